Source: an optimization exercise on an open RTL-to-GDS flow (aim: a short achievable clock period and few clock cycles). Production flows keep margins and buffers that such runs may drop.
Where RTL was checked, it was by simulation tests only, not by an equivalence proof against the original.
Order is by start time. A run may have started before the one above it ended, and the first run may already hold edits.
Some runs may be left out. An edit can pass the tests and still lose a function that they never use.
Only the layout flow was run in run 3; the RTL was not checked for function there.
Power and IR drop assume default switching activity.

[config.mk]
export PLATFORM = sky130hd
export DESIGN_NAME = lc4_pipeline
export DESIGN_NICKNAME = lc4_pipeline
export VERILOG_FILES = /design/flow/design.v
export SDC_FILE = /design/flow/constraint.sdc
export NUM_CORES = 4
export LEC_CHECK = 0
export CAP_MARGIN = 20
export CORE_MARGIN = 2
export CORE_UTILIZATION = 40
export SLEW_MARGIN = 20
[constraint.sdc]
create_clock -name core_clock -period 5.0 [get_ports {gwe}]
set_input_delay 1.0000 -clock core_clock [delete_from_list [all_inputs] [get_ports {gwe}]]
set_output_delay 1.0000 -clock core_clock [all_outputs]
set_load 0.01 [all_outputs]
[design.v]
`default_nettype none
package lc4_pkg;
   typedef logic [16-1:0] word_t;
   typedef logic [3-1:0] rsel_t;
   typedef logic [2:0]             nzp_t;   
   typedef enum logic [3:0] {
      OP_BR    = 4'b0000,
      OP_ARITH = 4'b0001,
      OP_LOGIC = 4'b0101,
      OP_LDR   = 4'b0110,
      OP_STR   = 4'b0111,
      OP_CONST = 4'b1001,
      OP_JMP   = 4'b1100
   } opcode_e;
   typedef enum logic [1:0] {
      STALL_NONE  = 2'd0,
      STALL_FLUSH = 2'd2,   
      STALL_LOAD  = 2'd3    
   } stall_e;
endpackage
`default_nettype wire
`timescale 1ns/100ps
`default_nettype none
module lc4_decoder (
   input  wire lc4_pkg::word_t i_insn,
   output lc4_pkg::rsel_t      o_r1sel,
   output lc4_pkg::rsel_t      o_r2sel,
   output lc4_pkg::rsel_t      o_wsel,
   output logic                o_r1re,
   output logic                o_r2re,
   output logic                o_rf_we,
   output logic                o_nzp_we,
   output logic                o_is_load,
   output logic                o_is_store,
   output logic                o_is_branch,
   output logic                o_is_jmp
);
   logic [3:0] opcode;
   assign opcode = i_insn[15:12];
   always_comb begin
      o_r1sel     = i_insn[8:6];
      o_r2sel     = i_insn[2:0];
      o_wsel      = i_insn[11:9];
      o_r1re      = 1'b0;
      o_r2re      = 1'b0;
      o_rf_we     = 1'b0;
      o_nzp_we    = 1'b0;
      o_is_load   = 1'b0;
      o_is_store  = 1'b0;
      o_is_branch = 1'b0;
      o_is_jmp    = 1'b0;
      case (opcode)
         lc4_pkg::OP_BR: o_is_branch = 1'b1;   
         lc4_pkg::OP_ARITH: begin
            if (i_insn[5] || !i_insn[3]) begin
               o_r1re   = 1'b1;
               o_r2re   = !i_insn[5];
               o_rf_we  = 1'b1;
               o_nzp_we = 1'b1;
            end
         end
         lc4_pkg::OP_LOGIC: begin
            o_r1re   = 1'b1;
            o_r2re   = !i_insn[5] && (i_insn[4:3] != 2'b01);   
            o_rf_we  = 1'b1;
            o_nzp_we = 1'b1;
         end
         lc4_pkg::OP_LDR: begin
            o_r1re    = 1'b1;
            o_rf_we   = 1'b1;
            o_nzp_we  = 1'b1;
            o_is_load = 1'b1;
         end
         lc4_pkg::OP_STR: begin
            o_r1re     = 1'b1;   
            o_r2re     = 1'b1;
            o_r2sel    = i_insn[11:9];   
            o_is_store = 1'b1;
         end
         lc4_pkg::OP_CONST: begin
            o_rf_we  = 1'b1;
            o_nzp_we = 1'b1;
         end
         lc4_pkg::OP_JMP: o_is_jmp = i_insn[11];   
         default: ;
      endcase
   end
endmodule
`default_nettype wire
`timescale 1ns/100ps
`default_nettype none
module lc4_regfile (
   input  wire                 gwe,
   input  wire                 i_arst_n,
   input  wire lc4_pkg::rsel_t i_rs,
   input  wire lc4_pkg::rsel_t i_rt,
   output lc4_pkg::word_t      o_rs_data,
   output lc4_pkg::word_t      o_rt_data,
   input  wire lc4_pkg::rsel_t i_rd,
   input  wire lc4_pkg::word_t i_wdata,
   input  wire                 i_we
);
   lc4_pkg::word_t regs [8];
   always_ff @(posedge gwe or negedge i_arst_n) begin
      if (!i_arst_n) begin
         for (int i = 0; i < 8; i++) begin
            regs[i] <= '0;
         end
      end else if (i_we) begin
         regs[i_rd] <= i_wdata;
      end
   end
   assign o_rs_data = (i_we && (i_rd == i_rs)) ? i_wdata : regs[i_rs];
   assign o_rt_data = (i_we && (i_rd == i_rt)) ? i_wdata : regs[i_rt];
endmodule
`default_nettype wire
`timescale 1ns/100ps
`default_nettype none
module lc4_alu (
   input  wire lc4_pkg::word_t i_insn,
   input  wire lc4_pkg::word_t i_pc,
   input  wire lc4_pkg::word_t i_r1data,
   input  wire lc4_pkg::word_t i_r2data,
   output lc4_pkg::word_t      o_result
);
   lc4_pkg::word_t imm5;
   lc4_pkg::word_t imm6;
   lc4_pkg::word_t imm9;
   lc4_pkg::word_t imm11;
   lc4_pkg::word_t pc_inc;
   assign imm5   = {{(16-5){i_insn[4]}}, i_insn[4:0]};
   assign imm6   = {{(16-6){i_insn[5]}}, i_insn[5:0]};
   assign imm9   = {{(16-9){i_insn[8]}}, i_insn[8:0]};
   assign imm11  = {{(16-11){i_insn[10]}}, i_insn[10:0]};
   assign pc_inc = i_pc + 1'b1;
   always_comb begin
      case (i_insn[15:12])
         lc4_pkg::OP_ARITH: begin
            if (i_insn[5]) begin
               o_result = i_r1data + imm5;
            end else if (i_insn[4:3] == 2'b10) begin
               o_result = i_r1data - i_r2data;
            end else if (i_insn[4:3] == 2'b00) begin
               o_result = i_r1data + i_r2data;
            end else begin
               o_result = '0;   
            end
         end
         lc4_pkg::OP_LOGIC: begin
            if (i_insn[5]) begin
               o_result = i_r1data & imm5;
            end else begin
               case (i_insn[4:3])
                  2'b00:   o_result = i_r1data & i_r2data;
                  2'b01:   o_result = ~i_r1data;
                  2'b10:   o_result = i_r1data | i_r2data;
                  default: o_result = i_r1data ^ i_r2data;
               endcase
            end
         end
         lc4_pkg::OP_LDR,
         lc4_pkg::OP_STR:   o_result = i_r1data + imm6;   
         lc4_pkg::OP_CONST: o_result = imm9;
         lc4_pkg::OP_BR:    o_result = pc_inc + imm9;     
         lc4_pkg::OP_JMP:   o_result = pc_inc + imm11;
         default:           o_result = '0;
      endcase
   end
endmodule
`default_nettype wire
`timescale 1ns/100ps
`default_nettype none
module lc4_branch_unit (
   input  wire                 gwe,
   input  wire                 i_arst_n,
   input  wire lc4_pkg::word_t i_x_insn,
   input  wire                 i_x_is_branch,
   input  wire                 i_x_is_jmp,
   input  wire                 i_m_nzp_we,
   input  wire lc4_pkg::word_t i_m_value,   
   output lc4_pkg::nzp_t       o_m_nzp,
   output logic                o_taken
);
   lc4_pkg::nzp_t nzp_q;
   lc4_pkg::nzp_t nzp_x;   
   assign o_m_nzp = i_m_value[16-1] ? 3'b100 :
                    (i_m_value == '0)        ? 3'b010 :
                                               3'b001;
   always_ff @(posedge gwe or negedge i_arst_n) begin
      if (!i_arst_n) begin
         nzp_q <= '0;
      end else if (i_m_nzp_we) begin
         nzp_q <= o_m_nzp;
      end
   end
   assign nzp_x = i_m_nzp_we ? o_m_nzp : nzp_q;
   assign o_taken = i_x_is_jmp || (i_x_is_branch && |(i_x_insn[11:9] & nzp_x));
endmodule
`default_nettype wire
`timescale 1ns/100ps
`default_nettype none
module lc4_hazard_unit (
   input  wire lc4_pkg::rsel_t i_d_r1sel,
   input  wire lc4_pkg::rsel_t i_d_r2sel,
   input  wire                 i_d_r1re,
   input  wire                 i_d_r2re,
   input  wire                 i_d_is_store,
   input  wire lc4_pkg::rsel_t i_x_wsel,
   input  wire                 i_x_rf_we,
   input  wire                 i_x_is_load,
   input  wire lc4_pkg::rsel_t i_x_r1sel,
   input  wire lc4_pkg::rsel_t i_x_r2sel,
   input  wire                 i_x_r1re,
   input  wire                 i_x_r2re,
   input  wire lc4_pkg::rsel_t i_m_wsel,
   input  wire                 i_m_rf_we,
   input  wire                 i_m_is_store,
   input  wire lc4_pkg::rsel_t i_m_r2sel,
   input  wire lc4_pkg::rsel_t i_w_wsel,
   input  wire                 i_w_rf_we,
   input  wire                 i_taken,
   output logic                o_stall_load,
   output logic                o_flush,
   output logic                o_bp1_m,
   output logic                o_bp1_w,
   output logic                o_bp2_m,
   output logic                o_bp2_w,
   output logic                o_bp_store
);
   logic use_r1;
   logic use_r2;
   assign use_r1 = i_d_r1re && (i_d_r1sel == i_x_wsel);
   assign use_r2 = i_d_r2re && (i_d_r2sel == i_x_wsel) && !i_d_is_store;
   assign o_stall_load = i_x_is_load && i_x_rf_we && (use_r1 || use_r2);
   assign o_flush      = i_taken;
   assign o_bp1_m = i_x_r1re && i_m_rf_we && (i_x_r1sel == i_m_wsel);
   assign o_bp2_m = i_x_r2re && i_m_rf_we && (i_x_r2sel == i_m_wsel);
   assign o_bp1_w = i_x_r1re && i_w_rf_we && (i_x_r1sel == i_w_wsel) && !o_bp1_m;
   assign o_bp2_w = i_x_r2re && i_w_rf_we && (i_x_r2sel == i_w_wsel) && !o_bp2_m;
   assign o_bp_store = i_m_is_store && i_w_rf_we && (i_m_r2sel == i_w_wsel);   
endmodule
`default_nettype wire
`timescale 1ns/100ps
`default_nettype none
module lc4_pipeline (
   input  wire                 gwe,
   input  wire                 i_arst_n,
   output lc4_pkg::word_t      o_imem_addr,
   input  wire lc4_pkg::word_t i_imem_data,
   output lc4_pkg::word_t      o_dmem_addr,
   output logic                o_dmem_we,
   output lc4_pkg::word_t      o_dmem_wdata,
   input  wire lc4_pkg::word_t i_dmem_rdata,
   output lc4_pkg::stall_e     o_wb_stall,
   output lc4_pkg::word_t      o_wb_pc,
   output lc4_pkg::word_t      o_wb_insn,
   output logic                o_wb_rf_we,
   output lc4_pkg::rsel_t      o_wb_rf_wsel,
   output lc4_pkg::word_t      o_wb_rf_wdata,
   output logic                o_wb_nzp_we,
   output lc4_pkg::nzp_t       o_wb_nzp
);
   lc4_pkg::word_t  pc;
   lc4_pkg::word_t  d_pc, d_insn, d_r1data, d_r2data;
   lc4_pkg::stall_e d_stall;
   lc4_pkg::rsel_t  d_r1sel, d_r2sel, d_wsel;
   logic            d_r1re, d_r2re, d_rf_we, d_nzp_we;
   logic            d_is_load, d_is_store, d_is_branch, d_is_jmp;
   lc4_pkg::word_t  x_pc, x_insn, x_r1data, x_r2data, x_op1, x_op2, x_alu;
   lc4_pkg::stall_e x_stall;
   lc4_pkg::rsel_t  x_r1sel, x_r2sel, x_wsel;
   logic            x_r1re, x_r2re, x_rf_we, x_nzp_we;
   logic            x_is_load, x_is_store, x_is_branch, x_is_jmp;
   lc4_pkg::word_t  m_pc, m_insn, m_alu, m_r2data, m_value;
   lc4_pkg::stall_e m_stall;
   lc4_pkg::rsel_t  m_r2sel, m_wsel;
   lc4_pkg::nzp_t   m_nzp;
   logic            m_rf_we, m_nzp_we, m_is_load, m_is_store;
   logic            stall_load, flush, taken, x_kill;
   logic            bp1_m, bp1_w, bp2_m, bp2_w, bp_store;
   assign x_kill = flush || stall_load;   
   always_ff @(posedge gwe or negedge i_arst_n) begin
      if (!i_arst_n) begin
         pc <= 16'h8200;
      end else if (flush) begin
         pc <= x_alu;   
      end else if (!stall_load) begin
         pc <= pc + 1'b1;
      end
   end
   assign o_imem_addr = pc;
   always_ff @(posedge gwe or negedge i_arst_n) begin
      if (!i_arst_n) begin
         d_stall <= lc4_pkg::STALL_FLUSH;
         d_pc    <= '0;
         d_insn  <= '0;
      end else if (flush) begin
         d_stall <= lc4_pkg::STALL_FLUSH;
         d_insn  <= '0;   
      end else if (!stall_load) begin
         d_stall <= lc4_pkg::STALL_NONE;
         d_pc    <= pc;
         d_insn  <= i_imem_data;
      end
   end
   lc4_decoder u_decoder (
      .i_insn(d_insn), .o_r1sel(d_r1sel), .o_r2sel(d_r2sel), .o_wsel(d_wsel),
      .o_r1re(d_r1re), .o_r2re(d_r2re), .o_rf_we(d_rf_we), .o_nzp_we(d_nzp_we),
      .o_is_load(d_is_load), .o_is_store(d_is_store), .o_is_branch(d_is_branch),
      .o_is_jmp(d_is_jmp)
   );
   lc4_regfile u_regfile (
      .gwe(gwe), .i_arst_n(i_arst_n),
      .i_rs(d_r1sel), .i_rt(d_r2sel), .o_rs_data(d_r1data), .o_rt_data(d_r2data),
      .i_rd(o_wb_rf_wsel), .i_wdata(o_wb_rf_wdata), .i_we(o_wb_rf_we)
   );
   lc4_hazard_unit u_hazard (
      .i_d_r1sel(d_r1sel), .i_d_r2sel(d_r2sel), .i_d_r1re(d_r1re), .i_d_r2re(d_r2re),
      .i_d_is_store(d_is_store),
      .i_x_wsel(x_wsel), .i_x_rf_we(x_rf_we), .i_x_is_load(x_is_load),
      .i_x_r1sel(x_r1sel), .i_x_r2sel(x_r2sel), .i_x_r1re(x_r1re), .i_x_r2re(x_r2re),
      .i_m_wsel(m_wsel), .i_m_rf_we(m_rf_we), .i_m_is_store(m_is_store),
      .i_m_r2sel(m_r2sel), .i_w_wsel(o_wb_rf_wsel), .i_w_rf_we(o_wb_rf_we),
      .i_taken(taken), .o_stall_load(stall_load), .o_flush(flush),
      .o_bp1_m(bp1_m), .o_bp1_w(bp1_w), .o_bp2_m(bp2_m), .o_bp2_w(bp2_w),
      .o_bp_store(bp_store)
   );
   always_ff @(posedge gwe or negedge i_arst_n) begin
      if (!i_arst_n) begin
         x_stall     <= lc4_pkg::STALL_FLUSH;
         x_pc        <= '0;
         x_insn      <= '0;
         x_r1re      <= 1'b0;
         x_r2re      <= 1'b0;
         x_rf_we     <= 1'b0;
         x_nzp_we    <= 1'b0;
         x_is_load   <= 1'b0;
         x_is_store  <= 1'b0;
         x_is_branch <= 1'b0;
         x_is_jmp    <= 1'b0;
      end else begin
         x_stall     <= flush ? lc4_pkg::STALL_FLUSH :
                        (stall_load ? lc4_pkg::STALL_LOAD : d_stall);
         x_pc        <= d_pc;
         x_insn      <= x_kill ? '0 : d_insn;
         x_r1re      <= d_r1re && !x_kill;
         x_r2re      <= d_r2re && !x_kill;
         x_rf_we     <= d_rf_we && !x_kill;
         x_nzp_we    <= d_nzp_we && !x_kill;
         x_is_load   <= d_is_load && !x_kill;
         x_is_store  <= d_is_store && !x_kill;
         x_is_branch <= d_is_branch && !x_kill;
         x_is_jmp    <= d_is_jmp && !x_kill;
      end
   end
   always_ff @(posedge gwe) begin
      x_r1sel  <= d_r1sel;
      x_r2sel  <= d_r2sel;
      x_wsel   <= d_wsel;
      x_r1data <= d_r1data;
      x_r2data <= d_r2data;
   end
   assign x_op1 = bp1_m ? m_alu : (bp1_w ? o_wb_rf_wdata : x_r1data);
   assign x_op2 = bp2_m ? m_alu : (bp2_w ? o_wb_rf_wdata : x_r2data);
   lc4_alu u_alu (
      .i_insn(x_insn), .i_pc(x_pc), .i_r1data(x_op1), .i_r2data(x_op2), .o_result(x_alu)
   );
   lc4_branch_unit u_branch (
      .gwe(gwe), .i_arst_n(i_arst_n), .i_x_insn(x_insn),
      .i_x_is_branch(x_is_branch), .i_x_is_jmp(x_is_jmp),
      .i_m_nzp_we(m_nzp_we), .i_m_value(m_value), .o_m_nzp(m_nzp), .o_taken(taken)
   );
   always_ff @(posedge gwe or negedge i_arst_n) begin
      if (!i_arst_n) begin
         m_stall    <= lc4_pkg::STALL_FLUSH;
         m_pc       <= '0;
         m_insn     <= '0;
         m_rf_we    <= 1'b0;
         m_nzp_we   <= 1'b0;
         m_is_load  <= 1'b0;
         m_is_store <= 1'b0;
      end else begin
         m_stall    <= x_stall;
         m_pc       <= x_pc;
         m_insn     <= x_insn;
         m_rf_we    <= x_rf_we;
         m_nzp_we   <= x_nzp_we;
         m_is_load  <= x_is_load;
         m_is_store <= x_is_store;
      end
   end
   always_ff @(posedge gwe) begin
      m_r2sel  <= x_r2sel;
      m_wsel   <= x_wsel;
      m_alu    <= x_alu;
      m_r2data <= x_op2;   
   end
   assign o_dmem_addr  = (m_is_load || m_is_store) ? m_alu : '0;
   assign o_dmem_we    = m_is_store;
   assign o_dmem_wdata = m_is_store ? (bp_store ? o_wb_rf_wdata : m_r2data) : '0;
   assign m_value = m_is_load ? i_dmem_rdata : m_alu;
   always_ff @(posedge gwe or negedge i_arst_n) begin
      if (!i_arst_n) begin
         o_wb_stall  <= lc4_pkg::STALL_FLUSH;
         o_wb_pc     <= '0;
         o_wb_insn   <= '0;
         o_wb_rf_we  <= 1'b0;
         o_wb_nzp_we <= 1'b0;
      end else begin
         o_wb_stall  <= m_stall;
         o_wb_pc     <= m_pc;
         o_wb_insn   <= m_insn;
         o_wb_rf_we  <= m_rf_we;
         o_wb_nzp_we <= m_nzp_we;
      end
   end
   always_ff @(posedge gwe) begin
      o_wb_rf_wsel  <= m_wsel;
      o_wb_rf_wdata <= m_value;
      o_wb_nzp      <= m_nzp;
   end
endmodule
`default_nettype wire
[run.sh]
#!/bin/bash
# synth_recipe.tcl (not shown) runs the flow's synth.tcl, then flattens the netlist and writes it again
# the make line also repeats each setting of config.mk as NAME=value (left out here)
make -C /OpenROAD-flow-scripts/flow DESIGN_CONFIG=/design/flow/config.mk WORK_HOME=/design/flow/orfs CLKGATE_MAP_FILE= SYNTH_SCRIPT=/design/flow/synth_recipe.tcl finish
==> results.py, run 1 <==
metrics = {
    "run_status": {
        "outcome": "complete, no violations",
    },
    "power": {
        "p_per_area_mw_per_mm2": 602,
        "netSwitchingPower_mw": 6.22,
        "vdd_ir_drop_max_v": 0.000295,
        "swShare_pct": 39.8,
        "seqPwrFrac_pct": 34.4,
        "clkPwrFrac_pct": 23.4,
        "p_int_mw": 9.39,
        "p_comb_share_pct": 42.2,
        "power.leakage_nw": 11.1,
        "total_power_mw": 15.6,
    },
    "final_layout": {
        "fin_area_mm2": 0.0259,
        "num_antenna_cells": 0,
        "final_cell_mix": "dfrtp_1, nand2_1, mux2_2, a21oi_1, clkdlybuf4s50_1",
        "final_cells": 3086,
        "utilization_pct": 48.1,
        "drive_above_1_share_pct": 15.7,
        "final_nets": 2491,
        "layout_commonest_cell": "dfrtp_1",
        "area_growth_pct": 18.8,
    },
    "setup_path": {
        "crit_family": "compound AO/OA/AOI/OAI gates",
        "cp_max_fo": 7,
        "setup.worst_path.end_class": "register",
        "arrival_ns": 5.18,
        "crit_slowest_cell": "or4_1",
        "cpPeakStageDelay_ns": 0.77,
        "worstSetupPathType": "register to register",
        "cp-start-kind": "register",
        "required_ns": 5.45,
        "crit_buf_inv": 1,
        "cp_cell_sequence": "xor2_1, or4_1, mux2i_1, inv_1, ha_1, fa_1, a211oi_1, o21ai_1, a41o_1, a31oi_1, nor2_1, a2111oi_0, a32oi_1",
    },
    "place": {
        "dpl.hpwl_mm": 55.3,
        "pre_cts_ws_ns": -0.0333,
        "placed_cell_area_mm2": 0.0243,
        "dp.cells": 3003,
        "io_buffers": 140,
        "gp_congestion": 0.976,
    },
    "synth": {
        "yosysTopAreaCell": "dfrtp_1",
        "ys_warn_count": 6,
        "synth-seq-area-share_pct": 42.8,
        "syn_area_mm2": 0.0218,
        "avgSynthCellArea_um2": 9.85,
        "synth_edf_count": 0,
        "synth-seq-cells": 393,
        "ys.flop_type": "dfrtp_1",
        "yosys-top-cells-area": "dfrtp_1, dfxtp_1, mux2_2",
        "netlist_instances": 2216,
        "synth_cell_types": 91,
        "synth_top_area_share_pct": 32.9,
        "async_flop_share_pct": 74.6,
    },
    "detailed_routing": {
        "drt_iter0_drc": 1500,
        "routedWlPerCell_um": 24.4,
        "vias": 18100,
        "routed_wl_mm": 75.3,
        "first_pass_iters": 6,
        "ant_nets": 0,
        "drc": 0,
        "vias_per_cell": 5.87,
    },
    "sta": {
        "relSlewSlack_pct": 19.5,
        "tns_ns": 0,
        "fin_crit_ns": 4.73,
        "setup_slack_ns": 0.270,
        "report.final.slew_viol_count": 0,
        "setup_violations": 0,
        "fmax_ghz": 0.211,
        "rsz0062_at_grt": "false",
        "tightest_slew_ns": 1.20,
        "fin_crit_sh_pct": 94.6,
        "whs_ns": 0.340,
        "hold_viol_final": 0,
        "fin_skew_ns": 0.0391,
    },
    "die": {
        "die_w_um": 238,
        "rows": 85,
        "ios": 141,
        "core_mm2": 0.0539,
        "initial_core_util_pct": 40.5,
        "die-area_mm2": 0.0565,
        "die_y_um": 238,
    },
    "cts": {
        "cts_setup_buffers": 0,
        "clock_latency_ns": 0.60,
        "cts_hold_buf": 0,
        "cts_buffer_depth": 3,
        "h-tree-depth": 2,
        "cts_root_buffer": "clkbuf_16",
        "numCtsBuffers": 45,
        "cts_resized": 1,
        "cts.clk_slew.worst_paths_ns": 0.07,
        "clock-sinks": 393,
        "cts_tree": "built",
    },
    "run": {
        "maxCapViolCount": 0,
    },
    "worst_hold_path": {
        "min_path_type": "register to register",
    },
    "grt": {
        "antenna_found_initial": 0,
        "grt_usage_pct": 26.5,
        "overflow": 0,
        "grt_max_degree": 109,
        "grt_pass1_vias": 18000,
        "grt_pass1_wl_mm": 114,
    },
}
state kept, by name, indices dropped and copies added (netlist names), 3 cells and up:
| register | cells |
|---|---|
| d_insn | 16 |
| d_pc | 16 |
| m_alu | 16 |
| m_insn | 16 |
| m_pc | 16 |
| m_r2data | 16 |
| m_r2sel | 3 |
| m_wsel | 3 |
| o_wb_insn | 16 |
| o_wb_pc | 16 |
| o_wb_rf_wdata | 16 |
| o_wb_rf_wsel | 3 |
| pc | 16 |
| u_branch.nzp_q | 3 |
| u_regfile.regs | 128 |
| x_insn | 16 |
| x_pc | 16 |
| x_r1data | 16 |
| x_r1sel | 3 |
| x_r2data | 16 |
| x_r2sel | 3 |
| x_wsel | 3 |
power groups by stage:
stage / sequential (mW) / combinational [mW] / clock [mW]
finish: 5.37 / 6.59 / 3.65
global placement: 5.38 / 6.40 / 0
floorplan: 4.99 / 4.27 / 0
global route: 5.50 / 7.13 / 3.84
detailed placement: 5.42 / 6.44 / 0
CTS: 5.36 / 6.50 / 3.71
layout make-up:
class	instances	area (µm²)
Fill cell	4966	28000
Multi-Input combinational cell	1594	11700
Sequential cell	393	9340
Timing Repair Buffer	222	2030
Clock buffer	56	1240
Tap cell	696	871
Clock inverter	27	408
Inverter	98	368
logic make-up (layout without fill, tap and decap cells):
family | after synthesis | after routing | share of synthesized area, %
AOI/OAI and AO/OA | 531 | 531 | 15.9
adders and majority gates | 103 | 103 | 6.04
muxes | 260 | 260 | 14.0
and+or+nand+nor | 609 | 609 | 13.4
xor gates and xnor gates | 91 | 91 | 3.71
buffers and inverters | 229 | 403 | 4.13
DFF | 393 | 393 | 42.8
path summary, 6_finish.rpt:
check	start	to	slack, ns	depth (start not counted)
setup / recovery	m_wsel[2]	pc[14]	0.27	13
hold / removal	x_stall[0]	m_stall[0]	0.34	0
setup reg to reg	m_wsel[2]	pc[14]	0.27	13
max in group asynchronous	i_arst_n	u_regfile.regs[7][15]	3.48	2
hold reg to reg	x_stall[0]	m_stall[0]	0.34	0
min in group asynchronous	i_arst_n	o_wb_pc[7]	0.42	1
worst reg2reg max path: cells and delay by family, from the launching register on:
kind | cells | cell delay [ns]
AO/OA/AOI/OAI | 6 | 1.97
AND/OR/NAND/NOR | 2 | 0.84
adder cells (fa/ha/maj) | 2 | 0.72
multiplexers | 1 | 0.42
flip-flops | 1 | 0.35
XOR/XNOR | 1 | 0.19
buffers and inverters | 1 | 0.13
routing by layer:
metal	wire, µm	track usage [%]
met4	3060	10.6
met5	0	0
met1	32600	35.0
met3	3910	3.16
met2	35800	44.2
synth_stat cells (8+ instances only):
| cell type | number |
|---|---|
| dfrtp_1 | 287 |
| nand2_1 | 237 |
| mux2_2 | 156 |
| a21oi_1 | 149 |
| o21ai_0 | 120 |
| nor2_1 | 115 |
| clkbuf_1 | 104 |
| dfxtp_1 | 100 |
| ha_1 | 99 |
| inv_1 | 95 |
| mux2i_1 | 64 |
| xnor2_1 | 55 |
| nand3_1 | 47 |
| nor2b_1 | 47 |
| xor2_1 | 35 |
| nor3_1 | 33 |
| a221oi_1 | 25 |
| o21a_1 | 25 |
| o211ai_1 | 24 |
| and2_1 | 22 |
| o22ai_1 | 22 |
| a211oi_1 | 21 |
| a31oi_1 | 21 |
| and3_1 | 19 |
| mux2_1 | 17 |
| o221ai_1 | 17 |
| nand2b_1 | 16 |
| nor4_1 | 16 |
| mux4_2 | 15 |
| buf_2 | 12 |
| a221o_1 | 10 |
| a22oi_1 | 10 |
| nand4_1 | 10 |
| a21o_1 | 9 |
| buf_1 | 9 |
| nand3b_1 | 9 |
| or3_1 | 8 |
Testbench counts, summed over its fixed seeds: cycles 11,130.
==> run 2, diff against run 1 <==
==> design.v (replaced) <==
`default_nettype none
package lc4_pkg;
   typedef logic [16-1:0] word_t;
   typedef logic [3-1:0] rsel_t;
   typedef logic [2:0]             nzp_t;   
   typedef enum logic [3:0] {
      OP_BR    = 4'b0000,
      OP_ARITH = 4'b0001,
      OP_LOGIC = 4'b0101,
      OP_LDR   = 4'b0110,
      OP_STR   = 4'b0111,
      OP_CONST = 4'b1001,
      OP_JMP   = 4'b1100
   } opcode_e;
   typedef enum logic [1:0] {
      STALL_NONE  = 2'd0,
      STALL_FLUSH = 2'd2,   
      STALL_LOAD  = 2'd3    
   } stall_e;
endpackage
`default_nettype wire
`timescale 1ns/100ps
`default_nettype none
module lc4_pipeline (
   input  wire                 gwe,
   input  wire                 i_arst_n,
   output lc4_pkg::word_t      o_imem_addr,
   input  wire lc4_pkg::word_t i_imem_data,
   output lc4_pkg::word_t      o_dmem_addr,
   output logic                o_dmem_we,
   output lc4_pkg::word_t      o_dmem_wdata,
   input  wire lc4_pkg::word_t i_dmem_rdata,
   output lc4_pkg::stall_e     o_wb_stall,
   output lc4_pkg::word_t      o_wb_pc,
   output lc4_pkg::word_t      o_wb_insn,
   output logic                o_wb_rf_we,
   output lc4_pkg::rsel_t      o_wb_rf_wsel,
   output lc4_pkg::word_t      o_wb_rf_wdata,
   output logic                o_wb_nzp_we,
   output lc4_pkg::nzp_t       o_wb_nzp
);
   localparam int NB = 4;   
   function automatic logic [2:0] nzp_of(input logic [15:0] v);
      nzp_of = {v[15], v == 16'd0, !v[15] && (v != 16'd0)};
   endfunction
   logic [15:0] pc;
   logic [NB-1:0] btb_v;
   logic [15:0]   btb_tag [NB];
   logic [15:0]   btb_tgt [NB];
   logic [1:0]    btb_ptr;
   logic        d_valid, d_btb;
   logic [15:0] d_pc, d_pcp1, d_insn;
   logic        x_valid;
   logic [15:0] x_pc, x_insn, x_a, x_b, x_sd, x_alt;
   logic        x_bpa, x_bpb, x_bps;
   logic        x_we, x_ld, x_st, x_isbr, x_pred;
   logic [2:0]  x_rd, x_mask;
   logic        x_sub, x_op_add, x_op_and, x_op_or, x_op_xor;
   logic        m_valid, m_st_v;
   logic [15:0] m_pc, m_insn, m_res, m_sd;
   logic        m_we, m_ld;
   logic [2:0]  m_rd;
   logic        w_valid;
   logic [15:0] w_pc, w_insn, w_val;
   logic        w_we;
   logic [2:0]  w_rd;
   logic [15:0] rf [8];
   logic [7:0]  rf_ok;   
   logic [2:0]  cc;
   logic [15:0] pc_p1;
   logic [NB-1:0] btb_match;
   logic        btb_hit;
   logic [15:0] btb_target;
   assign pc_p1       = pc + 16'd1;
   assign o_imem_addr = pc;
   always_comb begin
      btb_target = '0;
      for (int i = 0; i < NB; i++) begin
         btb_match[i] = btb_v[i] && (btb_tag[i] == pc);
         btb_target = btb_target | (btb_match[i] ? btb_tgt[i] : 16'd0);
      end
      btb_hit = |btb_match;
   end
   logic [3:0]  d_op;
   logic [2:0]  d_rd, d_rs, d_rt;
   logic        d_arith, d_arith_ok, d_logic, d_ldr, d_str, d_const, d_br, d_jmp;
   logic        d_we, d_use_rs, d_use_rt, d_not, d_pred, d_triv, d_redirect, stall;
   logic [15:0] d_imm_b, d_off, d_tgt;
   assign d_op       = d_insn[15:12];
   assign d_rd       = d_insn[11:9];
   assign d_rs       = d_insn[8:6];
   assign d_rt       = d_insn[2:0];
   assign d_arith    = d_op == 4'b0001;
   assign d_arith_ok = d_arith && (d_insn[5] || !d_insn[3]);
   assign d_logic    = d_op == 4'b0101;
   assign d_ldr      = d_op == 4'b0110;
   assign d_str      = d_op == 4'b0111;
   assign d_const    = d_op == 4'b1001;
   assign d_br       = d_op == 4'b0000 && d_insn[11:9] != 3'b000;
   assign d_jmp      = d_op == 4'b1100 && d_insn[11];
   assign d_not      = d_logic && !d_insn[5] && d_insn[4:3] == 2'b01;
   assign d_we       = d_arith_ok || d_logic || d_ldr || d_const;
   assign d_use_rs   = d_arith_ok || d_logic || d_ldr || d_str;
   assign d_use_rt   = (d_arith_ok || d_logic) && !d_insn[5] && !d_not;
   assign d_imm_b = (d_ldr || d_str) ? {{10{d_insn[5]}}, d_insn[5:0]} :
                    d_const          ? {{7{d_insn[8]}}, d_insn[8:0]} :
                    d_not            ? 16'hFFFF :
                                       {{11{d_insn[4]}}, d_insn[4:0]};
   assign d_off  = d_insn[15] ? {{5{d_insn[10]}}, d_insn[10:0]} : {{7{d_insn[8]}}, d_insn[8:0]};
   assign d_tgt  = d_pcp1 + d_off;
   assign d_triv = d_insn[15] ? (d_insn[10:0] == 11'd0) : (d_insn[8:0] == 9'd0);
   assign d_pred = (d_jmp || (d_br && (d_insn[8] || d_insn[11:9] == 3'b111))) && !d_triv;
   assign d_redirect = d_valid && d_pred && !d_btb;
   assign stall = d_valid && x_valid && x_ld &&
                  ((d_use_rs && d_rs == x_rd) || (d_use_rt && d_rt == x_rd) || d_br);
   logic        m_hit_s, m_hit_t, m_hit_d;
   logic [15:0] rf_s, rf_t, rf_d, pre_s, pre_t, pre_d, val_s, val_t, val_d;
   function automatic logic [15:0] rf_read(input logic [2:0] r);
      if (w_valid && w_we && w_rd == r) rf_read = w_val;
      else if (rf_ok[r])                rf_read = rf[r];
      else                              rf_read = 16'd0;
   endfunction
   assign rf_s = rf_read(d_rs);
   assign rf_t = rf_read(d_rt);
   assign rf_d = rf_read(d_rd);
   assign m_hit_s = m_valid && m_we && m_rd == d_rs;
   assign m_hit_t = m_valid && m_we && m_rd == d_rt;
   assign m_hit_d = m_valid && m_we && m_rd == d_rd;
   assign pre_s = m_hit_s ? m_res : rf_s;
   assign pre_t = m_hit_t ? m_res : rf_t;
   assign pre_d = m_hit_d ? m_res : rf_d;
   assign val_s = (m_hit_s && m_ld) ? i_dmem_rdata : pre_s;
   assign val_t = (m_hit_t && m_ld) ? i_dmem_rdata : pre_t;
   assign val_d = (m_hit_d && m_ld) ? i_dmem_rdata : pre_d;
   logic [15:0] xa, xb, x_sum, x_res;
   logic [2:0]  cc_x;
   logic        x_taken, x_mis;
   assign xa    = x_bpa ? m_res : x_a;
   assign xb    = x_bpb ? m_res : x_b;
   assign x_sum = xa + (xb ^ {16{x_sub}}) + {15'd0, x_sub};
   assign x_res = ({16{x_op_add}} & x_sum) |
                  ({16{x_op_and}} & (xa & xb)) |
                  ({16{x_op_or}}  & (xa | xb)) |
                  ({16{x_op_xor}} & (xa ^ xb));
   assign cc_x    = (m_valid && m_we) ? nzp_of(m_res) :
                    (w_valid && w_we) ? nzp_of(w_val) : cc;
   assign x_taken = |(x_mask & cc_x);
   assign x_mis   = x_valid && x_isbr && (x_taken != x_pred);
   always_ff @(posedge gwe or negedge i_arst_n) begin
      if (!i_arst_n) begin
         pc      <= 16'h8200;
         d_valid <= 1'b0;
         x_valid <= 1'b0;
         m_valid <= 1'b0;
         m_st_v  <= 1'b0;
         w_valid <= 1'b0;
         btb_v   <= '0;
         btb_ptr <= '0;
         rf_ok   <= '0;
         cc      <= 3'b000;
         o_wb_stall  <= lc4_pkg::STALL_FLUSH;
         o_wb_rf_we  <= 1'b0;
         o_wb_nzp_we <= 1'b0;
      end else begin
         if (x_mis) begin
            pc      <= x_alt;
            d_valid <= 1'b0;
         end else if (!stall) begin
            pc      <= d_redirect ? d_tgt : (btb_hit ? btb_target : pc_p1);
            d_valid <= !d_redirect;
         end
         x_valid <= d_valid && !stall && !x_mis;
         m_valid <= x_valid;
         m_st_v  <= x_valid && x_st;
         w_valid <= m_valid;
         if (d_redirect && !stall) begin
            btb_v[btb_ptr] <= 1'b1;
            btb_ptr        <= btb_ptr + 2'd1;
         end
         if (w_valid && w_we) begin
            rf_ok[w_rd] <= 1'b1;
            cc          <= nzp_of(w_val);
         end
         o_wb_stall  <= w_valid ? lc4_pkg::STALL_NONE : lc4_pkg::STALL_FLUSH;
         o_wb_rf_we  <= w_valid && w_we;
         o_wb_nzp_we <= w_valid && w_we;
      end
   end
   always_ff @(posedge gwe) begin
      if (d_redirect && !stall) begin
         btb_tag[btb_ptr] <= d_pc;
         btb_tgt[btb_ptr] <= d_tgt;
      end
      if (!stall) begin
         d_insn <= i_imem_data;
         d_pc   <= pc;
         d_pcp1 <= pc_p1;
         d_btb  <= btb_hit;
      end
      x_pc     <= d_pc;
      x_insn   <= d_insn;
      x_a      <= d_const ? 16'd0 : val_s;
      x_b      <= d_use_rt ? val_t : d_imm_b;
      x_sd     <= val_d;
      x_bpa    <= d_use_rs && x_valid && x_we && x_rd == d_rs;
      x_bpb    <= d_use_rt && x_valid && x_we && x_rd == d_rt;
      x_bps    <= d_str && x_valid && x_we && x_rd == d_rd;
      x_alt    <= d_pred ? d_pcp1 : d_tgt;
      x_we     <= d_we;
      x_ld     <= d_ldr;
      x_st     <= d_str;
      x_isbr   <= d_br && !d_triv;
      x_pred   <= d_pred;
      x_rd     <= d_rd;
      x_mask   <= d_insn[11:9];
      x_sub    <= d_arith && !d_insn[5] && d_insn[4:3] == 2'b10;
      x_op_add <= !d_logic && !d_const;
      x_op_and <= d_logic && (d_insn[5] || d_insn[4:3] == 2'b00);
      x_op_or  <= d_const || (d_logic && !d_insn[5] && d_insn[4:3] == 2'b10);
      x_op_xor <= d_logic && !d_insn[5] && d_insn[3];
      m_pc   <= x_pc;
      m_insn <= x_insn;
      m_res  <= x_res;
      m_sd   <= x_bps ? (m_ld ? i_dmem_rdata : m_res) : x_sd;
      m_we   <= x_we;
      m_ld   <= x_ld;
      m_rd   <= x_rd;
      w_pc   <= m_pc;
      w_insn <= m_insn;
      w_val  <= m_ld ? i_dmem_rdata : m_res;
      w_we   <= m_we;
      w_rd   <= m_rd;
      if (w_valid && w_we) rf[w_rd] <= w_val;
      o_wb_pc       <= w_pc;
      o_wb_insn     <= w_insn;
      o_wb_rf_wsel  <= w_rd;
      o_wb_rf_wdata <= w_val;
      o_wb_nzp      <= nzp_of(w_val);
   end
   assign o_dmem_addr  = m_res;
   assign o_dmem_we    = m_st_v;
   assign o_dmem_wdata = m_sd;
endmodule
`default_nettype wire
--- a/config.mk
+++ b/config.mk
@@ -9,3 +9,4 @@
 export CORE_MARGIN = 2
 export CORE_UTILIZATION = 40
+export SETUP_SLACK_MARGIN = 3.0
 export SLEW_MARGIN = 20
==> results.py, run 2 <==
metrics = {
    "power": {
        "p_per_area_mw_per_mm2": 520,
        "vdd_ir_drop_max_v": 0.000273,
        "power.leakage_nw": 14.2,
        "total_power_mw": 19.3,
    },
    "setup_path": {
        "worstSetupPathType": "register to register",
        "arrival_ns": 3.64,
        "rrSetupSlack_ns": 1.83,
        "setup.worst_path.end_class": "register",
        "r2r-start": "x_bpb",
        "ff2ff_path_depth": 13,
        "cp_max_fo": 4,
        "r2r-end": "m_res[14]",
        "required_ns": 5.48,
        "cp-start-kind": "register",
    },
    "die": {
        "die_w_um": 264,
        "die-area_mm2": 0.0695,
        "initial_core_util_pct": 40.3,
        "core_mm2": 0.0669,
        "rows": 95,
        "ios": 141,
        "die_y_um": 264,
    },
    "grt": {
        "grt_max_degree": 41,
        "antenna_found_initial": 3,
        "grt_pass1_vias": 19200,
        "overflow": 0,
        "grt_pass1_wl_mm": 122,
        "grt_usage_pct": 23.4,
    },
    "place": {
        "io_buffers": 139,
        "dpl.hpwl_mm": 47.9,
        "dp.cells": 2940,
        "gp_congestion": 0.882,
        "placed_cell_area_mm2": 0.0297,
    },
    "final_layout": {
        "final_cell_mix": "edfxtp_1, dfxtp_1, buf_4, buf_6",
        "multi_input_comb_area_mm2": 0.0123,
        "final_nets": 2570,
        "drive_above_1_share_pct": 45.8,
        "largest_reg_flops": 128,
        "top_register": "rf",
        "final_cells": 3388,
        "fin_area_mm2": 0.0372,
        "fillers": 5158,
        "num_antenna_cells": 0,
        "top_regs": "rf x128, btb_tag x64, btb_tgt x64",
        "layout_commonest_cell": "edfxtp_1",
        "seq_area_mm2": 0.0160,
        "area_growth_pct": 38.1,
    },
    "synth": {
        "synth_top_area_share_pct": 34.0,
        "yosys-top-cells-area": "edfxtp_1, dfxtp_1, mux4_2",
        "syn_area_mm2": 0.0270,
        "ys_warn_count": 1,
        "synth-seq-area-share_pct": 58.7,
        "async_flop_share_pct": 6.37,
        "synth_edf_count": 305,
        "avgSynthCellArea_um2": 13.3,
        "netlist_instances": 2024,
        "synth_commonest_cells": "edfxtp_1, dfxtp_1, nor2_1",
        "synth_cell_types": 72,
        "yosysTopAreaCell": "edfxtp_1",
        "synth-seq-cells": 628,
        "yosysMostFrequentCell": "edfxtp_1",
        "ys.flop_type": "edfxtp_1",
    },
    "run_status": {
        "outcome": "complete, no violations",
    },
    "worst_hold_path": {
        "min_path_type": "register to register",
        "hold_end": "m_insn[8]",
        "holdPathStages": 0,
        "min_from": "x_insn[8]",
    },
    "cts": {
        "clock_latency_ns": 0.62,
        "clock-sinks": 628,
        "h-tree-depth": 3,
        "cts_tree": "built",
        "cts_buffer_depth": 3,
        "numCtsBuffers": 67,
        "cts.clk_slew.worst_paths_ns": 0.07,
        "cts_root_buffer": "clkbuf_16",
        "cts_hold_buf": 0,
    },
    "detailed_routing": {
        "first_pass_iters": 6,
        "routedWlPerCell_um": 24.9,
        "vias": 19200,
        "drt_iter0_drc": 1854,
        "routed_wl_mm": 84.5,
        "drc": 0,
        "ant_nets": 0,
        "vias_per_cell": 5.66,
    },
    "sta": {
        "fin_skew_ns": 0.0275,
        "fmax_ghz": 0.316,
        "report.final.slew_viol_count": 0,
        "rsz0062_at_grt": "true",
        "fin_crit_ns": 3.17,
        "relSlewSlack_pct": 29.3,
        "tns_ns": 0,
        "fin_crit_sh_pct": 63.3,
        "hold_viol_final": 0,
        "setup_violations": 0,
        "tightest_slew_ns": 1.06,
    },
    "run": {
        "maxCapViolCount": 0,
    },
}
run 2: cell count changes after synthesis, sizes merged, moves of 27 or more:
| cell | previous run | this run |
|---|---|---|
| edfxtp | 0 | 305 |
| dfrtp | 287 | 37 |
| dfxtp | 100 | 283 |
| nand2 | 237 | 82 |
| mux4 | 15 | 102 |
| mux2 | 176 | 93 |
| a22oi | 10 | 68 |
| o21ai | 124 | 66 |
| a21oi | 149 | 95 |
| xnor2 | 55 | 97 |
| nor2b | 47 | 6 |
| xor2 | 35 | 68 |
| inv | 97 | 68 |
| ha | 99 | 72 |
run 2: layout make-up:
class | count | share of cell area, %
Sequential cell | 628 | 43.1
Multi-Input combinational cell | 1210 | 33.0
Timing Repair Buffer | 487 | 14.3
Clock buffer | 98 | 5.11
Tap cell | 873 | 2.93
Clock inverter | 24 | 0.854
Inverter | 68 | 0.709
run 2: logic make-up after synthesis:
family / share of synthesized area [%]
adders and majority gates: 3.49
DFF: 58.7
muxes: 14.2
AOI/OAI and AO/OA: 8.65
xor gates and xnor gates: 5.36
and+or+nand+nor: 6.62
other: 0.0139
buffers and inverters: 2.90
run 2: how the worst max path moves through the flow:
stage                      from   endpoint  slack [ns]  cells past startpoint
final                     x_bpb  m_res[14]        1.83                     13
after global placement    x_bpa  m_res[14]        1.42                     12
after detailed placement  x_bpa  m_res[14]        1.35                     12
after global routing      x_sub  m_res[14]        1.67                     11
after floorplan           x_bpb  m_res[14]        2.02                     14
after CTS                 x_bpb  m_res[14]        1.91                     13
run 2: layer usage:
layer / vias up / track usage [%] / wire length [µm]
met1: 9695 / 32.4 / 35200
li1: 8419 / - / -
met2: 896 / 36.9 / 39000
met5: - / 0 / 7
met3: 177 / 4.49 / 7590
met4: 2 / 7.80 / 2750
run 2: repair_timing:
item / in CTS / in global routing
endpoints found under the setup margin: 587 / 512
cloned: 28 / 3
pin swaps: 101 / 112
setup buffers: 230 / 65
endpoints found under the hold margin: 0 / 0
resized for setup: 837 / 218
run 2: worst max-delay path: stages, from the launching register on:
cell and delay (ns):
dfxtp_4 0.42, buf_12 0.13, buf_8 0.12, mux2i_4 0.26, xnor2_2 0.15, ha_4 0.24
a211oi_4 0.24, o2bb2ai_1 0.19, a31oi_2 0.08, a221o_1 0.36, o41a_1 0.35, a31oi_1 0.19
xor2_1 0.16, o221ai_1 0.12
run 2: stage by stage:
step | hold slack, ns | util [%] | setup WS, ns
after floorplan | 0.310 | - | 2.02
after global placement | 0.310 | 44.3 | 1.42
after detailed placement | 0.312 | 44.4 | 1.35
after CTS | 0.323 | 53.3 | 1.91
after global routing | 0.326 | 55.6 | 1.67
final | 0.320 | 55.6 | 1.83
run 2: report_power, final:
group / switching, mW / internal [mW] / leakage (nW)
combinational: 3.02 / 3.17 / 7.41
sequential: 1.13 / 6.99 / 5.68
clock: 2.14 / 2.90 / 1.08
Testbench counts for the RTL of run 2, summed over its fixed seeds: cycles 10,031.
==> run 3, diff against run 2 <==
--- a/design.v
+++ b/design.v
@@ -22,4 +22,157 @@
 `timescale 1ns/100ps
 `default_nettype none
+module lc4_c_inv   (input wire a, output wire y); assign y = ~a; endmodule
+module lc4_c_buf   (input wire a, output wire y); assign y = a; endmodule
+module lc4_c_nand2 (input wire a, input wire b, output wire y); assign y = ~(a & b); endmodule
+module lc4_c_nor2  (input wire a, input wire b, output wire y); assign y = ~(a | b); endmodule
+module lc4_c_xor2  (input wire a, input wire b, output wire y); assign y = a ^ b; endmodule
+module lc4_c_aoi21 (input wire a1, input wire a2, input wire b, output wire y);
+   assign y = ~((a1 & a2) | b);
+endmodule
+module lc4_c_oai21 (input wire a1, input wire a2, input wire b, output wire y);
+   assign y = ~((a1 | a2) & b);
+endmodule
+module lc4_c_aoi22 (input wire a1, input wire a2, input wire b1, input wire b2, output wire y);
+   assign y = ~((a1 & a2) | (b1 & b2));
+endmodule
+module lc4_c_mux2  (input wire s, input wire a0, input wire a1, output wire y);
+   assign y = s ? a1 : a0;
+endmodule
+module lc4_ks_carry (
+   input  wire [15:0] g,
+   input  wire [15:0] t,
+   output wire [15:0] c
+);
+   wire [15:0] g1n, t1n, g2, t2, g3n, t3n;
+   genvar k;
+   generate
+      for (k = 0; k < 16; k++) begin : l1   
+         if (k >= 1) begin : f
+            lc4_c_aoi21 ug (.a1(t[k]), .a2(g[k-1]), .b(g[k]), .y(g1n[k]));
+            lc4_c_nand2 ut (.a(t[k]), .b(t[k-1]), .y(t1n[k]));
+         end else begin : p
+            lc4_c_inv   ug (.a(g[k]), .y(g1n[k]));
+            assign t1n[k] = 1'b1;
+         end
+      end
+      for (k = 0; k < 16; k++) begin : l2   
+         if (k >= 2) begin : f
+            lc4_c_oai21 ug (.a1(t1n[k]), .a2(g1n[k-2]), .b(g1n[k]), .y(g2[k]));
+            lc4_c_nor2  ut (.a(t1n[k]), .b(t1n[k-2]), .y(t2[k]));
+         end else begin : p
+            lc4_c_inv   ug (.a(g1n[k]), .y(g2[k]));
+            assign t2[k] = 1'b0;
+         end
+      end
+      for (k = 0; k < 16; k++) begin : l3   
+         if (k >= 4) begin : f
+            lc4_c_aoi21 ug (.a1(t2[k]), .a2(g2[k-4]), .b(g2[k]), .y(g3n[k]));
+            lc4_c_nand2 ut (.a(t2[k]), .b(t2[k-4]), .y(t3n[k]));
+         end else begin : p
+            lc4_c_inv   ug (.a(g2[k]), .y(g3n[k]));
+            assign t3n[k] = 1'b1;
+         end
+      end
+      for (k = 0; k < 16; k++) begin : l4   
+         if (k >= 8) begin : f
+            lc4_c_oai21 ug (.a1(t3n[k]), .a2(g3n[k-8]), .b(g3n[k]), .y(c[k]));
+         end else begin : p
+            lc4_c_inv   ug (.a(g3n[k]), .y(c[k]));
+         end
+      end
+   endgenerate
+endmodule
+module lc4_c_mux2i (input wire s, input wire a0, input wire a1, output wire y);
+   assign y = ~(s ? a1 : a0);
+endmodule
+module lc4_add16 (
+   input  wire [15:0] a,
+   input  wire [15:0] b,
+   output wire [15:0] s
+);
+   wire [15:0] g, t, x, c;
+   genvar i;
+   generate
+      for (i = 0; i < 16; i++) begin : bit_g
+         wire an, bn;
+         lc4_c_inv   uia (.a(a[i]), .y(an));
+         lc4_c_inv   uib (.a(b[i]), .y(bn));
+         lc4_c_nor2  ug (.a(an), .b(bn), .y(g[i]));
+         lc4_c_nand2 ut (.a(an), .b(bn), .y(t[i]));
+         lc4_c_xor2  ux (.a(a[i]), .b(b[i]), .y(x[i]));
+         lc4_c_xor2  us (.a(x[i]), .b(c[i]), .y(s[i]));
+      end
+   endgenerate
+   lc4_ks_carry uc (.g({g[14:0], 1'b0}), .t({t[14:0], 1'b0}), .c(c));
+endmodule
+module lc4_alu_bit (
+   input  wire m,            
+   input  wire mb,           
+   input  wire a_reg,        
+   input  wire b_reg,        
+   input  wire sa_m, sa_r,   
+   input  wire sb_m, sb_r,   
+   input  wire op_add, op_addxor, op_xor, op_and, op_or,
+   input  wire s_nxt,        
+   output wire g,            
+   output wire t,            
+   output wire x,            
+   output wire y0n,          
+   output wire y1n,          
+   output wire z0n,          
+   output wire z1n           
+);
+   wire an, bn, y0, y1;
+   lc4_c_aoi22 ua (.a1(sa_m), .a2(m), .b1(sa_r), .b2(a_reg), .y(an));
+   lc4_c_aoi22 ub (.a1(sb_m), .a2(mb), .b1(sb_r), .b2(b_reg), .y(bn));
+   lc4_c_nor2  ug (.a(an), .b(bn), .y(g));
+   lc4_c_nand2 ut (.a(an), .b(bn), .y(t));
+   lc4_c_xor2  ux (.a(an), .b(bn), .y(x));
+   assign y0  = (op_addxor & x) | (op_and & g) | (op_or & t);
+   assign y1  = (op_add & ~x) | (op_xor & x) | (op_and & g) | (op_or & t);
+   assign y0n = ~y0;
+   assign y1n = ~y1;
+   assign z0n = ~(y0 ^ s_nxt);
+   assign z1n = ~(y1 ^ s_nxt);
+endmodule
+module lc4_alu (
+   input  wire [15:0] i_m,
+   input  wire [15:0] i_mb,
+   input  wire [15:0] i_a,
+   input  wire [15:0] i_b,
+   input  wire [15:0] i_sa_m, i_sa_r, i_sb_m, i_sb_r,   
+   input  wire        i_sub,
+   input  wire        i_op_add, i_op_addxor, i_op_xor, i_op_and, i_op_or,
+   input  wire        i_s_nxt,
+   output wire [15:0] o_res,
+   output wire [15:0] o_resb,
+   output wire        o_zero
+);
+   wire [15:0] g, t, x, y0n, y1n, z0n, z1n, c, e;
+   genvar i;
+   generate
+      for (i = 0; i < 16; i++) begin : bit_g
+         lc4_alu_bit ub (
+            .m(i_m[i]), .mb(i_mb[i]), .a_reg(i_a[i]), .b_reg(i_b[i]),
+            .sa_m(i_sa_m[i]), .sa_r(i_sa_r[i]), .sb_m(i_sb_m[i]), .sb_r(i_sb_r[i]),
+            .op_add(i_op_add), .op_addxor(i_op_addxor), .op_xor(i_op_xor),
+            .op_and(i_op_and), .op_or(i_op_or), .s_nxt(i_s_nxt),
+            .g(g[i]), .t(t[i]), .x(x[i]), .y0n(y0n[i]), .y1n(y1n[i]), .z0n(z0n[i]), .z1n(z1n[i])
+         );
+         lc4_c_mux2i ur (.s(c[i]), .a0(y0n[i]), .a1(y1n[i]), .y(o_res[i]));
+         lc4_c_mux2i uq (.s(c[i]), .a0(z0n[i]), .a1(z1n[i]), .y(o_resb[i]));
+         if (i == 0) begin : z0
+            assign e[i] = i_op_add ? ~(x[i] ^ i_sub) : y0n[i];
+         end else begin : zn
+            assign e[i] = i_op_add ? ~(x[i] ^ t[i-1]) : y0n[i];
+         end
+      end
+   endgenerate
+   assign o_zero = &e;
+   lc4_ks_carry uc (.g({g[14:0], i_sub}), .t({t[14:0], 1'b0}), .c(c));
+endmodule
+`default_nettype wire
+`timescale 1ns/100ps
+`default_nettype none
 module lc4_pipeline (
    input  wire                 gwe,
@@ -41,4 +194,5 @@
 );
    localparam int NB = 4;   
+   localparam int NS = 4;   
    function automatic logic [2:0] nzp_of(input logic [15:0] v);
       nzp_of = {v[15], v == 16'd0, !v[15] && (v != 16'd0)};
@@ -49,15 +203,18 @@
    logic [15:0]   btb_tgt [NB];
    logic [1:0]    btb_ptr;
+   logic          bw_v;           
+   logic [15:0]   bw_pc, bw_tgt;
    logic        d_valid, d_btb;
    logic [15:0] d_pc, d_pcp1, d_insn;
    logic        x_valid;
    logic [15:0] x_pc, x_insn, x_a, x_b, x_sd, x_alt;
-   logic        x_bpa, x_bpb, x_bps;
+   logic [NS-1:0] x_sa_m, x_sa_r, x_sb_m, x_sb_r;
+   logic        x_bps;
    logic        x_we, x_ld, x_st, x_isbr, x_pred;
    logic [2:0]  x_rd, x_mask;
-   logic        x_sub, x_op_add, x_op_and, x_op_or, x_op_xor;
+   logic        x_sub, x_op_add, x_op_addxor, x_op_and, x_op_or, x_op_xor;
    logic        m_valid, m_st_v;
-   logic [15:0] m_pc, m_insn, m_res, m_sd;
-   logic        m_we, m_ld;
+   logic [15:0] m_pc, m_insn, m_res, m_mb, m_sd;
+   logic        m_we, m_ld, m_z;
    logic [2:0]  m_rd;
    logic        w_valid;
@@ -68,8 +225,8 @@
    logic [7:0]  rf_ok;   
    logic [2:0]  cc;
-   logic [15:0] pc_p1;
+   logic [15:0]   pc_p1;
    logic [NB-1:0] btb_match;
-   logic        btb_hit;
-   logic [15:0] btb_target;
+   logic          btb_hit;
+   logic [15:0]   btb_target;
    assign pc_p1       = pc + 16'd1;
    assign o_imem_addr = pc;
@@ -85,6 +242,6 @@
    logic [2:0]  d_rd, d_rs, d_rt;
    logic        d_arith, d_arith_ok, d_logic, d_ldr, d_str, d_const, d_br, d_jmp;
-   logic        d_we, d_use_rs, d_use_rt, d_not, d_pred, d_triv, d_redirect, stall;
-   logic [15:0] d_imm_b, d_off, d_tgt;
+   logic        d_we, d_use_rs, d_use_rt, d_not, d_sub, d_pred, d_triv, d_redirect, stall;
+   logic [15:0] d_imm_b, d_tgt9, d_tgt11, d_tgt;
    assign d_op       = d_insn[15:12];
    assign d_rd       = d_insn[11:9];
@@ -100,4 +257,5 @@
    assign d_jmp      = d_op == 4'b1100 && d_insn[11];
    assign d_not      = d_logic && !d_insn[5] && d_insn[4:3] == 2'b01;
+   assign d_sub      = d_arith && !d_insn[5] && d_insn[4:3] == 2'b10;
    assign d_we       = d_arith_ok || d_logic || d_ldr || d_const;
    assign d_use_rs   = d_arith_ok || d_logic || d_ldr || d_str;
@@ -107,6 +265,7 @@
                     d_not            ? 16'hFFFF :
                                        {{11{d_insn[4]}}, d_insn[4:0]};
-   assign d_off  = d_insn[15] ? {{5{d_insn[10]}}, d_insn[10:0]} : {{7{d_insn[8]}}, d_insn[8:0]};
-   assign d_tgt  = d_pcp1 + d_off;
+   lc4_add16 u_tgt9  (.a(d_pcp1), .b({{7{d_insn[8]}}, d_insn[8:0]}), .s(d_tgt9));
+   lc4_add16 u_tgt11 (.a(d_pcp1), .b({{5{d_insn[10]}}, d_insn[10:0]}), .s(d_tgt11));
+   assign d_tgt  = d_insn[15] ? d_tgt11 : d_tgt9;
    assign d_triv = d_insn[15] ? (d_insn[10:0] == 11'd0) : (d_insn[8:0] == 9'd0);
    assign d_pred = (d_jmp || (d_br && (d_insn[8] || d_insn[11:9] == 3'b111))) && !d_triv;
@@ -114,6 +273,7 @@
    assign stall = d_valid && x_valid && x_ld &&
                   ((d_use_rs && d_rs == x_rd) || (d_use_rt && d_rt == x_rd) || d_br);
-   logic        m_hit_s, m_hit_t, m_hit_d;
-   logic [15:0] rf_s, rf_t, rf_d, pre_s, pre_t, pre_d, val_s, val_t, val_d;
+   logic        m_hit_s, m_hit_t, m_hit_d, ld_s, ld_t, ld_d;
+   logic [15:0] rf_s, rf_t, rf_d, pre_s, pre_t, pre_d;
+   logic [15:0] a_nxt, b_nxt, sd_nxt;
    function automatic logic [15:0] rf_read(input logic [2:0] r);
       if (w_valid && w_we && w_rd == r) rf_read = w_val;
@@ -127,24 +287,65 @@
    assign m_hit_t = m_valid && m_we && m_rd == d_rt;
    assign m_hit_d = m_valid && m_we && m_rd == d_rd;
+   assign ld_s    = m_hit_s && m_ld && !d_const;
+   assign ld_t    = m_hit_t && m_ld && d_use_rt;
+   assign ld_d    = m_hit_d && m_ld;
    assign pre_s = m_hit_s ? m_res : rf_s;
    assign pre_t = m_hit_t ? m_res : rf_t;
    assign pre_d = m_hit_d ? m_res : rf_d;
-   assign val_s = (m_hit_s && m_ld) ? i_dmem_rdata : pre_s;
-   assign val_t = (m_hit_t && m_ld) ? i_dmem_rdata : pre_t;
-   assign val_d = (m_hit_d && m_ld) ? i_dmem_rdata : pre_d;
-   logic [15:0] xa, xb, x_sum, x_res;
-   logic [2:0]  cc_x;
+   assign a_nxt  = ld_s ? i_dmem_rdata : (d_const ? 16'd0 : pre_s);
+   assign b_nxt  = ld_t ? (i_dmem_rdata ^ {16{d_sub}}) :
+                   (d_use_rt ? (pre_t ^ {16{d_sub}}) : d_imm_b);
+   assign sd_nxt = ld_d ? i_dmem_rdata : pre_d;
+   logic bpa_nxt, bpb_nxt;
+   assign bpa_nxt = d_use_rs && x_valid && x_we && x_rd == d_rs;
+   assign bpb_nxt = d_use_rt && x_valid && x_we && x_rd == d_rt;
+   logic [NS-1:0] sa_m_nxt, sa_r_nxt, sb_m_nxt, sb_r_nxt;
+   genvar gi;
+   generate
+      for (gi = 0; gi < NS; gi++) begin : sel
+         lc4_c_buf u_sam (.a(bpa_nxt),  .y(sa_m_nxt[gi]));
+         lc4_c_inv u_sar (.a(bpa_nxt),  .y(sa_r_nxt[gi]));
+         lc4_c_buf u_sbm (.a(bpb_nxt),  .y(sb_m_nxt[gi]));
+         lc4_c_inv u_sbr (.a(bpb_nxt),  .y(sb_r_nxt[gi]));
+      end
+   endgenerate
+   logic [15:0] x_res, x_resb;
+   logic [15:0] sa_m16, sa_r16, sb_m16, sb_r16;
+   logic        x_zero;
+   logic        d_sub_nxt;
+   logic [2:0]  cc_x, m_nzp_f;
    logic        x_taken, x_mis;
-   assign xa    = x_bpa ? m_res : x_a;
-   assign xb    = x_bpb ? m_res : x_b;
-   assign x_sum = xa + (xb ^ {16{x_sub}}) + {15'd0, x_sub};
-   assign x_res = ({16{x_op_add}} & x_sum) |
-                  ({16{x_op_and}} & (xa & xb)) |
-                  ({16{x_op_or}}  & (xa | xb)) |
-                  ({16{x_op_xor}} & (xa ^ xb));
-   assign cc_x    = (m_valid && m_we) ? nzp_of(m_res) :
+   always_comb begin
+      for (int i = 0; i < 16; i++) begin
+         sa_m16[i] = x_sa_m[i / (16 / NS)];
+         sa_r16[i] = x_sa_r[i / (16 / NS)];
+         sb_m16[i] = x_sb_m[i / (16 / NS)];
+         sb_r16[i] = x_sb_r[i / (16 / NS)];
+      end
+   end
+   assign d_sub_nxt = d_sub;
+   lc4_alu u_alu (
+      .i_m(m_res), .i_mb(m_mb), .i_a(x_a), .i_b(x_b),
+      .i_sa_m(sa_m16), .i_sa_r(sa_r16), .i_sb_m(sb_m16), .i_sb_r(sb_r16),
+      .i_sub(x_sub), .i_op_add(x_op_add), .i_op_addxor(x_op_addxor), .i_op_xor(x_op_xor),
+      .i_op_and(x_op_and), .i_op_or(x_op_or), .i_s_nxt(d_sub_nxt),
+      .o_res(x_res), .o_resb(x_resb), .o_zero(x_zero)
+   );
+   assign m_nzp_f = {m_res[15], m_z, !m_res[15] && !m_z};
+   assign cc_x    = (m_valid && m_we) ? m_nzp_f :
                     (w_valid && w_we) ? nzp_of(w_val) : cc;
    assign x_taken = |(x_mask & cc_x);
    assign x_mis   = x_valid && x_isbr && (x_taken != x_pred);
+   logic        s_alt, s_hold, s_t9, s_t11, s_btb, s_inc;
+   assign s_alt  = x_mis;
+   assign s_hold = !x_mis && stall;
+   assign s_t9   = !x_mis && !stall && d_redirect && !d_insn[15];
+   assign s_t11  = !x_mis && !stall && d_redirect && d_insn[15];
+   assign s_btb  = !x_mis && !stall && !d_redirect && btb_hit;
+   assign s_inc  = !x_mis && !stall && !d_redirect && !btb_hit;
+   logic [15:0] pc_nxt;
+   assign pc_nxt = ({16{s_alt}}  & x_alt)   | ({16{s_hold}} & pc) |
+                   ({16{s_t9}}   & d_tgt9)  | ({16{s_t11}}  & d_tgt11) |
+                   ({16{s_btb}}  & btb_target) | ({16{s_inc}} & pc_p1);
    always_ff @(posedge gwe or negedge i_arst_n) begin
       if (!i_arst_n) begin
@@ -157,4 +358,5 @@
          btb_v   <= '0;
          btb_ptr <= '0;
+         bw_v    <= 1'b0;
          rf_ok   <= '0;
          cc      <= 3'b000;
@@ -163,9 +365,8 @@
          o_wb_nzp_we <= 1'b0;
       end else begin
+         pc <= pc_nxt;
          if (x_mis) begin
-            pc      <= x_alt;
             d_valid <= 1'b0;
          end else if (!stall) begin
-            pc      <= d_redirect ? d_tgt : (btb_hit ? btb_target : pc_p1);
             d_valid <= !d_redirect;
          end
@@ -174,5 +375,6 @@
          m_st_v  <= x_valid && x_st;
          w_valid <= m_valid;
-         if (d_redirect && !stall) begin
+         bw_v    <= d_redirect && !stall;
+         if (bw_v) begin
             btb_v[btb_ptr] <= 1'b1;
             btb_ptr        <= btb_ptr + 2'd1;
@@ -188,7 +390,9 @@
    end
    always_ff @(posedge gwe) begin
-      if (d_redirect && !stall) begin
-         btb_tag[btb_ptr] <= d_pc;
-         btb_tgt[btb_ptr] <= d_tgt;
+      bw_pc  <= d_pc;
+      bw_tgt <= d_tgt;
+      if (bw_v) begin
+         btb_tag[btb_ptr] <= bw_pc;
+         btb_tgt[btb_ptr] <= bw_tgt;
       end
       if (!stall) begin
@@ -200,9 +404,11 @@
       x_pc     <= d_pc;
       x_insn   <= d_insn;
-      x_a      <= d_const ? 16'd0 : val_s;
-      x_b      <= d_use_rt ? val_t : d_imm_b;
-      x_sd     <= val_d;
-      x_bpa    <= d_use_rs && x_valid && x_we && x_rd == d_rs;
-      x_bpb    <= d_use_rt && x_valid && x_we && x_rd == d_rt;
+      x_a      <= a_nxt;
+      x_b      <= b_nxt;
+      x_sd     <= sd_nxt;
+      x_sa_m   <= sa_m_nxt;
+      x_sa_r   <= sa_r_nxt;
+      x_sb_m   <= sb_m_nxt;
+      x_sb_r   <= sb_r_nxt;
       x_bps    <= d_str && x_valid && x_we && x_rd == d_rd;
       x_alt    <= d_pred ? d_pcp1 : d_tgt;
@@ -214,12 +420,15 @@
       x_rd     <= d_rd;
       x_mask   <= d_insn[11:9];
-      x_sub    <= d_arith && !d_insn[5] && d_insn[4:3] == 2'b10;
-      x_op_add <= !d_logic && !d_const;
-      x_op_and <= d_logic && (d_insn[5] || d_insn[4:3] == 2'b00);
-      x_op_or  <= d_const || (d_logic && !d_insn[5] && d_insn[4:3] == 2'b10);
-      x_op_xor <= d_logic && !d_insn[5] && d_insn[3];
+      x_sub    <= d_sub;
+      x_op_add    <= !d_logic && !d_const;
+      x_op_addxor <= !d_logic && !d_const || (d_logic && !d_insn[5] && d_insn[3]);
+      x_op_and    <= d_logic && (d_insn[5] || d_insn[4:3] == 2'b00);
+      x_op_or     <= d_const || (d_logic && !d_insn[5] && d_insn[4:3] == 2'b10);
+      x_op_xor    <= d_logic && !d_insn[5] && d_insn[3];
       m_pc   <= x_pc;
       m_insn <= x_insn;
       m_res  <= x_res;
+      m_mb   <= x_resb;
+      m_z    <= x_zero;
       m_sd   <= x_bps ? (m_ld ? i_dmem_rdata : m_res) : x_sd;
       m_we   <= x_we;
--- a/config.mk
+++ b/config.mk
@@ -11,2 +11,4 @@
 export SETUP_SLACK_MARGIN = 3.0
 export SLEW_MARGIN = 20
+export SYNTH_HIERARCHICAL = 1
+export SYNTH_MINIMUM_KEEP_SIZE = 0
==> results.py, run 3 <==
metrics = {
    "cts": {
        "cts_tree": "built",
        "cts_root_buffer": "clkbuf_16",
        "clock_latency_ns": 0.64,
        "cts.clk_slew.worst_paths_ns": 0.07,
        "cts_buffer_depth": 3,
        "clock-sinks": 677,
        "numCtsBuffers": 73,
        "h-tree-depth": 3,
        "cts_hold_buf": 0,
    },
    "sta": {
        "tightest_slew_ns": 1.12,
        "relSlewSlack_pct": 25.1,
        "fin_crit_ns": 2.73,
        "report.final.slew_viol_count": 0,
        "fin_crit_sh_pct": 54.5,
        "hold_viol_final": 0,
        "setup_slack_ns": 2.27,
        "tns_ns": 0,
        "rsz0062_at_grt": "true",
        "fin_skew_ns": 0.0272,
        "setup_violations": 0,
        "fmax_ghz": 0.367,
    },
    "grt": {
        "grt_max_degree": 42,
        "antenna_found_initial": 1,
        "grt_usage_pct": 23.8,
        "grt_pass1_wl_mm": 140,
        "grt_pass1_vias": 21900,
        "overflow": 0,
    },
    "setup_path": {
        "crit_slowest_cell": "or4b_4",
        "crit_buf_inv": 5,
        "arrival_ns": 3.27,
        "crit_family": "simple AND/OR/NAND/NOR gates",
        "cp-start-kind": "register",
        "required_ns": 5.54,
        "cpMostUsedCell": "buf_6",
        "cpPeakStageDelay_ns": 0.54,
        "cp_max_fo": 8,
        "cp_cell_sequence": "buf_6, nor4_4, a31oi_4, or4b_4, buf_6, inv_2, nand3b_1, buf_4, buf_12, nor3_1, a21oi_1, a31oi_1",
        "worstSetupPathType": "register to register",
        "setup.worst_path.end_class": "register",
    },
    "detailed_routing": {
        "vias_per_cell": 5.64,
        "ant_nets": 0,
        "drc": 0,
        "first_pass_iters": 6,
        "routed_wl_mm": 96.3,
        "drt_iter0_drc": 2103,
        "vias": 22300,
        "routedWlPerCell_um": 24.4,
    },
    "die": {
        "die-area_mm2": 0.0778,
        "core_mm2": 0.0746,
        "rows": 100,
        "initial_core_util_pct": 40.5,
        "die_y_um": 279,
        "ios": 141,
        "die_w_um": 279,
    },
    "final_layout": {
        "largest_reg_flops": 128,
        "drive_above_1_share_pct": 47.7,
        "layout_commonest_cell": "edfxtp_1",
        "final_nets": 2971,
        "final_cell_mix": "edfxtp_1, dfxtp_1, buf_4, xor2_1, buf_6",
        "top_regs": "rf x128, btb_tag x64, btb_tgt x64",
        "area_growth_pct": 35.8,
        "num_antenna_cells": 0,
        "top_register": "rf",
        "fillers": 5999,
    },
    "place": {
        "dpl.hpwl_mm": 59.1,
        "pre_cts_ws_ns": 1.33,
        "io_buffers": 139,
        "gp_congestion": 0.908,
    },
    "synth": {
        "netlist_instances": 2451,
        "avgSynthCellArea_um2": 12.3,
        "ys_warn_count": 7,
        "syn_area_mm2": 0.0302,
    },
    "power": {
        "clkPwrFrac_pct": 26.4,
        "swShare_pct": 34.8,
        "netSwitchingPower_mw": 7.58,
        "p_per_area_mw_per_mm2": 531,
        "p_comb_share_pct": 34.5,
        "p_int_mw": 14.2,
        "vdd_ir_drop_max_v": 0.000334,
        "seqPwrFrac_pct": 39.0,
        "power.leakage_nw": 15.7,
    },
    "worst_hold_path": {
        "min_path_type": "register to register",
    },
    "run": {
        "maxCapViolCount": 0,
    },
    "run_status": {
        "outcome": "complete, no violations",
    },
}
run 3: final timing paths:
kind                             from       to  slack (ns)  cells past startpoint
max                        d_insn[15]    pc[2]        2.27                     12
min                           m_pc[5]  w_pc[5]        0.32                      0
max reg2reg                d_insn[15]    pc[2]        2.27                     12
min reg2reg                   m_pc[5]  w_pc[5]        0.32                      0
max in group asynchronous    i_arst_n    pc[8]        4.12                      1
min in group asynchronous    i_arst_n   pc[14]        0.39                      1
run 3: cell type report:
| class | instances | area, µm² | share of cell area (%) |
|---|---|---|---|
| timing repair inverter | 2 | 16.3 | 0.0396 |
| clock buffer | 100 | 2120 | 5.16 |
| clock inverter | 35 | 449 | 1.09 |
| sequential | 677 | 17000 | 41.4 |
| timing repair buffer | 509 | 5130 | 12.5 |
| multi-input combinational | 1524 | 14500 | 35.3 |
| inverter | 137 | 609 | 1.49 |
| tap | 969 | 1210 | 2.96 |
run 3: through the flow:
step | hold slack, ns | cell area (µm²) | total power [mW] | util (%) | cells
floorplan | 0.310 | 30600 | 11.5 | - | 2453
global placement | 0.310 | 32800 | 13.8 | 44.0 | 3482
detailed placement | 0.312 | 32800 | 13.8 | 44.0 | 3482
CTS | 0.322 | 38800 | 20.8 | 52.0 | 3839
global route | 0.328 | 41000 | 22.6 | 55.0 | 3953
finish | 0.321 | 41000 | 21.8 | 55.0 | 3953
run 3: power by group through the flow:
stage / Sequential [mW] / Clock, mW / Combinational, mW
3_3_place_gp: 8.76 / 0 / 5.01
3_5_place_dp: 8.80 / 0 / 5.01
5_1_grt: 8.62 / 6.05 / 7.95
2_1_floorplan: 8.14 / 0 / 3.37
4_1_cts: 8.48 / 5.84 / 6.46
6_report: 8.50 / 5.76 / 7.52
run 3: metal layers:
metal | vias up | GRT usage (%) | routed length [µm]
met5 | - | 0 | 0
met4 | 0 | 7.93 | 3270
met3 | 194 | 3.99 | 7230
met2 | 998 | 38.5 | 45400
met1 | 11300 | 32.6 | 40400
li1 | 9867 | - | -
run 3: repair_timing:
action	CTS	global route
setup buffers	197	108
pin swaps	81	108
setup endpoints to repair	449	345
cloned	25	6
endpoints found under the hold margin	0	0
resized for setup	909	301
==> run 4, diff against run 3 <==
--- a/design.v
+++ b/design.v
@@ -86,4 +86,49 @@
    assign y = ~(s ? a1 : a0);
 endmodule
+module lc4_hold #(parameter int W = 16) (
+   input  wire         en,
+   input  wire [W-1:0] q,    
+   input  wire [W-1:0] d,    
+   output wire [W-1:0] y
+);
+   genvar i;
+   generate
+      for (i = 0; i < W; i++) begin : bit_g
+         lc4_c_mux2 um (.s(en), .a0(q[i]), .a1(d[i]), .y(y[i]));
+      end
+   endgenerate
+endmodule
+module lc4_bufv #(parameter int W = 16) (
+   input  wire [W-1:0] a,
+   output wire [W-1:0] y
+);
+   genvar i;
+   generate
+      for (i = 0; i < W; i++) begin : bit_g
+         lc4_c_buf ub (.a(a[i]), .y(y[i]));
+      end
+   endgenerate
+endmodule
+module lc4_inc16 (
+   input  wire [15:0] a,
+   output wire [15:0] s
+);
+   wire [15:0] n1, p2, n3, p4;
+   genvar i;
+   generate
+      for (i = 0; i < 16; i++) begin : bit_g
+         if (i >= 1) begin : l1f lc4_c_nand2 u (.a(a[i]), .b(a[i-1]), .y(n1[i])); end
+         else        begin : l1p lc4_c_inv   u (.a(a[i]), .y(n1[i])); end
+         if (i >= 2) begin : l2f lc4_c_nor2  u (.a(n1[i]), .b(n1[i-2]), .y(p2[i])); end
+         else        begin : l2p lc4_c_inv   u (.a(n1[i]), .y(p2[i])); end
+         if (i >= 4) begin : l3f lc4_c_nand2 u (.a(p2[i]), .b(p2[i-4]), .y(n3[i])); end
+         else        begin : l3p lc4_c_inv   u (.a(p2[i]), .y(n3[i])); end
+         if (i >= 8) begin : l4f lc4_c_nor2  u (.a(n3[i]), .b(n3[i-8]), .y(p4[i])); end
+         else        begin : l4p lc4_c_inv   u (.a(n3[i]), .y(p4[i])); end
+         if (i >= 1) begin : sf  lc4_c_xor2  u (.a(a[i]), .b(p4[i-1]), .y(s[i])); end
+         else        begin : sp  lc4_c_inv   u (.a(a[i]), .y(s[i])); end
+      end
+   endgenerate
+endmodule
 module lc4_add16 (
    input  wire [15:0] a,
@@ -111,4 +156,5 @@
    input  wire a_reg,        
    input  wire b_reg,        
+   input  wire sub,          
    input  wire sa_m, sa_r,   
    input  wire sb_m, sb_r,   
@@ -123,7 +169,8 @@
    output wire z1n           
 );
-   wire an, bn, y0, y1;
+   wire an, bn, bs, y0, y1;
    lc4_c_aoi22 ua (.a1(sa_m), .a2(m), .b1(sa_r), .b2(a_reg), .y(an));
-   lc4_c_aoi22 ub (.a1(sb_m), .a2(mb), .b1(sb_r), .b2(b_reg), .y(bn));
+   lc4_c_xor2  us (.a(b_reg), .b(sub), .y(bs));
+   lc4_c_aoi22 ub (.a1(sb_m), .a2(mb), .b1(sb_r), .b2(bs), .y(bn));
    lc4_c_nor2  ug (.a(an), .b(bn), .y(g));
    lc4_c_nand2 ut (.a(an), .b(bn), .y(t));
@@ -142,4 +189,5 @@
    input  wire [15:0] i_b,
    input  wire [15:0] i_sa_m, i_sa_r, i_sb_m, i_sb_r,   
+   input  wire [15:0] i_subv,                          
    input  wire        i_sub,
    input  wire        i_op_add, i_op_addxor, i_op_xor, i_op_and, i_op_or,
@@ -154,5 +202,5 @@
       for (i = 0; i < 16; i++) begin : bit_g
          lc4_alu_bit ub (
-            .m(i_m[i]), .mb(i_mb[i]), .a_reg(i_a[i]), .b_reg(i_b[i]),
+            .m(i_m[i]), .mb(i_mb[i]), .a_reg(i_a[i]), .b_reg(i_b[i]), .sub(i_subv[i]),
             .sa_m(i_sa_m[i]), .sa_r(i_sa_r[i]), .sb_m(i_sb_m[i]), .sb_r(i_sb_r[i]),
             .op_add(i_op_add), .op_addxor(i_op_addxor), .op_xor(i_op_xor),
@@ -198,5 +246,8 @@
       nzp_of = {v[15], v == 16'd0, !v[15] && (v != 16'd0)};
    endfunction
-   logic [15:0] pc;
+   function automatic logic [7:0] onehot(input logic [2:0] r);
+      onehot = 8'd1 << r;
+   endfunction
+   logic [15:0] pc, pc_o, pc_b;    
    logic [NB-1:0] btb_v;
    logic [15:0]   btb_tag [NB];
@@ -205,113 +256,134 @@
    logic          bw_v;           
    logic [15:0]   bw_pc, bw_tgt;
-   logic        d_valid, d_btb;
-   logic [15:0] d_pc, d_pcp1, d_insn;
+   logic        d_valid, d_btb, stall_q;
+   logic [15:0] d_pc, d_pcp1, d_insn, d_imm_b;
+   logic [7:0]  d_rs1h, d_rt1h, d_rd1h;
+   logic        d_we, d_use_rs, d_use_rt, d_ldr, d_str, d_br, d_pred, d_sub;
+   logic        d_op_add, d_op_addxor, d_op_and, d_op_or, d_op_xor;
    logic        x_valid;
    logic [15:0] x_pc, x_insn, x_a, x_b, x_sd, x_alt;
-   logic [NS-1:0] x_sa_m, x_sa_r, x_sb_m, x_sb_r;
+   logic [NS-1:0] x_sa_m, x_sa_r, x_sb_m, x_sb_r, x_subc;
    logic        x_bps;
    logic        x_we, x_ld, x_st, x_isbr, x_pred;
    logic [2:0]  x_rd, x_mask;
+   logic [7:0]  x_rd1h;
    logic        x_sub, x_op_add, x_op_addxor, x_op_and, x_op_or, x_op_xor;
    logic        m_valid, m_st_v;
-   logic [15:0] m_pc, m_insn, m_res, m_mb, m_sd;
+   logic [15:0] m_pc, m_insn, m_res, m_mb, m_sd, m_addr;
    logic        m_we, m_ld, m_z;
    logic [2:0]  m_rd;
+   logic [7:0]  m_rd1h;
    logic        w_valid;
    logic [15:0] w_pc, w_insn, w_val;
    logic        w_we;
    logic [2:0]  w_rd;
+   logic [7:0]  w_rd1h;
    logic [15:0] rf [8];
-   logic [7:0]  rf_ok;   
-   logic [2:0]  cc;
+   logic [2:0]  ccw;   
    logic [15:0]   pc_p1;
    logic [NB-1:0] btb_match;
    logic          btb_hit;
    logic [15:0]   btb_target;
-   assign pc_p1       = pc + 16'd1;
-   assign o_imem_addr = pc;
+   lc4_inc16 u_inc (.a(pc), .s(pc_p1));
+   assign o_imem_addr = pc_o;
    always_comb begin
       btb_target = '0;
       for (int i = 0; i < NB; i++) begin
-         btb_match[i] = btb_v[i] && (btb_tag[i] == pc);
+         btb_match[i] = btb_v[i] && (btb_tag[i] == pc_b);
          btb_target = btb_target | (btb_match[i] ? btb_tgt[i] : 16'd0);
       end
       btb_hit = |btb_match;
    end
-   logic [3:0]  d_op;
-   logic [2:0]  d_rd, d_rs, d_rt;
-   logic        d_arith, d_arith_ok, d_logic, d_ldr, d_str, d_const, d_br, d_jmp;
-   logic        d_we, d_use_rs, d_use_rt, d_not, d_sub, d_pred, d_triv, d_redirect, stall;
-   logic [15:0] d_imm_b, d_tgt9, d_tgt11, d_tgt;
-   assign d_op       = d_insn[15:12];
-   assign d_rd       = d_insn[11:9];
-   assign d_rs       = d_insn[8:6];
-   assign d_rt       = d_insn[2:0];
-   assign d_arith    = d_op == 4'b0001;
-   assign d_arith_ok = d_arith && (d_insn[5] || !d_insn[3]);
-   assign d_logic    = d_op == 4'b0101;
-   assign d_ldr      = d_op == 4'b0110;
-   assign d_str      = d_op == 4'b0111;
-   assign d_const    = d_op == 4'b1001;
-   assign d_br       = d_op == 4'b0000 && d_insn[11:9] != 3'b000;
-   assign d_jmp      = d_op == 4'b1100 && d_insn[11];
-   assign d_not      = d_logic && !d_insn[5] && d_insn[4:3] == 2'b01;
-   assign d_sub      = d_arith && !d_insn[5] && d_insn[4:3] == 2'b10;
-   assign d_we       = d_arith_ok || d_logic || d_ldr || d_const;
-   assign d_use_rs   = d_arith_ok || d_logic || d_ldr || d_str;
-   assign d_use_rt   = (d_arith_ok || d_logic) && !d_insn[5] && !d_not;
-   assign d_imm_b = (d_ldr || d_str) ? {{10{d_insn[5]}}, d_insn[5:0]} :
-                    d_const          ? {{7{d_insn[8]}}, d_insn[8:0]} :
-                    d_not            ? 16'hFFFF :
-                                       {{11{d_insn[4]}}, d_insn[4:0]};
+   logic [15:0] fi;
+   logic [3:0]  f_op;
+   logic        f_arith, f_arith_ok, f_logic, f_ldr, f_str, f_const, f_br, f_jmp, f_not;
+   logic        f_sub, f_we, f_use_rs, f_use_rt, f_triv, f_pred, f_hazard;
+   logic [15:0] f_imm_b;
+   assign fi         = i_imem_data;
+   assign f_op       = fi[15:12];
+   assign f_arith    = f_op == 4'b0001;
+   assign f_arith_ok = f_arith && (fi[5] || !fi[3]);
+   assign f_logic    = f_op == 4'b0101;
+   assign f_ldr      = f_op == 4'b0110;
+   assign f_str      = f_op == 4'b0111;
+   assign f_const    = f_op == 4'b1001;
+   assign f_br       = f_op == 4'b0000 && fi[11:9] != 3'b000;
+   assign f_jmp      = f_op == 4'b1100 && fi[11];
+   assign f_not      = f_logic && !fi[5] && fi[4:3] == 2'b01;
+   assign f_sub      = f_arith && !fi[5] && fi[4:3] == 2'b10;
+   assign f_we       = f_arith_ok || f_logic || f_ldr || f_const;
+   assign f_use_rs   = f_arith_ok || f_logic || f_ldr || f_str;
+   assign f_use_rt   = (f_arith_ok || f_logic) && !fi[5] && !f_not;
+   assign f_triv     = fi[15] ? (fi[10:0] == 11'd0) : (fi[8:0] == 9'd0);
+   assign f_pred     = (f_jmp || (f_br && (fi[8] || fi[11:9] == 3'b111))) && !f_triv;
+   assign f_imm_b    = (f_ldr || f_str) ? {{10{fi[5]}}, fi[5:0]} :
+                       f_const          ? {{7{fi[8]}}, fi[8:0]} :
+                       f_not            ? 16'hFFFF :
+                                          {{11{fi[4]}}, fi[4:0]};
+   assign f_hazard   = (f_use_rs && fi[8:6] == d_insn[11:9]) ||
+                       (f_use_rt && fi[2:0] == d_insn[11:9]) || f_br;
+   logic        d_redirect, stall;
+   logic [15:0] d_tgt9, d_tgt11, d_tgt;
+   assign stall      = stall_q && d_valid;
+   assign d_redirect = d_valid && d_pred && !d_btb;
    lc4_add16 u_tgt9  (.a(d_pcp1), .b({{7{d_insn[8]}}, d_insn[8:0]}), .s(d_tgt9));
    lc4_add16 u_tgt11 (.a(d_pcp1), .b({{5{d_insn[10]}}, d_insn[10:0]}), .s(d_tgt11));
-   assign d_tgt  = d_insn[15] ? d_tgt11 : d_tgt9;
-   assign d_triv = d_insn[15] ? (d_insn[10:0] == 11'd0) : (d_insn[8:0] == 9'd0);
-   assign d_pred = (d_jmp || (d_br && (d_insn[8] || d_insn[11:9] == 3'b111))) && !d_triv;
-   assign d_redirect = d_valid && d_pred && !d_btb;
-   assign stall = d_valid && x_valid && x_ld &&
-                  ((d_use_rs && d_rs == x_rd) || (d_use_rt && d_rt == x_rd) || d_br);
-   logic        m_hit_s, m_hit_t, m_hit_d, ld_s, ld_t, ld_d;
-   logic [15:0] rf_s, rf_t, rf_d, pre_s, pre_t, pre_d;
+   assign d_tgt = d_insn[15] ? d_tgt11 : d_tgt9;
+   logic        mh_s, mh_t, mh_d, wh_s, wh_t, wh_d;
+   logic        a_ld, a_m, a_w, a_rf, b_ld, b_m, b_w, b_rf, b_im, s_ld, s_m, s_w, s_rf;
+   logic [15:0] rf_s, rf_t, rf_d;
    logic [15:0] a_nxt, b_nxt, sd_nxt;
-   function automatic logic [15:0] rf_read(input logic [2:0] r);
-      if (w_valid && w_we && w_rd == r) rf_read = w_val;
-      else if (rf_ok[r])                rf_read = rf[r];
-      else                              rf_read = 16'd0;
-   endfunction
-   assign rf_s = rf_read(d_rs);
-   assign rf_t = rf_read(d_rt);
-   assign rf_d = rf_read(d_rd);
-   assign m_hit_s = m_valid && m_we && m_rd == d_rs;
-   assign m_hit_t = m_valid && m_we && m_rd == d_rt;
-   assign m_hit_d = m_valid && m_we && m_rd == d_rd;
-   assign ld_s    = m_hit_s && m_ld && !d_const;
-   assign ld_t    = m_hit_t && m_ld && d_use_rt;
-   assign ld_d    = m_hit_d && m_ld;
-   assign pre_s = m_hit_s ? m_res : rf_s;
-   assign pre_t = m_hit_t ? m_res : rf_t;
-   assign pre_d = m_hit_d ? m_res : rf_d;
-   assign a_nxt  = ld_s ? i_dmem_rdata : (d_const ? 16'd0 : pre_s);
-   assign b_nxt  = ld_t ? (i_dmem_rdata ^ {16{d_sub}}) :
-                   (d_use_rt ? (pre_t ^ {16{d_sub}}) : d_imm_b);
-   assign sd_nxt = ld_d ? i_dmem_rdata : pre_d;
+   always_comb begin
+      rf_s = '0;
+      rf_t = '0;
+      rf_d = '0;
+      for (int k = 0; k < 8; k++) begin
+         rf_s = rf_s | (d_rs1h[k] ? rf[k] : 16'd0);
+         rf_t = rf_t | (d_rt1h[k] ? rf[k] : 16'd0);
+         rf_d = rf_d | (d_rd1h[k] ? rf[k] : 16'd0);
+      end
+   end
+   assign mh_s = m_valid && m_we && |(d_rs1h & m_rd1h);
+   assign mh_t = m_valid && m_we && |(d_rt1h & m_rd1h);
+   assign mh_d = m_valid && m_we && |(d_rd1h & m_rd1h);
+   assign wh_s = w_valid && w_we && |(d_rs1h & w_rd1h);
+   assign wh_t = w_valid && w_we && |(d_rt1h & w_rd1h);
+   assign wh_d = w_valid && w_we && |(d_rd1h & w_rd1h);
+   assign a_ld = d_use_rs && mh_s && m_ld;
+   assign a_m  = d_use_rs && mh_s && !m_ld;
+   assign a_w  = d_use_rs && !mh_s && wh_s;
+   assign a_rf = d_use_rs && !mh_s && !wh_s;
+   assign b_ld = d_use_rt && mh_t && m_ld;
+   assign b_m  = d_use_rt && mh_t && !m_ld;
+   assign b_w  = d_use_rt && !mh_t && wh_t;
+   assign b_rf = d_use_rt && !mh_t && !wh_t;
+   assign b_im = !d_use_rt;
+   assign s_ld = mh_d && m_ld;
+   assign s_m  = mh_d && !m_ld;
+   assign s_w  = !mh_d && wh_d;
+   assign s_rf = !mh_d && !wh_d;
+   assign a_nxt  = ({16{a_ld}} & i_dmem_rdata) | ({16{a_m}} & m_res) |
+                   ({16{a_w}} & w_val) | ({16{a_rf}} & rf_s);
+   assign b_nxt  = ({16{b_ld}} & i_dmem_rdata) | ({16{b_m}} & m_res) |
+                   ({16{b_w}} & w_val) | ({16{b_rf}} & rf_t) | ({16{b_im}} & d_imm_b);
+   assign sd_nxt = ({16{s_ld}} & i_dmem_rdata) | ({16{s_m}} & m_res) |
+                   ({16{s_w}} & w_val) | ({16{s_rf}} & rf_d);
    logic bpa_nxt, bpb_nxt;
-   assign bpa_nxt = d_use_rs && x_valid && x_we && x_rd == d_rs;
-   assign bpb_nxt = d_use_rt && x_valid && x_we && x_rd == d_rt;
-   logic [NS-1:0] sa_m_nxt, sa_r_nxt, sb_m_nxt, sb_r_nxt;
+   assign bpa_nxt = d_use_rs && x_valid && x_we && |(d_rs1h & x_rd1h);
+   assign bpb_nxt = d_use_rt && x_valid && x_we && |(d_rt1h & x_rd1h);
+   logic [NS-1:0] sa_m_nxt, sa_r_nxt, sb_m_nxt, sb_r_nxt, sub_nxt;
    genvar gi;
    generate
       for (gi = 0; gi < NS; gi++) begin : sel
-         lc4_c_buf u_sam (.a(bpa_nxt),  .y(sa_m_nxt[gi]));
-         lc4_c_inv u_sar (.a(bpa_nxt),  .y(sa_r_nxt[gi]));
-         lc4_c_buf u_sbm (.a(bpb_nxt),  .y(sb_m_nxt[gi]));
-         lc4_c_inv u_sbr (.a(bpb_nxt),  .y(sb_r_nxt[gi]));
+         lc4_c_buf u_sam (.a(bpa_nxt), .y(sa_m_nxt[gi]));
+         lc4_c_inv u_sar (.a(bpa_nxt), .y(sa_r_nxt[gi]));
+         lc4_c_buf u_sbm (.a(bpb_nxt), .y(sb_m_nxt[gi]));
+         lc4_c_inv u_sbr (.a(bpb_nxt), .y(sb_r_nxt[gi]));
+         lc4_c_buf u_sub (.a(d_sub),   .y(sub_nxt[gi]));
       end
    endgenerate
    logic [15:0] x_res, x_resb;
-   logic [15:0] sa_m16, sa_r16, sb_m16, sb_r16;
+   logic [15:0] sa_m16, sa_r16, sb_m16, sb_r16, sub16;
    logic        x_zero;
-   logic        d_sub_nxt;
    logic [2:0]  cc_x, m_nzp_f;
    logic        x_taken, x_mis;
@@ -322,34 +394,65 @@
          sb_m16[i] = x_sb_m[i / (16 / NS)];
          sb_r16[i] = x_sb_r[i / (16 / NS)];
+         sub16[i]  = x_subc[i / (16 / NS)];
       end
    end
-   assign d_sub_nxt = d_sub;
    lc4_alu u_alu (
       .i_m(m_res), .i_mb(m_mb), .i_a(x_a), .i_b(x_b),
-      .i_sa_m(sa_m16), .i_sa_r(sa_r16), .i_sb_m(sb_m16), .i_sb_r(sb_r16),
+      .i_sa_m(sa_m16), .i_sa_r(sa_r16), .i_sb_m(sb_m16), .i_sb_r(sb_r16), .i_subv(sub16),
       .i_sub(x_sub), .i_op_add(x_op_add), .i_op_addxor(x_op_addxor), .i_op_xor(x_op_xor),
-      .i_op_and(x_op_and), .i_op_or(x_op_or), .i_s_nxt(d_sub_nxt),
+      .i_op_and(x_op_and), .i_op_or(x_op_or), .i_s_nxt(d_sub),
       .o_res(x_res), .o_resb(x_resb), .o_zero(x_zero)
    );
    assign m_nzp_f = {m_res[15], m_z, !m_res[15] && !m_z};
-   assign cc_x    = (m_valid && m_we) ? m_nzp_f :
-                    (w_valid && w_we) ? nzp_of(w_val) : cc;
+   assign cc_x    = (m_valid && m_we) ? m_nzp_f : ccw;
    assign x_taken = |(x_mask & cc_x);
    assign x_mis   = x_valid && x_isbr && (x_taken != x_pred);
-   logic        s_alt, s_hold, s_t9, s_t11, s_btb, s_inc;
-   assign s_alt  = x_mis;
-   assign s_hold = !x_mis && stall;
-   assign s_t9   = !x_mis && !stall && d_redirect && !d_insn[15];
-   assign s_t11  = !x_mis && !stall && d_redirect && d_insn[15];
-   assign s_btb  = !x_mis && !stall && !d_redirect && btb_hit;
-   assign s_inc  = !x_mis && !stall && !d_redirect && !btb_hit;
-   logic [15:0] pc_nxt;
-   assign pc_nxt = ({16{s_alt}}  & x_alt)   | ({16{s_hold}} & pc) |
-                   ({16{s_t9}}   & d_tgt9)  | ({16{s_t11}}  & d_tgt11) |
-                   ({16{s_btb}}  & btb_target) | ({16{s_inc}} & pc_p1);
+   logic        s_hold, s_t9, s_t11, s_btb, s_inc;
+   logic [15:0] pc_seq;
+   assign s_hold = stall;
+   assign s_t9   = !stall && d_redirect && !d_insn[15];
+   assign s_t11  = !stall && d_redirect && d_insn[15];
+   assign s_btb  = !stall && !d_redirect && btb_hit;
+   assign s_inc  = !stall && !d_redirect && !btb_hit;
+   assign pc_seq = ({16{s_hold}} & pc) | ({16{s_t9}} & d_tgt9) | ({16{s_t11}} & d_tgt11) |
+                   ({16{s_btb}} & btb_target) | ({16{s_inc}} & pc_p1);
+   logic [15:0] pc_nxt, pc_nxt_o, pc_nxt_b, x_res_o;
+   assign pc_nxt = x_mis ? x_alt : pc_seq;
+   lc4_bufv #(16) u_pco (.a(pc_nxt), .y(pc_nxt_o));
+   lc4_bufv #(16) u_pcb (.a(pc_nxt), .y(pc_nxt_b));
+   lc4_bufv #(16) u_mad (.a(x_res), .y(x_res_o));
+   localparam int DW = 4 * 16 + 1 + 3 * 8 + 13;
+   logic [DW-1:0] d_cur, d_new, d_nxt;
+   assign d_cur = {d_insn, d_pc, d_pcp1, d_btb, d_imm_b, d_rs1h, d_rt1h, d_rd1h, d_we, d_use_rs,
+                   d_use_rt, d_ldr, d_str, d_br, d_pred, d_sub, d_op_add, d_op_addxor, d_op_and,
+                   d_op_or, d_op_xor};
+   assign d_new = {fi, pc, pc_p1, btb_hit, f_imm_b, onehot(fi[8:6]), onehot(fi[2:0]),
+                   onehot(fi[11:9]), f_we, f_use_rs, f_use_rt, f_ldr, f_str, f_br && !f_triv,
+                   f_pred, f_sub, !f_logic && !f_const,
+                   (!f_logic && !f_const) || (f_logic && !fi[5] && fi[3]),
+                   f_logic && (fi[5] || fi[4:3] == 2'b00),
+                   f_const || (f_logic && !fi[5] && fi[4:3] == 2'b10),
+                   f_logic && !fi[5] && fi[3]};
+   lc4_hold #(DW) u_dhold (.en(!stall), .q(d_cur), .d(d_new), .y(d_nxt));
+   logic [15:0] rf_nxt [8];
+   logic [15:0] btb_tag_nxt [NB];
+   logic [15:0] btb_tgt_nxt [NB];
+   generate
+      for (gi = 0; gi < 8; gi++) begin : rfw
+         lc4_hold #(16) u_h (.en(w_valid && w_we && w_rd1h[gi]), .q(rf[gi]), .d(w_val),
+                             .y(rf_nxt[gi]));
+      end
+      for (gi = 0; gi < NB; gi++) begin : btbw
+         lc4_hold #(16) u_ht (.en(bw_v && btb_ptr == gi), .q(btb_tag[gi]), .d(bw_pc),
+                              .y(btb_tag_nxt[gi]));
+         lc4_hold #(16) u_hg (.en(bw_v && btb_ptr == gi), .q(btb_tgt[gi]), .d(bw_tgt),
+                              .y(btb_tgt_nxt[gi]));
+      end
+   endgenerate
    always_ff @(posedge gwe or negedge i_arst_n) begin
       if (!i_arst_n) begin
          pc      <= 16'h8200;
          d_valid <= 1'b0;
+         stall_q <= 1'b0;
          x_valid <= 1'b0;
          m_valid <= 1'b0;
@@ -359,11 +462,15 @@
          btb_ptr <= '0;
          bw_v    <= 1'b0;
-         rf_ok   <= '0;
-         cc      <= 3'b000;
+         ccw     <= 3'b000;
+         for (int k = 0; k < 8; k++) rf[k] <= '0;
+         pc_o    <= 16'h8200;
+         pc_b    <= 16'h8200;
          o_wb_stall  <= lc4_pkg::STALL_FLUSH;
          o_wb_rf_we  <= 1'b0;
          o_wb_nzp_we <= 1'b0;
       end else begin
-         pc <= pc_nxt;
+         pc   <= pc_nxt;
+         pc_o <= pc_nxt_o;
+         pc_b <= pc_nxt_b;
          if (x_mis) begin
             d_valid <= 1'b0;
@@ -371,4 +478,5 @@
             d_valid <= !d_redirect;
          end
+         stall_q <= !stall && d_valid && d_ldr && f_hazard;
          x_valid <= d_valid && !stall && !x_mis;
          m_valid <= x_valid;
@@ -380,8 +488,6 @@
             btb_ptr        <= btb_ptr + 2'd1;
          end
-         if (w_valid && w_we) begin
-            rf_ok[w_rd] <= 1'b1;
-            cc          <= nzp_of(w_val);
-         end
+         for (int k = 0; k < 8; k++) rf[k] <= rf_nxt[k];
+         if (m_valid && m_we) ccw <= m_ld ? nzp_of(i_dmem_rdata) : m_nzp_f;
          o_wb_stall  <= w_valid ? lc4_pkg::STALL_NONE : lc4_pkg::STALL_FLUSH;
          o_wb_rf_we  <= w_valid && w_we;
@@ -392,14 +498,11 @@
       bw_pc  <= d_pc;
       bw_tgt <= d_tgt;
-      if (bw_v) begin
-         btb_tag[btb_ptr] <= bw_pc;
-         btb_tgt[btb_ptr] <= bw_tgt;
-      end
-      if (!stall) begin
-         d_insn <= i_imem_data;
-         d_pc   <= pc;
-         d_pcp1 <= pc_p1;
-         d_btb  <= btb_hit;
+      for (int e = 0; e < NB; e++) begin
+         btb_tag[e] <= btb_tag_nxt[e];
+         btb_tgt[e] <= btb_tgt_nxt[e];
       end
+      {d_insn, d_pc, d_pcp1, d_btb, d_imm_b, d_rs1h, d_rt1h, d_rd1h, d_we, d_use_rs,
+       d_use_rt, d_ldr, d_str, d_br, d_pred, d_sub, d_op_add, d_op_addxor, d_op_and,
+       d_op_or, d_op_xor} <= d_nxt;
       x_pc     <= d_pc;
       x_insn   <= d_insn;
@@ -411,22 +514,26 @@
       x_sb_m   <= sb_m_nxt;
       x_sb_r   <= sb_r_nxt;
-      x_bps    <= d_str && x_valid && x_we && x_rd == d_rd;
-      x_alt    <= d_pred ? d_pcp1 : d_tgt;
+      x_subc   <= sub_nxt;
+      x_bps    <= d_str && x_valid && x_we && |(d_rd1h & x_rd1h);
+      x_alt    <= ({16{d_pred}} & d_pcp1) | ({16{!d_pred && d_insn[15]}} & d_tgt11) |
+                  ({16{!d_pred && !d_insn[15]}} & d_tgt9);
       x_we     <= d_we;
       x_ld     <= d_ldr;
       x_st     <= d_str;
-      x_isbr   <= d_br && !d_triv;
+      x_isbr   <= d_br;
       x_pred   <= d_pred;
-      x_rd     <= d_rd;
+      x_rd     <= d_insn[11:9];
+      x_rd1h   <= d_rd1h;
       x_mask   <= d_insn[11:9];
       x_sub    <= d_sub;
-      x_op_add    <= !d_logic && !d_const;
-      x_op_addxor <= !d_logic && !d_const || (d_logic && !d_insn[5] && d_insn[3]);
-      x_op_and    <= d_logic && (d_insn[5] || d_insn[4:3] == 2'b00);
-      x_op_or     <= d_const || (d_logic && !d_insn[5] && d_insn[4:3] == 2'b10);
-      x_op_xor    <= d_logic && !d_insn[5] && d_insn[3];
+      x_op_add    <= d_op_add;
+      x_op_addxor <= d_op_addxor;
+      x_op_and    <= d_op_and;
+      x_op_or     <= d_op_or;
+      x_op_xor    <= d_op_xor;
       m_pc   <= x_pc;
       m_insn <= x_insn;
       m_res  <= x_res;
+      m_addr <= x_res_o;
       m_mb   <= x_resb;
       m_z    <= x_zero;
@@ -435,4 +542,5 @@
       m_ld   <= x_ld;
       m_rd   <= x_rd;
+      m_rd1h <= x_rd1h;
       w_pc   <= m_pc;
       w_insn <= m_insn;
@@ -440,5 +548,5 @@
       w_we   <= m_we;
       w_rd   <= m_rd;
-      if (w_valid && w_we) rf[w_rd] <= w_val;
+      w_rd1h <= m_rd1h;
       o_wb_pc       <= w_pc;
       o_wb_insn     <= w_insn;
@@ -447,5 +555,5 @@
       o_wb_nzp      <= nzp_of(w_val);
    end
-   assign o_dmem_addr  = m_res;
+   assign o_dmem_addr  = m_addr;
    assign o_dmem_we    = m_st_v;
    assign o_dmem_wdata = m_sd;
==> results.py, run 4 <==
metrics = {
    "run_status": {
        "outcome": "complete, no violations",
    },
    "detailed_routing": {
        "routedWlPerCell_um": 22.6,
        "first_pass_iters": 7,
        "vias_per_cell": 5.43,
        "drc": 0,
        "vias": 24400,
        "routed_wl_mm": 102,
        "ant_nets": 0,
        "drt_iter0_drc": 2058,
    },
    "sta": {
        "setup_slack_ns": 2.62,
        "fin_crit_sh_pct": 47.6,
        "fmax_ghz": 0.420,
        "whs_ns": 0.323,
        "tns_ns": 0,
        "fin_skew_ns": 0.0483,
        "rsz0062_at_grt": "true",
        "hold_viol_final": 0,
        "report.final.slew_viol_count": 0,
        "setup_violations": 0,
        "tightest_slew_ns": 1.32,
        "relSlewSlack_pct": 12.1,
        "fin_crit_ns": 2.38,
    },
    "setup_path": {
        "rrSetupSlack_ns": 2.62,
        "ff2ff_path_depth": 8,
        "r2r-start": "pc_b[15]",
        "cp_max_fo": 8,
        "arrival_ns": 2.95,
        "cp-start-kind": "register",
        "startpoint": "pc_b[15]",
        "required_ns": 5.57,
        "worstSetupPathType": "register to register",
        "r2r-end": "pc_o[11]",
        "endpoint": "pc_o[11]",
        "setup.worst_path.end_class": "register",
    },
    "final_layout": {
        "largest_reg_flops": 128,
        "multi_input_comb_area_mm2": 0.0184,
        "fillers": 7697,
        "drive_above_1_share_pct": 40.4,
        "final_nets": 3305,
        "fin_area_mm2": 0.0428,
        "top_register": "rf",
        "top_regs": "rf x128, btb_tag x64, btb_tgt x64",
        "area_growth_pct": 23.1,
        "seq_area_mm2": 0.0170,
        "final_cell_mix": "dfxtp_1, mux2_4, a22oi_1, dfrtp_1, xor2_1",
        "layout_commonest_cell": "dfxtp_1",
    },
    "grt": {
        "antenna_found_initial": 8,
        "grt_pass1_wl_mm": 153,
        "grt_usage_pct": 22.1,
        "grt_pass1_vias": 24400,
        "grt_max_degree": 95,
        "overflow": 0,
    },
    "place": {
        "io_buffers": 139,
        "pre_cts_ws_ns": 1.59,
        "placed_cell_area_mm2": 0.0375,
        "gp_congestion": 0.864,
        "dpl.hpwl_mm": 66.0,
    },
    "worst_hold_path": {
        "min_path_type": "register to register",
    },
    "cts": {
        "clock-sinks": 790,
        "numCtsBuffers": 82,
        "cts_root_buffer": "clkbuf_16",
        "h-tree-depth": 3,
        "cts.clk_slew.worst_paths_ns": 0.07,
        "cts_buffer_depth": 3,
        "clock_latency_ns": 0.65,
        "cts_hold_buf": 0,
        "cts_tree": "built",
    },
    "die": {
        "die_w_um": 299,
        "die_y_um": 299,
        "core_mm2": 0.0865,
        "rows": 108,
        "initial_core_util_pct": 40.2,
        "ios": 141,
        "die-area_mm2": 0.0893,
    },
    "power": {
        "total_power_mw": 24.2,
        "vdd_ir_drop_max_v": 0.000293,
        "p_per_area_mw_per_mm2": 565,
        "power.leakage_nw": 17.9,
    },
    "run": {
        "maxCapViolCount": 0,
    },
    "synth": {
        "avgSynthCellArea_um2": 11.4,
        "netlist_instances": 3056,
        "ys_warn_count": 16,
        "syn_area_mm2": 0.0348,
    },
}
==> run 4: final cells by class <==
| class | count | share of cell area (%) |
|---|---|---|
| antenna | 1 | 0.00585 |
| clock buffer | 110 | 5.35 |
| clock inverter | 42 | 1.43 |
| inverter | 152 | 1.43 |
| multi-input combinational | 1952 | 42.9 |
| sequential | 790 | 39.6 |
| tap | 1155 | 3.38 |
| timing repair buffer | 285 | 5.84 |
==> run 4: what timing repair did <==
item                       4_1_cts  5_1_grt
setup endpoints to repair      408      400
gates resized for setup        758      255
pin swaps                       76       72
gates cloned                     3        0
setup buffers                   58       37
==> run 4: per-layer routing <==
layer  track usage (%)  wire [µm]  part of all wire [%]
met1              30.2      45500                    45
met2              34.6      45500                    45
met3              5.00       7430                   7.3
met4              7.29       3160                   3.1
met5                 0         57                 0.056
==> run 4: worst min path at each step <==
stage / startpoint / end / slack, ns / cells past startpoint
2_1_floorplan: x_insn[0] / m_insn[0] / 0.31 / 0
5_1_grt: w_rd[1] / o_wb_rf_wsel[1] / 0.33 / 0
6_report: x_insn[14] / m_insn[14] / 0.32 / 0
4_1_cts: d_op_and / x_op_and / 0.32 / 0
3_3_place_gp: w_pc[15] / o_wb_pc[15] / 0.31 / 0
3_5_place_dp: w_insn[12] / o_wb_insn[12] / 0.31 / 0
==> run 4: stage by stage <==
step,instances,utilization (%)
floorplan,3058,-
global placement,4236,43.3
detailed placement,4236,43.3
CTS,4449,47.9
global route,4486,49.5
finish,4487,49.5
==> run 4: report_power, final <==
group          leakage, nW  switching (mW)  internal (mW)
sequential            7.39            2.03           8.42
clock                 1.40            2.69           3.80
combinational         9.14            3.52           3.71
total                 17.9            8.25           15.9
==> run 4: worst max-delay path: stages, from the launching register on <==
cell	delay (ns)
dfstp_2	0.62
xor2_2	0.21
nor4_2	0.07
nand3_1	0.13
nor3_2	0.06
buf_6	0.13
or4_4	0.59
nor2_4	0.27
a211o_1	0.24
Testbench counts for the RTL of run 4, summed over its fixed seeds: cycles 10,031.
==> run 5, diff against run 4 <==
--- a/design.v
+++ b/design.v
@@ -134,4 +134,5 @@
    input  wire [15:0] a,
    input  wire [15:0] b,
+   input  wire        ci,
    output wire [15:0] s
 );
@@ -149,5 +150,5 @@
       end
    endgenerate
-   lc4_ks_carry uc (.g({g[14:0], 1'b0}), .t({t[14:0], 1'b0}), .c(c));
+   lc4_ks_carry uc (.g({g[14:0], ci}), .t({t[14:0], 1'b0}), .c(c));
 endmodule
 module lc4_alu_bit (
@@ -241,5 +242,4 @@
    output lc4_pkg::nzp_t       o_wb_nzp
 );
-   localparam int NB = 4;   
    localparam int NS = 4;   
    function automatic logic [2:0] nzp_of(input logic [15:0] v);
@@ -249,18 +249,12 @@
       onehot = 8'd1 << r;
    endfunction
-   logic [15:0] pc, pc_o, pc_b;    
-   logic [NB-1:0] btb_v;
-   logic [15:0]   btb_tag [NB];
-   logic [15:0]   btb_tgt [NB];
-   logic [1:0]    btb_ptr;
-   logic          bw_v;           
-   logic [15:0]   bw_pc, bw_tgt;
-   logic        d_valid, d_btb, stall_q;
-   logic [15:0] d_pc, d_pcp1, d_insn, d_imm_b;
+   logic [15:0] pc, pc_o, pc_p1;   
+   logic        d_valid, stall_q;
+   logic [15:0] d_pc, d_pcp1, d_pcp2, d_tgt, d_tgtp1, d_insn, d_imm_b;
    logic [7:0]  d_rs1h, d_rt1h, d_rd1h;
    logic        d_we, d_use_rs, d_use_rt, d_ldr, d_str, d_br, d_pred, d_sub;
    logic        d_op_add, d_op_addxor, d_op_and, d_op_or, d_op_xor;
    logic        x_valid;
-   logic [15:0] x_pc, x_insn, x_a, x_b, x_sd, x_alt;
+   logic [15:0] x_pc, x_insn, x_a, x_b, x_sd, x_alt, x_altp1;
    logic [NS-1:0] x_sa_m, x_sa_r, x_sb_m, x_sb_r, x_subc;
    logic        x_bps;
@@ -281,23 +275,11 @@
    logic [15:0] rf [8];
    logic [2:0]  ccw;   
-   logic [15:0]   pc_p1;
-   logic [NB-1:0] btb_match;
-   logic          btb_hit;
-   logic [15:0]   btb_target;
-   lc4_inc16 u_inc (.a(pc), .s(pc_p1));
    assign o_imem_addr = pc_o;
-   always_comb begin
-      btb_target = '0;
-      for (int i = 0; i < NB; i++) begin
-         btb_match[i] = btb_v[i] && (btb_tag[i] == pc_b);
-         btb_target = btb_target | (btb_match[i] ? btb_tgt[i] : 16'd0);
-      end
-      btb_hit = |btb_match;
-   end
    logic [15:0] fi;
    logic [3:0]  f_op;
    logic        f_arith, f_arith_ok, f_logic, f_ldr, f_str, f_const, f_br, f_jmp, f_not;
    logic        f_sub, f_we, f_use_rs, f_use_rt, f_triv, f_pred, f_hazard;
-   logic [15:0] f_imm_b;
+   logic [15:0] f_imm_b, f_off9, f_off11;
+   logic [15:0] f_tgt9, f_tgt11, f_tgt9p1, f_tgt11p1, f_tgt, f_tgtp1, pc_p2;
    assign fi         = i_imem_data;
    assign f_op       = fi[15:12];
@@ -323,11 +305,15 @@
    assign f_hazard   = (f_use_rs && fi[8:6] == d_insn[11:9]) ||
                        (f_use_rt && fi[2:0] == d_insn[11:9]) || f_br;
-   logic        d_redirect, stall;
-   logic [15:0] d_tgt9, d_tgt11, d_tgt;
-   assign stall      = stall_q && d_valid;
-   assign d_redirect = d_valid && d_pred && !d_btb;
-   lc4_add16 u_tgt9  (.a(d_pcp1), .b({{7{d_insn[8]}}, d_insn[8:0]}), .s(d_tgt9));
-   lc4_add16 u_tgt11 (.a(d_pcp1), .b({{5{d_insn[10]}}, d_insn[10:0]}), .s(d_tgt11));
-   assign d_tgt = d_insn[15] ? d_tgt11 : d_tgt9;
+   assign f_off9  = {{7{fi[8]}}, fi[8:0]};
+   assign f_off11 = {{5{fi[10]}}, fi[10:0]};
+   lc4_add16 u_t9   (.a(pc_p1), .b(f_off9),  .ci(1'b0), .s(f_tgt9));
+   lc4_add16 u_t11  (.a(pc_p1), .b(f_off11), .ci(1'b0), .s(f_tgt11));
+   lc4_add16 u_t9p  (.a(pc_p1), .b(f_off9),  .ci(1'b1), .s(f_tgt9p1));
+   lc4_add16 u_t11p (.a(pc_p1), .b(f_off11), .ci(1'b1), .s(f_tgt11p1));
+   lc4_inc16 u_inc  (.a(pc_p1), .s(pc_p2));
+   assign f_tgt   = fi[15] ? f_tgt11 : f_tgt9;
+   assign f_tgtp1 = fi[15] ? f_tgt11p1 : f_tgt9p1;
+   logic stall;
+   assign stall = stall_q && d_valid;
    logic        mh_s, mh_t, mh_d, wh_s, wh_t, wh_d;
    logic        a_ld, a_m, a_w, a_rf, b_ld, b_m, b_w, b_rf, b_im, s_ld, s_m, s_w, s_rf;
@@ -408,26 +394,24 @@
    assign x_taken = |(x_mask & cc_x);
    assign x_mis   = x_valid && x_isbr && (x_taken != x_pred);
-   logic        s_hold, s_t9, s_t11, s_btb, s_inc;
-   logic [15:0] pc_seq;
-   assign s_hold = stall;
-   assign s_t9   = !stall && d_redirect && !d_insn[15];
-   assign s_t11  = !stall && d_redirect && d_insn[15];
-   assign s_btb  = !stall && !d_redirect && btb_hit;
-   assign s_inc  = !stall && !d_redirect && !btb_hit;
-   assign pc_seq = ({16{s_hold}} & pc) | ({16{s_t9}} & d_tgt9) | ({16{s_t11}} & d_tgt11) |
-                   ({16{s_btb}} & btb_target) | ({16{s_inc}} & pc_p1);
-   logic [15:0] pc_nxt, pc_nxt_o, pc_nxt_b, x_res_o;
-   assign pc_nxt = x_mis ? x_alt : pc_seq;
+   logic        s_alt, s_hold, s_tgt, s_seq;
+   logic [15:0] pc_nxt, pc_nxt_o, pcp1_nxt, x_res_o;
+   assign s_alt  = x_mis;
+   assign s_hold = !x_mis && stall;
+   assign s_tgt  = !x_mis && !stall && f_pred;
+   assign s_seq  = !x_mis && !stall && !f_pred;
+   assign pc_nxt   = ({16{s_alt}} & x_alt) | ({16{s_hold}} & pc) |
+                     ({16{s_tgt}} & f_tgt) | ({16{s_seq}} & pc_p1);
+   assign pcp1_nxt = ({16{s_alt}} & x_altp1) | ({16{s_hold}} & pc_p1) |
+                     ({16{s_tgt}} & f_tgtp1) | ({16{s_seq}} & pc_p2);
    lc4_bufv #(16) u_pco (.a(pc_nxt), .y(pc_nxt_o));
-   lc4_bufv #(16) u_pcb (.a(pc_nxt), .y(pc_nxt_b));
    lc4_bufv #(16) u_mad (.a(x_res), .y(x_res_o));
-   localparam int DW = 4 * 16 + 1 + 3 * 8 + 13;
+   localparam int DW = 7 * 16 + 3 * 8 + 13;
    logic [DW-1:0] d_cur, d_new, d_nxt;
-   assign d_cur = {d_insn, d_pc, d_pcp1, d_btb, d_imm_b, d_rs1h, d_rt1h, d_rd1h, d_we, d_use_rs,
-                   d_use_rt, d_ldr, d_str, d_br, d_pred, d_sub, d_op_add, d_op_addxor, d_op_and,
-                   d_op_or, d_op_xor};
-   assign d_new = {fi, pc, pc_p1, btb_hit, f_imm_b, onehot(fi[8:6]), onehot(fi[2:0]),
-                   onehot(fi[11:9]), f_we, f_use_rs, f_use_rt, f_ldr, f_str, f_br && !f_triv,
-                   f_pred, f_sub, !f_logic && !f_const,
+   assign d_cur = {d_insn, d_pc, d_pcp1, d_pcp2, d_tgt, d_tgtp1, d_imm_b, d_rs1h, d_rt1h,
+                   d_rd1h, d_we, d_use_rs, d_use_rt, d_ldr, d_str, d_br, d_pred, d_sub,
+                   d_op_add, d_op_addxor, d_op_and, d_op_or, d_op_xor};
+   assign d_new = {fi, pc, pc_p1, pc_p2, f_tgt, f_tgtp1, f_imm_b, onehot(fi[8:6]),
+                   onehot(fi[2:0]), onehot(fi[11:9]), f_we, f_use_rs, f_use_rt, f_ldr,
+                   f_str, f_br && !f_triv, f_pred, f_sub, !f_logic && !f_const,
                    (!f_logic && !f_const) || (f_logic && !fi[5] && fi[3]),
                    f_logic && (fi[5] || fi[4:3] == 2'b00),
@@ -436,6 +420,4 @@
    lc4_hold #(DW) u_dhold (.en(!stall), .q(d_cur), .d(d_new), .y(d_nxt));
    logic [15:0] rf_nxt [8];
-   logic [15:0] btb_tag_nxt [NB];
-   logic [15:0] btb_tgt_nxt [NB];
    generate
       for (gi = 0; gi < 8; gi++) begin : rfw
@@ -443,14 +425,10 @@
                              .y(rf_nxt[gi]));
       end
-      for (gi = 0; gi < NB; gi++) begin : btbw
-         lc4_hold #(16) u_ht (.en(bw_v && btb_ptr == gi), .q(btb_tag[gi]), .d(bw_pc),
-                              .y(btb_tag_nxt[gi]));
-         lc4_hold #(16) u_hg (.en(bw_v && btb_ptr == gi), .q(btb_tgt[gi]), .d(bw_tgt),
-                              .y(btb_tgt_nxt[gi]));
-      end
    endgenerate
    always_ff @(posedge gwe or negedge i_arst_n) begin
       if (!i_arst_n) begin
          pc      <= 16'h8200;
+         pc_o    <= 16'h8200;
+         pc_p1   <= 16'h8200 + 16'd1;
          d_valid <= 1'b0;
          stall_q <= 1'b0;
@@ -459,22 +437,17 @@
          m_st_v  <= 1'b0;
          w_valid <= 1'b0;
-         btb_v   <= '0;
-         btb_ptr <= '0;
-         bw_v    <= 1'b0;
          ccw     <= 3'b000;
          for (int k = 0; k < 8; k++) rf[k] <= '0;
-         pc_o    <= 16'h8200;
-         pc_b    <= 16'h8200;
          o_wb_stall  <= lc4_pkg::STALL_FLUSH;
          o_wb_rf_we  <= 1'b0;
          o_wb_nzp_we <= 1'b0;
       end else begin
-         pc   <= pc_nxt;
-         pc_o <= pc_nxt_o;
-         pc_b <= pc_nxt_b;
+         pc    <= pc_nxt;
+         pc_o  <= pc_nxt_o;
+         pc_p1 <= pcp1_nxt;
          if (x_mis) begin
             d_valid <= 1'b0;
          end else if (!stall) begin
-            d_valid <= !d_redirect;
+            d_valid <= 1'b1;
          end
          stall_q <= !stall && d_valid && d_ldr && f_hazard;
@@ -483,9 +456,4 @@
          m_st_v  <= x_valid && x_st;
          w_valid <= m_valid;
-         bw_v    <= d_redirect && !stall;
-         if (bw_v) begin
-            btb_v[btb_ptr] <= 1'b1;
-            btb_ptr        <= btb_ptr + 2'd1;
-         end
          for (int k = 0; k < 8; k++) rf[k] <= rf_nxt[k];
          if (m_valid && m_we) ccw <= m_ld ? nzp_of(i_dmem_rdata) : m_nzp_f;
@@ -496,13 +464,7 @@
    end
    always_ff @(posedge gwe) begin
-      bw_pc  <= d_pc;
-      bw_tgt <= d_tgt;
-      for (int e = 0; e < NB; e++) begin
-         btb_tag[e] <= btb_tag_nxt[e];
-         btb_tgt[e] <= btb_tgt_nxt[e];
-      end
-      {d_insn, d_pc, d_pcp1, d_btb, d_imm_b, d_rs1h, d_rt1h, d_rd1h, d_we, d_use_rs,
-       d_use_rt, d_ldr, d_str, d_br, d_pred, d_sub, d_op_add, d_op_addxor, d_op_and,
-       d_op_or, d_op_xor} <= d_nxt;
+      {d_insn, d_pc, d_pcp1, d_pcp2, d_tgt, d_tgtp1, d_imm_b, d_rs1h, d_rt1h, d_rd1h, d_we,
+       d_use_rs, d_use_rt, d_ldr, d_str, d_br, d_pred, d_sub, d_op_add, d_op_addxor,
+       d_op_and, d_op_or, d_op_xor} <= d_nxt;
       x_pc     <= d_pc;
       x_insn   <= d_insn;
@@ -516,6 +478,6 @@
       x_subc   <= sub_nxt;
       x_bps    <= d_str && x_valid && x_we && |(d_rd1h & x_rd1h);
-      x_alt    <= ({16{d_pred}} & d_pcp1) | ({16{!d_pred && d_insn[15]}} & d_tgt11) |
-                  ({16{!d_pred && !d_insn[15]}} & d_tgt9);
+      x_alt    <= d_pred ? d_pcp1 : d_tgt;
+      x_altp1  <= d_pred ? d_pcp2 : d_tgtp1;
       x_we     <= d_we;
       x_ld     <= d_ldr;
==> results.py, run 5 <==
metrics = {
    "run_status": {
        "outcome": "complete, no violations",
    },
    "setup_path": {
        "cp_cell_sequence": "buf_6",
        "crit_buf_inv": 1,
        "cpPeakStageDelay_ns": 0.57,
        "worstSetupPathType": "register to output pin",
        "crit_slowest_cell": "dfstp_2",
        "cp-start-kind": "register",
        "setup.worst_path.end_class": "output pin",
        "cp_max_fo": 1,
        "crit_family": "flip-flops",
        "required_ns": 4.00,
        "arrival_ns": 1.33,
    },
    "final_layout": {
        "num_antenna_cells": 0,
        "final_nets": 3546,
        "largest_reg_flops": 128,
        "drive_above_1_share_pct": 48.7,
        "utilization_pct": 53.5,
        "area_growth_pct": 33.2,
        "layout_commonest_cell": "dfxtp_1",
        "top_register": "rf",
        "final_cell_mix": "dfxtp_1, mux2_4, xor2_1, buf_4, nand2_1",
    },
    "detailed_routing": {
        "routedWlPerCell_um": 24.2,
        "first_pass_iters": 7,
        "ant_nets": 0,
        "vias": 26400,
        "vias_per_cell": 5.67,
        "drt_iter0_drc": 2563,
        "routed_wl_mm": 113,
        "drc": 0,
    },
    "grt": {
        "grt_usage_pct": 25.0,
        "grt_max_degree": 105,
        "grt_pass1_vias": 26000,
        "overflow": 0,
        "grt_pass1_wl_mm": 163,
        "antenna_found_initial": 3,
    },
    "sta": {
        "relSlewSlack_pct": 23.8,
        "setup_violations": 0,
        "fmax_ghz": 0.429,
        "hold_viol_final": 0,
        "report.final.slew_viol_count": 0,
        "tightest_slew_ns": 1.14,
        "fin_crit_ns": 2.33,
        "setup_slack_ns": 2.67,
        "tns_ns": 0,
        "fin_skew_ns": 0.0333,
        "fin_crit_sh_pct": 46.6,
        "rsz0062_at_grt": "true",
    },
    "place": {
        "dpl.hpwl_mm": 67.6,
        "io_buffers": 139,
        "gp_congestion": 0.920,
        "pre_cts_ws_ns": 1.08,
    },
    "cts": {
        "cts_buffer_depth": 3,
        "cts.clk_slew.worst_paths_ns": 0.06,
        "cts_root_buffer": "clkbuf_16",
        "h-tree-depth": 3,
        "cts_tree": "built",
        "clock_latency_ns": 0.66,
        "numCtsBuffers": 78,
        "clock-sinks": 702,
    },
    "die": {
        "die_w_um": 293,
        "core_mm2": 0.0833,
        "initial_core_util_pct": 40.2,
        "die_y_um": 293,
        "rows": 106,
        "die-area_mm2": 0.0860,
        "ios": 141,
    },
    "power": {
        "power.leakage_nw": 18.8,
        "vdd_ir_drop_max_v": 0.000412,
        "p_per_area_mw_per_mm2": 557,
    },
    "synth": {
        "avgSynthCellArea_um2": 10.6,
        "netlist_instances": 3165,
        "ys_warn_count": 10,
        "syn_area_mm2": 0.0335,
    },
    "worst_hold_path": {
        "min_path_type": "register to register",
    },
    "run": {
        "maxCapViolCount": 0,
    },
}
==> run 5: repair_timing <==
action                                 in CTS  in global routing
cloned                                     13                  2
pin swaps                                 149                146
setup buffers                             110                 76
resized for setup                        1195                341
hold buffers                                0                  0
endpoints found under the hold margin       0                  0
setup endpoints to repair                 388                365
==> run 5: layout make-up <==
class	count	area [µm²]
inverters	255	1220
repair buffers	414	4250
clock inverters	38	554
fillers	7100	38700
flip-flops and latches	702	15100
clock buffers	105	2180
well taps	1080	1350
multi-input cells	2061	19900
==> run 5: path summary, 6_finish.rpt <==
kind,start,endpoint,slack [ns],cells past startpoint
max,pc_o[15],o_imem_addr[15],2.67,1
min,m_pc[10],w_pc[10],0.31,0
max reg2reg,pc_p1[0],pc_p1[14],2.69,11
min reg2reg,m_pc[10],w_pc[10],0.31,0
max in group asynchronous,i_arst_n,w_valid,3.50,2
min in group asynchronous,i_arst_n,rf[5][8],0.48,1
==> run 5: metal layers <==
layer	part of all wire (%)	track usage, %	up-vias
met3	7.6	5.64	375
met2	47	40.4	1197
met1	40	31.4	13000
li1	-	-	11800
met5	0.024	0.113	-
met4	5.7	12.6	4
==> run 5: through the flow <==
stage | instance area, µm² | total power, mW | hold WS [ns] | cells
6_report | 44600 | 24.8 | 0.314 | 4655
5_1_grt | 44600 | 25.9 | 0.322 | 4655
4_1_cts | 42400 | 23.9 | 0.321 | 4577
3_5_place_dp | 36400 | 16.3 | 0.312 | 4311
3_3_place_gp | 36400 | 16.2 | 0.310 | 4311
2_1_floorplan | 34000 | 13.9 | 0.310 | 3172
==> run 5: power by group <==
group	total, mW	internal, mW	switching [mW]
combinational	9.80	4.77	5.03
sequential	8.88	7.42	1.46
clock	6.14	3.67	2.47
Testbench counts for the RTL of run 5, summed over its fixed seeds: cycles 9,766.
==> run 6, diff against run 5 <==
--- a/design.v
+++ b/design.v
@@ -27,4 +27,11 @@
 module lc4_c_nor2  (input wire a, input wire b, output wire y); assign y = ~(a | b); endmodule
 module lc4_c_xor2  (input wire a, input wire b, output wire y); assign y = a ^ b; endmodule
+module lc4_c_xnor2 (input wire a, input wire b, output wire y); assign y = ~(a ^ b); endmodule
+module lc4_c_nand4 (input wire a, input wire b, input wire c, input wire d, output wire y);
+   assign y = ~(a & b & c & d);
+endmodule
+module lc4_c_nor4  (input wire a, input wire b, input wire c, input wire d, output wire y);
+   assign y = ~(a | b | c | d);
+endmodule
 module lc4_c_aoi21 (input wire a1, input wire a2, input wire b, output wire y);
    assign y = ~((a1 & a2) | b);
@@ -131,4 +138,48 @@
    endgenerate
 endmodule
+module lc4_ks_carry_n (
+   input  wire [15:0] gn,
+   input  wire [15:0] tn,
+   output wire [15:0] cn
+);
+   wire [15:0] g1, t1, g2n, t2n, g3, t3;
+   genvar k;
+   generate
+      for (k = 0; k < 16; k++) begin : l1   
+         if (k >= 1) begin : f
+            lc4_c_oai21 ug (.a1(tn[k]), .a2(gn[k-1]), .b(gn[k]), .y(g1[k]));
+            lc4_c_nor2  ut (.a(tn[k]), .b(tn[k-1]), .y(t1[k]));
+         end else begin : p
+            lc4_c_inv   ug (.a(gn[k]), .y(g1[k]));
+            assign t1[k] = 1'b0;
+         end
+      end
+      for (k = 0; k < 16; k++) begin : l2   
+         if (k >= 2) begin : f
+            lc4_c_aoi21 ug (.a1(t1[k]), .a2(g1[k-2]), .b(g1[k]), .y(g2n[k]));
+            lc4_c_nand2 ut (.a(t1[k]), .b(t1[k-2]), .y(t2n[k]));
+         end else begin : p
+            lc4_c_inv   ug (.a(g1[k]), .y(g2n[k]));
+            assign t2n[k] = 1'b1;
+         end
+      end
+      for (k = 0; k < 16; k++) begin : l3   
+         if (k >= 4) begin : f
+            lc4_c_oai21 ug (.a1(t2n[k]), .a2(g2n[k-4]), .b(g2n[k]), .y(g3[k]));
+            lc4_c_nor2  ut (.a(t2n[k]), .b(t2n[k-4]), .y(t3[k]));
+         end else begin : p
+            lc4_c_inv   ug (.a(g2n[k]), .y(g3[k]));
+            assign t3[k] = 1'b0;
+         end
+      end
+      for (k = 0; k < 16; k++) begin : l4   
+         if (k >= 8) begin : f
+            lc4_c_aoi21 ug (.a1(t3[k]), .a2(g3[k-8]), .b(g3[k]), .y(cn[k]));
+         end else begin : p
+            lc4_c_inv   ug (.a(g3[k]), .y(cn[k]));
+         end
+      end
+   endgenerate
+endmodule
 module lc4_add16 (
    input  wire [15:0] a,
@@ -137,18 +188,26 @@
    output wire [15:0] s
 );
-   wire [15:0] g, t, x, c;
+   wire [15:0] gn, tn, x, cn;
+   wire        cin_n;
    genvar i;
    generate
       for (i = 0; i < 16; i++) begin : bit_g
-         wire an, bn;
-         lc4_c_inv   uia (.a(a[i]), .y(an));
-         lc4_c_inv   uib (.a(b[i]), .y(bn));
-         lc4_c_nor2  ug (.a(an), .b(bn), .y(g[i]));
-         lc4_c_nand2 ut (.a(an), .b(bn), .y(t[i]));
+         lc4_c_nand2 ug (.a(a[i]), .b(b[i]), .y(gn[i]));
+         lc4_c_nor2  ut (.a(a[i]), .b(b[i]), .y(tn[i]));
          lc4_c_xor2  ux (.a(a[i]), .b(b[i]), .y(x[i]));
-         lc4_c_xor2  us (.a(x[i]), .b(c[i]), .y(s[i]));
+         lc4_c_xnor2 us (.a(x[i]), .b(cn[i]), .y(s[i]));
       end
    endgenerate
-   lc4_ks_carry uc (.g({g[14:0], ci}), .t({t[14:0], 1'b0}), .c(c));
+   lc4_c_inv uci (.a(ci), .y(cin_n));
+   lc4_ks_carry_n uc (.gn({gn[14:0], cin_n}), .tn({tn[14:0], 1'b1}), .cn(cn));
+endmodule
+module lc4_pcmux_bit (
+   input  wire s9, t9, s11, t11,
+   input  wire rest_n,   
+   output wire y
+);
+   wire tn;
+   lc4_c_aoi22 ua (.a1(s9), .a2(t9), .b1(s11), .b2(t11), .y(tn));
+   lc4_c_nand2 un (.a(tn), .b(rest_n), .y(y));
 endmodule
 module lc4_alu_bit (
@@ -199,4 +258,6 @@
 );
    wire [15:0] g, t, x, y0n, y1n, z0n, z1n, c, e;
+   wire [3:0]  za_n, zl_n;
+   wire        z_add, z_log;
    genvar i;
    generate
@@ -212,14 +273,53 @@
          lc4_c_mux2i uq (.s(c[i]), .a0(z0n[i]), .a1(z1n[i]), .y(o_resb[i]));
          if (i == 0) begin : z0
-            assign e[i] = i_op_add ? ~(x[i] ^ i_sub) : y0n[i];
+            lc4_c_xnor2 ue (.a(x[i]), .b(i_sub), .y(e[i]));
          end else begin : zn
-            assign e[i] = i_op_add ? ~(x[i] ^ t[i-1]) : y0n[i];
+            lc4_c_xnor2 ue (.a(x[i]), .b(t[i-1]), .y(e[i]));
          end
       end
+      for (i = 0; i < 4; i++) begin : zt
+         lc4_c_nand4 ua (.a(e[4*i]), .b(e[4*i+1]), .c(e[4*i+2]), .d(e[4*i+3]), .y(za_n[i]));
+         lc4_c_nand4 ul (.a(y0n[4*i]), .b(y0n[4*i+1]), .c(y0n[4*i+2]), .d(y0n[4*i+3]),
+                         .y(zl_n[i]));
+      end
    endgenerate
-   assign o_zero = &e;
+   lc4_c_nor4 uza (.a(za_n[0]), .b(za_n[1]), .c(za_n[2]), .d(za_n[3]), .y(z_add));
+   lc4_c_nor4 uzl (.a(zl_n[0]), .b(zl_n[1]), .c(zl_n[2]), .d(zl_n[3]), .y(z_log));
+   lc4_c_mux2 uz  (.s(i_op_add), .a0(z_log), .a1(z_add), .y(o_zero));
    lc4_ks_carry uc (.g({g[14:0], i_sub}), .t({t[14:0], 1'b0}), .c(c));
 endmodule
 `default_nettype wire
+module lc4_fsel (
+   input  wire brv,           
+   input  wire m_setcc,       
+   input  wire n, z,          
+   input  wire mn, mz, mp,    
+   input  wire misw,          
+   input  wire stall,
+   input  wire boot,
+   input  wire [15:0] fi,     
+   output wire mis,
+   output wire s_alt, s_hold, s_t9, s_t11, s_seq
+);
+   wire mis_m, f_pred, f_j;
+   lc4_fpred up (.i(fi), .y(f_pred));
+   assign f_j    = fi[15];
+   assign mis_m  = n ? mn : (z ? mz : mp);
+   assign mis    = brv && (m_setcc ? mis_m : misw);
+   assign s_alt  = mis;
+   assign s_hold = !mis && (stall || !boot);
+   assign s_t9   = !mis && !stall && boot && f_pred && !f_j;
+   assign s_t11  = !mis && !stall && boot && f_pred && f_j;
+   assign s_seq  = !mis && !stall && boot && !f_pred;
+endmodule
+module lc4_fpred (
+   input  wire [15:0] i,
+   output wire        y
+);
+   wire c, brc;
+   assign c   = !i[13] && !i[12];
+   assign brc = (i[8] && (i[11] || i[10] || i[9])) || (i[11] && i[10] && i[9]);
+   assign y   = c && ((i[15] && i[14] && i[11]) || (!i[15] && !i[14] && brc));
+endmodule
 `timescale 1ns/100ps
 `default_nettype none
@@ -250,6 +350,16 @@
    endfunction
    logic [15:0] pc, pc_o, pc_p1;   
+   localparam logic [15:0] K_PC = 16'h8200;
+   localparam logic [15:0] K_P1 = 16'h8200 + 16'd1;
+   logic [15:0] pc_x, pc_p1x, pc_p1ax;
+   logic        r_boot;   
+   logic [15:0] pc_p1a;   
+   logic        r_bub;   
+   assign pc    = pc_x ^ K_PC;
+   assign pc_p1 = pc_p1x ^ K_P1;
+   assign pc_p1a = pc_p1ax ^ K_P1;
+   assign o_wb_stall = r_bub ? lc4_pkg::STALL_FLUSH : lc4_pkg::STALL_NONE;
    logic        d_valid, stall_q;
-   logic [15:0] d_pc, d_pcp1, d_pcp2, d_tgt, d_tgtp1, d_insn, d_imm_b;
+   logic [15:0] d_pc, d_pcp1, d_pcp2, d_insn, d_imm_b;
    logic [7:0]  d_rs1h, d_rt1h, d_rd1h;
    logic        d_we, d_use_rs, d_use_rt, d_ldr, d_str, d_br, d_pred, d_sub;
@@ -259,5 +369,7 @@
    logic [NS-1:0] x_sa_m, x_sa_r, x_sb_m, x_sb_r, x_subc;
    logic        x_bps;
-   logic        x_we, x_ld, x_st, x_isbr, x_pred;
+   logic        x_we, x_ld, x_st, x_brv, x_pred;
+   logic        x_mn, x_mz, x_mp;   
+   logic        x_misw;             
    logic [2:0]  x_rd, x_mask;
    logic [7:0]  x_rd1h;
@@ -265,9 +377,9 @@
    logic        m_valid, m_st_v;
    logic [15:0] m_pc, m_insn, m_res, m_mb, m_sd, m_addr;
-   logic        m_we, m_ld, m_z;
+   logic        m_we, m_ld, m_z, m_setcc;
    logic [2:0]  m_rd;
    logic [7:0]  m_rd1h;
    logic        w_valid;
-   logic [15:0] w_pc, w_insn, w_val;
+   logic [15:0] w_val;
    logic        w_we;
    logic [2:0]  w_rd;
@@ -281,5 +393,5 @@
    logic        f_sub, f_we, f_use_rs, f_use_rt, f_triv, f_pred, f_hazard;
    logic [15:0] f_imm_b, f_off9, f_off11;
-   logic [15:0] f_tgt9, f_tgt11, f_tgt9p1, f_tgt11p1, f_tgt, f_tgtp1, pc_p2;
+   logic [15:0] f_tgt9, f_tgt11, f_tgt9p1, f_tgt11p1, pc_p2;
    assign fi         = i_imem_data;
    assign f_op       = fi[15:12];
@@ -298,5 +410,5 @@
    assign f_use_rt   = (f_arith_ok || f_logic) && !fi[5] && !f_not;
    assign f_triv     = fi[15] ? (fi[10:0] == 11'd0) : (fi[8:0] == 9'd0);
-   assign f_pred     = (f_jmp || (f_br && (fi[8] || fi[11:9] == 3'b111))) && !f_triv;
+   lc4_fpred u_fpred (.i(fi), .y(f_pred));
    assign f_imm_b    = (f_ldr || f_str) ? {{10{fi[5]}}, fi[5:0]} :
                        f_const          ? {{7{fi[8]}}, fi[8:0]} :
@@ -307,12 +419,13 @@
    assign f_off9  = {{7{fi[8]}}, fi[8:0]};
    assign f_off11 = {{5{fi[10]}}, fi[10:0]};
-   lc4_add16 u_t9   (.a(pc_p1), .b(f_off9),  .ci(1'b0), .s(f_tgt9));
-   lc4_add16 u_t11  (.a(pc_p1), .b(f_off11), .ci(1'b0), .s(f_tgt11));
+   lc4_add16 u_t9   (.a(pc_p1a), .b(f_off9),  .ci(1'b0), .s(f_tgt9));
+   lc4_add16 u_t11  (.a(pc_p1a), .b(f_off11), .ci(1'b0), .s(f_tgt11));
    lc4_add16 u_t9p  (.a(pc_p1), .b(f_off9),  .ci(1'b1), .s(f_tgt9p1));
    lc4_add16 u_t11p (.a(pc_p1), .b(f_off11), .ci(1'b1), .s(f_tgt11p1));
    lc4_inc16 u_inc  (.a(pc_p1), .s(pc_p2));
-   assign f_tgt   = fi[15] ? f_tgt11 : f_tgt9;
-   assign f_tgtp1 = fi[15] ? f_tgt11p1 : f_tgt9p1;
    logic stall;
+   logic [15:0] d_bt, d_btp1;
+   lc4_add16 u_bt   (.a(d_pcp1), .b({{7{d_insn[8]}}, d_insn[8:0]}), .ci(1'b0), .s(d_bt));
+   lc4_add16 u_btp  (.a(d_pcp1), .b({{7{d_insn[8]}}, d_insn[8:0]}), .ci(1'b1), .s(d_btp1));
    assign stall = stall_q && d_valid;
    logic        mh_s, mh_t, mh_d, wh_s, wh_t, wh_d;
@@ -372,6 +485,6 @@
    logic [15:0] sa_m16, sa_r16, sb_m16, sb_r16, sub16;
    logic        x_zero;
-   logic [2:0]  cc_x, m_nzp_f;
-   logic        x_taken, x_mis;
+   logic [2:0]  m_nzp_f;
+   logic        x_mis;
    always_comb begin
       for (int i = 0; i < 16; i++) begin
@@ -391,25 +504,49 @@
    );
    assign m_nzp_f = {m_res[15], m_z, !m_res[15] && !m_z};
-   assign cc_x    = (m_valid && m_we) ? m_nzp_f : ccw;
-   assign x_taken = |(x_mask & cc_x);
-   assign x_mis   = x_valid && x_isbr && (x_taken != x_pred);
-   logic        s_alt, s_hold, s_tgt, s_seq;
-   logic [15:0] pc_nxt, pc_nxt_o, pcp1_nxt, x_res_o;
-   assign s_alt  = x_mis;
-   assign s_hold = !x_mis && stall;
-   assign s_tgt  = !x_mis && !stall && f_pred;
-   assign s_seq  = !x_mis && !stall && !f_pred;
-   assign pc_nxt   = ({16{s_alt}} & x_alt) | ({16{s_hold}} & pc) |
-                     ({16{s_tgt}} & f_tgt) | ({16{s_seq}} & pc_p1);
-   assign pcp1_nxt = ({16{s_alt}} & x_altp1) | ({16{s_hold}} & pc_p1) |
-                     ({16{s_tgt}} & f_tgtp1) | ({16{s_seq}} & pc_p2);
+   logic [2:0] ccw_nxt;
+   assign ccw_nxt = !(m_valid && m_we) ? ccw : (m_ld ? nzp_of(i_dmem_rdata) : m_nzp_f);
+   logic [7:0]  s_alt, s_hold, s_t9, s_t11, s_seq, mis_c;
+   logic [15:0] pc_nxt, pc_nxt_o, pcp1_nxt, pcp1_nxt_a, x_res_o;
+   logic [15:0] pc_rest_n, pcp1_rest_n;
+   logic        s_alt_c, s_hold_c, s_t9_c, s_t11_c, s_seq_c;
+   lc4_fsel u_fsel_c (
+      .brv(x_brv), .m_setcc(m_setcc), .n(m_res[15]), .z(m_z), .mn(x_mn), .mz(x_mz),
+      .mp(x_mp), .misw(x_misw), .stall(stall), .boot(r_boot), .fi(fi),
+      .mis(x_mis), .s_alt(s_alt_c), .s_hold(s_hold_c), .s_t9(s_t9_c), .s_t11(s_t11_c),
+      .s_seq(s_seq_c)
+   );
+   generate
+      for (gi = 0; gi < 8; gi++) begin : fs
+         lc4_fsel u_fsel (
+            .brv(x_brv), .m_setcc(m_setcc), .n(m_res[15]), .z(m_z), .mn(x_mn), .mz(x_mz),
+            .mp(x_mp), .misw(x_misw), .stall(stall), .boot(r_boot), .fi(fi),
+            .mis(mis_c[gi]), .s_alt(s_alt[gi]), .s_hold(s_hold[gi]),
+            .s_t9(s_t9[gi]), .s_t11(s_t11[gi]), .s_seq(s_seq[gi])
+         );
+      end
+   endgenerate
+   generate
+      for (gi = 0; gi < 16; gi++) begin : pcm
+         assign pc_rest_n[gi]   = ~((s_alt[gi/2] & x_alt[gi]) | (s_hold[gi/2] & pc[gi]) |
+                                    (s_seq[gi/2] & pc_p1[gi]));
+         assign pcp1_rest_n[gi] = ~((s_alt[gi/2] & x_altp1[gi]) | (s_hold[gi/2] & pc_p1[gi]) |
+                                    (s_seq[gi/2] & pc_p2[gi]));
+         lc4_pcmux_bit u_pc (.s9(s_t9[gi/2]), .t9(f_tgt9[gi]), .s11(s_t11[gi/2]),
+                             .t11(f_tgt11[gi]), .rest_n(pc_rest_n[gi]), .y(pc_nxt[gi]));
+         lc4_pcmux_bit u_p1 (.s9(s_t9[gi/2]), .t9(f_tgt9p1[gi]), .s11(s_t11[gi/2]),
+                             .t11(f_tgt11p1[gi]), .rest_n(pcp1_rest_n[gi]), .y(pcp1_nxt[gi]));
+      end
+   endgenerate
    lc4_bufv #(16) u_pco (.a(pc_nxt), .y(pc_nxt_o));
+   lc4_bufv #(16) u_p1a (.a(pcp1_nxt), .y(pcp1_nxt_a));
    lc4_bufv #(16) u_mad (.a(x_res), .y(x_res_o));
-   localparam int DW = 7 * 16 + 3 * 8 + 13;
+   logic [15:0] m_val_o;
+   lc4_bufv #(16) u_mvo (.a(m_ld ? i_dmem_rdata : m_res), .y(m_val_o));
+   localparam int DW = 5 * 16 + 3 * 8 + 13;
    logic [DW-1:0] d_cur, d_new, d_nxt;
-   assign d_cur = {d_insn, d_pc, d_pcp1, d_pcp2, d_tgt, d_tgtp1, d_imm_b, d_rs1h, d_rt1h,
+   assign d_cur = {d_insn, d_pc, d_pcp1, d_pcp2, d_imm_b, d_rs1h, d_rt1h,
                    d_rd1h, d_we, d_use_rs, d_use_rt, d_ldr, d_str, d_br, d_pred, d_sub,
                    d_op_add, d_op_addxor, d_op_and, d_op_or, d_op_xor};
-   assign d_new = {fi, pc, pc_p1, pc_p2, f_tgt, f_tgtp1, f_imm_b, onehot(fi[8:6]),
+   assign d_new = {fi, pc, pc_p1, pc_p2, f_imm_b, onehot(fi[8:6]),
                    onehot(fi[2:0]), onehot(fi[11:9]), f_we, f_use_rs, f_use_rt, f_ldr,
                    f_str, f_br && !f_triv, f_pred, f_sub, !f_logic && !f_const,
@@ -428,41 +565,44 @@
    always_ff @(posedge gwe or negedge i_arst_n) begin
       if (!i_arst_n) begin
-         pc      <= 16'h8200;
-         pc_o    <= 16'h8200;
-         pc_p1   <= 16'h8200 + 16'd1;
+         pc_x    <= '0;
+         r_boot  <= 1'b0;
+         pc_p1x  <= '0;
+         pc_p1ax <= '0;
          d_valid <= 1'b0;
          stall_q <= 1'b0;
          x_valid <= 1'b0;
+         x_brv   <= 1'b0;
          m_valid <= 1'b0;
-         m_st_v  <= 1'b0;
          w_valid <= 1'b0;
          ccw     <= 3'b000;
          for (int k = 0; k < 8; k++) rf[k] <= '0;
-         o_wb_stall  <= lc4_pkg::STALL_FLUSH;
-         o_wb_rf_we  <= 1'b0;
-         o_wb_nzp_we <= 1'b0;
       end else begin
-         pc    <= pc_nxt;
-         pc_o  <= pc_nxt_o;
-         pc_p1 <= pcp1_nxt;
+         pc_x   <= pc_nxt ^ K_PC;
+         r_boot <= 1'b1;
+         pc_p1x  <= pcp1_nxt ^ K_P1;
+         pc_p1ax <= pcp1_nxt_a ^ K_P1;
          if (x_mis) begin
             d_valid <= 1'b0;
          end else if (!stall) begin
-            d_valid <= 1'b1;
+            d_valid <= r_boot;
          end
          stall_q <= !stall && d_valid && d_ldr && f_hazard;
          x_valid <= d_valid && !stall && !x_mis;
+         x_brv   <= d_valid && !stall && !x_mis && d_br;
          m_valid <= x_valid;
-         m_st_v  <= x_valid && x_st;
          w_valid <= m_valid;
          for (int k = 0; k < 8; k++) rf[k] <= rf_nxt[k];
          if (m_valid && m_we) ccw <= m_ld ? nzp_of(i_dmem_rdata) : m_nzp_f;
-         o_wb_stall  <= w_valid ? lc4_pkg::STALL_NONE : lc4_pkg::STALL_FLUSH;
-         o_wb_rf_we  <= w_valid && w_we;
-         o_wb_nzp_we <= w_valid && w_we;
       end
    end
    always_ff @(posedge gwe) begin
-      {d_insn, d_pc, d_pcp1, d_pcp2, d_tgt, d_tgtp1, d_imm_b, d_rs1h, d_rt1h, d_rd1h, d_we,
+      pc_o        <= pc_nxt_o;
+      m_st_v      <= x_valid && x_st;
+      r_bub       <= !m_valid;
+      o_wb_rf_we  <= m_valid && m_we;
+      o_wb_nzp_we <= m_valid && m_we;
+   end
+   always_ff @(posedge gwe) begin
+      {d_insn, d_pc, d_pcp1, d_pcp2, d_imm_b, d_rs1h, d_rt1h, d_rd1h, d_we,
        d_use_rs, d_use_rt, d_ldr, d_str, d_br, d_pred, d_sub, d_op_add, d_op_addxor,
        d_op_and, d_op_or, d_op_xor} <= d_nxt;
@@ -478,10 +618,13 @@
       x_subc   <= sub_nxt;
       x_bps    <= d_str && x_valid && x_we && |(d_rd1h & x_rd1h);
-      x_alt    <= d_pred ? d_pcp1 : d_tgt;
-      x_altp1  <= d_pred ? d_pcp2 : d_tgtp1;
+      x_alt    <= d_pred ? d_pcp1 : d_bt;
+      x_altp1  <= d_pred ? d_pcp2 : d_btp1;
       x_we     <= d_we;
       x_ld     <= d_ldr;
       x_st     <= d_str;
-      x_isbr   <= d_br;
+      x_mn     <= d_insn[11] != d_pred;
+      x_mz     <= d_insn[10] != d_pred;
+      x_mp     <= d_insn[9] != d_pred;
+      x_misw   <= |(d_insn[11:9] & ccw_nxt) != d_pred;
       x_pred   <= d_pred;
       x_rd     <= d_insn[11:9];
@@ -502,18 +645,17 @@
       m_sd   <= x_bps ? (m_ld ? i_dmem_rdata : m_res) : x_sd;
       m_we   <= x_we;
+      m_setcc <= x_valid && x_we;
       m_ld   <= x_ld;
       m_rd   <= x_rd;
       m_rd1h <= x_rd1h;
-      w_pc   <= m_pc;
-      w_insn <= m_insn;
       w_val  <= m_ld ? i_dmem_rdata : m_res;
       w_we   <= m_we;
       w_rd   <= m_rd;
       w_rd1h <= m_rd1h;
-      o_wb_pc       <= w_pc;
-      o_wb_insn     <= w_insn;
-      o_wb_rf_wsel  <= w_rd;
-      o_wb_rf_wdata <= w_val;
-      o_wb_nzp      <= nzp_of(w_val);
+      o_wb_pc       <= m_pc;
+      o_wb_insn     <= m_insn;
+      o_wb_rf_wsel  <= m_rd;
+      o_wb_rf_wdata <= m_val_o;
+      o_wb_nzp      <= m_ld ? nzp_of(i_dmem_rdata) : m_nzp_f;
    end
    assign o_dmem_addr  = m_addr;
==> results.py, run 6 <==
metrics = {
    "cts": {
        "cts_root_buffer": "clkbuf_16",
        "h-tree-depth": 3,
        "clock_latency_ns": 0.65,
        "cts_tree": "built",
        "cts.clk_slew.worst_paths_ns": 0.06,
        "numCtsBuffers": 73,
        "cts_buffer_depth": 3,
        "clock-sinks": 659,
    },
    "worst_hold_path": {
        "min_path_type": "register to register",
        "min_from": "x_insn[4]",
        "hold_end": "m_insn[4]",
        "holdPathStages": 0,
    },
    "sta": {
        "fin_crit_sh_pct": 42.7,
        "report.final.slew_viol_count": 0,
        "fmax_ghz": 0.468,
        "rsz0062_at_grt": "true",
        "hold_viol_final": 0,
        "setup_slack_ns": 2.86,
        "fin_crit_ns": 2.14,
        "whs_ns": 0.324,
        "fin_skew_ns": 0.0492,
        "setup_violations": 0,
        "relSlewSlack_pct": 21.1,
        "tns_ns": 0,
        "tightest_slew_ns": 1.18,
    },
    "setup_path": {
        "rrSetupSlack_ns": 2.86,
        "cp_max_fo": 4,
        "r2r-start": "x_sa_m[2]",
        "arrival_ns": 2.72,
        "worstSetupPathType": "register to register",
        "r2r-end": "m_z",
        "required_ns": 5.58,
        "cp-start-kind": "register",
        "ff2ff_path_depth": 7,
        "setup.worst_path.end_class": "register",
    },
    "final_layout": {
        "layout_commonest_cell": "dfxtp_1",
        "final_cells": 4882,
        "fin_area_mm2": 0.0428,
        "largest_reg_flops": 128,
        "area_growth_pct": 25.5,
        "final_nets": 3711,
        "utilization_pct": 50.5,
        "drive_above_1_share_pct": 40.0,
        "final_cell_mix": "dfxtp_1, nand2_1, mux2_4, nor2_1, buf_4",
        "top_register": "rf",
    },
    "place": {
        "pre_cts_ws_ns": 0.963,
        "dpl.hpwl_mm": 77.5,
        "dp.cells": 4567,
        "placed_cell_area_mm2": 0.0365,
        "io_buffers": 139,
        "gp_congestion": 0.919,
    },
    "detailed_routing": {
        "ant_nets": 0,
        "routedWlPerCell_um": 24.2,
        "first_pass_iters": 6,
        "routed_wl_mm": 118,
        "vias": 28100,
        "vias_per_cell": 5.75,
        "drt_iter0_drc": 2887,
        "drc": 0,
    },
    "synth": {
        "netlist_instances": 3394,
        "syn_area_mm2": 0.0341,
        "ys_warn_count": 10,
        "avgSynthCellArea_um2": 10.1,
    },
    "power": {
        "power.leakage_nw": 17.7,
        "seqPwrFrac_pct": 38.7,
        "p_per_area_mw_per_mm2": 479,
        "p_comb_share_pct": 33.9,
        "p_int_mw": 12.9,
        "vdd_ir_drop_max_v": 0.000323,
        "total_power_mw": 20.5,
        "netSwitchingPower_mw": 7.60,
        "swShare_pct": 37.1,
        "clkPwrFrac_pct": 27.4,
    },
    "grt": {
        "overflow": 0,
        "grt_usage_pct": 25.9,
        "antenna_found_initial": 2,
        "grt_pass1_wl_mm": 171,
        "grt_max_degree": 84,
        "grt_pass1_vias": 26900,
    },
    "die": {
        "rows": 107,
        "initial_core_util_pct": 40.2,
        "die_w_um": 296,
        "core_mm2": 0.0849,
        "ios": 141,
        "die_y_um": 296,
        "die-area_mm2": 0.0877,
    },
    "run": {
        "maxCapViolCount": 0,
    },
    "run_status": {
        "outcome": "complete, no violations",
    },
}
## run 6: worst max-delay path by stage
| stage | from | end | slack, ns | cells past startpoint |
|---|---|---|---|---|
| after floorplan | d_valid | pc_p1ax[0] | 2.37 | 8 |
| after global placement | i_imem_data[9] | pc_p1ax[7] | 1.08 | 8 |
| after detailed placement | i_imem_data[9] | pc_p1x[7] | 0.96 | 8 |
| after CTS | pc_o[9] | o_imem_addr[9] | 2.86 | 1 |
| after global routing | x_sa_m[2] | m_z | 2.75 | 7 |
| final | x_sa_m[2] | m_z | 2.86 | 7 |
## run 6: critical path: stages, from the launching register on
cell,delay (ns)
dfxtp_1,0.36
a22oi_2,0.43
nand2_2,0.14
a22o_1,0.27
a21oi_2,0.19
nand4_1,0.21
nor4_2,0.29
mux2_4,0.18
## run 6: cell type report
cell class	instances	area [µm²]
fill	7808	42100
multi-input combinational	2376	20200
sequential	659	14300
timing repair buffer	377	3610
clock buffer	96	2120
tap	1144	1430
inverter	190	724
clock inverter	39	444
antenna	1	2.50
## run 6: timing repair
item,CTS,global route
pin swaps,63,98
gates cloned,12,4
setup endpoints to repair,377,273
hold buffers,0,0
setup buffers,74,89
resized for setup,875,347
## run 6: per-layer routing
| metal | routed length [µm] | GRT usage (%) |
|---|---|---|
| met5 | 16 | 0 |
| met2 | 54000 | 41.3 |
| met4 | 6150 | 11.7 |
| met1 | 48700 | 33.7 |
| met3 | 9240 | 5.13 |
## run 6: power groups by stage
| stage | logic, mW | clock network [mW] | registers [mW] |
|---|---|---|---|
| after global placement | 6.10 | 0 | 7.92 |
| after floorplan | 4.47 | 0 | 7.45 |
| final | 6.95 | 5.61 | 7.94 |
| after global routing | 7.44 | 5.92 | 8.06 |
| after CTS | 6.36 | 5.69 | 7.86 |
| after detailed placement | 6.12 | 0 | 7.91 |
Testbench counts for the RTL of run 6, summed over its fixed seeds: cycles 9,766.
==> run 7, diff against run 6 <==
--- a/design.v
+++ b/design.v
@@ -28,4 +28,7 @@
 module lc4_c_xor2  (input wire a, input wire b, output wire y); assign y = a ^ b; endmodule
 module lc4_c_xnor2 (input wire a, input wire b, output wire y); assign y = ~(a ^ b); endmodule
+module lc4_c_nand3 (input wire a, input wire b, input wire c, output wire y);
+   assign y = ~(a & b & c);
+endmodule
 module lc4_c_nand4 (input wire a, input wire b, input wire c, input wire d, output wire y);
    assign y = ~(a & b & c & d);
@@ -43,4 +46,8 @@
    assign y = ~((a1 & a2) | (b1 & b2));
 endmodule
+module lc4_c_aoi222 (input wire a1, input wire a2, input wire b1, input wire b2,
+                     input wire c1, input wire c2, output wire y);
+   assign y = ~((a1 & a2) | (b1 & b2) | (c1 & c2));
+endmodule
 module lc4_c_mux2  (input wire s, input wire a0, input wire a1, output wire y);
    assign y = s ? a1 : a0;
@@ -214,13 +221,14 @@
    input  wire m,            
    input  wire mb,           
+   input  wire ld,           
    input  wire a_reg,        
    input  wire b_reg,        
    input  wire sub,          
-   input  wire sa_m, sa_r,   
-   input  wire sb_m, sb_r,   
+   input  wire sa_m, sa_l, sa_r,   
+   input  wire sb_m, sb_l, sb_r,   
    input  wire op_add, op_addxor, op_xor, op_and, op_or,
    input  wire s_nxt,        
-   output wire g,            
-   output wire t,            
+   output wire gn,           
+   output wire tn,           
    output wire x,            
    output wire y0n,          
@@ -229,11 +237,19 @@
    output wire z1n           
 );
-   wire an, bn, bs, y0, y1;
-   lc4_c_aoi22 ua (.a1(sa_m), .a2(m), .b1(sa_r), .b2(a_reg), .y(an));
-   lc4_c_xor2  us (.a(b_reg), .b(sub), .y(bs));
-   lc4_c_aoi22 ub (.a1(sb_m), .a2(mb), .b1(sb_r), .b2(bs), .y(bn));
-   lc4_c_nor2  ug (.a(an), .b(bn), .y(g));
-   lc4_c_nand2 ut (.a(an), .b(bn), .y(t));
-   lc4_c_xor2  ux (.a(an), .b(bn), .y(x));
+   wire a1, a2, a3, b1, b2, b3, a, b, bs, g, t, y0, y1;
+   lc4_c_nand2 ua1 (.a(sa_m), .b(m), .y(a1));
+   lc4_c_nand2 ua2 (.a(sa_l), .b(ld), .y(a2));
+   lc4_c_nand2 ua3 (.a(sa_r), .b(a_reg), .y(a3));
+   lc4_c_nand3 ua  (.a(a1), .b(a2), .c(a3), .y(a));
+   lc4_c_xor2  us  (.a(b_reg), .b(sub), .y(bs));
+   lc4_c_nand2 ub1 (.a(sb_m), .b(mb), .y(b1));
+   lc4_c_nand2 ub2 (.a(sb_l), .b(ld), .y(b2));
+   lc4_c_nand2 ub3 (.a(sb_r), .b(bs), .y(b3));
+   lc4_c_nand3 ub  (.a(b1), .b(b2), .c(b3), .y(b));
+   lc4_c_nand2 ug  (.a(a), .b(b), .y(gn));
+   lc4_c_nor2  ut  (.a(a), .b(b), .y(tn));
+   lc4_c_xor2  ux  (.a(a), .b(b), .y(x));
+   assign g   = ~gn;
+   assign t   = ~tn;
    assign y0  = (op_addxor & x) | (op_and & g) | (op_or & t);
    assign y1  = (op_add & ~x) | (op_xor & x) | (op_and & g) | (op_or & t);
@@ -246,7 +262,9 @@
    input  wire [15:0] i_m,
    input  wire [15:0] i_mb,
+   input  wire [15:0] i_ld,
    input  wire [15:0] i_a,
    input  wire [15:0] i_b,
-   input  wire [15:0] i_sa_m, i_sa_r, i_sb_m, i_sb_r,   
+   input  wire [15:0] i_sa_m, i_sa_l, i_sa_r,          
+   input  wire [15:0] i_sb_m, i_sb_l, i_sb_r,
    input  wire [15:0] i_subv,                          
    input  wire        i_sub,
@@ -257,23 +275,25 @@
    output wire        o_zero
 );
-   wire [15:0] g, t, x, y0n, y1n, z0n, z1n, c, e;
+   wire [15:0] gn, tn, x, y0n, y1n, z0n, z1n, cn, e;
    wire [3:0]  za_n, zl_n;
-   wire        z_add, z_log;
+   wire        z_add, z_log, sub_n;
    genvar i;
    generate
       for (i = 0; i < 16; i++) begin : bit_g
          lc4_alu_bit ub (
-            .m(i_m[i]), .mb(i_mb[i]), .a_reg(i_a[i]), .b_reg(i_b[i]), .sub(i_subv[i]),
-            .sa_m(i_sa_m[i]), .sa_r(i_sa_r[i]), .sb_m(i_sb_m[i]), .sb_r(i_sb_r[i]),
+            .m(i_m[i]), .mb(i_mb[i]), .ld(i_ld[i]), .a_reg(i_a[i]), .b_reg(i_b[i]),
+            .sub(i_subv[i]), .sa_m(i_sa_m[i]), .sa_l(i_sa_l[i]), .sa_r(i_sa_r[i]),
+            .sb_m(i_sb_m[i]), .sb_l(i_sb_l[i]), .sb_r(i_sb_r[i]),
             .op_add(i_op_add), .op_addxor(i_op_addxor), .op_xor(i_op_xor),
             .op_and(i_op_and), .op_or(i_op_or), .s_nxt(i_s_nxt),
-            .g(g[i]), .t(t[i]), .x(x[i]), .y0n(y0n[i]), .y1n(y1n[i]), .z0n(z0n[i]), .z1n(z1n[i])
+            .gn(gn[i]), .tn(tn[i]), .x(x[i]), .y0n(y0n[i]), .y1n(y1n[i]), .z0n(z0n[i]),
+            .z1n(z1n[i])
          );
-         lc4_c_mux2i ur (.s(c[i]), .a0(y0n[i]), .a1(y1n[i]), .y(o_res[i]));
-         lc4_c_mux2i uq (.s(c[i]), .a0(z0n[i]), .a1(z1n[i]), .y(o_resb[i]));
+         lc4_c_mux2i ur (.s(cn[i]), .a0(y1n[i]), .a1(y0n[i]), .y(o_res[i]));
+         lc4_c_mux2i uq (.s(cn[i]), .a0(z1n[i]), .a1(z0n[i]), .y(o_resb[i]));
          if (i == 0) begin : z0
             lc4_c_xnor2 ue (.a(x[i]), .b(i_sub), .y(e[i]));
          end else begin : zn
-            lc4_c_xnor2 ue (.a(x[i]), .b(t[i-1]), .y(e[i]));
+            lc4_c_xor2  ue (.a(x[i]), .b(tn[i-1]), .y(e[i]));
          end
       end
@@ -287,7 +307,7 @@
    lc4_c_nor4 uzl (.a(zl_n[0]), .b(zl_n[1]), .c(zl_n[2]), .d(zl_n[3]), .y(z_log));
    lc4_c_mux2 uz  (.s(i_op_add), .a0(z_log), .a1(z_add), .y(o_zero));
-   lc4_ks_carry uc (.g({g[14:0], i_sub}), .t({t[14:0], 1'b0}), .c(c));
+   lc4_c_inv uci (.a(i_sub), .y(sub_n));
+   lc4_ks_carry_n uc (.gn({gn[14:0], sub_n}), .tn({tn[14:0], 1'b1}), .cn(cn));
 endmodule
-`default_nettype wire
 module lc4_fsel (
    input  wire brv,           
@@ -367,5 +387,5 @@
    logic        x_valid;
    logic [15:0] x_pc, x_insn, x_a, x_b, x_sd, x_alt, x_altp1;
-   logic [NS-1:0] x_sa_m, x_sa_r, x_sb_m, x_sb_r, x_subc;
+   logic [NS-1:0] x_sa_m, x_sa_l, x_sa_r, x_sb_m, x_sb_l, x_sb_r, x_subc;
    logic        x_bps;
    logic        x_we, x_ld, x_st, x_brv, x_pred;
@@ -415,6 +435,5 @@
                        f_not            ? 16'hFFFF :
                                           {{11{fi[4]}}, fi[4:0]};
-   assign f_hazard   = (f_use_rs && fi[8:6] == d_insn[11:9]) ||
-                       (f_use_rt && fi[2:0] == d_insn[11:9]) || f_br;
+   assign f_hazard   = (f_sub && fi[2:0] == d_insn[11:9]) || f_br;
    assign f_off9  = {{7{fi[8]}}, fi[8:0]};
    assign f_off11 = {{5{fi[10]}}, fi[10:0]};
@@ -468,20 +487,24 @@
    assign sd_nxt = ({16{s_ld}} & i_dmem_rdata) | ({16{s_m}} & m_res) |
                    ({16{s_w}} & w_val) | ({16{s_rf}} & rf_d);
-   logic bpa_nxt, bpb_nxt;
-   assign bpa_nxt = d_use_rs && x_valid && x_we && |(d_rs1h & x_rd1h);
-   assign bpb_nxt = d_use_rt && x_valid && x_we && |(d_rt1h & x_rd1h);
-   logic [NS-1:0] sa_m_nxt, sa_r_nxt, sb_m_nxt, sb_r_nxt, sub_nxt;
+   logic bpa_nxt, bpb_nxt, bla_nxt, blb_nxt;
+   assign bpa_nxt = d_use_rs && x_valid && x_we && !x_ld && |(d_rs1h & x_rd1h);
+   assign bpb_nxt = d_use_rt && x_valid && x_we && !x_ld && |(d_rt1h & x_rd1h);
+   assign bla_nxt = d_use_rs && x_valid && x_ld && |(d_rs1h & x_rd1h);
+   assign blb_nxt = d_use_rt && x_valid && x_ld && |(d_rt1h & x_rd1h);
+   logic [NS-1:0] sa_m_nxt, sa_l_nxt, sa_r_nxt, sb_m_nxt, sb_l_nxt, sb_r_nxt, sub_nxt;
    genvar gi;
    generate
       for (gi = 0; gi < NS; gi++) begin : sel
-         lc4_c_buf u_sam (.a(bpa_nxt), .y(sa_m_nxt[gi]));
-         lc4_c_inv u_sar (.a(bpa_nxt), .y(sa_r_nxt[gi]));
-         lc4_c_buf u_sbm (.a(bpb_nxt), .y(sb_m_nxt[gi]));
-         lc4_c_inv u_sbr (.a(bpb_nxt), .y(sb_r_nxt[gi]));
+         lc4_c_buf  u_sam (.a(bpa_nxt), .y(sa_m_nxt[gi]));
+         lc4_c_buf  u_sal (.a(bla_nxt), .y(sa_l_nxt[gi]));
+         lc4_c_nor2 u_sar (.a(bpa_nxt), .b(bla_nxt), .y(sa_r_nxt[gi]));
+         lc4_c_buf  u_sbm (.a(bpb_nxt), .y(sb_m_nxt[gi]));
+         lc4_c_buf  u_sbl (.a(blb_nxt), .y(sb_l_nxt[gi]));
+         lc4_c_nor2 u_sbr (.a(bpb_nxt), .b(blb_nxt), .y(sb_r_nxt[gi]));
          lc4_c_buf u_sub (.a(d_sub),   .y(sub_nxt[gi]));
       end
    endgenerate
    logic [15:0] x_res, x_resb;
-   logic [15:0] sa_m16, sa_r16, sb_m16, sb_r16, sub16;
+   logic [15:0] sa_m16, sa_l16, sa_r16, sb_m16, sb_l16, sb_r16, sub16;
    logic        x_zero;
    logic [2:0]  m_nzp_f;
@@ -490,6 +513,8 @@
       for (int i = 0; i < 16; i++) begin
          sa_m16[i] = x_sa_m[i / (16 / NS)];
+         sa_l16[i] = x_sa_l[i / (16 / NS)];
          sa_r16[i] = x_sa_r[i / (16 / NS)];
          sb_m16[i] = x_sb_m[i / (16 / NS)];
+         sb_l16[i] = x_sb_l[i / (16 / NS)];
          sb_r16[i] = x_sb_r[i / (16 / NS)];
          sub16[i]  = x_subc[i / (16 / NS)];
@@ -497,6 +522,7 @@
    end
    lc4_alu u_alu (
-      .i_m(m_res), .i_mb(m_mb), .i_a(x_a), .i_b(x_b),
-      .i_sa_m(sa_m16), .i_sa_r(sa_r16), .i_sb_m(sb_m16), .i_sb_r(sb_r16), .i_subv(sub16),
+      .i_m(m_res), .i_mb(m_mb), .i_ld(i_dmem_rdata), .i_a(x_a), .i_b(x_b),
+      .i_sa_m(sa_m16), .i_sa_l(sa_l16), .i_sa_r(sa_r16),
+      .i_sb_m(sb_m16), .i_sb_l(sb_l16), .i_sb_r(sb_r16), .i_subv(sub16),
       .i_sub(x_sub), .i_op_add(x_op_add), .i_op_addxor(x_op_addxor), .i_op_xor(x_op_xor),
       .i_op_and(x_op_and), .i_op_or(x_op_or), .i_s_nxt(d_sub),
@@ -613,6 +639,8 @@
       x_sd     <= sd_nxt;
       x_sa_m   <= sa_m_nxt;
+      x_sa_l   <= sa_l_nxt;
       x_sa_r   <= sa_r_nxt;
       x_sb_m   <= sb_m_nxt;
+      x_sb_l   <= sb_l_nxt;
       x_sb_r   <= sb_r_nxt;
       x_subc   <= sub_nxt;
==> results.py, run 7 <==
metrics = {
    "sta": {
        "tightest_slew_ns": 0.982,
        "rsz0062_at_grt": "true",
        "relSlewSlack_pct": 34.5,
        "fin_crit_ns": 2.12,
        "fmax_ghz": 0.472,
        "fin_skew_ns": 0.0326,
        "tns_ns": 0,
        "hold_viol_final": 0,
        "fin_crit_sh_pct": 42.3,
        "report.final.slew_viol_count": 0,
        "setup_violations": 0,
    },
    "die": {
        "die_y_um": 298,
        "ios": 141,
        "die_w_um": 298,
        "core_mm2": 0.0854,
        "rows": 107,
        "initial_core_util_pct": 40.5,
        "die-area_mm2": 0.0888,
    },
    "synth": {
        "netlist_instances": 3539,
        "avgSynthCellArea_um2": 9.77,
        "syn_area_mm2": 0.0346,
        "ys_warn_count": 10,
    },
    "place": {
        "gp_congestion": 0.930,
        "io_buffers": 139,
        "dpl.hpwl_mm": 78.8,
        "dp.cells": 4699,
    },
    "final_layout": {
        "area_growth_pct": 26.6,
        "multi_input_comb_area_mm2": 0.0209,
        "fillers": 7834,
        "layout_commonest_cell": "dfxtp_1",
        "final_nets": 3815,
        "drive_above_1_share_pct": 39.0,
        "utilization_pct": 51.2,
        "largest_reg_flops": 128,
        "final_cells": 4985,
        "final_cell_mix": "dfxtp_1, nand2_1, mux2_4, nor2_1, inv_1",
        "seq_area_mm2": 0.0145,
        "top_register": "rf",
        "num_antenna_cells": 0,
    },
    "worst_hold_path": {
        "min_path_type": "register to register",
    },
    "setup_path": {
        "required_ns": 4.00,
        "cp_max_fo": 2,
        "cp_cell_sequence": "buf_6",
        "arrival_ns": 1.12,
        "setup.worst_path.end_class": "output pin",
        "crit_slowest_cell": "dfxtp_4",
        "crit_family": "flip-flops",
        "worstSetupPathType": "register to output pin",
        "cp-start-kind": "register",
        "crit_buf_inv": 1,
        "cpPeakStageDelay_ns": 0.38,
    },
    "detailed_routing": {
        "drc": 0,
        "vias_per_cell": 5.77,
        "routed_wl_mm": 122,
        "routedWlPerCell_um": 24.5,
        "vias": 28800,
        "drt_iter0_drc": 3092,
        "ant_nets": 0,
        "first_pass_iters": 6,
    },
    "power": {
        "vdd_ir_drop_max_v": 0.000352,
        "power.leakage_nw": 18.3,
        "p_per_area_mw_per_mm2": 475,
    },
    "grt": {
        "grt_max_degree": 96,
        "grt_usage_pct": 26.2,
        "overflow": 0,
        "antenna_found_initial": 1,
        "grt_pass1_vias": 27600,
        "grt_pass1_wl_mm": 178,
    },
    "cts": {
        "clock_latency_ns": 0.65,
        "h-tree-depth": 3,
        "clock-sinks": 667,
        "cts_tree": "built",
        "numCtsBuffers": 73,
        "cts_buffer_depth": 3,
        "cts_root_buffer": "clkbuf_16",
        "cts.clk_slew.worst_paths_ns": 0.06,
    },
    "run_status": {
        "outcome": "complete, no violations",
    },
    "run": {
        "maxCapViolCount": 0,
    },
}
[run 7: changes by cell type in the layout (fill, tap and decap cells not counted), moves of 20 or more]
cell / previous run / this run
a22oi_2: 75 / 44
buf_4: 194 / 149
nand3_4: 1 / 30
nor2_1: 205 / 232
o221a_2: 0 / 28
a21oi_2: 173 / 153
nand2_1: 266 / 347
nor2_2: 87 / 64
[run 7: final timing paths]
kind / start / to / slack, ns / cells after the start
min reg2reg: m_insn[6] / o_wb_insn[6] / 0.32 / 0
max reg2reg: pc_p1x[0] / pc_p1ax[15] / 2.95 / 10
min in group asynchronous: i_arst_n / rf[1][10] / 0.43 / 1
max: o_wb_nzp_we / o_wb_rf_we / 2.88 / 1
min: m_insn[6] / o_wb_insn[6] / 0.32 / 0
max in group asynchronous: i_arst_n / pc_p1x[6] / 3.40 / 2
[run 7: routing by layer]
metal | track usage (%) | share of wire (%)
met5 | 0 | 0.014
met4 | 13.0 | 5.6
met3 | 5.53 | 8.2
met2 | 41.5 | 45
met1 | 33.9 | 41
[run 7: layout make-up]
| class | count | share of cell area, % |
|---|---|---|
| clock buffers | 106 | 5.02 |
| clock inverters | 29 | 0.912 |
| inverters | 215 | 1.88 |
| multi-input cells | 2481 | 47.8 |
| flip-flops and latches | 667 | 33.1 |
| well taps | 1144 | 3.27 |
| repair buffers | 343 | 8.02 |
[run 7: what timing repair did]
item | in CTS | in global routing
cloned | 9 | 7
hold buffers | 0 | 0
setup buffers | 81 | 53
pin swaps | 64 | 115
gates resized for setup | 901 | 308
endpoints found under the setup margin | 376 | 270
[run 7: metrics by stage]
stage                     total power, mW  instance area [µm²]  hold WS [ns]  worst slack, ns
after floorplan                      12.1                35800         0.310             2.35
after global placement               14.2                37800         0.311             1.20
after detailed placement             14.2                37800         0.312             1.11
after CTS                            20.2                42100         0.322             2.86
after global routing                 21.7                43800         0.324             2.85
final                                20.8                43800         0.321             2.88
[run 7: where the power goes]
group / switching (mW) / leakage (nW) / internal [mW]
clock: 2.35 / 1.27 / 3.45
sequential: 1.39 / 6.41 / 6.62
combinational: 3.82 / 10.7 / 3.16
total: 7.56 / 18.3 / 13.2
Testbench counts for the RTL of run 7, summed over its fixed seeds: cycles 9,657.
==> run 8, diff against run 7 <==
--- a/design.v
+++ b/design.v
@@ -211,10 +211,12 @@
 module lc4_pcmux_bit (
    input  wire s9, t9, s11, t11,
-   input  wire rest_n,   
+   input  wire sa, a, sb, b, sc, c, sd, d,
    output wire y
 );
-   wire tn;
-   lc4_c_aoi22 ua (.a1(s9), .a2(t9), .b1(s11), .b2(t11), .y(tn));
-   lc4_c_nand2 un (.a(tn), .b(rest_n), .y(y));
+   wire tn, abn, cdn;
+   lc4_c_aoi22 ut (.a1(s9), .a2(t9), .b1(s11), .b2(t11), .y(tn));
+   lc4_c_aoi22 ua (.a1(sa), .a2(a), .b1(sb), .b2(b), .y(abn));
+   lc4_c_aoi22 uc (.a1(sc), .a2(c), .b1(sd), .b2(d), .y(cdn));
+   lc4_c_nand3 un (.a(tn), .b(abn), .c(cdn), .y(y));
 endmodule
 module lc4_alu_bit (
@@ -316,20 +318,27 @@
    input  wire mn, mz, mp,    
    input  wire misw,          
+   input  wire dbr,           
+   input  wire dmn, dmz, dmp, dmisw,   
    input  wire stall,
    input  wire boot,
    input  wire [15:0] fi,     
    output wire mis,
-   output wire s_alt, s_hold, s_t9, s_t11, s_seq
+   output wire dmis,
+   output wire s_alt, s_dalt, s_hold, s_t9, s_t11, s_seq
 );
-   wire mis_m, f_pred, f_j;
+   wire mis_m, dmis_m, f_pred, f_j, go;
    lc4_fpred up (.i(fi), .y(f_pred));
    assign f_j    = fi[15];
    assign mis_m  = n ? mn : (z ? mz : mp);
    assign mis    = brv && (m_setcc ? mis_m : misw);
+   assign dmis_m = n ? dmn : (z ? dmz : dmp);
+   assign dmis   = dbr && (m_setcc ? dmis_m : dmisw);
+   assign go     = !mis && !dmis && !stall && boot;
    assign s_alt  = mis;
-   assign s_hold = !mis && (stall || !boot);
-   assign s_t9   = !mis && !stall && boot && f_pred && !f_j;
-   assign s_t11  = !mis && !stall && boot && f_pred && f_j;
-   assign s_seq  = !mis && !stall && boot && !f_pred;
+   assign s_dalt = !mis && dmis;
+   assign s_hold = !mis && !dmis && (stall || !boot);
+   assign s_t9   = go && f_pred && !f_j;
+   assign s_t11  = go && f_pred && f_j;
+   assign s_seq  = go && !f_pred;
 endmodule
 module lc4_fpred (
@@ -381,5 +390,5 @@
    assign o_wb_stall = r_bub ? lc4_pkg::STALL_FLUSH : lc4_pkg::STALL_NONE;
    logic        d_valid, stall_q;
-   logic [15:0] d_pc, d_pcp1, d_pcp2, d_insn, d_imm_b;
+   logic [15:0] d_pc, d_pcp1, d_pcp2, d_insn, d_imm_b, d_bt, d_btp1;
    logic [7:0]  d_rs1h, d_rt1h, d_rd1h;
    logic        d_we, d_use_rs, d_use_rt, d_ldr, d_str, d_br, d_pred, d_sub;
@@ -444,7 +453,9 @@
    lc4_inc16 u_inc  (.a(pc_p1), .s(pc_p2));
    logic stall;
-   logic [15:0] d_bt, d_btp1;
-   lc4_add16 u_bt   (.a(d_pcp1), .b({{7{d_insn[8]}}, d_insn[8:0]}), .ci(1'b0), .s(d_bt));
-   lc4_add16 u_btp  (.a(d_pcp1), .b({{7{d_insn[8]}}, d_insn[8:0]}), .ci(1'b1), .s(d_btp1));
+   logic [15:0] d_alt, d_altp1;
+   logic        d_mis, dbr, d_misw;
+   logic        d_valid_nxt, d_br_nxt;
+   assign d_alt   = d_pred ? d_pcp1 : d_bt;
+   assign d_altp1 = d_pred ? d_pcp2 : d_btp1;
    assign stall = stall_q && d_valid;
    logic        mh_s, mh_t, mh_d, wh_s, wh_t, wh_d;
@@ -532,13 +543,17 @@
    logic [2:0] ccw_nxt;
    assign ccw_nxt = !(m_valid && m_we) ? ccw : (m_ld ? nzp_of(i_dmem_rdata) : m_nzp_f);
-   logic [7:0]  s_alt, s_hold, s_t9, s_t11, s_seq, mis_c;
+   logic [7:0]  s_alt, s_dalt, s_hold, s_t9, s_t11, s_seq, mis_c, dmis_c;
    logic [15:0] pc_nxt, pc_nxt_o, pcp1_nxt, pcp1_nxt_a, x_res_o;
-   logic [15:0] pc_rest_n, pcp1_rest_n;
-   logic        s_alt_c, s_hold_c, s_t9_c, s_t11_c, s_seq_c;
+   logic        s_alt_c, s_dalt_c, s_hold_c, s_t9_c, s_t11_c, s_seq_c;
+   logic        dmn, dmz, dmp;
+   assign dmn = d_insn[11] != d_pred;
+   assign dmz = d_insn[10] != d_pred;
+   assign dmp = d_insn[9] != d_pred;
    lc4_fsel u_fsel_c (
       .brv(x_brv), .m_setcc(m_setcc), .n(m_res[15]), .z(m_z), .mn(x_mn), .mz(x_mz),
-      .mp(x_mp), .misw(x_misw), .stall(stall), .boot(r_boot), .fi(fi),
-      .mis(x_mis), .s_alt(s_alt_c), .s_hold(s_hold_c), .s_t9(s_t9_c), .s_t11(s_t11_c),
-      .s_seq(s_seq_c)
+      .mp(x_mp), .misw(x_misw), .dbr(dbr), .dmn(dmn), .dmz(dmz), .dmp(dmp), .dmisw(d_misw),
+      .stall(stall), .boot(r_boot), .fi(fi),
+      .mis(x_mis), .dmis(d_mis), .s_alt(s_alt_c), .s_dalt(s_dalt_c), .s_hold(s_hold_c),
+      .s_t9(s_t9_c), .s_t11(s_t11_c), .s_seq(s_seq_c)
    );
    generate
@@ -546,6 +561,8 @@
          lc4_fsel u_fsel (
             .brv(x_brv), .m_setcc(m_setcc), .n(m_res[15]), .z(m_z), .mn(x_mn), .mz(x_mz),
-            .mp(x_mp), .misw(x_misw), .stall(stall), .boot(r_boot), .fi(fi),
-            .mis(mis_c[gi]), .s_alt(s_alt[gi]), .s_hold(s_hold[gi]),
+            .mp(x_mp), .misw(x_misw), .dbr(dbr), .dmn(dmn), .dmz(dmz), .dmp(dmp),
+            .dmisw(d_misw), .stall(stall), .boot(r_boot), .fi(fi),
+            .mis(mis_c[gi]), .dmis(dmis_c[gi]), .s_alt(s_alt[gi]), .s_dalt(s_dalt[gi]),
+            .s_hold(s_hold[gi]),
             .s_t9(s_t9[gi]), .s_t11(s_t11[gi]), .s_seq(s_seq[gi])
          );
@@ -554,12 +571,12 @@
    generate
       for (gi = 0; gi < 16; gi++) begin : pcm
-         assign pc_rest_n[gi]   = ~((s_alt[gi/2] & x_alt[gi]) | (s_hold[gi/2] & pc[gi]) |
-                                    (s_seq[gi/2] & pc_p1[gi]));
-         assign pcp1_rest_n[gi] = ~((s_alt[gi/2] & x_altp1[gi]) | (s_hold[gi/2] & pc_p1[gi]) |
-                                    (s_seq[gi/2] & pc_p2[gi]));
          lc4_pcmux_bit u_pc (.s9(s_t9[gi/2]), .t9(f_tgt9[gi]), .s11(s_t11[gi/2]),
-                             .t11(f_tgt11[gi]), .rest_n(pc_rest_n[gi]), .y(pc_nxt[gi]));
+                             .t11(f_tgt11[gi]), .sa(s_alt[gi/2]), .a(x_alt[gi]),
+                             .sb(s_dalt[gi/2]), .b(d_alt[gi]), .sc(s_hold[gi/2]), .c(pc[gi]),
+                             .sd(s_seq[gi/2]), .d(pc_p1[gi]), .y(pc_nxt[gi]));
          lc4_pcmux_bit u_p1 (.s9(s_t9[gi/2]), .t9(f_tgt9p1[gi]), .s11(s_t11[gi/2]),
-                             .t11(f_tgt11p1[gi]), .rest_n(pcp1_rest_n[gi]), .y(pcp1_nxt[gi]));
+                             .t11(f_tgt11p1[gi]), .sa(s_alt[gi/2]), .a(x_altp1[gi]),
+                             .sb(s_dalt[gi/2]), .b(d_altp1[gi]), .sc(s_hold[gi/2]),
+                             .c(pc_p1[gi]), .sd(s_seq[gi/2]), .d(pc_p2[gi]), .y(pcp1_nxt[gi]));
       end
    endgenerate
@@ -569,10 +586,12 @@
    logic [15:0] m_val_o;
    lc4_bufv #(16) u_mvo (.a(m_ld ? i_dmem_rdata : m_res), .y(m_val_o));
-   localparam int DW = 5 * 16 + 3 * 8 + 13;
+   assign d_valid_nxt = (x_mis || d_mis) ? 1'b0 : (stall ? d_valid : r_boot);
+   assign d_br_nxt    = stall ? d_br : (f_br && !f_triv);
+   localparam int DW = 7 * 16 + 3 * 8 + 13;
    logic [DW-1:0] d_cur, d_new, d_nxt;
-   assign d_cur = {d_insn, d_pc, d_pcp1, d_pcp2, d_imm_b, d_rs1h, d_rt1h,
+   assign d_cur = {d_insn, d_pc, d_pcp1, d_pcp2, d_bt, d_btp1, d_imm_b, d_rs1h, d_rt1h,
                    d_rd1h, d_we, d_use_rs, d_use_rt, d_ldr, d_str, d_br, d_pred, d_sub,
                    d_op_add, d_op_addxor, d_op_and, d_op_or, d_op_xor};
-   assign d_new = {fi, pc, pc_p1, pc_p2, f_imm_b, onehot(fi[8:6]),
+   assign d_new = {fi, pc, pc_p1, pc_p2, f_tgt9, f_tgt9p1, f_imm_b, onehot(fi[8:6]),
                    onehot(fi[2:0]), onehot(fi[11:9]), f_we, f_use_rs, f_use_rt, f_ldr,
                    f_str, f_br && !f_triv, f_pred, f_sub, !f_logic && !f_const,
@@ -599,4 +618,6 @@
          x_valid <= 1'b0;
          x_brv   <= 1'b0;
+         dbr     <= 1'b0;
+         d_misw  <= 1'b0;
          m_valid <= 1'b0;
          w_valid <= 1'b0;
@@ -608,12 +629,13 @@
          pc_p1x  <= pcp1_nxt ^ K_P1;
          pc_p1ax <= pcp1_nxt_a ^ K_P1;
-         if (x_mis) begin
-            d_valid <= 1'b0;
-         end else if (!stall) begin
-            d_valid <= r_boot;
-         end
+         d_valid <= d_valid_nxt;
+         dbr     <= d_valid_nxt && d_br_nxt &&
+                    !(d_valid && !stall && !x_mis && d_we) &&   
+                    !(x_valid && x_we && x_ld);                 
          stall_q <= !stall && d_valid && d_ldr && f_hazard;
          x_valid <= d_valid && !stall && !x_mis;
-         x_brv   <= d_valid && !stall && !x_mis && d_br;
+         x_brv   <= d_valid && !stall && !x_mis && !d_mis && d_br;
+         d_misw  <= stall ? (|(d_insn[11:9] & ccw_nxt) != d_pred) :
+                            (|(fi[11:9] & ccw_nxt) != f_pred);
          m_valid <= x_valid;
          w_valid <= m_valid;
@@ -630,5 +652,5 @@
    end
    always_ff @(posedge gwe) begin
-      {d_insn, d_pc, d_pcp1, d_pcp2, d_imm_b, d_rs1h, d_rt1h, d_rd1h, d_we,
+      {d_insn, d_pc, d_pcp1, d_pcp2, d_bt, d_btp1, d_imm_b, d_rs1h, d_rt1h, d_rd1h, d_we,
        d_use_rs, d_use_rt, d_ldr, d_str, d_br, d_pred, d_sub, d_op_add, d_op_addxor,
        d_op_and, d_op_or, d_op_xor} <= d_nxt;
@@ -646,6 +668,6 @@
       x_subc   <= sub_nxt;
       x_bps    <= d_str && x_valid && x_we && |(d_rd1h & x_rd1h);
-      x_alt    <= d_pred ? d_pcp1 : d_bt;
-      x_altp1  <= d_pred ? d_pcp2 : d_btp1;
+      x_alt    <= d_alt;
+      x_altp1  <= d_altp1;
       x_we     <= d_we;
       x_ld     <= d_ldr;
==> results.py, run 8 <==
metrics = {
    "grt": {
        "grt_max_degree": 74,
        "grt_usage_pct": 25.7,
        "antenna_found_initial": 1,
        "grt_pass1_vias": 28200,
        "grt_pass1_wl_mm": 177,
        "overflow": 0,
    },
    "sta": {
        "fin_crit_sh_pct": 43.2,
        "fin_skew_ns": 0.0465,
        "relSlewSlack_pct": 41.1,
        "fin_crit_ns": 2.16,
        "tns_ns": 0,
        "tightest_slew_ns": 0.884,
        "whs_ns": 0.320,
        "setup_violations": 0,
        "report.final.slew_viol_count": 0,
        "rsz0062_at_grt": "true",
        "hold_viol_final": 0,
        "fmax_ghz": 0.463,
    },
    "cts": {
        "cts.clk_slew.worst_paths_ns": 0.06,
        "cts_root_buffer": "clkbuf_16",
        "cts_buffer_depth": 3,
        "clock-sinks": 701,
        "clock_latency_ns": 0.66,
        "cts_tree": "built",
        "h-tree-depth": 3,
        "numCtsBuffers": 78,
    },
    "final_layout": {
        "final_nets": 3742,
        "largest_reg_flops": 128,
        "fin_area_mm2": 0.0457,
        "num_antenna_cells": 0,
        "layout_commonest_cell": "dfxtp_1",
        "drive_above_1_share_pct": 43.8,
        "area_growth_pct": 30.4,
        "fillers": 7632,
        "top_register": "rf",
        "multi_input_comb_area_mm2": 0.0215,
        "seq_area_mm2": 0.0152,
        "final_cell_mix": "dfxtp_1, mux2_4, nand2_1, a22oi_1, buf_4",
    },
    "place": {
        "placed_cell_area_mm2": 0.0388,
        "dpl.hpwl_mm": 76.8,
        "io_buffers": 139,
        "gp_congestion": 0.948,
    },
    "setup_path": {
        "cp-start-kind": "register",
        "crit_buf_inv": 1,
        "cp_cell_sequence": "buf_6",
        "required_ns": 4.00,
        "rrSetupSlack_ns": 2.89,
        "worstSetupPathType": "register to output pin",
        "r2r-end": "pc_p1x[5]",
        "crit_family": "flip-flops",
        "crit_slowest_cell": "dfxtp_4",
        "setup.worst_path.end_class": "output pin",
        "arrival_ns": 1.16,
        "cpPeakStageDelay_ns": 0.40,
        "ff2ff_path_depth": 8,
        "cp_max_fo": 1,
        "r2r-start": "stall_q",
    },
    "detailed_routing": {
        "drt_iter0_drc": 2700,
        "routed_wl_mm": 120,
        "drc": 0,
        "vias": 28500,
        "routedWlPerCell_um": 24.4,
        "vias_per_cell": 5.78,
        "first_pass_iters": 6,
        "ant_nets": 0,
    },
    "worst_hold_path": {
        "holdPathStages": 0,
        "hold_end": "o_wb_insn[3]",
        "min_path_type": "register to register",
        "min_from": "m_insn[3]",
    },
    "power": {
        "total_power_mw": 21.4,
        "p_per_area_mw_per_mm2": 468,
        "vdd_ir_drop_max_v": 0.000303,
        "clkPwrFrac_pct": 27.6,
        "swShare_pct": 35.4,
        "seqPwrFrac_pct": 39.0,
        "netSwitchingPower_mw": 7.57,
        "p_int_mw": 13.8,
        "p_comb_share_pct": 33.3,
        "power.leakage_nw": 19.0,
    },
    "die": {
        "initial_core_util_pct": 40.4,
        "ios": 141,
        "die_w_um": 300,
        "core_mm2": 0.0868,
        "die_y_um": 300,
        "rows": 108,
        "die-area_mm2": 0.0900,
    },
    "synth": {
        "ys_warn_count": 10,
        "avgSynthCellArea_um2": 10.3,
        "syn_area_mm2": 0.0350,
        "netlist_instances": 3402,
    },
    "run": {
        "maxCapViolCount": 0,
    },
    "run_status": {
        "outcome": "complete, no violations",
    },
}
==> run 8: cell count changes in the layout (fill, tap and decap cells not counted), sizes merged, moves of 43 or more <==
cell    delta
a21oi     -44
a22oi    +127
buf       +58
nand2     -84
nand3b    +43
nor2      -70
o21ai     -77
==> run 8: how the worst max path moves through the flow <==
stage                                from     endpoint  slack (ns)  cells after the start
after global placement    i_imem_data[14]    pc_p1x[0]        1.02                      8
final                         o_wb_nzp[1]  o_wb_nzp[1]        2.84                      1
after detailed placement  i_imem_data[14]   pc_p1ax[0]        1.01                      8
after global routing       i_imem_data[8]    pc_p1x[9]        2.78                     11
after CTS                     o_wb_nzp[1]  o_wb_nzp[1]        2.84                      1
after floorplan                   d_valid   pc_p1ax[0]        2.11                      9
==> run 8: layout make-up <==
| cell class | instances | area share (%) |
|---|---|---|
| multi-input cells | 2348 | 47.2 |
| flip-flops and latches | 701 | 33.2 |
| repair buffers | 405 | 9.18 |
| clock buffers | 105 | 4.93 |
| well taps | 1155 | 3.16 |
| inverters | 174 | 1.47 |
| clock inverters | 40 | 0.923 |
==> run 8: metal layers <==
metal	share of wire, %	track usage (%)	wire length [µm]
met1	41	33.0	49500
met3	7.4	5.09	8910
met5	0.011	0	13
met4	4.5	11.2	5360
met2	47	41.9	56300
==> run 8: power groups by stage <==
stage	clock network (mW)	logic (mW)	registers, mW
after floorplan	0	4.60	8.02
after global placement	0	6.21	8.38
after detailed placement	0	6.23	8.38
after CTS	6.01	6.71	8.32
after global routing	6.25	7.58	8.51
final	5.91	7.13	8.35
==> run 8: repair_timing <==
item	CTS	global route
pin swaps	170	88
resized for setup	1014	186
setup buffers	137	54
setup endpoints to repair	437	282
gates cloned	13	3
hold buffers	0	0
==> run 8: through the flow <==
stage	utilization, %	cells	worst slack (ns)
3_3_place_gp	44.7	4576	1.02
6_report	52.6	4928	2.84
4_1_cts	51.2	4871	2.84
3_5_place_dp	44.7	4576	1.01
2_1_floorplan	-	3406	2.11
5_1_grt	52.6	4928	2.78
Testbench counts for the RTL of run 8, summed over its fixed seeds: cycles 9,580.
==> run 9, diff against run 8 <==
--- a/design.v
+++ b/design.v
@@ -211,12 +211,10 @@
 module lc4_pcmux_bit (
    input  wire s9, t9, s11, t11,
-   input  wire sa, a, sb, b, sc, c, sd, d,
+   input  wire rest_n,   
    output wire y
 );
-   wire tn, abn, cdn;
-   lc4_c_aoi22 ut (.a1(s9), .a2(t9), .b1(s11), .b2(t11), .y(tn));
-   lc4_c_aoi22 ua (.a1(sa), .a2(a), .b1(sb), .b2(b), .y(abn));
-   lc4_c_aoi22 uc (.a1(sc), .a2(c), .b1(sd), .b2(d), .y(cdn));
-   lc4_c_nand3 un (.a(tn), .b(abn), .c(cdn), .y(y));
+   wire tn;
+   lc4_c_aoi22 ua (.a1(s9), .a2(t9), .b1(s11), .b2(t11), .y(tn));
+   lc4_c_nand2 un (.a(tn), .b(rest_n), .y(y));
 endmodule
 module lc4_alu_bit (
@@ -313,4 +311,5 @@
 endmodule
 module lc4_fsel (
+   input  wire mislate,       
    input  wire brv,           
    input  wire m_setcc,       
@@ -318,27 +317,21 @@
    input  wire mn, mz, mp,    
    input  wire misw,          
-   input  wire dbr,           
-   input  wire dmn, dmz, dmp, dmisw,   
    input  wire stall,
    input  wire boot,
    input  wire [15:0] fi,     
    output wire mis,
-   output wire dmis,
-   output wire s_alt, s_dalt, s_hold, s_t9, s_t11, s_seq
+   output wire s_malt, s_alt, s_hold, s_t9, s_t11, s_seq
 );
-   wire mis_m, dmis_m, f_pred, f_j, go;
+   wire mis_m, f_pred, f_j;
    lc4_fpred up (.i(fi), .y(f_pred));
    assign f_j    = fi[15];
    assign mis_m  = n ? mn : (z ? mz : mp);
-   assign mis    = brv && (m_setcc ? mis_m : misw);
-   assign dmis_m = n ? dmn : (z ? dmz : dmp);
-   assign dmis   = dbr && (m_setcc ? dmis_m : dmisw);
-   assign go     = !mis && !dmis && !stall && boot;
+   assign mis    = !mislate && brv && (m_setcc ? mis_m : misw);
+   assign s_malt = mislate;
    assign s_alt  = mis;
-   assign s_dalt = !mis && dmis;
-   assign s_hold = !mis && !dmis && (stall || !boot);
-   assign s_t9   = go && f_pred && !f_j;
-   assign s_t11  = go && f_pred && f_j;
-   assign s_seq  = go && !f_pred;
+   assign s_hold = !mislate && !mis && (stall || !boot);
+   assign s_t9   = !mislate && !mis && !stall && boot && f_pred && !f_j;
+   assign s_t11  = !mislate && !mis && !stall && boot && f_pred && f_j;
+   assign s_seq  = !mislate && !mis && !stall && boot && !f_pred;
 endmodule
 module lc4_fpred (
@@ -390,5 +383,5 @@
    assign o_wb_stall = r_bub ? lc4_pkg::STALL_FLUSH : lc4_pkg::STALL_NONE;
    logic        d_valid, stall_q;
-   logic [15:0] d_pc, d_pcp1, d_pcp2, d_insn, d_imm_b, d_bt, d_btp1;
+   logic [15:0] d_pc, d_pcp1, d_pcp2, d_insn, d_imm_b;
    logic [7:0]  d_rs1h, d_rt1h, d_rd1h;
    logic        d_we, d_use_rs, d_use_rt, d_ldr, d_str, d_br, d_pred, d_sub;
@@ -401,4 +394,7 @@
    logic        x_mn, x_mz, x_mp;   
    logic        x_misw;             
+   logic        x_brl;              
+   logic        m_misl;             
+   logic [15:0] m_alt, m_altp1;
    logic [2:0]  x_rd, x_mask;
    logic [7:0]  x_rd1h;
@@ -444,5 +440,5 @@
                        f_not            ? 16'hFFFF :
                                           {{11{fi[4]}}, fi[4:0]};
-   assign f_hazard   = (f_sub && fi[2:0] == d_insn[11:9]) || f_br;
+   assign f_hazard   = f_sub && fi[2:0] == d_insn[11:9];
    assign f_off9  = {{7{fi[8]}}, fi[8:0]};
    assign f_off11 = {{5{fi[10]}}, fi[10:0]};
@@ -453,9 +449,7 @@
    lc4_inc16 u_inc  (.a(pc_p1), .s(pc_p2));
    logic stall;
-   logic [15:0] d_alt, d_altp1;
-   logic        d_mis, dbr, d_misw;
-   logic        d_valid_nxt, d_br_nxt;
-   assign d_alt   = d_pred ? d_pcp1 : d_bt;
-   assign d_altp1 = d_pred ? d_pcp2 : d_btp1;
+   logic [15:0] d_bt, d_btp1;
+   lc4_add16 u_bt   (.a(d_pcp1), .b({{7{d_insn[8]}}, d_insn[8:0]}), .ci(1'b0), .s(d_bt));
+   lc4_add16 u_btp  (.a(d_pcp1), .b({{7{d_insn[8]}}, d_insn[8:0]}), .ci(1'b1), .s(d_btp1));
    assign stall = stall_q && d_valid;
    logic        mh_s, mh_t, mh_d, wh_s, wh_t, wh_d;
@@ -543,26 +537,20 @@
    logic [2:0] ccw_nxt;
    assign ccw_nxt = !(m_valid && m_we) ? ccw : (m_ld ? nzp_of(i_dmem_rdata) : m_nzp_f);
-   logic [7:0]  s_alt, s_dalt, s_hold, s_t9, s_t11, s_seq, mis_c, dmis_c;
+   logic [7:0]  s_malt, s_alt, s_hold, s_t9, s_t11, s_seq, mis_c;
    logic [15:0] pc_nxt, pc_nxt_o, pcp1_nxt, pcp1_nxt_a, x_res_o;
-   logic        s_alt_c, s_dalt_c, s_hold_c, s_t9_c, s_t11_c, s_seq_c;
-   logic        dmn, dmz, dmp;
-   assign dmn = d_insn[11] != d_pred;
-   assign dmz = d_insn[10] != d_pred;
-   assign dmp = d_insn[9] != d_pred;
+   logic [15:0] pc_rest_n, pcp1_rest_n;
+   logic        s_malt_c, s_alt_c, s_hold_c, s_t9_c, s_t11_c, s_seq_c;
    lc4_fsel u_fsel_c (
-      .brv(x_brv), .m_setcc(m_setcc), .n(m_res[15]), .z(m_z), .mn(x_mn), .mz(x_mz),
-      .mp(x_mp), .misw(x_misw), .dbr(dbr), .dmn(dmn), .dmz(dmz), .dmp(dmp), .dmisw(d_misw),
-      .stall(stall), .boot(r_boot), .fi(fi),
-      .mis(x_mis), .dmis(d_mis), .s_alt(s_alt_c), .s_dalt(s_dalt_c), .s_hold(s_hold_c),
-      .s_t9(s_t9_c), .s_t11(s_t11_c), .s_seq(s_seq_c)
+      .mislate(m_misl), .brv(x_brv), .m_setcc(m_setcc), .n(m_res[15]), .z(m_z), .mn(x_mn), .mz(x_mz),
+      .mp(x_mp), .misw(x_misw), .stall(stall), .boot(r_boot), .fi(fi),
+      .mis(x_mis), .s_malt(s_malt_c), .s_alt(s_alt_c), .s_hold(s_hold_c), .s_t9(s_t9_c), .s_t11(s_t11_c),
+      .s_seq(s_seq_c)
    );
    generate
       for (gi = 0; gi < 8; gi++) begin : fs
          lc4_fsel u_fsel (
-            .brv(x_brv), .m_setcc(m_setcc), .n(m_res[15]), .z(m_z), .mn(x_mn), .mz(x_mz),
-            .mp(x_mp), .misw(x_misw), .dbr(dbr), .dmn(dmn), .dmz(dmz), .dmp(dmp),
-            .dmisw(d_misw), .stall(stall), .boot(r_boot), .fi(fi),
-            .mis(mis_c[gi]), .dmis(dmis_c[gi]), .s_alt(s_alt[gi]), .s_dalt(s_dalt[gi]),
-            .s_hold(s_hold[gi]),
+            .mislate(m_misl), .brv(x_brv), .m_setcc(m_setcc), .n(m_res[15]), .z(m_z), .mn(x_mn), .mz(x_mz),
+            .mp(x_mp), .misw(x_misw), .stall(stall), .boot(r_boot), .fi(fi),
+            .mis(mis_c[gi]), .s_malt(s_malt[gi]), .s_alt(s_alt[gi]), .s_hold(s_hold[gi]),
             .s_t9(s_t9[gi]), .s_t11(s_t11[gi]), .s_seq(s_seq[gi])
          );
@@ -571,12 +559,14 @@
    generate
       for (gi = 0; gi < 16; gi++) begin : pcm
+         assign pc_rest_n[gi]   = ~((s_malt[gi/2] & m_alt[gi]) |
+                                    (s_alt[gi/2] & x_alt[gi]) | (s_hold[gi/2] & pc[gi]) |
+                                    (s_seq[gi/2] & pc_p1[gi]));
+         assign pcp1_rest_n[gi] = ~((s_malt[gi/2] & m_altp1[gi]) |
+                                    (s_alt[gi/2] & x_altp1[gi]) | (s_hold[gi/2] & pc_p1[gi]) |
+                                    (s_seq[gi/2] & pc_p2[gi]));
          lc4_pcmux_bit u_pc (.s9(s_t9[gi/2]), .t9(f_tgt9[gi]), .s11(s_t11[gi/2]),
-                             .t11(f_tgt11[gi]), .sa(s_alt[gi/2]), .a(x_alt[gi]),
-                             .sb(s_dalt[gi/2]), .b(d_alt[gi]), .sc(s_hold[gi/2]), .c(pc[gi]),
-                             .sd(s_seq[gi/2]), .d(pc_p1[gi]), .y(pc_nxt[gi]));
+                             .t11(f_tgt11[gi]), .rest_n(pc_rest_n[gi]), .y(pc_nxt[gi]));
          lc4_pcmux_bit u_p1 (.s9(s_t9[gi/2]), .t9(f_tgt9p1[gi]), .s11(s_t11[gi/2]),
-                             .t11(f_tgt11p1[gi]), .sa(s_alt[gi/2]), .a(x_altp1[gi]),
-                             .sb(s_dalt[gi/2]), .b(d_altp1[gi]), .sc(s_hold[gi/2]),
-                             .c(pc_p1[gi]), .sd(s_seq[gi/2]), .d(pc_p2[gi]), .y(pcp1_nxt[gi]));
+                             .t11(f_tgt11p1[gi]), .rest_n(pcp1_rest_n[gi]), .y(pcp1_nxt[gi]));
       end
    endgenerate
@@ -586,12 +576,10 @@
    logic [15:0] m_val_o;
    lc4_bufv #(16) u_mvo (.a(m_ld ? i_dmem_rdata : m_res), .y(m_val_o));
-   assign d_valid_nxt = (x_mis || d_mis) ? 1'b0 : (stall ? d_valid : r_boot);
-   assign d_br_nxt    = stall ? d_br : (f_br && !f_triv);
-   localparam int DW = 7 * 16 + 3 * 8 + 13;
+   localparam int DW = 5 * 16 + 3 * 8 + 13;
    logic [DW-1:0] d_cur, d_new, d_nxt;
-   assign d_cur = {d_insn, d_pc, d_pcp1, d_pcp2, d_bt, d_btp1, d_imm_b, d_rs1h, d_rt1h,
+   assign d_cur = {d_insn, d_pc, d_pcp1, d_pcp2, d_imm_b, d_rs1h, d_rt1h,
                    d_rd1h, d_we, d_use_rs, d_use_rt, d_ldr, d_str, d_br, d_pred, d_sub,
                    d_op_add, d_op_addxor, d_op_and, d_op_or, d_op_xor};
-   assign d_new = {fi, pc, pc_p1, pc_p2, f_tgt9, f_tgt9p1, f_imm_b, onehot(fi[8:6]),
+   assign d_new = {fi, pc, pc_p1, pc_p2, f_imm_b, onehot(fi[8:6]),
                    onehot(fi[2:0]), onehot(fi[11:9]), f_we, f_use_rs, f_use_rt, f_ldr,
                    f_str, f_br && !f_triv, f_pred, f_sub, !f_logic && !f_const,
@@ -618,6 +606,6 @@
          x_valid <= 1'b0;
          x_brv   <= 1'b0;
-         dbr     <= 1'b0;
-         d_misw  <= 1'b0;
+         x_brl   <= 1'b0;
+         m_misl  <= 1'b0;
          m_valid <= 1'b0;
          w_valid <= 1'b0;
@@ -629,14 +617,15 @@
          pc_p1x  <= pcp1_nxt ^ K_P1;
          pc_p1ax <= pcp1_nxt_a ^ K_P1;
-         d_valid <= d_valid_nxt;
-         dbr     <= d_valid_nxt && d_br_nxt &&
-                    !(d_valid && !stall && !x_mis && d_we) &&   
-                    !(x_valid && x_we && x_ld);                 
+         if (x_mis || m_misl) begin
+            d_valid <= 1'b0;
+         end else if (!stall) begin
+            d_valid <= r_boot;
+         end
          stall_q <= !stall && d_valid && d_ldr && f_hazard;
-         x_valid <= d_valid && !stall && !x_mis;
-         x_brv   <= d_valid && !stall && !x_mis && !d_mis && d_br;
-         d_misw  <= stall ? (|(d_insn[11:9] & ccw_nxt) != d_pred) :
-                            (|(fi[11:9] & ccw_nxt) != f_pred);
-         m_valid <= x_valid;
+         x_valid <= d_valid && !stall && !x_mis && !m_misl;
+         x_brv   <= d_valid && !stall && !x_mis && !m_misl && d_br && !(x_valid && x_ld);
+         x_brl   <= d_valid && !stall && !x_mis && !m_misl && d_br && x_valid && x_ld;
+         m_misl  <= x_brl && !m_misl && (|(x_mask & ccw_nxt) != x_pred);
+         m_valid <= x_valid && !m_misl;
          w_valid <= m_valid;
          for (int k = 0; k < 8; k++) rf[k] <= rf_nxt[k];
@@ -646,5 +635,5 @@
    always_ff @(posedge gwe) begin
       pc_o        <= pc_nxt_o;
-      m_st_v      <= x_valid && x_st;
+      m_st_v      <= x_valid && x_st && !m_misl;
       r_bub       <= !m_valid;
       o_wb_rf_we  <= m_valid && m_we;
@@ -652,5 +641,5 @@
    end
    always_ff @(posedge gwe) begin
-      {d_insn, d_pc, d_pcp1, d_pcp2, d_bt, d_btp1, d_imm_b, d_rs1h, d_rt1h, d_rd1h, d_we,
+      {d_insn, d_pc, d_pcp1, d_pcp2, d_imm_b, d_rs1h, d_rt1h, d_rd1h, d_we,
        d_use_rs, d_use_rt, d_ldr, d_str, d_br, d_pred, d_sub, d_op_add, d_op_addxor,
        d_op_and, d_op_or, d_op_xor} <= d_nxt;
@@ -668,6 +657,6 @@
       x_subc   <= sub_nxt;
       x_bps    <= d_str && x_valid && x_we && |(d_rd1h & x_rd1h);
-      x_alt    <= d_alt;
-      x_altp1  <= d_altp1;
+      x_alt    <= d_pred ? d_pcp1 : d_bt;
+      x_altp1  <= d_pred ? d_pcp2 : d_btp1;
       x_we     <= d_we;
       x_ld     <= d_ldr;
@@ -695,5 +684,7 @@
       m_sd   <= x_bps ? (m_ld ? i_dmem_rdata : m_res) : x_sd;
       m_we   <= x_we;
-      m_setcc <= x_valid && x_we;
+      m_setcc <= x_valid && x_we && !m_misl;
+      m_alt   <= x_alt;
+      m_altp1 <= x_altp1;
       m_ld   <= x_ld;
       m_rd   <= x_rd;
==> results.py, run 9 <==
metrics = {
    "run_status": {
        "outcome": "complete, no violations",
    },
    "sta": {
        "setup_violations": 0,
        "rsz0062_at_grt": "true",
        "fin_crit_ns": 2.13,
        "setup_slack_ns": 2.87,
        "report.final.slew_viol_count": 0,
        "tightest_slew_ns": 0.902,
        "whs_ns": 0.322,
        "tns_ns": 0,
        "fin_skew_ns": 0.0150,
        "fmax_ghz": 0.469,
        "fin_crit_sh_pct": 42.7,
        "relSlewSlack_pct": 39.8,
        "hold_viol_final": 0,
    },
    "cts": {
        "cts_tree": "built",
        "cts_root_buffer": "clkbuf_16",
        "clock-sinks": 702,
        "cts.clk_slew.worst_paths_ns": 0.06,
        "h-tree-depth": 3,
        "clock_latency_ns": 0.64,
        "numCtsBuffers": 77,
        "cts_buffer_depth": 3,
        "cts_hold_buf": 0,
    },
    "place": {
        "io_buffers": 139,
        "dp.cells": 4842,
        "gp_congestion": 0.932,
        "pre_cts_ws_ns": 1.13,
        "placed_cell_area_mm2": 0.0392,
        "dpl.hpwl_mm": 82.9,
    },
    "synth": {
        "netlist_instances": 3659,
        "ys_warn_count": 10,
        "avgSynthCellArea_um2": 9.82,
        "syn_area_mm2": 0.0359,
    },
    "setup_path": {
        "crit_family": "flip-flops",
        "cp_cell_sequence": "buf_6",
        "worstSetupPathType": "register to output pin",
        "cp_max_fo": 1,
        "crit_buf_inv": 1,
        "arrival_ns": 1.13,
        "crit_slowest_cell": "dfxtp_4",
        "rrSetupSlack_ns": 2.90,
        "setup.worst_path.end_class": "output pin",
        "cp-start-kind": "register",
        "required_ns": 4.00,
        "cpPeakStageDelay_ns": 0.36,
    },
    "die": {
        "ios": 141,
        "rows": 109,
        "die_y_um": 304,
        "die-area_mm2": 0.0923,
        "core_mm2": 0.0888,
        "initial_core_util_pct": 40.5,
        "die_w_um": 304,
    },
    "grt": {
        "grt_pass1_vias": 28900,
        "grt_usage_pct": 25.8,
        "antenna_found_initial": 1,
        "grt_max_degree": 90,
        "overflow": 0,
        "grt_pass1_wl_mm": 183,
    },
    "detailed_routing": {
        "routed_wl_mm": 124,
        "first_pass_iters": 8,
        "drt_iter0_drc": 2746,
        "routedWlPerCell_um": 24.1,
        "vias_per_cell": 5.75,
        "drc": 0,
        "ant_nets": 0,
        "vias": 29600,
    },
    "final_layout": {
        "final_cells": 5140,
        "fin_area_mm2": 0.0456,
        "drive_above_1_share_pct": 39.5,
        "top_register": "rf",
        "area_growth_pct": 26.7,
        "largest_reg_flops": 128,
        "final_nets": 3948,
        "layout_commonest_cell": "dfxtp_1",
        "final_cell_mix": "dfxtp_1, nand2_1, mux2_4, nor2_1, inv_1",
    },
    "power": {
        "p_per_area_mw_per_mm2": 468,
        "vdd_ir_drop_max_v": 0.000332,
        "power.leakage_nw": 18.9,
    },
    "run": {
        "maxCapViolCount": 0,
    },
    "worst_hold_path": {
        "min_path_type": "register to register",
    },
}
[run 9: layout make-up]
class	count	area, µm²
Antenna cell	1	2.50
Clock buffer	109	2260
Fill cell	7944	43200
Timing Repair Buffer	358	3600
Sequential cell	702	15200
Multi-Input combinational cell	2558	21800
Inverter	217	838
Tap cell	1165	1460
Clock inverter	30	364
[run 9: per-stage QoR]
stage,util (%),power (mW)
global placement,44.2,14.6
global route,51.3,22.2
detailed placement,44.2,14.6
floorplan,-,12.4
CTS,49.4,20.8
finish,51.3,21.3
[run 9: path summary, 6_finish.rpt]
path                             start     endpoint  cells after the start
min in group asynchronous     i_arst_n    rf[4][10]                      1
setup / recovery           o_wb_nzp[0]  o_wb_nzp[0]                      1
setup reg to reg             x_subc[2]   m_addr[13]                      9
max in group asynchronous     i_arst_n     rf[2][6]                      2
hold reg to reg              x_insn[8]    m_insn[8]                      0
hold / removal               x_insn[8]    m_insn[8]                      0
[run 9: where the power goes]
part | internal (mW) | switching, mW
registers | 7.01 | 1.42
logic | 3.17 | 3.83
clock network | 3.48 | 2.40
total | 13.7 | 7.64
[run 9: what timing repair did]
action                     4_1_cts  5_1_grt
gates resized for setup        950      287
gates cloned                     7        5
pin swaps                      100       83
setup endpoints to repair      423      265
setup buffers                  100       46
[run 9: per-layer routing]
metal | share of wire [%] | track usage [%]
met5 | 0.011 | 0
met4 | 5.1 | 12.5
met3 | 7.5 | 5.02
met2 | 46 | 41.4
met1 | 42 | 33.4
Testbench counts for the RTL of run 9, summed over its fixed seeds: cycles 9,598.
==> run 10, diff against run 9 <==
--- a/design.v
+++ b/design.v
@@ -341,5 +341,5 @@
    wire c, brc;
    assign c   = !i[13] && !i[12];
-   assign brc = (i[8] && (i[11] || i[10] || i[9])) || (i[11] && i[10] && i[9]);
+   assign brc = (i[8] && (i[11] || i[10] || i[9])) || (i[9] && (i[11] || i[10]));
    assign y   = c && ((i[15] && i[14] && i[11]) || (!i[15] && !i[14] && brc));
 endmodule
@@ -371,22 +371,19 @@
       onehot = 8'd1 << r;
    endfunction
-   logic [15:0] pc, pc_o, pc_p1;   
+   logic [15:0] pc, pc_o, pc_a, pc_p1;   
    localparam logic [15:0] K_PC = 16'h8200;
-   localparam logic [15:0] K_P1 = 16'h8200 + 16'd1;
-   logic [15:0] pc_x, pc_p1x, pc_p1ax;
+   logic [15:0] pc_x, pc_ax;
    logic        r_boot;   
-   logic [15:0] pc_p1a;   
    logic        r_bub;   
    assign pc    = pc_x ^ K_PC;
-   assign pc_p1 = pc_p1x ^ K_P1;
-   assign pc_p1a = pc_p1ax ^ K_P1;
+   assign pc_a  = pc_ax ^ K_PC;
    assign o_wb_stall = r_bub ? lc4_pkg::STALL_FLUSH : lc4_pkg::STALL_NONE;
    logic        d_valid, stall_q;
-   logic [15:0] d_pc, d_pcp1, d_pcp2, d_insn, d_imm_b;
+   logic [15:0] d_pc, d_pcp1, d_bt, d_insn, d_imm_b;
    logic [7:0]  d_rs1h, d_rt1h, d_rd1h;
    logic        d_we, d_use_rs, d_use_rt, d_ldr, d_str, d_br, d_pred, d_sub;
    logic        d_op_add, d_op_addxor, d_op_and, d_op_or, d_op_xor;
    logic        x_valid;
-   logic [15:0] x_pc, x_insn, x_a, x_b, x_sd, x_alt, x_altp1;
+   logic [15:0] x_pc, x_insn, x_a, x_b, x_sd, x_alt;
    logic [NS-1:0] x_sa_m, x_sa_l, x_sa_r, x_sb_m, x_sb_l, x_sb_r, x_subc;
    logic        x_bps;
@@ -396,5 +393,5 @@
    logic        x_brl;              
    logic        m_misl;             
-   logic [15:0] m_alt, m_altp1;
+   logic [15:0] m_alt;
    logic [2:0]  x_rd, x_mask;
    logic [7:0]  x_rd1h;
@@ -418,5 +415,5 @@
    logic        f_sub, f_we, f_use_rs, f_use_rt, f_triv, f_pred, f_hazard;
    logic [15:0] f_imm_b, f_off9, f_off11;
-   logic [15:0] f_tgt9, f_tgt11, f_tgt9p1, f_tgt11p1, pc_p2;
+   logic [15:0] f_tgt9, f_tgt11;
    assign fi         = i_imem_data;
    assign f_op       = fi[15:12];
@@ -443,13 +440,8 @@
    assign f_off9  = {{7{fi[8]}}, fi[8:0]};
    assign f_off11 = {{5{fi[10]}}, fi[10:0]};
-   lc4_add16 u_t9   (.a(pc_p1a), .b(f_off9),  .ci(1'b0), .s(f_tgt9));
-   lc4_add16 u_t11  (.a(pc_p1a), .b(f_off11), .ci(1'b0), .s(f_tgt11));
-   lc4_add16 u_t9p  (.a(pc_p1), .b(f_off9),  .ci(1'b1), .s(f_tgt9p1));
-   lc4_add16 u_t11p (.a(pc_p1), .b(f_off11), .ci(1'b1), .s(f_tgt11p1));
-   lc4_inc16 u_inc  (.a(pc_p1), .s(pc_p2));
+   lc4_add16 u_t9   (.a(pc_a), .b(f_off9),  .ci(1'b1), .s(f_tgt9));
+   lc4_add16 u_t11  (.a(pc_a), .b(f_off11), .ci(1'b1), .s(f_tgt11));
+   lc4_inc16 u_inc  (.a(pc), .s(pc_p1));
    logic stall;
-   logic [15:0] d_bt, d_btp1;
-   lc4_add16 u_bt   (.a(d_pcp1), .b({{7{d_insn[8]}}, d_insn[8:0]}), .ci(1'b0), .s(d_bt));
-   lc4_add16 u_btp  (.a(d_pcp1), .b({{7{d_insn[8]}}, d_insn[8:0]}), .ci(1'b1), .s(d_btp1));
    assign stall = stall_q && d_valid;
    logic        mh_s, mh_t, mh_d, wh_s, wh_t, wh_d;
@@ -538,6 +530,6 @@
    assign ccw_nxt = !(m_valid && m_we) ? ccw : (m_ld ? nzp_of(i_dmem_rdata) : m_nzp_f);
    logic [7:0]  s_malt, s_alt, s_hold, s_t9, s_t11, s_seq, mis_c;
-   logic [15:0] pc_nxt, pc_nxt_o, pcp1_nxt, pcp1_nxt_a, x_res_o;
-   logic [15:0] pc_rest_n, pcp1_rest_n;
+   logic [15:0] pc_nxt, pc_nxt_o, pc_nxt_a, x_res_o;
+   logic [15:0] pc_rest_n;
    logic        s_malt_c, s_alt_c, s_hold_c, s_t9_c, s_t11_c, s_seq_c;
    lc4_fsel u_fsel_c (
@@ -562,15 +554,10 @@
                                     (s_alt[gi/2] & x_alt[gi]) | (s_hold[gi/2] & pc[gi]) |
                                     (s_seq[gi/2] & pc_p1[gi]));
-         assign pcp1_rest_n[gi] = ~((s_malt[gi/2] & m_altp1[gi]) |
-                                    (s_alt[gi/2] & x_altp1[gi]) | (s_hold[gi/2] & pc_p1[gi]) |
-                                    (s_seq[gi/2] & pc_p2[gi]));
          lc4_pcmux_bit u_pc (.s9(s_t9[gi/2]), .t9(f_tgt9[gi]), .s11(s_t11[gi/2]),
                              .t11(f_tgt11[gi]), .rest_n(pc_rest_n[gi]), .y(pc_nxt[gi]));
-         lc4_pcmux_bit u_p1 (.s9(s_t9[gi/2]), .t9(f_tgt9p1[gi]), .s11(s_t11[gi/2]),
-                             .t11(f_tgt11p1[gi]), .rest_n(pcp1_rest_n[gi]), .y(pcp1_nxt[gi]));
       end
    endgenerate
    lc4_bufv #(16) u_pco (.a(pc_nxt), .y(pc_nxt_o));
-   lc4_bufv #(16) u_p1a (.a(pcp1_nxt), .y(pcp1_nxt_a));
+   lc4_bufv #(16) u_pca (.a(pc_nxt), .y(pc_nxt_a));
    lc4_bufv #(16) u_mad (.a(x_res), .y(x_res_o));
    logic [15:0] m_val_o;
@@ -578,8 +565,8 @@
    localparam int DW = 5 * 16 + 3 * 8 + 13;
    logic [DW-1:0] d_cur, d_new, d_nxt;
-   assign d_cur = {d_insn, d_pc, d_pcp1, d_pcp2, d_imm_b, d_rs1h, d_rt1h,
+   assign d_cur = {d_insn, d_pc, d_pcp1, d_bt, d_imm_b, d_rs1h, d_rt1h,
                    d_rd1h, d_we, d_use_rs, d_use_rt, d_ldr, d_str, d_br, d_pred, d_sub,
                    d_op_add, d_op_addxor, d_op_and, d_op_or, d_op_xor};
-   assign d_new = {fi, pc, pc_p1, pc_p2, f_imm_b, onehot(fi[8:6]),
+   assign d_new = {fi, pc, pc_p1, f_tgt9, f_imm_b, onehot(fi[8:6]),
                    onehot(fi[2:0]), onehot(fi[11:9]), f_we, f_use_rs, f_use_rt, f_ldr,
                    f_str, f_br && !f_triv, f_pred, f_sub, !f_logic && !f_const,
@@ -600,6 +587,5 @@
          pc_x    <= '0;
          r_boot  <= 1'b0;
-         pc_p1x  <= '0;
-         pc_p1ax <= '0;
+         pc_ax   <= '0;
          d_valid <= 1'b0;
          stall_q <= 1'b0;
@@ -615,6 +601,5 @@
          pc_x   <= pc_nxt ^ K_PC;
          r_boot <= 1'b1;
-         pc_p1x  <= pcp1_nxt ^ K_P1;
-         pc_p1ax <= pcp1_nxt_a ^ K_P1;
+         pc_ax   <= pc_nxt_a ^ K_PC;
          if (x_mis || m_misl) begin
             d_valid <= 1'b0;
@@ -641,5 +626,5 @@
    end
    always_ff @(posedge gwe) begin
-      {d_insn, d_pc, d_pcp1, d_pcp2, d_imm_b, d_rs1h, d_rt1h, d_rd1h, d_we,
+      {d_insn, d_pc, d_pcp1, d_bt, d_imm_b, d_rs1h, d_rt1h, d_rd1h, d_we,
        d_use_rs, d_use_rt, d_ldr, d_str, d_br, d_pred, d_sub, d_op_add, d_op_addxor,
        d_op_and, d_op_or, d_op_xor} <= d_nxt;
@@ -658,5 +643,4 @@
       x_bps    <= d_str && x_valid && x_we && |(d_rd1h & x_rd1h);
       x_alt    <= d_pred ? d_pcp1 : d_bt;
-      x_altp1  <= d_pred ? d_pcp2 : d_btp1;
       x_we     <= d_we;
       x_ld     <= d_ldr;
@@ -686,5 +670,4 @@
       m_setcc <= x_valid && x_we && !m_misl;
       m_alt   <= x_alt;
-      m_altp1 <= x_altp1;
       m_ld   <= x_ld;
       m_rd   <= x_rd;
==> results.py, run 10 <==
metrics = {
    "sta": {
        "fin_skew_ns": 0.0357,
        "hold_viol_final": 0,
        "tns_ns": 0,
        "fmax_ghz": 0.475,
        "setup_violations": 0,
        "rsz0062_at_grt": "true",
        "fin_crit_sh_pct": 42.1,
        "report.final.slew_viol_count": 0,
        "relSlewSlack_pct": 36.4,
        "fin_crit_ns": 2.11,
        "tightest_slew_ns": 0.954,
    },
    "grt": {
        "grt_pass1_wl_mm": 154,
        "grt_max_degree": 81,
        "antenna_found_initial": 2,
        "overflow": 0,
        "grt_usage_pct": 26.0,
        "grt_pass1_vias": 24500,
    },
    "die": {
        "die-area_mm2": 0.0783,
        "die_y_um": 280,
        "initial_core_util_pct": 40.2,
        "core_mm2": 0.0757,
        "die_w_um": 280,
        "ios": 141,
        "rows": 101,
    },
    "detailed_routing": {
        "drt_iter0_drc": 2792,
        "ant_nets": 0,
        "routed_wl_mm": 106,
        "first_pass_iters": 7,
        "routedWlPerCell_um": 25.6,
        "drc": 0,
        "vias_per_cell": 5.87,
        "vias": 24300,
    },
    "run_status": {
        "outcome": "complete, no violations",
    },
    "worst_hold_path": {
        "min_from": "m_pc[2]",
        "min_path_type": "register to register",
    },
    "cts": {
        "cts_tree": "built",
        "cts_hold_buf": 0,
        "clock-sinks": 654,
        "clock_latency_ns": 0.64,
        "numCtsBuffers": 72,
        "cts.clk_slew.worst_paths_ns": 0.06,
        "h-tree-depth": 3,
        "cts_root_buffer": "clkbuf_16",
        "cts_buffer_depth": 3,
    },
    "power": {
        "vdd_ir_drop_max_v": 0.000338,
        "p_per_area_mw_per_mm2": 451,
        "power.leakage_nw": 16.5,
    },
    "place": {
        "gp_congestion": 0.920,
        "dp.cells": 3854,
        "dpl.hpwl_mm": 67.6,
        "io_buffers": 139,
    },
    "setup_path": {
        "cp_max_fo": 2,
        "crit_family": "flip-flops",
        "cp-start-kind": "register",
        "setup.worst_path.end_class": "output pin",
        "crit_slowest_cell": "dfxtp_4",
        "worstSetupPathType": "register to output pin",
        "crit_buf_inv": 1,
        "r2r-start": "x_subc[2]",
        "startpoint": "o_wb_nzp[2]",
        "arrival_ns": 1.11,
        "cpPeakStageDelay_ns": 0.35,
        "required_ns": 4.00,
        "cp_cell_sequence": "buf_6",
    },
    "final_layout": {
        "area_growth_pct": 28.7,
        "drive_above_1_share_pct": 43.2,
        "final_nets": 3134,
        "top_register": "rf",
        "final_cell_mix": "dfxtp_1, mux2_4, nand2_1, a22oi_1, dfrtp_1",
        "largest_reg_flops": 128,
        "fillers": 6573,
        "final_cells": 4137,
        "layout_commonest_cell": "dfxtp_1",
    },
    "synth": {
        "syn_area_mm2": 0.0304,
        "netlist_instances": 2870,
        "ys_warn_count": 10,
        "avgSynthCellArea_um2": 10.6,
    },
    "run": {
        "maxCapViolCount": 0,
    },
}
-- run 10: layer usage --
layer  track usage [%]  part of all wire (%)  vias to the layer above
met5             0.188                 0.012                        -
li1                  -                     -                    10700
met1              33.0                    40                    12000
met2              41.9                    46                     1253
met3              5.81                   8.7                      351
met4              12.3                   5.3                        2
-- run 10: per-stage QoR --
stage                     utilization, %  area [µm²]  hold WS, ns  worst slack (ns)  power (mW)
after floorplan                        -       31800        0.310              2.15        10.2
after global placement              44.4       33600        0.313              1.30        11.6
after detailed placement            44.5       33700        0.312              1.23        11.7
after CTS                           49.6       37500        0.318              2.86        17.4
after global routing                51.7       39200        0.327              2.85        18.4
final                               51.7       39200        0.322              2.89        17.7
-- run 10: layout make-up --
| type | count | area (µm²) | area share (%) |
|---|---|---|---|
| multi-input combinational | 1895 | 17400 | 44.5 |
| sequential | 654 | 14100 | 36.1 |
| timing repair buffer | 341 | 3450 | 8.80 |
| clock buffer | 95 | 2040 | 5.21 |
| tap | 978 | 1220 | 3.12 |
| inverter | 136 | 515 | 1.32 |
| clock inverter | 37 | 389 | 0.993 |
| antenna | 1 | 2.50 | 0.00639 |
-- run 10: path summary, 6_finish.rpt --
path,end,slack [ns],cells after the start
worst max-delay path,o_wb_nzp[2],2.89,1
worst min-delay path,o_wb_pc[2],0.32,0
worst max register to register,m_addr[14],2.90,11
worst min register to register,o_wb_pc[2],0.32,0
max in group asynchronous,rf[2][1],3.53,2
min in group asynchronous,rf[2][8],0.40,1
-- run 10: power by group --
part | switching (mW) | internal (mW) | total [mW]
clock | 2.26 | 3.17 | 5.43
sequential | 1.10 | 6.46 | 7.56
combinational | 2.38 | 2.28 | 4.66
total | 5.75 | 11.9 | 17.7
-- run 10: what timing repair did --
item	in CTS	in global routing
resized for setup	902	228
pin swaps	127	93
setup buffers	71	64
setup endpoints to repair	379	261
cloned	8	7
Testbench counts for the RTL of run 10, summed over its fixed seeds: cycles 9,453.
==> run 11, diff against run 10 <==
--- a/design.v
+++ b/design.v
@@ -311,5 +311,4 @@
 endmodule
 module lc4_fsel (
-   input  wire mislate,       
    input  wire brv,           
    input  wire m_setcc,       
@@ -321,5 +320,5 @@
    input  wire [15:0] fi,     
    output wire mis,
-   output wire s_malt, s_alt, s_hold, s_t9, s_t11, s_seq
+   output wire s_alt, s_hold, s_t9, s_t11, s_seq
 );
    wire mis_m, f_pred, f_j;
@@ -327,11 +326,10 @@
    assign f_j    = fi[15];
    assign mis_m  = n ? mn : (z ? mz : mp);
-   assign mis    = !mislate && brv && (m_setcc ? mis_m : misw);
-   assign s_malt = mislate;
+   assign mis    = brv && (m_setcc ? mis_m : misw);
    assign s_alt  = mis;
-   assign s_hold = !mislate && !mis && (stall || !boot);
-   assign s_t9   = !mislate && !mis && !stall && boot && f_pred && !f_j;
-   assign s_t11  = !mislate && !mis && !stall && boot && f_pred && f_j;
-   assign s_seq  = !mislate && !mis && !stall && boot && !f_pred;
+   assign s_hold = !mis && (stall || !boot);
+   assign s_t9   = !mis && !stall && boot && f_pred && !f_j;
+   assign s_t11  = !mis && !stall && boot && f_pred && f_j;
+   assign s_seq  = !mis && !stall && boot && !f_pred;
 endmodule
 module lc4_fpred (
@@ -391,7 +389,4 @@
    logic        x_mn, x_mz, x_mp;   
    logic        x_misw;             
-   logic        x_brl;              
-   logic        m_misl;             
-   logic [15:0] m_alt;
    logic [2:0]  x_rd, x_mask;
    logic [7:0]  x_rd1h;
@@ -437,5 +432,5 @@
                        f_not            ? 16'hFFFF :
                                           {{11{fi[4]}}, fi[4:0]};
-   assign f_hazard   = f_sub && fi[2:0] == d_insn[11:9];
+   assign f_hazard   = (f_sub && fi[2:0] == d_insn[11:9]) || f_br;
    assign f_off9  = {{7{fi[8]}}, fi[8:0]};
    assign f_off11 = {{5{fi[10]}}, fi[10:0]};
@@ -529,12 +524,12 @@
    logic [2:0] ccw_nxt;
    assign ccw_nxt = !(m_valid && m_we) ? ccw : (m_ld ? nzp_of(i_dmem_rdata) : m_nzp_f);
-   logic [7:0]  s_malt, s_alt, s_hold, s_t9, s_t11, s_seq, mis_c;
+   logic [7:0]  s_alt, s_hold, s_t9, s_t11, s_seq, mis_c;
    logic [15:0] pc_nxt, pc_nxt_o, pc_nxt_a, x_res_o;
    logic [15:0] pc_rest_n;
-   logic        s_malt_c, s_alt_c, s_hold_c, s_t9_c, s_t11_c, s_seq_c;
+   logic        s_alt_c, s_hold_c, s_t9_c, s_t11_c, s_seq_c;
    lc4_fsel u_fsel_c (
-      .mislate(m_misl), .brv(x_brv), .m_setcc(m_setcc), .n(m_res[15]), .z(m_z), .mn(x_mn), .mz(x_mz),
+      .brv(x_brv), .m_setcc(m_setcc), .n(m_res[15]), .z(m_z), .mn(x_mn), .mz(x_mz),
       .mp(x_mp), .misw(x_misw), .stall(stall), .boot(r_boot), .fi(fi),
-      .mis(x_mis), .s_malt(s_malt_c), .s_alt(s_alt_c), .s_hold(s_hold_c), .s_t9(s_t9_c), .s_t11(s_t11_c),
+      .mis(x_mis), .s_alt(s_alt_c), .s_hold(s_hold_c), .s_t9(s_t9_c), .s_t11(s_t11_c),
       .s_seq(s_seq_c)
    );
@@ -542,7 +537,7 @@
       for (gi = 0; gi < 8; gi++) begin : fs
          lc4_fsel u_fsel (
-            .mislate(m_misl), .brv(x_brv), .m_setcc(m_setcc), .n(m_res[15]), .z(m_z), .mn(x_mn), .mz(x_mz),
+            .brv(x_brv), .m_setcc(m_setcc), .n(m_res[15]), .z(m_z), .mn(x_mn), .mz(x_mz),
             .mp(x_mp), .misw(x_misw), .stall(stall), .boot(r_boot), .fi(fi),
-            .mis(mis_c[gi]), .s_malt(s_malt[gi]), .s_alt(s_alt[gi]), .s_hold(s_hold[gi]),
+            .mis(mis_c[gi]), .s_alt(s_alt[gi]), .s_hold(s_hold[gi]),
             .s_t9(s_t9[gi]), .s_t11(s_t11[gi]), .s_seq(s_seq[gi])
          );
@@ -551,6 +546,5 @@
    generate
       for (gi = 0; gi < 16; gi++) begin : pcm
-         assign pc_rest_n[gi]   = ~((s_malt[gi/2] & m_alt[gi]) |
-                                    (s_alt[gi/2] & x_alt[gi]) | (s_hold[gi/2] & pc[gi]) |
+         assign pc_rest_n[gi]   = ~((s_alt[gi/2] & x_alt[gi]) | (s_hold[gi/2] & pc[gi]) |
                                     (s_seq[gi/2] & pc_p1[gi]));
          lc4_pcmux_bit u_pc (.s9(s_t9[gi/2]), .t9(f_tgt9[gi]), .s11(s_t11[gi/2]),
@@ -592,6 +586,4 @@
          x_valid <= 1'b0;
          x_brv   <= 1'b0;
-         x_brl   <= 1'b0;
-         m_misl  <= 1'b0;
          m_valid <= 1'b0;
          w_valid <= 1'b0;
@@ -602,5 +594,5 @@
          r_boot <= 1'b1;
          pc_ax   <= pc_nxt_a ^ K_PC;
-         if (x_mis || m_misl) begin
+         if (x_mis) begin
             d_valid <= 1'b0;
          end else if (!stall) begin
@@ -608,9 +600,7 @@
          end
          stall_q <= !stall && d_valid && d_ldr && f_hazard;
-         x_valid <= d_valid && !stall && !x_mis && !m_misl;
-         x_brv   <= d_valid && !stall && !x_mis && !m_misl && d_br && !(x_valid && x_ld);
-         x_brl   <= d_valid && !stall && !x_mis && !m_misl && d_br && x_valid && x_ld;
-         m_misl  <= x_brl && !m_misl && (|(x_mask & ccw_nxt) != x_pred);
-         m_valid <= x_valid && !m_misl;
+         x_valid <= d_valid && !stall && !x_mis;
+         x_brv   <= d_valid && !stall && !x_mis && d_br;
+         m_valid <= x_valid;
          w_valid <= m_valid;
          for (int k = 0; k < 8; k++) rf[k] <= rf_nxt[k];
@@ -620,5 +610,5 @@
    always_ff @(posedge gwe) begin
       pc_o        <= pc_nxt_o;
-      m_st_v      <= x_valid && x_st && !m_misl;
+      m_st_v      <= x_valid && x_st;
       r_bub       <= !m_valid;
       o_wb_rf_we  <= m_valid && m_we;
@@ -668,6 +658,5 @@
       m_sd   <= x_bps ? (m_ld ? i_dmem_rdata : m_res) : x_sd;
       m_we   <= x_we;
-      m_setcc <= x_valid && x_we && !m_misl;
-      m_alt   <= x_alt;
+      m_setcc <= x_valid && x_we;
       m_ld   <= x_ld;
       m_rd   <= x_rd;
==> results.py, run 11 <==
metrics = {
    "detailed_routing": {
        "drc": 0,
        "vias_per_cell": 5.92,
        "drt_iter0_drc": 2759,
        "ant_nets": 0,
        "vias": 23600,
        "highest_layer": "met4",
        "routed_wl_mm": 102,
        "routedWlPerCell_um": 25.5,
        "route.met2.wl_mm": 47.0,
        "first_pass_iters": 9,
        "met1_length_mm": 41.1,
        "dr_wl_met3_mm": 8.61,
    },
    "final_layout": {
        "final_cells": 3988,
        "area_growth_pct": 27.3,
        "top_register": "rf",
        "largest_reg_flops": 128,
        "final_cell_mix": "dfxtp_1, mux2_4, nand2_1, dfrtp_1, inv_1",
        "utilization_pct": 51.5,
        "drive_above_1_share_pct": 41.6,
        "num_antenna_cells": 0,
        "final_nets": 3005,
        "layout_commonest_cell": "dfxtp_1",
    },
    "die": {
        "die_w_um": 276,
        "core_mm2": 0.0730,
        "rows": 99,
        "initial_core_util_pct": 40.5,
        "ios": 141,
        "die-area_mm2": 0.0760,
        "die_y_um": 276,
    },
    "setup_path": {
        "required_ns": 5.49,
        "cp-start-kind": "register",
        "cp_max_fo": 5,
        "setup.worst_path.end_class": "register",
        "arrival_ns": 2.59,
        "worstSetupPathType": "register to register",
    },
    "sta": {
        "rsz0062_at_grt": "true",
        "relSlewSlack_pct": 40.4,
        "tightest_slew_ns": 0.893,
        "tns_ns": 0,
        "fin_skew_ns": 0.0347,
        "report.final.slew_viol_count": 0,
        "fmax_ghz": 0.476,
        "fin_crit_sh_pct": 42.0,
        "setup_violations": 0,
        "hold_viol_final": 0,
        "fin_crit_ns": 2.10,
        "whs_ns": 0.313,
    },
    "run_status": {
        "outcome": "complete, no violations",
    },
    "grt": {
        "overflow": 0,
        "antenna_found_initial": 3,
        "grt_usage_pct": 26.1,
        "grt_pass1_wl_mm": 150,
        "grt_pass1_vias": 23900,
        "grt_max_degree": 113,
    },
    "cts": {
        "cts.clk_slew.worst_paths_ns": 0.06,
        "clock-sinks": 635,
        "cts_buffer_depth": 3,
        "numCtsBuffers": 71,
        "cts_tree": "built",
        "h-tree-depth": 3,
        "clock_latency_ns": 0.64,
        "cts_root_buffer": "clkbuf_16",
    },
    "run": {
        "maxCapViolCount": 0,
    },
    "power": {
        "swShare_pct": 33.2,
        "p_comb_share_pct": 27.0,
        "seqPwrFrac_pct": 43.1,
        "p_per_area_mw_per_mm2": 451,
        "vdd_ir_drop_max_v": 0.000356,
        "netSwitchingPower_mw": 5.64,
        "p_int_mw": 11.3,
        "clkPwrFrac_pct": 29.9,
        "total_power_mw": 17.0,
        "power.leakage_nw": 15.8,
    },
    "synth": {
        "syn_area_mm2": 0.0295,
        "netlist_instances": 2780,
        "ys_warn_count": 10,
        "avgSynthCellArea_um2": 10.6,
    },
    "place": {
        "gp_congestion": 0.932,
        "dpl.hpwl_mm": 65.3,
        "dp.cells": 3741,
        "io_buffers": 139,
    },
    "worst_hold_path": {
        "min_path_type": "register to register",
    },
}
[run 11: critical path, stage by stage (launching register included)]
cell     delay (ns)
dfxtp_4        0.36
xor2_1         0.17
nand2_1        0.14
nand3_4        0.12
nor2_4         0.20
o21ai_2        0.11
a21oi_2        0.18
o21ai_2        0.10
a21oi_2        0.22
mux2i_2        0.37
[run 11: worst paths after layout]
| kind | from | to | slack [ns] | cells past startpoint |
|---|---|---|---|---|
| max in group asynchronous | i_arst_n | pc_ax[7] | 3.47 | 2 |
| min | m_pc[0] | o_wb_pc[0] | 0.31 | 0 |
| max | x_subc[0] | m_addr[12] | 2.90 | 9 |
| min reg2reg | m_pc[0] | o_wb_pc[0] | 0.31 | 0 |
| min in group asynchronous | i_arst_n | rf[5][9] | 0.34 | 1 |
| max reg2reg | x_subc[0] | m_addr[12] | 2.90 | 9 |
[run 11: routing by layer]
layer	track usage, %	vias to the layer above
li1	-	10400
met3	6.59	330
met1	33.1	11700
met5	0	-
met4	11.2	0
met2	42.1	1209
[run 11: power by group through the flow]
stage | clock [mW] | sequential (mW) | combinational [mW]
final | 5.08 | 7.30 | 4.58
after global routing | 5.38 | 7.42 | 4.87
after CTS | 5.18 | 7.26 | 4.34
after detailed placement | 0 | 7.31 | 4.17
after global placement | 0 | 7.29 | 4.12
after floorplan | 0 | 7.02 | 3.00
[run 11: layout make-up]
type | instances | area [µm²]
fillers | 6369 | 35400
multi-input cells | 1835 | 17000
flip-flops and latches | 635 | 13700
repair buffers | 294 | 2940
clock buffers | 99 | 1970
well taps | 959 | 1200
inverters | 134 | 515
clock inverters | 32 | 287
[run 11: stage by stage]
step	cell area, µm²	worst slack [ns]
after floorplan	30800	2.40
after global placement	32600	1.35
after detailed placement	32600	1.27
after CTS	36500	2.88
after global routing	37600	2.86
final	37600	2.90
[run 11: repair_timing]
action                                  CTS  global route
endpoints found under the hold margin     0             0
resized for setup                       881           193
hold buffers                              0             0
setup buffers                            71            31
pin swaps                               103            96
cloned                                    9             5
endpoints found under the setup margin  394           257
Testbench counts for the RTL of run 11, summed over its fixed seeds: cycles 9,517.
==> run 12, diff against run 11 <==
--- a/design.v
+++ b/design.v
@@ -211,10 +211,12 @@
 module lc4_pcmux_bit (
    input  wire s9, t9, s11, t11,
-   input  wire rest_n,   
+   input  wire sa, a, sb, b, sc, c, sd, d,
    output wire y
 );
-   wire tn;
-   lc4_c_aoi22 ua (.a1(s9), .a2(t9), .b1(s11), .b2(t11), .y(tn));
-   lc4_c_nand2 un (.a(tn), .b(rest_n), .y(y));
+   wire tn, abn, cdn;
+   lc4_c_aoi22 ut (.a1(s9), .a2(t9), .b1(s11), .b2(t11), .y(tn));
+   lc4_c_aoi22 ua (.a1(sa), .a2(a), .b1(sb), .b2(b), .y(abn));
+   lc4_c_aoi22 uc (.a1(sc), .a2(c), .b1(sd), .b2(d), .y(cdn));
+   lc4_c_nand3 un (.a(tn), .b(abn), .c(cdn), .y(y));
 endmodule
 module lc4_alu_bit (
@@ -311,4 +313,5 @@
 endmodule
 module lc4_fsel (
+   input  wire mislate,       
    input  wire brv,           
    input  wire m_setcc,       
@@ -320,5 +323,5 @@
    input  wire [15:0] fi,     
    output wire mis,
-   output wire s_alt, s_hold, s_t9, s_t11, s_seq
+   output wire s_malt, s_alt, s_hold, s_t9, s_t11, s_seq
 );
    wire mis_m, f_pred, f_j;
@@ -326,10 +329,11 @@
    assign f_j    = fi[15];
    assign mis_m  = n ? mn : (z ? mz : mp);
-   assign mis    = brv && (m_setcc ? mis_m : misw);
+   assign mis    = !mislate && brv && (m_setcc ? mis_m : misw);
+   assign s_malt = mislate;
    assign s_alt  = mis;
-   assign s_hold = !mis && (stall || !boot);
-   assign s_t9   = !mis && !stall && boot && f_pred && !f_j;
-   assign s_t11  = !mis && !stall && boot && f_pred && f_j;
-   assign s_seq  = !mis && !stall && boot && !f_pred;
+   assign s_hold = !mislate && !mis && (stall || !boot);
+   assign s_t9   = !mislate && !mis && !stall && boot && f_pred && !f_j;
+   assign s_t11  = !mislate && !mis && !stall && boot && f_pred && f_j;
+   assign s_seq  = !mislate && !mis && !stall && boot && !f_pred;
 endmodule
 module lc4_fpred (
@@ -377,9 +381,4 @@
    assign pc_a  = pc_ax ^ K_PC;
    assign o_wb_stall = r_bub ? lc4_pkg::STALL_FLUSH : lc4_pkg::STALL_NONE;
-   logic        d_valid, stall_q;
-   logic [15:0] d_pc, d_pcp1, d_bt, d_insn, d_imm_b;
-   logic [7:0]  d_rs1h, d_rt1h, d_rd1h;
-   logic        d_we, d_use_rs, d_use_rt, d_ldr, d_str, d_br, d_pred, d_sub;
-   logic        d_op_add, d_op_addxor, d_op_and, d_op_or, d_op_xor;
    logic        x_valid;
    logic [15:0] x_pc, x_insn, x_a, x_b, x_sd, x_alt;
@@ -389,4 +388,7 @@
    logic        x_mn, x_mz, x_mp;   
    logic        x_misw;             
+   logic        x_brl;              
+   logic        m_misl;             
+   logic [15:0] m_alt;
    logic [2:0]  x_rd, x_mask;
    logic [7:0]  x_rd1h;
@@ -408,5 +410,6 @@
    logic [3:0]  f_op;
    logic        f_arith, f_arith_ok, f_logic, f_ldr, f_str, f_const, f_br, f_jmp, f_not;
-   logic        f_sub, f_we, f_use_rs, f_use_rt, f_triv, f_pred, f_hazard;
+   logic        f_sub, f_we, f_use_rs, f_use_rt, f_triv, f_pred;
+   logic [7:0]  f_rs1h, f_rt1h, f_rd1h;
    logic [15:0] f_imm_b, f_off9, f_off11;
    logic [15:0] f_tgt9, f_tgt11;
@@ -432,5 +435,7 @@
                        f_not            ? 16'hFFFF :
                                           {{11{fi[4]}}, fi[4:0]};
-   assign f_hazard   = (f_sub && fi[2:0] == d_insn[11:9]) || f_br;
+   assign f_rs1h     = onehot(fi[8:6]);
+   assign f_rt1h     = onehot(fi[2:0]);
+   assign f_rd1h     = onehot(fi[11:9]);
    assign f_off9  = {{7{fi[8]}}, fi[8:0]};
    assign f_off11 = {{5{fi[10]}}, fi[10:0]};
@@ -438,6 +443,7 @@
    lc4_add16 u_t11  (.a(pc_a), .b(f_off11), .ci(1'b1), .s(f_tgt11));
    lc4_inc16 u_inc  (.a(pc), .s(pc_p1));
-   logic stall;
-   assign stall = stall_q && d_valid;
+   logic        stall, r_replay;
+   logic [15:0] r_rpc;
+   assign stall = r_boot && x_valid && x_ld && f_sub && |(f_rt1h & x_rd1h);
    logic        mh_s, mh_t, mh_d, wh_s, wh_t, wh_d;
    logic        a_ld, a_m, a_w, a_rf, b_ld, b_m, b_w, b_rf, b_im, s_ld, s_m, s_w, s_rf;
@@ -449,24 +455,24 @@
       rf_d = '0;
       for (int k = 0; k < 8; k++) begin
-         rf_s = rf_s | (d_rs1h[k] ? rf[k] : 16'd0);
-         rf_t = rf_t | (d_rt1h[k] ? rf[k] : 16'd0);
-         rf_d = rf_d | (d_rd1h[k] ? rf[k] : 16'd0);
+         rf_s = rf_s | (f_rs1h[k] ? rf[k] : 16'd0);
+         rf_t = rf_t | (f_rt1h[k] ? rf[k] : 16'd0);
+         rf_d = rf_d | (f_rd1h[k] ? rf[k] : 16'd0);
       end
    end
-   assign mh_s = m_valid && m_we && |(d_rs1h & m_rd1h);
-   assign mh_t = m_valid && m_we && |(d_rt1h & m_rd1h);
-   assign mh_d = m_valid && m_we && |(d_rd1h & m_rd1h);
-   assign wh_s = w_valid && w_we && |(d_rs1h & w_rd1h);
-   assign wh_t = w_valid && w_we && |(d_rt1h & w_rd1h);
-   assign wh_d = w_valid && w_we && |(d_rd1h & w_rd1h);
-   assign a_ld = d_use_rs && mh_s && m_ld;
-   assign a_m  = d_use_rs && mh_s && !m_ld;
-   assign a_w  = d_use_rs && !mh_s && wh_s;
-   assign a_rf = d_use_rs && !mh_s && !wh_s;
-   assign b_ld = d_use_rt && mh_t && m_ld;
-   assign b_m  = d_use_rt && mh_t && !m_ld;
-   assign b_w  = d_use_rt && !mh_t && wh_t;
-   assign b_rf = d_use_rt && !mh_t && !wh_t;
-   assign b_im = !d_use_rt;
+   assign mh_s = m_valid && m_we && |(f_rs1h & m_rd1h);
+   assign mh_t = m_valid && m_we && |(f_rt1h & m_rd1h);
+   assign mh_d = m_valid && m_we && |(f_rd1h & m_rd1h);
+   assign wh_s = w_valid && w_we && |(f_rs1h & w_rd1h);
+   assign wh_t = w_valid && w_we && |(f_rt1h & w_rd1h);
+   assign wh_d = w_valid && w_we && |(f_rd1h & w_rd1h);
+   assign a_ld = f_use_rs && mh_s && m_ld;
+   assign a_m  = f_use_rs && mh_s && !m_ld;
+   assign a_w  = f_use_rs && !mh_s && wh_s;
+   assign a_rf = f_use_rs && !mh_s && !wh_s;
+   assign b_ld = f_use_rt && mh_t && m_ld;
+   assign b_m  = f_use_rt && mh_t && !m_ld;
+   assign b_w  = f_use_rt && !mh_t && wh_t;
+   assign b_rf = f_use_rt && !mh_t && !wh_t;
+   assign b_im = !f_use_rt;
    assign s_ld = mh_d && m_ld;
    assign s_m  = mh_d && !m_ld;
@@ -476,12 +482,12 @@
                    ({16{a_w}} & w_val) | ({16{a_rf}} & rf_s);
    assign b_nxt  = ({16{b_ld}} & i_dmem_rdata) | ({16{b_m}} & m_res) |
-                   ({16{b_w}} & w_val) | ({16{b_rf}} & rf_t) | ({16{b_im}} & d_imm_b);
+                   ({16{b_w}} & w_val) | ({16{b_rf}} & rf_t) | ({16{b_im}} & f_imm_b);
    assign sd_nxt = ({16{s_ld}} & i_dmem_rdata) | ({16{s_m}} & m_res) |
                    ({16{s_w}} & w_val) | ({16{s_rf}} & rf_d);
    logic bpa_nxt, bpb_nxt, bla_nxt, blb_nxt;
-   assign bpa_nxt = d_use_rs && x_valid && x_we && !x_ld && |(d_rs1h & x_rd1h);
-   assign bpb_nxt = d_use_rt && x_valid && x_we && !x_ld && |(d_rt1h & x_rd1h);
-   assign bla_nxt = d_use_rs && x_valid && x_ld && |(d_rs1h & x_rd1h);
-   assign blb_nxt = d_use_rt && x_valid && x_ld && |(d_rt1h & x_rd1h);
+   assign bpa_nxt = f_use_rs && x_valid && x_we && !x_ld && |(f_rs1h & x_rd1h);
+   assign bpb_nxt = f_use_rt && x_valid && x_we && !x_ld && |(f_rt1h & x_rd1h);
+   assign bla_nxt = f_use_rs && x_valid && x_ld && |(f_rs1h & x_rd1h);
+   assign blb_nxt = f_use_rt && x_valid && x_ld && |(f_rt1h & x_rd1h);
    logic [NS-1:0] sa_m_nxt, sa_l_nxt, sa_r_nxt, sb_m_nxt, sb_l_nxt, sb_r_nxt, sub_nxt;
    genvar gi;
@@ -494,5 +500,5 @@
          lc4_c_buf  u_sbl (.a(blb_nxt), .y(sb_l_nxt[gi]));
          lc4_c_nor2 u_sbr (.a(bpb_nxt), .b(blb_nxt), .y(sb_r_nxt[gi]));
-         lc4_c_buf u_sub (.a(d_sub),   .y(sub_nxt[gi]));
+         lc4_c_buf u_sub (.a(f_sub),   .y(sub_nxt[gi]));
       end
    endgenerate
@@ -518,5 +524,5 @@
       .i_sb_m(sb_m16), .i_sb_l(sb_l16), .i_sb_r(sb_r16), .i_subv(sub16),
       .i_sub(x_sub), .i_op_add(x_op_add), .i_op_addxor(x_op_addxor), .i_op_xor(x_op_xor),
-      .i_op_and(x_op_and), .i_op_or(x_op_or), .i_s_nxt(d_sub),
+      .i_op_and(x_op_and), .i_op_or(x_op_or), .i_s_nxt(f_sub),
       .o_res(x_res), .o_resb(x_resb), .o_zero(x_zero)
    );
@@ -524,12 +530,12 @@
    logic [2:0] ccw_nxt;
    assign ccw_nxt = !(m_valid && m_we) ? ccw : (m_ld ? nzp_of(i_dmem_rdata) : m_nzp_f);
-   logic [7:0]  s_alt, s_hold, s_t9, s_t11, s_seq, mis_c;
+   logic [7:0]  s_malt, s_alt, s_hold, s_t9, s_t11, s_seq, mis_c;
    logic [15:0] pc_nxt, pc_nxt_o, pc_nxt_a, x_res_o;
-   logic [15:0] pc_rest_n;
-   logic        s_alt_c, s_hold_c, s_t9_c, s_t11_c, s_seq_c;
+   logic [15:0] pc_hold;
+   logic        s_malt_c, s_alt_c, s_hold_c, s_t9_c, s_t11_c, s_seq_c;
    lc4_fsel u_fsel_c (
-      .brv(x_brv), .m_setcc(m_setcc), .n(m_res[15]), .z(m_z), .mn(x_mn), .mz(x_mz),
-      .mp(x_mp), .misw(x_misw), .stall(stall), .boot(r_boot), .fi(fi),
-      .mis(x_mis), .s_alt(s_alt_c), .s_hold(s_hold_c), .s_t9(s_t9_c), .s_t11(s_t11_c),
+      .mislate(m_misl), .brv(x_brv), .m_setcc(m_setcc), .n(m_res[15]), .z(m_z), .mn(x_mn), .mz(x_mz),
+      .mp(x_mp), .misw(x_misw), .stall(r_replay), .boot(r_boot), .fi(fi),
+      .mis(x_mis), .s_malt(s_malt_c), .s_alt(s_alt_c), .s_hold(s_hold_c), .s_t9(s_t9_c), .s_t11(s_t11_c),
       .s_seq(s_seq_c)
    );
@@ -537,7 +543,7 @@
       for (gi = 0; gi < 8; gi++) begin : fs
          lc4_fsel u_fsel (
-            .brv(x_brv), .m_setcc(m_setcc), .n(m_res[15]), .z(m_z), .mn(x_mn), .mz(x_mz),
-            .mp(x_mp), .misw(x_misw), .stall(stall), .boot(r_boot), .fi(fi),
-            .mis(mis_c[gi]), .s_alt(s_alt[gi]), .s_hold(s_hold[gi]),
+            .mislate(m_misl), .brv(x_brv), .m_setcc(m_setcc), .n(m_res[15]), .z(m_z), .mn(x_mn), .mz(x_mz),
+            .mp(x_mp), .misw(x_misw), .stall(r_replay), .boot(r_boot), .fi(fi),
+            .mis(mis_c[gi]), .s_malt(s_malt[gi]), .s_alt(s_alt[gi]), .s_hold(s_hold[gi]),
             .s_t9(s_t9[gi]), .s_t11(s_t11[gi]), .s_seq(s_seq[gi])
          );
@@ -546,8 +552,9 @@
    generate
       for (gi = 0; gi < 16; gi++) begin : pcm
-         assign pc_rest_n[gi]   = ~((s_alt[gi/2] & x_alt[gi]) | (s_hold[gi/2] & pc[gi]) |
-                                    (s_seq[gi/2] & pc_p1[gi]));
+         assign pc_hold[gi] = r_replay ? r_rpc[gi] : pc[gi];
          lc4_pcmux_bit u_pc (.s9(s_t9[gi/2]), .t9(f_tgt9[gi]), .s11(s_t11[gi/2]),
-                             .t11(f_tgt11[gi]), .rest_n(pc_rest_n[gi]), .y(pc_nxt[gi]));
+                             .t11(f_tgt11[gi]), .sa(s_malt[gi/2]), .a(m_alt[gi]),
+                             .sb(s_alt[gi/2]), .b(x_alt[gi]), .sc(s_seq[gi/2]), .c(pc_p1[gi]),
+                             .sd(s_hold[gi/2]), .d(pc_hold[gi]), .y(pc_nxt[gi]));
       end
    endgenerate
@@ -557,17 +564,7 @@
    logic [15:0] m_val_o;
    lc4_bufv #(16) u_mvo (.a(m_ld ? i_dmem_rdata : m_res), .y(m_val_o));
-   localparam int DW = 5 * 16 + 3 * 8 + 13;
-   logic [DW-1:0] d_cur, d_new, d_nxt;
-   assign d_cur = {d_insn, d_pc, d_pcp1, d_bt, d_imm_b, d_rs1h, d_rt1h,
-                   d_rd1h, d_we, d_use_rs, d_use_rt, d_ldr, d_str, d_br, d_pred, d_sub,
-                   d_op_add, d_op_addxor, d_op_and, d_op_or, d_op_xor};
-   assign d_new = {fi, pc, pc_p1, f_tgt9, f_imm_b, onehot(fi[8:6]),
-                   onehot(fi[2:0]), onehot(fi[11:9]), f_we, f_use_rs, f_use_rt, f_ldr,
-                   f_str, f_br && !f_triv, f_pred, f_sub, !f_logic && !f_const,
-                   (!f_logic && !f_const) || (f_logic && !fi[5] && fi[3]),
-                   f_logic && (fi[5] || fi[4:3] == 2'b00),
-                   f_const || (f_logic && !fi[5] && fi[4:3] == 2'b10),
-                   f_logic && !fi[5] && fi[3]};
-   lc4_hold #(DW) u_dhold (.en(!stall), .q(d_cur), .d(d_new), .y(d_nxt));
+   logic f_go, f_brnt;
+   assign f_go   = r_boot && !r_replay && !stall && !x_mis && !m_misl;
+   assign f_brnt = f_br && !f_triv;
    logic [15:0] rf_nxt [8];
    generate
@@ -582,8 +579,9 @@
          r_boot  <= 1'b0;
          pc_ax   <= '0;
-         d_valid <= 1'b0;
-         stall_q <= 1'b0;
+         r_replay <= 1'b0;
          x_valid <= 1'b0;
          x_brv   <= 1'b0;
+         x_brl   <= 1'b0;
+         m_misl  <= 1'b0;
          m_valid <= 1'b0;
          w_valid <= 1'b0;
@@ -594,13 +592,10 @@
          r_boot <= 1'b1;
          pc_ax   <= pc_nxt_a ^ K_PC;
-         if (x_mis) begin
-            d_valid <= 1'b0;
-         end else if (!stall) begin
-            d_valid <= r_boot;
-         end
-         stall_q <= !stall && d_valid && d_ldr && f_hazard;
-         x_valid <= d_valid && !stall && !x_mis;
-         x_brv   <= d_valid && !stall && !x_mis && d_br;
-         m_valid <= x_valid;
+         x_valid <= f_go;
+         r_replay <= r_boot && !r_replay && stall && !x_mis && !m_misl;
+         x_brv   <= f_go && f_brnt && !(x_valid && x_ld);
+         x_brl   <= f_go && f_brnt && x_valid && x_ld;
+         m_misl  <= x_brl && !m_misl && (|(x_mask & ccw_nxt) != x_pred);
+         m_valid <= x_valid && !m_misl;
          w_valid <= m_valid;
          for (int k = 0; k < 8; k++) rf[k] <= rf_nxt[k];
@@ -610,5 +605,6 @@
    always_ff @(posedge gwe) begin
       pc_o        <= pc_nxt_o;
-      m_st_v      <= x_valid && x_st;
+      r_rpc       <= pc;
+      m_st_v      <= x_valid && x_st && !m_misl;
       r_bub       <= !m_valid;
       o_wb_rf_we  <= m_valid && m_we;
@@ -616,9 +612,6 @@
    end
    always_ff @(posedge gwe) begin
-      {d_insn, d_pc, d_pcp1, d_bt, d_imm_b, d_rs1h, d_rt1h, d_rd1h, d_we,
-       d_use_rs, d_use_rt, d_ldr, d_str, d_br, d_pred, d_sub, d_op_add, d_op_addxor,
-       d_op_and, d_op_or, d_op_xor} <= d_nxt;
-      x_pc     <= d_pc;
-      x_insn   <= d_insn;
+      x_pc     <= pc;
+      x_insn   <= fi;
       x_a      <= a_nxt;
       x_b      <= b_nxt;
@@ -631,23 +624,23 @@
       x_sb_r   <= sb_r_nxt;
       x_subc   <= sub_nxt;
-      x_bps    <= d_str && x_valid && x_we && |(d_rd1h & x_rd1h);
-      x_alt    <= d_pred ? d_pcp1 : d_bt;
-      x_we     <= d_we;
-      x_ld     <= d_ldr;
-      x_st     <= d_str;
-      x_mn     <= d_insn[11] != d_pred;
-      x_mz     <= d_insn[10] != d_pred;
-      x_mp     <= d_insn[9] != d_pred;
-      x_misw   <= |(d_insn[11:9] & ccw_nxt) != d_pred;
-      x_pred   <= d_pred;
-      x_rd     <= d_insn[11:9];
-      x_rd1h   <= d_rd1h;
-      x_mask   <= d_insn[11:9];
-      x_sub    <= d_sub;
-      x_op_add    <= d_op_add;
-      x_op_addxor <= d_op_addxor;
-      x_op_and    <= d_op_and;
-      x_op_or     <= d_op_or;
-      x_op_xor    <= d_op_xor;
+      x_bps    <= f_str && x_valid && x_we && |(f_rd1h & x_rd1h);
+      x_alt    <= f_pred ? pc_p1 : f_tgt9;
+      x_we     <= f_we;
+      x_ld     <= f_ldr;
+      x_st     <= f_str;
+      x_mn     <= fi[11] != f_pred;
+      x_mz     <= fi[10] != f_pred;
+      x_mp     <= fi[9] != f_pred;
+      x_misw   <= |(fi[11:9] & ccw_nxt) != f_pred;
+      x_pred   <= f_pred;
+      x_rd     <= fi[11:9];
+      x_rd1h   <= f_rd1h;
+      x_mask   <= fi[11:9];
+      x_sub    <= f_sub;
+      x_op_add    <= !f_logic && !f_const;
+      x_op_addxor <= (!f_logic && !f_const) || (f_logic && !fi[5] && fi[3]);
+      x_op_and    <= f_logic && (fi[5] || fi[4:3] == 2'b00);
+      x_op_or     <= f_const || (f_logic && !fi[5] && fi[4:3] == 2'b10);
+      x_op_xor    <= f_logic && !fi[5] && fi[3];
       m_pc   <= x_pc;
       m_insn <= x_insn;
@@ -658,5 +651,6 @@
       m_sd   <= x_bps ? (m_ld ? i_dmem_rdata : m_res) : x_sd;
       m_we   <= x_we;
-      m_setcc <= x_valid && x_we;
+      m_setcc <= x_valid && x_we && !m_misl;
+      m_alt   <= x_alt;
       m_ld   <= x_ld;
       m_rd   <= x_rd;
==> results.py, run 12 <==
metrics = {
    "run_status": {
        "outcome": "complete, no violations",
    },
    "final_layout": {
        "final_cell_mix": "dfxtp_1, nand2_1, dfrtp_1, mux2_4, nor2_1",
        "utilization_pct": 55.4,
        "num_antenna_cells": 0,
        "drive_above_1_share_pct": 48.6,
        "area_growth_pct": 36.9,
        "multi_input_comb_area_mm2": 0.0179,
        "top_register": "rf",
        "largest_reg_flops": 128,
        "layout_commonest_cell": "dfxtp_1",
        "seq_area_mm2": 0.0117,
        "fin_area_mm2": 0.0380,
        "fillers": 5662,
        "final_nets": 3028,
    },
    "cts": {
        "clock_latency_ns": 0.63,
        "cts_tree": "built",
        "cts_hold_buf": 0,
        "clock-sinks": 536,
        "h-tree-depth": 2,
        "cts_root_buffer": "clkbuf_16",
        "cts.clk_slew.worst_paths_ns": 0.06,
        "cts_buffer_depth": 3,
        "numCtsBuffers": 58,
    },
    "power": {
        "netSwitchingPower_mw": 5.54,
        "power.leakage_nw": 15.7,
        "seqPwrFrac_pct": 39.8,
        "swShare_pct": 34.8,
        "p_int_mw": 10.4,
        "p_per_area_mw_per_mm2": 420,
        "p_comb_share_pct": 31.1,
        "vdd_ir_drop_max_v": 0.000284,
        "clkPwrFrac_pct": 29.1,
    },
    "setup_path": {
        "required_ns": 5.47,
        "cpPeakStageDelay_ns": 0.30,
        "cp_max_fo": 6,
        "crit_slowest_cell": "mux2_4",
        "crit_buf_inv": 4,
        "arrival_ns": 2.68,
        "crit_family": "multiplexers",
        "setup.worst_path.end_class": "register",
        "worstSetupPathType": "input port to register",
        "cp-start-kind": "input port",
        "cp_cell_sequence": "buf_16, buf_12, mux2_4, a22oi_2, o22ai_2, o21bai_4, buf_6, buf_12, mux2i_1, mux2i_1",
    },
    "sta": {
        "relSlewSlack_pct": 36.2,
        "fin_crit_sh_pct": 44.1,
        "fin_skew_ns": 0.0218,
        "whs_ns": 0.201,
        "fin_crit_ns": 2.21,
        "hold_viol_final": 0,
        "report.final.slew_viol_count": 0,
        "tns_ns": 0,
        "rsz0062_at_grt": "true",
        "setup_violations": 0,
        "fmax_ghz": 0.453,
        "tightest_slew_ns": 0.930,
    },
    "grt": {
        "grt_usage_pct": 29.3,
        "grt_max_degree": 81,
        "grt_pass1_vias": 23100,
        "grt_pass1_wl_mm": 156,
        "overflow": 0,
        "antenna_found_initial": 0,
    },
    "detailed_routing": {
        "routedWlPerCell_um": 27.1,
        "first_pass_iters": 6,
        "vias_per_cell": 5.93,
        "drt_iter0_drc": 2261,
        "ant_nets": 0,
        "drc": 0,
        "vias": 23600,
        "routed_wl_mm": 108,
    },
    "place": {
        "dpl.hpwl_mm": 70.7,
        "placed_cell_area_mm2": 0.0310,
        "io_buffers": 139,
        "gp_congestion": 0.983,
    },
    "die": {
        "initial_core_util_pct": 40.4,
        "die-area_mm2": 0.0715,
        "die_w_um": 267,
        "core_mm2": 0.0686,
        "rows": 96,
        "die_y_um": 267,
        "ios": 141,
    },
    "synth": {
        "netlist_instances": 2726,
        "syn_area_mm2": 0.0277,
        "avgSynthCellArea_um2": 10.2,
        "ys_warn_count": 10,
    },
    "run": {
        "maxCapViolCount": 0,
    },
    "worst_hold_path": {
        "min_path_type": "input port to async pin",
    },
}
-- run 12: path summary, 6_finish.rpt --
| path | from | endpoint | slack [ns] | depth (start not counted) |
|---|---|---|---|---|
| min in group core_clock | m_insn[7] | o_wb_insn[7] | 0.32 | 0 |
| max in group asynchronous | i_arst_n | rf[1][6] | 3.83 | 2 |
| max | i_imem_data[11] | x_sd[12] | 2.79 | 10 |
| min reg2reg | m_insn[7] | o_wb_insn[7] | 0.32 | 0 |
| max reg2reg | w_we | x_sd[5] | 2.90 | 7 |
| min | i_arst_n | rf[0][10] | 0.20 | 1 |
-- run 12: stage by stage --
stage | power [mW] | setup slack [ns] | cells
global route | 16.6 | 2.79 | 3975
floorplan | 9.11 | 1.80 | 2728
detailed placement | 10.6 | 0.852 | 3659
global placement | 10.6 | 0.878 | 3659
finish | 15.9 | 2.79 | 3975
CTS | 15.6 | 2.88 | 3918
-- run 12: layer usage --
layer | track usage (%) | share of wire, %
met5 | 0 | 0
met4 | 15.5 | 6.1
met3 | 5.99 | 7.9
met2 | 44.3 | 44
met1 | 39.4 | 42
-- run 12: power by group through the flow --
stage / Combinational [mW] / Sequential [mW] / Clock (mW)
2_1_floorplan: 3.09 / 6.02 / 0
3_3_place_gp: 4.27 / 6.31 / 0
3_5_place_dp: 4.31 / 6.33 / 0
4_1_cts: 4.59 / 6.27 / 4.71
5_1_grt: 5.23 / 6.43 / 4.90
6_report: 4.95 / 6.35 / 4.64
-- run 12: area by class of cell --
cell class                 count  area share, %
multi-input combinational   1874           47.3
sequential                   536           30.8
timing repair buffer         384           11.9
clock buffer                  72           4.29
tap                          931           3.07
inverter                     140           1.47
clock inverter                38           1.22
-- run 12: repair_timing --
item                                    CTS  global route
endpoints found under the setup margin  328           272
cloned                                   25             6
gates resized for setup                 942           286
setup buffers                           124            51
pin swaps                               112           110
Testbench counts for the RTL of run 12, summed over its fixed seeds: cycles 9,161.
==> run 13, diff against run 12 <==
--- a/design.v
+++ b/design.v
@@ -346,4 +346,22 @@
    assign y   = c && ((i[15] && i[14] && i[11]) || (!i[15] && !i[14] && brc));
 endmodule
+module lc4_opsel (
+   input  wire [2:0] r,       
+   input  wire       use_r,   
+   input  wire       mv,      
+   input  wire       mld,     
+   input  wire [2:0] mrd,
+   input  wire       wv,      
+   input  wire [2:0] wrd,
+   output wire       s_ld, s_m, s_w, s_rf
+);
+   wire mh, wh;
+   assign mh   = mv && r == mrd;
+   assign wh   = wv && r == wrd;
+   assign s_ld = use_r && mh && mld;
+   assign s_m  = use_r && mh && !mld;
+   assign s_w  = use_r && !mh && wh;
+   assign s_rf = use_r && !mh && !wh;
+endmodule
 `timescale 1ns/100ps
 `default_nettype none
@@ -445,7 +463,5 @@
    logic        stall, r_replay;
    logic [15:0] r_rpc;
-   assign stall = r_boot && x_valid && x_ld && f_sub && |(f_rt1h & x_rd1h);
-   logic        mh_s, mh_t, mh_d, wh_s, wh_t, wh_d;
-   logic        a_ld, a_m, a_w, a_rf, b_ld, b_m, b_w, b_rf, b_im, s_ld, s_m, s_w, s_rf;
+   assign stall = r_boot && x_valid && x_ld && f_sub && (fi[2:0] == x_rd);
    logic [15:0] rf_s, rf_t, rf_d;
    logic [15:0] a_nxt, b_nxt, sd_nxt;
@@ -460,36 +476,35 @@
       end
    end
-   assign mh_s = m_valid && m_we && |(f_rs1h & m_rd1h);
-   assign mh_t = m_valid && m_we && |(f_rt1h & m_rd1h);
-   assign mh_d = m_valid && m_we && |(f_rd1h & m_rd1h);
-   assign wh_s = w_valid && w_we && |(f_rs1h & w_rd1h);
-   assign wh_t = w_valid && w_we && |(f_rt1h & w_rd1h);
-   assign wh_d = w_valid && w_we && |(f_rd1h & w_rd1h);
-   assign a_ld = f_use_rs && mh_s && m_ld;
-   assign a_m  = f_use_rs && mh_s && !m_ld;
-   assign a_w  = f_use_rs && !mh_s && wh_s;
-   assign a_rf = f_use_rs && !mh_s && !wh_s;
-   assign b_ld = f_use_rt && mh_t && m_ld;
-   assign b_m  = f_use_rt && mh_t && !m_ld;
-   assign b_w  = f_use_rt && !mh_t && wh_t;
-   assign b_rf = f_use_rt && !mh_t && !wh_t;
-   assign b_im = !f_use_rt;
-   assign s_ld = mh_d && m_ld;
-   assign s_m  = mh_d && !m_ld;
-   assign s_w  = !mh_d && wh_d;
-   assign s_rf = !mh_d && !wh_d;
-   assign a_nxt  = ({16{a_ld}} & i_dmem_rdata) | ({16{a_m}} & m_res) |
-                   ({16{a_w}} & w_val) | ({16{a_rf}} & rf_s);
-   assign b_nxt  = ({16{b_ld}} & i_dmem_rdata) | ({16{b_m}} & m_res) |
-                   ({16{b_w}} & w_val) | ({16{b_rf}} & rf_t) | ({16{b_im}} & f_imm_b);
-   assign sd_nxt = ({16{s_ld}} & i_dmem_rdata) | ({16{s_m}} & m_res) |
-                   ({16{s_w}} & w_val) | ({16{s_rf}} & rf_d);
+   logic       w_wv;   
+   logic [3:0] a_ld4, a_m4, a_w4, a_rf4, b_ld4, b_m4, b_w4, b_rf4, s_ld4, s_m4, s_w4, s_rf4;
+   genvar gi;
+   generate
+      for (gi = 0; gi < 4; gi++) begin : ops
+         lc4_opsel u_a (.r(fi[8:6]), .use_r(f_use_rs), .mv(m_setcc), .mld(m_ld), .mrd(m_rd),
+                        .wv(w_wv), .wrd(w_rd), .s_ld(a_ld4[gi]), .s_m(a_m4[gi]),
+                        .s_w(a_w4[gi]), .s_rf(a_rf4[gi]));
+         lc4_opsel u_b (.r(fi[2:0]), .use_r(f_use_rt), .mv(m_setcc), .mld(m_ld), .mrd(m_rd),
+                        .wv(w_wv), .wrd(w_rd), .s_ld(b_ld4[gi]), .s_m(b_m4[gi]),
+                        .s_w(b_w4[gi]), .s_rf(b_rf4[gi]));
+         lc4_opsel u_s (.r(fi[11:9]), .use_r(1'b1), .mv(m_setcc), .mld(m_ld), .mrd(m_rd),
+                        .wv(w_wv), .wrd(w_rd), .s_ld(s_ld4[gi]), .s_m(s_m4[gi]),
+                        .s_w(s_w4[gi]), .s_rf(s_rf4[gi]));
+      end
+      for (gi = 0; gi < 16; gi++) begin : opv
+         assign a_nxt[gi]  = (a_ld4[gi/4] & i_dmem_rdata[gi]) | (a_m4[gi/4] & m_res[gi]) |
+                             (a_w4[gi/4] & w_val[gi]) | (a_rf4[gi/4] & rf_s[gi]);
+         assign b_nxt[gi]  = (b_ld4[gi/4] & i_dmem_rdata[gi]) | (b_m4[gi/4] & m_res[gi]) |
+                             (b_w4[gi/4] & w_val[gi]) | (b_rf4[gi/4] & rf_t[gi]) |
+                             (!f_use_rt & f_imm_b[gi]);
+         assign sd_nxt[gi] = (s_ld4[gi/4] & i_dmem_rdata[gi]) | (s_m4[gi/4] & m_res[gi]) |
+                             (s_w4[gi/4] & w_val[gi]) | (s_rf4[gi/4] & rf_d[gi]);
+      end
+   endgenerate
    logic bpa_nxt, bpb_nxt, bla_nxt, blb_nxt;
-   assign bpa_nxt = f_use_rs && x_valid && x_we && !x_ld && |(f_rs1h & x_rd1h);
-   assign bpb_nxt = f_use_rt && x_valid && x_we && !x_ld && |(f_rt1h & x_rd1h);
-   assign bla_nxt = f_use_rs && x_valid && x_ld && |(f_rs1h & x_rd1h);
-   assign blb_nxt = f_use_rt && x_valid && x_ld && |(f_rt1h & x_rd1h);
+   assign bpa_nxt = f_use_rs && x_valid && x_we && !x_ld && (fi[8:6] == x_rd);
+   assign bpb_nxt = f_use_rt && x_valid && x_we && !x_ld && (fi[2:0] == x_rd);
+   assign bla_nxt = f_use_rs && x_valid && x_ld && (fi[8:6] == x_rd);
+   assign blb_nxt = f_use_rt && x_valid && x_ld && (fi[2:0] == x_rd);
    logic [NS-1:0] sa_m_nxt, sa_l_nxt, sa_r_nxt, sb_m_nxt, sb_l_nxt, sb_r_nxt, sub_nxt;
-   genvar gi;
    generate
       for (gi = 0; gi < NS; gi++) begin : sel
@@ -624,5 +639,5 @@
       x_sb_r   <= sb_r_nxt;
       x_subc   <= sub_nxt;
-      x_bps    <= f_str && x_valid && x_we && |(f_rd1h & x_rd1h);
+      x_bps    <= f_str && x_valid && x_we && (fi[11:9] == x_rd);
       x_alt    <= f_pred ? pc_p1 : f_tgt9;
       x_we     <= f_we;
@@ -658,4 +673,5 @@
       w_val  <= m_ld ? i_dmem_rdata : m_res;
       w_we   <= m_we;
+      w_wv   <= m_setcc;
       w_rd   <= m_rd;
       w_rd1h <= m_rd1h;
==> results.py, run 13 <==
metrics = {
    "run_status": {
        "outcome": "complete, no violations",
    },
    "place": {
        "io_buffers": 139,
        "gp_congestion": 0.924,
        "pre_cts_ws_ns": 1.00,
        "dpl.hpwl_mm": 67.6,
        "placed_cell_area_mm2": 0.0318,
    },
    "setup_path": {
        "crit_family": "simple AND/OR/NAND/NOR gates",
        "ff2ff_path_depth": 9,
        "cpMostUsedCell": "xor2_1",
        "rrSetupSlack_ns": 2.79,
        "r2r-end": "m_z",
        "cp_max_fo": 6,
        "arrival_ns": 2.76,
        "required_ns": 5.55,
        "r2r-start": "x_subc[2]",
        "cp-start-kind": "register",
        "crit_buf_inv": 1,
        "cpPeakStageDelay_ns": 0.37,
        "cp_cell_sequence": "xor2_1, nand2_1, nand3_4, nor2_4, buf_6, xor2_1, nand4_1, nor4_2, mux2_4",
        "cp.depth": 9,
        "setup.worst_path.end_class": "register",
        "crit_slowest_cell": "dfxtp_4",
        "worstSetupPathType": "register to register",
    },
    "cts": {
        "clock-sinks": 537,
        "cts_root_buffer": "clkbuf_16",
        "clock_latency_ns": 0.65,
        "numCtsBuffers": 58,
        "cts_tree": "built",
        "h-tree-depth": 2,
        "cts.clk_slew.worst_paths_ns": 0.06,
        "cts_hold_buf": 0,
        "cts_buffer_depth": 3,
    },
    "detailed_routing": {
        "routedWlPerCell_um": 26.0,
        "drt_iter0_drc": 2635,
        "first_pass_iters": 9,
        "vias_per_cell": 5.93,
        "ant_nets": 0,
        "vias": 23800,
        "routed_wl_mm": 104,
        "drc": 0,
    },
    "final_layout": {
        "largest_reg_flops": 128,
        "utilization_pct": 53.9,
        "final_nets": 3053,
        "drive_above_1_share_pct": 46.9,
        "layout_commonest_cell": "dfxtp_1",
        "final_cell_mix": "dfxtp_1, nand2_1, dfrtp_1, mux2_4, buf_4",
        "fin_area_mm2": 0.0378,
        "top_register": "rf",
        "num_antenna_cells": 0,
        "area_growth_pct": 33.7,
    },
    "sta": {
        "rsz0062_at_grt": "true",
        "fin_crit_sh_pct": 44.2,
        "tns_ns": 0,
        "setup_slack_ns": 2.79,
        "report.final.slew_viol_count": 0,
        "fmax_ghz": 0.453,
        "fin_crit_ns": 2.21,
        "setup_violations": 0,
        "fin_skew_ns": 0.0489,
        "relSlewSlack_pct": 28.5,
        "hold_viol_final": 0,
        "tightest_slew_ns": 1.07,
    },
    "grt": {
        "grt_pass1_vias": 23300,
        "grt_busiest_layer": "met2",
        "grt_max_degree": 72,
        "gr-usage-met1_pct": 36.6,
        "grt_usage_pct": 26.8,
        "antenna_found_initial": 5,
        "overflow": 0,
        "grt_pass1_wl_mm": 150,
        "use_met3_pct": 4.62,
        "use_met2_pct": 42.4,
    },
    "synth": {
        "syn_area_mm2": 0.0282,
        "ys_warn_count": 10,
        "avgSynthCellArea_um2": 10.2,
        "netlist_instances": 2756,
    },
    "worst_hold_path": {
        "min_path_type": "register to register",
        "holdPathStages": 0,
        "hold_end": "o_wb_pc[6]",
        "min_from": "m_pc[6]",
    },
    "power": {
        "vdd_ir_drop_max_v": 0.000360,
        "netSwitchingPower_mw": 5.45,
        "seqPwrFrac_pct": 40.6,
        "power.leakage_nw": 15.4,
        "swShare_pct": 34.7,
        "clkPwrFrac_pct": 28.9,
        "p_comb_share_pct": 30.5,
        "p_int_mw": 10.3,
        "p_per_area_mw_per_mm2": 416,
    },
    "die": {
        "rows": 97,
        "die-area_mm2": 0.0728,
        "core_mm2": 0.0700,
        "die_y_um": 270,
        "ios": 141,
        "die_w_um": 270,
        "initial_core_util_pct": 40.3,
    },
    "run": {
        "maxCapViolCount": 0,
    },
}
## run 13: changes by cell type in the layout (fill, tap and decap cells not counted), moves of 28 or more
cell and delta:
a222oi_1 +38, xnor2_1 +71, a22oi_1 +36, nor2_1 -40, a221oi_1 -29, nand4_1 +34
mux2i_1 -28
## run 13: cell type report
cell class | count | area [µm²]
tap | 940 | 1180
inverter | 154 | 632
multi-input combinational | 1906 | 18100
timing repair buffer | 362 | 4080
clock buffer | 78 | 1710
sequential | 537 | 11800
clock inverter | 32 | 334
fill | 5966 | 32300
## run 13: worst max-delay path by stage
stage | from | to
finish | x_subc[2] | m_z
detailed placement | i_imem_data[4] | x_b[5]
floorplan | i_imem_data[13] | x_brv
global placement | i_imem_data[4] | x_b[5]
global route | i_imem_data[0] | x_b[0]
CTS | o_wb_nzp[2] | o_wb_nzp[2]
## run 13: timing repair
action,in CTS,in global routing
resized for setup,867,309
setup buffers,77,78
pin swaps,89,178
endpoints found under the setup margin,323,267
gates cloned,13,9
## run 13: worst reg2reg max path: stages (launching register included)
cell	delay (ns)
dfxtp_4	0.37
xor2_1	0.14
nand2_1	0.13
nand3_4	0.12
nor2_4	0.27
buf_6	0.15
xor2_1	0.16
nand4_1	0.19
nor4_2	0.36
mux2_4	0.23
## run 13: routing by layer
metal | wire length [µm] | share of wire, % | up-vias
met2 | 47800 | 46 | 1137
met3 | 7700 | 7.4 | 236
met5 | 24 | 0.023 | -
met4 | 4030 | 3.9 | 4
met1 | 44500 | 43 | 12000
li1 | - | - | 10400
## run 13: per-stage QoR
step | total power [mW] | std cells | hold WS (ns)
final | 15.7 | 4009 | 0.322
after global routing | 16.3 | 4009 | 0.324
after CTS | 15.3 | 3922 | 0.322
after detailed placement | 10.6 | 3722 | 0.312
after global placement | 10.5 | 3722 | 0.310
after floorplan | 9.19 | 2766 | 0.310
## run 13: power groups by stage
stage	Combinational [mW]	Clock, mW	Sequential [mW]
finish	4.79	4.54	6.37
global route	5.06	4.79	6.47
CTS	4.38	4.60	6.29
detailed placement	4.24	0	6.36
global placement	4.19	0	6.34
floorplan	3.12	0	6.08
Testbench counts for the RTL of run 13, summed over its fixed seeds: cycles 9,161.
==> run 14, diff against run 13 <==
--- a/design.v
+++ b/design.v
@@ -278,5 +278,7 @@
 );
    wire [15:0] gn, tn, x, y0n, y1n, z0n, z1n, cn, e;
-   wire [3:0]  za_n, zl_n;
+   wire [7:0]  za1, zl1;
+   wire [3:0]  za2, zl2;
+   wire [1:0]  za_n, zl_n;
    wire        z_add, z_log, sub_n;
    genvar i;
@@ -300,12 +302,19 @@
          end
       end
-      for (i = 0; i < 4; i++) begin : zt
-         lc4_c_nand4 ua (.a(e[4*i]), .b(e[4*i+1]), .c(e[4*i+2]), .d(e[4*i+3]), .y(za_n[i]));
-         lc4_c_nand4 ul (.a(y0n[4*i]), .b(y0n[4*i+1]), .c(y0n[4*i+2]), .d(y0n[4*i+3]),
-                         .y(zl_n[i]));
+      for (i = 0; i < 8; i++) begin : zt1
+         lc4_c_nand2 ua (.a(e[2*i]), .b(e[2*i+1]), .y(za1[i]));
+         lc4_c_nand2 ul (.a(y0n[2*i]), .b(y0n[2*i+1]), .y(zl1[i]));
+      end
+      for (i = 0; i < 4; i++) begin : zt2
+         lc4_c_nor2 ua (.a(za1[2*i]), .b(za1[2*i+1]), .y(za2[i]));
+         lc4_c_nor2 ul (.a(zl1[2*i]), .b(zl1[2*i+1]), .y(zl2[i]));
+      end
+      for (i = 0; i < 2; i++) begin : zt3
+         lc4_c_nand2 ua (.a(za2[2*i]), .b(za2[2*i+1]), .y(za_n[i]));
+         lc4_c_nand2 ul (.a(zl2[2*i]), .b(zl2[2*i+1]), .y(zl_n[i]));
       end
    endgenerate
-   lc4_c_nor4 uza (.a(za_n[0]), .b(za_n[1]), .c(za_n[2]), .d(za_n[3]), .y(z_add));
-   lc4_c_nor4 uzl (.a(zl_n[0]), .b(zl_n[1]), .c(zl_n[2]), .d(zl_n[3]), .y(z_log));
+   lc4_c_nor2 uza (.a(za_n[0]), .b(za_n[1]), .y(z_add));
+   lc4_c_nor2 uzl (.a(zl_n[0]), .b(zl_n[1]), .y(z_log));
    lc4_c_mux2 uz  (.s(i_op_add), .a0(z_log), .a1(z_add), .y(o_zero));
    lc4_c_inv uci (.a(i_sub), .y(sub_n));
==> results.py, run 14 <==
metrics = {
    "sta": {
        "rsz0062_at_grt": "true",
        "report.final.slew_viol_count": 0,
        "tightest_slew_ns": 0.898,
        "fin_skew_ns": 0.0345,
        "fin_crit_ns": 2.27,
        "hold_viol_final": 0,
        "fin_crit_sh_pct": 45.5,
        "relSlewSlack_pct": 40.1,
        "setup_violations": 0,
        "fmax_ghz": 0.440,
        "tns_ns": 0,
    },
    "setup_path": {
        "worstSetupPathType": "input port to register",
        "arrival_ns": 2.78,
        "cp_max_fo": 5,
        "setup.worst_path.end_class": "register",
        "required_ns": 5.51,
        "cp-start-kind": "input port",
    },
    "power": {
        "p_int_mw": 10.3,
        "p_comb_share_pct": 30.6,
        "seqPwrFrac_pct": 40.5,
        "power.leakage_nw": 15.5,
        "swShare_pct": 34.7,
        "vdd_ir_drop_max_v": 0.000309,
        "p_per_area_mw_per_mm2": 415,
        "netSwitchingPower_mw": 5.46,
        "clkPwrFrac_pct": 28.9,
        "total_power_mw": 15.7,
    },
    "final_layout": {
        "layout_commonest_cell": "dfxtp_1",
        "largest_reg_flops": 128,
        "final_cell_mix": "dfxtp_1, nand2_1, dfrtp_1, mux2_4, inv_1",
        "seq_area_mm2": 0.0118,
        "fillers": 5995,
        "drive_above_1_share_pct": 46.1,
        "multi_input_comb_area_mm2": 0.0182,
        "area_growth_pct": 34.2,
        "final_nets": 3064,
        "top_register": "rf",
    },
    "die": {
        "rows": 97,
        "core_mm2": 0.0700,
        "die_w_um": 270,
        "ios": 141,
        "die_y_um": 270,
        "die-area_mm2": 0.0729,
        "initial_core_util_pct": 40.4,
    },
    "cts": {
        "cts.clk_slew.worst_paths_ns": 0.06,
        "clock-sinks": 537,
        "cts_root_buffer": "clkbuf_16",
        "numCtsBuffers": 59,
        "h-tree-depth": 2,
        "cts_hold_buf": 0,
        "clock_latency_ns": 0.65,
        "cts_tree": "built",
        "cts_buffer_depth": 3,
    },
    "place": {
        "io_buffers": 139,
        "gp_congestion": 0.928,
        "dpl.hpwl_mm": 67.8,
    },
    "grt": {
        "grt_pass1_wl_mm": 152,
        "grt_pass1_vias": 23400,
        "antenna_found_initial": 1,
        "grt_usage_pct": 27.3,
        "overflow": 0,
        "grt_max_degree": 131,
    },
    "synth": {
        "netlist_instances": 2776,
        "syn_area_mm2": 0.0283,
        "ys_warn_count": 10,
        "avgSynthCellArea_um2": 10.2,
    },
    "run_status": {
        "outcome": "complete, no violations",
    },
    "detailed_routing": {
        "routedWlPerCell_um": 26.3,
        "drc": 0,
        "drt_iter0_drc": 2689,
        "vias": 23600,
        "ant_nets": 0,
        "vias_per_cell": 5.88,
        "routed_wl_mm": 106,
        "first_pass_iters": 6,
    },
    "worst_hold_path": {
        "min_path_type": "input port to async pin",
    },
    "run": {
        "maxCapViolCount": 0,
    },
}
[run 14: path summary, 6_finish.rpt]
kind	slack (ns)	from	cells after the start	endpoint
max	2.73	i_imem_data[13]	11	pc_x[3]
min	0.30	i_arst_n	1	pc_x[9]
min in group core_clock	0.32	m_insn[3]	0	o_wb_insn[3]
max reg2reg	2.86	m_setcc	6	pc_x[7]
max in group asynchronous	3.52	i_arst_n	2	rf[0][6]
min reg2reg	0.32	m_insn[3]	0	o_wb_insn[3]
[run 14: final cells by class]
type,count,area share (%)
repair inverters,1,0.0165
clock inverters,26,0.818
well taps,940,3.10
clock buffers,81,4.48
inverters,154,1.73
flip-flops and latches,537,31.0
repair buffers,351,10.9
diodes,1,0.00660
multi-input cells,1926,48.0
[run 14: what timing repair did]
| item | 4_1_cts | 5_1_grt |
|---|---|---|
| pin swaps | 88 | 127 |
| endpoints found under the setup margin | 320 | 283 |
| setup buffers | 99 | 53 |
| gates cloned | 20 | 8 |
| resized for setup | 914 | 271 |
[run 14: per-stage QoR]
step | hold slack (ns) | area, µm² | instances | utilization (%) | worst slack, ns
after CTS | 0.290 | 36100 | 3955 | 51.6 | 2.76
final | 0.299 | 37900 | 4017 | 54.2 | 2.73
after global placement | 0.310 | 31800 | 3729 | 45.5 | 1.29
after floorplan | 0.310 | 30300 | 2786 | - | 1.18
after global routing | 0.316 | 37900 | 4016 | 54.2 | 2.66
after detailed placement | 0.312 | 31800 | 3729 | 45.5 | 1.29
[run 14: power groups by stage]
stage | clock network (mW) | logic (mW) | registers [mW]
final | 4.55 | 4.82 | 6.38
after global routing | 4.77 | 5.10 | 6.47
after CTS | 4.60 | 4.48 | 6.31
after detailed placement | 0 | 4.27 | 6.36
after global placement | 0 | 4.24 | 6.33
after floorplan | 0 | 3.13 | 6.08
[run 14: worst max-delay path, cell delays in order]
cell and delay [ns]:
buf_6 0.10, buf_12 0.11, buf_4 0.13, buf_8 0.13, buf_12 0.12, clkbuf_16 0.16
a2111oi_4 0.43, nand2b_1 0.21, a21oi_2 0.07, a22oi_2 0.19, nand3_2 0.14
[run 14: metal layers]
metal / global-route usage [%] / share of wire, % / up-vias
met5: 0 / 0 / -
met4: 8.39 / 3.4 / 0
met3: 4.13 / 7.4 / 227
met2: 44.1 / 47 / 1068
met1: 37.5 / 43 / 11900
li1: - / - / 10400
Testbench counts for the RTL of run 14, summed over its fixed seeds: cycles 9,161.
==> run 15, diff against run 14 <==
--- a/design.v
+++ b/design.v
@@ -330,11 +330,10 @@
    input  wire stall,
    input  wire boot,
-   input  wire [15:0] fi,     
+   input  wire f_pred,        
+   input  wire f_j,           
    output wire mis,
    output wire s_malt, s_alt, s_hold, s_t9, s_t11, s_seq
 );
-   wire mis_m, f_pred, f_j;
-   lc4_fpred up (.i(fi), .y(f_pred));
-   assign f_j    = fi[15];
+   wire mis_m;
    assign mis_m  = n ? mn : (z ? mz : mp);
    assign mis    = !mislate && brv && (m_setcc ? mis_m : misw);
@@ -458,4 +457,7 @@
    assign f_triv     = fi[15] ? (fi[10:0] == 11'd0) : (fi[8:0] == 9'd0);
    lc4_fpred u_fpred (.i(fi), .y(f_pred));
+   logic [1:0] f_pred2;
+   lc4_fpred u_fp0 (.i(fi), .y(f_pred2[0]));
+   lc4_fpred u_fp1 (.i(fi), .y(f_pred2[1]));
    assign f_imm_b    = (f_ldr || f_str) ? {{10{fi[5]}}, fi[5:0]} :
                        f_const          ? {{7{fi[8]}}, fi[8:0]} :
@@ -489,5 +491,5 @@
    genvar gi;
    generate
-      for (gi = 0; gi < 4; gi++) begin : ops
+      for (gi = 0; gi < 2; gi++) begin : ops
          lc4_opsel u_a (.r(fi[8:6]), .use_r(f_use_rs), .mv(m_setcc), .mld(m_ld), .mrd(m_rd),
                         .wv(w_wv), .wrd(w_rd), .s_ld(a_ld4[gi]), .s_m(a_m4[gi]),
@@ -501,11 +503,11 @@
       end
       for (gi = 0; gi < 16; gi++) begin : opv
-         assign a_nxt[gi]  = (a_ld4[gi/4] & i_dmem_rdata[gi]) | (a_m4[gi/4] & m_res[gi]) |
-                             (a_w4[gi/4] & w_val[gi]) | (a_rf4[gi/4] & rf_s[gi]);
-         assign b_nxt[gi]  = (b_ld4[gi/4] & i_dmem_rdata[gi]) | (b_m4[gi/4] & m_res[gi]) |
-                             (b_w4[gi/4] & w_val[gi]) | (b_rf4[gi/4] & rf_t[gi]) |
+         assign a_nxt[gi]  = (a_ld4[gi/8] & i_dmem_rdata[gi]) | (a_m4[gi/8] & m_res[gi]) |
+                             (a_w4[gi/8] & w_val[gi]) | (a_rf4[gi/8] & rf_s[gi]);
+         assign b_nxt[gi]  = (b_ld4[gi/8] & i_dmem_rdata[gi]) | (b_m4[gi/8] & m_res[gi]) |
+                             (b_w4[gi/8] & w_val[gi]) | (b_rf4[gi/8] & rf_t[gi]) |
                              (!f_use_rt & f_imm_b[gi]);
-         assign sd_nxt[gi] = (s_ld4[gi/4] & i_dmem_rdata[gi]) | (s_m4[gi/4] & m_res[gi]) |
-                             (s_w4[gi/4] & w_val[gi]) | (s_rf4[gi/4] & rf_d[gi]);
+         assign sd_nxt[gi] = (s_ld4[gi/8] & i_dmem_rdata[gi]) | (s_m4[gi/8] & m_res[gi]) |
+                             (s_w4[gi/8] & w_val[gi]) | (s_rf4[gi/8] & rf_d[gi]);
       end
    endgenerate
@@ -560,6 +562,6 @@
    lc4_fsel u_fsel_c (
       .mislate(m_misl), .brv(x_brv), .m_setcc(m_setcc), .n(m_res[15]), .z(m_z), .mn(x_mn), .mz(x_mz),
-      .mp(x_mp), .misw(x_misw), .stall(r_replay), .boot(r_boot), .fi(fi),
-      .mis(x_mis), .s_malt(s_malt_c), .s_alt(s_alt_c), .s_hold(s_hold_c), .s_t9(s_t9_c), .s_t11(s_t11_c),
+      .mp(x_mp), .misw(x_misw), .stall(r_replay), .boot(r_boot), .f_pred(f_pred),
+      .f_j(fi[15]), .mis(x_mis), .s_malt(s_malt_c), .s_alt(s_alt_c), .s_hold(s_hold_c), .s_t9(s_t9_c), .s_t11(s_t11_c),
       .s_seq(s_seq_c)
    );
@@ -568,6 +570,7 @@
          lc4_fsel u_fsel (
             .mislate(m_misl), .brv(x_brv), .m_setcc(m_setcc), .n(m_res[15]), .z(m_z), .mn(x_mn), .mz(x_mz),
-            .mp(x_mp), .misw(x_misw), .stall(r_replay), .boot(r_boot), .fi(fi),
-            .mis(mis_c[gi]), .s_malt(s_malt[gi]), .s_alt(s_alt[gi]), .s_hold(s_hold[gi]),
+            .mp(x_mp), .misw(x_misw), .stall(r_replay), .boot(r_boot),
+            .f_pred(f_pred2[gi/4]), .f_j(fi[15]), .mis(mis_c[gi]), .s_malt(s_malt[gi]),
+            .s_alt(s_alt[gi]), .s_hold(s_hold[gi]),
             .s_t9(s_t9[gi]), .s_t11(s_t11[gi]), .s_seq(s_seq[gi])
          );
==> results.py, run 15 <==
metrics = {
    "sta": {
        "relSlewSlack_pct": 26.5,
        "setup_slack_ns": 2.72,
        "fin_skew_ns": 0.0186,
        "fin_crit_sh_pct": 45.6,
        "fin_crit_ns": 2.28,
        "tightest_slew_ns": 1.10,
        "hold_viol_final": 0,
        "tns_ns": 0,
        "rsz0062_at_grt": "true",
        "fmax_ghz": 0.439,
        "setup_violations": 0,
        "report.final.slew_viol_count": 0,
    },
    "final_layout": {
        "largest_reg_flops": 128,
        "drive_above_1_share_pct": 43.3,
        "final_nets": 2913,
        "final_cell_mix": "dfxtp_1, nand2_1, dfrtp_1, mux2_4, nor2_1",
        "top_register": "rf",
        "layout_commonest_cell": "dfxtp_1",
        "area_growth_pct": 29.0,
    },
    "die": {
        "core_mm2": 0.0674,
        "rows": 95,
        "initial_core_util_pct": 40.6,
        "die-area_mm2": 0.0705,
        "ios": 141,
        "die_y_um": 266,
        "die_w_um": 266,
    },
    "power": {
        "power.leakage_nw": 14.7,
        "swShare_pct": 34.0,
        "clkPwrFrac_pct": 29.4,
        "p_comb_share_pct": 29.3,
        "netSwitchingPower_mw": 5.24,
        "seqPwrFrac_pct": 41.2,
        "p_int_mw": 10.2,
        "p_per_area_mw_per_mm2": 436,
        "vdd_ir_drop_max_v": 0.000244,
        "total_power_mw": 15.4,
    },
    "setup_path": {
        "cp-start-kind": "input port",
        "arrival_ns": 2.81,
        "cpMostUsedCell": "buf_6",
        "cp_cell_sequence": "buf_6, buf_6, or3b_4, a211oi_4, nand2_2, clkinv_4, inv_6, nor3b_4, buf_4, a222oi_1, o2111ai_1",
        "crit_slowest_cell": "or3b_4",
        "cpPeakStageDelay_ns": 0.40,
        "cp_max_fo": 5,
        "setup.worst_path.end_class": "register",
        "worstSetupPathType": "input port to register",
        "required_ns": 5.53,
    },
    "cts": {
        "cts.clk_slew.worst_paths_ns": 0.06,
        "numCtsBuffers": 57,
        "cts_tree": "built",
        "clock-sinks": 537,
        "cts_hold_buf": 0,
        "clock_latency_ns": 0.63,
        "h-tree-depth": 2,
        "cts_root_buffer": "clkbuf_16",
        "cts_buffer_depth": 3,
    },
    "synth": {
        "netlist_instances": 2695,
        "ys_warn_count": 10,
        "avgSynthCellArea_um2": 10.2,
        "syn_area_mm2": 0.0274,
    },
    "grt": {
        "grt_usage_pct": 26.7,
        "gr-usage-met1_pct": 36.4,
        "use_met2_pct": 42.8,
        "grt_pass1_vias": 22500,
        "grt_max_degree": 95,
        "use_met3_pct": 4.55,
        "grt_pass1_wl_mm": 144,
        "overflow": 0,
        "grt_busiest_layer": "met2",
        "antenna_found_initial": 0,
    },
    "place": {
        "io_buffers": 139,
        "gp_congestion": 0.960,
        "pre_cts_ws_ns": 1.06,
        "dpl.hpwl_mm": 65.7,
    },
    "detailed_routing": {
        "routed_wl_mm": 97.9,
        "routedWlPerCell_um": 25.8,
        "vias_per_cell": 5.92,
        "vias": 22500,
        "ant_nets": 0,
        "first_pass_iters": 9,
        "drc": 0,
        "drt_iter0_drc": 2817,
    },
    "run_status": {
        "outcome": "complete, no violations",
    },
    "worst_hold_path": {
        "min_path_type": "register to register",
    },
    "run": {
        "maxCapViolCount": 0,
    },
}
run 15: routing by layer:
metal | share of wire [%] | vias to the layer above
li1 | - | 9917
met1 | 42 | 11200
met2 | 46 | 1109
met3 | 8.3 | 230
met4 | 3.9 | 0
met5 | 0 | -
run 15: what timing repair did:
| action | CTS | global route |
|---|---|---|
| setup endpoints to repair | 337 | 267 |
| gates cloned | 10 | 9 |
| setup buffers | 77 | 24 |
| pin swaps | 115 | 84 |
| resized for setup | 914 | 212 |
run 15: path summary, 6_finish.rpt:
check / startpoint / end / slack [ns] / depth (start not counted)
min in group asynchronous: i_arst_n / w_valid / 0.43 / 1
worst min register to register: m_insn[4] / o_wb_insn[4] / 0.33 / 0
max in group asynchronous: i_arst_n / rf[4][0] / 3.43 / 2
worst max-delay path: i_imem_data[12] / x_b[0] / 2.72 / 11
worst max register to register: r_replay / pc_o[3] / 2.87 / 5
worst min-delay path: m_insn[4] / o_wb_insn[4] / 0.33 / 0
run 15: metrics by stage:
stage,hold WS [ns],cells,area [µm²],util (%)
6_report,0.325,3798,35300,52.4
5_1_grt,0.327,3797,35300,52.4
4_1_cts,0.326,3764,34000,50.5
3_5_place_dp,0.312,3573,30200,44.9
3_3_place_gp,0.310,3573,30200,44.9
2_1_floorplan,0.310,2701,28800,-
run 15: area by class of cell:
class                   instances  area (µm²)
diodes                          1        2.50
clock buffers                  72        1610
clock inverters                32         407
fillers                      5791       32100
inverters                     141         544
multi-input cells            1836       16700
flip-flops and latches        537       11700
well taps                     873        1090
repair buffers                306        3220
run 15: critical path, delay by kind of cell:
kind                   cells  cell delay, ns
buffers and inverters      5            0.49
AND/OR/NAND/NOR            3            0.79
AO/OA/AOI/OAI              3            0.49
run 15: power groups by stage:
stage               logic (mW)  clock network [mW]  registers, mW
finish                    4.51                4.53           6.35
global route              4.80                4.78           6.44
CTS                       4.23                4.62           6.28
detailed placement        4.04                   0           6.34
global placement          4.00                   0           6.32
floorplan                 2.97                   0           6.04
Testbench counts for the RTL of run 15, summed over its fixed seeds: cycles 9,161.

[separate check: timing with driven ports]
No port has a modelled driver above. Below, the same layouts with a new extraction and two added sets of constraints.
Step 1: set_driving_cell puts a clkbuf_16 on gwe and a buf_2 on each other input, an assumption about the parent block.
Step 2 moves the port delays by t, midway between the first and last clock arrival at a register: inputs arrive t later, outputs are due t later. That takes back most of the time a late clock gives input paths.
Three values: ideal ports, drivers, drivers and shift; two values: the first two.
run | t (ns) | setup slack, ns | hold slack, ns | worst setup path after step 2
run 1 | 0.647 | 0.270 / 0.270 / 0.258 | 0.340 / 0.340 / 0.340 | input to register
run 2 | 0.671 | 1.834 / 1.834 / 1.834 | 0.320 / 0.320 / 0.320 | register to register
run 3 | 0.693 | 2.275 / 2.275 / 2.275 | 0.321 / 0.321 / 0.321 | register to register
run 4 | 0.697 | 2.618 / 2.618 / 2.356 | 0.323 / 0.323 / 0.323 | input to register
run 5 | 0.708 | 2.669 / 2.602 / 2.017 | 0.314 / 0.314 / 0.314 | input to register
run 6 | 0.696 | 2.865 / 2.703 / 2.008 | 0.324 / 0.324 / 0.324 | input to register
run 7 | 0.699 | 2.883 / 2.763 / 2.065 | 0.321 / 0.321 / 0.321 | input to register
run 8 | 0.702 | 2.842 / 2.689 / 1.987 | 0.320 / 0.320 / 0.320 | input to register
run 9 | 0.709 | 2.867 / 2.788 / 2.079 | 0.322 / 0.322 / 0.322 | input to register
run 10 | 0.684 | 2.893 / 2.831 / 2.158 | 0.322 / 0.322 / 0.322 | input to register
run 11 | 0.681 | 2.901 / 2.847 / 2.211 | 0.313 / 0.313 / 0.313 | input to register
run 12 | 0.686 | 2.795 / 2.625 / 1.939 | 0.201 / 0.174 / 0.322 | input to register
run 13 | 0.688 | 2.790 / 2.759 / 2.071 | 0.322 / 0.322 / 0.322 | input to register
run 14 | 0.696 | 2.725 / 2.688 / 1.992 | 0.299 / 0.277 / 0.323 | input to register
run 15 | 0.685 | 2.720 / 2.720 / 2.035 | 0.325 / 0.325 / 0.325 | input to register
After both steps setup and hold are still met in every run listed. The setup slack of run 6, which loses most, moves by -0.162 ns with the drivers and by -0.857 ns with both steps.
